What follows belongs to an exercise in optimizing a design on an open flow for small area; a production flow would make more cautious choices.
In this exercise RTL edits were held to simulation tests only and were not proved equivalent to the original.
Order is by start time. A run may have started before the one above it ended, and the first run may already hold edits.
Not every run is shown, and edits may drop behaviour that the tests do not exercise.

**design/flow/config.mk**
```make
export PLATFORM = sky130hd
export DESIGN_NAME = seizure_datapath
export DESIGN_NICKNAME = seizure_datapath
export VERILOG_FILES = /design/flow/design.v
export SDC_FILE = /design/flow/constraint.sdc
export NUM_CORES = 4
export LEC_CHECK = 0
export ABC_AREA = 1
export CAP_MARGIN = 20
export CORE_MARGIN = 2
export CORE_UTILIZATION = 40
export SLEW_MARGIN = 20
```
**design/flow/constraint.sdc**
```tcl
create_clock -name core_clock -period 11.0 [get_ports {clk}]
set_input_delay 2.2000 -clock core_clock [delete_from_list [all_inputs] [get_ports {clk}]]
set_output_delay 2.2000 -clock core_clock [all_outputs]
set_load 0.01 [all_outputs]
```
**design/flow/design.v**
```verilog
module seizure_datapath (
	input logic clk,
	input logic arst_n,
	input logic en,
	input logic signed [15:0] sample,
	output logic [119:0] feat,
	output logic feat_valid,
	output logic detect,
	output logic stim
);
	logic [15:0] x1;
	logic [15:0] x2;
	logic [3:0] cnt;
	logic first;
	logic nfirst;
	logic second;
	logic last;
	logic [19:0] acc_ll;
	logic [36:0] acc_ne;
	logic [35:0] acc_pw;
	logic [19:0] b_ll;
	logic [36:0] b_ne;
	logic [34:0] b_pw;
	logic [2:0] win_idx;
	logic warm;
	logic fl_ll;
	logic fl_ne;
	logic fl_pw;
	logic vote_q;
	assign first = (cnt == 4'd0);
	assign nfirst = !first;
	assign second = (cnt == 4'd1);
	assign last = (cnt == 4'd15);
	assign warm = win_idx[2];
	logic g_n1;
	logic g_n2;
	logic g_n3;
	logic g_n4;
	logic g_n5;
	logic g_n6;
	logic g_n7;
	logic g_n8;
	logic g_n9;
	logic g_n10;
	logic g_n11;
	logic g_n12;
	logic g_n13;
	logic g_n14;
	logic g_n15;
	logic g_n16;
	logic g_n17;
	logic g_x18;
	logic g_a19;
	logic g_x20;
	logic g_a21;
	logic g_x22;
	logic g_a23;
	logic g_x24;
	logic g_a25;
	logic g_x26;
	logic g_a27;
	logic g_x28;
	logic g_a29;
	logic g_x30;
	logic g_a31;
	logic g_x32;
	logic g_a33;
	logic g_x34;
	logic g_a35;
	logic g_x36;
	logic g_a37;
	logic g_x38;
	logic g_a39;
	logic g_x40;
	logic g_a41;
	logic g_x42;
	logic g_a43;
	logic g_x44;
	logic g_a45;
	logic g_x46;
	logic g_a47;
	logic g_x48;
	logic g_a49;
	logic g_x50;
	logic g_a51;
	logic g_o52;
	logic g_g53;
	logic g_a54;
	logic g_g55;
	logic g_a56;
	logic g_g57;
	logic g_a58;
	logic g_g59;
	logic g_a60;
	logic g_g61;
	logic g_a62;
	logic g_g63;
	logic g_a64;
	logic g_g65;
	logic g_a66;
	logic g_g67;
	logic g_a68;
	logic g_g69;
	logic g_a70;
	logic g_g71;
	logic g_a72;
	logic g_g73;
	logic g_a74;
	logic g_g75;
	logic g_a76;
	logic g_g77;
	logic g_a78;
	logic g_g79;
	logic g_a80;
	logic g_g81;
	logic g_a82;
	logic g_g83;
	logic g_a84;
	logic g_g85;
	logic g_a86;
	logic g_g87;
	logic g_a88;
	logic g_g89;
	logic g_a90;
	logic g_g91;
	logic g_a92;
	logic g_g93;
	logic g_a94;
	logic g_g95;
	logic g_a96;
	logic g_g97;
	logic g_a98;
	logic g_g99;
	logic g_a100;
	logic g_g101;
	logic g_a102;
	logic g_g103;
	logic g_a104;
	logic g_g105;
	logic g_a106;
	logic g_n107;
	logic g_x108;
	logic g_x109;
	logic g_x110;
	logic g_x111;
	logic g_x112;
	logic g_x113;
	logic g_x114;
	logic g_x115;
	logic g_x116;
	logic g_x117;
	logic g_x118;
	logic g_x119;
	logic g_x120;
	logic g_x121;
	logic g_x122;
	logic g_x123;
	logic g_x124;
	logic g_x125;
	logic g_x126;
	logic g_x127;
	logic g_x128;
	logic g_x129;
	logic g_x130;
	logic g_x131;
	logic g_x132;
	logic g_x133;
	logic g_x134;
	logic g_x135;
	logic g_x136;
	logic g_x137;
	logic g_x138;
	logic g_x139;
	logic g_a140;
	logic g_a141;
	logic g_a142;
	logic g_a143;
	logic g_a144;
	logic g_a145;
	logic g_a146;
	logic g_a147;
	logic g_a148;
	logic g_a149;
	logic g_a150;
	logic g_a151;
	logic g_a152;
	logic g_a153;
	logic g_a154;
	logic g_a155;
	logic g_a156;
	logic g_a157;
	logic g_a158;
	logic g_a159;
	logic g_x160;
	logic g_a161;
	logic g_x162;
	logic g_a163;
	logic g_x164;
	logic g_a165;
	logic g_x166;
	logic g_a167;
	logic g_x168;
	logic g_a169;
	logic g_x170;
	logic g_a171;
	logic g_x172;
	logic g_a173;
	logic g_x174;
	logic g_a175;
	logic g_x176;
	logic g_a177;
	logic g_x178;
	logic g_a179;
	logic g_x180;
	logic g_a181;
	logic g_x182;
	logic g_a183;
	logic g_x184;
	logic g_a185;
	logic g_x186;
	logic g_a187;
	logic g_x188;
	logic g_a189;
	logic g_x190;
	logic g_a191;
	logic g_a192;
	logic g_o193;
	logic g_g194;
	logic g_a195;
	logic g_g196;
	logic g_a197;
	logic g_g198;
	logic g_a199;
	logic g_g200;
	logic g_a201;
	logic g_g202;
	logic g_a203;
	logic g_g204;
	logic g_a205;
	logic g_g206;
	logic g_a207;
	logic g_g208;
	logic g_a209;
	logic g_g210;
	logic g_a211;
	logic g_g212;
	logic g_a213;
	logic g_g214;
	logic g_a215;
	logic g_g216;
	logic g_a217;
	logic g_g218;
	logic g_a219;
	logic g_g220;
	logic g_a221;
	logic g_g222;
	logic g_a223;
	logic g_g224;
	logic g_a225;
	logic g_g226;
	logic g_a227;
	logic g_g228;
	logic g_a229;
	logic g_g230;
	logic g_a231;
	logic g_g232;
	logic g_a233;
	logic g_g234;
	logic g_a235;
	logic g_g236;
	logic g_a237;
	logic g_g238;
	logic g_a239;
	logic g_g240;
	logic g_a241;
	logic g_g242;
	logic g_a243;
	logic g_g244;
	logic g_a245;
	logic g_g246;
	logic g_a247;
	logic g_g248;
	logic g_a249;
	logic g_g250;
	logic g_a251;
	logic g_g252;
	logic g_a253;
	logic g_g254;
	logic g_a255;
	logic g_g256;
	logic g_a257;
	logic g_g258;
	logic g_a259;
	logic g_x260;
	logic g_x261;
	logic g_x262;
	logic g_x263;
	logic g_x264;
	logic g_x265;
	logic g_x266;
	logic g_x267;
	logic g_x268;
	logic g_x269;
	logic g_x270;
	logic g_x271;
	logic g_x272;
	logic g_x273;
	logic g_x274;
	logic g_x275;
	logic g_x276;
	logic g_x277;
	logic g_x278;
	logic g_x279;
	logic [19:0] ll_next;
	logic g_a280;
	logic g_a281;
	logic g_a282;
	logic g_a283;
	logic g_a284;
	logic g_a285;
	logic g_a286;
	logic g_a287;
	logic g_a288;
	logic g_a289;
	logic g_a290;
	logic g_a291;
	logic g_a292;
	logic g_a293;
	logic g_a294;
	logic g_a295;
	logic g_a296;
	logic g_a297;
	logic g_a298;
	logic g_a299;
	logic g_a300;
	logic g_a301;
	logic g_a302;
	logic g_a303;
	logic g_a304;
	logic g_a305;
	logic g_a306;
	logic g_a307;
	logic g_a308;
	logic g_a309;
	logic g_a310;
	logic g_a311;
	logic g_a312;
	logic g_a313;
	logic g_a314;
	logic g_a315;
	logic g_a316;
	logic g_a317;
	logic g_a318;
	logic g_a319;
	logic g_a320;
	logic g_a321;
	logic g_a322;
	logic g_a323;
	logic g_a324;
	logic g_a325;
	logic g_a326;
	logic g_a327;
	logic g_a328;
	logic g_a329;
	logic g_a330;
	logic g_a331;
	logic g_a332;
	logic g_a333;
	logic g_a334;
	logic g_a335;
	logic g_a336;
	logic g_a337;
	logic g_a338;
	logic g_a339;
	logic g_a340;
	logic g_a341;
	logic g_a342;
	logic g_a343;
	logic g_a344;
	logic g_a345;
	logic g_a346;
	logic g_a347;
	logic g_a348;
	logic g_a349;
	logic g_a350;
	logic g_a351;
	logic g_a352;
	logic g_a353;
	logic g_a354;
	logic g_a355;
	logic g_a356;
	logic g_a357;
	logic g_a358;
	logic g_a359;
	logic g_a360;
	logic g_a361;
	logic g_a362;
	logic g_a363;
	logic g_a364;
	logic g_a365;
	logic g_a366;
	logic g_a367;
	logic g_a368;
	logic g_a369;
	logic g_a370;
	logic g_a371;
	logic g_a372;
	logic g_a373;
	logic g_a374;
	logic g_a375;
	logic g_a376;
	logic g_a377;
	logic g_a378;
	logic g_a379;
	logic g_a380;
	logic g_a381;
	logic g_a382;
	logic g_a383;
	logic g_a384;
	logic g_a385;
	logic g_a386;
	logic g_a387;
	logic g_a388;
	logic g_a389;
	logic g_a390;
	logic g_a391;
	logic g_a392;
	logic g_a393;
	logic g_a394;
	logic g_a395;
	logic g_a396;
	logic g_a397;
	logic g_a398;
	logic g_a399;
	logic g_n400;
	logic g_n401;
	logic g_n402;
	logic g_n403;
	logic g_n404;
	logic g_n405;
	logic g_n406;
	logic g_n407;
	logic g_n408;
	logic g_n409;
	logic g_n410;
	logic g_n411;
	logic g_n412;
	logic g_n413;
	logic g_n414;
	logic g_x415;
	logic g_a416;
	logic g_x417;
	logic g_a418;
	logic g_x419;
	logic g_a420;
	logic g_s421;
	logic g_c422;
	logic g_x423;
	logic g_a424;
	logic g_s425;
	logic g_c426;
	logic g_x427;
	logic g_a428;
	logic g_s429;
	logic g_c430;
	logic g_s431;
	logic g_c432;
	logic g_x433;
	logic g_a434;
	logic g_s435;
	logic g_c436;
	logic g_s437;
	logic g_c438;
	logic g_x439;
	logic g_a440;
	logic g_s441;
	logic g_c442;
	logic g_s443;
	logic g_c444;
	logic g_x445;
	logic g_a446;
	logic g_s447;
	logic g_c448;
	logic g_x449;
	logic g_a450;
	logic g_s451;
	logic g_c452;
	logic g_x453;
	logic g_a454;
	logic g_x455;
	logic g_a456;
	logic g_x457;
	logic g_a458;
	logic g_x459;
	logic g_a460;
	logic g_x461;
	logic g_a462;
	logic g_s463;
	logic g_c464;
	logic g_x465;
	logic g_a466;
	logic g_s467;
	logic g_c468;
	logic g_x469;
	logic g_a470;
	logic g_s471;
	logic g_c472;
	logic g_s473;
	logic g_c474;
	logic g_s475;
	logic g_c476;
	logic g_s477;
	logic g_c478;
	logic g_s479;
	logic g_c480;
	logic g_s481;
	logic g_c482;
	logic g_s483;
	logic g_c484;
	logic g_s485;
	logic g_c486;
	logic g_s487;
	logic g_c488;
	logic g_x489;
	logic g_n490;
	logic g_o491;
	logic g_s492;
	logic g_c493;
	logic g_s494;
	logic g_c495;
	logic g_s496;
	logic g_c497;
	logic g_s498;
	logic g_c499;
	logic g_s500;
	logic g_c501;
	logic g_s502;
	logic g_c503;
	logic g_s504;
	logic g_c505;
	logic g_s506;
	logic g_c507;
	logic g_s508;
	logic g_c509;
	logic g_s510;
	logic g_c511;
	logic g_s512;
	logic g_c513;
	logic g_s514;
	logic g_c515;
	logic g_s516;
	logic g_c517;
	logic g_x518;
	logic g_a519;
	logic g_s520;
	logic g_c521;
	logic g_x522;
	logic g_a523;
	logic g_x524;
	logic g_a525;
	logic g_x526;
	logic g_a527;
	logic g_x528;
	logic g_a529;
	logic g_x530;
	logic g_a531;
	logic g_s532;
	logic g_c533;
	logic g_s534;
	logic g_c535;
	logic g_s536;
	logic g_c537;
	logic g_s538;
	logic g_c539;
	logic g_s540;
	logic g_c541;
	logic g_s542;
	logic g_c543;
	logic g_s544;
	logic g_c545;
	logic g_s546;
	logic g_c547;
	logic g_s548;
	logic g_c549;
	logic g_s550;
	logic g_c551;
	logic g_s552;
	logic g_c553;
	logic g_s554;
	logic g_c555;
	logic g_s556;
	logic g_c557;
	logic g_s558;
	logic g_c559;
	logic g_s560;
	logic g_c561;
	logic g_s562;
	logic g_c563;
	logic g_s564;
	logic g_c565;
	logic g_s566;
	logic g_c567;
	logic g_s568;
	logic g_c569;
	logic g_x570;
	logic g_a571;
	logic g_x572;
	logic g_a573;
	logic g_x574;
	logic g_a575;
	logic g_x576;
	logic g_a577;
	logic g_s578;
	logic g_c579;
	logic g_s580;
	logic g_c581;
	logic g_s582;
	logic g_c583;
	logic g_s584;
	logic g_c585;
	logic g_s586;
	logic g_c587;
	logic g_s588;
	logic g_c589;
	logic g_s590;
	logic g_c591;
	logic g_s592;
	logic g_c593;
	logic g_s594;
	logic g_c595;
	logic g_s596;
	logic g_c597;
	logic g_s598;
	logic g_c599;
	logic g_s600;
	logic g_c601;
	logic g_s602;
	logic g_c603;
	logic g_s604;
	logic g_c605;
	logic g_s606;
	logic g_c607;
	logic g_s608;
	logic g_c609;
	logic g_s610;
	logic g_c611;
	logic g_s612;
	logic g_c613;
	logic g_s614;
	logic g_c615;
	logic g_s616;
	logic g_c617;
	logic g_s618;
	logic g_c619;
	logic g_s620;
	logic g_c621;
	logic g_s622;
	logic g_c623;
	logic g_x624;
	logic g_a625;
	logic g_x626;
	logic g_a627;
	logic g_a628;
	logic g_a629;
	logic g_a630;
	logic g_a631;
	logic g_a632;
	logic g_a633;
	logic g_a634;
	logic g_a635;
	logic g_a636;
	logic g_a637;
	logic g_a638;
	logic g_a639;
	logic g_a640;
	logic g_a641;
	logic g_a642;
	logic g_a643;
	logic g_a644;
	logic g_a645;
	logic g_a646;
	logic g_a647;
	logic g_a648;
	logic g_a649;
	logic g_a650;
	logic g_a651;
	logic g_a652;
	logic g_a653;
	logic g_a654;
	logic g_a655;
	logic g_a656;
	logic g_a657;
	logic g_a658;
	logic g_a659;
	logic g_a660;
	logic g_a661;
	logic g_a662;
	logic g_a663;
	logic g_a664;
	logic g_tw665;
	logic g_n666;
	logic g_a667;
	logic g_x668;
	logic g_bm669;
	logic g_x670;
	logic g_bm671;
	logic g_x672;
	logic g_bm673;
	logic g_x674;
	logic g_bm675;
	logic g_x676;
	logic g_bm677;
	logic g_x678;
	logic g_bm679;
	logic g_x680;
	logic g_bm681;
	logic g_x682;
	logic g_bm683;
	logic g_x684;
	logic g_bm685;
	logic g_x686;
	logic g_bm687;
	logic g_x688;
	logic g_bm689;
	logic g_x690;
	logic g_bm691;
	logic g_x692;
	logic g_bm693;
	logic g_x694;
	logic g_bm695;
	logic g_x696;
	logic g_bm697;
	logic g_x698;
	logic g_bm699;
	logic g_x700;
	logic g_x701;
	logic g_tw702;
	logic g_tw703;
	logic g_n704;
	logic g_a705;
	logic g_x706;
	logic g_bm707;
	logic g_x708;
	logic g_bm709;
	logic g_x710;
	logic g_bm711;
	logic g_x712;
	logic g_bm713;
	logic g_x714;
	logic g_bm715;
	logic g_x716;
	logic g_bm717;
	logic g_x718;
	logic g_bm719;
	logic g_x720;
	logic g_bm721;
	logic g_x722;
	logic g_bm723;
	logic g_x724;
	logic g_bm725;
	logic g_x726;
	logic g_bm727;
	logic g_x728;
	logic g_bm729;
	logic g_x730;
	logic g_bm731;
	logic g_x732;
	logic g_bm733;
	logic g_x734;
	logic g_bm735;
	logic g_x736;
	logic g_bm737;
	logic g_x738;
	logic g_x739;
	logic g_tw740;
	logic g_tw741;
	logic g_n742;
	logic g_a743;
	logic g_x744;
	logic g_bm745;
	logic g_x746;
	logic g_bm747;
	logic g_x748;
	logic g_bm749;
	logic g_x750;
	logic g_bm751;
	logic g_x752;
	logic g_bm753;
	logic g_x754;
	logic g_bm755;
	logic g_x756;
	logic g_bm757;
	logic g_x758;
	logic g_bm759;
	logic g_x760;
	logic g_bm761;
	logic g_x762;
	logic g_bm763;
	logic g_x764;
	logic g_bm765;
	logic g_x766;
	logic g_bm767;
	logic g_x768;
	logic g_bm769;
	logic g_x770;
	logic g_bm771;
	logic g_x772;
	logic g_bm773;
	logic g_x774;
	logic g_bm775;
	logic g_x776;
	logic g_x777;
	logic g_tw778;
	logic g_tw779;
	logic g_n780;
	logic g_a781;
	logic g_x782;
	logic g_bm783;
	logic g_x784;
	logic g_bm785;
	logic g_x786;
	logic g_bm787;
	logic g_x788;
	logic g_bm789;
	logic g_x790;
	logic g_bm791;
	logic g_x792;
	logic g_bm793;
	logic g_x794;
	logic g_bm795;
	logic g_x796;
	logic g_bm797;
	logic g_x798;
	logic g_bm799;
	logic g_x800;
	logic g_bm801;
	logic g_x802;
	logic g_bm803;
	logic g_x804;
	logic g_bm805;
	logic g_x806;
	logic g_bm807;
	logic g_x808;
	logic g_bm809;
	logic g_x810;
	logic g_bm811;
	logic g_x812;
	logic g_bm813;
	logic g_x814;
	logic g_x815;
	logic g_tw816;
	logic g_tw817;
	logic g_n818;
	logic g_a819;
	logic g_x820;
	logic g_bm821;
	logic g_x822;
	logic g_bm823;
	logic g_x824;
	logic g_bm825;
	logic g_x826;
	logic g_bm827;
	logic g_x828;
	logic g_bm829;
	logic g_x830;
	logic g_bm831;
	logic g_x832;
	logic g_bm833;
	logic g_x834;
	logic g_bm835;
	logic g_x836;
	logic g_bm837;
	logic g_x838;
	logic g_bm839;
	logic g_x840;
	logic g_bm841;
	logic g_x842;
	logic g_bm843;
	logic g_x844;
	logic g_bm845;
	logic g_x846;
	logic g_bm847;
	logic g_x848;
	logic g_bm849;
	logic g_x850;
	logic g_bm851;
	logic g_x852;
	logic g_x853;
	logic g_tw854;
	logic g_tw855;
	logic g_n856;
	logic g_a857;
	logic g_x858;
	logic g_bm859;
	logic g_x860;
	logic g_bm861;
	logic g_x862;
	logic g_bm863;
	logic g_x864;
	logic g_bm865;
	logic g_x866;
	logic g_bm867;
	logic g_x868;
	logic g_bm869;
	logic g_x870;
	logic g_bm871;
	logic g_x872;
	logic g_bm873;
	logic g_x874;
	logic g_bm875;
	logic g_x876;
	logic g_bm877;
	logic g_x878;
	logic g_bm879;
	logic g_x880;
	logic g_bm881;
	logic g_x882;
	logic g_bm883;
	logic g_x884;
	logic g_bm885;
	logic g_x886;
	logic g_bm887;
	logic g_x888;
	logic g_bm889;
	logic g_x890;
	logic g_x891;
	logic g_tw892;
	logic g_tw893;
	logic g_n894;
	logic g_a895;
	logic g_x896;
	logic g_bm897;
	logic g_x898;
	logic g_bm899;
	logic g_x900;
	logic g_bm901;
	logic g_x902;
	logic g_bm903;
	logic g_x904;
	logic g_bm905;
	logic g_x906;
	logic g_bm907;
	logic g_x908;
	logic g_bm909;
	logic g_x910;
	logic g_bm911;
	logic g_x912;
	logic g_bm913;
	logic g_x914;
	logic g_bm915;
	logic g_x916;
	logic g_bm917;
	logic g_x918;
	logic g_bm919;
	logic g_x920;
	logic g_bm921;
	logic g_x922;
	logic g_bm923;
	logic g_x924;
	logic g_bm925;
	logic g_x926;
	logic g_bm927;
	logic g_x928;
	logic g_x929;
	logic g_tw930;
	logic g_tw931;
	logic g_n932;
	logic g_a933;
	logic g_x934;
	logic g_bm935;
	logic g_x936;
	logic g_bm937;
	logic g_x938;
	logic g_bm939;
	logic g_x940;
	logic g_bm941;
	logic g_x942;
	logic g_bm943;
	logic g_x944;
	logic g_bm945;
	logic g_x946;
	logic g_bm947;
	logic g_x948;
	logic g_bm949;
	logic g_x950;
	logic g_bm951;
	logic g_x952;
	logic g_bm953;
	logic g_x954;
	logic g_bm955;
	logic g_x956;
	logic g_bm957;
	logic g_x958;
	logic g_bm959;
	logic g_x960;
	logic g_bm961;
	logic g_x962;
	logic g_bm963;
	logic g_x964;
	logic g_bm965;
	logic g_x966;
	logic g_n967;
	logic g_n968;
	logic g_n969;
	logic g_n970;
	logic g_n971;
	logic g_n972;
	logic g_n973;
	logic g_n974;
	logic g_x975;
	logic g_a976;
	logic g_x977;
	logic g_a978;
	logic g_s979;
	logic g_c980;
	logic g_x981;
	logic g_a982;
	logic g_s983;
	logic g_c984;
	logic g_x985;
	logic g_a986;
	logic g_s987;
	logic g_c988;
	logic g_s989;
	logic g_c990;
	logic g_x991;
	logic g_a992;
	logic g_s993;
	logic g_c994;
	logic g_s995;
	logic g_c996;
	logic g_x997;
	logic g_a998;
	logic g_s999;
	logic g_c1000;
	logic g_s1001;
	logic g_c1002;
	logic g_s1003;
	logic g_c1004;
	logic g_s1005;
	logic g_c1006;
	logic g_s1007;
	logic g_c1008;
	logic g_x1009;
	logic g_a1010;
	logic g_s1011;
	logic g_c1012;
	logic g_s1013;
	logic g_c1014;
	logic g_s1015;
	logic g_c1016;
	logic g_x1017;
	logic g_a1018;
	logic g_s1019;
	logic g_c1020;
	logic g_x1021;
	logic g_a1022;
	logic g_x1023;
	logic g_a1024;
	logic g_x1025;
	logic g_a1026;
	logic g_s1027;
	logic g_c1028;
	logic g_x1029;
	logic g_a1030;
	logic g_s1031;
	logic g_c1032;
	logic g_x1033;
	logic g_a1034;
	logic g_s1035;
	logic g_c1036;
	logic g_s1037;
	logic g_c1038;
	logic g_x1039;
	logic g_a1040;
	logic g_s1041;
	logic g_c1042;
	logic g_s1043;
	logic g_c1044;
	logic g_x1045;
	logic g_a1046;
	logic g_s1047;
	logic g_c1048;
	logic g_s1049;
	logic g_c1050;
	logic g_s1051;
	logic g_c1052;
	logic g_s1053;
	logic g_c1054;
	logic g_s1055;
	logic g_c1056;
	logic g_s1057;
	logic g_c1058;
	logic g_s1059;
	logic g_c1060;
	logic g_s1061;
	logic g_c1062;
	logic g_s1063;
	logic g_c1064;
	logic g_s1065;
	logic g_c1066;
	logic g_s1067;
	logic g_c1068;
	logic g_s1069;
	logic g_c1070;
	logic g_s1071;
	logic g_c1072;
	logic g_s1073;
	logic g_c1074;
	logic g_s1075;
	logic g_c1076;
	logic g_s1077;
	logic g_c1078;
	logic g_s1079;
	logic g_c1080;
	logic g_s1081;
	logic g_c1082;
	logic g_s1083;
	logic g_c1084;
	logic g_x1085;
	logic g_n1086;
	logic g_o1087;
	logic g_s1088;
	logic g_c1089;
	logic g_s1090;
	logic g_c1091;
	logic g_x1092;
	logic g_n1093;
	logic g_o1094;
	logic g_s1095;
	logic g_c1096;
	logic g_s1097;
	logic g_c1098;
	logic g_s1099;
	logic g_c1100;
	logic g_s1101;
	logic g_c1102;
	logic g_s1103;
	logic g_c1104;
	logic g_s1105;
	logic g_c1106;
	logic g_x1107;
	logic g_n1108;
	logic g_o1109;
	logic g_s1110;
	logic g_c1111;
	logic g_s1112;
	logic g_c1113;
	logic g_s1114;
	logic g_c1115;
	logic g_s1116;
	logic g_c1117;
	logic g_s1118;
	logic g_c1119;
	logic g_x1120;
	logic g_n1121;
	logic g_o1122;
	logic g_s1123;
	logic g_c1124;
	logic g_s1125;
	logic g_c1126;
	logic g_s1127;
	logic g_c1128;
	logic g_s1129;
	logic g_c1130;
	logic g_s1131;
	logic g_c1132;
	logic g_n1133;
	logic g_s1134;
	logic g_c1135;
	logic g_s1136;
	logic g_c1137;
	logic g_s1138;
	logic g_c1139;
	logic g_x1140;
	logic g_a1141;
	logic g_s1142;
	logic g_c1143;
	logic g_x1144;
	logic g_a1145;
	logic g_s1146;
	logic g_c1147;
	logic g_x1148;
	logic g_a1149;
	logic g_s1150;
	logic g_c1151;
	logic g_x1152;
	logic g_a1153;
	logic g_s1154;
	logic g_c1155;
	logic g_s1156;
	logic g_c1157;
	logic g_s1158;
	logic g_c1159;
	logic g_s1160;
	logic g_c1161;
	logic g_s1162;
	logic g_c1163;
	logic g_s1164;
	logic g_c1165;
	logic g_s1166;
	logic g_c1167;
	logic g_s1168;
	logic g_c1169;
	logic g_s1170;
	logic g_c1171;
	logic g_s1172;
	logic g_c1173;
	logic g_s1174;
	logic g_c1175;
	logic g_s1176;
	logic g_c1177;
	logic g_s1178;
	logic g_c1179;
	logic g_s1180;
	logic g_c1181;
	logic g_s1182;
	logic g_c1183;
	logic g_s1184;
	logic g_c1185;
	logic g_s1186;
	logic g_c1187;
	logic g_s1188;
	logic g_c1189;
	logic g_s1190;
	logic g_c1191;
	logic g_s1192;
	logic g_c1193;
	logic g_s1194;
	logic g_c1195;
	logic g_s1196;
	logic g_c1197;
	logic g_s1198;
	logic g_c1199;
	logic g_s1200;
	logic g_c1201;
	logic g_s1202;
	logic g_c1203;
	logic g_s1204;
	logic g_c1205;
	logic g_s1206;
	logic g_c1207;
	logic g_s1208;
	logic g_c1209;
	logic g_s1210;
	logic g_c1211;
	logic g_s1212;
	logic g_c1213;
	logic g_s1214;
	logic g_c1215;
	logic g_s1216;
	logic g_c1217;
	logic g_s1218;
	logic g_c1219;
	logic g_s1220;
	logic g_c1221;
	logic g_s1222;
	logic g_c1223;
	logic g_s1224;
	logic g_c1225;
	logic g_s1226;
	logic g_c1227;
	logic g_s1228;
	logic g_c1229;
	logic g_s1230;
	logic g_c1231;
	logic g_s1232;
	logic g_c1233;
	logic g_s1234;
	logic g_c1235;
	logic g_x1236;
	logic g_n1237;
	logic g_o1238;
	logic g_s1239;
	logic g_c1240;
	logic g_s1241;
	logic g_c1242;
	logic g_s1243;
	logic g_c1244;
	logic g_x1245;
	logic g_n1246;
	logic g_o1247;
	logic g_s1248;
	logic g_c1249;
	logic g_s1250;
	logic g_c1251;
	logic g_s1252;
	logic g_c1253;
	logic g_n1254;
	logic g_s1255;
	logic g_c1256;
	logic g_x1257;
	logic g_a1258;
	logic g_x1259;
	logic g_a1260;
	logic g_s1261;
	logic g_c1262;
	logic g_s1263;
	logic g_c1264;
	logic g_s1265;
	logic g_c1266;
	logic g_s1267;
	logic g_c1268;
	logic g_s1269;
	logic g_c1270;
	logic g_s1271;
	logic g_c1272;
	logic g_s1273;
	logic g_c1274;
	logic g_s1275;
	logic g_c1276;
	logic g_s1277;
	logic g_c1278;
	logic g_s1279;
	logic g_c1280;
	logic g_s1281;
	logic g_c1282;
	logic g_s1283;
	logic g_c1284;
	logic g_s1285;
	logic g_c1286;
	logic g_s1287;
	logic g_c1288;
	logic g_s1289;
	logic g_c1290;
	logic g_s1291;
	logic g_c1292;
	logic g_s1293;
	logic g_c1294;
	logic g_s1295;
	logic g_c1296;
	logic g_s1297;
	logic g_c1298;
	logic g_s1299;
	logic g_c1300;
	logic g_s1301;
	logic g_c1302;
	logic g_s1303;
	logic g_c1304;
	logic g_s1305;
	logic g_c1306;
	logic g_s1307;
	logic g_c1308;
	logic g_s1309;
	logic g_c1310;
	logic g_s1311;
	logic g_c1312;
	logic g_s1313;
	logic g_c1314;
	logic g_s1315;
	logic g_c1316;
	logic g_x1317;
	logic g_a1318;
	logic g_x1319;
	logic g_a1320;
	logic g_s1321;
	logic g_c1322;
	logic g_s1323;
	logic g_c1324;
	logic g_s1325;
	logic g_c1326;
	logic g_s1327;
	logic g_c1328;
	logic g_s1329;
	logic g_c1330;
	logic g_s1331;
	logic g_c1332;
	logic g_s1333;
	logic g_c1334;
	logic g_s1335;
	logic g_c1336;
	logic g_s1337;
	logic g_c1338;
	logic g_s1339;
	logic g_c1340;
	logic g_s1341;
	logic g_c1342;
	logic g_s1343;
	logic g_c1344;
	logic g_s1345;
	logic g_c1346;
	logic g_s1347;
	logic g_c1348;
	logic g_s1349;
	logic g_c1350;
	logic g_s1351;
	logic g_c1352;
	logic g_s1353;
	logic g_c1354;
	logic g_s1355;
	logic g_c1356;
	logic g_s1357;
	logic g_c1358;
	logic g_s1359;
	logic g_c1360;
	logic g_s1361;
	logic g_c1362;
	logic g_s1363;
	logic g_c1364;
	logic g_s1365;
	logic g_c1366;
	logic g_s1367;
	logic g_c1368;
	logic g_s1369;
	logic g_c1370;
	logic g_s1371;
	logic g_c1372;
	logic g_s1373;
	logic g_c1374;
	logic g_s1375;
	logic g_c1376;
	logic g_s1377;
	logic g_c1378;
	logic g_s1379;
	logic g_c1380;
	logic g_s1381;
	logic g_c1382;
	logic g_x1383;
	logic g_n1384;
	logic g_o1385;
	logic g_n1386;
	logic g_n1387;
	logic g_n1388;
	logic g_n1389;
	logic g_x1390;
	logic g_a1391;
	logic g_x1392;
	logic g_a1393;
	logic g_x1394;
	logic g_a1395;
	logic g_x1396;
	logic g_a1397;
	logic g_x1398;
	logic g_a1399;
	logic g_x1400;
	logic g_a1401;
	logic g_x1402;
	logic g_a1403;
	logic g_x1404;
	logic g_a1405;
	logic g_x1406;
	logic g_a1407;
	logic g_x1408;
	logic g_a1409;
	logic g_x1410;
	logic g_a1411;
	logic g_x1412;
	logic g_a1413;
	logic g_x1414;
	logic g_a1415;
	logic g_x1416;
	logic g_a1417;
	logic g_x1418;
	logic g_a1419;
	logic g_x1420;
	logic g_a1421;
	logic g_x1422;
	logic g_a1423;
	logic g_x1424;
	logic g_a1425;
	logic g_x1426;
	logic g_a1427;
	logic g_x1428;
	logic g_a1429;
	logic g_x1430;
	logic g_a1431;
	logic g_x1432;
	logic g_a1433;
	logic g_x1434;
	logic g_a1435;
	logic g_x1436;
	logic g_a1437;
	logic g_x1438;
	logic g_a1439;
	logic g_x1440;
	logic g_a1441;
	logic g_x1442;
	logic g_a1443;
	logic g_x1444;
	logic g_a1445;
	logic g_x1446;
	logic g_a1447;
	logic g_x1448;
	logic g_a1449;
	logic g_x1450;
	logic g_a1451;
	logic g_x1452;
	logic g_a1453;
	logic g_x1454;
	logic g_a1455;
	logic g_x1456;
	logic g_a1457;
	logic g_x1458;
	logic g_a1459;
	logic g_x1460;
	logic g_a1461;
	logic g_x1462;
	logic g_a1463;
	logic g_g1464;
	logic g_a1465;
	logic g_g1466;
	logic g_a1467;
	logic g_g1468;
	logic g_a1469;
	logic g_g1470;
	logic g_a1471;
	logic g_g1472;
	logic g_a1473;
	logic g_g1474;
	logic g_a1475;
	logic g_g1476;
	logic g_a1477;
	logic g_g1478;
	logic g_a1479;
	logic g_g1480;
	logic g_a1481;
	logic g_g1482;
	logic g_a1483;
	logic g_g1484;
	logic g_a1485;
	logic g_g1486;
	logic g_a1487;
	logic g_g1488;
	logic g_a1489;
	logic g_g1490;
	logic g_a1491;
	logic g_g1492;
	logic g_a1493;
	logic g_g1494;
	logic g_a1495;
	logic g_g1496;
	logic g_a1497;
	logic g_g1498;
	logic g_a1499;
	logic g_g1500;
	logic g_a1501;
	logic g_g1502;
	logic g_a1503;
	logic g_g1504;
	logic g_a1505;
	logic g_g1506;
	logic g_a1507;
	logic g_g1508;
	logic g_a1509;
	logic g_g1510;
	logic g_a1511;
	logic g_g1512;
	logic g_a1513;
	logic g_g1514;
	logic g_a1515;
	logic g_g1516;
	logic g_a1517;
	logic g_g1518;
	logic g_a1519;
	logic g_g1520;
	logic g_a1521;
	logic g_g1522;
	logic g_a1523;
	logic g_g1524;
	logic g_a1525;
	logic g_g1526;
	logic g_a1527;
	logic g_g1528;
	logic g_a1529;
	logic g_g1530;
	logic g_a1531;
	logic g_g1532;
	logic g_a1533;
	logic g_g1534;
	logic g_a1535;
	logic g_g1536;
	logic g_a1537;
	logic g_g1538;
	logic g_a1539;
	logic g_g1540;
	logic g_a1541;
	logic g_g1542;
	logic g_a1543;
	logic g_g1544;
	logic g_a1545;
	logic g_g1546;
	logic g_a1547;
	logic g_g1548;
	logic g_a1549;
	logic g_g1550;
	logic g_a1551;
	logic g_g1552;
	logic g_a1553;
	logic g_g1554;
	logic g_a1555;
	logic g_g1556;
	logic g_a1557;
	logic g_g1558;
	logic g_a1559;
	logic g_g1560;
	logic g_a1561;
	logic g_g1562;
	logic g_a1563;
	logic g_g1564;
	logic g_a1565;
	logic g_g1566;
	logic g_a1567;
	logic g_g1568;
	logic g_a1569;
	logic g_g1570;
	logic g_a1571;
	logic g_g1572;
	logic g_a1573;
	logic g_g1574;
	logic g_a1575;
	logic g_g1576;
	logic g_a1577;
	logic g_g1578;
	logic g_a1579;
	logic g_g1580;
	logic g_a1581;
	logic g_g1582;
	logic g_a1583;
	logic g_g1584;
	logic g_a1585;
	logic g_g1586;
	logic g_a1587;
	logic g_g1588;
	logic g_a1589;
	logic g_g1590;
	logic g_a1591;
	logic g_g1592;
	logic g_a1593;
	logic g_x1594;
	logic g_x1595;
	logic g_x1596;
	logic g_x1597;
	logic g_x1598;
	logic g_x1599;
	logic g_x1600;
	logic g_x1601;
	logic g_x1602;
	logic g_x1603;
	logic g_x1604;
	logic g_x1605;
	logic g_x1606;
	logic g_x1607;
	logic g_x1608;
	logic g_x1609;
	logic g_x1610;
	logic g_x1611;
	logic g_x1612;
	logic g_x1613;
	logic g_x1614;
	logic g_x1615;
	logic g_x1616;
	logic g_x1617;
	logic g_x1618;
	logic g_x1619;
	logic g_x1620;
	logic g_x1621;
	logic g_x1622;
	logic g_x1623;
	logic g_x1624;
	logic g_x1625;
	logic g_x1626;
	logic g_x1627;
	logic g_x1628;
	logic g_x1629;
	logic [36:0] ne_next;
	logic g_x1630;
	logic g_a1631;
	logic g_x1632;
	logic g_a1633;
	logic g_x1634;
	logic g_a1635;
	logic g_s1636;
	logic g_c1637;
	logic g_s1638;
	logic g_c1639;
	logic g_s1640;
	logic g_c1641;
	logic g_s1642;
	logic g_c1643;
	logic g_s1644;
	logic g_c1645;
	logic g_s1646;
	logic g_c1647;
	logic g_s1648;
	logic g_c1649;
	logic g_s1650;
	logic g_c1651;
	logic g_s1652;
	logic g_c1653;
	logic g_s1654;
	logic g_c1655;
	logic g_s1656;
	logic g_c1657;
	logic g_s1658;
	logic g_c1659;
	logic g_s1660;
	logic g_c1661;
	logic g_s1662;
	logic g_c1663;
	logic g_s1664;
	logic g_c1665;
	logic g_s1666;
	logic g_c1667;
	logic g_s1668;
	logic g_c1669;
	logic g_s1670;
	logic g_c1671;
	logic g_s1672;
	logic g_c1673;
	logic g_s1674;
	logic g_c1675;
	logic g_s1676;
	logic g_c1677;
	logic g_s1678;
	logic g_c1679;
	logic g_s1680;
	logic g_c1681;
	logic g_s1682;
	logic g_c1683;
	logic g_s1684;
	logic g_c1685;
	logic g_s1686;
	logic g_c1687;
	logic g_s1688;
	logic g_c1689;
	logic g_x1690;
	logic g_n1691;
	logic g_o1692;
	logic g_n1693;
	logic g_n1694;
	logic g_n1695;
	logic g_n1696;
	logic g_x1697;
	logic g_a1698;
	logic g_x1699;
	logic g_a1700;
	logic g_x1701;
	logic g_a1702;
	logic g_x1703;
	logic g_a1704;
	logic g_x1705;
	logic g_a1706;
	logic g_x1707;
	logic g_a1708;
	logic g_x1709;
	logic g_a1710;
	logic g_x1711;
	logic g_a1712;
	logic g_x1713;
	logic g_a1714;
	logic g_x1715;
	logic g_a1716;
	logic g_x1717;
	logic g_a1718;
	logic g_x1719;
	logic g_a1720;
	logic g_x1721;
	logic g_a1722;
	logic g_x1723;
	logic g_a1724;
	logic g_x1725;
	logic g_a1726;
	logic g_x1727;
	logic g_a1728;
	logic g_x1729;
	logic g_a1730;
	logic g_x1731;
	logic g_a1732;
	logic g_x1733;
	logic g_a1734;
	logic g_x1735;
	logic g_a1736;
	logic g_x1737;
	logic g_a1738;
	logic g_x1739;
	logic g_a1740;
	logic g_x1741;
	logic g_a1742;
	logic g_x1743;
	logic g_a1744;
	logic g_x1745;
	logic g_a1746;
	logic g_x1747;
	logic g_a1748;
	logic g_x1749;
	logic g_a1750;
	logic g_x1751;
	logic g_a1752;
	logic g_x1753;
	logic g_a1754;
	logic g_x1755;
	logic g_a1756;
	logic g_x1757;
	logic g_a1758;
	logic g_x1759;
	logic g_a1760;
	logic g_x1761;
	logic g_a1762;
	logic g_x1763;
	logic g_a1764;
	logic g_x1765;
	logic g_a1766;
	logic g_x1767;
	logic g_a1768;
	logic g_g1769;
	logic g_a1770;
	logic g_g1771;
	logic g_a1772;
	logic g_g1773;
	logic g_a1774;
	logic g_g1775;
	logic g_a1776;
	logic g_g1777;
	logic g_a1778;
	logic g_g1779;
	logic g_a1780;
	logic g_g1781;
	logic g_a1782;
	logic g_g1783;
	logic g_a1784;
	logic g_g1785;
	logic g_a1786;
	logic g_g1787;
	logic g_a1788;
	logic g_g1789;
	logic g_a1790;
	logic g_g1791;
	logic g_a1792;
	logic g_g1793;
	logic g_a1794;
	logic g_g1795;
	logic g_a1796;
	logic g_g1797;
	logic g_a1798;
	logic g_g1799;
	logic g_a1800;
	logic g_g1801;
	logic g_a1802;
	logic g_g1803;
	logic g_a1804;
	logic g_g1805;
	logic g_a1806;
	logic g_g1807;
	logic g_a1808;
	logic g_g1809;
	logic g_a1810;
	logic g_g1811;
	logic g_a1812;
	logic g_g1813;
	logic g_a1814;
	logic g_g1815;
	logic g_a1816;
	logic g_g1817;
	logic g_a1818;
	logic g_g1819;
	logic g_a1820;
	logic g_g1821;
	logic g_a1822;
	logic g_g1823;
	logic g_a1824;
	logic g_g1825;
	logic g_a1826;
	logic g_g1827;
	logic g_a1828;
	logic g_g1829;
	logic g_a1830;
	logic g_g1831;
	logic g_a1832;
	logic g_g1833;
	logic g_a1834;
	logic g_g1835;
	logic g_a1836;
	logic g_g1837;
	logic g_a1838;
	logic g_g1839;
	logic g_a1840;
	logic g_g1841;
	logic g_a1842;
	logic g_g1843;
	logic g_a1844;
	logic g_g1845;
	logic g_a1846;
	logic g_g1847;
	logic g_a1848;
	logic g_g1849;
	logic g_a1850;
	logic g_g1851;
	logic g_a1852;
	logic g_g1853;
	logic g_a1854;
	logic g_g1855;
	logic g_a1856;
	logic g_g1857;
	logic g_a1858;
	logic g_g1859;
	logic g_a1860;
	logic g_g1861;
	logic g_a1862;
	logic g_g1863;
	logic g_a1864;
	logic g_g1865;
	logic g_a1866;
	logic g_g1867;
	logic g_a1868;
	logic g_g1869;
	logic g_a1870;
	logic g_g1871;
	logic g_a1872;
	logic g_g1873;
	logic g_a1874;
	logic g_g1875;
	logic g_a1876;
	logic g_g1877;
	logic g_a1878;
	logic g_g1879;
	logic g_a1880;
	logic g_g1881;
	logic g_a1882;
	logic g_g1883;
	logic g_a1884;
	logic g_g1885;
	logic g_a1886;
	logic g_g1887;
	logic g_a1888;
	logic g_g1889;
	logic g_a1890;
	logic g_g1891;
	logic g_a1892;
	logic g_g1893;
	logic g_a1894;
	logic g_g1895;
	logic g_a1896;
	logic g_x1897;
	logic g_x1898;
	logic g_x1899;
	logic g_x1900;
	logic g_x1901;
	logic g_x1902;
	logic g_x1903;
	logic g_x1904;
	logic g_x1905;
	logic g_x1906;
	logic g_x1907;
	logic g_x1908;
	logic g_x1909;
	logic g_x1910;
	logic g_x1911;
	logic g_x1912;
	logic g_x1913;
	logic g_x1914;
	logic g_x1915;
	logic g_x1916;
	logic g_x1917;
	logic g_x1918;
	logic g_x1919;
	logic g_x1920;
	logic g_x1921;
	logic g_x1922;
	logic g_x1923;
	logic g_x1924;
	logic g_x1925;
	logic g_x1926;
	logic g_x1927;
	logic g_x1928;
	logic g_x1929;
	logic g_x1930;
	logic g_x1931;
	logic [35:0] e_pw;
	logic g_n1932;
	logic g_n1933;
	logic g_n1934;
	logic g_n1935;
	logic g_n1936;
	logic g_n1937;
	logic g_n1938;
	logic g_n1939;
	logic g_n1940;
	logic g_n1941;
	logic g_n1942;
	logic g_n1943;
	logic g_n1944;
	logic g_n1945;
	logic g_n1946;
	logic g_n1947;
	logic g_n1948;
	logic g_n1949;
	logic g_n1950;
	logic g_n1951;
	logic g_x1952;
	logic g_a1953;
	logic g_x1954;
	logic g_a1955;
	logic g_x1956;
	logic g_a1957;
	logic g_x1958;
	logic g_a1959;
	logic g_x1960;
	logic g_a1961;
	logic g_x1962;
	logic g_a1963;
	logic g_x1964;
	logic g_a1965;
	logic g_x1966;
	logic g_a1967;
	logic g_x1968;
	logic g_a1969;
	logic g_x1970;
	logic g_a1971;
	logic g_x1972;
	logic g_a1973;
	logic g_x1974;
	logic g_a1975;
	logic g_x1976;
	logic g_a1977;
	logic g_x1978;
	logic g_a1979;
	logic g_x1980;
	logic g_a1981;
	logic g_x1982;
	logic g_a1983;
	logic g_x1984;
	logic g_a1985;
	logic g_x1986;
	logic g_a1987;
	logic g_x1988;
	logic g_a1989;
	logic g_x1990;
	logic g_a1991;
	logic g_o1992;
	logic g_g1993;
	logic g_a1994;
	logic g_g1995;
	logic g_a1996;
	logic g_g1997;
	logic g_a1998;
	logic g_g1999;
	logic g_a2000;
	logic g_g2001;
	logic g_a2002;
	logic g_g2003;
	logic g_a2004;
	logic g_g2005;
	logic g_a2006;
	logic g_g2007;
	logic g_a2008;
	logic g_g2009;
	logic g_a2010;
	logic g_g2011;
	logic g_a2012;
	logic g_g2013;
	logic g_a2014;
	logic g_g2015;
	logic g_a2016;
	logic g_g2017;
	logic g_a2018;
	logic g_g2019;
	logic g_a2020;
	logic g_g2021;
	logic g_a2022;
	logic g_g2023;
	logic g_a2024;
	logic g_g2025;
	logic g_a2026;
	logic g_g2027;
	logic g_a2028;
	logic g_g2029;
	logic g_a2030;
	logic g_g2031;
	logic g_a2032;
	logic g_g2033;
	logic g_a2034;
	logic g_g2035;
	logic g_a2036;
	logic g_g2037;
	logic g_a2038;
	logic g_g2039;
	logic g_a2040;
	logic g_g2041;
	logic g_a2042;
	logic g_g2043;
	logic g_a2044;
	logic g_g2045;
	logic g_a2046;
	logic g_g2047;
	logic g_a2048;
	logic g_g2049;
	logic g_a2050;
	logic g_g2051;
	logic g_a2052;
	logic g_g2053;
	logic g_a2054;
	logic g_g2055;
	logic g_a2056;
	logic g_g2057;
	logic g_a2058;
	logic g_g2059;
	logic g_n2060;
	logic g_x2061;
	logic g_x2062;
	logic g_x2063;
	logic g_x2064;
	logic g_x2065;
	logic g_x2066;
	logic g_x2067;
	logic g_x2068;
	logic g_x2069;
	logic g_x2070;
	logic g_x2071;
	logic g_x2072;
	logic g_x2073;
	logic g_x2074;
	logic g_x2075;
	logic g_x2076;
	logic g_x2077;
	logic g_x2078;
	logic g_x2079;
	logic g_n2080;
	logic g_n2081;
	logic g_n2082;
	logic g_n2083;
	logic g_n2084;
	logic g_n2085;
	logic g_n2086;
	logic g_n2087;
	logic g_n2088;
	logic g_n2089;
	logic g_n2090;
	logic g_n2091;
	logic g_n2092;
	logic g_n2093;
	logic g_n2094;
	logic g_n2095;
	logic g_n2096;
	logic g_n2097;
	logic g_n2098;
	logic g_n2099;
	logic g_n2100;
	logic g_n2101;
	logic g_n2102;
	logic g_n2103;
	logic g_n2104;
	logic g_n2105;
	logic g_n2106;
	logic g_n2107;
	logic g_n2108;
	logic g_n2109;
	logic g_n2110;
	logic g_n2111;
	logic g_n2112;
	logic g_n2113;
	logic g_n2114;
	logic g_n2115;
	logic g_n2116;
	logic g_n2117;
	logic g_x2118;
	logic g_a2119;
	logic g_x2120;
	logic g_a2121;
	logic g_x2122;
	logic g_a2123;
	logic g_x2124;
	logic g_a2125;
	logic g_x2126;
	logic g_a2127;
	logic g_x2128;
	logic g_a2129;
	logic g_x2130;
	logic g_a2131;
	logic g_x2132;
	logic g_a2133;
	logic g_x2134;
	logic g_a2135;
	logic g_x2136;
	logic g_a2137;
	logic g_x2138;
	logic g_a2139;
	logic g_x2140;
	logic g_a2141;
	logic g_x2142;
	logic g_a2143;
	logic g_x2144;
	logic g_a2145;
	logic g_x2146;
	logic g_a2147;
	logic g_x2148;
	logic g_a2149;
	logic g_x2150;
	logic g_a2151;
	logic g_x2152;
	logic g_a2153;
	logic g_x2154;
	logic g_a2155;
	logic g_x2156;
	logic g_a2157;
	logic g_x2158;
	logic g_a2159;
	logic g_x2160;
	logic g_a2161;
	logic g_x2162;
	logic g_a2163;
	logic g_x2164;
	logic g_a2165;
	logic g_x2166;
	logic g_a2167;
	logic g_x2168;
	logic g_a2169;
	logic g_x2170;
	logic g_a2171;
	logic g_x2172;
	logic g_a2173;
	logic g_x2174;
	logic g_a2175;
	logic g_x2176;
	logic g_a2177;
	logic g_x2178;
	logic g_a2179;
	logic g_x2180;
	logic g_a2181;
	logic g_x2182;
	logic g_a2183;
	logic g_x2184;
	logic g_a2185;
	logic g_x2186;
	logic g_a2187;
	logic g_x2188;
	logic g_a2189;
	logic g_x2190;
	logic g_a2191;
	logic g_o2192;
	logic g_g2193;
	logic g_a2194;
	logic g_g2195;
	logic g_a2196;
	logic g_g2197;
	logic g_a2198;
	logic g_g2199;
	logic g_a2200;
	logic g_g2201;
	logic g_a2202;
	logic g_g2203;
	logic g_a2204;
	logic g_g2205;
	logic g_a2206;
	logic g_g2207;
	logic g_a2208;
	logic g_g2209;
	logic g_a2210;
	logic g_g2211;
	logic g_a2212;
	logic g_g2213;
	logic g_a2214;
	logic g_g2215;
	logic g_a2216;
	logic g_g2217;
	logic g_a2218;
	logic g_g2219;
	logic g_a2220;
	logic g_g2221;
	logic g_a2222;
	logic g_g2223;
	logic g_a2224;
	logic g_g2225;
	logic g_a2226;
	logic g_g2227;
	logic g_a2228;
	logic g_g2229;
	logic g_a2230;
	logic g_g2231;
	logic g_a2232;
	logic g_g2233;
	logic g_a2234;
	logic g_g2235;
	logic g_a2236;
	logic g_g2237;
	logic g_a2238;
	logic g_g2239;
	logic g_a2240;
	logic g_g2241;
	logic g_a2242;
	logic g_g2243;
	logic g_a2244;
	logic g_g2245;
	logic g_a2246;
	logic g_g2247;
	logic g_a2248;
	logic g_g2249;
	logic g_a2250;
	logic g_g2251;
	logic g_a2252;
	logic g_g2253;
	logic g_a2254;
	logic g_g2255;
	logic g_a2256;
	logic g_g2257;
	logic g_a2258;
	logic g_g2259;
	logic g_a2260;
	logic g_g2261;
	logic g_a2262;
	logic g_g2263;
	logic g_a2264;
	logic g_g2265;
	logic g_a2266;
	logic g_g2267;
	logic g_a2268;
	logic g_g2269;
	logic g_a2270;
	logic g_g2271;
	logic g_a2272;
	logic g_g2273;
	logic g_a2274;
	logic g_g2275;
	logic g_a2276;
	logic g_g2277;
	logic g_a2278;
	logic g_g2279;
	logic g_a2280;
	logic g_g2281;
	logic g_a2282;
	logic g_g2283;
	logic g_a2284;
	logic g_g2285;
	logic g_a2286;
	logic g_g2287;
	logic g_a2288;
	logic g_g2289;
	logic g_a2290;
	logic g_g2291;
	logic g_a2292;
	logic g_g2293;
	logic g_a2294;
	logic g_g2295;
	logic g_a2296;
	logic g_g2297;
	logic g_a2298;
	logic g_g2299;
	logic g_a2300;
	logic g_g2301;
	logic g_a2302;
	logic g_g2303;
	logic g_a2304;
	logic g_g2305;
	logic g_a2306;
	logic g_g2307;
	logic g_a2308;
	logic g_g2309;
	logic g_a2310;
	logic g_g2311;
	logic g_a2312;
	logic g_g2313;
	logic g_a2314;
	logic g_g2315;
	logic g_a2316;
	logic g_g2317;
	logic g_a2318;
	logic g_g2319;
	logic g_a2320;
	logic g_g2321;
	logic g_a2322;
	logic g_n2323;
	logic g_x2324;
	logic g_x2325;
	logic g_x2326;
	logic g_x2327;
	logic g_x2328;
	logic g_x2329;
	logic g_x2330;
	logic g_x2331;
	logic g_x2332;
	logic g_x2333;
	logic g_x2334;
	logic g_x2335;
	logic g_x2336;
	logic g_x2337;
	logic g_x2338;
	logic g_x2339;
	logic g_x2340;
	logic g_x2341;
	logic g_x2342;
	logic g_x2343;
	logic g_x2344;
	logic g_x2345;
	logic g_x2346;
	logic g_x2347;
	logic g_x2348;
	logic g_x2349;
	logic g_x2350;
	logic g_x2351;
	logic g_x2352;
	logic g_x2353;
	logic g_x2354;
	logic g_x2355;
	logic g_x2356;
	logic g_x2357;
	logic g_x2358;
	logic g_x2359;
	logic g_n2360;
	logic g_n2361;
	logic g_a2362;
	logic g_n2363;
	logic g_a2364;
	logic g_n2365;
	logic g_a2366;
	logic g_n2367;
	logic g_a2368;
	logic g_n2369;
	logic g_a2370;
	logic g_n2371;
	logic g_a2372;
	logic g_n2373;
	logic g_a2374;
	logic g_n2375;
	logic g_a2376;
	logic g_n2377;
	logic g_a2378;
	logic g_n2379;
	logic g_a2380;
	logic g_n2381;
	logic g_a2382;
	logic g_n2383;
	logic g_a2384;
	logic g_n2385;
	logic g_a2386;
	logic g_n2387;
	logic g_a2388;
	logic g_n2389;
	logic g_a2390;
	logic g_n2391;
	logic g_a2392;
	logic g_n2393;
	logic g_a2394;
	logic g_n2395;
	logic g_a2396;
	logic g_n2397;
	logic g_a2398;
	logic g_n2399;
	logic g_n2400;
	logic g_n2401;
	logic g_o2402;
	logic g_n2403;
	logic g_o2404;
	logic g_n2405;
	logic g_o2406;
	logic g_n2407;
	logic g_o2408;
	logic g_n2409;
	logic g_o2410;
	logic g_n2411;
	logic g_o2412;
	logic g_n2413;
	logic g_o2414;
	logic g_n2415;
	logic g_o2416;
	logic g_n2417;
	logic g_o2418;
	logic g_n2419;
	logic g_o2420;
	logic g_n2421;
	logic g_o2422;
	logic g_n2423;
	logic g_o2424;
	logic g_n2425;
	logic g_o2426;
	logic g_n2427;
	logic g_o2428;
	logic g_n2429;
	logic g_o2430;
	logic g_n2431;
	logic g_o2432;
	logic g_n2433;
	logic g_o2434;
	logic g_n2435;
	logic g_o2436;
	logic g_n2437;
	logic g_o2438;
	logic g_n2439;
	logic g_n2440;
	logic g_o2441;
	logic g_a2442;
	logic g_o2443;
	logic g_a2444;
	logic g_a2445;
	logic g_o2446;
	logic g_a2447;
	logic g_a2448;
	logic g_o2449;
	logic g_a2450;
	logic g_a2451;
	logic g_o2452;
	logic g_a2453;
	logic g_a2454;
	logic g_o2455;
	logic g_a2456;
	logic g_a2457;
	logic g_o2458;
	logic g_a2459;
	logic g_a2460;
	logic g_o2461;
	logic g_a2462;
	logic g_a2463;
	logic g_o2464;
	logic g_a2465;
	logic g_a2466;
	logic g_o2467;
	logic g_a2468;
	logic g_a2469;
	logic g_o2470;
	logic g_a2471;
	logic g_o2472;
	logic g_a2473;
	logic g_a2474;
	logic g_o2475;
	logic g_a2476;
	logic g_a2477;
	logic g_o2478;
	logic g_a2479;
	logic g_a2480;
	logic g_o2481;
	logic g_a2482;
	logic g_a2483;
	logic g_o2484;
	logic g_a2485;
	logic g_o2486;
	logic g_a2487;
	logic g_a2488;
	logic g_o2489;
	logic g_a2490;
	logic g_a2491;
	logic g_o2492;
	logic g_a2493;
	logic g_o2494;
	logic g_n2495;
	logic g_n2496;
	logic g_n2497;
	logic g_n2498;
	logic g_a2499;
	logic g_n2500;
	logic g_a2501;
	logic g_n2502;
	logic g_a2503;
	logic g_n2504;
	logic g_a2505;
	logic g_n2506;
	logic g_a2507;
	logic g_n2508;
	logic g_a2509;
	logic g_n2510;
	logic g_a2511;
	logic g_n2512;
	logic g_a2513;
	logic g_n2514;
	logic g_a2515;
	logic g_n2516;
	logic g_a2517;
	logic g_n2518;
	logic g_a2519;
	logic g_n2520;
	logic g_a2521;
	logic g_n2522;
	logic g_a2523;
	logic g_n2524;
	logic g_a2525;
	logic g_n2526;
	logic g_a2527;
	logic g_n2528;
	logic g_a2529;
	logic g_n2530;
	logic g_a2531;
	logic g_n2532;
	logic g_a2533;
	logic g_n2534;
	logic g_a2535;
	logic g_n2536;
	logic g_a2537;
	logic g_n2538;
	logic g_a2539;
	logic g_n2540;
	logic g_a2541;
	logic g_n2542;
	logic g_a2543;
	logic g_n2544;
	logic g_a2545;
	logic g_n2546;
	logic g_a2547;
	logic g_n2548;
	logic g_a2549;
	logic g_n2550;
	logic g_a2551;
	logic g_n2552;
	logic g_a2553;
	logic g_n2554;
	logic g_a2555;
	logic g_n2556;
	logic g_a2557;
	logic g_n2558;
	logic g_a2559;
	logic g_n2560;
	logic g_a2561;
	logic g_n2562;
	logic g_a2563;
	logic g_n2564;
	logic g_a2565;
	logic g_n2566;
	logic g_a2567;
	logic g_n2568;
	logic g_a2569;
	logic g_n2570;
	logic g_a2571;
	logic g_n2572;
	logic g_o2573;
	logic g_n2574;
	logic g_o2575;
	logic g_n2576;
	logic g_o2577;
	logic g_n2578;
	logic g_o2579;
	logic g_n2580;
	logic g_o2581;
	logic g_n2582;
	logic g_o2583;
	logic g_n2584;
	logic g_o2585;
	logic g_n2586;
	logic g_o2587;
	logic g_n2588;
	logic g_o2589;
	logic g_n2590;
	logic g_o2591;
	logic g_n2592;
	logic g_o2593;
	logic g_n2594;
	logic g_o2595;
	logic g_n2596;
	logic g_o2597;
	logic g_n2598;
	logic g_o2599;
	logic g_n2600;
	logic g_o2601;
	logic g_n2602;
	logic g_o2603;
	logic g_n2604;
	logic g_o2605;
	logic g_n2606;
	logic g_o2607;
	logic g_n2608;
	logic g_o2609;
	logic g_n2610;
	logic g_o2611;
	logic g_n2612;
	logic g_o2613;
	logic g_n2614;
	logic g_o2615;
	logic g_n2616;
	logic g_o2617;
	logic g_n2618;
	logic g_o2619;
	logic g_n2620;
	logic g_o2621;
	logic g_n2622;
	logic g_o2623;
	logic g_n2624;
	logic g_o2625;
	logic g_n2626;
	logic g_o2627;
	logic g_n2628;
	logic g_o2629;
	logic g_n2630;
	logic g_o2631;
	logic g_n2632;
	logic g_o2633;
	logic g_n2634;
	logic g_o2635;
	logic g_n2636;
	logic g_o2637;
	logic g_n2638;
	logic g_o2639;
	logic g_n2640;
	logic g_o2641;
	logic g_n2642;
	logic g_o2643;
	logic g_n2644;
	logic g_o2645;
	logic g_o2646;
	logic g_a2647;
	logic g_o2648;
	logic g_a2649;
	logic g_a2650;
	logic g_o2651;
	logic g_a2652;
	logic g_a2653;
	logic g_o2654;
	logic g_a2655;
	logic g_a2656;
	logic g_o2657;
	logic g_a2658;
	logic g_a2659;
	logic g_o2660;
	logic g_a2661;
	logic g_a2662;
	logic g_o2663;
	logic g_a2664;
	logic g_a2665;
	logic g_o2666;
	logic g_a2667;
	logic g_a2668;
	logic g_o2669;
	logic g_a2670;
	logic g_a2671;
	logic g_o2672;
	logic g_a2673;
	logic g_a2674;
	logic g_o2675;
	logic g_a2676;
	logic g_a2677;
	logic g_o2678;
	logic g_a2679;
	logic g_a2680;
	logic g_o2681;
	logic g_a2682;
	logic g_a2683;
	logic g_o2684;
	logic g_a2685;
	logic g_a2686;
	logic g_o2687;
	logic g_a2688;
	logic g_a2689;
	logic g_o2690;
	logic g_a2691;
	logic g_a2692;
	logic g_o2693;
	logic g_a2694;
	logic g_a2695;
	logic g_o2696;
	logic g_a2697;
	logic g_a2698;
	logic g_o2699;
	logic g_a2700;
	logic g_a2701;
	logic g_o2702;
	logic g_a2703;
	logic g_o2704;
	logic g_a2705;
	logic g_a2706;
	logic g_o2707;
	logic g_a2708;
	logic g_a2709;
	logic g_o2710;
	logic g_a2711;
	logic g_a2712;
	logic g_o2713;
	logic g_a2714;
	logic g_a2715;
	logic g_o2716;
	logic g_a2717;
	logic g_a2718;
	logic g_o2719;
	logic g_a2720;
	logic g_a2721;
	logic g_o2722;
	logic g_a2723;
	logic g_a2724;
	logic g_o2725;
	logic g_a2726;
	logic g_a2727;
	logic g_o2728;
	logic g_a2729;
	logic g_o2730;
	logic g_a2731;
	logic g_a2732;
	logic g_o2733;
	logic g_a2734;
	logic g_a2735;
	logic g_o2736;
	logic g_a2737;
	logic g_a2738;
	logic g_o2739;
	logic g_a2740;
	logic g_a2741;
	logic g_o2742;
	logic g_a2743;
	logic g_o2744;
	logic g_a2745;
	logic g_a2746;
	logic g_o2747;
	logic g_a2748;
	logic g_o2749;
	logic g_n2750;
	logic g_n2751;
	logic g_n2752;
	logic g_a2753;
	logic g_n2754;
	logic g_a2755;
	logic g_n2756;
	logic g_a2757;
	logic g_n2758;
	logic g_a2759;
	logic g_n2760;
	logic g_a2761;
	logic g_n2762;
	logic g_a2763;
	logic g_n2764;
	logic g_a2765;
	logic g_n2766;
	logic g_a2767;
	logic g_n2768;
	logic g_a2769;
	logic g_n2770;
	logic g_a2771;
	logic g_n2772;
	logic g_a2773;
	logic g_n2774;
	logic g_a2775;
	logic g_n2776;
	logic g_a2777;
	logic g_n2778;
	logic g_a2779;
	logic g_n2780;
	logic g_a2781;
	logic g_n2782;
	logic g_a2783;
	logic g_n2784;
	logic g_a2785;
	logic g_n2786;
	logic g_a2787;
	logic g_n2788;
	logic g_a2789;
	logic g_n2790;
	logic g_a2791;
	logic g_n2792;
	logic g_a2793;
	logic g_n2794;
	logic g_a2795;
	logic g_n2796;
	logic g_a2797;
	logic g_n2798;
	logic g_a2799;
	logic g_n2800;
	logic g_a2801;
	logic g_n2802;
	logic g_a2803;
	logic g_n2804;
	logic g_a2805;
	logic g_n2806;
	logic g_a2807;
	logic g_n2808;
	logic g_a2809;
	logic g_n2810;
	logic g_a2811;
	logic g_n2812;
	logic g_a2813;
	logic g_n2814;
	logic g_a2815;
	logic g_n2816;
	logic g_a2817;
	logic g_n2818;
	logic g_a2819;
	logic g_n2820;
	logic g_n2821;
	logic g_n2822;
	logic g_o2823;
	logic g_n2824;
	logic g_o2825;
	logic g_n2826;
	logic g_o2827;
	logic g_n2828;
	logic g_o2829;
	logic g_n2830;
	logic g_o2831;
	logic g_n2832;
	logic g_o2833;
	logic g_n2834;
	logic g_o2835;
	logic g_n2836;
	logic g_o2837;
	logic g_n2838;
	logic g_o2839;
	logic g_n2840;
	logic g_o2841;
	logic g_n2842;
	logic g_o2843;
	logic g_n2844;
	logic g_o2845;
	logic g_n2846;
	logic g_o2847;
	logic g_n2848;
	logic g_o2849;
	logic g_n2850;
	logic g_o2851;
	logic g_n2852;
	logic g_o2853;
	logic g_n2854;
	logic g_o2855;
	logic g_n2856;
	logic g_o2857;
	logic g_n2858;
	logic g_o2859;
	logic g_n2860;
	logic g_o2861;
	logic g_n2862;
	logic g_o2863;
	logic g_n2864;
	logic g_o2865;
	logic g_n2866;
	logic g_o2867;
	logic g_n2868;
	logic g_o2869;
	logic g_n2870;
	logic g_o2871;
	logic g_n2872;
	logic g_o2873;
	logic g_n2874;
	logic g_o2875;
	logic g_n2876;
	logic g_o2877;
	logic g_n2878;
	logic g_o2879;
	logic g_n2880;
	logic g_o2881;
	logic g_n2882;
	logic g_o2883;
	logic g_n2884;
	logic g_o2885;
	logic g_n2886;
	logic g_o2887;
	logic g_n2888;
	logic g_o2889;
	logic g_n2890;
	logic g_n2891;
	logic g_o2892;
	logic g_a2893;
	logic g_o2894;
	logic g_a2895;
	logic g_a2896;
	logic g_o2897;
	logic g_a2898;
	logic g_a2899;
	logic g_o2900;
	logic g_a2901;
	logic g_a2902;
	logic g_o2903;
	logic g_a2904;
	logic g_a2905;
	logic g_o2906;
	logic g_a2907;
	logic g_a2908;
	logic g_o2909;
	logic g_a2910;
	logic g_a2911;
	logic g_o2912;
	logic g_a2913;
	logic g_a2914;
	logic g_o2915;
	logic g_a2916;
	logic g_a2917;
	logic g_o2918;
	logic g_a2919;
	logic g_a2920;
	logic g_o2921;
	logic g_a2922;
	logic g_a2923;
	logic g_o2924;
	logic g_a2925;
	logic g_a2926;
	logic g_o2927;
	logic g_a2928;
	logic g_a2929;
	logic g_o2930;
	logic g_a2931;
	logic g_a2932;
	logic g_o2933;
	logic g_a2934;
	logic g_a2935;
	logic g_o2936;
	logic g_a2937;
	logic g_a2938;
	logic g_o2939;
	logic g_a2940;
	logic g_a2941;
	logic g_a2942;
	logic g_a2943;
	logic g_o2944;
	logic g_a2945;
	logic g_o2946;
	logic g_a2947;
	logic g_a2948;
	logic g_o2949;
	logic g_a2950;
	logic g_a2951;
	logic g_o2952;
	logic g_a2953;
	logic g_a2954;
	logic g_o2955;
	logic g_a2956;
	logic g_a2957;
	logic g_o2958;
	logic g_a2959;
	logic g_a2960;
	logic g_o2961;
	logic g_a2962;
	logic g_a2963;
	logic g_o2964;
	logic g_a2965;
	logic g_a2966;
	logic g_o2967;
	logic g_a2968;
	logic g_a2969;
	logic g_o2970;
	logic g_a2971;
	logic g_o2972;
	logic g_a2973;
	logic g_a2974;
	logic g_o2975;
	logic g_a2976;
	logic g_a2977;
	logic g_o2978;
	logic g_a2979;
	logic g_o2980;
	logic g_a2981;
	logic g_o2982;
	logic g_a2983;
	logic g_o2984;
	logic g_a2985;
	logic g_a2986;
	logic g_o2987;
	logic g_a2988;
	logic g_o2989;
	logic g_n2990;
	logic g_a2991;
	logic g_a2992;
	logic g_a2993;
	logic g_a2994;
	logic g_a2995;
	logic g_a2996;
	logic g_a2997;
	logic g_a2998;
	logic g_a2999;
	logic g_a3000;
	logic g_a3001;
	logic g_a3002;
	logic g_a3003;
	logic g_a3004;
	logic g_a3005;
	logic g_a3006;
	logic g_a3007;
	logic g_a3008;
	logic g_a3009;
	logic g_a3010;
	logic g_x3011;
	logic g_a3012;
	logic g_x3013;
	logic g_a3014;
	logic g_x3015;
	logic g_a3016;
	logic g_x3017;
	logic g_a3018;
	logic g_x3019;
	logic g_a3020;
	logic g_x3021;
	logic g_a3022;
	logic g_x3023;
	logic g_a3024;
	logic g_x3025;
	logic g_a3026;
	logic g_x3027;
	logic g_a3028;
	logic g_x3029;
	logic g_a3030;
	logic g_x3031;
	logic g_a3032;
	logic g_x3033;
	logic g_a3034;
	logic g_x3035;
	logic g_a3036;
	logic g_x3037;
	logic g_a3038;
	logic g_x3039;
	logic g_a3040;
	logic g_x3041;
	logic g_a3042;
	logic g_x3043;
	logic g_a3044;
	logic g_x3045;
	logic g_a3046;
	logic g_x3047;
	logic g_a3048;
	logic g_x3049;
	logic g_a3050;
	logic g_g3051;
	logic g_a3052;
	logic g_g3053;
	logic g_a3054;
	logic g_g3055;
	logic g_a3056;
	logic g_g3057;
	logic g_a3058;
	logic g_g3059;
	logic g_a3060;
	logic g_g3061;
	logic g_a3062;
	logic g_g3063;
	logic g_a3064;
	logic g_g3065;
	logic g_a3066;
	logic g_g3067;
	logic g_a3068;
	logic g_g3069;
	logic g_a3070;
	logic g_g3071;
	logic g_a3072;
	logic g_g3073;
	logic g_a3074;
	logic g_g3075;
	logic g_a3076;
	logic g_g3077;
	logic g_a3078;
	logic g_g3079;
	logic g_a3080;
	logic g_g3081;
	logic g_a3082;
	logic g_g3083;
	logic g_a3084;
	logic g_g3085;
	logic g_a3086;
	logic g_g3087;
	logic g_a3088;
	logic g_g3089;
	logic g_a3090;
	logic g_g3091;
	logic g_a3092;
	logic g_g3093;
	logic g_a3094;
	logic g_g3095;
	logic g_a3096;
	logic g_g3097;
	logic g_a3098;
	logic g_g3099;
	logic g_a3100;
	logic g_g3101;
	logic g_a3102;
	logic g_g3103;
	logic g_a3104;
	logic g_g3105;
	logic g_a3106;
	logic g_g3107;
	logic g_a3108;
	logic g_g3109;
	logic g_a3110;
	logic g_g3111;
	logic g_a3112;
	logic g_g3113;
	logic g_a3114;
	logic g_g3115;
	logic g_a3116;
	logic g_x3117;
	logic g_x3118;
	logic g_x3119;
	logic g_x3120;
	logic g_x3121;
	logic g_x3122;
	logic g_x3123;
	logic g_x3124;
	logic g_x3125;
	logic g_x3126;
	logic g_x3127;
	logic g_x3128;
	logic g_x3129;
	logic g_x3130;
	logic g_x3131;
	logic g_x3132;
	logic g_x3133;
	logic g_x3134;
	logic g_x3135;
	logic [19:0] bd_ll;
	logic g_a3136;
	logic g_a3137;
	logic g_a3138;
	logic g_a3139;
	logic g_a3140;
	logic g_a3141;
	logic g_a3142;
	logic g_a3143;
	logic g_a3144;
	logic g_a3145;
	logic g_a3146;
	logic g_a3147;
	logic g_a3148;
	logic g_a3149;
	logic g_a3150;
	logic g_a3151;
	logic g_a3152;
	logic g_a3153;
	logic g_a3154;
	logic g_a3155;
	logic g_a3156;
	logic g_a3157;
	logic g_a3158;
	logic g_a3159;
	logic g_a3160;
	logic g_a3161;
	logic g_a3162;
	logic g_a3163;
	logic g_a3164;
	logic g_a3165;
	logic g_a3166;
	logic g_a3167;
	logic g_a3168;
	logic g_a3169;
	logic g_a3170;
	logic g_a3171;
	logic g_a3172;
	logic g_x3173;
	logic g_a3174;
	logic g_x3175;
	logic g_a3176;
	logic g_x3177;
	logic g_a3178;
	logic g_x3179;
	logic g_a3180;
	logic g_x3181;
	logic g_a3182;
	logic g_x3183;
	logic g_a3184;
	logic g_x3185;
	logic g_a3186;
	logic g_x3187;
	logic g_a3188;
	logic g_x3189;
	logic g_a3190;
	logic g_x3191;
	logic g_a3192;
	logic g_x3193;
	logic g_a3194;
	logic g_x3195;
	logic g_a3196;
	logic g_x3197;
	logic g_a3198;
	logic g_x3199;
	logic g_a3200;
	logic g_x3201;
	logic g_a3202;
	logic g_x3203;
	logic g_a3204;
	logic g_x3205;
	logic g_a3206;
	logic g_x3207;
	logic g_a3208;
	logic g_x3209;
	logic g_a3210;
	logic g_x3211;
	logic g_a3212;
	logic g_x3213;
	logic g_a3214;
	logic g_x3215;
	logic g_a3216;
	logic g_x3217;
	logic g_a3218;
	logic g_x3219;
	logic g_a3220;
	logic g_x3221;
	logic g_a3222;
	logic g_x3223;
	logic g_a3224;
	logic g_x3225;
	logic g_a3226;
	logic g_x3227;
	logic g_a3228;
	logic g_x3229;
	logic g_a3230;
	logic g_x3231;
	logic g_a3232;
	logic g_x3233;
	logic g_a3234;
	logic g_x3235;
	logic g_a3236;
	logic g_x3237;
	logic g_a3238;
	logic g_x3239;
	logic g_a3240;
	logic g_x3241;
	logic g_a3242;
	logic g_x3243;
	logic g_a3244;
	logic g_x3245;
	logic g_a3246;
	logic g_g3247;
	logic g_a3248;
	logic g_g3249;
	logic g_a3250;
	logic g_g3251;
	logic g_a3252;
	logic g_g3253;
	logic g_a3254;
	logic g_g3255;
	logic g_a3256;
	logic g_g3257;
	logic g_a3258;
	logic g_g3259;
	logic g_a3260;
	logic g_g3261;
	logic g_a3262;
	logic g_g3263;
	logic g_a3264;
	logic g_g3265;
	logic g_a3266;
	logic g_g3267;
	logic g_a3268;
	logic g_g3269;
	logic g_a3270;
	logic g_g3271;
	logic g_a3272;
	logic g_g3273;
	logic g_a3274;
	logic g_g3275;
	logic g_a3276;
	logic g_g3277;
	logic g_a3278;
	logic g_g3279;
	logic g_a3280;
	logic g_g3281;
	logic g_a3282;
	logic g_g3283;
	logic g_a3284;
	logic g_g3285;
	logic g_a3286;
	logic g_g3287;
	logic g_a3288;
	logic g_g3289;
	logic g_a3290;
	logic g_g3291;
	logic g_a3292;
	logic g_g3293;
	logic g_a3294;
	logic g_g3295;
	logic g_a3296;
	logic g_g3297;
	logic g_a3298;
	logic g_g3299;
	logic g_a3300;
	logic g_g3301;
	logic g_a3302;
	logic g_g3303;
	logic g_a3304;
	logic g_g3305;
	logic g_a3306;
	logic g_g3307;
	logic g_a3308;
	logic g_g3309;
	logic g_a3310;
	logic g_g3311;
	logic g_a3312;
	logic g_g3313;
	logic g_a3314;
	logic g_g3315;
	logic g_a3316;
	logic g_g3317;
	logic g_a3318;
	logic g_g3319;
	logic g_a3320;
	logic g_g3321;
	logic g_a3322;
	logic g_g3323;
	logic g_a3324;
	logic g_g3325;
	logic g_a3326;
	logic g_g3327;
	logic g_a3328;
	logic g_g3329;
	logic g_a3330;
	logic g_g3331;
	logic g_a3332;
	logic g_g3333;
	logic g_a3334;
	logic g_g3335;
	logic g_a3336;
	logic g_g3337;
	logic g_a3338;
	logic g_g3339;
	logic g_a3340;
	logic g_g3341;
	logic g_a3342;
	logic g_g3343;
	logic g_a3344;
	logic g_g3345;
	logic g_a3346;
	logic g_g3347;
	logic g_a3348;
	logic g_g3349;
	logic g_a3350;
	logic g_g3351;
	logic g_a3352;
	logic g_g3353;
	logic g_a3354;
	logic g_g3355;
	logic g_a3356;
	logic g_g3357;
	logic g_a3358;
	logic g_g3359;
	logic g_a3360;
	logic g_g3361;
	logic g_a3362;
	logic g_g3363;
	logic g_a3364;
	logic g_g3365;
	logic g_a3366;
	logic g_g3367;
	logic g_a3368;
	logic g_g3369;
	logic g_a3370;
	logic g_g3371;
	logic g_a3372;
	logic g_g3373;
	logic g_a3374;
	logic g_g3375;
	logic g_a3376;
	logic g_x3377;
	logic g_x3378;
	logic g_x3379;
	logic g_x3380;
	logic g_x3381;
	logic g_x3382;
	logic g_x3383;
	logic g_x3384;
	logic g_x3385;
	logic g_x3386;
	logic g_x3387;
	logic g_x3388;
	logic g_x3389;
	logic g_x3390;
	logic g_x3391;
	logic g_x3392;
	logic g_x3393;
	logic g_x3394;
	logic g_x3395;
	logic g_x3396;
	logic g_x3397;
	logic g_x3398;
	logic g_x3399;
	logic g_x3400;
	logic g_x3401;
	logic g_x3402;
	logic g_x3403;
	logic g_x3404;
	logic g_x3405;
	logic g_x3406;
	logic g_x3407;
	logic g_x3408;
	logic g_x3409;
	logic g_x3410;
	logic g_x3411;
	logic g_x3412;
	logic [36:0] bd_ne;
	logic g_a3413;
	logic g_a3414;
	logic g_a3415;
	logic g_a3416;
	logic g_a3417;
	logic g_a3418;
	logic g_a3419;
	logic g_a3420;
	logic g_a3421;
	logic g_a3422;
	logic g_a3423;
	logic g_a3424;
	logic g_a3425;
	logic g_a3426;
	logic g_a3427;
	logic g_a3428;
	logic g_a3429;
	logic g_a3430;
	logic g_a3431;
	logic g_a3432;
	logic g_a3433;
	logic g_a3434;
	logic g_a3435;
	logic g_a3436;
	logic g_a3437;
	logic g_a3438;
	logic g_a3439;
	logic g_a3440;
	logic g_a3441;
	logic g_a3442;
	logic g_a3443;
	logic g_a3444;
	logic g_a3445;
	logic g_a3446;
	logic g_a3447;
	logic g_x3448;
	logic g_a3449;
	logic g_x3450;
	logic g_a3451;
	logic g_x3452;
	logic g_a3453;
	logic g_x3454;
	logic g_a3455;
	logic g_x3456;
	logic g_a3457;
	logic g_x3458;
	logic g_a3459;
	logic g_x3460;
	logic g_a3461;
	logic g_x3462;
	logic g_a3463;
	logic g_x3464;
	logic g_a3465;
	logic g_x3466;
	logic g_a3467;
	logic g_x3468;
	logic g_a3469;
	logic g_x3470;
	logic g_a3471;
	logic g_x3472;
	logic g_a3473;
	logic g_x3474;
	logic g_a3475;
	logic g_x3476;
	logic g_a3477;
	logic g_x3478;
	logic g_a3479;
	logic g_x3480;
	logic g_a3481;
	logic g_x3482;
	logic g_a3483;
	logic g_x3484;
	logic g_a3485;
	logic g_x3486;
	logic g_a3487;
	logic g_x3488;
	logic g_a3489;
	logic g_x3490;
	logic g_a3491;
	logic g_x3492;
	logic g_a3493;
	logic g_x3494;
	logic g_a3495;
	logic g_x3496;
	logic g_a3497;
	logic g_x3498;
	logic g_a3499;
	logic g_x3500;
	logic g_a3501;
	logic g_x3502;
	logic g_a3503;
	logic g_x3504;
	logic g_a3505;
	logic g_x3506;
	logic g_a3507;
	logic g_x3508;
	logic g_a3509;
	logic g_x3510;
	logic g_a3511;
	logic g_x3512;
	logic g_a3513;
	logic g_x3514;
	logic g_a3515;
	logic g_x3516;
	logic g_a3517;
	logic g_g3518;
	logic g_a3519;
	logic g_g3520;
	logic g_a3521;
	logic g_g3522;
	logic g_a3523;
	logic g_g3524;
	logic g_a3525;
	logic g_g3526;
	logic g_a3527;
	logic g_g3528;
	logic g_a3529;
	logic g_g3530;
	logic g_a3531;
	logic g_g3532;
	logic g_a3533;
	logic g_g3534;
	logic g_a3535;
	logic g_g3536;
	logic g_a3537;
	logic g_g3538;
	logic g_a3539;
	logic g_g3540;
	logic g_a3541;
	logic g_g3542;
	logic g_a3543;
	logic g_g3544;
	logic g_a3545;
	logic g_g3546;
	logic g_a3547;
	logic g_g3548;
	logic g_a3549;
	logic g_g3550;
	logic g_a3551;
	logic g_g3552;
	logic g_a3553;
	logic g_g3554;
	logic g_a3555;
	logic g_g3556;
	logic g_a3557;
	logic g_g3558;
	logic g_a3559;
	logic g_g3560;
	logic g_a3561;
	logic g_g3562;
	logic g_a3563;
	logic g_g3564;
	logic g_a3565;
	logic g_g3566;
	logic g_a3567;
	logic g_g3568;
	logic g_a3569;
	logic g_g3570;
	logic g_a3571;
	logic g_g3572;
	logic g_a3573;
	logic g_g3574;
	logic g_a3575;
	logic g_g3576;
	logic g_a3577;
	logic g_g3578;
	logic g_a3579;
	logic g_g3580;
	logic g_a3581;
	logic g_g3582;
	logic g_a3583;
	logic g_g3584;
	logic g_a3585;
	logic g_g3586;
	logic g_a3587;
	logic g_g3588;
	logic g_a3589;
	logic g_g3590;
	logic g_a3591;
	logic g_g3592;
	logic g_a3593;
	logic g_g3594;
	logic g_a3595;
	logic g_g3596;
	logic g_a3597;
	logic g_g3598;
	logic g_a3599;
	logic g_g3600;
	logic g_a3601;
	logic g_g3602;
	logic g_a3603;
	logic g_g3604;
	logic g_a3605;
	logic g_g3606;
	logic g_a3607;
	logic g_g3608;
	logic g_a3609;
	logic g_g3610;
	logic g_a3611;
	logic g_g3612;
	logic g_a3613;
	logic g_g3614;
	logic g_a3615;
	logic g_g3616;
	logic g_a3617;
	logic g_g3618;
	logic g_a3619;
	logic g_g3620;
	logic g_a3621;
	logic g_g3622;
	logic g_a3623;
	logic g_g3624;
	logic g_a3625;
	logic g_g3626;
	logic g_a3627;
	logic g_g3628;
	logic g_a3629;
	logic g_g3630;
	logic g_a3631;
	logic g_g3632;
	logic g_a3633;
	logic g_g3634;
	logic g_a3635;
	logic g_g3636;
	logic g_a3637;
	logic g_g3638;
	logic g_a3639;
	logic g_x3640;
	logic g_x3641;
	logic g_x3642;
	logic g_x3643;
	logic g_x3644;
	logic g_x3645;
	logic g_x3646;
	logic g_x3647;
	logic g_x3648;
	logic g_x3649;
	logic g_x3650;
	logic g_x3651;
	logic g_x3652;
	logic g_x3653;
	logic g_x3654;
	logic g_x3655;
	logic g_x3656;
	logic g_x3657;
	logic g_x3658;
	logic g_x3659;
	logic g_x3660;
	logic g_x3661;
	logic g_x3662;
	logic g_x3663;
	logic g_x3664;
	logic g_x3665;
	logic g_x3666;
	logic g_x3667;
	logic g_x3668;
	logic g_x3669;
	logic g_x3670;
	logic g_x3671;
	logic g_x3672;
	logic g_x3673;
	logic [34:0] bd_pw;
	logic g_x3674;
	logic g_a3675;
	logic g_x3676;
	logic g_a3677;
	logic g_x3678;
	logic g_a3679;
	logic g_x3680;
	logic g_a3681;
	logic g_x3682;
	logic g_a3683;
	logic g_x3684;
	logic g_a3685;
	logic g_x3686;
	logic g_a3687;
	logic g_x3688;
	logic g_a3689;
	logic g_x3690;
	logic g_a3691;
	logic g_x3692;
	logic g_a3693;
	logic g_x3694;
	logic g_a3695;
	logic g_x3696;
	logic g_a3697;
	logic g_x3698;
	logic g_a3699;
	logic g_x3700;
	logic g_a3701;
	logic g_x3702;
	logic g_a3703;
	logic g_x3704;
	logic g_a3705;
	logic g_x3706;
	logic g_a3707;
	logic g_x3708;
	logic g_a3709;
	logic g_x3710;
	logic g_a3711;
	logic g_x3712;
	logic g_a3713;
	logic g_x3714;
	logic g_a3715;
	logic g_x3716;
	logic g_a3717;
	logic g_x3718;
	logic g_a3719;
	logic g_x3720;
	logic g_a3721;
	logic g_x3722;
	logic g_a3723;
	logic g_x3724;
	logic g_a3725;
	logic g_x3726;
	logic g_a3727;
	logic g_x3728;
	logic g_a3729;
	logic g_x3730;
	logic g_a3731;
	logic g_x3732;
	logic g_a3733;
	logic g_x3734;
	logic g_a3735;
	logic g_x3736;
	logic g_a3737;
	logic g_x3738;
	logic g_a3739;
	logic g_x3740;
	logic g_a3741;
	logic g_x3742;
	logic g_a3743;
	logic g_g3744;
	logic g_a3745;
	logic g_g3746;
	logic g_a3747;
	logic g_g3748;
	logic g_a3749;
	logic g_g3750;
	logic g_a3751;
	logic g_g3752;
	logic g_a3753;
	logic g_g3754;
	logic g_a3755;
	logic g_g3756;
	logic g_a3757;
	logic g_g3758;
	logic g_a3759;
	logic g_g3760;
	logic g_a3761;
	logic g_g3762;
	logic g_a3763;
	logic g_g3764;
	logic g_a3765;
	logic g_g3766;
	logic g_a3767;
	logic g_g3768;
	logic g_a3769;
	logic g_g3770;
	logic g_a3771;
	logic g_g3772;
	logic g_a3773;
	logic g_g3774;
	logic g_a3775;
	logic g_g3776;
	logic g_a3777;
	logic g_g3778;
	logic g_a3779;
	logic g_g3780;
	logic g_a3781;
	logic g_g3782;
	logic g_a3783;
	logic g_g3784;
	logic g_a3785;
	logic g_g3786;
	logic g_a3787;
	logic g_g3788;
	logic g_a3789;
	logic g_g3790;
	logic g_a3791;
	logic g_g3792;
	logic g_a3793;
	logic g_g3794;
	logic g_a3795;
	logic g_g3796;
	logic g_a3797;
	logic g_g3798;
	logic g_a3799;
	logic g_g3800;
	logic g_a3801;
	logic g_g3802;
	logic g_a3803;
	logic g_g3804;
	logic g_a3805;
	logic g_g3806;
	logic g_a3807;
	logic g_g3808;
	logic g_a3809;
	logic g_g3810;
	logic g_a3811;
	logic g_g3812;
	logic g_a3813;
	logic g_g3814;
	logic g_a3815;
	logic g_g3816;
	logic g_a3817;
	logic g_g3818;
	logic g_a3819;
	logic g_g3820;
	logic g_a3821;
	logic g_g3822;
	logic g_a3823;
	logic g_g3824;
	logic g_a3825;
	logic g_g3826;
	logic g_a3827;
	logic g_g3828;
	logic g_a3829;
	logic g_g3830;
	logic g_a3831;
	logic g_g3832;
	logic g_a3833;
	logic g_g3834;
	logic g_a3835;
	logic g_g3836;
	logic g_a3837;
	logic g_g3838;
	logic g_a3839;
	logic g_g3840;
	logic g_a3841;
	logic g_g3842;
	logic g_a3843;
	logic g_g3844;
	logic g_a3845;
	logic g_g3846;
	logic g_a3847;
	logic g_g3848;
	logic g_a3849;
	logic g_g3850;
	logic g_a3851;
	logic g_g3852;
	logic g_a3853;
	logic g_g3854;
	logic g_a3855;
	logic g_g3856;
	logic g_a3857;
	logic g_g3858;
	logic g_a3859;
	logic g_g3860;
	logic g_a3861;
	logic g_g3862;
	logic g_a3863;
	logic g_g3864;
	logic g_a3865;
	logic g_x3866;
	logic g_x3867;
	logic g_x3868;
	logic g_x3869;
	logic g_x3870;
	logic g_x3871;
	logic g_x3872;
	logic g_x3873;
	logic g_x3874;
	logic g_x3875;
	logic g_x3876;
	logic g_x3877;
	logic g_x3878;
	logic g_x3879;
	logic g_x3880;
	logic g_x3881;
	logic g_x3882;
	logic g_x3883;
	logic g_x3884;
	logic g_x3885;
	logic g_x3886;
	logic g_x3887;
	logic g_x3888;
	logic g_x3889;
	logic g_x3890;
	logic g_x3891;
	logic g_x3892;
	logic g_x3893;
	logic g_x3894;
	logic g_x3895;
	logic g_x3896;
	logic g_x3897;
	logic g_x3898;
	logic g_x3899;
	logic [34:0] f_pw;
	assign g_n1 = ~x1[0];
	assign g_n2 = ~x1[1];
	assign g_n3 = ~x1[2];
	assign g_n4 = ~x1[3];
	assign g_n5 = ~x1[4];
	assign g_n6 = ~x1[5];
	assign g_n7 = ~x1[6];
	assign g_n8 = ~x1[7];
	assign g_n9 = ~x1[8];
	assign g_n10 = ~x1[9];
	assign g_n11 = ~x1[10];
	assign g_n12 = ~x1[11];
	assign g_n13 = ~x1[12];
	assign g_n14 = ~x1[13];
	assign g_n15 = ~x1[14];
	assign g_n16 = ~x1[15];
	assign g_n17 = ~x1[15];
	assign g_x18 = sample[0] ^ g_n1;
	assign g_a19 = sample[0] & g_n1;
	assign g_x20 = sample[1] ^ g_n2;
	assign g_a21 = sample[1] & g_n2;
	assign g_x22 = sample[2] ^ g_n3;
	assign g_a23 = sample[2] & g_n3;
	assign g_x24 = sample[3] ^ g_n4;
	assign g_a25 = sample[3] & g_n4;
	assign g_x26 = sample[4] ^ g_n5;
	assign g_a27 = sample[4] & g_n5;
	assign g_x28 = sample[5] ^ g_n6;
	assign g_a29 = sample[5] & g_n6;
	assign g_x30 = sample[6] ^ g_n7;
	assign g_a31 = sample[6] & g_n7;
	assign g_x32 = sample[7] ^ g_n8;
	assign g_a33 = sample[7] & g_n8;
	assign g_x34 = sample[8] ^ g_n9;
	assign g_a35 = sample[8] & g_n9;
	assign g_x36 = sample[9] ^ g_n10;
	assign g_a37 = sample[9] & g_n10;
	assign g_x38 = sample[10] ^ g_n11;
	assign g_a39 = sample[10] & g_n11;
	assign g_x40 = sample[11] ^ g_n12;
	assign g_a41 = sample[11] & g_n12;
	assign g_x42 = sample[12] ^ g_n13;
	assign g_a43 = sample[12] & g_n13;
	assign g_x44 = sample[13] ^ g_n14;
	assign g_a45 = sample[13] & g_n14;
	assign g_x46 = sample[14] ^ g_n15;
	assign g_a47 = sample[14] & g_n15;
	assign g_x48 = sample[15] ^ g_n16;
	assign g_a49 = sample[15] & g_n16;
	assign g_x50 = sample[15] ^ g_n17;
	assign g_a51 = sample[15] & g_n17;
	assign g_o52 = g_a19 | g_x18;
	assign g_g53 = g_a21 | (g_x20 & g_o52);
	assign g_a54 = g_x20 & g_x18;
	assign g_g55 = g_a25 | (g_x24 & g_a23);
	assign g_a56 = g_x24 & g_x22;
	assign g_g57 = g_a29 | (g_x28 & g_a27);
	assign g_a58 = g_x28 & g_x26;
	assign g_g59 = g_a33 | (g_x32 & g_a31);
	assign g_a60 = g_x32 & g_x30;
	assign g_g61 = g_a37 | (g_x36 & g_a35);
	assign g_a62 = g_x36 & g_x34;
	assign g_g63 = g_a41 | (g_x40 & g_a39);
	assign g_a64 = g_x40 & g_x38;
	assign g_g65 = g_a45 | (g_x44 & g_a43);
	assign g_a66 = g_x44 & g_x42;
	assign g_g67 = g_a49 | (g_x48 & g_a47);
	assign g_a68 = g_x48 & g_x46;
	assign g_g69 = g_g55 | (g_a56 & g_g53);
	assign g_a70 = g_a56 & g_a54;
	assign g_g71 = g_g59 | (g_a60 & g_g57);
	assign g_a72 = g_a60 & g_a58;
	assign g_g73 = g_g63 | (g_a64 & g_g61);
	assign g_a74 = g_a64 & g_a62;
	assign g_g75 = g_g67 | (g_a68 & g_g65);
	assign g_a76 = g_a68 & g_a66;
	assign g_g77 = g_g71 | (g_a72 & g_g69);
	assign g_a78 = g_a72 & g_a70;
	assign g_g79 = g_g75 | (g_a76 & g_g73);
	assign g_a80 = g_a76 & g_a74;
	assign g_g81 = g_g79 | (g_a80 & g_g77);
	assign g_a82 = g_a80 & g_a78;
	assign g_g83 = g_g73 | (g_a74 & g_g77);
	assign g_a84 = g_a74 & g_a78;
	assign g_g85 = g_g57 | (g_a58 & g_g69);
	assign g_a86 = g_a58 & g_a70;
	assign g_g87 = g_g61 | (g_a62 & g_g77);
	assign g_a88 = g_a62 & g_a78;
	assign g_g89 = g_g65 | (g_a66 & g_g83);
	assign g_a90 = g_a66 & g_a84;
	assign g_g91 = g_a23 | (g_x22 & g_g53);
	assign g_a92 = g_x22 & g_a54;
	assign g_g93 = g_a27 | (g_x26 & g_g69);
	assign g_a94 = g_x26 & g_a70;
	assign g_g95 = g_a31 | (g_x30 & g_g85);
	assign g_a96 = g_x30 & g_a86;
	assign g_g97 = g_a35 | (g_x34 & g_g77);
	assign g_a98 = g_x34 & g_a78;
	assign g_g99 = g_a39 | (g_x38 & g_g87);
	assign g_a100 = g_x38 & g_a88;
	assign g_g101 = g_a43 | (g_x42 & g_g83);
	assign g_a102 = g_x42 & g_a84;
	assign g_g103 = g_a47 | (g_x46 & g_g89);
	assign g_a104 = g_x46 & g_a90;
	assign g_g105 = g_a51 | (g_x50 & g_g81);
	assign g_a106 = g_x50 & g_a82;
	assign g_n107 = ~g_x18;
	assign g_x108 = g_x20 ^ g_o52;
	assign g_x109 = g_x22 ^ g_g53;
	assign g_x110 = g_x24 ^ g_g91;
	assign g_x111 = g_x26 ^ g_g69;
	assign g_x112 = g_x28 ^ g_g93;
	assign g_x113 = g_x30 ^ g_g85;
	assign g_x114 = g_x32 ^ g_g95;
	assign g_x115 = g_x34 ^ g_g77;
	assign g_x116 = g_x36 ^ g_g97;
	assign g_x117 = g_x38 ^ g_g87;
	assign g_x118 = g_x40 ^ g_g99;
	assign g_x119 = g_x42 ^ g_g83;
	assign g_x120 = g_x44 ^ g_g101;
	assign g_x121 = g_x46 ^ g_g89;
	assign g_x122 = g_x48 ^ g_g103;
	assign g_x123 = g_x50 ^ g_g81;
	assign g_x124 = g_n107 ^ g_x123;
	assign g_x125 = g_x108 ^ g_x123;
	assign g_x126 = g_x109 ^ g_x123;
	assign g_x127 = g_x110 ^ g_x123;
	assign g_x128 = g_x111 ^ g_x123;
	assign g_x129 = g_x112 ^ g_x123;
	assign g_x130 = g_x113 ^ g_x123;
	assign g_x131 = g_x114 ^ g_x123;
	assign g_x132 = g_x115 ^ g_x123;
	assign g_x133 = g_x116 ^ g_x123;
	assign g_x134 = g_x117 ^ g_x123;
	assign g_x135 = g_x118 ^ g_x123;
	assign g_x136 = g_x119 ^ g_x123;
	assign g_x137 = g_x120 ^ g_x123;
	assign g_x138 = g_x121 ^ g_x123;
	assign g_x139 = g_x122 ^ g_x123;
	assign g_a140 = acc_ll[0] & nfirst;
	assign g_a141 = acc_ll[1] & nfirst;
	assign g_a142 = acc_ll[2] & nfirst;
	assign g_a143 = acc_ll[3] & nfirst;
	assign g_a144 = acc_ll[4] & nfirst;
	assign g_a145 = acc_ll[5] & nfirst;
	assign g_a146 = acc_ll[6] & nfirst;
	assign g_a147 = acc_ll[7] & nfirst;
	assign g_a148 = acc_ll[8] & nfirst;
	assign g_a149 = acc_ll[9] & nfirst;
	assign g_a150 = acc_ll[10] & nfirst;
	assign g_a151 = acc_ll[11] & nfirst;
	assign g_a152 = acc_ll[12] & nfirst;
	assign g_a153 = acc_ll[13] & nfirst;
	assign g_a154 = acc_ll[14] & nfirst;
	assign g_a155 = acc_ll[15] & nfirst;
	assign g_a156 = acc_ll[16] & nfirst;
	assign g_a157 = acc_ll[17] & nfirst;
	assign g_a158 = acc_ll[18] & nfirst;
	assign g_a159 = acc_ll[19] & nfirst;
	assign g_x160 = g_a140 ^ g_x124;
	assign g_a161 = g_a140 & g_x124;
	assign g_x162 = g_a141 ^ g_x125;
	assign g_a163 = g_a141 & g_x125;
	assign g_x164 = g_a142 ^ g_x126;
	assign g_a165 = g_a142 & g_x126;
	assign g_x166 = g_a143 ^ g_x127;
	assign g_a167 = g_a143 & g_x127;
	assign g_x168 = g_a144 ^ g_x128;
	assign g_a169 = g_a144 & g_x128;
	assign g_x170 = g_a145 ^ g_x129;
	assign g_a171 = g_a145 & g_x129;
	assign g_x172 = g_a146 ^ g_x130;
	assign g_a173 = g_a146 & g_x130;
	assign g_x174 = g_a147 ^ g_x131;
	assign g_a175 = g_a147 & g_x131;
	assign g_x176 = g_a148 ^ g_x132;
	assign g_a177 = g_a148 & g_x132;
	assign g_x178 = g_a149 ^ g_x133;
	assign g_a179 = g_a149 & g_x133;
	assign g_x180 = g_a150 ^ g_x134;
	assign g_a181 = g_a150 & g_x134;
	assign g_x182 = g_a151 ^ g_x135;
	assign g_a183 = g_a151 & g_x135;
	assign g_x184 = g_a152 ^ g_x136;
	assign g_a185 = g_a152 & g_x136;
	assign g_x186 = g_a153 ^ g_x137;
	assign g_a187 = g_a153 & g_x137;
	assign g_x188 = g_a154 ^ g_x138;
	assign g_a189 = g_a154 & g_x138;
	assign g_x190 = g_a155 ^ g_x139;
	assign g_a191 = g_a155 & g_x139;
	assign g_a192 = g_x160 & g_x123;
	assign g_o193 = g_a161 | g_a192;
	assign g_g194 = g_a163 | (g_x162 & g_o193);
	assign g_a195 = g_x162 & g_x160;
	assign g_g196 = g_a167 | (g_x166 & g_a165);
	assign g_a197 = g_x166 & g_x164;
	assign g_g198 = g_a171 | (g_x170 & g_a169);
	assign g_a199 = g_x170 & g_x168;
	assign g_g200 = g_a175 | (g_x174 & g_a173);
	assign g_a201 = g_x174 & g_x172;
	assign g_g202 = g_a179 | (g_x178 & g_a177);
	assign g_a203 = g_x178 & g_x176;
	assign g_g204 = g_a183 | (g_x182 & g_a181);
	assign g_a205 = g_x182 & g_x180;
	assign g_g206 = g_a187 | (g_x186 & g_a185);
	assign g_a207 = g_x186 & g_x184;
	assign g_g208 = g_a191 | (g_x190 & g_a189);
	assign g_a209 = g_x190 & g_x188;
	assign g_g210 = 1'b0 | (g_a157 & 1'b0);
	assign g_a211 = g_a157 & g_a156;
	assign g_g212 = 1'b0 | (g_a159 & 1'b0);
	assign g_a213 = g_a159 & g_a158;
	assign g_g214 = g_g196 | (g_a197 & g_g194);
	assign g_a215 = g_a197 & g_a195;
	assign g_g216 = g_g200 | (g_a201 & g_g198);
	assign g_a217 = g_a201 & g_a199;
	assign g_g218 = g_g204 | (g_a205 & g_g202);
	assign g_a219 = g_a205 & g_a203;
	assign g_g220 = g_g208 | (g_a209 & g_g206);
	assign g_a221 = g_a209 & g_a207;
	assign g_g222 = g_g212 | (g_a213 & g_g210);
	assign g_a223 = g_a213 & g_a211;
	assign g_g224 = g_g216 | (g_a217 & g_g214);
	assign g_a225 = g_a217 & g_a215;
	assign g_g226 = g_g220 | (g_a221 & g_g218);
	assign g_a227 = g_a221 & g_a219;
	assign g_g228 = g_g226 | (g_a227 & g_g224);
	assign g_a229 = g_a227 & g_a225;
	assign g_g230 = g_g218 | (g_a219 & g_g224);
	assign g_a231 = g_a219 & g_a225;
	assign g_g232 = g_g222 | (g_a223 & g_g228);
	assign g_a233 = g_a223 & g_a229;
	assign g_g234 = g_g198 | (g_a199 & g_g214);
	assign g_a235 = g_a199 & g_a215;
	assign g_g236 = g_g202 | (g_a203 & g_g224);
	assign g_a237 = g_a203 & g_a225;
	assign g_g238 = g_g206 | (g_a207 & g_g230);
	assign g_a239 = g_a207 & g_a231;
	assign g_g240 = g_g210 | (g_a211 & g_g228);
	assign g_a241 = g_a211 & g_a229;
	assign g_g242 = g_a165 | (g_x164 & g_g194);
	assign g_a243 = g_x164 & g_a195;
	assign g_g244 = g_a169 | (g_x168 & g_g214);
	assign g_a245 = g_x168 & g_a215;
	assign g_g246 = g_a173 | (g_x172 & g_g234);
	assign g_a247 = g_x172 & g_a235;
	assign g_g248 = g_a177 | (g_x176 & g_g224);
	assign g_a249 = g_x176 & g_a225;
	assign g_g250 = g_a181 | (g_x180 & g_g236);
	assign g_a251 = g_x180 & g_a237;
	assign g_g252 = g_a185 | (g_x184 & g_g230);
	assign g_a253 = g_x184 & g_a231;
	assign g_g254 = g_a189 | (g_x188 & g_g238);
	assign g_a255 = g_x188 & g_a239;
	assign g_g256 = 1'b0 | (g_a156 & g_g228);
	assign g_a257 = g_a156 & g_a229;
	assign g_g258 = 1'b0 | (g_a158 & g_g240);
	assign g_a259 = g_a158 & g_a241;
	assign g_x260 = g_x160 ^ g_x123;
	assign g_x261 = g_x162 ^ g_o193;
	assign g_x262 = g_x164 ^ g_g194;
	assign g_x263 = g_x166 ^ g_g242;
	assign g_x264 = g_x168 ^ g_g214;
	assign g_x265 = g_x170 ^ g_g244;
	assign g_x266 = g_x172 ^ g_g234;
	assign g_x267 = g_x174 ^ g_g246;
	assign g_x268 = g_x176 ^ g_g224;
	assign g_x269 = g_x178 ^ g_g248;
	assign g_x270 = g_x180 ^ g_g236;
	assign g_x271 = g_x182 ^ g_g250;
	assign g_x272 = g_x184 ^ g_g230;
	assign g_x273 = g_x186 ^ g_g252;
	assign g_x274 = g_x188 ^ g_g238;
	assign g_x275 = g_x190 ^ g_g254;
	assign g_x276 = g_a156 ^ g_g228;
	assign g_x277 = g_a157 ^ g_g256;
	assign g_x278 = g_a158 ^ g_g240;
	assign g_x279 = g_a159 ^ g_g258;
	assign ll_next = {g_x279, g_x278, g_x277, g_x276, g_x275, g_x274, g_x273, g_x272, g_x271, g_x270, g_x269, g_x268, g_x267, g_x266, g_x265, g_x264, g_x263, g_x262, g_x261, g_x260};
	assign g_a280 = x1[0] & x1[1];
	assign g_a281 = x1[0] & x1[2];
	assign g_a282 = x1[0] & x1[3];
	assign g_a283 = x1[0] & x1[4];
	assign g_a284 = x1[0] & x1[5];
	assign g_a285 = x1[0] & x1[6];
	assign g_a286 = x1[0] & x1[7];
	assign g_a287 = x1[0] & x1[8];
	assign g_a288 = x1[0] & x1[9];
	assign g_a289 = x1[0] & x1[10];
	assign g_a290 = x1[0] & x1[11];
	assign g_a291 = x1[0] & x1[12];
	assign g_a292 = x1[0] & x1[13];
	assign g_a293 = x1[0] & x1[14];
	assign g_a294 = x1[0] & x1[15];
	assign g_a295 = x1[1] & x1[2];
	assign g_a296 = x1[1] & x1[3];
	assign g_a297 = x1[1] & x1[4];
	assign g_a298 = x1[1] & x1[5];
	assign g_a299 = x1[1] & x1[6];
	assign g_a300 = x1[1] & x1[7];
	assign g_a301 = x1[1] & x1[8];
	assign g_a302 = x1[1] & x1[9];
	assign g_a303 = x1[1] & x1[10];
	assign g_a304 = x1[1] & x1[11];
	assign g_a305 = x1[1] & x1[12];
	assign g_a306 = x1[1] & x1[13];
	assign g_a307 = x1[1] & x1[14];
	assign g_a308 = x1[1] & x1[15];
	assign g_a309 = x1[2] & x1[3];
	assign g_a310 = x1[2] & x1[4];
	assign g_a311 = x1[2] & x1[5];
	assign g_a312 = x1[2] & x1[6];
	assign g_a313 = x1[2] & x1[7];
	assign g_a314 = x1[2] & x1[8];
	assign g_a315 = x1[2] & x1[9];
	assign g_a316 = x1[2] & x1[10];
	assign g_a317 = x1[2] & x1[11];
	assign g_a318 = x1[2] & x1[12];
	assign g_a319 = x1[2] & x1[13];
	assign g_a320 = x1[2] & x1[14];
	assign g_a321 = x1[2] & x1[15];
	assign g_a322 = x1[3] & x1[4];
	assign g_a323 = x1[3] & x1[5];
	assign g_a324 = x1[3] & x1[6];
	assign g_a325 = x1[3] & x1[7];
	assign g_a326 = x1[3] & x1[8];
	assign g_a327 = x1[3] & x1[9];
	assign g_a328 = x1[3] & x1[10];
	assign g_a329 = x1[3] & x1[11];
	assign g_a330 = x1[3] & x1[12];
	assign g_a331 = x1[3] & x1[13];
	assign g_a332 = x1[3] & x1[14];
	assign g_a333 = x1[3] & x1[15];
	assign g_a334 = x1[4] & x1[5];
	assign g_a335 = x1[4] & x1[6];
	assign g_a336 = x1[4] & x1[7];
	assign g_a337 = x1[4] & x1[8];
	assign g_a338 = x1[4] & x1[9];
	assign g_a339 = x1[4] & x1[10];
	assign g_a340 = x1[4] & x1[11];
	assign g_a341 = x1[4] & x1[12];
	assign g_a342 = x1[4] & x1[13];
	assign g_a343 = x1[4] & x1[14];
	assign g_a344 = x1[4] & x1[15];
	assign g_a345 = x1[5] & x1[6];
	assign g_a346 = x1[5] & x1[7];
	assign g_a347 = x1[5] & x1[8];
	assign g_a348 = x1[5] & x1[9];
	assign g_a349 = x1[5] & x1[10];
	assign g_a350 = x1[5] & x1[11];
	assign g_a351 = x1[5] & x1[12];
	assign g_a352 = x1[5] & x1[13];
	assign g_a353 = x1[5] & x1[14];
	assign g_a354 = x1[5] & x1[15];
	assign g_a355 = x1[6] & x1[7];
	assign g_a356 = x1[6] & x1[8];
	assign g_a357 = x1[6] & x1[9];
	assign g_a358 = x1[6] & x1[10];
	assign g_a359 = x1[6] & x1[11];
	assign g_a360 = x1[6] & x1[12];
	assign g_a361 = x1[6] & x1[13];
	assign g_a362 = x1[6] & x1[14];
	assign g_a363 = x1[6] & x1[15];
	assign g_a364 = x1[7] & x1[8];
	assign g_a365 = x1[7] & x1[9];
	assign g_a366 = x1[7] & x1[10];
	assign g_a367 = x1[7] & x1[11];
	assign g_a368 = x1[7] & x1[12];
	assign g_a369 = x1[7] & x1[13];
	assign g_a370 = x1[7] & x1[14];
	assign g_a371 = x1[7] & x1[15];
	assign g_a372 = x1[8] & x1[9];
	assign g_a373 = x1[8] & x1[10];
	assign g_a374 = x1[8] & x1[11];
	assign g_a375 = x1[8] & x1[12];
	assign g_a376 = x1[8] & x1[13];
	assign g_a377 = x1[8] & x1[14];
	assign g_a378 = x1[8] & x1[15];
	assign g_a379 = x1[9] & x1[10];
	assign g_a380 = x1[9] & x1[11];
	assign g_a381 = x1[9] & x1[12];
	assign g_a382 = x1[9] & x1[13];
	assign g_a383 = x1[9] & x1[14];
	assign g_a384 = x1[9] & x1[15];
	assign g_a385 = x1[10] & x1[11];
	assign g_a386 = x1[10] & x1[12];
	assign g_a387 = x1[10] & x1[13];
	assign g_a388 = x1[10] & x1[14];
	assign g_a389 = x1[10] & x1[15];
	assign g_a390 = x1[11] & x1[12];
	assign g_a391 = x1[11] & x1[13];
	assign g_a392 = x1[11] & x1[14];
	assign g_a393 = x1[11] & x1[15];
	assign g_a394 = x1[12] & x1[13];
	assign g_a395 = x1[12] & x1[14];
	assign g_a396 = x1[12] & x1[15];
	assign g_a397 = x1[13] & x1[14];
	assign g_a398 = x1[13] & x1[15];
	assign g_a399 = x1[14] & x1[15];
	assign g_n400 = ~g_a294;
	assign g_n401 = ~g_a308;
	assign g_n402 = ~g_a321;
	assign g_n403 = ~g_a333;
	assign g_n404 = ~g_a344;
	assign g_n405 = ~g_a354;
	assign g_n406 = ~g_a363;
	assign g_n407 = ~g_a371;
	assign g_n408 = ~g_a378;
	assign g_n409 = ~g_a384;
	assign g_n410 = ~g_a389;
	assign g_n411 = ~g_a393;
	assign g_n412 = ~g_a396;
	assign g_n413 = ~g_a398;
	assign g_n414 = ~g_a399;
	assign g_x415 = g_n400 ^ g_a307;
	assign g_a416 = g_n400 & g_a307;
	assign g_x417 = g_a290 ^ g_a303;
	assign g_a418 = g_a290 & g_a303;
	assign g_x419 = g_a291 ^ g_a304;
	assign g_a420 = g_a291 & g_a304;
	assign g_s421 = g_a292 ^ g_a305 ^ g_a317;
	assign g_c422 = (g_a292 & g_a305) | (g_a317 & (g_a292 ^ g_a305));
	assign g_x423 = g_a328 ^ g_a338;
	assign g_a424 = g_a328 & g_a338;
	assign g_s425 = g_a293 ^ g_a306 ^ g_a318;
	assign g_c426 = (g_a293 & g_a306) | (g_a318 & (g_a293 ^ g_a306));
	assign g_x427 = g_a329 ^ g_a339;
	assign g_a428 = g_a329 & g_a339;
	assign g_s429 = g_x415 ^ g_a319 ^ g_a330;
	assign g_c430 = (g_x415 & g_a319) | (g_a330 & (g_x415 ^ g_a319));
	assign g_s431 = g_a340 ^ g_a349 ^ g_a357;
	assign g_c432 = (g_a340 & g_a349) | (g_a357 & (g_a340 ^ g_a349));
	assign g_x433 = g_a364 ^ x1[8];
	assign g_a434 = g_a364 & x1[8];
	assign g_s435 = g_n401 ^ g_a320 ^ g_a331;
	assign g_c436 = (g_n401 & g_a320) | (g_a331 & (g_n401 ^ g_a320));
	assign g_s437 = g_a341 ^ g_a350 ^ g_a358;
	assign g_c438 = (g_a341 & g_a350) | (g_a358 & (g_a341 ^ g_a350));
	assign g_x439 = g_a365 ^ g_a416;
	assign g_a440 = g_a365 & g_a416;
	assign g_s441 = g_n402 ^ g_a332 ^ g_a342;
	assign g_c442 = (g_n402 & g_a332) | (g_a342 & (g_n402 ^ g_a332));
	assign g_s443 = g_a351 ^ g_a359 ^ g_a366;
	assign g_c444 = (g_a351 & g_a359) | (g_a366 & (g_a351 ^ g_a359));
	assign g_x445 = g_a372 ^ x1[9];
	assign g_a446 = g_a372 & x1[9];
	assign g_s447 = g_n403 ^ g_a343 ^ g_a352;
	assign g_c448 = (g_n403 & g_a343) | (g_a352 & (g_n403 ^ g_a343));
	assign g_x449 = g_a360 ^ g_a367;
	assign g_a450 = g_a360 & g_a367;
	assign g_s451 = g_n404 ^ g_a353 ^ g_a361;
	assign g_c452 = (g_n404 & g_a353) | (g_a361 & (g_n404 ^ g_a353));
	assign g_x453 = g_a368 ^ g_a374;
	assign g_a454 = g_a368 & g_a374;
	assign g_x455 = g_n405 ^ g_a362;
	assign g_a456 = g_n405 & g_a362;
	assign g_x457 = g_n406 ^ g_a370;
	assign g_a458 = g_n406 & g_a370;
	assign g_x459 = g_a286 ^ g_a299;
	assign g_a460 = g_a286 & g_a299;
	assign g_x461 = g_a287 ^ g_a300;
	assign g_a462 = g_a287 & g_a300;
	assign g_s463 = g_a288 ^ g_a301 ^ g_a313;
	assign g_c464 = (g_a288 & g_a301) | (g_a313 & (g_a288 ^ g_a301));
	assign g_x465 = g_a324 ^ g_a334;
	assign g_a466 = g_a324 & g_a334;
	assign g_s467 = g_a289 ^ g_a302 ^ g_a314;
	assign g_c468 = (g_a289 & g_a302) | (g_a314 & (g_a289 ^ g_a302));
	assign g_x469 = g_a325 ^ g_a335;
	assign g_a470 = g_a325 & g_a335;
	assign g_s471 = g_x417 ^ g_a315 ^ g_a326;
	assign g_c472 = (g_x417 & g_a315) | (g_a326 & (g_x417 ^ g_a315));
	assign g_s473 = g_a336 ^ g_a345 ^ x1[6];
	assign g_c474 = (g_a336 & g_a345) | (x1[6] & (g_a336 ^ g_a345));
	assign g_s475 = g_x419 ^ g_a316 ^ g_a327;
	assign g_c476 = (g_x419 & g_a316) | (g_a327 & (g_x419 ^ g_a316));
	assign g_s477 = g_a337 ^ g_a346 ^ g_a418;
	assign g_c478 = (g_a337 & g_a346) | (g_a418 & (g_a337 ^ g_a346));
	assign g_s479 = g_s421 ^ g_x423 ^ g_a347;
	assign g_c480 = (g_s421 & g_x423) | (g_a347 & (g_s421 ^ g_x423));
	assign g_s481 = g_a355 ^ x1[7] ^ g_a420;
	assign g_c482 = (g_a355 & x1[7]) | (g_a420 & (g_a355 ^ x1[7]));
	assign g_s483 = g_s425 ^ g_x427 ^ g_a348;
	assign g_c484 = (g_s425 & g_x427) | (g_a348 & (g_s425 ^ g_x427));
	assign g_s485 = g_a356 ^ g_c422 ^ g_a424;
	assign g_c486 = (g_a356 & g_c422) | (g_a424 & (g_a356 ^ g_c422));
	assign g_s487 = g_s429 ^ g_s431 ^ g_x433;
	assign g_c488 = (g_s429 & g_s431) | (g_x433 & (g_s429 ^ g_s431));
	assign g_x489 = g_c426 ^ g_a428;
	assign g_n490 = ~g_x489;
	assign g_o491 = g_c426 | g_a428;
	assign g_s492 = g_s435 ^ g_s437 ^ g_x439;
	assign g_c493 = (g_s435 & g_s437) | (g_x439 & (g_s435 ^ g_s437));
	assign g_s494 = g_c430 ^ g_c432 ^ g_a434;
	assign g_c495 = (g_c430 & g_c432) | (g_a434 & (g_c430 ^ g_c432));
	assign g_s496 = g_s441 ^ g_s443 ^ g_x445;
	assign g_c497 = (g_s441 & g_s443) | (g_x445 & (g_s441 ^ g_s443));
	assign g_s498 = g_c436 ^ g_c438 ^ g_a440;
	assign g_c499 = (g_c436 & g_c438) | (g_a440 & (g_c436 ^ g_c438));
	assign g_s500 = g_s447 ^ g_x449 ^ g_a373;
	assign g_c501 = (g_s447 & g_x449) | (g_a373 & (g_s447 ^ g_x449));
	assign g_s502 = g_c442 ^ g_c444 ^ g_a446;
	assign g_c503 = (g_c442 & g_c444) | (g_a446 & (g_c442 ^ g_c444));
	assign g_s504 = g_s451 ^ g_x453 ^ g_a379;
	assign g_c505 = (g_s451 & g_x453) | (g_a379 & (g_s451 ^ g_x453));
	assign g_s506 = x1[10] ^ g_c448 ^ g_a450;
	assign g_c507 = (x1[10] & g_c448) | (g_a450 & (x1[10] ^ g_c448));
	assign g_s508 = g_x455 ^ g_a369 ^ g_a375;
	assign g_c509 = (g_x455 & g_a369) | (g_a375 & (g_x455 ^ g_a369));
	assign g_s510 = g_a380 ^ g_c452 ^ g_a454;
	assign g_c511 = (g_a380 & g_c452) | (g_a454 & (g_a380 ^ g_c452));
	assign g_s512 = g_x457 ^ g_a376 ^ g_a381;
	assign g_c513 = (g_x457 & g_a376) | (g_a381 & (g_x457 ^ g_a376));
	assign g_s514 = g_a385 ^ x1[11] ^ g_a456;
	assign g_c515 = (g_a385 & x1[11]) | (g_a456 & (g_a385 ^ x1[11]));
	assign g_s516 = g_n407 ^ g_a377 ^ g_a382;
	assign g_c517 = (g_n407 & g_a377) | (g_a382 & (g_n407 ^ g_a377));
	assign g_x518 = g_a386 ^ g_a458;
	assign g_a519 = g_a386 & g_a458;
	assign g_s520 = g_n408 ^ g_a383 ^ g_a387;
	assign g_c521 = (g_n408 & g_a383) | (g_a387 & (g_n408 ^ g_a383));
	assign g_x522 = g_a390 ^ x1[12];
	assign g_a523 = g_a390 & x1[12];
	assign g_x524 = g_n409 ^ g_a388;
	assign g_a525 = g_n409 & g_a388;
	assign g_x526 = g_n410 ^ g_a392;
	assign g_a527 = g_n410 & g_a392;
	assign g_x528 = g_a284 ^ g_a297;
	assign g_a529 = g_a284 & g_a297;
	assign g_x530 = g_a285 ^ g_a298;
	assign g_a531 = g_a285 & g_a298;
	assign g_s532 = g_x459 ^ g_a311 ^ g_a322;
	assign g_c533 = (g_x459 & g_a311) | (g_a322 & (g_x459 ^ g_a311));
	assign g_s534 = g_x461 ^ g_a312 ^ g_a323;
	assign g_c535 = (g_x461 & g_a312) | (g_a323 & (g_x461 ^ g_a312));
	assign g_s536 = g_s463 ^ g_x465 ^ x1[5];
	assign g_c537 = (g_s463 & g_x465) | (x1[5] & (g_s463 ^ g_x465));
	assign g_s538 = g_s467 ^ g_x469 ^ g_c464;
	assign g_c539 = (g_s467 & g_x469) | (g_c464 & (g_s467 ^ g_x469));
	assign g_s540 = g_s471 ^ g_s473 ^ g_c468;
	assign g_c541 = (g_s471 & g_s473) | (g_c468 & (g_s471 ^ g_s473));
	assign g_s542 = g_s475 ^ g_s477 ^ g_c472;
	assign g_c543 = (g_s475 & g_s477) | (g_c472 & (g_s475 ^ g_s477));
	assign g_s544 = g_s479 ^ g_s481 ^ g_c476;
	assign g_c545 = (g_s479 & g_s481) | (g_c476 & (g_s479 ^ g_s481));
	assign g_s546 = g_s483 ^ g_s485 ^ g_c480;
	assign g_c547 = (g_s483 & g_s485) | (g_c480 & (g_s483 ^ g_s485));
	assign g_s548 = g_s487 ^ g_n490 ^ g_c484;
	assign g_c549 = (g_s487 & g_n490) | (g_c484 & (g_s487 ^ g_n490));
	assign g_s550 = g_s492 ^ g_s494 ^ g_c488;
	assign g_c551 = (g_s492 & g_s494) | (g_c488 & (g_s492 ^ g_s494));
	assign g_s552 = g_s496 ^ g_s498 ^ g_c493;
	assign g_c553 = (g_s496 & g_s498) | (g_c493 & (g_s496 ^ g_s498));
	assign g_s554 = g_s500 ^ g_s502 ^ g_c497;
	assign g_c555 = (g_s500 & g_s502) | (g_c497 & (g_s500 ^ g_s502));
	assign g_s556 = g_s504 ^ g_s506 ^ g_c501;
	assign g_c557 = (g_s504 & g_s506) | (g_c501 & (g_s504 ^ g_s506));
	assign g_s558 = g_s508 ^ g_s510 ^ g_c505;
	assign g_c559 = (g_s508 & g_s510) | (g_c505 & (g_s508 ^ g_s510));
	assign g_s560 = g_s512 ^ g_s514 ^ g_c509;
	assign g_c561 = (g_s512 & g_s514) | (g_c509 & (g_s512 ^ g_s514));
	assign g_s562 = g_s516 ^ g_x518 ^ g_c513;
	assign g_c563 = (g_s516 & g_x518) | (g_c513 & (g_s516 ^ g_x518));
	assign g_s564 = g_s520 ^ g_x522 ^ g_c517;
	assign g_c565 = (g_s520 & g_x522) | (g_c517 & (g_s520 ^ g_x522));
	assign g_s566 = g_x524 ^ g_a391 ^ g_c521;
	assign g_c567 = (g_x524 & g_a391) | (g_c521 & (g_x524 ^ g_a391));
	assign g_s568 = g_x526 ^ g_a394 ^ x1[13];
	assign g_c569 = (g_x526 & g_a394) | (x1[13] & (g_x526 ^ g_a394));
	assign g_x570 = g_n411 ^ g_a395;
	assign g_a571 = g_n411 & g_a395;
	assign g_x572 = g_n412 ^ g_a397;
	assign g_a573 = g_n412 & g_a397;
	assign g_x574 = g_a282 ^ g_a295;
	assign g_a575 = g_a282 & g_a295;
	assign g_x576 = g_a283 ^ g_a296;
	assign g_a577 = g_a283 & g_a296;
	assign g_s578 = g_x528 ^ g_a309 ^ x1[3];
	assign g_c579 = (g_x528 & g_a309) | (x1[3] & (g_x528 ^ g_a309));
	assign g_s580 = g_x530 ^ g_a310 ^ g_a529;
	assign g_c581 = (g_x530 & g_a310) | (g_a529 & (g_x530 ^ g_a310));
	assign g_s582 = g_s532 ^ x1[4] ^ g_a531;
	assign g_c583 = (g_s532 & x1[4]) | (g_a531 & (g_s532 ^ x1[4]));
	assign g_s584 = g_s534 ^ g_a460 ^ g_c533;
	assign g_c585 = (g_s534 & g_a460) | (g_c533 & (g_s534 ^ g_a460));
	assign g_s586 = g_s536 ^ g_a462 ^ g_c535;
	assign g_c587 = (g_s536 & g_a462) | (g_c535 & (g_s536 ^ g_a462));
	assign g_s588 = g_s538 ^ g_a466 ^ g_c537;
	assign g_c589 = (g_s538 & g_a466) | (g_c537 & (g_s538 ^ g_a466));
	assign g_s590 = g_s540 ^ g_a470 ^ g_c539;
	assign g_c591 = (g_s540 & g_a470) | (g_c539 & (g_s540 ^ g_a470));
	assign g_s592 = g_s542 ^ g_c474 ^ g_c541;
	assign g_c593 = (g_s542 & g_c474) | (g_c541 & (g_s542 ^ g_c474));
	assign g_s594 = g_s544 ^ g_c478 ^ g_c543;
	assign g_c595 = (g_s544 & g_c478) | (g_c543 & (g_s544 ^ g_c478));
	assign g_s596 = g_s546 ^ g_c482 ^ g_c545;
	assign g_c597 = (g_s546 & g_c482) | (g_c545 & (g_s546 ^ g_c482));
	assign g_s598 = g_s548 ^ g_c486 ^ g_c547;
	assign g_c599 = (g_s548 & g_c486) | (g_c547 & (g_s548 ^ g_c486));
	assign g_s600 = g_s550 ^ g_o491 ^ g_c549;
	assign g_c601 = (g_s550 & g_o491) | (g_c549 & (g_s550 ^ g_o491));
	assign g_s602 = g_s552 ^ g_c495 ^ g_c551;
	assign g_c603 = (g_s552 & g_c495) | (g_c551 & (g_s552 ^ g_c495));
	assign g_s604 = g_s554 ^ g_c499 ^ g_c553;
	assign g_c605 = (g_s554 & g_c499) | (g_c553 & (g_s554 ^ g_c499));
	assign g_s606 = g_s556 ^ g_c503 ^ g_c555;
	assign g_c607 = (g_s556 & g_c503) | (g_c555 & (g_s556 ^ g_c503));
	assign g_s608 = g_s558 ^ g_c507 ^ g_c557;
	assign g_c609 = (g_s558 & g_c507) | (g_c557 & (g_s558 ^ g_c507));
	assign g_s610 = g_s560 ^ g_c511 ^ g_c559;
	assign g_c611 = (g_s560 & g_c511) | (g_c559 & (g_s560 ^ g_c511));
	assign g_s612 = g_s562 ^ g_c515 ^ g_c561;
	assign g_c613 = (g_s562 & g_c515) | (g_c561 & (g_s562 ^ g_c515));
	assign g_s614 = g_s564 ^ g_a519 ^ g_c563;
	assign g_c615 = (g_s564 & g_a519) | (g_c563 & (g_s564 ^ g_a519));
	assign g_s616 = g_s566 ^ g_a523 ^ g_c565;
	assign g_c617 = (g_s566 & g_a523) | (g_c565 & (g_s566 ^ g_a523));
	assign g_s618 = g_s568 ^ g_a525 ^ g_c567;
	assign g_c619 = (g_s568 & g_a525) | (g_c567 & (g_s568 ^ g_a525));
	assign g_s620 = g_x570 ^ g_a527 ^ g_c569;
	assign g_c621 = (g_x570 & g_a527) | (g_c569 & (g_x570 ^ g_a527));
	assign g_s622 = g_x572 ^ x1[14] ^ g_a571;
	assign g_c623 = (g_x572 & x1[14]) | (g_a571 & (g_x572 ^ x1[14]));
	assign g_x624 = g_n413 ^ g_a573;
	assign g_a625 = g_n413 & g_a573;
	assign g_x626 = g_n414 ^ x1[15];
	assign g_a627 = g_n414 & x1[15];
	assign g_a628 = acc_ne[0] & nfirst;
	assign g_a629 = acc_ne[1] & nfirst;
	assign g_a630 = acc_ne[2] & nfirst;
	assign g_a631 = acc_ne[3] & nfirst;
	assign g_a632 = acc_ne[4] & nfirst;
	assign g_a633 = acc_ne[5] & nfirst;
	assign g_a634 = acc_ne[6] & nfirst;
	assign g_a635 = acc_ne[7] & nfirst;
	assign g_a636 = acc_ne[8] & nfirst;
	assign g_a637 = acc_ne[9] & nfirst;
	assign g_a638 = acc_ne[10] & nfirst;
	assign g_a639 = acc_ne[11] & nfirst;
	assign g_a640 = acc_ne[12] & nfirst;
	assign g_a641 = acc_ne[13] & nfirst;
	assign g_a642 = acc_ne[14] & nfirst;
	assign g_a643 = acc_ne[15] & nfirst;
	assign g_a644 = acc_ne[16] & nfirst;
	assign g_a645 = acc_ne[17] & nfirst;
	assign g_a646 = acc_ne[18] & nfirst;
	assign g_a647 = acc_ne[19] & nfirst;
	assign g_a648 = acc_ne[20] & nfirst;
	assign g_a649 = acc_ne[21] & nfirst;
	assign g_a650 = acc_ne[22] & nfirst;
	assign g_a651 = acc_ne[23] & nfirst;
	assign g_a652 = acc_ne[24] & nfirst;
	assign g_a653 = acc_ne[25] & nfirst;
	assign g_a654 = acc_ne[26] & nfirst;
	assign g_a655 = acc_ne[27] & nfirst;
	assign g_a656 = acc_ne[28] & nfirst;
	assign g_a657 = acc_ne[29] & nfirst;
	assign g_a658 = acc_ne[30] & nfirst;
	assign g_a659 = acc_ne[31] & nfirst;
	assign g_a660 = acc_ne[32] & nfirst;
	assign g_a661 = acc_ne[33] & nfirst;
	assign g_a662 = acc_ne[34] & nfirst;
	assign g_a663 = acc_ne[35] & nfirst;
	assign g_a664 = acc_ne[36] & nfirst;
	assign g_tw665 = (x2[1] & ~x2[0]);
	assign g_n666 = ~x2[1];
	assign g_a667 = sample[0] & x2[0];
	assign g_x668 = g_a667 ^ g_n666;
	assign g_bm669 = (sample[1] & x2[0]) | (sample[0] & g_tw665);
	assign g_x670 = g_bm669 ^ g_n666;
	assign g_bm671 = (sample[2] & x2[0]) | (sample[1] & g_tw665);
	assign g_x672 = g_bm671 ^ g_n666;
	assign g_bm673 = (sample[3] & x2[0]) | (sample[2] & g_tw665);
	assign g_x674 = g_bm673 ^ g_n666;
	assign g_bm675 = (sample[4] & x2[0]) | (sample[3] & g_tw665);
	assign g_x676 = g_bm675 ^ g_n666;
	assign g_bm677 = (sample[5] & x2[0]) | (sample[4] & g_tw665);
	assign g_x678 = g_bm677 ^ g_n666;
	assign g_bm679 = (sample[6] & x2[0]) | (sample[5] & g_tw665);
	assign g_x680 = g_bm679 ^ g_n666;
	assign g_bm681 = (sample[7] & x2[0]) | (sample[6] & g_tw665);
	assign g_x682 = g_bm681 ^ g_n666;
	assign g_bm683 = (sample[8] & x2[0]) | (sample[7] & g_tw665);
	assign g_x684 = g_bm683 ^ g_n666;
	assign g_bm685 = (sample[9] & x2[0]) | (sample[8] & g_tw665);
	assign g_x686 = g_bm685 ^ g_n666;
	assign g_bm687 = (sample[10] & x2[0]) | (sample[9] & g_tw665);
	assign g_x688 = g_bm687 ^ g_n666;
	assign g_bm689 = (sample[11] & x2[0]) | (sample[10] & g_tw665);
	assign g_x690 = g_bm689 ^ g_n666;
	assign g_bm691 = (sample[12] & x2[0]) | (sample[11] & g_tw665);
	assign g_x692 = g_bm691 ^ g_n666;
	assign g_bm693 = (sample[13] & x2[0]) | (sample[12] & g_tw665);
	assign g_x694 = g_bm693 ^ g_n666;
	assign g_bm695 = (sample[14] & x2[0]) | (sample[13] & g_tw665);
	assign g_x696 = g_bm695 ^ g_n666;
	assign g_bm697 = (sample[15] & x2[0]) | (sample[14] & g_tw665);
	assign g_x698 = g_bm697 ^ g_n666;
	assign g_bm699 = (sample[15] & x2[0]) | (sample[15] & g_tw665);
	assign g_x700 = g_bm699 ^ g_n666;
	assign g_x701 = x2[2] ^ x2[1];
	assign g_tw702 = (x2[3] & ~x2[2] & ~x2[1]);
	assign g_tw703 = (x2[3] & ~x2[2] & ~x2[1]) | (~x2[3] & x2[2] & x2[1]);
	assign g_n704 = ~x2[3];
	assign g_a705 = sample[0] & g_x701;
	assign g_x706 = g_a705 ^ g_n704;
	assign g_bm707 = (sample[1] & g_x701) | (sample[0] & g_tw703);
	assign g_x708 = g_bm707 ^ g_n704;
	assign g_bm709 = (sample[2] & g_x701) | (sample[1] & g_tw703);
	assign g_x710 = g_bm709 ^ g_n704;
	assign g_bm711 = (sample[3] & g_x701) | (sample[2] & g_tw703);
	assign g_x712 = g_bm711 ^ g_n704;
	assign g_bm713 = (sample[4] & g_x701) | (sample[3] & g_tw703);
	assign g_x714 = g_bm713 ^ g_n704;
	assign g_bm715 = (sample[5] & g_x701) | (sample[4] & g_tw703);
	assign g_x716 = g_bm715 ^ g_n704;
	assign g_bm717 = (sample[6] & g_x701) | (sample[5] & g_tw703);
	assign g_x718 = g_bm717 ^ g_n704;
	assign g_bm719 = (sample[7] & g_x701) | (sample[6] & g_tw703);
	assign g_x720 = g_bm719 ^ g_n704;
	assign g_bm721 = (sample[8] & g_x701) | (sample[7] & g_tw703);
	assign g_x722 = g_bm721 ^ g_n704;
	assign g_bm723 = (sample[9] & g_x701) | (sample[8] & g_tw703);
	assign g_x724 = g_bm723 ^ g_n704;
	assign g_bm725 = (sample[10] & g_x701) | (sample[9] & g_tw703);
	assign g_x726 = g_bm725 ^ g_n704;
	assign g_bm727 = (sample[11] & g_x701) | (sample[10] & g_tw703);
	assign g_x728 = g_bm727 ^ g_n704;
	assign g_bm729 = (sample[12] & g_x701) | (sample[11] & g_tw703);
	assign g_x730 = g_bm729 ^ g_n704;
	assign g_bm731 = (sample[13] & g_x701) | (sample[12] & g_tw703);
	assign g_x732 = g_bm731 ^ g_n704;
	assign g_bm733 = (sample[14] & g_x701) | (sample[13] & g_tw703);
	assign g_x734 = g_bm733 ^ g_n704;
	assign g_bm735 = (sample[15] & g_x701) | (sample[14] & g_tw703);
	assign g_x736 = g_bm735 ^ g_n704;
	assign g_bm737 = (sample[15] & g_x701) | (sample[15] & g_tw703);
	assign g_x738 = g_bm737 ^ g_n704;
	assign g_x739 = x2[4] ^ x2[3];
	assign g_tw740 = (x2[5] & ~x2[4] & ~x2[3]);
	assign g_tw741 = (x2[5] & ~x2[4] & ~x2[3]) | (~x2[5] & x2[4] & x2[3]);
	assign g_n742 = ~x2[5];
	assign g_a743 = sample[0] & g_x739;
	assign g_x744 = g_a743 ^ g_n742;
	assign g_bm745 = (sample[1] & g_x739) | (sample[0] & g_tw741);
	assign g_x746 = g_bm745 ^ g_n742;
	assign g_bm747 = (sample[2] & g_x739) | (sample[1] & g_tw741);
	assign g_x748 = g_bm747 ^ g_n742;
	assign g_bm749 = (sample[3] & g_x739) | (sample[2] & g_tw741);
	assign g_x750 = g_bm749 ^ g_n742;
	assign g_bm751 = (sample[4] & g_x739) | (sample[3] & g_tw741);
	assign g_x752 = g_bm751 ^ g_n742;
	assign g_bm753 = (sample[5] & g_x739) | (sample[4] & g_tw741);
	assign g_x754 = g_bm753 ^ g_n742;
	assign g_bm755 = (sample[6] & g_x739) | (sample[5] & g_tw741);
	assign g_x756 = g_bm755 ^ g_n742;
	assign g_bm757 = (sample[7] & g_x739) | (sample[6] & g_tw741);
	assign g_x758 = g_bm757 ^ g_n742;
	assign g_bm759 = (sample[8] & g_x739) | (sample[7] & g_tw741);
	assign g_x760 = g_bm759 ^ g_n742;
	assign g_bm761 = (sample[9] & g_x739) | (sample[8] & g_tw741);
	assign g_x762 = g_bm761 ^ g_n742;
	assign g_bm763 = (sample[10] & g_x739) | (sample[9] & g_tw741);
	assign g_x764 = g_bm763 ^ g_n742;
	assign g_bm765 = (sample[11] & g_x739) | (sample[10] & g_tw741);
	assign g_x766 = g_bm765 ^ g_n742;
	assign g_bm767 = (sample[12] & g_x739) | (sample[11] & g_tw741);
	assign g_x768 = g_bm767 ^ g_n742;
	assign g_bm769 = (sample[13] & g_x739) | (sample[12] & g_tw741);
	assign g_x770 = g_bm769 ^ g_n742;
	assign g_bm771 = (sample[14] & g_x739) | (sample[13] & g_tw741);
	assign g_x772 = g_bm771 ^ g_n742;
	assign g_bm773 = (sample[15] & g_x739) | (sample[14] & g_tw741);
	assign g_x774 = g_bm773 ^ g_n742;
	assign g_bm775 = (sample[15] & g_x739) | (sample[15] & g_tw741);
	assign g_x776 = g_bm775 ^ g_n742;
	assign g_x777 = x2[6] ^ x2[5];
	assign g_tw778 = (x2[7] & ~x2[6] & ~x2[5]);
	assign g_tw779 = (x2[7] & ~x2[6] & ~x2[5]) | (~x2[7] & x2[6] & x2[5]);
	assign g_n780 = ~x2[7];
	assign g_a781 = sample[0] & g_x777;
	assign g_x782 = g_a781 ^ g_n780;
	assign g_bm783 = (sample[1] & g_x777) | (sample[0] & g_tw779);
	assign g_x784 = g_bm783 ^ g_n780;
	assign g_bm785 = (sample[2] & g_x777) | (sample[1] & g_tw779);
	assign g_x786 = g_bm785 ^ g_n780;
	assign g_bm787 = (sample[3] & g_x777) | (sample[2] & g_tw779);
	assign g_x788 = g_bm787 ^ g_n780;
	assign g_bm789 = (sample[4] & g_x777) | (sample[3] & g_tw779);
	assign g_x790 = g_bm789 ^ g_n780;
	assign g_bm791 = (sample[5] & g_x777) | (sample[4] & g_tw779);
	assign g_x792 = g_bm791 ^ g_n780;
	assign g_bm793 = (sample[6] & g_x777) | (sample[5] & g_tw779);
	assign g_x794 = g_bm793 ^ g_n780;
	assign g_bm795 = (sample[7] & g_x777) | (sample[6] & g_tw779);
	assign g_x796 = g_bm795 ^ g_n780;
	assign g_bm797 = (sample[8] & g_x777) | (sample[7] & g_tw779);
	assign g_x798 = g_bm797 ^ g_n780;
	assign g_bm799 = (sample[9] & g_x777) | (sample[8] & g_tw779);
	assign g_x800 = g_bm799 ^ g_n780;
	assign g_bm801 = (sample[10] & g_x777) | (sample[9] & g_tw779);
	assign g_x802 = g_bm801 ^ g_n780;
	assign g_bm803 = (sample[11] & g_x777) | (sample[10] & g_tw779);
	assign g_x804 = g_bm803 ^ g_n780;
	assign g_bm805 = (sample[12] & g_x777) | (sample[11] & g_tw779);
	assign g_x806 = g_bm805 ^ g_n780;
	assign g_bm807 = (sample[13] & g_x777) | (sample[12] & g_tw779);
	assign g_x808 = g_bm807 ^ g_n780;
	assign g_bm809 = (sample[14] & g_x777) | (sample[13] & g_tw779);
	assign g_x810 = g_bm809 ^ g_n780;
	assign g_bm811 = (sample[15] & g_x777) | (sample[14] & g_tw779);
	assign g_x812 = g_bm811 ^ g_n780;
	assign g_bm813 = (sample[15] & g_x777) | (sample[15] & g_tw779);
	assign g_x814 = g_bm813 ^ g_n780;
	assign g_x815 = x2[8] ^ x2[7];
	assign g_tw816 = (x2[9] & ~x2[8] & ~x2[7]);
	assign g_tw817 = (x2[9] & ~x2[8] & ~x2[7]) | (~x2[9] & x2[8] & x2[7]);
	assign g_n818 = ~x2[9];
	assign g_a819 = sample[0] & g_x815;
	assign g_x820 = g_a819 ^ g_n818;
	assign g_bm821 = (sample[1] & g_x815) | (sample[0] & g_tw817);
	assign g_x822 = g_bm821 ^ g_n818;
	assign g_bm823 = (sample[2] & g_x815) | (sample[1] & g_tw817);
	assign g_x824 = g_bm823 ^ g_n818;
	assign g_bm825 = (sample[3] & g_x815) | (sample[2] & g_tw817);
	assign g_x826 = g_bm825 ^ g_n818;
	assign g_bm827 = (sample[4] & g_x815) | (sample[3] & g_tw817);
	assign g_x828 = g_bm827 ^ g_n818;
	assign g_bm829 = (sample[5] & g_x815) | (sample[4] & g_tw817);
	assign g_x830 = g_bm829 ^ g_n818;
	assign g_bm831 = (sample[6] & g_x815) | (sample[5] & g_tw817);
	assign g_x832 = g_bm831 ^ g_n818;
	assign g_bm833 = (sample[7] & g_x815) | (sample[6] & g_tw817);
	assign g_x834 = g_bm833 ^ g_n818;
	assign g_bm835 = (sample[8] & g_x815) | (sample[7] & g_tw817);
	assign g_x836 = g_bm835 ^ g_n818;
	assign g_bm837 = (sample[9] & g_x815) | (sample[8] & g_tw817);
	assign g_x838 = g_bm837 ^ g_n818;
	assign g_bm839 = (sample[10] & g_x815) | (sample[9] & g_tw817);
	assign g_x840 = g_bm839 ^ g_n818;
	assign g_bm841 = (sample[11] & g_x815) | (sample[10] & g_tw817);
	assign g_x842 = g_bm841 ^ g_n818;
	assign g_bm843 = (sample[12] & g_x815) | (sample[11] & g_tw817);
	assign g_x844 = g_bm843 ^ g_n818;
	assign g_bm845 = (sample[13] & g_x815) | (sample[12] & g_tw817);
	assign g_x846 = g_bm845 ^ g_n818;
	assign g_bm847 = (sample[14] & g_x815) | (sample[13] & g_tw817);
	assign g_x848 = g_bm847 ^ g_n818;
	assign g_bm849 = (sample[15] & g_x815) | (sample[14] & g_tw817);
	assign g_x850 = g_bm849 ^ g_n818;
	assign g_bm851 = (sample[15] & g_x815) | (sample[15] & g_tw817);
	assign g_x852 = g_bm851 ^ g_n818;
	assign g_x853 = x2[10] ^ x2[9];
	assign g_tw854 = (x2[11] & ~x2[10] & ~x2[9]);
	assign g_tw855 = (x2[11] & ~x2[10] & ~x2[9]) | (~x2[11] & x2[10] & x2[9]);
	assign g_n856 = ~x2[11];
	assign g_a857 = sample[0] & g_x853;
	assign g_x858 = g_a857 ^ g_n856;
	assign g_bm859 = (sample[1] & g_x853) | (sample[0] & g_tw855);
	assign g_x860 = g_bm859 ^ g_n856;
	assign g_bm861 = (sample[2] & g_x853) | (sample[1] & g_tw855);
	assign g_x862 = g_bm861 ^ g_n856;
	assign g_bm863 = (sample[3] & g_x853) | (sample[2] & g_tw855);
	assign g_x864 = g_bm863 ^ g_n856;
	assign g_bm865 = (sample[4] & g_x853) | (sample[3] & g_tw855);
	assign g_x866 = g_bm865 ^ g_n856;
	assign g_bm867 = (sample[5] & g_x853) | (sample[4] & g_tw855);
	assign g_x868 = g_bm867 ^ g_n856;
	assign g_bm869 = (sample[6] & g_x853) | (sample[5] & g_tw855);
	assign g_x870 = g_bm869 ^ g_n856;
	assign g_bm871 = (sample[7] & g_x853) | (sample[6] & g_tw855);
	assign g_x872 = g_bm871 ^ g_n856;
	assign g_bm873 = (sample[8] & g_x853) | (sample[7] & g_tw855);
	assign g_x874 = g_bm873 ^ g_n856;
	assign g_bm875 = (sample[9] & g_x853) | (sample[8] & g_tw855);
	assign g_x876 = g_bm875 ^ g_n856;
	assign g_bm877 = (sample[10] & g_x853) | (sample[9] & g_tw855);
	assign g_x878 = g_bm877 ^ g_n856;
	assign g_bm879 = (sample[11] & g_x853) | (sample[10] & g_tw855);
	assign g_x880 = g_bm879 ^ g_n856;
	assign g_bm881 = (sample[12] & g_x853) | (sample[11] & g_tw855);
	assign g_x882 = g_bm881 ^ g_n856;
	assign g_bm883 = (sample[13] & g_x853) | (sample[12] & g_tw855);
	assign g_x884 = g_bm883 ^ g_n856;
	assign g_bm885 = (sample[14] & g_x853) | (sample[13] & g_tw855);
	assign g_x886 = g_bm885 ^ g_n856;
	assign g_bm887 = (sample[15] & g_x853) | (sample[14] & g_tw855);
	assign g_x888 = g_bm887 ^ g_n856;
	assign g_bm889 = (sample[15] & g_x853) | (sample[15] & g_tw855);
	assign g_x890 = g_bm889 ^ g_n856;
	assign g_x891 = x2[12] ^ x2[11];
	assign g_tw892 = (x2[13] & ~x2[12] & ~x2[11]);
	assign g_tw893 = (x2[13] & ~x2[12] & ~x2[11]) | (~x2[13] & x2[12] & x2[11]);
	assign g_n894 = ~x2[13];
	assign g_a895 = sample[0] & g_x891;
	assign g_x896 = g_a895 ^ g_n894;
	assign g_bm897 = (sample[1] & g_x891) | (sample[0] & g_tw893);
	assign g_x898 = g_bm897 ^ g_n894;
	assign g_bm899 = (sample[2] & g_x891) | (sample[1] & g_tw893);
	assign g_x900 = g_bm899 ^ g_n894;
	assign g_bm901 = (sample[3] & g_x891) | (sample[2] & g_tw893);
	assign g_x902 = g_bm901 ^ g_n894;
	assign g_bm903 = (sample[4] & g_x891) | (sample[3] & g_tw893);
	assign g_x904 = g_bm903 ^ g_n894;
	assign g_bm905 = (sample[5] & g_x891) | (sample[4] & g_tw893);
	assign g_x906 = g_bm905 ^ g_n894;
	assign g_bm907 = (sample[6] & g_x891) | (sample[5] & g_tw893);
	assign g_x908 = g_bm907 ^ g_n894;
	assign g_bm909 = (sample[7] & g_x891) | (sample[6] & g_tw893);
	assign g_x910 = g_bm909 ^ g_n894;
	assign g_bm911 = (sample[8] & g_x891) | (sample[7] & g_tw893);
	assign g_x912 = g_bm911 ^ g_n894;
	assign g_bm913 = (sample[9] & g_x891) | (sample[8] & g_tw893);
	assign g_x914 = g_bm913 ^ g_n894;
	assign g_bm915 = (sample[10] & g_x891) | (sample[9] & g_tw893);
	assign g_x916 = g_bm915 ^ g_n894;
	assign g_bm917 = (sample[11] & g_x891) | (sample[10] & g_tw893);
	assign g_x918 = g_bm917 ^ g_n894;
	assign g_bm919 = (sample[12] & g_x891) | (sample[11] & g_tw893);
	assign g_x920 = g_bm919 ^ g_n894;
	assign g_bm921 = (sample[13] & g_x891) | (sample[12] & g_tw893);
	assign g_x922 = g_bm921 ^ g_n894;
	assign g_bm923 = (sample[14] & g_x891) | (sample[13] & g_tw893);
	assign g_x924 = g_bm923 ^ g_n894;
	assign g_bm925 = (sample[15] & g_x891) | (sample[14] & g_tw893);
	assign g_x926 = g_bm925 ^ g_n894;
	assign g_bm927 = (sample[15] & g_x891) | (sample[15] & g_tw893);
	assign g_x928 = g_bm927 ^ g_n894;
	assign g_x929 = x2[14] ^ x2[13];
	assign g_tw930 = (x2[15] & ~x2[14] & ~x2[13]);
	assign g_tw931 = (x2[15] & ~x2[14] & ~x2[13]) | (~x2[15] & x2[14] & x2[13]);
	assign g_n932 = ~x2[15];
	assign g_a933 = sample[0] & g_x929;
	assign g_x934 = g_a933 ^ g_n932;
	assign g_bm935 = (sample[1] & g_x929) | (sample[0] & g_tw931);
	assign g_x936 = g_bm935 ^ g_n932;
	assign g_bm937 = (sample[2] & g_x929) | (sample[1] & g_tw931);
	assign g_x938 = g_bm937 ^ g_n932;
	assign g_bm939 = (sample[3] & g_x929) | (sample[2] & g_tw931);
	assign g_x940 = g_bm939 ^ g_n932;
	assign g_bm941 = (sample[4] & g_x929) | (sample[3] & g_tw931);
	assign g_x942 = g_bm941 ^ g_n932;
	assign g_bm943 = (sample[5] & g_x929) | (sample[4] & g_tw931);
	assign g_x944 = g_bm943 ^ g_n932;
	assign g_bm945 = (sample[6] & g_x929) | (sample[5] & g_tw931);
	assign g_x946 = g_bm945 ^ g_n932;
	assign g_bm947 = (sample[7] & g_x929) | (sample[6] & g_tw931);
	assign g_x948 = g_bm947 ^ g_n932;
	assign g_bm949 = (sample[8] & g_x929) | (sample[7] & g_tw931);
	assign g_x950 = g_bm949 ^ g_n932;
	assign g_bm951 = (sample[9] & g_x929) | (sample[8] & g_tw931);
	assign g_x952 = g_bm951 ^ g_n932;
	assign g_bm953 = (sample[10] & g_x929) | (sample[9] & g_tw931);
	assign g_x954 = g_bm953 ^ g_n932;
	assign g_bm955 = (sample[11] & g_x929) | (sample[10] & g_tw931);
	assign g_x956 = g_bm955 ^ g_n932;
	assign g_bm957 = (sample[12] & g_x929) | (sample[11] & g_tw931);
	assign g_x958 = g_bm957 ^ g_n932;
	assign g_bm959 = (sample[13] & g_x929) | (sample[12] & g_tw931);
	assign g_x960 = g_bm959 ^ g_n932;
	assign g_bm961 = (sample[14] & g_x929) | (sample[13] & g_tw931);
	assign g_x962 = g_bm961 ^ g_n932;
	assign g_bm963 = (sample[15] & g_x929) | (sample[14] & g_tw931);
	assign g_x964 = g_bm963 ^ g_n932;
	assign g_bm965 = (sample[15] & g_x929) | (sample[15] & g_tw931);
	assign g_x966 = g_bm965 ^ g_n932;
	assign g_n967 = ~g_x700;
	assign g_n968 = ~g_x738;
	assign g_n969 = ~g_x776;
	assign g_n970 = ~g_x814;
	assign g_n971 = ~g_x852;
	assign g_n972 = ~g_x890;
	assign g_n973 = ~g_x928;
	assign g_n974 = ~g_x966;
	assign g_x975 = g_x688 ^ g_x722;
	assign g_a976 = g_x688 & g_x722;
	assign g_x977 = g_x690 ^ g_x724;
	assign g_a978 = g_x690 & g_x724;
	assign g_s979 = g_x692 ^ g_x726 ^ g_x760;
	assign g_c980 = (g_x692 & g_x726) | (g_x760 & (g_x692 ^ g_x726));
	assign g_x981 = g_x794 ^ g_x828;
	assign g_a982 = g_x794 & g_x828;
	assign g_s983 = g_x694 ^ g_x728 ^ g_x762;
	assign g_c984 = (g_x694 & g_x728) | (g_x762 & (g_x694 ^ g_x728));
	assign g_x985 = g_x796 ^ g_x830;
	assign g_a986 = g_x796 & g_x830;
	assign g_s987 = g_x696 ^ g_x730 ^ g_x764;
	assign g_c988 = (g_x696 & g_x730) | (g_x764 & (g_x696 ^ g_x730));
	assign g_s989 = g_x798 ^ g_x832 ^ g_x866;
	assign g_c990 = (g_x798 & g_x832) | (g_x866 & (g_x798 ^ g_x832));
	assign g_x991 = g_x900 ^ g_x934;
	assign g_a992 = g_x900 & g_x934;
	assign g_s993 = g_x698 ^ g_x732 ^ g_x766;
	assign g_c994 = (g_x698 & g_x732) | (g_x766 & (g_x698 ^ g_x732));
	assign g_s995 = g_x800 ^ g_x834 ^ g_x868;
	assign g_c996 = (g_x800 & g_x834) | (g_x868 & (g_x800 ^ g_x834));
	assign g_x997 = g_x902 ^ g_x936;
	assign g_a998 = g_x902 & g_x936;
	assign g_s999 = g_n967 ^ g_x734 ^ g_x768;
	assign g_c1000 = (g_n967 & g_x734) | (g_x768 & (g_n967 ^ g_x734));
	assign g_s1001 = g_x802 ^ g_x836 ^ g_x870;
	assign g_c1002 = (g_x802 & g_x836) | (g_x870 & (g_x802 ^ g_x836));
	assign g_s1003 = g_x904 ^ g_x938 ^ g_a644;
	assign g_c1004 = (g_x904 & g_x938) | (g_a644 & (g_x904 ^ g_x938));
	assign g_s1005 = g_x736 ^ g_x770 ^ g_x804;
	assign g_c1006 = (g_x736 & g_x770) | (g_x804 & (g_x736 ^ g_x770));
	assign g_s1007 = g_x838 ^ g_x872 ^ g_x906;
	assign g_c1008 = (g_x838 & g_x872) | (g_x906 & (g_x838 ^ g_x872));
	assign g_x1009 = g_x940 ^ g_a645;
	assign g_a1010 = g_x940 & g_a645;
	assign g_s1011 = g_n968 ^ g_x772 ^ g_x806;
	assign g_c1012 = (g_n968 & g_x772) | (g_x806 & (g_n968 ^ g_x772));
	assign g_s1013 = g_x840 ^ g_x874 ^ g_x908;
	assign g_c1014 = (g_x840 & g_x874) | (g_x908 & (g_x840 ^ g_x874));
	assign g_s1015 = g_x774 ^ g_x808 ^ g_x842;
	assign g_c1016 = (g_x774 & g_x808) | (g_x842 & (g_x774 ^ g_x808));
	assign g_x1017 = g_x876 ^ g_x910;
	assign g_a1018 = g_x876 & g_x910;
	assign g_s1019 = g_n969 ^ g_x810 ^ g_x844;
	assign g_c1020 = (g_n969 & g_x810) | (g_x844 & (g_n969 ^ g_x810));
	assign g_x1021 = g_x812 ^ g_x846;
	assign g_a1022 = g_x812 & g_x846;
	assign g_x1023 = g_x676 ^ g_x710;
	assign g_a1024 = g_x676 & g_x710;
	assign g_x1025 = g_x678 ^ g_x712;
	assign g_a1026 = g_x678 & g_x712;
	assign g_s1027 = g_x680 ^ g_x714 ^ g_x748;
	assign g_c1028 = (g_x680 & g_x714) | (g_x748 & (g_x680 ^ g_x714));
	assign g_x1029 = g_x782 ^ g_n780;
	assign g_a1030 = g_x782 & g_n780;
	assign g_s1031 = g_x682 ^ g_x716 ^ g_x750;
	assign g_c1032 = (g_x682 & g_x716) | (g_x750 & (g_x682 ^ g_x716));
	assign g_x1033 = g_x784 ^ g_a635;
	assign g_a1034 = g_x784 & g_a635;
	assign g_s1035 = g_x684 ^ g_x718 ^ g_x752;
	assign g_c1036 = (g_x684 & g_x718) | (g_x752 & (g_x684 ^ g_x718));
	assign g_s1037 = g_x786 ^ g_x820 ^ g_n818;
	assign g_c1038 = (g_x786 & g_x820) | (g_n818 & (g_x786 ^ g_x820));
	assign g_x1039 = g_a636 ^ g_s582;
	assign g_a1040 = g_a636 & g_s582;
	assign g_s1041 = g_x686 ^ g_x720 ^ g_x754;
	assign g_c1042 = (g_x686 & g_x720) | (g_x754 & (g_x686 ^ g_x720));
	assign g_s1043 = g_x788 ^ g_x822 ^ g_a637;
	assign g_c1044 = (g_x788 & g_x822) | (g_a637 & (g_x788 ^ g_x822));
	assign g_x1045 = g_s584 ^ g_c583;
	assign g_a1046 = g_s584 & g_c583;
	assign g_s1047 = g_x975 ^ g_x756 ^ g_x790;
	assign g_c1048 = (g_x975 & g_x756) | (g_x790 & (g_x975 ^ g_x756));
	assign g_s1049 = g_x824 ^ g_x858 ^ g_n856;
	assign g_c1050 = (g_x824 & g_x858) | (g_n856 & (g_x824 ^ g_x858));
	assign g_s1051 = g_a638 ^ g_s586 ^ g_c585;
	assign g_c1052 = (g_a638 & g_s586) | (g_c585 & (g_a638 ^ g_s586));
	assign g_s1053 = g_x977 ^ g_x758 ^ g_x792;
	assign g_c1054 = (g_x977 & g_x758) | (g_x792 & (g_x977 ^ g_x758));
	assign g_s1055 = g_x826 ^ g_x860 ^ g_a639;
	assign g_c1056 = (g_x826 & g_x860) | (g_a639 & (g_x826 ^ g_x860));
	assign g_s1057 = g_s588 ^ g_c587 ^ g_a976;
	assign g_c1058 = (g_s588 & g_c587) | (g_a976 & (g_s588 ^ g_c587));
	assign g_s1059 = g_s979 ^ g_x981 ^ g_x862;
	assign g_c1060 = (g_s979 & g_x981) | (g_x862 & (g_s979 ^ g_x981));
	assign g_s1061 = g_x896 ^ g_n894 ^ g_a640;
	assign g_c1062 = (g_x896 & g_n894) | (g_a640 & (g_x896 ^ g_n894));
	assign g_s1063 = g_s590 ^ g_c589 ^ g_a978;
	assign g_c1064 = (g_s590 & g_c589) | (g_a978 & (g_s590 ^ g_c589));
	assign g_s1065 = g_s983 ^ g_x985 ^ g_x864;
	assign g_c1066 = (g_s983 & g_x985) | (g_x864 & (g_s983 ^ g_x985));
	assign g_s1067 = g_x898 ^ g_a641 ^ g_s592;
	assign g_c1068 = (g_x898 & g_a641) | (g_s592 & (g_x898 ^ g_a641));
	assign g_s1069 = g_c591 ^ g_c980 ^ g_a982;
	assign g_c1070 = (g_c591 & g_c980) | (g_a982 & (g_c591 ^ g_c980));
	assign g_s1071 = g_s987 ^ g_s989 ^ g_x991;
	assign g_c1072 = (g_s987 & g_s989) | (g_x991 & (g_s987 ^ g_s989));
	assign g_s1073 = g_n932 ^ g_a642 ^ g_s594;
	assign g_c1074 = (g_n932 & g_a642) | (g_s594 & (g_n932 ^ g_a642));
	assign g_s1075 = g_c593 ^ g_c984 ^ g_a986;
	assign g_c1076 = (g_c593 & g_c984) | (g_a986 & (g_c593 ^ g_c984));
	assign g_s1077 = g_s993 ^ g_s995 ^ g_x997;
	assign g_c1078 = (g_s993 & g_s995) | (g_x997 & (g_s993 ^ g_s995));
	assign g_s1079 = g_a643 ^ g_s596 ^ g_c595;
	assign g_c1080 = (g_a643 & g_s596) | (g_c595 & (g_a643 ^ g_s596));
	assign g_s1081 = g_c988 ^ g_c990 ^ g_a992;
	assign g_c1082 = (g_c988 & g_c990) | (g_a992 & (g_c988 ^ g_c990));
	assign g_s1083 = g_s999 ^ g_s1001 ^ g_s1003;
	assign g_c1084 = (g_s999 & g_s1001) | (g_s1003 & (g_s999 ^ g_s1001));
	assign g_x1085 = g_s598 ^ g_c597;
	assign g_n1086 = ~g_x1085;
	assign g_o1087 = g_s598 | g_c597;
	assign g_s1088 = g_c994 ^ g_c996 ^ g_a998;
	assign g_c1089 = (g_c994 & g_c996) | (g_a998 & (g_c994 ^ g_c996));
	assign g_s1090 = g_s1005 ^ g_s1007 ^ g_x1009;
	assign g_c1091 = (g_s1005 & g_s1007) | (g_x1009 & (g_s1005 ^ g_s1007));
	assign g_x1092 = g_s600 ^ g_c599;
	assign g_n1093 = ~g_x1092;
	assign g_o1094 = g_s600 | g_c599;
	assign g_s1095 = g_c1000 ^ g_c1002 ^ g_c1004;
	assign g_c1096 = (g_c1000 & g_c1002) | (g_c1004 & (g_c1000 ^ g_c1002));
	assign g_s1097 = g_s1011 ^ g_s1013 ^ g_x942;
	assign g_c1098 = (g_s1011 & g_s1013) | (g_x942 & (g_s1011 ^ g_s1013));
	assign g_s1099 = g_a646 ^ g_s602 ^ g_c601;
	assign g_c1100 = (g_a646 & g_s602) | (g_c601 & (g_a646 ^ g_s602));
	assign g_s1101 = g_c1006 ^ g_c1008 ^ g_a1010;
	assign g_c1102 = (g_c1006 & g_c1008) | (g_a1010 & (g_c1006 ^ g_c1008));
	assign g_s1103 = g_s1015 ^ g_x1017 ^ g_x944;
	assign g_c1104 = (g_s1015 & g_x1017) | (g_x944 & (g_s1015 ^ g_x1017));
	assign g_s1105 = g_a647 ^ g_s604 ^ g_c603;
	assign g_c1106 = (g_a647 & g_s604) | (g_c603 & (g_a647 ^ g_s604));
	assign g_x1107 = g_c1012 ^ g_c1014;
	assign g_n1108 = ~g_x1107;
	assign g_o1109 = g_c1012 | g_c1014;
	assign g_s1110 = g_s1019 ^ g_x878 ^ g_x912;
	assign g_c1111 = (g_s1019 & g_x878) | (g_x912 & (g_s1019 ^ g_x878));
	assign g_s1112 = g_x946 ^ g_a648 ^ g_s606;
	assign g_c1113 = (g_x946 & g_a648) | (g_s606 & (g_x946 ^ g_a648));
	assign g_s1114 = g_c605 ^ g_c1016 ^ g_a1018;
	assign g_c1115 = (g_c605 & g_c1016) | (g_a1018 & (g_c605 ^ g_c1016));
	assign g_s1116 = g_x1021 ^ g_x880 ^ g_x914;
	assign g_c1117 = (g_x1021 & g_x880) | (g_x914 & (g_x1021 ^ g_x880));
	assign g_s1118 = g_x948 ^ g_a649 ^ g_s608;
	assign g_c1119 = (g_x948 & g_a649) | (g_s608 & (g_x948 ^ g_a649));
	assign g_x1120 = g_c607 ^ g_c1020;
	assign g_n1121 = ~g_x1120;
	assign g_o1122 = g_c607 | g_c1020;
	assign g_s1123 = g_n970 ^ g_x848 ^ g_x882;
	assign g_c1124 = (g_n970 & g_x848) | (g_x882 & (g_n970 ^ g_x848));
	assign g_s1125 = g_x916 ^ g_x950 ^ g_a650;
	assign g_c1126 = (g_x916 & g_x950) | (g_a650 & (g_x916 ^ g_x950));
	assign g_s1127 = g_s610 ^ g_c609 ^ g_a1022;
	assign g_c1128 = (g_s610 & g_c609) | (g_a1022 & (g_s610 ^ g_c609));
	assign g_s1129 = g_x850 ^ g_x884 ^ g_x918;
	assign g_c1130 = (g_x850 & g_x884) | (g_x918 & (g_x850 ^ g_x884));
	assign g_s1131 = g_x952 ^ g_a651 ^ g_s612;
	assign g_c1132 = (g_x952 & g_a651) | (g_s612 & (g_x952 ^ g_a651));
	assign g_n1133 = ~g_c611;
	assign g_s1134 = g_n971 ^ g_x886 ^ g_x920;
	assign g_c1135 = (g_n971 & g_x886) | (g_x920 & (g_n971 ^ g_x886));
	assign g_s1136 = g_x954 ^ g_a652 ^ g_s614;
	assign g_c1137 = (g_x954 & g_a652) | (g_s614 & (g_x954 ^ g_a652));
	assign g_s1138 = g_x888 ^ g_x922 ^ g_x956;
	assign g_c1139 = (g_x888 & g_x922) | (g_x956 & (g_x888 ^ g_x922));
	assign g_x1140 = g_a653 ^ g_s616;
	assign g_a1141 = g_a653 & g_s616;
	assign g_s1142 = g_n972 ^ g_x924 ^ g_x958;
	assign g_c1143 = (g_n972 & g_x924) | (g_x958 & (g_n972 ^ g_x924));
	assign g_x1144 = g_x926 ^ g_x960;
	assign g_a1145 = g_x926 & g_x960;
	assign g_s1146 = g_x672 ^ g_x706 ^ g_n704;
	assign g_c1147 = (g_x672 & g_x706) | (g_n704 & (g_x672 ^ g_x706));
	assign g_x1148 = g_x674 ^ g_x708;
	assign g_a1149 = g_x674 & g_x708;
	assign g_s1150 = g_x1023 ^ g_x744 ^ g_n742;
	assign g_c1151 = (g_x1023 & g_x744) | (g_n742 & (g_x1023 ^ g_x744));
	assign g_x1152 = g_a632 ^ g_x574;
	assign g_a1153 = g_a632 & g_x574;
	assign g_s1154 = g_x1025 ^ g_x746 ^ g_a633;
	assign g_c1155 = (g_x1025 & g_x746) | (g_a633 & (g_x1025 ^ g_x746));
	assign g_s1156 = g_x576 ^ g_a575 ^ g_a1024;
	assign g_c1157 = (g_x576 & g_a575) | (g_a1024 & (g_x576 ^ g_a575));
	assign g_s1158 = g_s1027 ^ g_x1029 ^ g_a634;
	assign g_c1159 = (g_s1027 & g_x1029) | (g_a634 & (g_s1027 ^ g_x1029));
	assign g_s1160 = g_s578 ^ g_a577 ^ g_a1026;
	assign g_c1161 = (g_s578 & g_a577) | (g_a1026 & (g_s578 ^ g_a577));
	assign g_s1162 = g_s1031 ^ g_x1033 ^ g_s580;
	assign g_c1163 = (g_s1031 & g_x1033) | (g_s580 & (g_s1031 ^ g_x1033));
	assign g_s1164 = g_c579 ^ g_c1028 ^ g_a1030;
	assign g_c1165 = (g_c579 & g_c1028) | (g_a1030 & (g_c579 ^ g_c1028));
	assign g_s1166 = g_s1035 ^ g_s1037 ^ g_x1039;
	assign g_c1167 = (g_s1035 & g_s1037) | (g_x1039 & (g_s1035 ^ g_s1037));
	assign g_s1168 = g_c581 ^ g_c1032 ^ g_a1034;
	assign g_c1169 = (g_c581 & g_c1032) | (g_a1034 & (g_c581 ^ g_c1032));
	assign g_s1170 = g_s1041 ^ g_s1043 ^ g_x1045;
	assign g_c1171 = (g_s1041 & g_s1043) | (g_x1045 & (g_s1041 ^ g_s1043));
	assign g_s1172 = g_c1036 ^ g_c1038 ^ g_a1040;
	assign g_c1173 = (g_c1036 & g_c1038) | (g_a1040 & (g_c1036 ^ g_c1038));
	assign g_s1174 = g_s1047 ^ g_s1049 ^ g_s1051;
	assign g_c1175 = (g_s1047 & g_s1049) | (g_s1051 & (g_s1047 ^ g_s1049));
	assign g_s1176 = g_c1042 ^ g_c1044 ^ g_a1046;
	assign g_c1177 = (g_c1042 & g_c1044) | (g_a1046 & (g_c1042 ^ g_c1044));
	assign g_s1178 = g_s1053 ^ g_s1055 ^ g_s1057;
	assign g_c1179 = (g_s1053 & g_s1055) | (g_s1057 & (g_s1053 ^ g_s1055));
	assign g_s1180 = g_c1048 ^ g_c1050 ^ g_c1052;
	assign g_c1181 = (g_c1048 & g_c1050) | (g_c1052 & (g_c1048 ^ g_c1050));
	assign g_s1182 = g_s1059 ^ g_s1061 ^ g_s1063;
	assign g_c1183 = (g_s1059 & g_s1061) | (g_s1063 & (g_s1059 ^ g_s1061));
	assign g_s1184 = g_c1054 ^ g_c1056 ^ g_c1058;
	assign g_c1185 = (g_c1054 & g_c1056) | (g_c1058 & (g_c1054 ^ g_c1056));
	assign g_s1186 = g_s1065 ^ g_s1067 ^ g_s1069;
	assign g_c1187 = (g_s1065 & g_s1067) | (g_s1069 & (g_s1065 ^ g_s1067));
	assign g_s1188 = g_c1060 ^ g_c1062 ^ g_c1064;
	assign g_c1189 = (g_c1060 & g_c1062) | (g_c1064 & (g_c1060 ^ g_c1062));
	assign g_s1190 = g_s1071 ^ g_s1073 ^ g_s1075;
	assign g_c1191 = (g_s1071 & g_s1073) | (g_s1075 & (g_s1071 ^ g_s1073));
	assign g_s1192 = g_c1066 ^ g_c1068 ^ g_c1070;
	assign g_c1193 = (g_c1066 & g_c1068) | (g_c1070 & (g_c1066 ^ g_c1068));
	assign g_s1194 = g_s1077 ^ g_s1079 ^ g_s1081;
	assign g_c1195 = (g_s1077 & g_s1079) | (g_s1081 & (g_s1077 ^ g_s1079));
	assign g_s1196 = g_c1072 ^ g_c1074 ^ g_c1076;
	assign g_c1197 = (g_c1072 & g_c1074) | (g_c1076 & (g_c1072 ^ g_c1074));
	assign g_s1198 = g_s1083 ^ g_n1086 ^ g_s1088;
	assign g_c1199 = (g_s1083 & g_n1086) | (g_s1088 & (g_s1083 ^ g_n1086));
	assign g_s1200 = g_c1078 ^ g_c1080 ^ g_c1082;
	assign g_c1201 = (g_c1078 & g_c1080) | (g_c1082 & (g_c1078 ^ g_c1080));
	assign g_s1202 = g_s1090 ^ g_n1093 ^ g_s1095;
	assign g_c1203 = (g_s1090 & g_n1093) | (g_s1095 & (g_s1090 ^ g_n1093));
	assign g_s1204 = g_c1084 ^ g_o1087 ^ g_c1089;
	assign g_c1205 = (g_c1084 & g_o1087) | (g_c1089 & (g_c1084 ^ g_o1087));
	assign g_s1206 = g_s1097 ^ g_s1099 ^ g_s1101;
	assign g_c1207 = (g_s1097 & g_s1099) | (g_s1101 & (g_s1097 ^ g_s1099));
	assign g_s1208 = g_c1091 ^ g_o1094 ^ g_c1096;
	assign g_c1209 = (g_c1091 & g_o1094) | (g_c1096 & (g_c1091 ^ g_o1094));
	assign g_s1210 = g_s1103 ^ g_s1105 ^ g_n1108;
	assign g_c1211 = (g_s1103 & g_s1105) | (g_n1108 & (g_s1103 ^ g_s1105));
	assign g_s1212 = g_c1098 ^ g_c1100 ^ g_c1102;
	assign g_c1213 = (g_c1098 & g_c1100) | (g_c1102 & (g_c1098 ^ g_c1100));
	assign g_s1214 = g_s1110 ^ g_s1112 ^ g_s1114;
	assign g_c1215 = (g_s1110 & g_s1112) | (g_s1114 & (g_s1110 ^ g_s1112));
	assign g_s1216 = g_c1104 ^ g_c1106 ^ g_o1109;
	assign g_c1217 = (g_c1104 & g_c1106) | (g_o1109 & (g_c1104 ^ g_c1106));
	assign g_s1218 = g_s1116 ^ g_s1118 ^ g_n1121;
	assign g_c1219 = (g_s1116 & g_s1118) | (g_n1121 & (g_s1116 ^ g_s1118));
	assign g_s1220 = g_c1111 ^ g_c1113 ^ g_c1115;
	assign g_c1221 = (g_c1111 & g_c1113) | (g_c1115 & (g_c1111 ^ g_c1113));
	assign g_s1222 = g_s1123 ^ g_s1125 ^ g_s1127;
	assign g_c1223 = (g_s1123 & g_s1125) | (g_s1127 & (g_s1123 ^ g_s1125));
	assign g_s1224 = g_c1117 ^ g_c1119 ^ g_o1122;
	assign g_c1225 = (g_c1117 & g_c1119) | (g_o1122 & (g_c1117 ^ g_c1119));
	assign g_s1226 = g_s1129 ^ g_s1131 ^ g_n1133;
	assign g_c1227 = (g_s1129 & g_s1131) | (g_n1133 & (g_s1129 ^ g_s1131));
	assign g_s1228 = g_c1124 ^ g_c1126 ^ g_c1128;
	assign g_c1229 = (g_c1124 & g_c1126) | (g_c1128 & (g_c1124 ^ g_c1126));
	assign g_s1230 = g_s1134 ^ g_s1136 ^ g_c613;
	assign g_c1231 = (g_s1134 & g_s1136) | (g_c613 & (g_s1134 ^ g_s1136));
	assign g_s1232 = g_c1130 ^ g_c1132 ^ g_c611;
	assign g_c1233 = (g_c1130 & g_c1132) | (g_c611 & (g_c1130 ^ g_c1132));
	assign g_s1234 = g_s1138 ^ g_x1140 ^ g_c615;
	assign g_c1235 = (g_s1138 & g_x1140) | (g_c615 & (g_s1138 ^ g_x1140));
	assign g_x1236 = g_c1135 ^ g_c1137;
	assign g_n1237 = ~g_x1236;
	assign g_o1238 = g_c1135 | g_c1137;
	assign g_s1239 = g_s1142 ^ g_a654 ^ g_s618;
	assign g_c1240 = (g_s1142 & g_a654) | (g_s618 & (g_s1142 ^ g_a654));
	assign g_s1241 = g_c617 ^ g_c1139 ^ g_a1141;
	assign g_c1242 = (g_c617 & g_c1139) | (g_a1141 & (g_c617 ^ g_c1139));
	assign g_s1243 = g_x1144 ^ g_a655 ^ g_s620;
	assign g_c1244 = (g_x1144 & g_a655) | (g_s620 & (g_x1144 ^ g_a655));
	assign g_x1245 = g_c619 ^ g_c1143;
	assign g_n1246 = ~g_x1245;
	assign g_o1247 = g_c619 | g_c1143;
	assign g_s1248 = g_n973 ^ g_x962 ^ g_a656;
	assign g_c1249 = (g_n973 & g_x962) | (g_a656 & (g_n973 ^ g_x962));
	assign g_s1250 = g_s622 ^ g_c621 ^ g_a1145;
	assign g_c1251 = (g_s622 & g_c621) | (g_a1145 & (g_s622 ^ g_c621));
	assign g_s1252 = g_x964 ^ g_a657 ^ g_x624;
	assign g_c1253 = (g_x964 & g_a657) | (g_x624 & (g_x964 ^ g_a657));
	assign g_n1254 = ~g_c623;
	assign g_s1255 = g_n974 ^ g_a658 ^ g_x626;
	assign g_c1256 = (g_n974 & g_a658) | (g_x626 & (g_n974 ^ g_a658));
	assign g_x1257 = g_x668 ^ g_n666;
	assign g_a1258 = g_x668 & g_n666;
	assign g_x1259 = g_s1146 ^ g_a630;
	assign g_a1260 = g_s1146 & g_a630;
	assign g_s1261 = g_x1148 ^ g_a631 ^ g_a281;
	assign g_c1262 = (g_x1148 & g_a631) | (g_a281 & (g_x1148 ^ g_a631));
	assign g_s1263 = g_s1150 ^ g_x1152 ^ x1[2];
	assign g_c1264 = (g_s1150 & g_x1152) | (x1[2] & (g_s1150 ^ g_x1152));
	assign g_s1265 = g_s1154 ^ g_s1156 ^ g_c1151;
	assign g_c1266 = (g_s1154 & g_s1156) | (g_c1151 & (g_s1154 ^ g_s1156));
	assign g_s1267 = g_s1158 ^ g_s1160 ^ g_c1155;
	assign g_c1268 = (g_s1158 & g_s1160) | (g_c1155 & (g_s1158 ^ g_s1160));
	assign g_s1269 = g_s1162 ^ g_s1164 ^ g_c1159;
	assign g_c1270 = (g_s1162 & g_s1164) | (g_c1159 & (g_s1162 ^ g_s1164));
	assign g_s1271 = g_s1166 ^ g_s1168 ^ g_c1163;
	assign g_c1272 = (g_s1166 & g_s1168) | (g_c1163 & (g_s1166 ^ g_s1168));
	assign g_s1273 = g_s1170 ^ g_s1172 ^ g_c1167;
	assign g_c1274 = (g_s1170 & g_s1172) | (g_c1167 & (g_s1170 ^ g_s1172));
	assign g_s1275 = g_s1174 ^ g_s1176 ^ g_c1171;
	assign g_c1276 = (g_s1174 & g_s1176) | (g_c1171 & (g_s1174 ^ g_s1176));
	assign g_s1277 = g_s1178 ^ g_s1180 ^ g_c1175;
	assign g_c1278 = (g_s1178 & g_s1180) | (g_c1175 & (g_s1178 ^ g_s1180));
	assign g_s1279 = g_s1182 ^ g_s1184 ^ g_c1179;
	assign g_c1280 = (g_s1182 & g_s1184) | (g_c1179 & (g_s1182 ^ g_s1184));
	assign g_s1281 = g_s1186 ^ g_s1188 ^ g_c1183;
	assign g_c1282 = (g_s1186 & g_s1188) | (g_c1183 & (g_s1186 ^ g_s1188));
	assign g_s1283 = g_s1190 ^ g_s1192 ^ g_c1187;
	assign g_c1284 = (g_s1190 & g_s1192) | (g_c1187 & (g_s1190 ^ g_s1192));
	assign g_s1285 = g_s1194 ^ g_s1196 ^ g_c1191;
	assign g_c1286 = (g_s1194 & g_s1196) | (g_c1191 & (g_s1194 ^ g_s1196));
	assign g_s1287 = g_s1198 ^ g_s1200 ^ g_c1195;
	assign g_c1288 = (g_s1198 & g_s1200) | (g_c1195 & (g_s1198 ^ g_s1200));
	assign g_s1289 = g_s1202 ^ g_s1204 ^ g_c1199;
	assign g_c1290 = (g_s1202 & g_s1204) | (g_c1199 & (g_s1202 ^ g_s1204));
	assign g_s1291 = g_s1206 ^ g_s1208 ^ g_c1203;
	assign g_c1292 = (g_s1206 & g_s1208) | (g_c1203 & (g_s1206 ^ g_s1208));
	assign g_s1293 = g_s1210 ^ g_s1212 ^ g_c1207;
	assign g_c1294 = (g_s1210 & g_s1212) | (g_c1207 & (g_s1210 ^ g_s1212));
	assign g_s1295 = g_s1214 ^ g_s1216 ^ g_c1211;
	assign g_c1296 = (g_s1214 & g_s1216) | (g_c1211 & (g_s1214 ^ g_s1216));
	assign g_s1297 = g_s1218 ^ g_s1220 ^ g_c1215;
	assign g_c1298 = (g_s1218 & g_s1220) | (g_c1215 & (g_s1218 ^ g_s1220));
	assign g_s1299 = g_s1222 ^ g_s1224 ^ g_c1219;
	assign g_c1300 = (g_s1222 & g_s1224) | (g_c1219 & (g_s1222 ^ g_s1224));
	assign g_s1301 = g_s1226 ^ g_s1228 ^ g_c1223;
	assign g_c1302 = (g_s1226 & g_s1228) | (g_c1223 & (g_s1226 ^ g_s1228));
	assign g_s1303 = g_s1230 ^ g_s1232 ^ g_c1227;
	assign g_c1304 = (g_s1230 & g_s1232) | (g_c1227 & (g_s1230 ^ g_s1232));
	assign g_s1305 = g_s1234 ^ g_n1237 ^ g_c1231;
	assign g_c1306 = (g_s1234 & g_n1237) | (g_c1231 & (g_s1234 ^ g_n1237));
	assign g_s1307 = g_s1239 ^ g_s1241 ^ g_c1235;
	assign g_c1308 = (g_s1239 & g_s1241) | (g_c1235 & (g_s1239 ^ g_s1241));
	assign g_s1309 = g_s1243 ^ g_n1246 ^ g_c1240;
	assign g_c1310 = (g_s1243 & g_n1246) | (g_c1240 & (g_s1243 ^ g_n1246));
	assign g_s1311 = g_s1248 ^ g_s1250 ^ g_c1244;
	assign g_c1312 = (g_s1248 & g_s1250) | (g_c1244 & (g_s1248 ^ g_s1250));
	assign g_s1313 = g_s1252 ^ g_n1254 ^ g_c1249;
	assign g_c1314 = (g_s1252 & g_n1254) | (g_c1249 & (g_s1252 ^ g_n1254));
	assign g_s1315 = g_s1255 ^ g_a625 ^ g_c1253;
	assign g_c1316 = (g_s1255 & g_a625) | (g_c1253 & (g_s1255 ^ g_a625));
	assign g_x1317 = g_a659 ^ g_a627;
	assign g_a1318 = g_a659 & g_a627;
	assign g_x1319 = g_x1257 ^ g_a628;
	assign g_a1320 = g_x1257 & g_a628;
	assign g_s1321 = g_x670 ^ g_a629 ^ g_a1258;
	assign g_c1322 = (g_x670 & g_a629) | (g_a1258 & (g_x670 ^ g_a629));
	assign g_s1323 = g_x1259 ^ g_a280 ^ x1[1];
	assign g_c1324 = (g_x1259 & g_a280) | (x1[1] & (g_x1259 ^ g_a280));
	assign g_s1325 = g_s1261 ^ g_c1147 ^ g_a1260;
	assign g_c1326 = (g_s1261 & g_c1147) | (g_a1260 & (g_s1261 ^ g_c1147));
	assign g_s1327 = g_s1263 ^ g_a1149 ^ g_c1262;
	assign g_c1328 = (g_s1263 & g_a1149) | (g_c1262 & (g_s1263 ^ g_a1149));
	assign g_s1329 = g_s1265 ^ g_a1153 ^ g_c1264;
	assign g_c1330 = (g_s1265 & g_a1153) | (g_c1264 & (g_s1265 ^ g_a1153));
	assign g_s1331 = g_s1267 ^ g_c1157 ^ g_c1266;
	assign g_c1332 = (g_s1267 & g_c1157) | (g_c1266 & (g_s1267 ^ g_c1157));
	assign g_s1333 = g_s1269 ^ g_c1161 ^ g_c1268;
	assign g_c1334 = (g_s1269 & g_c1161) | (g_c1268 & (g_s1269 ^ g_c1161));
	assign g_s1335 = g_s1271 ^ g_c1165 ^ g_c1270;
	assign g_c1336 = (g_s1271 & g_c1165) | (g_c1270 & (g_s1271 ^ g_c1165));
	assign g_s1337 = g_s1273 ^ g_c1169 ^ g_c1272;
	assign g_c1338 = (g_s1273 & g_c1169) | (g_c1272 & (g_s1273 ^ g_c1169));
	assign g_s1339 = g_s1275 ^ g_c1173 ^ g_c1274;
	assign g_c1340 = (g_s1275 & g_c1173) | (g_c1274 & (g_s1275 ^ g_c1173));
	assign g_s1341 = g_s1277 ^ g_c1177 ^ g_c1276;
	assign g_c1342 = (g_s1277 & g_c1177) | (g_c1276 & (g_s1277 ^ g_c1177));
	assign g_s1343 = g_s1279 ^ g_c1181 ^ g_c1278;
	assign g_c1344 = (g_s1279 & g_c1181) | (g_c1278 & (g_s1279 ^ g_c1181));
	assign g_s1345 = g_s1281 ^ g_c1185 ^ g_c1280;
	assign g_c1346 = (g_s1281 & g_c1185) | (g_c1280 & (g_s1281 ^ g_c1185));
	assign g_s1347 = g_s1283 ^ g_c1189 ^ g_c1282;
	assign g_c1348 = (g_s1283 & g_c1189) | (g_c1282 & (g_s1283 ^ g_c1189));
	assign g_s1349 = g_s1285 ^ g_c1193 ^ g_c1284;
	assign g_c1350 = (g_s1285 & g_c1193) | (g_c1284 & (g_s1285 ^ g_c1193));
	assign g_s1351 = g_s1287 ^ g_c1197 ^ g_c1286;
	assign g_c1352 = (g_s1287 & g_c1197) | (g_c1286 & (g_s1287 ^ g_c1197));
	assign g_s1353 = g_s1289 ^ g_c1201 ^ g_c1288;
	assign g_c1354 = (g_s1289 & g_c1201) | (g_c1288 & (g_s1289 ^ g_c1201));
	assign g_s1355 = g_s1291 ^ g_c1205 ^ g_c1290;
	assign g_c1356 = (g_s1291 & g_c1205) | (g_c1290 & (g_s1291 ^ g_c1205));
	assign g_s1357 = g_s1293 ^ g_c1209 ^ g_c1292;
	assign g_c1358 = (g_s1293 & g_c1209) | (g_c1292 & (g_s1293 ^ g_c1209));
	assign g_s1359 = g_s1295 ^ g_c1213 ^ g_c1294;
	assign g_c1360 = (g_s1295 & g_c1213) | (g_c1294 & (g_s1295 ^ g_c1213));
	assign g_s1361 = g_s1297 ^ g_c1217 ^ g_c1296;
	assign g_c1362 = (g_s1297 & g_c1217) | (g_c1296 & (g_s1297 ^ g_c1217));
	assign g_s1363 = g_s1299 ^ g_c1221 ^ g_c1298;
	assign g_c1364 = (g_s1299 & g_c1221) | (g_c1298 & (g_s1299 ^ g_c1221));
	assign g_s1365 = g_s1301 ^ g_c1225 ^ g_c1300;
	assign g_c1366 = (g_s1301 & g_c1225) | (g_c1300 & (g_s1301 ^ g_c1225));
	assign g_s1367 = g_s1303 ^ g_c1229 ^ g_c1302;
	assign g_c1368 = (g_s1303 & g_c1229) | (g_c1302 & (g_s1303 ^ g_c1229));
	assign g_s1369 = g_s1305 ^ g_c1233 ^ g_c1304;
	assign g_c1370 = (g_s1305 & g_c1233) | (g_c1304 & (g_s1305 ^ g_c1233));
	assign g_s1371 = g_s1307 ^ g_o1238 ^ g_c1306;
	assign g_c1372 = (g_s1307 & g_o1238) | (g_c1306 & (g_s1307 ^ g_o1238));
	assign g_s1373 = g_s1309 ^ g_c1242 ^ g_c1308;
	assign g_c1374 = (g_s1309 & g_c1242) | (g_c1308 & (g_s1309 ^ g_c1242));
	assign g_s1375 = g_s1311 ^ g_o1247 ^ g_c1310;
	assign g_c1376 = (g_s1311 & g_o1247) | (g_c1310 & (g_s1311 ^ g_o1247));
	assign g_s1377 = g_s1313 ^ g_c1251 ^ g_c1312;
	assign g_c1378 = (g_s1313 & g_c1251) | (g_c1312 & (g_s1313 ^ g_c1251));
	assign g_s1379 = g_s1315 ^ g_c623 ^ g_c1314;
	assign g_c1380 = (g_s1315 & g_c623) | (g_c1314 & (g_s1315 ^ g_c623));
	assign g_s1381 = g_x1317 ^ g_c1256 ^ g_c1316;
	assign g_c1382 = (g_x1317 & g_c1256) | (g_c1316 & (g_x1317 ^ g_c1256));
	assign g_x1383 = g_a660 ^ g_a1318;
	assign g_n1384 = ~g_x1383;
	assign g_o1385 = g_a660 | g_a1318;
	assign g_n1386 = ~g_a661;
	assign g_n1387 = ~g_a662;
	assign g_n1388 = ~g_a663;
	assign g_n1389 = ~g_a664;
	assign g_x1390 = g_x1319 ^ x1[0];
	assign g_a1391 = g_x1319 & x1[0];
	assign g_x1392 = g_s1321 ^ g_a1320;
	assign g_a1393 = g_s1321 & g_a1320;
	assign g_x1394 = g_s1323 ^ g_c1322;
	assign g_a1395 = g_s1323 & g_c1322;
	assign g_x1396 = g_s1325 ^ g_c1324;
	assign g_a1397 = g_s1325 & g_c1324;
	assign g_x1398 = g_s1327 ^ g_c1326;
	assign g_a1399 = g_s1327 & g_c1326;
	assign g_x1400 = g_s1329 ^ g_c1328;
	assign g_a1401 = g_s1329 & g_c1328;
	assign g_x1402 = g_s1331 ^ g_c1330;
	assign g_a1403 = g_s1331 & g_c1330;
	assign g_x1404 = g_s1333 ^ g_c1332;
	assign g_a1405 = g_s1333 & g_c1332;
	assign g_x1406 = g_s1335 ^ g_c1334;
	assign g_a1407 = g_s1335 & g_c1334;
	assign g_x1408 = g_s1337 ^ g_c1336;
	assign g_a1409 = g_s1337 & g_c1336;
	assign g_x1410 = g_s1339 ^ g_c1338;
	assign g_a1411 = g_s1339 & g_c1338;
	assign g_x1412 = g_s1341 ^ g_c1340;
	assign g_a1413 = g_s1341 & g_c1340;
	assign g_x1414 = g_s1343 ^ g_c1342;
	assign g_a1415 = g_s1343 & g_c1342;
	assign g_x1416 = g_s1345 ^ g_c1344;
	assign g_a1417 = g_s1345 & g_c1344;
	assign g_x1418 = g_s1347 ^ g_c1346;
	assign g_a1419 = g_s1347 & g_c1346;
	assign g_x1420 = g_s1349 ^ g_c1348;
	assign g_a1421 = g_s1349 & g_c1348;
	assign g_x1422 = g_s1351 ^ g_c1350;
	assign g_a1423 = g_s1351 & g_c1350;
	assign g_x1424 = g_s1353 ^ g_c1352;
	assign g_a1425 = g_s1353 & g_c1352;
	assign g_x1426 = g_s1355 ^ g_c1354;
	assign g_a1427 = g_s1355 & g_c1354;
	assign g_x1428 = g_s1357 ^ g_c1356;
	assign g_a1429 = g_s1357 & g_c1356;
	assign g_x1430 = g_s1359 ^ g_c1358;
	assign g_a1431 = g_s1359 & g_c1358;
	assign g_x1432 = g_s1361 ^ g_c1360;
	assign g_a1433 = g_s1361 & g_c1360;
	assign g_x1434 = g_s1363 ^ g_c1362;
	assign g_a1435 = g_s1363 & g_c1362;
	assign g_x1436 = g_s1365 ^ g_c1364;
	assign g_a1437 = g_s1365 & g_c1364;
	assign g_x1438 = g_s1367 ^ g_c1366;
	assign g_a1439 = g_s1367 & g_c1366;
	assign g_x1440 = g_s1369 ^ g_c1368;
	assign g_a1441 = g_s1369 & g_c1368;
	assign g_x1442 = g_s1371 ^ g_c1370;
	assign g_a1443 = g_s1371 & g_c1370;
	assign g_x1444 = g_s1373 ^ g_c1372;
	assign g_a1445 = g_s1373 & g_c1372;
	assign g_x1446 = g_s1375 ^ g_c1374;
	assign g_a1447 = g_s1375 & g_c1374;
	assign g_x1448 = g_s1377 ^ g_c1376;
	assign g_a1449 = g_s1377 & g_c1376;
	assign g_x1450 = g_s1379 ^ g_c1378;
	assign g_a1451 = g_s1379 & g_c1378;
	assign g_x1452 = g_s1381 ^ g_c1380;
	assign g_a1453 = g_s1381 & g_c1380;
	assign g_x1454 = g_n1384 ^ g_c1382;
	assign g_a1455 = g_n1384 & g_c1382;
	assign g_x1456 = g_n1386 ^ g_o1385;
	assign g_a1457 = g_n1386 & g_o1385;
	assign g_x1458 = g_n1387 ^ g_a661;
	assign g_a1459 = g_n1387 & g_a661;
	assign g_x1460 = g_n1388 ^ g_a662;
	assign g_a1461 = g_n1388 & g_a662;
	assign g_x1462 = g_n1389 ^ g_a663;
	assign g_a1463 = g_n1389 & g_a663;
	assign g_g1464 = g_a1393 | (g_x1392 & g_a1391);
	assign g_a1465 = g_x1392 & g_x1390;
	assign g_g1466 = g_a1397 | (g_x1396 & g_a1395);
	assign g_a1467 = g_x1396 & g_x1394;
	assign g_g1468 = g_a1401 | (g_x1400 & g_a1399);
	assign g_a1469 = g_x1400 & g_x1398;
	assign g_g1470 = g_a1405 | (g_x1404 & g_a1403);
	assign g_a1471 = g_x1404 & g_x1402;
	assign g_g1472 = g_a1409 | (g_x1408 & g_a1407);
	assign g_a1473 = g_x1408 & g_x1406;
	assign g_g1474 = g_a1413 | (g_x1412 & g_a1411);
	assign g_a1475 = g_x1412 & g_x1410;
	assign g_g1476 = g_a1417 | (g_x1416 & g_a1415);
	assign g_a1477 = g_x1416 & g_x1414;
	assign g_g1478 = g_a1421 | (g_x1420 & g_a1419);
	assign g_a1479 = g_x1420 & g_x1418;
	assign g_g1480 = g_a1425 | (g_x1424 & g_a1423);
	assign g_a1481 = g_x1424 & g_x1422;
	assign g_g1482 = g_a1429 | (g_x1428 & g_a1427);
	assign g_a1483 = g_x1428 & g_x1426;
	assign g_g1484 = g_a1433 | (g_x1432 & g_a1431);
	assign g_a1485 = g_x1432 & g_x1430;
	assign g_g1486 = g_a1437 | (g_x1436 & g_a1435);
	assign g_a1487 = g_x1436 & g_x1434;
	assign g_g1488 = g_a1441 | (g_x1440 & g_a1439);
	assign g_a1489 = g_x1440 & g_x1438;
	assign g_g1490 = g_a1445 | (g_x1444 & g_a1443);
	assign g_a1491 = g_x1444 & g_x1442;
	assign g_g1492 = g_a1449 | (g_x1448 & g_a1447);
	assign g_a1493 = g_x1448 & g_x1446;
	assign g_g1494 = g_a1453 | (g_x1452 & g_a1451);
	assign g_a1495 = g_x1452 & g_x1450;
	assign g_g1496 = g_a1457 | (g_x1456 & g_a1455);
	assign g_a1497 = g_x1456 & g_x1454;
	assign g_g1498 = g_a1461 | (g_x1460 & g_a1459);
	assign g_a1499 = g_x1460 & g_x1458;
	assign g_g1500 = g_g1466 | (g_a1467 & g_g1464);
	assign g_a1501 = g_a1467 & g_a1465;
	assign g_g1502 = g_g1470 | (g_a1471 & g_g1468);
	assign g_a1503 = g_a1471 & g_a1469;
	assign g_g1504 = g_g1474 | (g_a1475 & g_g1472);
	assign g_a1505 = g_a1475 & g_a1473;
	assign g_g1506 = g_g1478 | (g_a1479 & g_g1476);
	assign g_a1507 = g_a1479 & g_a1477;
	assign g_g1508 = g_g1482 | (g_a1483 & g_g1480);
	assign g_a1509 = g_a1483 & g_a1481;
	assign g_g1510 = g_g1486 | (g_a1487 & g_g1484);
	assign g_a1511 = g_a1487 & g_a1485;
	assign g_g1512 = g_g1490 | (g_a1491 & g_g1488);
	assign g_a1513 = g_a1491 & g_a1489;
	assign g_g1514 = g_g1494 | (g_a1495 & g_g1492);
	assign g_a1515 = g_a1495 & g_a1493;
	assign g_g1516 = g_g1498 | (g_a1499 & g_g1496);
	assign g_a1517 = g_a1499 & g_a1497;
	assign g_g1518 = g_g1502 | (g_a1503 & g_g1500);
	assign g_a1519 = g_a1503 & g_a1501;
	assign g_g1520 = g_g1506 | (g_a1507 & g_g1504);
	assign g_a1521 = g_a1507 & g_a1505;
	assign g_g1522 = g_g1510 | (g_a1511 & g_g1508);
	assign g_a1523 = g_a1511 & g_a1509;
	assign g_g1524 = g_g1514 | (g_a1515 & g_g1512);
	assign g_a1525 = g_a1515 & g_a1513;
	assign g_g1526 = g_g1520 | (g_a1521 & g_g1518);
	assign g_a1527 = g_a1521 & g_a1519;
	assign g_g1528 = g_g1524 | (g_a1525 & g_g1522);
	assign g_a1529 = g_a1525 & g_a1523;
	assign g_g1530 = g_g1528 | (g_a1529 & g_g1526);
	assign g_a1531 = g_a1529 & g_a1527;
	assign g_g1532 = g_g1522 | (g_a1523 & g_g1526);
	assign g_a1533 = g_a1523 & g_a1527;
	assign g_g1534 = g_g1504 | (g_a1505 & g_g1518);
	assign g_a1535 = g_a1505 & g_a1519;
	assign g_g1536 = g_g1508 | (g_a1509 & g_g1526);
	assign g_a1537 = g_a1509 & g_a1527;
	assign g_g1538 = g_g1512 | (g_a1513 & g_g1532);
	assign g_a1539 = g_a1513 & g_a1533;
	assign g_g1540 = g_g1516 | (g_a1517 & g_g1530);
	assign g_a1541 = g_a1517 & g_a1531;
	assign g_g1542 = g_g1468 | (g_a1469 & g_g1500);
	assign g_a1543 = g_a1469 & g_a1501;
	assign g_g1544 = g_g1472 | (g_a1473 & g_g1518);
	assign g_a1545 = g_a1473 & g_a1519;
	assign g_g1546 = g_g1476 | (g_a1477 & g_g1534);
	assign g_a1547 = g_a1477 & g_a1535;
	assign g_g1548 = g_g1480 | (g_a1481 & g_g1526);
	assign g_a1549 = g_a1481 & g_a1527;
	assign g_g1550 = g_g1484 | (g_a1485 & g_g1536);
	assign g_a1551 = g_a1485 & g_a1537;
	assign g_g1552 = g_g1488 | (g_a1489 & g_g1532);
	assign g_a1553 = g_a1489 & g_a1533;
	assign g_g1554 = g_g1492 | (g_a1493 & g_g1538);
	assign g_a1555 = g_a1493 & g_a1539;
	assign g_g1556 = g_g1496 | (g_a1497 & g_g1530);
	assign g_a1557 = g_a1497 & g_a1531;
	assign g_g1558 = g_a1395 | (g_x1394 & g_g1464);
	assign g_a1559 = g_x1394 & g_a1465;
	assign g_g1560 = g_a1399 | (g_x1398 & g_g1500);
	assign g_a1561 = g_x1398 & g_a1501;
	assign g_g1562 = g_a1403 | (g_x1402 & g_g1542);
	assign g_a1563 = g_x1402 & g_a1543;
	assign g_g1564 = g_a1407 | (g_x1406 & g_g1518);
	assign g_a1565 = g_x1406 & g_a1519;
	assign g_g1566 = g_a1411 | (g_x1410 & g_g1544);
	assign g_a1567 = g_x1410 & g_a1545;
	assign g_g1568 = g_a1415 | (g_x1414 & g_g1534);
	assign g_a1569 = g_x1414 & g_a1535;
	assign g_g1570 = g_a1419 | (g_x1418 & g_g1546);
	assign g_a1571 = g_x1418 & g_a1547;
	assign g_g1572 = g_a1423 | (g_x1422 & g_g1526);
	assign g_a1573 = g_x1422 & g_a1527;
	assign g_g1574 = g_a1427 | (g_x1426 & g_g1548);
	assign g_a1575 = g_x1426 & g_a1549;
	assign g_g1576 = g_a1431 | (g_x1430 & g_g1536);
	assign g_a1577 = g_x1430 & g_a1537;
	assign g_g1578 = g_a1435 | (g_x1434 & g_g1550);
	assign g_a1579 = g_x1434 & g_a1551;
	assign g_g1580 = g_a1439 | (g_x1438 & g_g1532);
	assign g_a1581 = g_x1438 & g_a1533;
	assign g_g1582 = g_a1443 | (g_x1442 & g_g1552);
	assign g_a1583 = g_x1442 & g_a1553;
	assign g_g1584 = g_a1447 | (g_x1446 & g_g1538);
	assign g_a1585 = g_x1446 & g_a1539;
	assign g_g1586 = g_a1451 | (g_x1450 & g_g1554);
	assign g_a1587 = g_x1450 & g_a1555;
	assign g_g1588 = g_a1455 | (g_x1454 & g_g1530);
	assign g_a1589 = g_x1454 & g_a1531;
	assign g_g1590 = g_a1459 | (g_x1458 & g_g1556);
	assign g_a1591 = g_x1458 & g_a1557;
	assign g_g1592 = g_a1463 | (g_x1462 & g_g1540);
	assign g_a1593 = g_x1462 & g_a1541;
	assign g_x1594 = g_x1392 ^ g_a1391;
	assign g_x1595 = g_x1394 ^ g_g1464;
	assign g_x1596 = g_x1396 ^ g_g1558;
	assign g_x1597 = g_x1398 ^ g_g1500;
	assign g_x1598 = g_x1400 ^ g_g1560;
	assign g_x1599 = g_x1402 ^ g_g1542;
	assign g_x1600 = g_x1404 ^ g_g1562;
	assign g_x1601 = g_x1406 ^ g_g1518;
	assign g_x1602 = g_x1408 ^ g_g1564;
	assign g_x1603 = g_x1410 ^ g_g1544;
	assign g_x1604 = g_x1412 ^ g_g1566;
	assign g_x1605 = g_x1414 ^ g_g1534;
	assign g_x1606 = g_x1416 ^ g_g1568;
	assign g_x1607 = g_x1418 ^ g_g1546;
	assign g_x1608 = g_x1420 ^ g_g1570;
	assign g_x1609 = g_x1422 ^ g_g1526;
	assign g_x1610 = g_x1424 ^ g_g1572;
	assign g_x1611 = g_x1426 ^ g_g1548;
	assign g_x1612 = g_x1428 ^ g_g1574;
	assign g_x1613 = g_x1430 ^ g_g1536;
	assign g_x1614 = g_x1432 ^ g_g1576;
	assign g_x1615 = g_x1434 ^ g_g1550;
	assign g_x1616 = g_x1436 ^ g_g1578;
	assign g_x1617 = g_x1438 ^ g_g1532;
	assign g_x1618 = g_x1440 ^ g_g1580;
	assign g_x1619 = g_x1442 ^ g_g1552;
	assign g_x1620 = g_x1444 ^ g_g1582;
	assign g_x1621 = g_x1446 ^ g_g1538;
	assign g_x1622 = g_x1448 ^ g_g1584;
	assign g_x1623 = g_x1450 ^ g_g1554;
	assign g_x1624 = g_x1452 ^ g_g1586;
	assign g_x1625 = g_x1454 ^ g_g1530;
	assign g_x1626 = g_x1456 ^ g_g1588;
	assign g_x1627 = g_x1458 ^ g_g1556;
	assign g_x1628 = g_x1460 ^ g_g1590;
	assign g_x1629 = g_x1462 ^ g_g1540;
	assign ne_next = {g_x1629, g_x1628, g_x1627, g_x1626, g_x1625, g_x1624, g_x1623, g_x1622, g_x1621, g_x1620, g_x1619, g_x1618, g_x1617, g_x1616, g_x1615, g_x1614, g_x1613, g_x1612, g_x1611, g_x1610, g_x1609, g_x1608, g_x1607, g_x1606, g_x1605, g_x1604, g_x1603, g_x1602, g_x1601, g_x1600, g_x1599, g_x1598, g_x1597, g_x1596, g_x1595, g_x1594, g_x1390};
	assign g_x1630 = acc_pw[0] ^ x1[0];
	assign g_a1631 = acc_pw[0] & x1[0];
	assign g_x1632 = acc_pw[2] ^ g_a280;
	assign g_a1633 = acc_pw[2] & g_a280;
	assign g_x1634 = acc_pw[3] ^ g_a281;
	assign g_a1635 = acc_pw[3] & g_a281;
	assign g_s1636 = acc_pw[4] ^ g_x574 ^ x1[2];
	assign g_c1637 = (acc_pw[4] & g_x574) | (x1[2] & (acc_pw[4] ^ g_x574));
	assign g_s1638 = acc_pw[5] ^ g_x576 ^ g_a575;
	assign g_c1639 = (acc_pw[5] & g_x576) | (g_a575 & (acc_pw[5] ^ g_x576));
	assign g_s1640 = acc_pw[6] ^ g_s578 ^ g_a577;
	assign g_c1641 = (acc_pw[6] & g_s578) | (g_a577 & (acc_pw[6] ^ g_s578));
	assign g_s1642 = acc_pw[7] ^ g_s580 ^ g_c579;
	assign g_c1643 = (acc_pw[7] & g_s580) | (g_c579 & (acc_pw[7] ^ g_s580));
	assign g_s1644 = acc_pw[8] ^ g_s582 ^ g_c581;
	assign g_c1645 = (acc_pw[8] & g_s582) | (g_c581 & (acc_pw[8] ^ g_s582));
	assign g_s1646 = acc_pw[9] ^ g_s584 ^ g_c583;
	assign g_c1647 = (acc_pw[9] & g_s584) | (g_c583 & (acc_pw[9] ^ g_s584));
	assign g_s1648 = acc_pw[10] ^ g_s586 ^ g_c585;
	assign g_c1649 = (acc_pw[10] & g_s586) | (g_c585 & (acc_pw[10] ^ g_s586));
	assign g_s1650 = acc_pw[11] ^ g_s588 ^ g_c587;
	assign g_c1651 = (acc_pw[11] & g_s588) | (g_c587 & (acc_pw[11] ^ g_s588));
	assign g_s1652 = acc_pw[12] ^ g_s590 ^ g_c589;
	assign g_c1653 = (acc_pw[12] & g_s590) | (g_c589 & (acc_pw[12] ^ g_s590));
	assign g_s1654 = acc_pw[13] ^ g_s592 ^ g_c591;
	assign g_c1655 = (acc_pw[13] & g_s592) | (g_c591 & (acc_pw[13] ^ g_s592));
	assign g_s1656 = acc_pw[14] ^ g_s594 ^ g_c593;
	assign g_c1657 = (acc_pw[14] & g_s594) | (g_c593 & (acc_pw[14] ^ g_s594));
	assign g_s1658 = acc_pw[15] ^ g_s596 ^ g_c595;
	assign g_c1659 = (acc_pw[15] & g_s596) | (g_c595 & (acc_pw[15] ^ g_s596));
	assign g_s1660 = acc_pw[16] ^ g_s598 ^ g_c597;
	assign g_c1661 = (acc_pw[16] & g_s598) | (g_c597 & (acc_pw[16] ^ g_s598));
	assign g_s1662 = acc_pw[17] ^ g_s600 ^ g_c599;
	assign g_c1663 = (acc_pw[17] & g_s600) | (g_c599 & (acc_pw[17] ^ g_s600));
	assign g_s1664 = acc_pw[18] ^ g_s602 ^ g_c601;
	assign g_c1665 = (acc_pw[18] & g_s602) | (g_c601 & (acc_pw[18] ^ g_s602));
	assign g_s1666 = acc_pw[19] ^ g_s604 ^ g_c603;
	assign g_c1667 = (acc_pw[19] & g_s604) | (g_c603 & (acc_pw[19] ^ g_s604));
	assign g_s1668 = acc_pw[20] ^ g_s606 ^ g_c605;
	assign g_c1669 = (acc_pw[20] & g_s606) | (g_c605 & (acc_pw[20] ^ g_s606));
	assign g_s1670 = acc_pw[21] ^ g_s608 ^ g_c607;
	assign g_c1671 = (acc_pw[21] & g_s608) | (g_c607 & (acc_pw[21] ^ g_s608));
	assign g_s1672 = acc_pw[22] ^ g_s610 ^ g_c609;
	assign g_c1673 = (acc_pw[22] & g_s610) | (g_c609 & (acc_pw[22] ^ g_s610));
	assign g_s1674 = acc_pw[23] ^ g_s612 ^ g_c611;
	assign g_c1675 = (acc_pw[23] & g_s612) | (g_c611 & (acc_pw[23] ^ g_s612));
	assign g_s1676 = acc_pw[24] ^ g_s614 ^ g_c613;
	assign g_c1677 = (acc_pw[24] & g_s614) | (g_c613 & (acc_pw[24] ^ g_s614));
	assign g_s1678 = acc_pw[25] ^ g_s616 ^ g_c615;
	assign g_c1679 = (acc_pw[25] & g_s616) | (g_c615 & (acc_pw[25] ^ g_s616));
	assign g_s1680 = acc_pw[26] ^ g_s618 ^ g_c617;
	assign g_c1681 = (acc_pw[26] & g_s618) | (g_c617 & (acc_pw[26] ^ g_s618));
	assign g_s1682 = acc_pw[27] ^ g_s620 ^ g_c619;
	assign g_c1683 = (acc_pw[27] & g_s620) | (g_c619 & (acc_pw[27] ^ g_s620));
	assign g_s1684 = acc_pw[28] ^ g_s622 ^ g_c621;
	assign g_c1685 = (acc_pw[28] & g_s622) | (g_c621 & (acc_pw[28] ^ g_s622));
	assign g_s1686 = acc_pw[29] ^ g_x624 ^ g_c623;
	assign g_c1687 = (acc_pw[29] & g_x624) | (g_c623 & (acc_pw[29] ^ g_x624));
	assign g_s1688 = acc_pw[30] ^ g_x626 ^ g_a625;
	assign g_c1689 = (acc_pw[30] & g_x626) | (g_a625 & (acc_pw[30] ^ g_x626));
	assign g_x1690 = acc_pw[31] ^ g_a627;
	assign g_n1691 = ~g_x1690;
	assign g_o1692 = acc_pw[31] | g_a627;
	assign g_n1693 = ~acc_pw[32];
	assign g_n1694 = ~acc_pw[33];
	assign g_n1695 = ~acc_pw[34];
	assign g_n1696 = ~acc_pw[35];
	assign g_x1697 = g_x1630 ^ second;
	assign g_a1698 = g_x1630 & second;
	assign g_x1699 = acc_pw[1] ^ g_a1631;
	assign g_a1700 = acc_pw[1] & g_a1631;
	assign g_x1701 = g_x1632 ^ x1[1];
	assign g_a1702 = g_x1632 & x1[1];
	assign g_x1703 = g_x1634 ^ g_a1633;
	assign g_a1704 = g_x1634 & g_a1633;
	assign g_x1705 = g_s1636 ^ g_a1635;
	assign g_a1706 = g_s1636 & g_a1635;
	assign g_x1707 = g_s1638 ^ g_c1637;
	assign g_a1708 = g_s1638 & g_c1637;
	assign g_x1709 = g_s1640 ^ g_c1639;
	assign g_a1710 = g_s1640 & g_c1639;
	assign g_x1711 = g_s1642 ^ g_c1641;
	assign g_a1712 = g_s1642 & g_c1641;
	assign g_x1713 = g_s1644 ^ g_c1643;
	assign g_a1714 = g_s1644 & g_c1643;
	assign g_x1715 = g_s1646 ^ g_c1645;
	assign g_a1716 = g_s1646 & g_c1645;
	assign g_x1717 = g_s1648 ^ g_c1647;
	assign g_a1718 = g_s1648 & g_c1647;
	assign g_x1719 = g_s1650 ^ g_c1649;
	assign g_a1720 = g_s1650 & g_c1649;
	assign g_x1721 = g_s1652 ^ g_c1651;
	assign g_a1722 = g_s1652 & g_c1651;
	assign g_x1723 = g_s1654 ^ g_c1653;
	assign g_a1724 = g_s1654 & g_c1653;
	assign g_x1725 = g_s1656 ^ g_c1655;
	assign g_a1726 = g_s1656 & g_c1655;
	assign g_x1727 = g_s1658 ^ g_c1657;
	assign g_a1728 = g_s1658 & g_c1657;
	assign g_x1729 = g_s1660 ^ g_c1659;
	assign g_a1730 = g_s1660 & g_c1659;
	assign g_x1731 = g_s1662 ^ g_c1661;
	assign g_a1732 = g_s1662 & g_c1661;
	assign g_x1733 = g_s1664 ^ g_c1663;
	assign g_a1734 = g_s1664 & g_c1663;
	assign g_x1735 = g_s1666 ^ g_c1665;
	assign g_a1736 = g_s1666 & g_c1665;
	assign g_x1737 = g_s1668 ^ g_c1667;
	assign g_a1738 = g_s1668 & g_c1667;
	assign g_x1739 = g_s1670 ^ g_c1669;
	assign g_a1740 = g_s1670 & g_c1669;
	assign g_x1741 = g_s1672 ^ g_c1671;
	assign g_a1742 = g_s1672 & g_c1671;
	assign g_x1743 = g_s1674 ^ g_c1673;
	assign g_a1744 = g_s1674 & g_c1673;
	assign g_x1745 = g_s1676 ^ g_c1675;
	assign g_a1746 = g_s1676 & g_c1675;
	assign g_x1747 = g_s1678 ^ g_c1677;
	assign g_a1748 = g_s1678 & g_c1677;
	assign g_x1749 = g_s1680 ^ g_c1679;
	assign g_a1750 = g_s1680 & g_c1679;
	assign g_x1751 = g_s1682 ^ g_c1681;
	assign g_a1752 = g_s1682 & g_c1681;
	assign g_x1753 = g_s1684 ^ g_c1683;
	assign g_a1754 = g_s1684 & g_c1683;
	assign g_x1755 = g_s1686 ^ g_c1685;
	assign g_a1756 = g_s1686 & g_c1685;
	assign g_x1757 = g_s1688 ^ g_c1687;
	assign g_a1758 = g_s1688 & g_c1687;
	assign g_x1759 = g_n1691 ^ g_c1689;
	assign g_a1760 = g_n1691 & g_c1689;
	assign g_x1761 = g_n1693 ^ g_o1692;
	assign g_a1762 = g_n1693 & g_o1692;
	assign g_x1763 = g_n1694 ^ acc_pw[32];
	assign g_a1764 = g_n1694 & acc_pw[32];
	assign g_x1765 = g_n1695 ^ acc_pw[33];
	assign g_a1766 = g_n1695 & acc_pw[33];
	assign g_x1767 = g_n1696 ^ acc_pw[34];
	assign g_a1768 = g_n1696 & acc_pw[34];
	assign g_g1769 = g_a1700 | (g_x1699 & g_a1698);
	assign g_a1770 = g_x1699 & g_x1697;
	assign g_g1771 = g_a1704 | (g_x1703 & g_a1702);
	assign g_a1772 = g_x1703 & g_x1701;
	assign g_g1773 = g_a1708 | (g_x1707 & g_a1706);
	assign g_a1774 = g_x1707 & g_x1705;
	assign g_g1775 = g_a1712 | (g_x1711 & g_a1710);
	assign g_a1776 = g_x1711 & g_x1709;
	assign g_g1777 = g_a1716 | (g_x1715 & g_a1714);
	assign g_a1778 = g_x1715 & g_x1713;
	assign g_g1779 = g_a1720 | (g_x1719 & g_a1718);
	assign g_a1780 = g_x1719 & g_x1717;
	assign g_g1781 = g_a1724 | (g_x1723 & g_a1722);
	assign g_a1782 = g_x1723 & g_x1721;
	assign g_g1783 = g_a1728 | (g_x1727 & g_a1726);
	assign g_a1784 = g_x1727 & g_x1725;
	assign g_g1785 = g_a1732 | (g_x1731 & g_a1730);
	assign g_a1786 = g_x1731 & g_x1729;
	assign g_g1787 = g_a1736 | (g_x1735 & g_a1734);
	assign g_a1788 = g_x1735 & g_x1733;
	assign g_g1789 = g_a1740 | (g_x1739 & g_a1738);
	assign g_a1790 = g_x1739 & g_x1737;
	assign g_g1791 = g_a1744 | (g_x1743 & g_a1742);
	assign g_a1792 = g_x1743 & g_x1741;
	assign g_g1793 = g_a1748 | (g_x1747 & g_a1746);
	assign g_a1794 = g_x1747 & g_x1745;
	assign g_g1795 = g_a1752 | (g_x1751 & g_a1750);
	assign g_a1796 = g_x1751 & g_x1749;
	assign g_g1797 = g_a1756 | (g_x1755 & g_a1754);
	assign g_a1798 = g_x1755 & g_x1753;
	assign g_g1799 = g_a1760 | (g_x1759 & g_a1758);
	assign g_a1800 = g_x1759 & g_x1757;
	assign g_g1801 = g_a1764 | (g_x1763 & g_a1762);
	assign g_a1802 = g_x1763 & g_x1761;
	assign g_g1803 = g_a1768 | (g_x1767 & g_a1766);
	assign g_a1804 = g_x1767 & g_x1765;
	assign g_g1805 = g_g1771 | (g_a1772 & g_g1769);
	assign g_a1806 = g_a1772 & g_a1770;
	assign g_g1807 = g_g1775 | (g_a1776 & g_g1773);
	assign g_a1808 = g_a1776 & g_a1774;
	assign g_g1809 = g_g1779 | (g_a1780 & g_g1777);
	assign g_a1810 = g_a1780 & g_a1778;
	assign g_g1811 = g_g1783 | (g_a1784 & g_g1781);
	assign g_a1812 = g_a1784 & g_a1782;
	assign g_g1813 = g_g1787 | (g_a1788 & g_g1785);
	assign g_a1814 = g_a1788 & g_a1786;
	assign g_g1815 = g_g1791 | (g_a1792 & g_g1789);
	assign g_a1816 = g_a1792 & g_a1790;
	assign g_g1817 = g_g1795 | (g_a1796 & g_g1793);
	assign g_a1818 = g_a1796 & g_a1794;
	assign g_g1819 = g_g1799 | (g_a1800 & g_g1797);
	assign g_a1820 = g_a1800 & g_a1798;
	assign g_g1821 = g_g1803 | (g_a1804 & g_g1801);
	assign g_a1822 = g_a1804 & g_a1802;
	assign g_g1823 = g_g1807 | (g_a1808 & g_g1805);
	assign g_a1824 = g_a1808 & g_a1806;
	assign g_g1825 = g_g1811 | (g_a1812 & g_g1809);
	assign g_a1826 = g_a1812 & g_a1810;
	assign g_g1827 = g_g1815 | (g_a1816 & g_g1813);
	assign g_a1828 = g_a1816 & g_a1814;
	assign g_g1829 = g_g1819 | (g_a1820 & g_g1817);
	assign g_a1830 = g_a1820 & g_a1818;
	assign g_g1831 = g_g1825 | (g_a1826 & g_g1823);
	assign g_a1832 = g_a1826 & g_a1824;
	assign g_g1833 = g_g1829 | (g_a1830 & g_g1827);
	assign g_a1834 = g_a1830 & g_a1828;
	assign g_g1835 = g_g1833 | (g_a1834 & g_g1831);
	assign g_a1836 = g_a1834 & g_a1832;
	assign g_g1837 = g_g1827 | (g_a1828 & g_g1831);
	assign g_a1838 = g_a1828 & g_a1832;
	assign g_g1839 = g_g1809 | (g_a1810 & g_g1823);
	assign g_a1840 = g_a1810 & g_a1824;
	assign g_g1841 = g_g1813 | (g_a1814 & g_g1831);
	assign g_a1842 = g_a1814 & g_a1832;
	assign g_g1843 = g_g1817 | (g_a1818 & g_g1837);
	assign g_a1844 = g_a1818 & g_a1838;
	assign g_g1845 = g_g1821 | (g_a1822 & g_g1835);
	assign g_a1846 = g_a1822 & g_a1836;
	assign g_g1847 = g_g1773 | (g_a1774 & g_g1805);
	assign g_a1848 = g_a1774 & g_a1806;
	assign g_g1849 = g_g1777 | (g_a1778 & g_g1823);
	assign g_a1850 = g_a1778 & g_a1824;
	assign g_g1851 = g_g1781 | (g_a1782 & g_g1839);
	assign g_a1852 = g_a1782 & g_a1840;
	assign g_g1853 = g_g1785 | (g_a1786 & g_g1831);
	assign g_a1854 = g_a1786 & g_a1832;
	assign g_g1855 = g_g1789 | (g_a1790 & g_g1841);
	assign g_a1856 = g_a1790 & g_a1842;
	assign g_g1857 = g_g1793 | (g_a1794 & g_g1837);
	assign g_a1858 = g_a1794 & g_a1838;
	assign g_g1859 = g_g1797 | (g_a1798 & g_g1843);
	assign g_a1860 = g_a1798 & g_a1844;
	assign g_g1861 = g_g1801 | (g_a1802 & g_g1835);
	assign g_a1862 = g_a1802 & g_a1836;
	assign g_g1863 = g_a1702 | (g_x1701 & g_g1769);
	assign g_a1864 = g_x1701 & g_a1770;
	assign g_g1865 = g_a1706 | (g_x1705 & g_g1805);
	assign g_a1866 = g_x1705 & g_a1806;
	assign g_g1867 = g_a1710 | (g_x1709 & g_g1847);
	assign g_a1868 = g_x1709 & g_a1848;
	assign g_g1869 = g_a1714 | (g_x1713 & g_g1823);
	assign g_a1870 = g_x1713 & g_a1824;
	assign g_g1871 = g_a1718 | (g_x1717 & g_g1849);
	assign g_a1872 = g_x1717 & g_a1850;
	assign g_g1873 = g_a1722 | (g_x1721 & g_g1839);
	assign g_a1874 = g_x1721 & g_a1840;
	assign g_g1875 = g_a1726 | (g_x1725 & g_g1851);
	assign g_a1876 = g_x1725 & g_a1852;
	assign g_g1877 = g_a1730 | (g_x1729 & g_g1831);
	assign g_a1878 = g_x1729 & g_a1832;
	assign g_g1879 = g_a1734 | (g_x1733 & g_g1853);
	assign g_a1880 = g_x1733 & g_a1854;
	assign g_g1881 = g_a1738 | (g_x1737 & g_g1841);
	assign g_a1882 = g_x1737 & g_a1842;
	assign g_g1883 = g_a1742 | (g_x1741 & g_g1855);
	assign g_a1884 = g_x1741 & g_a1856;
	assign g_g1885 = g_a1746 | (g_x1745 & g_g1837);
	assign g_a1886 = g_x1745 & g_a1838;
	assign g_g1887 = g_a1750 | (g_x1749 & g_g1857);
	assign g_a1888 = g_x1749 & g_a1858;
	assign g_g1889 = g_a1754 | (g_x1753 & g_g1843);
	assign g_a1890 = g_x1753 & g_a1844;
	assign g_g1891 = g_a1758 | (g_x1757 & g_g1859);
	assign g_a1892 = g_x1757 & g_a1860;
	assign g_g1893 = g_a1762 | (g_x1761 & g_g1835);
	assign g_a1894 = g_x1761 & g_a1836;
	assign g_g1895 = g_a1766 | (g_x1765 & g_g1861);
	assign g_a1896 = g_x1765 & g_a1862;
	assign g_x1897 = g_x1699 ^ g_a1698;
	assign g_x1898 = g_x1701 ^ g_g1769;
	assign g_x1899 = g_x1703 ^ g_g1863;
	assign g_x1900 = g_x1705 ^ g_g1805;
	assign g_x1901 = g_x1707 ^ g_g1865;
	assign g_x1902 = g_x1709 ^ g_g1847;
	assign g_x1903 = g_x1711 ^ g_g1867;
	assign g_x1904 = g_x1713 ^ g_g1823;
	assign g_x1905 = g_x1715 ^ g_g1869;
	assign g_x1906 = g_x1717 ^ g_g1849;
	assign g_x1907 = g_x1719 ^ g_g1871;
	assign g_x1908 = g_x1721 ^ g_g1839;
	assign g_x1909 = g_x1723 ^ g_g1873;
	assign g_x1910 = g_x1725 ^ g_g1851;
	assign g_x1911 = g_x1727 ^ g_g1875;
	assign g_x1912 = g_x1729 ^ g_g1831;
	assign g_x1913 = g_x1731 ^ g_g1877;
	assign g_x1914 = g_x1733 ^ g_g1853;
	assign g_x1915 = g_x1735 ^ g_g1879;
	assign g_x1916 = g_x1737 ^ g_g1841;
	assign g_x1917 = g_x1739 ^ g_g1881;
	assign g_x1918 = g_x1741 ^ g_g1855;
	assign g_x1919 = g_x1743 ^ g_g1883;
	assign g_x1920 = g_x1745 ^ g_g1837;
	assign g_x1921 = g_x1747 ^ g_g1885;
	assign g_x1922 = g_x1749 ^ g_g1857;
	assign g_x1923 = g_x1751 ^ g_g1887;
	assign g_x1924 = g_x1753 ^ g_g1843;
	assign g_x1925 = g_x1755 ^ g_g1889;
	assign g_x1926 = g_x1757 ^ g_g1859;
	assign g_x1927 = g_x1759 ^ g_g1891;
	assign g_x1928 = g_x1761 ^ g_g1835;
	assign g_x1929 = g_x1763 ^ g_g1893;
	assign g_x1930 = g_x1765 ^ g_g1861;
	assign g_x1931 = g_x1767 ^ g_g1895;
	assign e_pw = {g_x1931, g_x1930, g_x1929, g_x1928, g_x1927, g_x1926, g_x1925, g_x1924, g_x1923, g_x1922, g_x1921, g_x1920, g_x1919, g_x1918, g_x1917, g_x1916, g_x1915, g_x1914, g_x1913, g_x1912, g_x1911, g_x1910, g_x1909, g_x1908, g_x1907, g_x1906, g_x1905, g_x1904, g_x1903, g_x1902, g_x1901, g_x1900, g_x1899, g_x1898, g_x1897, g_x1697};
	assign g_n1932 = ~b_ll[0];
	assign g_n1933 = ~b_ll[1];
	assign g_n1934 = ~b_ll[2];
	assign g_n1935 = ~b_ll[3];
	assign g_n1936 = ~b_ll[4];
	assign g_n1937 = ~b_ll[5];
	assign g_n1938 = ~b_ll[6];
	assign g_n1939 = ~b_ll[7];
	assign g_n1940 = ~b_ll[8];
	assign g_n1941 = ~b_ll[9];
	assign g_n1942 = ~b_ll[10];
	assign g_n1943 = ~b_ll[11];
	assign g_n1944 = ~b_ll[12];
	assign g_n1945 = ~b_ll[13];
	assign g_n1946 = ~b_ll[14];
	assign g_n1947 = ~b_ll[15];
	assign g_n1948 = ~b_ll[16];
	assign g_n1949 = ~b_ll[17];
	assign g_n1950 = ~b_ll[18];
	assign g_n1951 = ~b_ll[19];
	assign g_x1952 = acc_ll[0] ^ g_n1932;
	assign g_a1953 = acc_ll[0] & g_n1932;
	assign g_x1954 = acc_ll[1] ^ g_n1933;
	assign g_a1955 = acc_ll[1] & g_n1933;
	assign g_x1956 = acc_ll[2] ^ g_n1934;
	assign g_a1957 = acc_ll[2] & g_n1934;
	assign g_x1958 = acc_ll[3] ^ g_n1935;
	assign g_a1959 = acc_ll[3] & g_n1935;
	assign g_x1960 = acc_ll[4] ^ g_n1936;
	assign g_a1961 = acc_ll[4] & g_n1936;
	assign g_x1962 = acc_ll[5] ^ g_n1937;
	assign g_a1963 = acc_ll[5] & g_n1937;
	assign g_x1964 = acc_ll[6] ^ g_n1938;
	assign g_a1965 = acc_ll[6] & g_n1938;
	assign g_x1966 = acc_ll[7] ^ g_n1939;
	assign g_a1967 = acc_ll[7] & g_n1939;
	assign g_x1968 = acc_ll[8] ^ g_n1940;
	assign g_a1969 = acc_ll[8] & g_n1940;
	assign g_x1970 = acc_ll[9] ^ g_n1941;
	assign g_a1971 = acc_ll[9] & g_n1941;
	assign g_x1972 = acc_ll[10] ^ g_n1942;
	assign g_a1973 = acc_ll[10] & g_n1942;
	assign g_x1974 = acc_ll[11] ^ g_n1943;
	assign g_a1975 = acc_ll[11] & g_n1943;
	assign g_x1976 = acc_ll[12] ^ g_n1944;
	assign g_a1977 = acc_ll[12] & g_n1944;
	assign g_x1978 = acc_ll[13] ^ g_n1945;
	assign g_a1979 = acc_ll[13] & g_n1945;
	assign g_x1980 = acc_ll[14] ^ g_n1946;
	assign g_a1981 = acc_ll[14] & g_n1946;
	assign g_x1982 = acc_ll[15] ^ g_n1947;
	assign g_a1983 = acc_ll[15] & g_n1947;
	assign g_x1984 = acc_ll[16] ^ g_n1948;
	assign g_a1985 = acc_ll[16] & g_n1948;
	assign g_x1986 = acc_ll[17] ^ g_n1949;
	assign g_a1987 = acc_ll[17] & g_n1949;
	assign g_x1988 = acc_ll[18] ^ g_n1950;
	assign g_a1989 = acc_ll[18] & g_n1950;
	assign g_x1990 = acc_ll[19] ^ g_n1951;
	assign g_a1991 = acc_ll[19] & g_n1951;
	assign g_o1992 = g_a1953 | g_x1952;
	assign g_g1993 = g_a1955 | (g_x1954 & g_o1992);
	assign g_a1994 = g_x1954 & g_x1952;
	assign g_g1995 = g_a1959 | (g_x1958 & g_a1957);
	assign g_a1996 = g_x1958 & g_x1956;
	assign g_g1997 = g_a1963 | (g_x1962 & g_a1961);
	assign g_a1998 = g_x1962 & g_x1960;
	assign g_g1999 = g_a1967 | (g_x1966 & g_a1965);
	assign g_a2000 = g_x1966 & g_x1964;
	assign g_g2001 = g_a1971 | (g_x1970 & g_a1969);
	assign g_a2002 = g_x1970 & g_x1968;
	assign g_g2003 = g_a1975 | (g_x1974 & g_a1973);
	assign g_a2004 = g_x1974 & g_x1972;
	assign g_g2005 = g_a1979 | (g_x1978 & g_a1977);
	assign g_a2006 = g_x1978 & g_x1976;
	assign g_g2007 = g_a1983 | (g_x1982 & g_a1981);
	assign g_a2008 = g_x1982 & g_x1980;
	assign g_g2009 = g_a1987 | (g_x1986 & g_a1985);
	assign g_a2010 = g_x1986 & g_x1984;
	assign g_g2011 = g_a1991 | (g_x1990 & g_a1989);
	assign g_a2012 = g_x1990 & g_x1988;
	assign g_g2013 = g_g1995 | (g_a1996 & g_g1993);
	assign g_a2014 = g_a1996 & g_a1994;
	assign g_g2015 = g_g1999 | (g_a2000 & g_g1997);
	assign g_a2016 = g_a2000 & g_a1998;
	assign g_g2017 = g_g2003 | (g_a2004 & g_g2001);
	assign g_a2018 = g_a2004 & g_a2002;
	assign g_g2019 = g_g2007 | (g_a2008 & g_g2005);
	assign g_a2020 = g_a2008 & g_a2006;
	assign g_g2021 = g_g2011 | (g_a2012 & g_g2009);
	assign g_a2022 = g_a2012 & g_a2010;
	assign g_g2023 = g_g2015 | (g_a2016 & g_g2013);
	assign g_a2024 = g_a2016 & g_a2014;
	assign g_g2025 = g_g2019 | (g_a2020 & g_g2017);
	assign g_a2026 = g_a2020 & g_a2018;
	assign g_g2027 = g_g2025 | (g_a2026 & g_g2023);
	assign g_a2028 = g_a2026 & g_a2024;
	assign g_g2029 = g_g2017 | (g_a2018 & g_g2023);
	assign g_a2030 = g_a2018 & g_a2024;
	assign g_g2031 = g_g2021 | (g_a2022 & g_g2027);
	assign g_a2032 = g_a2022 & g_a2028;
	assign g_g2033 = g_g1997 | (g_a1998 & g_g2013);
	assign g_a2034 = g_a1998 & g_a2014;
	assign g_g2035 = g_g2001 | (g_a2002 & g_g2023);
	assign g_a2036 = g_a2002 & g_a2024;
	assign g_g2037 = g_g2005 | (g_a2006 & g_g2029);
	assign g_a2038 = g_a2006 & g_a2030;
	assign g_g2039 = g_g2009 | (g_a2010 & g_g2027);
	assign g_a2040 = g_a2010 & g_a2028;
	assign g_g2041 = g_a1957 | (g_x1956 & g_g1993);
	assign g_a2042 = g_x1956 & g_a1994;
	assign g_g2043 = g_a1961 | (g_x1960 & g_g2013);
	assign g_a2044 = g_x1960 & g_a2014;
	assign g_g2045 = g_a1965 | (g_x1964 & g_g2033);
	assign g_a2046 = g_x1964 & g_a2034;
	assign g_g2047 = g_a1969 | (g_x1968 & g_g2023);
	assign g_a2048 = g_x1968 & g_a2024;
	assign g_g2049 = g_a1973 | (g_x1972 & g_g2035);
	assign g_a2050 = g_x1972 & g_a2036;
	assign g_g2051 = g_a1977 | (g_x1976 & g_g2029);
	assign g_a2052 = g_x1976 & g_a2030;
	assign g_g2053 = g_a1981 | (g_x1980 & g_g2037);
	assign g_a2054 = g_x1980 & g_a2038;
	assign g_g2055 = g_a1985 | (g_x1984 & g_g2027);
	assign g_a2056 = g_x1984 & g_a2028;
	assign g_g2057 = g_a1989 | (g_x1988 & g_g2039);
	assign g_a2058 = g_x1988 & g_a2040;
	assign g_g2059 = 1'b0 | (1'b1 & g_g2031);
	assign g_n2060 = ~g_x1952;
	assign g_x2061 = g_x1954 ^ g_o1992;
	assign g_x2062 = g_x1956 ^ g_g1993;
	assign g_x2063 = g_x1958 ^ g_g2041;
	assign g_x2064 = g_x1960 ^ g_g2013;
	assign g_x2065 = g_x1962 ^ g_g2043;
	assign g_x2066 = g_x1964 ^ g_g2033;
	assign g_x2067 = g_x1966 ^ g_g2045;
	assign g_x2068 = g_x1968 ^ g_g2023;
	assign g_x2069 = g_x1970 ^ g_g2047;
	assign g_x2070 = g_x1972 ^ g_g2035;
	assign g_x2071 = g_x1974 ^ g_g2049;
	assign g_x2072 = g_x1976 ^ g_g2029;
	assign g_x2073 = g_x1978 ^ g_g2051;
	assign g_x2074 = g_x1980 ^ g_g2037;
	assign g_x2075 = g_x1982 ^ g_g2053;
	assign g_x2076 = g_x1984 ^ g_g2027;
	assign g_x2077 = g_x1986 ^ g_g2055;
	assign g_x2078 = g_x1988 ^ g_g2039;
	assign g_x2079 = g_x1990 ^ g_g2057;
	assign g_n2080 = ~g_g2031;
	assign g_n2081 = ~b_ne[0];
	assign g_n2082 = ~b_ne[1];
	assign g_n2083 = ~b_ne[2];
	assign g_n2084 = ~b_ne[3];
	assign g_n2085 = ~b_ne[4];
	assign g_n2086 = ~b_ne[5];
	assign g_n2087 = ~b_ne[6];
	assign g_n2088 = ~b_ne[7];
	assign g_n2089 = ~b_ne[8];
	assign g_n2090 = ~b_ne[9];
	assign g_n2091 = ~b_ne[10];
	assign g_n2092 = ~b_ne[11];
	assign g_n2093 = ~b_ne[12];
	assign g_n2094 = ~b_ne[13];
	assign g_n2095 = ~b_ne[14];
	assign g_n2096 = ~b_ne[15];
	assign g_n2097 = ~b_ne[16];
	assign g_n2098 = ~b_ne[17];
	assign g_n2099 = ~b_ne[18];
	assign g_n2100 = ~b_ne[19];
	assign g_n2101 = ~b_ne[20];
	assign g_n2102 = ~b_ne[21];
	assign g_n2103 = ~b_ne[22];
	assign g_n2104 = ~b_ne[23];
	assign g_n2105 = ~b_ne[24];
	assign g_n2106 = ~b_ne[25];
	assign g_n2107 = ~b_ne[26];
	assign g_n2108 = ~b_ne[27];
	assign g_n2109 = ~b_ne[28];
	assign g_n2110 = ~b_ne[29];
	assign g_n2111 = ~b_ne[30];
	assign g_n2112 = ~b_ne[31];
	assign g_n2113 = ~b_ne[32];
	assign g_n2114 = ~b_ne[33];
	assign g_n2115 = ~b_ne[34];
	assign g_n2116 = ~b_ne[35];
	assign g_n2117 = ~b_ne[36];
	assign g_x2118 = acc_ne[0] ^ g_n2081;
	assign g_a2119 = acc_ne[0] & g_n2081;
	assign g_x2120 = acc_ne[1] ^ g_n2082;
	assign g_a2121 = acc_ne[1] & g_n2082;
	assign g_x2122 = acc_ne[2] ^ g_n2083;
	assign g_a2123 = acc_ne[2] & g_n2083;
	assign g_x2124 = acc_ne[3] ^ g_n2084;
	assign g_a2125 = acc_ne[3] & g_n2084;
	assign g_x2126 = acc_ne[4] ^ g_n2085;
	assign g_a2127 = acc_ne[4] & g_n2085;
	assign g_x2128 = acc_ne[5] ^ g_n2086;
	assign g_a2129 = acc_ne[5] & g_n2086;
	assign g_x2130 = acc_ne[6] ^ g_n2087;
	assign g_a2131 = acc_ne[6] & g_n2087;
	assign g_x2132 = acc_ne[7] ^ g_n2088;
	assign g_a2133 = acc_ne[7] & g_n2088;
	assign g_x2134 = acc_ne[8] ^ g_n2089;
	assign g_a2135 = acc_ne[8] & g_n2089;
	assign g_x2136 = acc_ne[9] ^ g_n2090;
	assign g_a2137 = acc_ne[9] & g_n2090;
	assign g_x2138 = acc_ne[10] ^ g_n2091;
	assign g_a2139 = acc_ne[10] & g_n2091;
	assign g_x2140 = acc_ne[11] ^ g_n2092;
	assign g_a2141 = acc_ne[11] & g_n2092;
	assign g_x2142 = acc_ne[12] ^ g_n2093;
	assign g_a2143 = acc_ne[12] & g_n2093;
	assign g_x2144 = acc_ne[13] ^ g_n2094;
	assign g_a2145 = acc_ne[13] & g_n2094;
	assign g_x2146 = acc_ne[14] ^ g_n2095;
	assign g_a2147 = acc_ne[14] & g_n2095;
	assign g_x2148 = acc_ne[15] ^ g_n2096;
	assign g_a2149 = acc_ne[15] & g_n2096;
	assign g_x2150 = acc_ne[16] ^ g_n2097;
	assign g_a2151 = acc_ne[16] & g_n2097;
	assign g_x2152 = acc_ne[17] ^ g_n2098;
	assign g_a2153 = acc_ne[17] & g_n2098;
	assign g_x2154 = acc_ne[18] ^ g_n2099;
	assign g_a2155 = acc_ne[18] & g_n2099;
	assign g_x2156 = acc_ne[19] ^ g_n2100;
	assign g_a2157 = acc_ne[19] & g_n2100;
	assign g_x2158 = acc_ne[20] ^ g_n2101;
	assign g_a2159 = acc_ne[20] & g_n2101;
	assign g_x2160 = acc_ne[21] ^ g_n2102;
	assign g_a2161 = acc_ne[21] & g_n2102;
	assign g_x2162 = acc_ne[22] ^ g_n2103;
	assign g_a2163 = acc_ne[22] & g_n2103;
	assign g_x2164 = acc_ne[23] ^ g_n2104;
	assign g_a2165 = acc_ne[23] & g_n2104;
	assign g_x2166 = acc_ne[24] ^ g_n2105;
	assign g_a2167 = acc_ne[24] & g_n2105;
	assign g_x2168 = acc_ne[25] ^ g_n2106;
	assign g_a2169 = acc_ne[25] & g_n2106;
	assign g_x2170 = acc_ne[26] ^ g_n2107;
	assign g_a2171 = acc_ne[26] & g_n2107;
	assign g_x2172 = acc_ne[27] ^ g_n2108;
	assign g_a2173 = acc_ne[27] & g_n2108;
	assign g_x2174 = acc_ne[28] ^ g_n2109;
	assign g_a2175 = acc_ne[28] & g_n2109;
	assign g_x2176 = acc_ne[29] ^ g_n2110;
	assign g_a2177 = acc_ne[29] & g_n2110;
	assign g_x2178 = acc_ne[30] ^ g_n2111;
	assign g_a2179 = acc_ne[30] & g_n2111;
	assign g_x2180 = acc_ne[31] ^ g_n2112;
	assign g_a2181 = acc_ne[31] & g_n2112;
	assign g_x2182 = acc_ne[32] ^ g_n2113;
	assign g_a2183 = acc_ne[32] & g_n2113;
	assign g_x2184 = acc_ne[33] ^ g_n2114;
	assign g_a2185 = acc_ne[33] & g_n2114;
	assign g_x2186 = acc_ne[34] ^ g_n2115;
	assign g_a2187 = acc_ne[34] & g_n2115;
	assign g_x2188 = acc_ne[35] ^ g_n2116;
	assign g_a2189 = acc_ne[35] & g_n2116;
	assign g_x2190 = acc_ne[36] ^ g_n2117;
	assign g_a2191 = acc_ne[36] & g_n2117;
	assign g_o2192 = g_a2119 | g_x2118;
	assign g_g2193 = g_a2121 | (g_x2120 & g_o2192);
	assign g_a2194 = g_x2120 & g_x2118;
	assign g_g2195 = g_a2125 | (g_x2124 & g_a2123);
	assign g_a2196 = g_x2124 & g_x2122;
	assign g_g2197 = g_a2129 | (g_x2128 & g_a2127);
	assign g_a2198 = g_x2128 & g_x2126;
	assign g_g2199 = g_a2133 | (g_x2132 & g_a2131);
	assign g_a2200 = g_x2132 & g_x2130;
	assign g_g2201 = g_a2137 | (g_x2136 & g_a2135);
	assign g_a2202 = g_x2136 & g_x2134;
	assign g_g2203 = g_a2141 | (g_x2140 & g_a2139);
	assign g_a2204 = g_x2140 & g_x2138;
	assign g_g2205 = g_a2145 | (g_x2144 & g_a2143);
	assign g_a2206 = g_x2144 & g_x2142;
	assign g_g2207 = g_a2149 | (g_x2148 & g_a2147);
	assign g_a2208 = g_x2148 & g_x2146;
	assign g_g2209 = g_a2153 | (g_x2152 & g_a2151);
	assign g_a2210 = g_x2152 & g_x2150;
	assign g_g2211 = g_a2157 | (g_x2156 & g_a2155);
	assign g_a2212 = g_x2156 & g_x2154;
	assign g_g2213 = g_a2161 | (g_x2160 & g_a2159);
	assign g_a2214 = g_x2160 & g_x2158;
	assign g_g2215 = g_a2165 | (g_x2164 & g_a2163);
	assign g_a2216 = g_x2164 & g_x2162;
	assign g_g2217 = g_a2169 | (g_x2168 & g_a2167);
	assign g_a2218 = g_x2168 & g_x2166;
	assign g_g2219 = g_a2173 | (g_x2172 & g_a2171);
	assign g_a2220 = g_x2172 & g_x2170;
	assign g_g2221 = g_a2177 | (g_x2176 & g_a2175);
	assign g_a2222 = g_x2176 & g_x2174;
	assign g_g2223 = g_a2181 | (g_x2180 & g_a2179);
	assign g_a2224 = g_x2180 & g_x2178;
	assign g_g2225 = g_a2185 | (g_x2184 & g_a2183);
	assign g_a2226 = g_x2184 & g_x2182;
	assign g_g2227 = g_a2189 | (g_x2188 & g_a2187);
	assign g_a2228 = g_x2188 & g_x2186;
	assign g_g2229 = g_g2195 | (g_a2196 & g_g2193);
	assign g_a2230 = g_a2196 & g_a2194;
	assign g_g2231 = g_g2199 | (g_a2200 & g_g2197);
	assign g_a2232 = g_a2200 & g_a2198;
	assign g_g2233 = g_g2203 | (g_a2204 & g_g2201);
	assign g_a2234 = g_a2204 & g_a2202;
	assign g_g2235 = g_g2207 | (g_a2208 & g_g2205);
	assign g_a2236 = g_a2208 & g_a2206;
	assign g_g2237 = g_g2211 | (g_a2212 & g_g2209);
	assign g_a2238 = g_a2212 & g_a2210;
	assign g_g2239 = g_g2215 | (g_a2216 & g_g2213);
	assign g_a2240 = g_a2216 & g_a2214;
	assign g_g2241 = g_g2219 | (g_a2220 & g_g2217);
	assign g_a2242 = g_a2220 & g_a2218;
	assign g_g2243 = g_g2223 | (g_a2224 & g_g2221);
	assign g_a2244 = g_a2224 & g_a2222;
	assign g_g2245 = g_g2227 | (g_a2228 & g_g2225);
	assign g_a2246 = g_a2228 & g_a2226;
	assign g_g2247 = g_g2231 | (g_a2232 & g_g2229);
	assign g_a2248 = g_a2232 & g_a2230;
	assign g_g2249 = g_g2235 | (g_a2236 & g_g2233);
	assign g_a2250 = g_a2236 & g_a2234;
	assign g_g2251 = g_g2239 | (g_a2240 & g_g2237);
	assign g_a2252 = g_a2240 & g_a2238;
	assign g_g2253 = g_g2243 | (g_a2244 & g_g2241);
	assign g_a2254 = g_a2244 & g_a2242;
	assign g_g2255 = g_g2249 | (g_a2250 & g_g2247);
	assign g_a2256 = g_a2250 & g_a2248;
	assign g_g2257 = g_g2253 | (g_a2254 & g_g2251);
	assign g_a2258 = g_a2254 & g_a2252;
	assign g_g2259 = g_g2257 | (g_a2258 & g_g2255);
	assign g_a2260 = g_a2258 & g_a2256;
	assign g_g2261 = g_g2251 | (g_a2252 & g_g2255);
	assign g_a2262 = g_a2252 & g_a2256;
	assign g_g2263 = g_g2233 | (g_a2234 & g_g2247);
	assign g_a2264 = g_a2234 & g_a2248;
	assign g_g2265 = g_g2237 | (g_a2238 & g_g2255);
	assign g_a2266 = g_a2238 & g_a2256;
	assign g_g2267 = g_g2241 | (g_a2242 & g_g2261);
	assign g_a2268 = g_a2242 & g_a2262;
	assign g_g2269 = g_g2245 | (g_a2246 & g_g2259);
	assign g_a2270 = g_a2246 & g_a2260;
	assign g_g2271 = g_g2197 | (g_a2198 & g_g2229);
	assign g_a2272 = g_a2198 & g_a2230;
	assign g_g2273 = g_g2201 | (g_a2202 & g_g2247);
	assign g_a2274 = g_a2202 & g_a2248;
	assign g_g2275 = g_g2205 | (g_a2206 & g_g2263);
	assign g_a2276 = g_a2206 & g_a2264;
	assign g_g2277 = g_g2209 | (g_a2210 & g_g2255);
	assign g_a2278 = g_a2210 & g_a2256;
	assign g_g2279 = g_g2213 | (g_a2214 & g_g2265);
	assign g_a2280 = g_a2214 & g_a2266;
	assign g_g2281 = g_g2217 | (g_a2218 & g_g2261);
	assign g_a2282 = g_a2218 & g_a2262;
	assign g_g2283 = g_g2221 | (g_a2222 & g_g2267);
	assign g_a2284 = g_a2222 & g_a2268;
	assign g_g2285 = g_g2225 | (g_a2226 & g_g2259);
	assign g_a2286 = g_a2226 & g_a2260;
	assign g_g2287 = g_a2123 | (g_x2122 & g_g2193);
	assign g_a2288 = g_x2122 & g_a2194;
	assign g_g2289 = g_a2127 | (g_x2126 & g_g2229);
	assign g_a2290 = g_x2126 & g_a2230;
	assign g_g2291 = g_a2131 | (g_x2130 & g_g2271);
	assign g_a2292 = g_x2130 & g_a2272;
	assign g_g2293 = g_a2135 | (g_x2134 & g_g2247);
	assign g_a2294 = g_x2134 & g_a2248;
	assign g_g2295 = g_a2139 | (g_x2138 & g_g2273);
	assign g_a2296 = g_x2138 & g_a2274;
	assign g_g2297 = g_a2143 | (g_x2142 & g_g2263);
	assign g_a2298 = g_x2142 & g_a2264;
	assign g_g2299 = g_a2147 | (g_x2146 & g_g2275);
	assign g_a2300 = g_x2146 & g_a2276;
	assign g_g2301 = g_a2151 | (g_x2150 & g_g2255);
	assign g_a2302 = g_x2150 & g_a2256;
	assign g_g2303 = g_a2155 | (g_x2154 & g_g2277);
	assign g_a2304 = g_x2154 & g_a2278;
	assign g_g2305 = g_a2159 | (g_x2158 & g_g2265);
	assign g_a2306 = g_x2158 & g_a2266;
	assign g_g2307 = g_a2163 | (g_x2162 & g_g2279);
	assign g_a2308 = g_x2162 & g_a2280;
	assign g_g2309 = g_a2167 | (g_x2166 & g_g2261);
	assign g_a2310 = g_x2166 & g_a2262;
	assign g_g2311 = g_a2171 | (g_x2170 & g_g2281);
	assign g_a2312 = g_x2170 & g_a2282;
	assign g_g2313 = g_a2175 | (g_x2174 & g_g2267);
	assign g_a2314 = g_x2174 & g_a2268;
	assign g_g2315 = g_a2179 | (g_x2178 & g_g2283);
	assign g_a2316 = g_x2178 & g_a2284;
	assign g_g2317 = g_a2183 | (g_x2182 & g_g2259);
	assign g_a2318 = g_x2182 & g_a2260;
	assign g_g2319 = g_a2187 | (g_x2186 & g_g2285);
	assign g_a2320 = g_x2186 & g_a2286;
	assign g_g2321 = g_a2191 | (g_x2190 & g_g2269);
	assign g_a2322 = g_x2190 & g_a2270;
	assign g_n2323 = ~g_x2118;
	assign g_x2324 = g_x2120 ^ g_o2192;
	assign g_x2325 = g_x2122 ^ g_g2193;
	assign g_x2326 = g_x2124 ^ g_g2287;
	assign g_x2327 = g_x2126 ^ g_g2229;
	assign g_x2328 = g_x2128 ^ g_g2289;
	assign g_x2329 = g_x2130 ^ g_g2271;
	assign g_x2330 = g_x2132 ^ g_g2291;
	assign g_x2331 = g_x2134 ^ g_g2247;
	assign g_x2332 = g_x2136 ^ g_g2293;
	assign g_x2333 = g_x2138 ^ g_g2273;
	assign g_x2334 = g_x2140 ^ g_g2295;
	assign g_x2335 = g_x2142 ^ g_g2263;
	assign g_x2336 = g_x2144 ^ g_g2297;
	assign g_x2337 = g_x2146 ^ g_g2275;
	assign g_x2338 = g_x2148 ^ g_g2299;
	assign g_x2339 = g_x2150 ^ g_g2255;
	assign g_x2340 = g_x2152 ^ g_g2301;
	assign g_x2341 = g_x2154 ^ g_g2277;
	assign g_x2342 = g_x2156 ^ g_g2303;
	assign g_x2343 = g_x2158 ^ g_g2265;
	assign g_x2344 = g_x2160 ^ g_g2305;
	assign g_x2345 = g_x2162 ^ g_g2279;
	assign g_x2346 = g_x2164 ^ g_g2307;
	assign g_x2347 = g_x2166 ^ g_g2261;
	assign g_x2348 = g_x2168 ^ g_g2309;
	assign g_x2349 = g_x2170 ^ g_g2281;
	assign g_x2350 = g_x2172 ^ g_g2311;
	assign g_x2351 = g_x2174 ^ g_g2267;
	assign g_x2352 = g_x2176 ^ g_g2313;
	assign g_x2353 = g_x2178 ^ g_g2283;
	assign g_x2354 = g_x2180 ^ g_g2315;
	assign g_x2355 = g_x2182 ^ g_g2259;
	assign g_x2356 = g_x2184 ^ g_g2317;
	assign g_x2357 = g_x2186 ^ g_g2285;
	assign g_x2358 = g_x2188 ^ g_g2319;
	assign g_x2359 = g_x2190 ^ g_g2269;
	assign g_n2360 = ~g_n2080;
	assign g_n2361 = ~g_n2060;
	assign g_a2362 = b_ll[1] & g_n2361;
	assign g_n2363 = ~g_x2061;
	assign g_a2364 = b_ll[2] & g_n2363;
	assign g_n2365 = ~g_x2062;
	assign g_a2366 = b_ll[3] & g_n2365;
	assign g_n2367 = ~g_x2063;
	assign g_a2368 = b_ll[4] & g_n2367;
	assign g_n2369 = ~g_x2064;
	assign g_a2370 = b_ll[5] & g_n2369;
	assign g_n2371 = ~g_x2065;
	assign g_a2372 = b_ll[6] & g_n2371;
	assign g_n2373 = ~g_x2066;
	assign g_a2374 = b_ll[7] & g_n2373;
	assign g_n2375 = ~g_x2067;
	assign g_a2376 = b_ll[8] & g_n2375;
	assign g_n2377 = ~g_x2068;
	assign g_a2378 = b_ll[9] & g_n2377;
	assign g_n2379 = ~g_x2069;
	assign g_a2380 = b_ll[10] & g_n2379;
	assign g_n2381 = ~g_x2070;
	assign g_a2382 = b_ll[11] & g_n2381;
	assign g_n2383 = ~g_x2071;
	assign g_a2384 = b_ll[12] & g_n2383;
	assign g_n2385 = ~g_x2072;
	assign g_a2386 = b_ll[13] & g_n2385;
	assign g_n2387 = ~g_x2073;
	assign g_a2388 = b_ll[14] & g_n2387;
	assign g_n2389 = ~g_x2074;
	assign g_a2390 = b_ll[15] & g_n2389;
	assign g_n2391 = ~g_x2075;
	assign g_a2392 = b_ll[16] & g_n2391;
	assign g_n2393 = ~g_x2076;
	assign g_a2394 = b_ll[17] & g_n2393;
	assign g_n2395 = ~g_x2077;
	assign g_a2396 = b_ll[18] & g_n2395;
	assign g_n2397 = ~g_x2078;
	assign g_a2398 = b_ll[19] & g_n2397;
	assign g_n2399 = ~g_x2079;
	assign g_n2400 = ~g_n2360;
	assign g_n2401 = ~g_n2060;
	assign g_o2402 = b_ll[1] | g_n2401;
	assign g_n2403 = ~g_x2061;
	assign g_o2404 = b_ll[2] | g_n2403;
	assign g_n2405 = ~g_x2062;
	assign g_o2406 = b_ll[3] | g_n2405;
	assign g_n2407 = ~g_x2063;
	assign g_o2408 = b_ll[4] | g_n2407;
	assign g_n2409 = ~g_x2064;
	assign g_o2410 = b_ll[5] | g_n2409;
	assign g_n2411 = ~g_x2065;
	assign g_o2412 = b_ll[6] | g_n2411;
	assign g_n2413 = ~g_x2066;
	assign g_o2414 = b_ll[7] | g_n2413;
	assign g_n2415 = ~g_x2067;
	assign g_o2416 = b_ll[8] | g_n2415;
	assign g_n2417 = ~g_x2068;
	assign g_o2418 = b_ll[9] | g_n2417;
	assign g_n2419 = ~g_x2069;
	assign g_o2420 = b_ll[10] | g_n2419;
	assign g_n2421 = ~g_x2070;
	assign g_o2422 = b_ll[11] | g_n2421;
	assign g_n2423 = ~g_x2071;
	assign g_o2424 = b_ll[12] | g_n2423;
	assign g_n2425 = ~g_x2072;
	assign g_o2426 = b_ll[13] | g_n2425;
	assign g_n2427 = ~g_x2073;
	assign g_o2428 = b_ll[14] | g_n2427;
	assign g_n2429 = ~g_x2074;
	assign g_o2430 = b_ll[15] | g_n2429;
	assign g_n2431 = ~g_x2075;
	assign g_o2432 = b_ll[16] | g_n2431;
	assign g_n2433 = ~g_x2076;
	assign g_o2434 = b_ll[17] | g_n2433;
	assign g_n2435 = ~g_x2077;
	assign g_o2436 = b_ll[18] | g_n2435;
	assign g_n2437 = ~g_x2078;
	assign g_o2438 = b_ll[19] | g_n2437;
	assign g_n2439 = ~g_x2079;
	assign g_n2440 = ~g_n2360;
	assign g_o2441 = g_a2362 | g_o2402;
	assign g_a2442 = g_o2406 & g_a2364;
	assign g_o2443 = g_a2366 | g_a2442;
	assign g_a2444 = g_o2406 & g_o2404;
	assign g_a2445 = g_o2410 & g_a2368;
	assign g_o2446 = g_a2370 | g_a2445;
	assign g_a2447 = g_o2410 & g_o2408;
	assign g_a2448 = g_o2414 & g_a2372;
	assign g_o2449 = g_a2374 | g_a2448;
	assign g_a2450 = g_o2414 & g_o2412;
	assign g_a2451 = g_o2418 & g_a2376;
	assign g_o2452 = g_a2378 | g_a2451;
	assign g_a2453 = g_o2418 & g_o2416;
	assign g_a2454 = g_o2422 & g_a2380;
	assign g_o2455 = g_a2382 | g_a2454;
	assign g_a2456 = g_o2422 & g_o2420;
	assign g_a2457 = g_o2426 & g_a2384;
	assign g_o2458 = g_a2386 | g_a2457;
	assign g_a2459 = g_o2426 & g_o2424;
	assign g_a2460 = g_o2430 & g_a2388;
	assign g_o2461 = g_a2390 | g_a2460;
	assign g_a2462 = g_o2430 & g_o2428;
	assign g_a2463 = g_o2434 & g_a2392;
	assign g_o2464 = g_a2394 | g_a2463;
	assign g_a2465 = g_o2434 & g_o2432;
	assign g_a2466 = g_o2438 & g_a2396;
	assign g_o2467 = g_a2398 | g_a2466;
	assign g_a2468 = g_o2438 & g_o2436;
	assign g_a2469 = g_a2444 & g_o2441;
	assign g_o2470 = g_o2443 | g_a2469;
	assign g_a2471 = g_a2450 & g_o2446;
	assign g_o2472 = g_o2449 | g_a2471;
	assign g_a2473 = g_a2450 & g_a2447;
	assign g_a2474 = g_a2456 & g_o2452;
	assign g_o2475 = g_o2455 | g_a2474;
	assign g_a2476 = g_a2456 & g_a2453;
	assign g_a2477 = g_a2462 & g_o2458;
	assign g_o2478 = g_o2461 | g_a2477;
	assign g_a2479 = g_a2462 & g_a2459;
	assign g_a2480 = g_a2468 & g_o2464;
	assign g_o2481 = g_o2467 | g_a2480;
	assign g_a2482 = g_a2468 & g_a2465;
	assign g_a2483 = g_a2473 & g_o2470;
	assign g_o2484 = g_o2472 | g_a2483;
	assign g_a2485 = g_a2479 & g_o2475;
	assign g_o2486 = g_o2478 | g_a2485;
	assign g_a2487 = g_a2479 & g_a2476;
	assign g_a2488 = g_n2439 & g_o2481;
	assign g_o2489 = g_n2400 | g_a2488;
	assign g_a2490 = g_n2439 & g_a2482;
	assign g_a2491 = g_a2487 & g_o2484;
	assign g_o2492 = g_o2486 | g_a2491;
	assign g_a2493 = g_a2490 & g_o2492;
	assign g_o2494 = g_o2489 | g_a2493;
	assign g_n2495 = ~g_o2494;
	assign g_n2496 = ~g_x2359;
	assign g_n2497 = ~b_ne[36];
	assign g_n2498 = ~g_n2323;
	assign g_a2499 = b_ne[1] & g_n2498;
	assign g_n2500 = ~g_x2324;
	assign g_a2501 = b_ne[2] & g_n2500;
	assign g_n2502 = ~g_x2325;
	assign g_a2503 = b_ne[3] & g_n2502;
	assign g_n2504 = ~g_x2326;
	assign g_a2505 = b_ne[4] & g_n2504;
	assign g_n2506 = ~g_x2327;
	assign g_a2507 = b_ne[5] & g_n2506;
	assign g_n2508 = ~g_x2328;
	assign g_a2509 = b_ne[6] & g_n2508;
	assign g_n2510 = ~g_x2329;
	assign g_a2511 = b_ne[7] & g_n2510;
	assign g_n2512 = ~g_x2330;
	assign g_a2513 = b_ne[8] & g_n2512;
	assign g_n2514 = ~g_x2331;
	assign g_a2515 = b_ne[9] & g_n2514;
	assign g_n2516 = ~g_x2332;
	assign g_a2517 = b_ne[10] & g_n2516;
	assign g_n2518 = ~g_x2333;
	assign g_a2519 = b_ne[11] & g_n2518;
	assign g_n2520 = ~g_x2334;
	assign g_a2521 = b_ne[12] & g_n2520;
	assign g_n2522 = ~g_x2335;
	assign g_a2523 = b_ne[13] & g_n2522;
	assign g_n2524 = ~g_x2336;
	assign g_a2525 = b_ne[14] & g_n2524;
	assign g_n2526 = ~g_x2337;
	assign g_a2527 = b_ne[15] & g_n2526;
	assign g_n2528 = ~g_x2338;
	assign g_a2529 = b_ne[16] & g_n2528;
	assign g_n2530 = ~g_x2339;
	assign g_a2531 = b_ne[17] & g_n2530;
	assign g_n2532 = ~g_x2340;
	assign g_a2533 = b_ne[18] & g_n2532;
	assign g_n2534 = ~g_x2341;
	assign g_a2535 = b_ne[19] & g_n2534;
	assign g_n2536 = ~g_x2342;
	assign g_a2537 = b_ne[20] & g_n2536;
	assign g_n2538 = ~g_x2343;
	assign g_a2539 = b_ne[21] & g_n2538;
	assign g_n2540 = ~g_x2344;
	assign g_a2541 = b_ne[22] & g_n2540;
	assign g_n2542 = ~g_x2345;
	assign g_a2543 = b_ne[23] & g_n2542;
	assign g_n2544 = ~g_x2346;
	assign g_a2545 = b_ne[24] & g_n2544;
	assign g_n2546 = ~g_x2347;
	assign g_a2547 = b_ne[25] & g_n2546;
	assign g_n2548 = ~g_x2348;
	assign g_a2549 = b_ne[26] & g_n2548;
	assign g_n2550 = ~g_x2349;
	assign g_a2551 = b_ne[27] & g_n2550;
	assign g_n2552 = ~g_x2350;
	assign g_a2553 = b_ne[28] & g_n2552;
	assign g_n2554 = ~g_x2351;
	assign g_a2555 = b_ne[29] & g_n2554;
	assign g_n2556 = ~g_x2352;
	assign g_a2557 = b_ne[30] & g_n2556;
	assign g_n2558 = ~g_x2353;
	assign g_a2559 = b_ne[31] & g_n2558;
	assign g_n2560 = ~g_x2354;
	assign g_a2561 = b_ne[32] & g_n2560;
	assign g_n2562 = ~g_x2355;
	assign g_a2563 = b_ne[33] & g_n2562;
	assign g_n2564 = ~g_x2356;
	assign g_a2565 = b_ne[34] & g_n2564;
	assign g_n2566 = ~g_x2357;
	assign g_a2567 = b_ne[35] & g_n2566;
	assign g_n2568 = ~g_x2358;
	assign g_a2569 = b_ne[36] & g_n2568;
	assign g_n2570 = ~g_n2496;
	assign g_a2571 = g_n2497 & g_n2570;
	assign g_n2572 = ~g_n2323;
	assign g_o2573 = b_ne[1] | g_n2572;
	assign g_n2574 = ~g_x2324;
	assign g_o2575 = b_ne[2] | g_n2574;
	assign g_n2576 = ~g_x2325;
	assign g_o2577 = b_ne[3] | g_n2576;
	assign g_n2578 = ~g_x2326;
	assign g_o2579 = b_ne[4] | g_n2578;
	assign g_n2580 = ~g_x2327;
	assign g_o2581 = b_ne[5] | g_n2580;
	assign g_n2582 = ~g_x2328;
	assign g_o2583 = b_ne[6] | g_n2582;
	assign g_n2584 = ~g_x2329;
	assign g_o2585 = b_ne[7] | g_n2584;
	assign g_n2586 = ~g_x2330;
	assign g_o2587 = b_ne[8] | g_n2586;
	assign g_n2588 = ~g_x2331;
	assign g_o2589 = b_ne[9] | g_n2588;
	assign g_n2590 = ~g_x2332;
	assign g_o2591 = b_ne[10] | g_n2590;
	assign g_n2592 = ~g_x2333;
	assign g_o2593 = b_ne[11] | g_n2592;
	assign g_n2594 = ~g_x2334;
	assign g_o2595 = b_ne[12] | g_n2594;
	assign g_n2596 = ~g_x2335;
	assign g_o2597 = b_ne[13] | g_n2596;
	assign g_n2598 = ~g_x2336;
	assign g_o2599 = b_ne[14] | g_n2598;
	assign g_n2600 = ~g_x2337;
	assign g_o2601 = b_ne[15] | g_n2600;
	assign g_n2602 = ~g_x2338;
	assign g_o2603 = b_ne[16] | g_n2602;
	assign g_n2604 = ~g_x2339;
	assign g_o2605 = b_ne[17] | g_n2604;
	assign g_n2606 = ~g_x2340;
	assign g_o2607 = b_ne[18] | g_n2606;
	assign g_n2608 = ~g_x2341;
	assign g_o2609 = b_ne[19] | g_n2608;
	assign g_n2610 = ~g_x2342;
	assign g_o2611 = b_ne[20] | g_n2610;
	assign g_n2612 = ~g_x2343;
	assign g_o2613 = b_ne[21] | g_n2612;
	assign g_n2614 = ~g_x2344;
	assign g_o2615 = b_ne[22] | g_n2614;
	assign g_n2616 = ~g_x2345;
	assign g_o2617 = b_ne[23] | g_n2616;
	assign g_n2618 = ~g_x2346;
	assign g_o2619 = b_ne[24] | g_n2618;
	assign g_n2620 = ~g_x2347;
	assign g_o2621 = b_ne[25] | g_n2620;
	assign g_n2622 = ~g_x2348;
	assign g_o2623 = b_ne[26] | g_n2622;
	assign g_n2624 = ~g_x2349;
	assign g_o2625 = b_ne[27] | g_n2624;
	assign g_n2626 = ~g_x2350;
	assign g_o2627 = b_ne[28] | g_n2626;
	assign g_n2628 = ~g_x2351;
	assign g_o2629 = b_ne[29] | g_n2628;
	assign g_n2630 = ~g_x2352;
	assign g_o2631 = b_ne[30] | g_n2630;
	assign g_n2632 = ~g_x2353;
	assign g_o2633 = b_ne[31] | g_n2632;
	assign g_n2634 = ~g_x2354;
	assign g_o2635 = b_ne[32] | g_n2634;
	assign g_n2636 = ~g_x2355;
	assign g_o2637 = b_ne[33] | g_n2636;
	assign g_n2638 = ~g_x2356;
	assign g_o2639 = b_ne[34] | g_n2638;
	assign g_n2640 = ~g_x2357;
	assign g_o2641 = b_ne[35] | g_n2640;
	assign g_n2642 = ~g_x2358;
	assign g_o2643 = b_ne[36] | g_n2642;
	assign g_n2644 = ~g_n2496;
	assign g_o2645 = g_n2497 | g_n2644;
	assign g_o2646 = g_a2499 | g_o2573;
	assign g_a2647 = g_o2577 & g_a2501;
	assign g_o2648 = g_a2503 | g_a2647;
	assign g_a2649 = g_o2577 & g_o2575;
	assign g_a2650 = g_o2581 & g_a2505;
	assign g_o2651 = g_a2507 | g_a2650;
	assign g_a2652 = g_o2581 & g_o2579;
	assign g_a2653 = g_o2585 & g_a2509;
	assign g_o2654 = g_a2511 | g_a2653;
	assign g_a2655 = g_o2585 & g_o2583;
	assign g_a2656 = g_o2589 & g_a2513;
	assign g_o2657 = g_a2515 | g_a2656;
	assign g_a2658 = g_o2589 & g_o2587;
	assign g_a2659 = g_o2593 & g_a2517;
	assign g_o2660 = g_a2519 | g_a2659;
	assign g_a2661 = g_o2593 & g_o2591;
	assign g_a2662 = g_o2597 & g_a2521;
	assign g_o2663 = g_a2523 | g_a2662;
	assign g_a2664 = g_o2597 & g_o2595;
	assign g_a2665 = g_o2601 & g_a2525;
	assign g_o2666 = g_a2527 | g_a2665;
	assign g_a2667 = g_o2601 & g_o2599;
	assign g_a2668 = g_o2605 & g_a2529;
	assign g_o2669 = g_a2531 | g_a2668;
	assign g_a2670 = g_o2605 & g_o2603;
	assign g_a2671 = g_o2609 & g_a2533;
	assign g_o2672 = g_a2535 | g_a2671;
	assign g_a2673 = g_o2609 & g_o2607;
	assign g_a2674 = g_o2613 & g_a2537;
	assign g_o2675 = g_a2539 | g_a2674;
	assign g_a2676 = g_o2613 & g_o2611;
	assign g_a2677 = g_o2617 & g_a2541;
	assign g_o2678 = g_a2543 | g_a2677;
	assign g_a2679 = g_o2617 & g_o2615;
	assign g_a2680 = g_o2621 & g_a2545;
	assign g_o2681 = g_a2547 | g_a2680;
	assign g_a2682 = g_o2621 & g_o2619;
	assign g_a2683 = g_o2625 & g_a2549;
	assign g_o2684 = g_a2551 | g_a2683;
	assign g_a2685 = g_o2625 & g_o2623;
	assign g_a2686 = g_o2629 & g_a2553;
	assign g_o2687 = g_a2555 | g_a2686;
	assign g_a2688 = g_o2629 & g_o2627;
	assign g_a2689 = g_o2633 & g_a2557;
	assign g_o2690 = g_a2559 | g_a2689;
	assign g_a2691 = g_o2633 & g_o2631;
	assign g_a2692 = g_o2637 & g_a2561;
	assign g_o2693 = g_a2563 | g_a2692;
	assign g_a2694 = g_o2637 & g_o2635;
	assign g_a2695 = g_o2641 & g_a2565;
	assign g_o2696 = g_a2567 | g_a2695;
	assign g_a2697 = g_o2641 & g_o2639;
	assign g_a2698 = g_o2645 & g_a2569;
	assign g_o2699 = g_a2571 | g_a2698;
	assign g_a2700 = g_o2645 & g_o2643;
	assign g_a2701 = g_a2649 & g_o2646;
	assign g_o2702 = g_o2648 | g_a2701;
	assign g_a2703 = g_a2655 & g_o2651;
	assign g_o2704 = g_o2654 | g_a2703;
	assign g_a2705 = g_a2655 & g_a2652;
	assign g_a2706 = g_a2661 & g_o2657;
	assign g_o2707 = g_o2660 | g_a2706;
	assign g_a2708 = g_a2661 & g_a2658;
	assign g_a2709 = g_a2667 & g_o2663;
	assign g_o2710 = g_o2666 | g_a2709;
	assign g_a2711 = g_a2667 & g_a2664;
	assign g_a2712 = g_a2673 & g_o2669;
	assign g_o2713 = g_o2672 | g_a2712;
	assign g_a2714 = g_a2673 & g_a2670;
	assign g_a2715 = g_a2679 & g_o2675;
	assign g_o2716 = g_o2678 | g_a2715;
	assign g_a2717 = g_a2679 & g_a2676;
	assign g_a2718 = g_a2685 & g_o2681;
	assign g_o2719 = g_o2684 | g_a2718;
	assign g_a2720 = g_a2685 & g_a2682;
	assign g_a2721 = g_a2691 & g_o2687;
	assign g_o2722 = g_o2690 | g_a2721;
	assign g_a2723 = g_a2691 & g_a2688;
	assign g_a2724 = g_a2697 & g_o2693;
	assign g_o2725 = g_o2696 | g_a2724;
	assign g_a2726 = g_a2697 & g_a2694;
	assign g_a2727 = g_a2705 & g_o2702;
	assign g_o2728 = g_o2704 | g_a2727;
	assign g_a2729 = g_a2711 & g_o2707;
	assign g_o2730 = g_o2710 | g_a2729;
	assign g_a2731 = g_a2711 & g_a2708;
	assign g_a2732 = g_a2717 & g_o2713;
	assign g_o2733 = g_o2716 | g_a2732;
	assign g_a2734 = g_a2717 & g_a2714;
	assign g_a2735 = g_a2723 & g_o2719;
	assign g_o2736 = g_o2722 | g_a2735;
	assign g_a2737 = g_a2723 & g_a2720;
	assign g_a2738 = g_a2700 & g_o2725;
	assign g_o2739 = g_o2699 | g_a2738;
	assign g_a2740 = g_a2700 & g_a2726;
	assign g_a2741 = g_a2731 & g_o2728;
	assign g_o2742 = g_o2730 | g_a2741;
	assign g_a2743 = g_a2737 & g_o2733;
	assign g_o2744 = g_o2736 | g_a2743;
	assign g_a2745 = g_a2737 & g_a2734;
	assign g_a2746 = g_a2745 & g_o2742;
	assign g_o2747 = g_o2744 | g_a2746;
	assign g_a2748 = g_a2740 & g_o2747;
	assign g_o2749 = g_o2739 | g_a2748;
	assign g_n2750 = ~g_o2749;
	assign g_n2751 = ~e_pw[35];
	assign g_n2752 = ~e_pw[0];
	assign g_a2753 = b_pw[1] & g_n2752;
	assign g_n2754 = ~e_pw[1];
	assign g_a2755 = b_pw[2] & g_n2754;
	assign g_n2756 = ~e_pw[2];
	assign g_a2757 = b_pw[3] & g_n2756;
	assign g_n2758 = ~e_pw[3];
	assign g_a2759 = b_pw[4] & g_n2758;
	assign g_n2760 = ~e_pw[4];
	assign g_a2761 = b_pw[5] & g_n2760;
	assign g_n2762 = ~e_pw[5];
	assign g_a2763 = b_pw[6] & g_n2762;
	assign g_n2764 = ~e_pw[6];
	assign g_a2765 = b_pw[7] & g_n2764;
	assign g_n2766 = ~e_pw[7];
	assign g_a2767 = b_pw[8] & g_n2766;
	assign g_n2768 = ~e_pw[8];
	assign g_a2769 = b_pw[9] & g_n2768;
	assign g_n2770 = ~e_pw[9];
	assign g_a2771 = b_pw[10] & g_n2770;
	assign g_n2772 = ~e_pw[10];
	assign g_a2773 = b_pw[11] & g_n2772;
	assign g_n2774 = ~e_pw[11];
	assign g_a2775 = b_pw[12] & g_n2774;
	assign g_n2776 = ~e_pw[12];
	assign g_a2777 = b_pw[13] & g_n2776;
	assign g_n2778 = ~e_pw[13];
	assign g_a2779 = b_pw[14] & g_n2778;
	assign g_n2780 = ~e_pw[14];
	assign g_a2781 = b_pw[15] & g_n2780;
	assign g_n2782 = ~e_pw[15];
	assign g_a2783 = b_pw[16] & g_n2782;
	assign g_n2784 = ~e_pw[16];
	assign g_a2785 = b_pw[17] & g_n2784;
	assign g_n2786 = ~e_pw[17];
	assign g_a2787 = b_pw[18] & g_n2786;
	assign g_n2788 = ~e_pw[18];
	assign g_a2789 = b_pw[19] & g_n2788;
	assign g_n2790 = ~e_pw[19];
	assign g_a2791 = b_pw[20] & g_n2790;
	assign g_n2792 = ~e_pw[20];
	assign g_a2793 = b_pw[21] & g_n2792;
	assign g_n2794 = ~e_pw[21];
	assign g_a2795 = b_pw[22] & g_n2794;
	assign g_n2796 = ~e_pw[22];
	assign g_a2797 = b_pw[23] & g_n2796;
	assign g_n2798 = ~e_pw[23];
	assign g_a2799 = b_pw[24] & g_n2798;
	assign g_n2800 = ~e_pw[24];
	assign g_a2801 = b_pw[25] & g_n2800;
	assign g_n2802 = ~e_pw[25];
	assign g_a2803 = b_pw[26] & g_n2802;
	assign g_n2804 = ~e_pw[26];
	assign g_a2805 = b_pw[27] & g_n2804;
	assign g_n2806 = ~e_pw[27];
	assign g_a2807 = b_pw[28] & g_n2806;
	assign g_n2808 = ~e_pw[28];
	assign g_a2809 = b_pw[29] & g_n2808;
	assign g_n2810 = ~e_pw[29];
	assign g_a2811 = b_pw[30] & g_n2810;
	assign g_n2812 = ~e_pw[30];
	assign g_a2813 = b_pw[31] & g_n2812;
	assign g_n2814 = ~e_pw[31];
	assign g_a2815 = b_pw[32] & g_n2814;
	assign g_n2816 = ~e_pw[32];
	assign g_a2817 = b_pw[33] & g_n2816;
	assign g_n2818 = ~e_pw[33];
	assign g_a2819 = b_pw[34] & g_n2818;
	assign g_n2820 = ~e_pw[34];
	assign g_n2821 = ~g_n2751;
	assign g_n2822 = ~e_pw[0];
	assign g_o2823 = b_pw[1] | g_n2822;
	assign g_n2824 = ~e_pw[1];
	assign g_o2825 = b_pw[2] | g_n2824;
	assign g_n2826 = ~e_pw[2];
	assign g_o2827 = b_pw[3] | g_n2826;
	assign g_n2828 = ~e_pw[3];
	assign g_o2829 = b_pw[4] | g_n2828;
	assign g_n2830 = ~e_pw[4];
	assign g_o2831 = b_pw[5] | g_n2830;
	assign g_n2832 = ~e_pw[5];
	assign g_o2833 = b_pw[6] | g_n2832;
	assign g_n2834 = ~e_pw[6];
	assign g_o2835 = b_pw[7] | g_n2834;
	assign g_n2836 = ~e_pw[7];
	assign g_o2837 = b_pw[8] | g_n2836;
	assign g_n2838 = ~e_pw[8];
	assign g_o2839 = b_pw[9] | g_n2838;
	assign g_n2840 = ~e_pw[9];
	assign g_o2841 = b_pw[10] | g_n2840;
	assign g_n2842 = ~e_pw[10];
	assign g_o2843 = b_pw[11] | g_n2842;
	assign g_n2844 = ~e_pw[11];
	assign g_o2845 = b_pw[12] | g_n2844;
	assign g_n2846 = ~e_pw[12];
	assign g_o2847 = b_pw[13] | g_n2846;
	assign g_n2848 = ~e_pw[13];
	assign g_o2849 = b_pw[14] | g_n2848;
	assign g_n2850 = ~e_pw[14];
	assign g_o2851 = b_pw[15] | g_n2850;
	assign g_n2852 = ~e_pw[15];
	assign g_o2853 = b_pw[16] | g_n2852;
	assign g_n2854 = ~e_pw[16];
	assign g_o2855 = b_pw[17] | g_n2854;
	assign g_n2856 = ~e_pw[17];
	assign g_o2857 = b_pw[18] | g_n2856;
	assign g_n2858 = ~e_pw[18];
	assign g_o2859 = b_pw[19] | g_n2858;
	assign g_n2860 = ~e_pw[19];
	assign g_o2861 = b_pw[20] | g_n2860;
	assign g_n2862 = ~e_pw[20];
	assign g_o2863 = b_pw[21] | g_n2862;
	assign g_n2864 = ~e_pw[21];
	assign g_o2865 = b_pw[22] | g_n2864;
	assign g_n2866 = ~e_pw[22];
	assign g_o2867 = b_pw[23] | g_n2866;
	assign g_n2868 = ~e_pw[23];
	assign g_o2869 = b_pw[24] | g_n2868;
	assign g_n2870 = ~e_pw[24];
	assign g_o2871 = b_pw[25] | g_n2870;
	assign g_n2872 = ~e_pw[25];
	assign g_o2873 = b_pw[26] | g_n2872;
	assign g_n2874 = ~e_pw[26];
	assign g_o2875 = b_pw[27] | g_n2874;
	assign g_n2876 = ~e_pw[27];
	assign g_o2877 = b_pw[28] | g_n2876;
	assign g_n2878 = ~e_pw[28];
	assign g_o2879 = b_pw[29] | g_n2878;
	assign g_n2880 = ~e_pw[29];
	assign g_o2881 = b_pw[30] | g_n2880;
	assign g_n2882 = ~e_pw[30];
	assign g_o2883 = b_pw[31] | g_n2882;
	assign g_n2884 = ~e_pw[31];
	assign g_o2885 = b_pw[32] | g_n2884;
	assign g_n2886 = ~e_pw[32];
	assign g_o2887 = b_pw[33] | g_n2886;
	assign g_n2888 = ~e_pw[33];
	assign g_o2889 = b_pw[34] | g_n2888;
	assign g_n2890 = ~e_pw[34];
	assign g_n2891 = ~g_n2751;
	assign g_o2892 = g_a2753 | g_o2823;
	assign g_a2893 = g_o2827 & g_a2755;
	assign g_o2894 = g_a2757 | g_a2893;
	assign g_a2895 = g_o2827 & g_o2825;
	assign g_a2896 = g_o2831 & g_a2759;
	assign g_o2897 = g_a2761 | g_a2896;
	assign g_a2898 = g_o2831 & g_o2829;
	assign g_a2899 = g_o2835 & g_a2763;
	assign g_o2900 = g_a2765 | g_a2899;
	assign g_a2901 = g_o2835 & g_o2833;
	assign g_a2902 = g_o2839 & g_a2767;
	assign g_o2903 = g_a2769 | g_a2902;
	assign g_a2904 = g_o2839 & g_o2837;
	assign g_a2905 = g_o2843 & g_a2771;
	assign g_o2906 = g_a2773 | g_a2905;
	assign g_a2907 = g_o2843 & g_o2841;
	assign g_a2908 = g_o2847 & g_a2775;
	assign g_o2909 = g_a2777 | g_a2908;
	assign g_a2910 = g_o2847 & g_o2845;
	assign g_a2911 = g_o2851 & g_a2779;
	assign g_o2912 = g_a2781 | g_a2911;
	assign g_a2913 = g_o2851 & g_o2849;
	assign g_a2914 = g_o2855 & g_a2783;
	assign g_o2915 = g_a2785 | g_a2914;
	assign g_a2916 = g_o2855 & g_o2853;
	assign g_a2917 = g_o2859 & g_a2787;
	assign g_o2918 = g_a2789 | g_a2917;
	assign g_a2919 = g_o2859 & g_o2857;
	assign g_a2920 = g_o2863 & g_a2791;
	assign g_o2921 = g_a2793 | g_a2920;
	assign g_a2922 = g_o2863 & g_o2861;
	assign g_a2923 = g_o2867 & g_a2795;
	assign g_o2924 = g_a2797 | g_a2923;
	assign g_a2925 = g_o2867 & g_o2865;
	assign g_a2926 = g_o2871 & g_a2799;
	assign g_o2927 = g_a2801 | g_a2926;
	assign g_a2928 = g_o2871 & g_o2869;
	assign g_a2929 = g_o2875 & g_a2803;
	assign g_o2930 = g_a2805 | g_a2929;
	assign g_a2931 = g_o2875 & g_o2873;
	assign g_a2932 = g_o2879 & g_a2807;
	assign g_o2933 = g_a2809 | g_a2932;
	assign g_a2934 = g_o2879 & g_o2877;
	assign g_a2935 = g_o2883 & g_a2811;
	assign g_o2936 = g_a2813 | g_a2935;
	assign g_a2937 = g_o2883 & g_o2881;
	assign g_a2938 = g_o2887 & g_a2815;
	assign g_o2939 = g_a2817 | g_a2938;
	assign g_a2940 = g_o2887 & g_o2885;
	assign g_a2941 = g_n2890 & g_a2819;
	assign g_a2942 = g_n2890 & g_o2889;
	assign g_a2943 = g_a2895 & g_o2892;
	assign g_o2944 = g_o2894 | g_a2943;
	assign g_a2945 = g_a2901 & g_o2897;
	assign g_o2946 = g_o2900 | g_a2945;
	assign g_a2947 = g_a2901 & g_a2898;
	assign g_a2948 = g_a2907 & g_o2903;
	assign g_o2949 = g_o2906 | g_a2948;
	assign g_a2950 = g_a2907 & g_a2904;
	assign g_a2951 = g_a2913 & g_o2909;
	assign g_o2952 = g_o2912 | g_a2951;
	assign g_a2953 = g_a2913 & g_a2910;
	assign g_a2954 = g_a2919 & g_o2915;
	assign g_o2955 = g_o2918 | g_a2954;
	assign g_a2956 = g_a2919 & g_a2916;
	assign g_a2957 = g_a2925 & g_o2921;
	assign g_o2958 = g_o2924 | g_a2957;
	assign g_a2959 = g_a2925 & g_a2922;
	assign g_a2960 = g_a2931 & g_o2927;
	assign g_o2961 = g_o2930 | g_a2960;
	assign g_a2962 = g_a2931 & g_a2928;
	assign g_a2963 = g_a2937 & g_o2933;
	assign g_o2964 = g_o2936 | g_a2963;
	assign g_a2965 = g_a2937 & g_a2934;
	assign g_a2966 = g_a2942 & g_o2939;
	assign g_o2967 = g_a2941 | g_a2966;
	assign g_a2968 = g_a2942 & g_a2940;
	assign g_a2969 = g_a2947 & g_o2944;
	assign g_o2970 = g_o2946 | g_a2969;
	assign g_a2971 = g_a2953 & g_o2949;
	assign g_o2972 = g_o2952 | g_a2971;
	assign g_a2973 = g_a2953 & g_a2950;
	assign g_a2974 = g_a2959 & g_o2955;
	assign g_o2975 = g_o2958 | g_a2974;
	assign g_a2976 = g_a2959 & g_a2956;
	assign g_a2977 = g_a2965 & g_o2961;
	assign g_o2978 = g_o2964 | g_a2977;
	assign g_a2979 = g_a2965 & g_a2962;
	assign g_o2980 = g_n2821 | g_o2967;
	assign g_a2981 = g_a2973 & g_o2970;
	assign g_o2982 = g_o2972 | g_a2981;
	assign g_a2983 = g_a2979 & g_o2975;
	assign g_o2984 = g_o2978 | g_a2983;
	assign g_a2985 = g_a2979 & g_a2976;
	assign g_a2986 = g_a2985 & g_o2982;
	assign g_o2987 = g_o2984 | g_a2986;
	assign g_a2988 = g_a2968 & g_o2987;
	assign g_o2989 = g_o2980 | g_a2988;
	assign g_n2990 = ~g_o2989;
	assign fl_ll = g_n2495;
	assign fl_ne = g_n2750;
	assign fl_pw = g_n2990;
	assign g_a2991 = g_x2063 & feat_valid;
	assign g_a2992 = g_x2064 & feat_valid;
	assign g_a2993 = g_x2065 & feat_valid;
	assign g_a2994 = g_x2066 & feat_valid;
	assign g_a2995 = g_x2067 & feat_valid;
	assign g_a2996 = g_x2068 & feat_valid;
	assign g_a2997 = g_x2069 & feat_valid;
	assign g_a2998 = g_x2070 & feat_valid;
	assign g_a2999 = g_x2071 & feat_valid;
	assign g_a3000 = g_x2072 & feat_valid;
	assign g_a3001 = g_x2073 & feat_valid;
	assign g_a3002 = g_x2074 & feat_valid;
	assign g_a3003 = g_x2075 & feat_valid;
	assign g_a3004 = g_x2076 & feat_valid;
	assign g_a3005 = g_x2077 & feat_valid;
	assign g_a3006 = g_x2078 & feat_valid;
	assign g_a3007 = g_x2079 & feat_valid;
	assign g_a3008 = g_n2080 & feat_valid;
	assign g_a3009 = g_n2080 & feat_valid;
	assign g_a3010 = g_n2080 & feat_valid;
	assign g_x3011 = b_ll[0] ^ g_a2991;
	assign g_a3012 = b_ll[0] & g_a2991;
	assign g_x3013 = b_ll[1] ^ g_a2992;
	assign g_a3014 = b_ll[1] & g_a2992;
	assign g_x3015 = b_ll[2] ^ g_a2993;
	assign g_a3016 = b_ll[2] & g_a2993;
	assign g_x3017 = b_ll[3] ^ g_a2994;
	assign g_a3018 = b_ll[3] & g_a2994;
	assign g_x3019 = b_ll[4] ^ g_a2995;
	assign g_a3020 = b_ll[4] & g_a2995;
	assign g_x3021 = b_ll[5] ^ g_a2996;
	assign g_a3022 = b_ll[5] & g_a2996;
	assign g_x3023 = b_ll[6] ^ g_a2997;
	assign g_a3024 = b_ll[6] & g_a2997;
	assign g_x3025 = b_ll[7] ^ g_a2998;
	assign g_a3026 = b_ll[7] & g_a2998;
	assign g_x3027 = b_ll[8] ^ g_a2999;
	assign g_a3028 = b_ll[8] & g_a2999;
	assign g_x3029 = b_ll[9] ^ g_a3000;
	assign g_a3030 = b_ll[9] & g_a3000;
	assign g_x3031 = b_ll[10] ^ g_a3001;
	assign g_a3032 = b_ll[10] & g_a3001;
	assign g_x3033 = b_ll[11] ^ g_a3002;
	assign g_a3034 = b_ll[11] & g_a3002;
	assign g_x3035 = b_ll[12] ^ g_a3003;
	assign g_a3036 = b_ll[12] & g_a3003;
	assign g_x3037 = b_ll[13] ^ g_a3004;
	assign g_a3038 = b_ll[13] & g_a3004;
	assign g_x3039 = b_ll[14] ^ g_a3005;
	assign g_a3040 = b_ll[14] & g_a3005;
	assign g_x3041 = b_ll[15] ^ g_a3006;
	assign g_a3042 = b_ll[15] & g_a3006;
	assign g_x3043 = b_ll[16] ^ g_a3007;
	assign g_a3044 = b_ll[16] & g_a3007;
	assign g_x3045 = b_ll[17] ^ g_a3008;
	assign g_a3046 = b_ll[17] & g_a3008;
	assign g_x3047 = b_ll[18] ^ g_a3009;
	assign g_a3048 = b_ll[18] & g_a3009;
	assign g_x3049 = b_ll[19] ^ g_a3010;
	assign g_a3050 = b_ll[19] & g_a3010;
	assign g_g3051 = g_a3014 | (g_x3013 & g_a3012);
	assign g_a3052 = g_x3013 & g_x3011;
	assign g_g3053 = g_a3018 | (g_x3017 & g_a3016);
	assign g_a3054 = g_x3017 & g_x3015;
	assign g_g3055 = g_a3022 | (g_x3021 & g_a3020);
	assign g_a3056 = g_x3021 & g_x3019;
	assign g_g3057 = g_a3026 | (g_x3025 & g_a3024);
	assign g_a3058 = g_x3025 & g_x3023;
	assign g_g3059 = g_a3030 | (g_x3029 & g_a3028);
	assign g_a3060 = g_x3029 & g_x3027;
	assign g_g3061 = g_a3034 | (g_x3033 & g_a3032);
	assign g_a3062 = g_x3033 & g_x3031;
	assign g_g3063 = g_a3038 | (g_x3037 & g_a3036);
	assign g_a3064 = g_x3037 & g_x3035;
	assign g_g3065 = g_a3042 | (g_x3041 & g_a3040);
	assign g_a3066 = g_x3041 & g_x3039;
	assign g_g3067 = g_a3046 | (g_x3045 & g_a3044);
	assign g_a3068 = g_x3045 & g_x3043;
	assign g_g3069 = g_a3050 | (g_x3049 & g_a3048);
	assign g_a3070 = g_x3049 & g_x3047;
	assign g_g3071 = g_g3053 | (g_a3054 & g_g3051);
	assign g_a3072 = g_a3054 & g_a3052;
	assign g_g3073 = g_g3057 | (g_a3058 & g_g3055);
	assign g_a3074 = g_a3058 & g_a3056;
	assign g_g3075 = g_g3061 | (g_a3062 & g_g3059);
	assign g_a3076 = g_a3062 & g_a3060;
	assign g_g3077 = g_g3065 | (g_a3066 & g_g3063);
	assign g_a3078 = g_a3066 & g_a3064;
	assign g_g3079 = g_g3069 | (g_a3070 & g_g3067);
	assign g_a3080 = g_a3070 & g_a3068;
	assign g_g3081 = g_g3073 | (g_a3074 & g_g3071);
	assign g_a3082 = g_a3074 & g_a3072;
	assign g_g3083 = g_g3077 | (g_a3078 & g_g3075);
	assign g_a3084 = g_a3078 & g_a3076;
	assign g_g3085 = g_g3083 | (g_a3084 & g_g3081);
	assign g_a3086 = g_a3084 & g_a3082;
	assign g_g3087 = g_g3075 | (g_a3076 & g_g3081);
	assign g_a3088 = g_a3076 & g_a3082;
	assign g_g3089 = g_g3079 | (g_a3080 & g_g3085);
	assign g_a3090 = g_a3080 & g_a3086;
	assign g_g3091 = g_g3055 | (g_a3056 & g_g3071);
	assign g_a3092 = g_a3056 & g_a3072;
	assign g_g3093 = g_g3059 | (g_a3060 & g_g3081);
	assign g_a3094 = g_a3060 & g_a3082;
	assign g_g3095 = g_g3063 | (g_a3064 & g_g3087);
	assign g_a3096 = g_a3064 & g_a3088;
	assign g_g3097 = g_g3067 | (g_a3068 & g_g3085);
	assign g_a3098 = g_a3068 & g_a3086;
	assign g_g3099 = g_a3016 | (g_x3015 & g_g3051);
	assign g_a3100 = g_x3015 & g_a3052;
	assign g_g3101 = g_a3020 | (g_x3019 & g_g3071);
	assign g_a3102 = g_x3019 & g_a3072;
	assign g_g3103 = g_a3024 | (g_x3023 & g_g3091);
	assign g_a3104 = g_x3023 & g_a3092;
	assign g_g3105 = g_a3028 | (g_x3027 & g_g3081);
	assign g_a3106 = g_x3027 & g_a3082;
	assign g_g3107 = g_a3032 | (g_x3031 & g_g3093);
	assign g_a3108 = g_x3031 & g_a3094;
	assign g_g3109 = g_a3036 | (g_x3035 & g_g3087);
	assign g_a3110 = g_x3035 & g_a3088;
	assign g_g3111 = g_a3040 | (g_x3039 & g_g3095);
	assign g_a3112 = g_x3039 & g_a3096;
	assign g_g3113 = g_a3044 | (g_x3043 & g_g3085);
	assign g_a3114 = g_x3043 & g_a3086;
	assign g_g3115 = g_a3048 | (g_x3047 & g_g3097);
	assign g_a3116 = g_x3047 & g_a3098;
	assign g_x3117 = g_x3013 ^ g_a3012;
	assign g_x3118 = g_x3015 ^ g_g3051;
	assign g_x3119 = g_x3017 ^ g_g3099;
	assign g_x3120 = g_x3019 ^ g_g3071;
	assign g_x3121 = g_x3021 ^ g_g3101;
	assign g_x3122 = g_x3023 ^ g_g3091;
	assign g_x3123 = g_x3025 ^ g_g3103;
	assign g_x3124 = g_x3027 ^ g_g3081;
	assign g_x3125 = g_x3029 ^ g_g3105;
	assign g_x3126 = g_x3031 ^ g_g3093;
	assign g_x3127 = g_x3033 ^ g_g3107;
	assign g_x3128 = g_x3035 ^ g_g3087;
	assign g_x3129 = g_x3037 ^ g_g3109;
	assign g_x3130 = g_x3039 ^ g_g3095;
	assign g_x3131 = g_x3041 ^ g_g3111;
	assign g_x3132 = g_x3043 ^ g_g3085;
	assign g_x3133 = g_x3045 ^ g_g3113;
	assign g_x3134 = g_x3047 ^ g_g3097;
	assign g_x3135 = g_x3049 ^ g_g3115;
	assign bd_ll = {g_x3135, g_x3134, g_x3133, g_x3132, g_x3131, g_x3130, g_x3129, g_x3128, g_x3127, g_x3126, g_x3125, g_x3124, g_x3123, g_x3122, g_x3121, g_x3120, g_x3119, g_x3118, g_x3117, g_x3011};
	assign g_a3136 = g_x2326 & feat_valid;
	assign g_a3137 = g_x2327 & feat_valid;
	assign g_a3138 = g_x2328 & feat_valid;
	assign g_a3139 = g_x2329 & feat_valid;
	assign g_a3140 = g_x2330 & feat_valid;
	assign g_a3141 = g_x2331 & feat_valid;
	assign g_a3142 = g_x2332 & feat_valid;
	assign g_a3143 = g_x2333 & feat_valid;
	assign g_a3144 = g_x2334 & feat_valid;
	assign g_a3145 = g_x2335 & feat_valid;
	assign g_a3146 = g_x2336 & feat_valid;
	assign g_a3147 = g_x2337 & feat_valid;
	assign g_a3148 = g_x2338 & feat_valid;
	assign g_a3149 = g_x2339 & feat_valid;
	assign g_a3150 = g_x2340 & feat_valid;
	assign g_a3151 = g_x2341 & feat_valid;
	assign g_a3152 = g_x2342 & feat_valid;
	assign g_a3153 = g_x2343 & feat_valid;
	assign g_a3154 = g_x2344 & feat_valid;
	assign g_a3155 = g_x2345 & feat_valid;
	assign g_a3156 = g_x2346 & feat_valid;
	assign g_a3157 = g_x2347 & feat_valid;
	assign g_a3158 = g_x2348 & feat_valid;
	assign g_a3159 = g_x2349 & feat_valid;
	assign g_a3160 = g_x2350 & feat_valid;
	assign g_a3161 = g_x2351 & feat_valid;
	assign g_a3162 = g_x2352 & feat_valid;
	assign g_a3163 = g_x2353 & feat_valid;
	assign g_a3164 = g_x2354 & feat_valid;
	assign g_a3165 = g_x2355 & feat_valid;
	assign g_a3166 = g_x2356 & feat_valid;
	assign g_a3167 = g_x2357 & feat_valid;
	assign g_a3168 = g_x2358 & feat_valid;
	assign g_a3169 = g_x2359 & feat_valid;
	assign g_a3170 = g_x2359 & feat_valid;
	assign g_a3171 = g_x2359 & feat_valid;
	assign g_a3172 = g_x2359 & feat_valid;
	assign g_x3173 = b_ne[0] ^ g_a3136;
	assign g_a3174 = b_ne[0] & g_a3136;
	assign g_x3175 = b_ne[1] ^ g_a3137;
	assign g_a3176 = b_ne[1] & g_a3137;
	assign g_x3177 = b_ne[2] ^ g_a3138;
	assign g_a3178 = b_ne[2] & g_a3138;
	assign g_x3179 = b_ne[3] ^ g_a3139;
	assign g_a3180 = b_ne[3] & g_a3139;
	assign g_x3181 = b_ne[4] ^ g_a3140;
	assign g_a3182 = b_ne[4] & g_a3140;
	assign g_x3183 = b_ne[5] ^ g_a3141;
	assign g_a3184 = b_ne[5] & g_a3141;
	assign g_x3185 = b_ne[6] ^ g_a3142;
	assign g_a3186 = b_ne[6] & g_a3142;
	assign g_x3187 = b_ne[7] ^ g_a3143;
	assign g_a3188 = b_ne[7] & g_a3143;
	assign g_x3189 = b_ne[8] ^ g_a3144;
	assign g_a3190 = b_ne[8] & g_a3144;
	assign g_x3191 = b_ne[9] ^ g_a3145;
	assign g_a3192 = b_ne[9] & g_a3145;
	assign g_x3193 = b_ne[10] ^ g_a3146;
	assign g_a3194 = b_ne[10] & g_a3146;
	assign g_x3195 = b_ne[11] ^ g_a3147;
	assign g_a3196 = b_ne[11] & g_a3147;
	assign g_x3197 = b_ne[12] ^ g_a3148;
	assign g_a3198 = b_ne[12] & g_a3148;
	assign g_x3199 = b_ne[13] ^ g_a3149;
	assign g_a3200 = b_ne[13] & g_a3149;
	assign g_x3201 = b_ne[14] ^ g_a3150;
	assign g_a3202 = b_ne[14] & g_a3150;
	assign g_x3203 = b_ne[15] ^ g_a3151;
	assign g_a3204 = b_ne[15] & g_a3151;
	assign g_x3205 = b_ne[16] ^ g_a3152;
	assign g_a3206 = b_ne[16] & g_a3152;
	assign g_x3207 = b_ne[17] ^ g_a3153;
	assign g_a3208 = b_ne[17] & g_a3153;
	assign g_x3209 = b_ne[18] ^ g_a3154;
	assign g_a3210 = b_ne[18] & g_a3154;
	assign g_x3211 = b_ne[19] ^ g_a3155;
	assign g_a3212 = b_ne[19] & g_a3155;
	assign g_x3213 = b_ne[20] ^ g_a3156;
	assign g_a3214 = b_ne[20] & g_a3156;
	assign g_x3215 = b_ne[21] ^ g_a3157;
	assign g_a3216 = b_ne[21] & g_a3157;
	assign g_x3217 = b_ne[22] ^ g_a3158;
	assign g_a3218 = b_ne[22] & g_a3158;
	assign g_x3219 = b_ne[23] ^ g_a3159;
	assign g_a3220 = b_ne[23] & g_a3159;
	assign g_x3221 = b_ne[24] ^ g_a3160;
	assign g_a3222 = b_ne[24] & g_a3160;
	assign g_x3223 = b_ne[25] ^ g_a3161;
	assign g_a3224 = b_ne[25] & g_a3161;
	assign g_x3225 = b_ne[26] ^ g_a3162;
	assign g_a3226 = b_ne[26] & g_a3162;
	assign g_x3227 = b_ne[27] ^ g_a3163;
	assign g_a3228 = b_ne[27] & g_a3163;
	assign g_x3229 = b_ne[28] ^ g_a3164;
	assign g_a3230 = b_ne[28] & g_a3164;
	assign g_x3231 = b_ne[29] ^ g_a3165;
	assign g_a3232 = b_ne[29] & g_a3165;
	assign g_x3233 = b_ne[30] ^ g_a3166;
	assign g_a3234 = b_ne[30] & g_a3166;
	assign g_x3235 = b_ne[31] ^ g_a3167;
	assign g_a3236 = b_ne[31] & g_a3167;
	assign g_x3237 = b_ne[32] ^ g_a3168;
	assign g_a3238 = b_ne[32] & g_a3168;
	assign g_x3239 = b_ne[33] ^ g_a3169;
	assign g_a3240 = b_ne[33] & g_a3169;
	assign g_x3241 = b_ne[34] ^ g_a3170;
	assign g_a3242 = b_ne[34] & g_a3170;
	assign g_x3243 = b_ne[35] ^ g_a3171;
	assign g_a3244 = b_ne[35] & g_a3171;
	assign g_x3245 = b_ne[36] ^ g_a3172;
	assign g_a3246 = b_ne[36] & g_a3172;
	assign g_g3247 = g_a3176 | (g_x3175 & g_a3174);
	assign g_a3248 = g_x3175 & g_x3173;
	assign g_g3249 = g_a3180 | (g_x3179 & g_a3178);
	assign g_a3250 = g_x3179 & g_x3177;
	assign g_g3251 = g_a3184 | (g_x3183 & g_a3182);
	assign g_a3252 = g_x3183 & g_x3181;
	assign g_g3253 = g_a3188 | (g_x3187 & g_a3186);
	assign g_a3254 = g_x3187 & g_x3185;
	assign g_g3255 = g_a3192 | (g_x3191 & g_a3190);
	assign g_a3256 = g_x3191 & g_x3189;
	assign g_g3257 = g_a3196 | (g_x3195 & g_a3194);
	assign g_a3258 = g_x3195 & g_x3193;
	assign g_g3259 = g_a3200 | (g_x3199 & g_a3198);
	assign g_a3260 = g_x3199 & g_x3197;
	assign g_g3261 = g_a3204 | (g_x3203 & g_a3202);
	assign g_a3262 = g_x3203 & g_x3201;
	assign g_g3263 = g_a3208 | (g_x3207 & g_a3206);
	assign g_a3264 = g_x3207 & g_x3205;
	assign g_g3265 = g_a3212 | (g_x3211 & g_a3210);
	assign g_a3266 = g_x3211 & g_x3209;
	assign g_g3267 = g_a3216 | (g_x3215 & g_a3214);
	assign g_a3268 = g_x3215 & g_x3213;
	assign g_g3269 = g_a3220 | (g_x3219 & g_a3218);
	assign g_a3270 = g_x3219 & g_x3217;
	assign g_g3271 = g_a3224 | (g_x3223 & g_a3222);
	assign g_a3272 = g_x3223 & g_x3221;
	assign g_g3273 = g_a3228 | (g_x3227 & g_a3226);
	assign g_a3274 = g_x3227 & g_x3225;
	assign g_g3275 = g_a3232 | (g_x3231 & g_a3230);
	assign g_a3276 = g_x3231 & g_x3229;
	assign g_g3277 = g_a3236 | (g_x3235 & g_a3234);
	assign g_a3278 = g_x3235 & g_x3233;
	assign g_g3279 = g_a3240 | (g_x3239 & g_a3238);
	assign g_a3280 = g_x3239 & g_x3237;
	assign g_g3281 = g_a3244 | (g_x3243 & g_a3242);
	assign g_a3282 = g_x3243 & g_x3241;
	assign g_g3283 = g_g3249 | (g_a3250 & g_g3247);
	assign g_a3284 = g_a3250 & g_a3248;
	assign g_g3285 = g_g3253 | (g_a3254 & g_g3251);
	assign g_a3286 = g_a3254 & g_a3252;
	assign g_g3287 = g_g3257 | (g_a3258 & g_g3255);
	assign g_a3288 = g_a3258 & g_a3256;
	assign g_g3289 = g_g3261 | (g_a3262 & g_g3259);
	assign g_a3290 = g_a3262 & g_a3260;
	assign g_g3291 = g_g3265 | (g_a3266 & g_g3263);
	assign g_a3292 = g_a3266 & g_a3264;
	assign g_g3293 = g_g3269 | (g_a3270 & g_g3267);
	assign g_a3294 = g_a3270 & g_a3268;
	assign g_g3295 = g_g3273 | (g_a3274 & g_g3271);
	assign g_a3296 = g_a3274 & g_a3272;
	assign g_g3297 = g_g3277 | (g_a3278 & g_g3275);
	assign g_a3298 = g_a3278 & g_a3276;
	assign g_g3299 = g_g3281 | (g_a3282 & g_g3279);
	assign g_a3300 = g_a3282 & g_a3280;
	assign g_g3301 = g_g3285 | (g_a3286 & g_g3283);
	assign g_a3302 = g_a3286 & g_a3284;
	assign g_g3303 = g_g3289 | (g_a3290 & g_g3287);
	assign g_a3304 = g_a3290 & g_a3288;
	assign g_g3305 = g_g3293 | (g_a3294 & g_g3291);
	assign g_a3306 = g_a3294 & g_a3292;
	assign g_g3307 = g_g3297 | (g_a3298 & g_g3295);
	assign g_a3308 = g_a3298 & g_a3296;
	assign g_g3309 = g_g3303 | (g_a3304 & g_g3301);
	assign g_a3310 = g_a3304 & g_a3302;
	assign g_g3311 = g_g3307 | (g_a3308 & g_g3305);
	assign g_a3312 = g_a3308 & g_a3306;
	assign g_g3313 = g_g3311 | (g_a3312 & g_g3309);
	assign g_a3314 = g_a3312 & g_a3310;
	assign g_g3315 = g_g3305 | (g_a3306 & g_g3309);
	assign g_a3316 = g_a3306 & g_a3310;
	assign g_g3317 = g_g3287 | (g_a3288 & g_g3301);
	assign g_a3318 = g_a3288 & g_a3302;
	assign g_g3319 = g_g3291 | (g_a3292 & g_g3309);
	assign g_a3320 = g_a3292 & g_a3310;
	assign g_g3321 = g_g3295 | (g_a3296 & g_g3315);
	assign g_a3322 = g_a3296 & g_a3316;
	assign g_g3323 = g_g3299 | (g_a3300 & g_g3313);
	assign g_a3324 = g_a3300 & g_a3314;
	assign g_g3325 = g_g3251 | (g_a3252 & g_g3283);
	assign g_a3326 = g_a3252 & g_a3284;
	assign g_g3327 = g_g3255 | (g_a3256 & g_g3301);
	assign g_a3328 = g_a3256 & g_a3302;
	assign g_g3329 = g_g3259 | (g_a3260 & g_g3317);
	assign g_a3330 = g_a3260 & g_a3318;
	assign g_g3331 = g_g3263 | (g_a3264 & g_g3309);
	assign g_a3332 = g_a3264 & g_a3310;
	assign g_g3333 = g_g3267 | (g_a3268 & g_g3319);
	assign g_a3334 = g_a3268 & g_a3320;
	assign g_g3335 = g_g3271 | (g_a3272 & g_g3315);
	assign g_a3336 = g_a3272 & g_a3316;
	assign g_g3337 = g_g3275 | (g_a3276 & g_g3321);
	assign g_a3338 = g_a3276 & g_a3322;
	assign g_g3339 = g_g3279 | (g_a3280 & g_g3313);
	assign g_a3340 = g_a3280 & g_a3314;
	assign g_g3341 = g_a3178 | (g_x3177 & g_g3247);
	assign g_a3342 = g_x3177 & g_a3248;
	assign g_g3343 = g_a3182 | (g_x3181 & g_g3283);
	assign g_a3344 = g_x3181 & g_a3284;
	assign g_g3345 = g_a3186 | (g_x3185 & g_g3325);
	assign g_a3346 = g_x3185 & g_a3326;
	assign g_g3347 = g_a3190 | (g_x3189 & g_g3301);
	assign g_a3348 = g_x3189 & g_a3302;
	assign g_g3349 = g_a3194 | (g_x3193 & g_g3327);
	assign g_a3350 = g_x3193 & g_a3328;
	assign g_g3351 = g_a3198 | (g_x3197 & g_g3317);
	assign g_a3352 = g_x3197 & g_a3318;
	assign g_g3353 = g_a3202 | (g_x3201 & g_g3329);
	assign g_a3354 = g_x3201 & g_a3330;
	assign g_g3355 = g_a3206 | (g_x3205 & g_g3309);
	assign g_a3356 = g_x3205 & g_a3310;
	assign g_g3357 = g_a3210 | (g_x3209 & g_g3331);
	assign g_a3358 = g_x3209 & g_a3332;
	assign g_g3359 = g_a3214 | (g_x3213 & g_g3319);
	assign g_a3360 = g_x3213 & g_a3320;
	assign g_g3361 = g_a3218 | (g_x3217 & g_g3333);
	assign g_a3362 = g_x3217 & g_a3334;
	assign g_g3363 = g_a3222 | (g_x3221 & g_g3315);
	assign g_a3364 = g_x3221 & g_a3316;
	assign g_g3365 = g_a3226 | (g_x3225 & g_g3335);
	assign g_a3366 = g_x3225 & g_a3336;
	assign g_g3367 = g_a3230 | (g_x3229 & g_g3321);
	assign g_a3368 = g_x3229 & g_a3322;
	assign g_g3369 = g_a3234 | (g_x3233 & g_g3337);
	assign g_a3370 = g_x3233 & g_a3338;
	assign g_g3371 = g_a3238 | (g_x3237 & g_g3313);
	assign g_a3372 = g_x3237 & g_a3314;
	assign g_g3373 = g_a3242 | (g_x3241 & g_g3339);
	assign g_a3374 = g_x3241 & g_a3340;
	assign g_g3375 = g_a3246 | (g_x3245 & g_g3323);
	assign g_a3376 = g_x3245 & g_a3324;
	assign g_x3377 = g_x3175 ^ g_a3174;
	assign g_x3378 = g_x3177 ^ g_g3247;
	assign g_x3379 = g_x3179 ^ g_g3341;
	assign g_x3380 = g_x3181 ^ g_g3283;
	assign g_x3381 = g_x3183 ^ g_g3343;
	assign g_x3382 = g_x3185 ^ g_g3325;
	assign g_x3383 = g_x3187 ^ g_g3345;
	assign g_x3384 = g_x3189 ^ g_g3301;
	assign g_x3385 = g_x3191 ^ g_g3347;
	assign g_x3386 = g_x3193 ^ g_g3327;
	assign g_x3387 = g_x3195 ^ g_g3349;
	assign g_x3388 = g_x3197 ^ g_g3317;
	assign g_x3389 = g_x3199 ^ g_g3351;
	assign g_x3390 = g_x3201 ^ g_g3329;
	assign g_x3391 = g_x3203 ^ g_g3353;
	assign g_x3392 = g_x3205 ^ g_g3309;
	assign g_x3393 = g_x3207 ^ g_g3355;
	assign g_x3394 = g_x3209 ^ g_g3331;
	assign g_x3395 = g_x3211 ^ g_g3357;
	assign g_x3396 = g_x3213 ^ g_g3319;
	assign g_x3397 = g_x3215 ^ g_g3359;
	assign g_x3398 = g_x3217 ^ g_g3333;
	assign g_x3399 = g_x3219 ^ g_g3361;
	assign g_x3400 = g_x3221 ^ g_g3315;
	assign g_x3401 = g_x3223 ^ g_g3363;
	assign g_x3402 = g_x3225 ^ g_g3335;
	assign g_x3403 = g_x3227 ^ g_g3365;
	assign g_x3404 = g_x3229 ^ g_g3321;
	assign g_x3405 = g_x3231 ^ g_g3367;
	assign g_x3406 = g_x3233 ^ g_g3337;
	assign g_x3407 = g_x3235 ^ g_g3369;
	assign g_x3408 = g_x3237 ^ g_g3313;
	assign g_x3409 = g_x3239 ^ g_g3371;
	assign g_x3410 = g_x3241 ^ g_g3339;
	assign g_x3411 = g_x3243 ^ g_g3373;
	assign g_x3412 = g_x3245 ^ g_g3323;
	assign bd_ne = {g_x3412, g_x3411, g_x3410, g_x3409, g_x3408, g_x3407, g_x3406, g_x3405, g_x3404, g_x3403, g_x3402, g_x3401, g_x3400, g_x3399, g_x3398, g_x3397, g_x3396, g_x3395, g_x3394, g_x3393, g_x3392, g_x3391, g_x3390, g_x3389, g_x3388, g_x3387, g_x3386, g_x3385, g_x3384, g_x3383, g_x3382, g_x3381, g_x3380, g_x3379, g_x3378, g_x3377, g_x3173};
	assign g_a3413 = e_pw[3] & feat_valid;
	assign g_a3414 = e_pw[4] & feat_valid;
	assign g_a3415 = e_pw[5] & feat_valid;
	assign g_a3416 = e_pw[6] & feat_valid;
	assign g_a3417 = e_pw[7] & feat_valid;
	assign g_a3418 = e_pw[8] & feat_valid;
	assign g_a3419 = e_pw[9] & feat_valid;
	assign g_a3420 = e_pw[10] & feat_valid;
	assign g_a3421 = e_pw[11] & feat_valid;
	assign g_a3422 = e_pw[12] & feat_valid;
	assign g_a3423 = e_pw[13] & feat_valid;
	assign g_a3424 = e_pw[14] & feat_valid;
	assign g_a3425 = e_pw[15] & feat_valid;
	assign g_a3426 = e_pw[16] & feat_valid;
	assign g_a3427 = e_pw[17] & feat_valid;
	assign g_a3428 = e_pw[18] & feat_valid;
	assign g_a3429 = e_pw[19] & feat_valid;
	assign g_a3430 = e_pw[20] & feat_valid;
	assign g_a3431 = e_pw[21] & feat_valid;
	assign g_a3432 = e_pw[22] & feat_valid;
	assign g_a3433 = e_pw[23] & feat_valid;
	assign g_a3434 = e_pw[24] & feat_valid;
	assign g_a3435 = e_pw[25] & feat_valid;
	assign g_a3436 = e_pw[26] & feat_valid;
	assign g_a3437 = e_pw[27] & feat_valid;
	assign g_a3438 = e_pw[28] & feat_valid;
	assign g_a3439 = e_pw[29] & feat_valid;
	assign g_a3440 = e_pw[30] & feat_valid;
	assign g_a3441 = e_pw[31] & feat_valid;
	assign g_a3442 = e_pw[32] & feat_valid;
	assign g_a3443 = e_pw[33] & feat_valid;
	assign g_a3444 = e_pw[34] & feat_valid;
	assign g_a3445 = e_pw[35] & feat_valid;
	assign g_a3446 = e_pw[35] & feat_valid;
	assign g_a3447 = e_pw[35] & feat_valid;
	assign g_x3448 = b_pw[0] ^ g_a3413;
	assign g_a3449 = b_pw[0] & g_a3413;
	assign g_x3450 = b_pw[1] ^ g_a3414;
	assign g_a3451 = b_pw[1] & g_a3414;
	assign g_x3452 = b_pw[2] ^ g_a3415;
	assign g_a3453 = b_pw[2] & g_a3415;
	assign g_x3454 = b_pw[3] ^ g_a3416;
	assign g_a3455 = b_pw[3] & g_a3416;
	assign g_x3456 = b_pw[4] ^ g_a3417;
	assign g_a3457 = b_pw[4] & g_a3417;
	assign g_x3458 = b_pw[5] ^ g_a3418;
	assign g_a3459 = b_pw[5] & g_a3418;
	assign g_x3460 = b_pw[6] ^ g_a3419;
	assign g_a3461 = b_pw[6] & g_a3419;
	assign g_x3462 = b_pw[7] ^ g_a3420;
	assign g_a3463 = b_pw[7] & g_a3420;
	assign g_x3464 = b_pw[8] ^ g_a3421;
	assign g_a3465 = b_pw[8] & g_a3421;
	assign g_x3466 = b_pw[9] ^ g_a3422;
	assign g_a3467 = b_pw[9] & g_a3422;
	assign g_x3468 = b_pw[10] ^ g_a3423;
	assign g_a3469 = b_pw[10] & g_a3423;
	assign g_x3470 = b_pw[11] ^ g_a3424;
	assign g_a3471 = b_pw[11] & g_a3424;
	assign g_x3472 = b_pw[12] ^ g_a3425;
	assign g_a3473 = b_pw[12] & g_a3425;
	assign g_x3474 = b_pw[13] ^ g_a3426;
	assign g_a3475 = b_pw[13] & g_a3426;
	assign g_x3476 = b_pw[14] ^ g_a3427;
	assign g_a3477 = b_pw[14] & g_a3427;
	assign g_x3478 = b_pw[15] ^ g_a3428;
	assign g_a3479 = b_pw[15] & g_a3428;
	assign g_x3480 = b_pw[16] ^ g_a3429;
	assign g_a3481 = b_pw[16] & g_a3429;
	assign g_x3482 = b_pw[17] ^ g_a3430;
	assign g_a3483 = b_pw[17] & g_a3430;
	assign g_x3484 = b_pw[18] ^ g_a3431;
	assign g_a3485 = b_pw[18] & g_a3431;
	assign g_x3486 = b_pw[19] ^ g_a3432;
	assign g_a3487 = b_pw[19] & g_a3432;
	assign g_x3488 = b_pw[20] ^ g_a3433;
	assign g_a3489 = b_pw[20] & g_a3433;
	assign g_x3490 = b_pw[21] ^ g_a3434;
	assign g_a3491 = b_pw[21] & g_a3434;
	assign g_x3492 = b_pw[22] ^ g_a3435;
	assign g_a3493 = b_pw[22] & g_a3435;
	assign g_x3494 = b_pw[23] ^ g_a3436;
	assign g_a3495 = b_pw[23] & g_a3436;
	assign g_x3496 = b_pw[24] ^ g_a3437;
	assign g_a3497 = b_pw[24] & g_a3437;
	assign g_x3498 = b_pw[25] ^ g_a3438;
	assign g_a3499 = b_pw[25] & g_a3438;
	assign g_x3500 = b_pw[26] ^ g_a3439;
	assign g_a3501 = b_pw[26] & g_a3439;
	assign g_x3502 = b_pw[27] ^ g_a3440;
	assign g_a3503 = b_pw[27] & g_a3440;
	assign g_x3504 = b_pw[28] ^ g_a3441;
	assign g_a3505 = b_pw[28] & g_a3441;
	assign g_x3506 = b_pw[29] ^ g_a3442;
	assign g_a3507 = b_pw[29] & g_a3442;
	assign g_x3508 = b_pw[30] ^ g_a3443;
	assign g_a3509 = b_pw[30] & g_a3443;
	assign g_x3510 = b_pw[31] ^ g_a3444;
	assign g_a3511 = b_pw[31] & g_a3444;
	assign g_x3512 = b_pw[32] ^ g_a3445;
	assign g_a3513 = b_pw[32] & g_a3445;
	assign g_x3514 = b_pw[33] ^ g_a3446;
	assign g_a3515 = b_pw[33] & g_a3446;
	assign g_x3516 = b_pw[34] ^ g_a3447;
	assign g_a3517 = b_pw[34] & g_a3447;
	assign g_g3518 = g_a3451 | (g_x3450 & g_a3449);
	assign g_a3519 = g_x3450 & g_x3448;
	assign g_g3520 = g_a3455 | (g_x3454 & g_a3453);
	assign g_a3521 = g_x3454 & g_x3452;
	assign g_g3522 = g_a3459 | (g_x3458 & g_a3457);
	assign g_a3523 = g_x3458 & g_x3456;
	assign g_g3524 = g_a3463 | (g_x3462 & g_a3461);
	assign g_a3525 = g_x3462 & g_x3460;
	assign g_g3526 = g_a3467 | (g_x3466 & g_a3465);
	assign g_a3527 = g_x3466 & g_x3464;
	assign g_g3528 = g_a3471 | (g_x3470 & g_a3469);
	assign g_a3529 = g_x3470 & g_x3468;
	assign g_g3530 = g_a3475 | (g_x3474 & g_a3473);
	assign g_a3531 = g_x3474 & g_x3472;
	assign g_g3532 = g_a3479 | (g_x3478 & g_a3477);
	assign g_a3533 = g_x3478 & g_x3476;
	assign g_g3534 = g_a3483 | (g_x3482 & g_a3481);
	assign g_a3535 = g_x3482 & g_x3480;
	assign g_g3536 = g_a3487 | (g_x3486 & g_a3485);
	assign g_a3537 = g_x3486 & g_x3484;
	assign g_g3538 = g_a3491 | (g_x3490 & g_a3489);
	assign g_a3539 = g_x3490 & g_x3488;
	assign g_g3540 = g_a3495 | (g_x3494 & g_a3493);
	assign g_a3541 = g_x3494 & g_x3492;
	assign g_g3542 = g_a3499 | (g_x3498 & g_a3497);
	assign g_a3543 = g_x3498 & g_x3496;
	assign g_g3544 = g_a3503 | (g_x3502 & g_a3501);
	assign g_a3545 = g_x3502 & g_x3500;
	assign g_g3546 = g_a3507 | (g_x3506 & g_a3505);
	assign g_a3547 = g_x3506 & g_x3504;
	assign g_g3548 = g_a3511 | (g_x3510 & g_a3509);
	assign g_a3549 = g_x3510 & g_x3508;
	assign g_g3550 = g_a3515 | (g_x3514 & g_a3513);
	assign g_a3551 = g_x3514 & g_x3512;
	assign g_g3552 = g_g3520 | (g_a3521 & g_g3518);
	assign g_a3553 = g_a3521 & g_a3519;
	assign g_g3554 = g_g3524 | (g_a3525 & g_g3522);
	assign g_a3555 = g_a3525 & g_a3523;
	assign g_g3556 = g_g3528 | (g_a3529 & g_g3526);
	assign g_a3557 = g_a3529 & g_a3527;
	assign g_g3558 = g_g3532 | (g_a3533 & g_g3530);
	assign g_a3559 = g_a3533 & g_a3531;
	assign g_g3560 = g_g3536 | (g_a3537 & g_g3534);
	assign g_a3561 = g_a3537 & g_a3535;
	assign g_g3562 = g_g3540 | (g_a3541 & g_g3538);
	assign g_a3563 = g_a3541 & g_a3539;
	assign g_g3564 = g_g3544 | (g_a3545 & g_g3542);
	assign g_a3565 = g_a3545 & g_a3543;
	assign g_g3566 = g_g3548 | (g_a3549 & g_g3546);
	assign g_a3567 = g_a3549 & g_a3547;
	assign g_g3568 = g_g3554 | (g_a3555 & g_g3552);
	assign g_a3569 = g_a3555 & g_a3553;
	assign g_g3570 = g_g3558 | (g_a3559 & g_g3556);
	assign g_a3571 = g_a3559 & g_a3557;
	assign g_g3572 = g_g3562 | (g_a3563 & g_g3560);
	assign g_a3573 = g_a3563 & g_a3561;
	assign g_g3574 = g_g3566 | (g_a3567 & g_g3564);
	assign g_a3575 = g_a3567 & g_a3565;
	assign g_g3576 = g_g3570 | (g_a3571 & g_g3568);
	assign g_a3577 = g_a3571 & g_a3569;
	assign g_g3578 = g_g3574 | (g_a3575 & g_g3572);
	assign g_a3579 = g_a3575 & g_a3573;
	assign g_g3580 = g_g3578 | (g_a3579 & g_g3576);
	assign g_a3581 = g_a3579 & g_a3577;
	assign g_g3582 = g_g3572 | (g_a3573 & g_g3576);
	assign g_a3583 = g_a3573 & g_a3577;
	assign g_g3584 = g_g3556 | (g_a3557 & g_g3568);
	assign g_a3585 = g_a3557 & g_a3569;
	assign g_g3586 = g_g3560 | (g_a3561 & g_g3576);
	assign g_a3587 = g_a3561 & g_a3577;
	assign g_g3588 = g_g3564 | (g_a3565 & g_g3582);
	assign g_a3589 = g_a3565 & g_a3583;
	assign g_g3590 = g_g3522 | (g_a3523 & g_g3552);
	assign g_a3591 = g_a3523 & g_a3553;
	assign g_g3592 = g_g3526 | (g_a3527 & g_g3568);
	assign g_a3593 = g_a3527 & g_a3569;
	assign g_g3594 = g_g3530 | (g_a3531 & g_g3584);
	assign g_a3595 = g_a3531 & g_a3585;
	assign g_g3596 = g_g3534 | (g_a3535 & g_g3576);
	assign g_a3597 = g_a3535 & g_a3577;
	assign g_g3598 = g_g3538 | (g_a3539 & g_g3586);
	assign g_a3599 = g_a3539 & g_a3587;
	assign g_g3600 = g_g3542 | (g_a3543 & g_g3582);
	assign g_a3601 = g_a3543 & g_a3583;
	assign g_g3602 = g_g3546 | (g_a3547 & g_g3588);
	assign g_a3603 = g_a3547 & g_a3589;
	assign g_g3604 = g_g3550 | (g_a3551 & g_g3580);
	assign g_a3605 = g_a3551 & g_a3581;
	assign g_g3606 = g_a3453 | (g_x3452 & g_g3518);
	assign g_a3607 = g_x3452 & g_a3519;
	assign g_g3608 = g_a3457 | (g_x3456 & g_g3552);
	assign g_a3609 = g_x3456 & g_a3553;
	assign g_g3610 = g_a3461 | (g_x3460 & g_g3590);
	assign g_a3611 = g_x3460 & g_a3591;
	assign g_g3612 = g_a3465 | (g_x3464 & g_g3568);
	assign g_a3613 = g_x3464 & g_a3569;
	assign g_g3614 = g_a3469 | (g_x3468 & g_g3592);
	assign g_a3615 = g_x3468 & g_a3593;
	assign g_g3616 = g_a3473 | (g_x3472 & g_g3584);
	assign g_a3617 = g_x3472 & g_a3585;
	assign g_g3618 = g_a3477 | (g_x3476 & g_g3594);
	assign g_a3619 = g_x3476 & g_a3595;
	assign g_g3620 = g_a3481 | (g_x3480 & g_g3576);
	assign g_a3621 = g_x3480 & g_a3577;
	assign g_g3622 = g_a3485 | (g_x3484 & g_g3596);
	assign g_a3623 = g_x3484 & g_a3597;
	assign g_g3624 = g_a3489 | (g_x3488 & g_g3586);
	assign g_a3625 = g_x3488 & g_a3587;
	assign g_g3626 = g_a3493 | (g_x3492 & g_g3598);
	assign g_a3627 = g_x3492 & g_a3599;
	assign g_g3628 = g_a3497 | (g_x3496 & g_g3582);
	assign g_a3629 = g_x3496 & g_a3583;
	assign g_g3630 = g_a3501 | (g_x3500 & g_g3600);
	assign g_a3631 = g_x3500 & g_a3601;
	assign g_g3632 = g_a3505 | (g_x3504 & g_g3588);
	assign g_a3633 = g_x3504 & g_a3589;
	assign g_g3634 = g_a3509 | (g_x3508 & g_g3602);
	assign g_a3635 = g_x3508 & g_a3603;
	assign g_g3636 = g_a3513 | (g_x3512 & g_g3580);
	assign g_a3637 = g_x3512 & g_a3581;
	assign g_g3638 = g_a3517 | (g_x3516 & g_g3604);
	assign g_a3639 = g_x3516 & g_a3605;
	assign g_x3640 = g_x3450 ^ g_a3449;
	assign g_x3641 = g_x3452 ^ g_g3518;
	assign g_x3642 = g_x3454 ^ g_g3606;
	assign g_x3643 = g_x3456 ^ g_g3552;
	assign g_x3644 = g_x3458 ^ g_g3608;
	assign g_x3645 = g_x3460 ^ g_g3590;
	assign g_x3646 = g_x3462 ^ g_g3610;
	assign g_x3647 = g_x3464 ^ g_g3568;
	assign g_x3648 = g_x3466 ^ g_g3612;
	assign g_x3649 = g_x3468 ^ g_g3592;
	assign g_x3650 = g_x3470 ^ g_g3614;
	assign g_x3651 = g_x3472 ^ g_g3584;
	assign g_x3652 = g_x3474 ^ g_g3616;
	assign g_x3653 = g_x3476 ^ g_g3594;
	assign g_x3654 = g_x3478 ^ g_g3618;
	assign g_x3655 = g_x3480 ^ g_g3576;
	assign g_x3656 = g_x3482 ^ g_g3620;
	assign g_x3657 = g_x3484 ^ g_g3596;
	assign g_x3658 = g_x3486 ^ g_g3622;
	assign g_x3659 = g_x3488 ^ g_g3586;
	assign g_x3660 = g_x3490 ^ g_g3624;
	assign g_x3661 = g_x3492 ^ g_g3598;
	assign g_x3662 = g_x3494 ^ g_g3626;
	assign g_x3663 = g_x3496 ^ g_g3582;
	assign g_x3664 = g_x3498 ^ g_g3628;
	assign g_x3665 = g_x3500 ^ g_g3600;
	assign g_x3666 = g_x3502 ^ g_g3630;
	assign g_x3667 = g_x3504 ^ g_g3588;
	assign g_x3668 = g_x3506 ^ g_g3632;
	assign g_x3669 = g_x3508 ^ g_g3602;
	assign g_x3670 = g_x3510 ^ g_g3634;
	assign g_x3671 = g_x3512 ^ g_g3580;
	assign g_x3672 = g_x3514 ^ g_g3636;
	assign g_x3673 = g_x3516 ^ g_g3604;
	assign bd_pw = {g_x3673, g_x3672, g_x3671, g_x3670, g_x3669, g_x3668, g_x3667, g_x3666, g_x3665, g_x3664, g_x3663, g_x3662, g_x3661, g_x3660, g_x3659, g_x3658, g_x3657, g_x3656, g_x3655, g_x3654, g_x3653, g_x3652, g_x3651, g_x3650, g_x3649, g_x3648, g_x3647, g_x3646, g_x3645, g_x3644, g_x3643, g_x3642, g_x3641, g_x3640, g_x3448};
	assign g_x3674 = e_pw[0] ^ b_pw[0];
	assign g_a3675 = e_pw[0] & b_pw[0];
	assign g_x3676 = e_pw[1] ^ b_pw[1];
	assign g_a3677 = e_pw[1] & b_pw[1];
	assign g_x3678 = e_pw[2] ^ b_pw[2];
	assign g_a3679 = e_pw[2] & b_pw[2];
	assign g_x3680 = e_pw[3] ^ b_pw[3];
	assign g_a3681 = e_pw[3] & b_pw[3];
	assign g_x3682 = e_pw[4] ^ b_pw[4];
	assign g_a3683 = e_pw[4] & b_pw[4];
	assign g_x3684 = e_pw[5] ^ b_pw[5];
	assign g_a3685 = e_pw[5] & b_pw[5];
	assign g_x3686 = e_pw[6] ^ b_pw[6];
	assign g_a3687 = e_pw[6] & b_pw[6];
	assign g_x3688 = e_pw[7] ^ b_pw[7];
	assign g_a3689 = e_pw[7] & b_pw[7];
	assign g_x3690 = e_pw[8] ^ b_pw[8];
	assign g_a3691 = e_pw[8] & b_pw[8];
	assign g_x3692 = e_pw[9] ^ b_pw[9];
	assign g_a3693 = e_pw[9] & b_pw[9];
	assign g_x3694 = e_pw[10] ^ b_pw[10];
	assign g_a3695 = e_pw[10] & b_pw[10];
	assign g_x3696 = e_pw[11] ^ b_pw[11];
	assign g_a3697 = e_pw[11] & b_pw[11];
	assign g_x3698 = e_pw[12] ^ b_pw[12];
	assign g_a3699 = e_pw[12] & b_pw[12];
	assign g_x3700 = e_pw[13] ^ b_pw[13];
	assign g_a3701 = e_pw[13] & b_pw[13];
	assign g_x3702 = e_pw[14] ^ b_pw[14];
	assign g_a3703 = e_pw[14] & b_pw[14];
	assign g_x3704 = e_pw[15] ^ b_pw[15];
	assign g_a3705 = e_pw[15] & b_pw[15];
	assign g_x3706 = e_pw[16] ^ b_pw[16];
	assign g_a3707 = e_pw[16] & b_pw[16];
	assign g_x3708 = e_pw[17] ^ b_pw[17];
	assign g_a3709 = e_pw[17] & b_pw[17];
	assign g_x3710 = e_pw[18] ^ b_pw[18];
	assign g_a3711 = e_pw[18] & b_pw[18];
	assign g_x3712 = e_pw[19] ^ b_pw[19];
	assign g_a3713 = e_pw[19] & b_pw[19];
	assign g_x3714 = e_pw[20] ^ b_pw[20];
	assign g_a3715 = e_pw[20] & b_pw[20];
	assign g_x3716 = e_pw[21] ^ b_pw[21];
	assign g_a3717 = e_pw[21] & b_pw[21];
	assign g_x3718 = e_pw[22] ^ b_pw[22];
	assign g_a3719 = e_pw[22] & b_pw[22];
	assign g_x3720 = e_pw[23] ^ b_pw[23];
	assign g_a3721 = e_pw[23] & b_pw[23];
	assign g_x3722 = e_pw[24] ^ b_pw[24];
	assign g_a3723 = e_pw[24] & b_pw[24];
	assign g_x3724 = e_pw[25] ^ b_pw[25];
	assign g_a3725 = e_pw[25] & b_pw[25];
	assign g_x3726 = e_pw[26] ^ b_pw[26];
	assign g_a3727 = e_pw[26] & b_pw[26];
	assign g_x3728 = e_pw[27] ^ b_pw[27];
	assign g_a3729 = e_pw[27] & b_pw[27];
	assign g_x3730 = e_pw[28] ^ b_pw[28];
	assign g_a3731 = e_pw[28] & b_pw[28];
	assign g_x3732 = e_pw[29] ^ b_pw[29];
	assign g_a3733 = e_pw[29] & b_pw[29];
	assign g_x3734 = e_pw[30] ^ b_pw[30];
	assign g_a3735 = e_pw[30] & b_pw[30];
	assign g_x3736 = e_pw[31] ^ b_pw[31];
	assign g_a3737 = e_pw[31] & b_pw[31];
	assign g_x3738 = e_pw[32] ^ b_pw[32];
	assign g_a3739 = e_pw[32] & b_pw[32];
	assign g_x3740 = e_pw[33] ^ b_pw[33];
	assign g_a3741 = e_pw[33] & b_pw[33];
	assign g_x3742 = e_pw[34] ^ b_pw[34];
	assign g_a3743 = e_pw[34] & b_pw[34];
	assign g_g3744 = g_a3677 | (g_x3676 & g_a3675);
	assign g_a3745 = g_x3676 & g_x3674;
	assign g_g3746 = g_a3681 | (g_x3680 & g_a3679);
	assign g_a3747 = g_x3680 & g_x3678;
	assign g_g3748 = g_a3685 | (g_x3684 & g_a3683);
	assign g_a3749 = g_x3684 & g_x3682;
	assign g_g3750 = g_a3689 | (g_x3688 & g_a3687);
	assign g_a3751 = g_x3688 & g_x3686;
	assign g_g3752 = g_a3693 | (g_x3692 & g_a3691);
	assign g_a3753 = g_x3692 & g_x3690;
	assign g_g3754 = g_a3697 | (g_x3696 & g_a3695);
	assign g_a3755 = g_x3696 & g_x3694;
	assign g_g3756 = g_a3701 | (g_x3700 & g_a3699);
	assign g_a3757 = g_x3700 & g_x3698;
	assign g_g3758 = g_a3705 | (g_x3704 & g_a3703);
	assign g_a3759 = g_x3704 & g_x3702;
	assign g_g3760 = g_a3709 | (g_x3708 & g_a3707);
	assign g_a3761 = g_x3708 & g_x3706;
	assign g_g3762 = g_a3713 | (g_x3712 & g_a3711);
	assign g_a3763 = g_x3712 & g_x3710;
	assign g_g3764 = g_a3717 | (g_x3716 & g_a3715);
	assign g_a3765 = g_x3716 & g_x3714;
	assign g_g3766 = g_a3721 | (g_x3720 & g_a3719);
	assign g_a3767 = g_x3720 & g_x3718;
	assign g_g3768 = g_a3725 | (g_x3724 & g_a3723);
	assign g_a3769 = g_x3724 & g_x3722;
	assign g_g3770 = g_a3729 | (g_x3728 & g_a3727);
	assign g_a3771 = g_x3728 & g_x3726;
	assign g_g3772 = g_a3733 | (g_x3732 & g_a3731);
	assign g_a3773 = g_x3732 & g_x3730;
	assign g_g3774 = g_a3737 | (g_x3736 & g_a3735);
	assign g_a3775 = g_x3736 & g_x3734;
	assign g_g3776 = g_a3741 | (g_x3740 & g_a3739);
	assign g_a3777 = g_x3740 & g_x3738;
	assign g_g3778 = g_g3746 | (g_a3747 & g_g3744);
	assign g_a3779 = g_a3747 & g_a3745;
	assign g_g3780 = g_g3750 | (g_a3751 & g_g3748);
	assign g_a3781 = g_a3751 & g_a3749;
	assign g_g3782 = g_g3754 | (g_a3755 & g_g3752);
	assign g_a3783 = g_a3755 & g_a3753;
	assign g_g3784 = g_g3758 | (g_a3759 & g_g3756);
	assign g_a3785 = g_a3759 & g_a3757;
	assign g_g3786 = g_g3762 | (g_a3763 & g_g3760);
	assign g_a3787 = g_a3763 & g_a3761;
	assign g_g3788 = g_g3766 | (g_a3767 & g_g3764);
	assign g_a3789 = g_a3767 & g_a3765;
	assign g_g3790 = g_g3770 | (g_a3771 & g_g3768);
	assign g_a3791 = g_a3771 & g_a3769;
	assign g_g3792 = g_g3774 | (g_a3775 & g_g3772);
	assign g_a3793 = g_a3775 & g_a3773;
	assign g_g3794 = g_g3780 | (g_a3781 & g_g3778);
	assign g_a3795 = g_a3781 & g_a3779;
	assign g_g3796 = g_g3784 | (g_a3785 & g_g3782);
	assign g_a3797 = g_a3785 & g_a3783;
	assign g_g3798 = g_g3788 | (g_a3789 & g_g3786);
	assign g_a3799 = g_a3789 & g_a3787;
	assign g_g3800 = g_g3792 | (g_a3793 & g_g3790);
	assign g_a3801 = g_a3793 & g_a3791;
	assign g_g3802 = g_g3796 | (g_a3797 & g_g3794);
	assign g_a3803 = g_a3797 & g_a3795;
	assign g_g3804 = g_g3800 | (g_a3801 & g_g3798);
	assign g_a3805 = g_a3801 & g_a3799;
	assign g_g3806 = g_g3804 | (g_a3805 & g_g3802);
	assign g_a3807 = g_a3805 & g_a3803;
	assign g_g3808 = g_g3798 | (g_a3799 & g_g3802);
	assign g_a3809 = g_a3799 & g_a3803;
	assign g_g3810 = g_g3782 | (g_a3783 & g_g3794);
	assign g_a3811 = g_a3783 & g_a3795;
	assign g_g3812 = g_g3786 | (g_a3787 & g_g3802);
	assign g_a3813 = g_a3787 & g_a3803;
	assign g_g3814 = g_g3790 | (g_a3791 & g_g3808);
	assign g_a3815 = g_a3791 & g_a3809;
	assign g_g3816 = g_g3748 | (g_a3749 & g_g3778);
	assign g_a3817 = g_a3749 & g_a3779;
	assign g_g3818 = g_g3752 | (g_a3753 & g_g3794);
	assign g_a3819 = g_a3753 & g_a3795;
	assign g_g3820 = g_g3756 | (g_a3757 & g_g3810);
	assign g_a3821 = g_a3757 & g_a3811;
	assign g_g3822 = g_g3760 | (g_a3761 & g_g3802);
	assign g_a3823 = g_a3761 & g_a3803;
	assign g_g3824 = g_g3764 | (g_a3765 & g_g3812);
	assign g_a3825 = g_a3765 & g_a3813;
	assign g_g3826 = g_g3768 | (g_a3769 & g_g3808);
	assign g_a3827 = g_a3769 & g_a3809;
	assign g_g3828 = g_g3772 | (g_a3773 & g_g3814);
	assign g_a3829 = g_a3773 & g_a3815;
	assign g_g3830 = g_g3776 | (g_a3777 & g_g3806);
	assign g_a3831 = g_a3777 & g_a3807;
	assign g_g3832 = g_a3679 | (g_x3678 & g_g3744);
	assign g_a3833 = g_x3678 & g_a3745;
	assign g_g3834 = g_a3683 | (g_x3682 & g_g3778);
	assign g_a3835 = g_x3682 & g_a3779;
	assign g_g3836 = g_a3687 | (g_x3686 & g_g3816);
	assign g_a3837 = g_x3686 & g_a3817;
	assign g_g3838 = g_a3691 | (g_x3690 & g_g3794);
	assign g_a3839 = g_x3690 & g_a3795;
	assign g_g3840 = g_a3695 | (g_x3694 & g_g3818);
	assign g_a3841 = g_x3694 & g_a3819;
	assign g_g3842 = g_a3699 | (g_x3698 & g_g3810);
	assign g_a3843 = g_x3698 & g_a3811;
	assign g_g3844 = g_a3703 | (g_x3702 & g_g3820);
	assign g_a3845 = g_x3702 & g_a3821;
	assign g_g3846 = g_a3707 | (g_x3706 & g_g3802);
	assign g_a3847 = g_x3706 & g_a3803;
	assign g_g3848 = g_a3711 | (g_x3710 & g_g3822);
	assign g_a3849 = g_x3710 & g_a3823;
	assign g_g3850 = g_a3715 | (g_x3714 & g_g3812);
	assign g_a3851 = g_x3714 & g_a3813;
	assign g_g3852 = g_a3719 | (g_x3718 & g_g3824);
	assign g_a3853 = g_x3718 & g_a3825;
	assign g_g3854 = g_a3723 | (g_x3722 & g_g3808);
	assign g_a3855 = g_x3722 & g_a3809;
	assign g_g3856 = g_a3727 | (g_x3726 & g_g3826);
	assign g_a3857 = g_x3726 & g_a3827;
	assign g_g3858 = g_a3731 | (g_x3730 & g_g3814);
	assign g_a3859 = g_x3730 & g_a3815;
	assign g_g3860 = g_a3735 | (g_x3734 & g_g3828);
	assign g_a3861 = g_x3734 & g_a3829;
	assign g_g3862 = g_a3739 | (g_x3738 & g_g3806);
	assign g_a3863 = g_x3738 & g_a3807;
	assign g_g3864 = g_a3743 | (g_x3742 & g_g3830);
	assign g_a3865 = g_x3742 & g_a3831;
	assign g_x3866 = g_x3676 ^ g_a3675;
	assign g_x3867 = g_x3678 ^ g_g3744;
	assign g_x3868 = g_x3680 ^ g_g3832;
	assign g_x3869 = g_x3682 ^ g_g3778;
	assign g_x3870 = g_x3684 ^ g_g3834;
	assign g_x3871 = g_x3686 ^ g_g3816;
	assign g_x3872 = g_x3688 ^ g_g3836;
	assign g_x3873 = g_x3690 ^ g_g3794;
	assign g_x3874 = g_x3692 ^ g_g3838;
	assign g_x3875 = g_x3694 ^ g_g3818;
	assign g_x3876 = g_x3696 ^ g_g3840;
	assign g_x3877 = g_x3698 ^ g_g3810;
	assign g_x3878 = g_x3700 ^ g_g3842;
	assign g_x3879 = g_x3702 ^ g_g3820;
	assign g_x3880 = g_x3704 ^ g_g3844;
	assign g_x3881 = g_x3706 ^ g_g3802;
	assign g_x3882 = g_x3708 ^ g_g3846;
	assign g_x3883 = g_x3710 ^ g_g3822;
	assign g_x3884 = g_x3712 ^ g_g3848;
	assign g_x3885 = g_x3714 ^ g_g3812;
	assign g_x3886 = g_x3716 ^ g_g3850;
	assign g_x3887 = g_x3718 ^ g_g3824;
	assign g_x3888 = g_x3720 ^ g_g3852;
	assign g_x3889 = g_x3722 ^ g_g3808;
	assign g_x3890 = g_x3724 ^ g_g3854;
	assign g_x3891 = g_x3726 ^ g_g3826;
	assign g_x3892 = g_x3728 ^ g_g3856;
	assign g_x3893 = g_x3730 ^ g_g3814;
	assign g_x3894 = g_x3732 ^ g_g3858;
	assign g_x3895 = g_x3734 ^ g_g3828;
	assign g_x3896 = g_x3736 ^ g_g3860;
	assign g_x3897 = g_x3738 ^ g_g3806;
	assign g_x3898 = g_x3740 ^ g_g3862;
	assign g_x3899 = g_x3742 ^ g_g3830;
	assign f_pw = {g_x3899, g_x3898, g_x3897, g_x3896, g_x3895, g_x3894, g_x3893, g_x3892, g_x3891, g_x3890, g_x3889, g_x3888, g_x3887, g_x3886, g_x3885, g_x3884, g_x3883, g_x3882, g_x3881, g_x3880, g_x3879, g_x3878, g_x3877, g_x3876, g_x3875, g_x3874, g_x3873, g_x3872, g_x3871, g_x3870, g_x3869, g_x3868, g_x3867, g_x3866, g_x3674};
	always_ff @(posedge clk or negedge arst_n) begin
		if (!arst_n) begin
			x1 <= '0;
			x2 <= '0;
			cnt <= '0;
			feat_valid <= 1'b0;
		end else begin
			feat_valid <= en && last;
			if (en) begin
				x1 <= sample;
				x2 <= x1;
				cnt <= cnt + 1'b1;
			end
		end
	end
	always_ff @(posedge clk) begin
		if (en) begin
			acc_ll <= ll_next;
			acc_ne <= ne_next;
			acc_pw <= first ? ~{1'b0, bd_pw} : e_pw;
		end
	end
	assign feat = {20'd0, acc_ll, {3{acc_ne[36]}}, acc_ne, 5'd0, f_pw};
	always_ff @(posedge clk or negedge arst_n) begin
		if (!arst_n) begin
			win_idx <= '0;
			b_ll <= '0;
			b_ne <= '0;
			b_pw <= '0;
			vote_q <= 1'b0;
			detect <= 1'b0;
		end else begin
			vote_q <= feat_valid && warm && ((fl_ll && (fl_ne_p || fl_pw)) || (fl_ne_p && fl_pw));
			detect <= vote_q;
			b_ll <= bd_ll;
			b_ne <= bd_ne;
			b_pw <= bd_pw;
			if (feat_valid && !warm)
				win_idx <= win_idx + 1'b1;
		end
	end
	logic fl_ne_p;
	assign fl_ne_p = fl_ne && !acc_ne[36] && (acc_ne != '0);
	logic busy;
	logic [4:0] tcnt;
	always_ff @(posedge clk or negedge arst_n) begin
		if (!arst_n) begin
			busy <= 1'b0;
			tcnt <= '0;
		end else if (busy) begin
			tcnt <= tcnt + 1'b1;
			if (tcnt == 5'd31)
				busy <= 1'b0;
		end else if (detect) begin
			busy <= 1'b1;
			tcnt <= '0;
		end
	end
	assign stim = busy && (tcnt[4:3] == 2'b00);
endmodule
```
**design/flow/run.sh**
```bash
#!/bin/bash
# synth_recipe.tcl (not shown) runs the flow's synth.tcl, then flattens the netlist and writes it again
# the make line also repeats each setting of config.mk as NAME=value (left out here)
make -C /OpenROAD-flow-scripts/flow DESIGN_CONFIG=/design/flow/config.mk WORK_HOME=/design/flow/orfs CLKGATE_MAP_FILE= SYNTH_SCRIPT=/design/flow/synth_recipe.tcl finish
```
==> run_results.csv, run 1 <==
group,metric,value,unit
run_status,outcome,"finished clean",
clock_tree,cts_buffers,35,
critical_path,arrival,8.31,ns
die,ioPinCount,142,
logic_synthesis,ys_ff_latch,233,
global_routing,grt_pass1_wl,140,mm
clock_tree,clk_pin_slew,0.06,ns
detailed_routing,wire_per_inst,17.4,µm
clock_tree,cts_tree,"done",
sta,max-slew-margin-rel,37.4,%
detailed_routing,drtAntennaViolNets,0,
logic_synthesis,ys_async_sr_fraction,60.1,%
detailed_routing,vias,25000,
sta,worst_slew_pin_slew,0.939,ns
detailed_routing,drtIter0Drc,1581,
critical_path,crit_top_cell,"inv_1",
sta,clock_skew,0.0374,ns
sta,rsz0062_at_grt,"false",
logic_synthesis,synthAdderAreaFrac,37.8,%
critical_path,path_class,"register to output pin",
critical_path,start_kind,"register",
detailed_routing,vias_per_cell,4.98,
detailed_routing,drcViolationCount,0,
die,die_w,291,µm
placed_design,place_congestion,0.910,
logic_synthesis,ys_types,59,
clock_tree,clk_path_buf_depth,3,
sta,fin_crit_sh,95.5,%
logic_synthesis,synth_comb_area_leader,"adder cells",
sta,tns,0,ns
critical_path,end_kind,"output pin",
die,coreArea,0.0817,mm²
run,cap_violations,0,
worst_hold_path,hold_path.class,"register to register",
clock_tree,root_buffer,"clkbuf_16",
logic_synthesis,yosys_warnings,1,
critical_path,worstPathMaxFanout,11,
die,die_area,0.0845,mm²
logic_synthesis,synth_cells,3868,
logic_synthesis,synth_most_common_cell,"inv_1",
global_routing,antenna_found_initial,5,
critical_path,worstRegToRegCells,30,
cells_and_area,fin_nets,4675,
critical_path,required,8.80,ns
cells_and_area,drive_gt1_share,4.45,%
logic_synthesis,synth_area_leaders,"fa_1 (25%), ha_1 (13%), dfrtp_1 (11%)",
clock_tree,clk_latency,0.59,ns
logic_synthesis,yosys.area.top_type,"fa_1",
logic_synthesis,synth_xor_area_share,7.82,%
die,chipHeight,291,µm
detailed_routing,first_pass_iters,5,
clock_tree,numClockSinks,233,
global_routing,grt_pass1_vias,25300,
global_routing,grt_max_degree,79,
clock_tree,htree_levels,2,
placed_design,io_buffers,116,
logic_synthesis,synth_top_area_share,25.0,%
logic_synthesis,synth_ff_type,"dfrtp_1",
logic_synthesis,synth_common_cells,"inv_1 (892), nand2_1 (614), fa_1 (410)",
sta,finalSetupViolCount,0,
logic_synthesis,yosys.area_share.simple,12.5,%
global_routing,gr-total-overflow,0,
global_routing,grt_usage,21.0,%
logic_synthesis,syn_area,0.0329,mm²
sta,hold_viol_final,0,
die,start_util,40.2,%
die,row_count,105,
logic_synthesis,synth_edf_count,93,
sta,finalCriticalPeriod,10.51,ns
cells_and_area,areaGrowthSynthToFinish,9.75,%
cells_and_area,fillers,8081,
logic_synthesis,synth_compound_area_share,9.59,%
worst_hold_path,hold_depth,0,
logic_synthesis,postSynthAreaPerCell,8.50,µm²
critical_path,crit_slowest_cell,"fa_2",
sta,drv_slew,0,
logic_synthesis,muxShareOfSynthArea,0.0647,%
critical_path,slowest_delay,0.59,ns
detailed_routing,wirelength,87.0,mm
sta,max_freq,95.2,MHz
logic_synthesis,ys_seq_area_share,19.1,%
placed_design,hpwlAfterDp,70.3,mm
## flip-flops by register name, indices dropped and copies added (netlist names)
| signal | cells |
|---|---|
| acc_ll | 20 |
| acc_ne | 37 |
| acc_pw | 36 |
| b_ll | 20 |
| b_ne | 37 |
| b_pw | 35 |
| busy | 1 |
| cnt | 4 |
| detect | 1 |
| feat_valid | 1 |
| tcnt | 5 |
| vote_q | 1 |
| win_idx | 3 |
| x1 | 16 |
| x2 | 16 |
## cell usage in the layout, fill, tap and decap left out, types with 8 or more instances in the layout
master	Yosys	routed
ha_1	338	337
or2_2	18	18
a21oi_1	107	106
conb_1	1	25
nor3_1	14	13
a21o_1	32	32
xor2_1	194	194
dfrtp_1	140	131
buf_4	63	36
clkinv_2	0	9
o31ai_1	8	8
nand4_1	19	19
clkbuf_16	0	36
o22ai_1	123	123
o21ai_0	134	134
nor2_1	207	206
nand2_1	614	613
a31o_2	10	10
a31oi_1	25	25
o21ai_1	12	10
dfrtp_2	0	8
clkdlybuf4s50_1	0	113
xnor2_1	81	80
xnor2_2	8	9
inv_1	892	891
o21bai_1	10	10
fa_1	410	409
a211oi_1	11	11
o211ai_1	14	14
nand3_1	98	98
edfxtp_1	93	93
## final timing paths
path | start | endpoint | slack (ns)
min in group asynchronous | arst_n | b_ll[9]$_DFF_PN0_ | 1.56
max reg2reg | x1[15]$_DFFE_PN0P_ | acc_pw[30]$_DFFE_PP_ | 2.95
max | x1[15]$_DFFE_PN0P_ | feat[32] | 0.49
max in group asynchronous | arst_n | b_ne[28]$_DFF_PN0_ | 8.21
min | vote_q$_DFF_PN0_ | detect$_DFF_PN0_ | 0.35
min reg2reg | vote_q$_DFF_PN0_ | detect$_DFF_PN0_ | 0.35
## stage by stage
| stage | cell area [µm²] | utilization [%] | worst slack (ns) | hold slack, ns | cells |
|---|---|---|---|---|---|
| global placement | 34800 | 42.5 | 0.742 | 0.336 | 4927 |
| CTS | 35900 | 44.0 | 0.0243 | 0.353 | 4991 |
| finish | 36100 | 44.2 | 0.492 | 0.349 | 5008 |
| global route | 36100 | 44.1 | 0.00973 | 0.361 | 5005 |
| detailed placement | 34800 | 42.5 | 0.656 | 0.341 | 4927 |
| floorplan | 33000 | - | 1.56 | 0.331 | 3892 |
## routing by layer
metal	global-route usage (%)	wire length, µm	vias to the layer above
li1	-	-	12100
met1	27.9	38100	12200
met2	35.2	41300	592
met3	2.97	4950	116
met4	6.62	2680	4
met5	0	23	-
## cell families after synthesis
logic type / count (synthesis)
other: 1
multiplexers: 2
adder cells (fa/ha/maj): 748
flip-flops: 233
XOR/XNOR: 285
AO/OA/AOI/OAI: 522
buffers and inverters: 1077
AND/OR/NAND/NOR: 1000
## area by class of cell
type | instances | area (µm²) | share of cell area, %
timing repair buffer | 154 | 1450 | 4.01
clock inverter | 17 | 176 | 0.489
inverter | 902 | 3390 | 9.38
antenna | 3 | 7.51 | 0.0208
sequential | 233 | 6310 | 17.5
multi-input combinational | 2582 | 22400 | 62.2
clock buffer | 47 | 982 | 2.72
tap | 1070 | 1340 | 3.71
## timing repair
item                                    CTS  global route
setup buffers                             0            14
gates resized for setup                   0            17
endpoints found under the setup margin    0            11
hold buffers                              0             0
## worst max-delay path, delay by kind of cell, from the launching register on
| kind | cells | cell delay, ns |
|---|---|---|
| adders and majority gates | 10 | 4.06 |
| and+or+nand+nor | 6 | 0.85 |
| AOI/OAI and AO/OA | 6 | 1.15 |
| buffers and inverters | 11 | 1.21 |
| DFF | 1 | 0.48 |
Power of run 1 is left out: the tool's default activity adds up to more than one toggle a clock period on the data nets, which glitch-free logic cannot reach.
==> run 2, diff against run 1 <==
--- a/design/flow/config.mk
+++ b/design/flow/config.mk
@@ -11,2 +11,5 @@
 export CORE_UTILIZATION = 40
+export CTS_BUF_LIST = sky130_fd_sc_hd__clkbuf_4 sky130_fd_sc_hd__clkbuf_8
+export CTS_CLUSTER_DIAMETER = 60
+export CTS_CLUSTER_SIZE = 20
 export SLEW_MARGIN = 20
==> run_results.csv, run 2 <==
group,metric,value,unit
run,cap_violations,0,
run_status,outcome,"finished clean",
logic_synthesis,synth_edf_count,93,
sta,clock_skew,0.0627,ns
die,row_count,105,
logic_synthesis,ys_seq_area_share,19.1,%
detailed_routing,drtAntennaViolNets,0,
global_routing,gr-total-overflow,0,
worst_hold_path,hold_start,"vote_q$_DFF_PN0_",
sta,max-slew-margin-rel,35.7,%
cells_and_area,reg_top3,"acc_ne x37, b_ne x37, acc_pw x36",
die,start_util,40.2,%
worst_hold_path,hold_depth,0,
global_routing,antenna_found_initial,4,
critical_path,worstPathMaxFanout,8,
cells_and_area,drive_gt1_share,5.10,%
clock_tree,hold_buffers,0,
critical_path,cp_top_family,"adder cells",
cells_and_area,areaGrowthSynthToFinish,8.98,%
sta,fin_ws,0.425,ns
clock_tree,cts_tree,"done",
global_routing,grt_pass1_wl,140,mm
clock_tree,clk_latency,0.67,ns
sta,max_freq,94.6,MHz
logic_synthesis,yosys_warnings,1,
critical_path,start_kind,"register",
logic_synthesis,yosys.area.top_type,"fa_1",
sta,tns,0,ns
critical_path,crit_slowest_cell,"fa_2",
critical_path,path_class,"register to output pin",
die,ioPinCount,142,
critical_path,worst_r2r_endpoint,"acc_pw[30]$_DFFE_PP_",
sta,drv_slew,0,
critical_path,arrival,8.38,ns
die,die_area,0.0845,mm²
worst_hold_path,hold_path.class,"register to register",
sta,hold_viol_final,0,
critical_path,end_kind,"output pin",
clock_tree,root_buffer,"clkbuf_8",
detailed_routing,drtIter0Drc,1523,
sta,rsz0062_at_grt,"true",
placed_design,dp_slack,0.656,ns
detailed_routing,vias_per_cell,4.99,
critical_path,crit_top_cell,"inv_1",
global_routing,grt_usage,20.8,%
global_routing,grt_max_degree,79,
logic_synthesis,synth_area_leaders,"fa_1 (25%), ha_1 (13%), dfrtp_1 (11%)",
die,die_w,291,µm
critical_path,path_buf_inv,11,
worst_hold_path,min_to,"detect$_DFF_PN0_",
placed_design,place_congestion,0.910,
detailed_routing,drcViolationCount,0,
detailed_routing,vias,25000,
sta,worst_slew_pin_slew,0.965,ns
detailed_routing,first_pass_iters,5,
logic_synthesis,synth_common_cells,"inv_1 (892), nand2_1 (614), fa_1 (410)",
critical_path,r2r_setup_slack,2.95,ns
logic_synthesis,ys_ff_latch,233,
sta,finalCriticalPeriod,10.58,ns
detailed_routing,wirelength,86.6,mm
detailed_routing,wire_per_inst,17.3,µm
critical_path,required,8.80,ns
critical_path,slowest_delay,0.62,ns
logic_synthesis,synth_top_area_share,25.0,%
logic_synthesis,synth_ff_type,"dfrtp_1",
clock_tree,clk_path_buf_depth,3,
critical_path,worstRegToRegCells,31,
logic_synthesis,ys_types,59,
die,coreArea,0.0817,mm²
clock_tree,cts_buffers,40,
sta,fin_crit_sh,96.1,%
logic_synthesis,ys_async_sr_fraction,60.1,%
sta,finalSetupViolCount,0,
clock_tree,numClockSinks,233,
critical_path,crit-reg2reg-launch,"x1[1]$_DFFE_PN0P_",
placed_design,hpwlAfterDp,70.3,mm
global_routing,grt_pass1_vias,25200,
cells_and_area,final_common_cell,"inv_1",
clock_tree,htree_levels,2,
logic_synthesis,synth_most_common_cell,"inv_1",
cells_and_area,final_cell_mix,"inv_1 (891), nand2_1 (610), fa_1 (408)",
logic_synthesis,synth_cells,3868,
logic_synthesis,syn_area,0.0329,mm²
logic_synthesis,postSynthAreaPerCell,8.50,µm²
die,chipHeight,291,µm
placed_design,io_buffers,116,
clock_tree,clk_pin_slew,0.07,ns
cells_and_area,fin_nets,4679,
## run 2: cell counts after synthesis
No cell type changed its count.
## run 2: worst reg2reg max path: cells and delay by family, from the launching register on
kind | cells | cell delay, ns
AND/OR/NAND/NOR | 4 | 0.53
buffers and inverters | 7 | 0.39
adder cells (fa/ha/maj) | 10 | 4.38
flip-flops | 1 | 0.48
AO/OA/AOI/OAI | 10 | 2.00
## run 2: routing by layer
metal / vias up / part of all wire (%) / routed length, µm / track usage, %
li1: 12100 / - / - / -
met1: 12200 / 44 / 38500 / 27.9
met2: 569 / 47 / 40900 / 34.8
met3: 135 / 5.0 / 4310 / 2.80
met4: 4 / 3.3 / 2900 / 6.86
met5: - / 0.033 / 29 / 0
## run 2: worst max path at each step
stage,start,endpoint,slack (ns),cells after the start
finish,x1[1]$_DFFE_PN0P_,feat[30],0.42,36
global placement,x1[12]$_DFFE_PN0P_,feat[30],0.74,35
CTS,x1[12]$_DFFE_PN0P_,feat[30],0.004,33
floorplan,x1[0]$_DFFE_PN0P_,feat[33],1.56,37
global route,x1[1]$_DFFE_PN0P_,feat[30],-0.04,36
detailed placement,x1[15]$_DFFE_PN0P_,feat[30],0.66,28
## run 2: metrics by stage
step,hold WS (ns),cells,instance area [µm²],utilization (%)
2_1_floorplan,0.331,3892,33000,-
3_3_place_gp,0.336,4927,34800,42.5
3_5_place_dp,0.341,4927,34800,42.5
4_1_cts,0.357,5000,35600,43.6
5_1_grt,0.365,5014,35800,43.9
6_report,0.351,5014,35800,43.9
## run 2: layout make-up
class / count / area, µm²
fill: 8151 / 45900
multi-input combinational: 2582 / 22500
sequential: 233 / 6310
inverter: 902 / 3390
timing repair buffer: 153 / 1450
tap: 1070 / 1340
clock buffer: 47 / 628
clock inverter: 26 / 259
antenna: 1 / 2.50
## run 2: what timing repair did
action                     4_1_cts  5_1_grt
setup endpoints to repair        3       11
gates resized for setup          3       26
pin swaps                        0        5
setup buffers                    0       13
## run 2: cells by family (layout without fill, tap and decap cells)
group           count (synthesis)  count (layout)  share of synthesized area (%)
compound gates                522             522                           9.59
xor+xnor                      285             285                           7.82
fa+ha+maj                     748             748                           37.8
buf+inv                      1077            1128                           13.1
flops                         233             233                           19.1
mux                             2               2                         0.0647
other cells                     1              26                         0.0114
simple gates                 1000            1000                           12.5
Power of run 2 is left out for the same reason.

-- separate check: timing with driven ports --
Ports are ideal in the flow. The routed layouts listed here were re-timed in OpenROAD. Step 1, drivers: a clkbuf_16 drives clk and a buf_2 each remaining input, both assumed. Step 2 moves the port delays by t, midway between the first and last clock arrival at a register: inputs arrive t later, outputs are due t later. That takes back most of the time a late clock gives input paths. a / b / c = ideal ports / drivers / drivers and shift; a / b = the first two.
| run | t (ns) | slack for setup (ns) | clock arrival spread, ns | worst data-port slew with drivers (ns) |
|---|---|---|---|---|
| run 1 | 0.638 | 0.492 / 0.422 / 1.060 | 0.038 / 0.038 | 0.14 |
| run 2 | 0.707 | 0.425 / 0.361 / 1.067 | 0.062 / 0.063 | 0.13 |
After both steps every run listed still meets setup and hold.
